This design comes from an exercise in tuning for small area, a short achievable clock period and few clock cycles per item on the open sky130 flow, not from production work.
At most, simulation tests tie the RTL to the original design; equivalence was not proved.
Order is by start time. A run may have started before the one above it ended, and the first run may already hold edits.
Some runs may be left out. An edit can pass the tests and still lose a function that they never use.
No functional check of the RTL was part of runs 3 to 6, 8, 10 to 13, 17 to 22 and 28.
Power is estimated from default activity; no workload was simulated.

==> design/flow/run.sh <==
#!/bin/bash
# synth_recipe.tcl (not shown) runs the flow's synth.tcl, then flattens the netlist and writes it again
# the make line also repeats each setting of config.mk as NAME=value (left out here)
make -C /OpenROAD-flow-scripts/flow DESIGN_CONFIG=/design/flow/config.mk WORK_HOME=/design/flow/orfs CLKGATE_MAP_FILE= SYNTH_SCRIPT=/design/flow/synth_recipe.tcl finish
==> design/flow/config.mk <==
export PLATFORM = sky130hd
export DESIGN_NAME = longest_prefix_route_lookup
export DESIGN_NICKNAME = longest_prefix_route_lookup
export VERILOG_FILES = /design/flow/design.v
export SDC_FILE = /design/flow/constraint.sdc
export NUM_CORES = 4
export LEC_CHECK = 0
export CAP_MARGIN = 20
export CORE_MARGIN = 2
export CORE_UTILIZATION = 40
export SLEW_MARGIN = 20
==> design/flow/constraint.sdc <==
create_clock -name core_clock -period 5.0 [get_ports {clk}]
set_input_delay 1.0000 -clock core_clock [delete_from_list [all_inputs] [get_ports {clk}]]
set_output_delay 1.0000 -clock core_clock [all_outputs]
set_load 0.01 [all_outputs]
==> design/flow/design.v <==
package lprl_pkg;
    localparam int ENTRIES = 16;
    localparam int ADDR_W  = 32;
    localparam int INDEX_W = 4;
    localparam int LEN_W   = 6;
    function automatic logic [LEN_W-1:0] lead_ones(input logic [ADDR_W-1:0] m);
        logic [LEN_W-1:0] n;
        n = LEN_W'(ADDR_W);
        for (int i = 0; i < ADDR_W; i++)
        begin
            if (!m[i])
            begin
                n = LEN_W'(ADDR_W - 1 - i);
            end
        end
        lead_ones = n;
    endfunction
endpackage
import lprl_pkg::*;
module lprl_ctrl
(
    input  logic [ENTRIES-1:0] alive_in,
    input  logic [ENTRIES-1:0] b1,
    input  logic [ENTRIES-1:0] b0,
    output logic [ENTRIES-1:0] alive_out,
    output logic [1:0]         best
);
    logic any_hi;
    logic any_11;
    logic any_b0;
    assign any_hi = |(alive_in & b1);
    assign any_11 = |(alive_in & b1 & b0);
    assign any_b0 = |(alive_in & b0);
    assign best[1] = any_hi;
    assign best[0] = any_hi ? any_11 : any_b0;
    always_comb
    begin
        for (int i = 0; i < ENTRIES; i++)
        begin
            alive_out[i] = alive_in[i] && (b1[i] == best[1]) && (b0[i] == best[0]);
        end
    end
endmodule
import lprl_pkg::*;
module lprl_dp
(
    input  logic [ADDR_W-1:0]  addr,
    input  logic [ENTRIES-1:0][ADDR_W-1:0] c1,
    input  logic [ENTRIES-1:0][ADDR_W-1:0] c0,
    input  logic [ENTRIES-1:0] valid,
    output logic [ENTRIES-1:0] match
);
    always_comb
    begin
        for (int i = 0; i < ENTRIES; i++)
        begin
            match[i] = valid[i] && (((c1[i] & ~addr) | (c0[i] & addr)) == '0);
        end
    end
endmodule
import lprl_pkg::*;
module longest_prefix_route_lookup
(
    input  logic               clk,
    input  logic               rst_n,
    input  logic               req_valid,
    output logic               req_ready,
    input  logic               req_func,
    input  logic [INDEX_W-1:0] req_entry_index,
    input  logic               req_entry_valid,
    input  logic [ADDR_W-1:0]  req_entry_prefix,
    input  logic [ADDR_W-1:0]  req_entry_mask,
    input  logic [ADDR_W-1:0]  req_lookup_addr,
    output logic               rsp_valid,
    input  logic               rsp_ready,
    output logic               rsp_hit,
    output logic [INDEX_W-1:0] rsp_best_index,
    output logic [LEN_W-1:0]   rsp_best_length
);
    logic [ENTRIES-1:0][ADDR_W-1:0] c1_mem;
    logic [ENTRIES-1:0][ADDR_W-1:0] c0_mem;
    logic [ENTRIES-1:0]             valid_reg;
    logic [ENTRIES-1:0][1:0]        len54_mem;
    logic [ENTRIES-1:0][1:0]        len32_mem;
    logic [ENTRIES-1:0][1:0]        len10_mem;
    logic               adv;
    logic               acc;
    logic               wr;
    logic               s1_v;
    logic               s1_lk;
    logic [ADDR_W-1:0]  s1_addr;
    logic               s2_v;
    logic [ENTRIES-1:0] s2_alive;
    logic               s3_v;
    logic [ENTRIES-1:0] s3_alive;
    logic [1:0]         s3_len;
    logic               s4_v;
    logic [ENTRIES-1:0] s4_alive;
    logic [3:0]         s4_len;
    logic               s5_v;
    logic [ENTRIES-1:0] s5_alive;
    logic [LEN_W-1:0]   s5_len;
    logic               wa_v;
    logic [INDEX_W-1:0] wa_idx;
    logic [LEN_W-1:0]   wa_len;
    logic               wb_v;
    logic [INDEX_W-1:0] wb_idx;
    logic [3:0]         wb_len;
    logic               wc_v;
    logic [INDEX_W-1:0] wc_idx;
    logic [1:0]         wc_len;
    logic               out_v;
    logic               out_hit;
    logic [INDEX_W-1:0] out_idx;
    logic [LEN_W-1:0]   out_len;
    logic               sk_v;
    logic               sk_hit;
    logic [INDEX_W-1:0] sk_idx;
    logic [LEN_W-1:0]   sk_len;
    assign adv       = !sk_v;
    assign req_ready = adv;
    assign acc       = req_valid && adv;
    assign wr        = acc && (req_func == 1'b0);
    always_ff @(posedge clk)
    begin
        for (int i = 0; i < ENTRIES; i++)
        begin
            if (wr && (req_entry_index == INDEX_W'(i)))
            begin
                c1_mem[i] <= req_entry_prefix & req_entry_mask;
                c0_mem[i] <= ~req_entry_prefix & req_entry_mask;
            end
            if (adv && wa_v && (wa_idx == INDEX_W'(i)))
            begin
                len54_mem[i] <= wa_len[5:4];
            end
            if (adv && wb_v && (wb_idx == INDEX_W'(i)))
            begin
                len32_mem[i] <= wb_len[3:2];
            end
            if (adv && wc_v && (wc_idx == INDEX_W'(i)))
            begin
                len10_mem[i] <= wc_len[1:0];
            end
        end
    end
    always_ff @(posedge clk or negedge rst_n)
    begin
        if (!rst_n)
        begin
            valid_reg <= '0;
        end
        else
        begin
            for (int i = 0; i < ENTRIES; i++)
            begin
                if (wr && (req_entry_index == INDEX_W'(i)))
                begin
                    valid_reg[i] <= req_entry_valid;
                end
            end
        end
    end
    logic [ENTRIES-1:0] match;
    lprl_dp u_dp (
        .addr  (s1_addr),
        .c1    (c1_mem),
        .c0    (c0_mem),
        .valid (valid_reg),
        .match (match)
    );
    logic [ENTRIES-1:0] b54_1, b54_0, b32_1, b32_0, b10_1, b10_0;
    logic [ENTRIES-1:0] alive2, alive3, alive4;
    logic [1:0]         best54, best32, best10;
    always_comb
    begin
        for (int i = 0; i < ENTRIES; i++)
        begin
            b54_1[i] = len54_mem[i][1];
            b54_0[i] = len54_mem[i][0];
            b32_1[i] = len32_mem[i][1];
            b32_0[i] = len32_mem[i][0];
            b10_1[i] = len10_mem[i][1];
            b10_0[i] = len10_mem[i][0];
        end
    end
    lprl_ctrl u_st54 (.alive_in(s2_alive), .b1(b54_1), .b0(b54_0), .alive_out(alive2), .best(best54));
    lprl_ctrl u_st32 (.alive_in(s3_alive), .b1(b32_1), .b0(b32_0), .alive_out(alive3), .best(best32));
    lprl_ctrl u_st10 (.alive_in(s4_alive), .b1(b10_1), .b0(b10_0), .alive_out(alive4), .best(best10));
    logic               enc_hit;
    logic [INDEX_W-1:0] enc_idx;
    always_comb
    begin
        enc_hit = |s5_alive;
        enc_idx = '0;
        for (int i = ENTRIES - 1; i >= 0; i--)
        begin
            if (s5_alive[i])
            begin
                enc_idx = INDEX_W'(i);
            end
        end
    end
    always_ff @(posedge clk)
    begin
        if (adv)
        begin
            s1_lk    <= req_func;
            s1_addr  <= req_lookup_addr;
            s2_alive <= s1_lk ? match : '0;
            s3_alive <= alive2;
            s3_len   <= best54;
            s4_alive <= alive3;
            s4_len   <= {s3_len, best32};
            s5_alive <= alive4;
            s5_len   <= {s4_len, best10};
            wa_idx   <= req_entry_index;
            wa_len   <= lprl_pkg::lead_ones(req_entry_mask);
            wb_idx   <= wa_idx;
            wb_len   <= wa_len[3:0];
            wc_idx   <= wb_idx;
            wc_len   <= wb_len[1:0];
        end
    end
    always_ff @(posedge clk or negedge rst_n)
    begin
        if (!rst_n)
        begin
            s1_v <= 1'b0;
            s2_v <= 1'b0;
            s3_v <= 1'b0;
            s4_v <= 1'b0;
            s5_v <= 1'b0;
            wa_v <= 1'b0;
            wb_v <= 1'b0;
            wc_v <= 1'b0;
        end
        else if (adv)
        begin
            s1_v <= acc;
            s2_v <= s1_v;
            s3_v <= s2_v;
            s4_v <= s3_v;
            s5_v <= s4_v;
            wa_v <= wr;
            wb_v <= wa_v;
            wc_v <= wb_v;
        end
    end
    logic pop;
    logic push;
    assign pop  = out_v && rsp_ready;
    assign push = adv && s5_v;
    always_ff @(posedge clk or negedge rst_n)
    begin
        if (!rst_n)
        begin
            out_v <= 1'b0;
            sk_v  <= 1'b0;
        end
        else
        begin
            out_v <= sk_v || push || (out_v && !rsp_ready);
            sk_v  <= (sk_v || push) && out_v && !rsp_ready;
        end
    end
    always_ff @(posedge clk)
    begin
        if (!out_v || rsp_ready)
        begin
            if (sk_v)
            begin
                out_hit <= sk_hit;
                out_idx <= sk_idx;
                out_len <= sk_len;
            end
            else
            begin
                out_hit <= enc_hit;
                out_idx <= enc_idx;
                out_len <= s5_len;
            end
        end
        if (!sk_v)
        begin
            sk_hit <= enc_hit;
            sk_idx <= enc_idx;
            sk_len <= s5_len;
        end
    end
    assign rsp_valid       = out_v;
    assign rsp_hit         = out_hit;
    assign rsp_best_index  = out_idx;
    assign rsp_best_length = out_len;
endmodule
==> out/metrics.csv, run 1 <==
stage,metric,value,unit
sta,skew final,0.0432,ns
clock_tree,root buffer cell,clkbuf_16,
critical_path,critical path arrival,2.70,ns
sta,Final Setup Violations,0,
logic_synthesis,ranking of synthesized cells by area,"edfxtp_1 (78%), mux2i_1 (6.7%), nand4_1 (1.7%), dfrtp_1 (1.3%), a22oi_1 (1.2%)",
global_routing,first-pass GRT wire length,230000,µm
critical_path,WP data required,4.00,ns
critical_path,critical path peak fanout,61,
placement,pre-CTS setup slack,1.06,ns
run,Max Cap Viol,0,
drt,routed via count,29200,
floorplan,Std-Cell Core Area,120000,µm²
logic_synthesis,number of enable flip-flop cells after synthesis,1264,
critical_path,Crit Path Class,reg -> out,
status,outcome,"complete, no violations",
power,Switching Share,28.7,%
drt,vias per cell,6.25,
logic_synthesis,ys async rst share,2.00,%
global_routing,largest net degree at the start of global routing,66,
logic_synthesis,Synth top area share,78.2,%
global_routing,initial antenna violation count,24,
power,internal power,20100,µW
floorplan,Ports,119,
sta,measured slew at the worst slew-check pin,1.25,ns
floorplan,Vert. Die Dim,352,µm
logic_synthesis,largest area contributor in the netlist,edfxtp_1,
floorplan,standard-cell rows,127,
global_routing,GRT overflow,0,
drt,Avg WL per Cell,36.8,µm
cells_and_area,P&R area growth vs syn,18.2,%
sta,max-slew violation count,0,
drt,Routed Wire Length,172000,µm
floorplan,Die Width,352,µm
critical_path,Worst Setup End Kind,output port,
clock_tree,clk slew on worst S/H paths,0.07,ns
global_routing,vias in the first global route,27400,
min_path,HP Class,in -> async,
clock_tree,cts hold-fix bufs,0,
power,maximum vdd drop,0.368,mV
sta,final hold violations,0,
drt,DRC,0,
sta,Final Cycle Share,74.0,%
clock_tree,TritonCTS clock tree,built,
drt,DRT iter0 DRCs,5679,
floorplan,Die Area,124000,µm²
logic_synthesis,most frequent cells after synthesis,"edfxtp_1 (1264), mux2i_1 (326), nand4_1 (129)",
power,overall power,28300,µW
power,Reg power frac,48.9,%
sta,setup_tns,0,ns
cells_and_area,share of cells above drive strength 1,15.5,%
cells_and_area,final core occ,47.8,%
clock_tree,CTS resizes,0,
sta,post-route minimum period,3.70,ns
sta,setup ws final,1.30,ns
sta,Max Freq,0.270,GHz
logic_synthesis,Post-Syn Area,48500,µm²
placement,Detailed Place HPWL,105000,µm
clock_tree,CTS Sinks,1301,
global_routing,Total GRT Usage,27.4,%
logic_synthesis,synthesized area per cell,18.5,µm²
logic_synthesis,Synth Instances,2630,
power,Pleak,0.0197,µW
logic_synthesis,syn_nets,2736,
critical_path,startpoint types,flop,
logic_synthesis,most frequent cell after synthesis,edfxtp_1,
logic_synthesis,Synth Warn #,3,
power,Clk pwr share,36.0,%
logic_synthesis,"Distinct cells, synth",62,
clock_tree,worst-case clock buffer depth,3,
logic_synthesis,register area share after synthesis,80.0,%
logic_synthesis,Synth Flop Type,edfxtp_1,
clock_tree,later-pin clock latency in the skew report,0.77,ns
sta,RSZ-0062 raised after global routing,no,
power,pwr dens,492,nW/µm²
power,Gate power share,15.1,%
clock_tree,number of buffers created by CTS,137,
sta,Slew HR,16.5,%
drt,Detailed Routing Iterations Pass 1,6,
logic_synthesis,post-synthesis register bit count,1301,
clock_tree,CTS HTree Levels,4,
placement,PortBufs,118,
cells_and_area,Layout Nets,3052,
power,P_sw,8120,µW
drt,post-route ant nets,0,
clock_tree,setup bufs post-CTS,0,
placement,Placer Congestion,0.922,
floorplan,initial core utilization,40.4,%
cells_and_area,biggest regs,"c0_mem (512), c1_mem (512)",
layer usage:
layer / global-route usage [%] / routed length (µm) / up-vias
li1: - / - / 11400
met1: 37.7 / 64100 / 15000
met2: 41.9 / 77500 / 2479
met3: 6.83 / 23500 / 382
met4: 10.5 / 7220 / 2
met5: 0 / 8 / -
critical path, cell delays in order, from the launching register on:
cell and delay, ns:
dfrtp_1 0.50, buf_4 0.28, inv_6 0.46, clkdlybuf4s50_1 0.66
path summary, 6_finish.rpt:
path                                             from                          to  slack (ns)  cells past startpoint
worst max-delay path                   sk_v$_DFF_PN0_                   req_ready        1.30                      3
worst min-delay path                            rst_n            wb_v$_DFFE_PN0N_        0.37                      2
worst max register to register  s1_addr[14]$_DFFE_PN_  s2_alive[10]$_SDFFCE_PN0N_        1.62                      7
worst min register to register    s4_len[1]$_DFFE_PN_         s5_len[3]$_DFFE_PN_        0.42                      0
max in group asynchronous                       rst_n    valid_reg[5]$_DFFE_PN0P_        4.16                      2
min in group core_clock           s4_len[1]$_DFFE_PN_         s5_len[3]$_DFFE_PN_        0.42                      0
cells in the final DEF (no fill, tap or decap), drive strengths merged, types with 3 or more instances in the layout:
cell type      Yosys  routed
mux2i            327     327
a221oi            56      56
o21ai             10      10
o211a             11      11
clkbuf            42     171
o221a             38      38
a2111oi            9       9
or4                3       3
a222oi            11      11
nand3             60      60
nand2             74      74
and2              40      40
a221o              4       4
nor3              30      30
nand2b            11      11
clkinv             0      52
xnor2             10      10
or3                7       7
edfxtp          1264    1264
and3               7       7
a22oi             79      79
nor4              19      19
a211oi             4       4
a22o              46      46
mux2              46      46
inv               53      64
and4               6       6
diode              0       6
bufinv             0      11
dfrtp             26      26
dfxtp             11      11
clkinvlp           0       7
a21oi             16      16
nor2              95      95
nand4            129     129
clkdlybuf4s50      0     117
buf               34     136
nor2b             32      32
kinds of logic (layout without fill, tap and decap cells):
family	after synthesis	count (layout)	synth area share (%)
xor gates and xnor gates	10	10	0.180
muxes	373	373	7.85
AOI/OAI and AO/OA	298	298	5.21
other	0	6	0
DFF	1301	1301	80.0
buffers and inverters	129	558	1.04
and+or+nand+nor	519	519	5.74
stage by stage:
stage | area, µm² | hold slack, ns | cells
6_report | 57400 | 0.374 | 4677
5_1_grt | 57400 | 0.378 | 4671
4_1_cts | 57400 | 0.351 | 4671
3_5_place_dp | 52900 | 0.406 | 4419
3_3_place_gp | 52900 | 0.415 | 4418
2_1_floorplan | 48600 | 0.400 | 2630
layout make-up:
cell class / instances / area [µm²]
Fill cell: 10100 / 62700
Sequential cell: 1301 / 38800
Multi-Input combinational cell: 1200 / 9450
Clock buffer: 171 / 3660
Timing Repair Buffer: 253 / 2380
Tap cell: 1612 / 2020
Clock inverter: 81 / 838
Inverter: 53 / 204
Antenna cell: 6 / 15.0
power by group through the flow:
stage / registers [µW] / logic, µW / clock network (µW)
finish: 13800 / 4270 / 10200
CTS: 13800 / 4180 / 10200
global route: 13900 / 4360 / 10600
floorplan: 13500 / 2240 / 0
global placement: 14000 / 4150 / 0
detailed placement: 14000 / 4170 / 0
Testbench counts, summed over its fixed seeds: cycles 2,576, items 2,528.
==> run 2, diff against run 1 <==
--- a/design/flow/config.mk
+++ b/design/flow/config.mk
@@ -7,2 +7,3 @@
 export LEC_CHECK = 0
+export ABC_CLOCK_PERIOD_IN_PS = 2200
 export CAP_MARGIN = 20
@@ -10,2 +11,3 @@
 export CORE_UTILIZATION = 40
+export SETUP_SLACK_MARGIN = 2.8
 export SLEW_MARGIN = 20
==> run 2 against run 1 <==
Compared with the run above:
- still clean on timing, DRC and antenna
- combinational power increased by 43%
- sequential cell count unchanged
- sequential share of layout area decreased by 7.7 points
- global-route usage increased by 1.9 points
- clock-buffer cell count increased by 7
- power increased by 4.1%
- first-iteration DRC count increased by 2.1%
- largest cell class unchanged
==> out/metrics.csv, run 2 <==
stage,metric,value,unit,change
logic_synthesis,Synth top area share,78.2,%,unchanged
clock_tree,TritonCTS clock tree,built,,
logic_synthesis,Synth Flop Type,edfxtp_1,,
clock_tree,CTS HTree Levels,4,,unchanged
drt,DRT iter0 DRCs,5801,,+2.1%
min_path,HP Class,reg -> reg,,
logic_synthesis,largest area contributor in the netlist,edfxtp_1,,
critical_path,WP data required,5.65,ns,+1.65 ns
drt,Avg WL per Cell,37.0,µm,+0.45%
floorplan,Die Area,124000,µm²,unchanged
clock_tree,number of buffers created by CTS,133,,-2.9%
power,maximum vdd drop,0.350,mV,-4.7%
placement,PortBufs,118,,unchanged
clock_tree,worst-case clock buffer depth,3,,unchanged
logic_synthesis,"Distinct cells, synth",62,,unchanged
drt,post-route ant nets,0,,unchanged
cells_and_area,biggest regs,"c0_mem (512), c1_mem (512)",,
placement,# placed instances,4419,,unchanged
cells_and_area,Filler cells,9226,,-8.4%
sta,post-route minimum period,2.63,ns,-1.07 ns
critical_path,Worst Setup End Kind,flop,,
critical_path,crit path launch,sk_v$_DFF_PN0_,,
drt,DRC,0,,unchanged
global_routing,largest net degree at the start of global routing,55,,-17%
cells_and_area,"commonest non-fill, non-tap cell in the layout",edfxtp_1,,
sta,Slew HR,18.3,%,+1.8 points
floorplan,standard-cell rows,127,,unchanged
placement,Detailed Place HPWL,104000,µm,-1.4%
drt,vias per cell,6.33,,+1.3%
cells_and_area,final std cells w/o fill,5115,,+9.4%
sta,measured slew at the worst slew-check pin,1.22,ns,-0.0297 ns
sta,max-slew violation count,0,,unchanged
placement,Placer Congestion,0.942,,+2.2%
floorplan,Ports,119,,unchanged
drt,met2 WL,83200,µm,+7.3%
logic_synthesis,ys async rst share,2.00,%,unchanged
cells_and_area,register cell area after layout,38800,µm²,about the same
logic_synthesis,post-synthesis register bit count,1301,,unchanged
status,outcome,"complete, no violations",,
drt,DR top layer,met5,,
sta,RSZ-0062 raised after global routing,yes,,
logic_synthesis,most frequent cells after synthesis,"edfxtp_1 (1264), mux2i_1 (326), nand4_1 (129)",,
logic_synthesis,register area share after synthesis,80.0,%,unchanged
logic_synthesis,Synth Warn #,3,,unchanged
sta,setup_tns,0,ns,unchanged
sta,final hold violations,0,,unchanged
clock_tree,CTS Sinks,1301,,unchanged
logic_synthesis,syn_nets,2736,,unchanged
power,pwr dens,454,nW/µm²,-7.7%
critical_path,critical path arrival,3.28,ns,+0.58 ns
clock_tree,root buffer cell,clkbuf_16,,
logic_synthesis,synthesized area per cell,18.5,µm²,unchanged
run,Max Cap Viol,0,,unchanged
power,Pleak,0.0230,µW,+17%
critical_path,Crit Path Class,reg -> reg,,
drt,Detailed Routing Iterations Pass 1,11,,+5
cells_and_area,most frequent cells in the layout,"edfxtp_1 (1264), mux2i_1 (317), buf_4 (271)",,
floorplan,initial core utilization,40.4,%,unchanged
floorplan,Std-Cell Core Area,120000,µm²,unchanged
drt,routed via count,32400,,+11%
clock_tree,clk slew on worst S/H paths,0.06,ns,about the same
drt,DR WL met3,29100,µm,+24%
global_routing,Total GRT Usage,29.2,%,+1.9 points
cells_and_area,area of the multi-input gates,10300,µm²,+8.6%
floorplan,Vert. Die Dim,352,µm,unchanged
global_routing,initial antenna violation count,27,,+13%
global_routing,vias in the first global route,30200,,+10%
sta,Max Freq,0.380,GHz,+41%
cells_and_area,share of cells above drive strength 1,29.3,%,+14 points
global_routing,first-pass GRT wire length,248000,µm,+7.5%
sta,Final Cycle Share,52.6,%,-21 points
cells_and_area,P&R area growth vs syn,33.4,%,
global_routing,GRT overflow,0,,unchanged
clock_tree,later-pin clock latency in the skew report,0.78,ns,about the same
cells_and_area,Layout Nets,3492,,+14%
logic_synthesis,Post-Syn Area,48500,µm²,unchanged
critical_path,worst reg2reg path startpoint,sk_v$_DFF_PN0_,,
logic_synthesis,Synth Instances,2630,,unchanged
logic_synthesis,ranking of synthesized cells by area,"edfxtp_1 (78%), mux2i_1 (6.7%), nand4_1 (1.7%), dfrtp_1 (1.3%), a22oi_1 (1.2%)",,
logic_synthesis,number of enable flip-flop cells after synthesis,1264,,unchanged
sta,Final Setup Violations,0,,unchanged
min_path,Hold Startpoint,s4_len[2]$_DFFE_PN_,,
drt,DRT met1 WL,63300,µm,-1.2%
drt,Routed Wire Length,189000,µm,+9.9%
floorplan,Die Width,352,µm,unchanged
critical_path,startpoint types,flop,,
logic_synthesis,most frequent cell after synthesis,edfxtp_1,,
sta,skew final,0.0431,ns,-0.0000918 ns
critical_path,critical path peak fanout,13,,-79%
==> run 2: cell count changes in the layout (fill, tap and decap cells not counted), sizes merged, moves of 5 or more <==
cell	delta
clkinvlp	+17
clkinv	-6
clkbuf	+34
nor2	+5
buf	+405
clkdlybuf4s50	-22
bufbuf	+17
dlygate4sd2	+6
inv	-23
==> run 2: cells by family after synthesis <==
family / share of synthesized area (%)
muxes: 7.85
DFF: 80.0
and+or+nand+nor: 5.74
buffers and inverters: 1.04
AOI/OAI and AO/OA: 5.21
xor gates and xnor gates: 0.180
==> run 2: area by class of cell <==
class / count / area share, %
antenna: 10 / 0.0386
timing repair inverter: 1 / 0.00773
multi-input combinational: 1209 / 15.9
inverter: 53 / 0.439
sequential: 1301 / 60.0
timing repair buffer: 687 / 14.1
clock buffer: 178 / 5.53
clock inverter: 64 / 0.924
tap: 1612 / 3.11
==> run 2: repair_timing <==
action                                  in CTS  in global routing
gates cloned                                75                 32
resized for setup                          384                138
hold endpoints to repair                     0                  0
pin swaps                                   49                 58
setup buffers                              221                116
endpoints found under the setup margin    1237               1045
hold buffers                                 0                  0
==> run 2: worst paths after layout <==
kind	slack, ns	end	depth (start not counted)
min reg2reg	0.42	s5_len[4]$_DFFE_PN_	0
min in group asynchronous	0.43	valid_reg[6]$_DFFE_PN0P_	1
max reg2reg	2.37	valid_reg[5]$_DFFE_PN0P_	10
max	2.37	valid_reg[5]$_DFFE_PN0P_	10
max in group asynchronous	3.85	sk_v$_DFF_PN0_	1
min	0.42	s5_len[4]$_DFFE_PN_	0
==> run 2: critical path, cell delays in order (launching register included) <==
cell     delay (ns)
dfrtp_2        0.42
buf_4          0.16
buf_12         0.15
or3b_4         0.44
buf_6          0.15
nor2_4         0.16
nand2_8        0.11
nor2_4         0.31
buf_8          0.20
buf_4          0.13
mux2_4         0.29
==> run 2: metal layers <==
layer / up-vias / track usage [%]
met5: - / 0
met4: 10 / 17.4
met3: 698 / 9.03
met2: 3133 / 44.3
met1: 16200 / 37.0
li1: 12300 / -
==> run 2: per-stage QoR <==
step	util, %	hold WS, ns	worst slack (ns)	total power, µW	cell area (µm²)
6_report	53.9	0.418	2.37	29400	64700
5_1_grt	53.9	0.423	2.33	30000	64700
4_1_cts	51.9	0.420	2.38	28600	62400
3_5_place_dp	44.0	0.407	1.21	18100	52900
3_3_place_gp	44.0	0.403	1.27	18100	52800
2_1_floorplan	-	0.400	1.05	15800	48700
==> run 2: power by group <==
| part | switching [µW] | total [µW] | leakage (µW) | internal, µW |
|---|---|---|---|---|
| clock | 4310 | 9700 | 0.00203 | 5390 |
| combinational | 3670 | 6100 | 0.00880 | 2430 |
| sequential | 670 | 13600 | 0.0122 | 12900 |
| total | 8650 | 29400 | 0.0230 | 20800 |
==> run 3, diff against run 2 <==
--- a/design/flow/design.v
+++ b/design/flow/design.v
@@ -43,2 +43,12 @@
 endmodule
+module lprl_step1
+(
+    input  logic [ENTRIES-1:0] alive_in,
+    input  logic [ENTRIES-1:0] b0,
+    output logic [ENTRIES-1:0] alive_out,
+    output logic               best
+);
+    assign best      = |(alive_in & b0);
+    assign alive_out = alive_in & (b0 | {ENTRIES{!best}});
+endmodule
 import lprl_pkg::*;
@@ -46,7 +56,6 @@
 (
-    input  logic [ADDR_W-1:0]  addr,
+    input  logic [ADDR_W-1:0]              addr,
     input  logic [ENTRIES-1:0][ADDR_W-1:0] c1,
     input  logic [ENTRIES-1:0][ADDR_W-1:0] c0,
-    input  logic [ENTRIES-1:0] valid,
-    output logic [ENTRIES-1:0] match
+    output logic [ENTRIES-1:0]             match
 );
@@ -56,3 +65,3 @@
         begin
-            match[i] = valid[i] && (((c1[i] & ~addr) | (c0[i] & addr)) == '0);
+            match[i] = (((c1[i] & ~addr) | (c0[i] & addr)) == '0);
         end
@@ -79,8 +88,9 @@
 );
-    logic [ENTRIES-1:0][ADDR_W-1:0] c1_mem;
-    logic [ENTRIES-1:0][ADDR_W-1:0] c0_mem;
-    logic [ENTRIES-1:0]             valid_reg;
-    logic [ENTRIES-1:0][1:0]        len54_mem;
-    logic [ENTRIES-1:0][1:0]        len32_mem;
-    logic [ENTRIES-1:0][1:0]        len10_mem;
+    logic [ENTRIES-1:0][ADDR_W-1:1] c1_mem;
+    logic [ENTRIES-1:0][ADDR_W-1:1] c0_mem;
+    logic [ENTRIES-1:0]             c1_b0;
+    logic [ENTRIES-1:0]             c0_b0;
+    logic [ENTRIES-1:0][2:0]        len543_mem;
+    logic [ENTRIES-1:0][1:0]        len21_mem;
+    logic [ENTRIES-1:0]             len0_mem;
     logic               adv;
@@ -88,25 +98,20 @@
     logic               wr;
+    logic [ENTRIES-1:0] wr_sel;
+    logic [ADDR_W-1:0]  wr_c1;
+    logic [ADDR_W-1:0]  wr_c0;
+    logic [LEN_W-1:0]   wr_len;
     logic               s1_v;
-    logic               s1_lk;
-    logic [ADDR_W-1:0]  s1_addr;
+    logic [ENTRIES-1:0] s1_alive;
     logic               s2_v;
     logic [ENTRIES-1:0] s2_alive;
+    logic [2:0]         s2_len;
     logic               s3_v;
     logic [ENTRIES-1:0] s3_alive;
-    logic [1:0]         s3_len;
-    logic               s4_v;
-    logic [ENTRIES-1:0] s4_alive;
-    logic [3:0]         s4_len;
-    logic               s5_v;
-    logic [ENTRIES-1:0] s5_alive;
-    logic [LEN_W-1:0]   s5_len;
+    logic [4:0]         s3_len;
     logic               wa_v;
     logic [INDEX_W-1:0] wa_idx;
-    logic [LEN_W-1:0]   wa_len;
+    logic [2:0]         wa_len;
     logic               wb_v;
     logic [INDEX_W-1:0] wb_idx;
-    logic [3:0]         wb_len;
-    logic               wc_v;
-    logic [INDEX_W-1:0] wc_idx;
-    logic [1:0]         wc_len;
+    logic               wb_len;
     logic               out_v;
@@ -123,2 +128,12 @@
     assign wr        = acc && (req_func == 1'b0);
+    always_comb
+    begin
+        for (int i = 0; i < ENTRIES; i++)
+        begin
+            wr_sel[i] = wr && (req_entry_index == INDEX_W'(i));
+        end
+    end
+    assign wr_c1  = (req_entry_prefix & req_entry_mask) | {31'd0, !req_entry_valid};
+    assign wr_c0  = (~req_entry_prefix & req_entry_mask) | {31'd0, !req_entry_valid};
+    assign wr_len = lprl_pkg::lead_ones(req_entry_mask);
     always_ff @(posedge clk)
@@ -127,6 +142,7 @@
         begin
-            if (wr && (req_entry_index == INDEX_W'(i)))
+            if (wr_sel[i])
             begin
-                c1_mem[i] <= req_entry_prefix & req_entry_mask;
-                c0_mem[i] <= ~req_entry_prefix & req_entry_mask;
+                c1_mem[i]     <= wr_c1[ADDR_W-1:1];
+                c0_mem[i]     <= wr_c0[ADDR_W-1:1];
+                len543_mem[i] <= wr_len[5:3];
             end
@@ -134,3 +150,3 @@
             begin
-                len54_mem[i] <= wa_len[5:4];
+                len21_mem[i] <= wa_len[2:1];
             end
@@ -138,7 +154,3 @@
             begin
-                len32_mem[i] <= wb_len[3:2];
-            end
-            if (adv && wc_v && (wc_idx == INDEX_W'(i)))
-            begin
-                len10_mem[i] <= wc_len[1:0];
+                len0_mem[i] <= wb_len;
             end
@@ -150,3 +162,4 @@
         begin
-            valid_reg <= '0;
+            c1_b0 <= '1;
+            c0_b0 <= '1;
         end
@@ -156,5 +169,6 @@
             begin
-                if (wr && (req_entry_index == INDEX_W'(i)))
+                if (wr_sel[i])
                 begin
-                    valid_reg[i] <= req_entry_valid;
+                    c1_b0[i] <= wr_c1[0];
+                    c0_b0[i] <= wr_c0[0];
                 end
@@ -164,12 +178,23 @@
     logic [ENTRIES-1:0] match;
+    logic [ENTRIES-1:0][ADDR_W-1:0] c1_all;
+    logic [ENTRIES-1:0][ADDR_W-1:0] c0_all;
+    always_comb
+    begin
+        for (int i = 0; i < ENTRIES; i++)
+        begin
+            c1_all[i] = {c1_mem[i], c1_b0[i]};
+            c0_all[i] = {c0_mem[i], c0_b0[i]};
+        end
+    end
     lprl_dp u_dp (
-        .addr  (s1_addr),
-        .c1    (c1_mem),
-        .c0    (c0_mem),
-        .valid (valid_reg),
+        .addr  (req_lookup_addr),
+        .c1    (c1_all),
+        .c0    (c0_all),
         .match (match)
     );
-    logic [ENTRIES-1:0] b54_1, b54_0, b32_1, b32_0, b10_1, b10_0;
-    logic [ENTRIES-1:0] alive2, alive3, alive4;
-    logic [1:0]         best54, best32, best10;
+    logic [ENTRIES-1:0] b5, b4, b3, b2, b1, b0;
+    logic [ENTRIES-1:0] alive43, alive2, alive3, alive4;
+    logic [1:0]         best43, best21;
+    logic               any32;
+    logic               best0;
     always_comb
@@ -178,18 +203,21 @@
         begin
-            b54_1[i] = len54_mem[i][1];
-            b54_0[i] = len54_mem[i][0];
-            b32_1[i] = len32_mem[i][1];
-            b32_0[i] = len32_mem[i][0];
-            b10_1[i] = len10_mem[i][1];
-            b10_0[i] = len10_mem[i][0];
+            b5[i] = len543_mem[i][2];
+            b4[i] = len543_mem[i][1];
+            b3[i] = len543_mem[i][0];
+            b2[i] = len21_mem[i][1];
+            b1[i] = len21_mem[i][0];
+            b0[i] = len0_mem[i];
         end
     end
-    lprl_ctrl u_st54 (.alive_in(s2_alive), .b1(b54_1), .b0(b54_0), .alive_out(alive2), .best(best54));
-    lprl_ctrl u_st32 (.alive_in(s3_alive), .b1(b32_1), .b0(b32_0), .alive_out(alive3), .best(best32));
-    lprl_ctrl u_st10 (.alive_in(s4_alive), .b1(b10_1), .b0(b10_0), .alive_out(alive4), .best(best10));
+    assign any32  = |(s1_alive & b5);
+    lprl_ctrl u_st43 (.alive_in(s1_alive), .b1(b4), .b0(b3), .alive_out(alive43), .best(best43));
+    assign alive2 = any32 ? (s1_alive & b5) : alive43;
+    lprl_ctrl  u_st21 (.alive_in(s2_alive), .b1(b2), .b0(b1), .alive_out(alive3), .best(best21));
+    lprl_step1 u_st0  (.alive_in(s3_alive), .b0(b0), .alive_out(alive4), .best(best0));
     logic               enc_hit;
     logic [INDEX_W-1:0] enc_idx;
+    logic [LEN_W-1:0]   enc_len;
     always_comb
     begin
-        enc_hit = |s5_alive;
+        enc_hit = |alive4;
         enc_idx = '0;
@@ -197,3 +225,3 @@
         begin
-            if (s5_alive[i])
+            if (alive4[i])
             begin
@@ -203,2 +231,3 @@
     end
+    assign enc_len = {s3_len, best0};
     always_ff @(posedge clk)
@@ -207,17 +236,11 @@
         begin
-            s1_lk    <= req_func;
-            s1_addr  <= req_lookup_addr;
-            s2_alive <= s1_lk ? match : '0;
-            s3_alive <= alive2;
-            s3_len   <= best54;
-            s4_alive <= alive3;
-            s4_len   <= {s3_len, best32};
-            s5_alive <= alive4;
-            s5_len   <= {s4_len, best10};
+            s1_alive <= (req_func == 1'b1) ? match : '0;
+            s2_alive <= alive2;
+            s2_len   <= {any32, any32 ? 2'b00 : best43};
+            s3_alive <= alive3;
+            s3_len   <= {s2_len, best21};
             wa_idx   <= req_entry_index;
-            wa_len   <= lprl_pkg::lead_ones(req_entry_mask);
+            wa_len   <= wr_len[2:0];
             wb_idx   <= wa_idx;
-            wb_len   <= wa_len[3:0];
-            wc_idx   <= wb_idx;
-            wc_len   <= wb_len[1:0];
+            wb_len   <= wa_len[0];
         end
@@ -231,7 +254,4 @@
             s3_v <= 1'b0;
-            s4_v <= 1'b0;
-            s5_v <= 1'b0;
             wa_v <= 1'b0;
             wb_v <= 1'b0;
-            wc_v <= 1'b0;
         end
@@ -242,13 +262,8 @@
             s3_v <= s2_v;
-            s4_v <= s3_v;
-            s5_v <= s4_v;
             wa_v <= wr;
             wb_v <= wa_v;
-            wc_v <= wb_v;
         end
     end
-    logic pop;
     logic push;
-    assign pop  = out_v && rsp_ready;
-    assign push = adv && s5_v;
+    assign push = adv && s3_v;
     always_ff @(posedge clk or negedge rst_n)
@@ -280,3 +295,3 @@
                 out_idx <= enc_idx;
-                out_len <= s5_len;
+                out_len <= enc_len;
             end
@@ -287,3 +302,3 @@
             sk_idx <= enc_idx;
-            sk_len <= s5_len;
+            sk_len <= enc_len;
         end
--- a/design/flow/config.mk
+++ b/design/flow/config.mk
@@ -7,3 +7,3 @@
 export LEC_CHECK = 0
-export ABC_CLOCK_PERIOD_IN_PS = 2200
+export ABC_CLOCK_PERIOD_IN_PS = 2500
 export CAP_MARGIN = 20
@@ -11,3 +11,6 @@
 export CORE_UTILIZATION = 40
-export SETUP_SLACK_MARGIN = 2.8
+export CTS_BUF_LIST = sky130_fd_sc_hd__clkbuf_16
+export CTS_CLUSTER_DIAMETER = 60
+export CTS_CLUSTER_SIZE = 24
+export SETUP_SLACK_MARGIN = 2.5
 export SLEW_MARGIN = 20
==> run 3 against run 2 <==
Compared with the run above:
- routed wire length shrank 15%
- core utilization shrank 5.7 points
- still clean on timing, DRC and antenna
- clock skew grew 0.012 ns
- largest power group unchanged
- combinational power shrank 52%
==> out/metrics.csv, run 3 <==
stage,metric,value,unit,change
status,outcome,"complete, no violations",,
clock_tree,worst-case clock buffer depth,3,,unchanged
power,Pleak,0.0189,µW,-18%
sta,post-route minimum period,2.53,ns,-0.104 ns
drt,routed via count,27600,,-15%
clock_tree,root buffer cell,clkbuf_16,,
drt,vias per cell,6.07,,-4.2%
logic_synthesis,largest area contributor in the netlist,edfxtp_1,,
critical_path,critical path arrival,3.06,ns,-0.22 ns
power,pwr dens,420,nW/µm²,-7.5%
floorplan,Ports,119,,unchanged
global_routing,largest net degree at the start of global routing,70,,+27%
logic_synthesis,most frequent cells after synthesis,"edfxtp_1 (1167), mux2i_1 (371), nand4_1 (113)",,
cells_and_area,Layout Nets,3068,,-12%
run,Max Cap Viol,0,,unchanged
power,maximum vdd drop,0.315,mV,-10%
floorplan,Std-Cell Core Area,114000,µm²,-4.8%
critical_path,crit path launch,req_lookup_addr[28],,
drt,Routed Wire Length,160000,µm,-15%
cells_and_area,area of the multi-input gates,9840,µm²,-4.2%
drt,DR WL met3,18100,µm,-38%
sta,Max Freq,0.396,GHz,+4.1%
sta,skew final,0.0551,ns,+0.0120 ns
floorplan,Vert. Die Dim,344,µm,-2.5%
global_routing,Total GRT Usage,26.7,%,-2.5 points
logic_synthesis,ranking of synthesized cells by area,"edfxtp_1 (76%), mux2i_1 (8.1%), dfstp_2 (1.8%), nand4_1 (1.5%), a22oi_1 (1.2%)",,
cells_and_area,"commonest non-fill, non-tap cell in the layout",edfxtp_1,,
clock_tree,number of buffers created by CTS,89,,-33%
critical_path,critical path peak fanout,9,,-4
sta,Final Cycle Share,50.5,%,-2.1 points
sta,measured slew at the worst slew-check pin,1.34,ns,+0.119 ns
logic_synthesis,Synth Warn #,3,,unchanged
placement,pre-CTS setup slack,0.511,ns,-0.701 ns
clock_tree,CTS Sinks,1217,,-6.5%
drt,DR top layer,met5,,
logic_synthesis,"Distinct cells, synth",65,,+4.8%
logic_synthesis,post-synthesis register bit count,1217,,-6.5%
clock_tree,later-pin clock latency in the skew report,0.72,ns,-0.06 ns
floorplan,initial core utilization,40.3,%,-0.077 points
logic_synthesis,Synth Instances,2590,,-1.5%
logic_synthesis,register area share after synthesis,78.7,%,-1.3 points
sta,Hold WS,0.426,ns,+0.00746 ns
min_path,HP Class,reg -> reg,,
critical_path,Worst Setup End Kind,flop,,
drt,DRC,0,,unchanged
drt,DRT iter0 DRCs,4221,,-27%
placement,Placer Congestion,0.973,,+3.2%
sta,setup ws final,2.47,ns,+0.104 ns
logic_synthesis,ys async rst share,3.20,%,+1.2 points
critical_path,max incr delay on CP,0.47,ns,+0.03 ns
floorplan,Die Width,344,µm,-2.5%
critical_path,CP max stage cell,nor2_2,,
drt,DRT met1 WL,59900,µm,-5.4%
logic_synthesis,syn_nets,2696,,-1.5%
drt,post-route ant nets,0,,unchanged
global_routing,vias in the first global route,25900,,-14%
logic_synthesis,number of enable flip-flop cells after synthesis,1167,,-7.7%
min_path,hold path depth,0,,unchanged
critical_path,startpoint types,input port,,
clock_tree,clk slew on worst S/H paths,0.09,ns,+0.03 ns
floorplan,standard-cell rows,124,,-2.4%
global_routing,initial antenna violation count,15,,-44%
power,overall power,23100,µW,-21%
logic_synthesis,Synth top area share,76.0,%,-2.2 points
cells_and_area,share of cells above drive strength 1,20.9,%,-8.4 points
critical_path,Crit Path Class,in -> reg,,
critical_path,CP dominant cell by count,nand4_1,,
critical_path,WP data required,5.53,ns,-0.12 ns
clock_tree,TritonCTS clock tree,built,,
drt,met2 WL,73900,µm,-11%
sta,Slew HR,10.5,%,-7.8 points
clock_tree,CTS HTree Levels,3,,-1
min_path,Hold Startpoint,s2_len[1]$_SDFFCE_PP0N_,,
placement,PortBufs,118,,unchanged
floorplan,Die Area,118000,µm²,-4.9%
sta,setup_tns,0,ns,unchanged
critical_path,worst reg2reg path startpoint,s1_alive[6]$_SDFFCE_PN0N_,,
cells_and_area,biggest regs,"c0_mem (496), c1_mem (496), len543_mem (48)",,
sta,Final Setup Violations,0,,unchanged
sta,max-slew violation count,0,,unchanged
drt,Avg WL per Cell,35.2,µm,-4.9%
logic_synthesis,Post-Syn Area,46100,µm²,-5.0%
placement,Detailed Place HPWL,104000,µm,+0.24%
cells_and_area,register cell area after layout,36300,µm²,-6.6%
drt,Detailed Routing Iterations Pass 1,5,,-6
sta,RSZ-0062 raised after global routing,yes,,
cells_and_area,Filler cells,9434,,+2.3%
critical_path,crit path cell chain,clkdlybuf4s18_2 > mux2i_1 > nand4_1 > nor2_2 > nand4_1 > nor4_2,,
global_routing,GRT overflow,0,,unchanged
cells_and_area,most frequent cells in the layout,"edfxtp_1 (1167), mux2i_1 (355), buf_4 (183)",,
cells_and_area,P&R area growth vs syn,19.5,%,
global_routing,first-pass GRT wire length,214000,µm,-13%
critical_path,R2R cell count,9,,-1
logic_synthesis,most frequent cell after synthesis,edfxtp_1,,
logic_synthesis,synthesized area per cell,17.8,µm²,-3.5%
logic_synthesis,Synth Flop Type,edfxtp_1,,
sta,final hold violations,0,,unchanged
-- run 3: report_power, final --
group          switching [µW]  total [µW]  internal [µW]
clock network            4040        7880           3840
registers                 444       12300          11900
logic                    1880        2940           1050
total                    6360       23100          16800
-- run 3: path summary, 6_finish.rpt --
path / endpoint / slack (ns)
max: s1_alive[12]$_SDFFCE_PN0N_ / 2.47
min: s3_len[3]$_DFFE_PN_ / 0.43
min in group asynchronous: out_v$_DFF_PN0_ / 0.45
max in group asynchronous: s3_v$_DFFE_PN0N_ / 3.99
max reg2reg: s2_alive[4]$_DFFE_PN_ / 2.57
min reg2reg: s3_len[3]$_DFFE_PN_ / 0.43
-- run 3: timing repair --
action,CTS,global route
setup buffers,66,28
hold buffers,0,0
setup endpoints to repair,789,414
gates cloned,2,4
pin swaps,26,21
resized for setup,258,91
-- run 3: cells by family after synthesis --
group           share of synthesized area [%]
simple gates                             6.14
flops                                    78.7
xor+xnor                                0.190
mux                                      8.50
compound gates                           5.15
buf+inv                                  1.36
-- run 3: final cells by class --
| type | count | area share (%) |
|---|---|---|
| sequential | 1217 | 65.8 |
| multi-input combinational | 1240 | 17.9 |
| timing repair buffer | 360 | 6.50 |
| clock buffer | 91 | 4.13 |
| tap | 1512 | 3.43 |
| clock inverter | 76 | 1.71 |
| inverter | 54 | 0.509 |
| antenna | 4 | 0.0182 |
-- run 3: worst max-delay path: cells and delay by family --
family / cells / cell delay (ns)
AND/OR/NAND/NOR: 4 / 1.27
buffers and inverters: 1 / 0.46
multiplexers: 1 / 0.32
-- run 3: routing by layer --
| metal | up-vias | global-route usage [%] |
|---|---|---|
| li1 | 11200 | - |
| met4 | 6 | 11.3 |
| met2 | 1892 | 42.5 |
| met5 | - | 0 |
| met1 | 14200 | 35.3 |
| met3 | 341 | 6.32 |
-- run 3: per-stage QoR --
step / instances / cell area, µm² / util [%]
after global placement: 4282 / 50200 / 43.9
after CTS: 4517 / 54500 / 47.7
after floorplan: 2590 / 46200 / -
after global routing: 4551 / 55100 / 48.2
final: 4554 / 55100 / 48.2
after detailed placement: 4282 / 50200 / 43.9
==> run 4, diff against run 3 <==
--- a/design/flow/config.mk
+++ b/design/flow/config.mk
@@ -11,5 +11,5 @@
 export CORE_UTILIZATION = 40
-export CTS_BUF_LIST = sky130_fd_sc_hd__clkbuf_16
-export CTS_CLUSTER_DIAMETER = 60
-export CTS_CLUSTER_SIZE = 24
+export CTS_BUF_LIST = sky130_fd_sc_hd__clkbuf_8
+export CTS_CLUSTER_DIAMETER = 50
+export CTS_CLUSTER_SIZE = 16
 export SETUP_SLACK_MARGIN = 2.5
==> run 4 against run 3 <==
Compared with the run above:
- register-to-register slack worse by 0.04 ns
- sequential power hardly changed
- synthesized cell count did not move
- sequential share of layout area increased by 1.4 points
- critical path depth did not move
- fmax shrank 0.86%
- first-iteration DRC count up 1.1%
- worst setup slack lost 0.022 ns
- largest power group unchanged
==> out/metrics.csv, run 4 <==
stage,metric,value,unit,change
sta,post-route minimum period,2.55,ns,+0.0219 ns
sta,measured slew at the worst slew-check pin,1.35,ns,+0.00809 ns
sta,max-slew violation count,0,,unchanged
clock_tree,root buffer cell,clkbuf_8,,
cells_and_area,Layout Nets,3073,,+0.16%
critical_path,critical path arrival,3.19,ns,+0.13 ns
logic_synthesis,post-synthesis register bit count,1217,,unchanged
sta,Final Setup Violations,0,,unchanged
floorplan,standard-cell rows,124,,unchanged
clock_tree,CTS Sinks,1217,,unchanged
clock_tree,cts hold-fix bufs,0,,unchanged
placement,Detailed Place HPWL,104000,µm,unchanged
drt,vias per cell,6.00,,-1.1%
cells_and_area,cell area after layout,53900,µm²,-2.1%
clock_tree,TritonCTS clock tree,built,,
status,outcome,"complete, no violations",,
logic_synthesis,fraction of the mapped netlist area in adder cells,0,%,unchanged
drt,Avg WL per Cell,35.0,µm,-0.60%
floorplan,Vert. Die Dim,344,µm,unchanged
drt,Routed Wire Length,160000,µm,-0.25%
sta,RSZ-0062 raised after global routing,yes,,
cells_and_area,P&R area growth vs syn,16.9,%,
logic_synthesis,syn_nets,2696,,unchanged
logic_synthesis,most frequent cell after synthesis,edfxtp_1,,
global_routing,Total GRT Usage,26.9,%,+0.14 points
power,P_sw,5900,µW,-7.4%
logic_synthesis,most frequent cells after synthesis,"edfxtp_1 (1167), mux2i_1 (371), nand4_1 (113)",,
global_routing,largest net degree at the start of global routing,70,,unchanged
global_routing,vias in the first global route,26100,,+0.75%
logic_synthesis,register area share after synthesis,78.7,%,unchanged
power,Clk pwr share,29.6,%,-4.4 points
sta,Slew HR,9.97,%,-0.54 points
power,maximum vdd drop,0.207,mV,-34%
global_routing,first-pass GRT wire length,215000,µm,+0.51%
drt,Detailed Routing Iterations Pass 1,7,,+2
drt,post-route ant nets,0,,unchanged
clock_tree,number of buffers created by CTS,108,,+21%
critical_path,WP data required,5.64,ns,+0.11 ns
critical_path,R2R cell count,7,,-2
clock_tree,clk slew on worst S/H paths,0.10,ns,about the same
placement,Placed Area,50200,µm²,unchanged
run,Max Cap Viol,0,,unchanged
sta,Final Cycle Share,51.0,%,+0.44 points
power,internal power,15800,µW,-6.1%
cells_and_area,most frequent cells in the layout,"edfxtp_1 (1167), mux2i_1 (357), buf_4 (175)",,
logic_synthesis,Synth top area share,76.0,%,unchanged
logic_synthesis,largest area contributor in the netlist,edfxtp_1,,
logic_synthesis,post-synthesis simple-gate area fraction,6.14,%,unchanged
logic_synthesis,post-synthesis mux area share,8.50,%,unchanged
global_routing,GRT overflow,0,,unchanged
logic_synthesis,main combinational cell family by area after synthesis,multiplexers,,
placement,Placer Congestion,0.973,,unchanged
logic_synthesis,synthesized area per cell,17.8,µm²,unchanged
sta,setup_tns,0,ns,unchanged
clock_tree,CTS HTree Levels,3,,unchanged
logic_synthesis,number of enable flip-flop cells after synthesis,1167,,unchanged
sta,final hold violations,0,,unchanged
logic_synthesis,Synth Warn #,3,,unchanged
critical_path,Crit Path Class,in -> reg,,
critical_path,Worst Setup End Kind,flop,,
drt,DRT iter0 DRCs,4266,,+1.1%
placement,PortBufs,118,,unchanged
drt,routed via count,27400,,-0.76%
logic_synthesis,Synth Instances,2590,,unchanged
power,Switching Share,27.2,%,-0.26 points
sta,Max Freq,0.392,GHz,-0.86%
floorplan,Die Width,344,µm,unchanged
clock_tree,worst-case clock buffer depth,3,,unchanged
floorplan,Die Area,118000,µm²,unchanged
floorplan,Ports,119,,unchanged
logic_synthesis,Synth Flop Type,edfxtp_1,,
logic_synthesis,post-synthesis compound-gate area fraction,5.15,%,unchanged
global_routing,initial antenna violation count,10,,-5
power,Reg power frac,57.0,%,+3.7 points
critical_path,startpoint types,input port,,
cells_and_area,share of cells above drive strength 1,20.4,%,-0.55 points
min_path,HP Class,in -> async,,
cells_and_area,biggest regs,"c0_mem (496), c1_mem (496), len543_mem (48)",,
logic_synthesis,xor/xnor share of the synthesized area,0.190,%,unchanged
sta,skew final,0.0899,ns,+0.0348 ns
logic_synthesis,ys async rst share,3.20,%,unchanged
critical_path,critical path peak fanout,11,,+2
logic_synthesis,Post-Syn Area,46100,µm²,unchanged
power,pwr dens,402,nW/µm²,-4.4%
power,Pleak,0.0184,µW,-2.7%
logic_synthesis,"Distinct cells, synth",65,,unchanged
drt,DRC,0,,unchanged
floorplan,initial core utilization,40.3,%,unchanged
floorplan,Std-Cell Core Area,114000,µm²,unchanged
power,Gate power share,13.4,%,+0.7 points
clock_tree,later-pin clock latency in the skew report,0.84,ns,+0.12 ns
cells_and_area,"commonest non-fill, non-tap cell in the layout",edfxtp_1,,
logic_synthesis,ranking of synthesized cells by area,"edfxtp_1 (76%), mux2i_1 (8.1%), dfstp_2 (1.8%), nand4_1 (1.5%), a22oi_1 (1.2%)",,
-- run 4: layout make-up --
cell class | count | area, µm²
fill | 9575 | 60400
sequential | 1217 | 36300
multi-input combinational | 1240 | 9730
timing repair buffer | 346 | 3350
tap | 1512 | 1890
clock buffer | 110 | 1510
clock inverter | 79 | 870
inverter | 54 | 255
antenna | 12 | 30.0
-- run 4: layer usage --
| metal | GRT usage (%) | share of wire (%) | up-vias |
|---|---|---|---|
| met5 | 0 | 0 | - |
| met4 | 10.8 | 4.3 | 0 |
| met3 | 6.03 | 11 | 286 |
| met2 | 42.7 | 47 | 1857 |
| met1 | 35.9 | 38 | 14100 |
| li1 | - | - | 11100 |
-- run 4: repair_timing --
item | 4_1_cts | 5_1_grt
setup endpoints to repair | 656 | 264
endpoints found under the hold margin | 0 | 0
cloned | 3 | 0
pin swaps | 19 | 15
resized for setup | 203 | 72
setup buffers | 58 | 25
-- run 4: power by group through the flow --
stage	Combinational [µW]	Sequential, µW	Clock (µW)
2_1_floorplan	1450	12400	0
3_3_place_gp	2540	12600	0
3_5_place_dp	2550	12600	0
4_1_cts	2740	12300	6460
5_1_grt	3050	12400	6830
6_report	2900	12300	6400
-- run 4: logic make-up after synthesis --
| group | after synthesis |
|---|---|
| and+or+nand+nor | 532 |
| xor gates and xnor gates | 10 |
| DFF | 1217 |
| AOI/OAI and AO/OA | 307 |
| buffers and inverters | 135 |
| muxes | 389 |
-- run 4: worst max-delay path, cell delays in order --
cell     delay (ns)
buf_2          0.31
buf_4          0.31
mux2i_1        0.38
nand4_1        0.32
or4_1          0.56
nor4_2         0.29
-- run 4: through the flow --
step,utilization (%),hold WS (ns),power [µW],std cells,setup WS (ns)
2_1_floorplan,-,0.400,13800,2590,1.17
3_3_place_gp,43.9,0.411,15100,4282,0.401
3_5_place_dp,43.9,0.410,15200,4282,0.511
4_1_cts,46.8,0.345,21500,4532,2.28
5_1_grt,47.1,0.397,22300,4559,2.49
6_report,47.2,0.348,21700,4570,2.45
-- run 4: path summary, 6_finish.rpt --
| path | startpoint | to | slack (ns) |
|---|---|---|---|
| max | req_lookup_addr[3] | s1_alive[12]$_SDFFCE_PN0N_ | 2.45 |
| max reg2reg | s1_alive[0]$_SDFFCE_PN0N_ | s2_alive[5]$_DFFE_PN_ | 2.53 |
| min | rst_n | out_v$_DFF_PN0_ | 0.35 |
| max in group asynchronous | rst_n | wb_v$_DFFE_PN0N_ | 4.11 |
| min in group core_clock | s2_len[2]$_DFFE_PN_ | s3_len[4]$_DFFE_PN_ | 0.43 |
| min reg2reg | s2_len[2]$_DFFE_PN_ | s3_len[4]$_DFFE_PN_ | 0.43 |
==> run 5, diff against run 4 <==
--- a/design/flow/config.mk
+++ b/design/flow/config.mk
@@ -11,5 +11,5 @@
 export CORE_UTILIZATION = 40
-export CTS_BUF_LIST = sky130_fd_sc_hd__clkbuf_8
-export CTS_CLUSTER_DIAMETER = 50
-export CTS_CLUSTER_SIZE = 16
+export CTS_BUF_LIST = sky130_fd_sc_hd__clkbuf_16
+export CTS_CLUSTER_DIAMETER = 120
+export CTS_CLUSTER_SIZE = 28
 export SETUP_SLACK_MARGIN = 2.5
==> run 5 against run 4 <==
Compared with the run above:
- still clean
- synthesized cell count unchanged
- final area down 1.5%
- clock power down 24%
- die area unchanged
- cell count down 2.7%
- largest cell class unchanged
- highest routed layer is now met5
==> out/metrics.csv, run 5 <==
stage,metric,value,unit,change
critical_path,Crit Path Class,in -> reg,,
global_routing,Total GRT Usage,26.4,%,-0.43 points
placement,Placer Congestion,0.973,,unchanged
global_routing,vias in the first global route,25400,,-2.8%
logic_synthesis,synthesized area per cell,17.8,µm²,unchanged
logic_synthesis,syn_nets,2696,,unchanged
sta,skew final,0.0424,ns,-0.0475 ns
logic_synthesis,post-synthesis register bit count,1217,,unchanged
logic_synthesis,ys async rst share,3.20,%,unchanged
logic_synthesis,most frequent cells after synthesis,"edfxtp_1 (1167), mux2i_1 (371), nand4_1 (113)",,
global_routing,initial antenna violation count,13,,+3
sta,RSZ-0062 raised after global routing,yes,,
logic_synthesis,largest area contributor in the netlist,edfxtp_1,,
critical_path,WP data required,5.53,ns,-0.11 ns
global_routing,largest net degree at the start of global routing,70,,unchanged
global_routing,GRT overflow,0,,unchanged
floorplan,Die Area,118000,µm²,unchanged
clock_tree,cts hold-fix bufs,0,,unchanged
sta,setup_tns,0,ns,unchanged
power,pwr dens,378,nW/µm²,-5.8%
logic_synthesis,Synth Flop Type,edfxtp_1,,
sta,Max Freq,0.389,GHz,-0.91%
sta,Final Cycle Share,51.4,%,+0.47 points
power,Reg power frac,61.4,%,+4.4 points
critical_path,startpoint types,input port,,
status,outcome,"complete, no violations",,
power,maximum vdd drop,0.285,mV,+38%
cells_and_area,"commonest non-fill, non-tap cell in the layout",edfxtp_1,,
critical_path,Worst R2R End,s2_alive[5]$_DFFE_PN_,,
drt,routed via count,27100,,-1.2%
sta,Slew HR,10.7,%,+0.70 points
clock_tree,CTS Sinks,1217,,unchanged
placement,pre-CTS setup slack,0.511,ns,unchanged
cells_and_area,Layout Nets,3016,,-1.9%
logic_synthesis,ranking of synthesized cells by area,"edfxtp_1 (76%), mux2i_1 (8.1%), dfstp_2 (1.8%), nand4_1 (1.5%), a22oi_1 (1.2%)",,
drt,vias per cell,6.10,,+1.6%
critical_path,critical path arrival,3.10,ns,-0.09 ns
power,P_sw,5360,µW,-9.0%
clock_tree,number of buffers created by CTS,49,,-55%
logic_synthesis,most frequent cell after synthesis,edfxtp_1,,
drt,Avg WL per Cell,35.6,µm,+1.7%
power,Gate power share,14.3,%,+0.9 points
cells_and_area,most frequent cells in the layout,"edfxtp_1 (1167), mux2i_1 (356), buf_4 (178)",,
drt,Detailed Routing Iterations Pass 1,6,,-1
floorplan,Ports,119,,unchanged
floorplan,standard-cell rows,124,,unchanged
sta,final hold violations,0,,unchanged
logic_synthesis,Synth top area share,76.0,%,unchanged
placement,PortBufs,118,,unchanged
placement,Detailed Place HPWL,104000,µm,unchanged
clock_tree,CTS HTree Levels,2,,-1
power,Pleak,0.0180,µW,-2.3%
logic_synthesis,"Distinct cells, synth",65,,unchanged
floorplan,initial core utilization,40.3,%,unchanged
logic_synthesis,Synth Instances,2590,,unchanged
global_routing,first-pass GRT wire length,212000,µm,-1.7%
critical_path,Worst Setup End Kind,flop,,
cells_and_area,P&R area growth vs syn,15.2,%,
clock_tree,worst-case clock buffer depth,3,,unchanged
power,Switching Share,26.7,%,-0.55 points
sta,Final Setup Violations,0,,unchanged
cells_and_area,share of cells above drive strength 1,17.6,%,-2.7 points
critical_path,worst reg2reg path startpoint,s1_alive[4]$_SDFFCE_PN0N_,,
drt,Routed Wire Length,158000,µm,-1.1%
critical_path,reg2reg setup slack,2.55,ns,+0.02 ns
power,Clk pwr share,24.3,%,-5.3 points
logic_synthesis,register area share after synthesis,78.7,%,unchanged
floorplan,Std-Cell Core Area,114000,µm²,unchanged
drt,post-route ant nets,0,,unchanged
clock_tree,later-pin clock latency in the skew report,0.72,ns,-0.12 ns
sta,post-route minimum period,2.57,ns,+0.0234 ns
drt,DRT iter0 DRCs,4132,,-3.1%
min_path,HP Class,in -> async,,
sta,setup ws final,2.43,ns,-0.0234 ns
drt,DRC,0,,unchanged
clock_tree,root buffer cell,clkbuf_16,,
critical_path,R2R cell count,7,,unchanged
power,internal power,14700,µW,-6.5%
cells_and_area,biggest regs,"c0_mem (496), c1_mem (496), len543_mem (48)",,
sta,max-slew violation count,0,,unchanged
logic_synthesis,Synth Warn #,3,,unchanged
sta,measured slew at the worst slew-check pin,1.34,ns,-0.0105 ns
logic_synthesis,number of enable flip-flop cells after synthesis,1167,,unchanged
critical_path,critical path peak fanout,9,,-2
floorplan,Vert. Die Dim,344,µm,unchanged
floorplan,Die Width,344,µm,unchanged
clock_tree,TritonCTS clock tree,built,,
cells_and_area,Filler cells,9609,,+0.36%
run,Max Cap Viol,0,,unchanged
logic_synthesis,Post-Syn Area,46100,µm²,unchanged
clock_tree,clk slew on worst S/H paths,0.11,ns,about the same
-- run 5: logic make-up (layout without fill, tap and decap cells) --
kind of cell              after synthesis  after routing  share of synthesized area [%]
AOI/OAI and AO/OA                     307            307                           5.15
xor gates and xnor gates               10             10                          0.190
buffers and inverters                 135            471                           1.36
DFF                                  1217           1217                           78.7
muxes                                 389            389                           8.50
other                                   0              6                              0
and+or+nand+nor                       532            534                           6.14
-- run 5: layer usage --
metal	up-vias	part of all wire [%]	GRT usage, %
met1	14000	37	35.3
met3	289	12	6.05
li1	11000	-	-
met4	8	4.3	9.43
met5	-	0.035	0
met2	1842	47	42.6
-- run 5: how the worst max path moves through the flow --
stage                        startpoint                         end  slack (ns)  cells past startpoint
global placement     req_lookup_addr[4]   s1_alive[8]$_SDFFCE_PN0N_        0.40                      6
finish              req_lookup_addr[28]  s1_alive[12]$_SDFFCE_PN0N_        2.43                      6
CTS                  req_lookup_addr[0]   s1_alive[1]$_SDFFCE_PN0N_        2.22                      7
global route        req_lookup_addr[17]   s1_alive[4]$_SDFFCE_PN0N_        2.43                      7
detailed placement  req_lookup_addr[31]   s1_alive[1]$_SDFFCE_PN0N_        0.51                      9
floorplan                      req_func         c0_mem[0]$_DFFE_PP_        1.17                      5
-- run 5: through the flow --
stage / util, % / cell area, µm² / hold WS (ns) / total power (µW) / std cells
3_5_place_dp: 43.9 / 50200 / 0.410 / 15200 / 4282
5_1_grt: 46.4 / 53100 / 0.438 / 20700 / 4441
6_report: 46.5 / 53100 / 0.428 / 20100 / 4446
3_3_place_gp: 43.9 / 50200 / 0.411 / 15100 / 4282
2_1_floorplan: - / 46200 / 0.400 / 13800 / 2590
4_1_cts: 46.0 / 52600 / 0.435 / 20000 / 4407
-- run 5: layout make-up --
cell class	count	area [µm²]	area share, %
diodes	6	15.0	0.0283
clock buffers	49	1230	2.31
clock inverters	20	146	0.276
inverters	54	278	0.523
multi-input cells	1240	9860	18.6
flip-flops and latches	1217	36300	68.3
well taps	1512	1890	3.56
repair buffers	348	3420	6.44
-- run 5: repair_timing --
action                                  CTS  global route
setup buffers                            55            31
gates cloned                              1             2
endpoints found under the setup margin  769           335
pin swaps                                28            17
endpoints found under the hold margin     0             0
resized for setup                       242            90
-- run 5: power by group through the flow --
stage	combinational (µW)	sequential, µW	clock [µW]
after global placement	2540	12600	0
after global routing	3040	12400	5250
after CTS	2730	12300	4920
after detailed placement	2550	12600	0
after floorplan	1450	12400	0
final	2880	12300	4880
-- run 5: worst max-delay path, stage by stage --
cell and delay (ns):
clkdlybuf4s15_2 0.47, mux2i_1 0.34, nand4_1 0.45, nor2_2 0.48, nand4_1 0.16, nor4_2 0.18
==> run 6, diff against run 5 <==
==> design/flow/flow/run.sh (new file) <==
#!/bin/bash
# The standard layout with a few settings of ORFS's own changed:
#  - port buffers are buf_2 instead of the delay cell buffer_ports picks by default
#  - the resizer may swap a cell for one with another footprint
#  - clock tree: large sink clusters of clkbuf_16, no dummy loads
set -uo pipefail
bash standard.sh \
  MATCH_CELL_FOOTPRINT=0 \
  "BUFFER_PORTS_ARGS=-buffer_cell sky130_fd_sc_hd__buf_2" \
  "CTS_ARGS=-sink_clustering_enable -repair_clock_nets -buf_list sky130_fd_sc_hd__clkbuf_16 -sink_clustering_size 28 -sink_clustering_max_diameter 120 -dont_use_dummy_load" \
  finish > flow.log 2>&1
==> design/flow/standard.sh (new file) <==
#!/bin/bash
# synth_recipe.tcl (not shown) runs the flow's synth.tcl, then flattens the netlist and writes it again
# the make line also repeats each setting of config.mk as NAME=value (left out here)
make -C /OpenROAD-flow-scripts/flow DESIGN_CONFIG=/design/flow/config.mk WORK_HOME=/design/flow/orfs CLKGATE_MAP_FILE= SYNTH_SCRIPT=/design/flow/synth_recipe.tcl "${@:-finish}"
removed: design/flow/run.sh
==> run 6 against run 5 <==
Compared with the run above:
- critical endpoint is now s1_alive[1]$_SDFFCE_PN0N_
- final area is 2.9% lower
- fmax is 3.0% lower
- core utilization is 1.3 points lower
- sequential cell count stayed put
- largest cell class unchanged
- worst setup slack worse by 0.081 ns
- clock power is 2% lower
==> out/metrics.csv, run 6 <==
stage,metric,value,unit,change
placement,Detailed Place HPWL,104000,µm,+0.13%
run,Max Cap Viol,0,,unchanged
logic_synthesis,most frequent cells after synthesis,"edfxtp_1 (1167), mux2i_1 (371), nand4_1 (113)",,
floorplan,Std-Cell Core Area,114000,µm²,unchanged
critical_path,R2R cell count,10,,+3
clock_tree,worst-case clock buffer depth,3,,unchanged
drt,DRT iter0 DRCs,4222,,+2.2%
floorplan,initial core utilization,40.3,%,unchanged
drt,Detailed Routing Iterations Pass 1,7,,+1
critical_path,critical path arrival,3.07,ns,-0.03 ns
sta,RSZ-0062 raised after global routing,yes,,
status,outcome,"complete, no violations",,
sta,setup_tns,0,ns,unchanged
cells_and_area,biggest regs,"c0_mem (496), c1_mem (496), len543_mem (48)",,
cells_and_area,Layout Nets,2939,,-2.6%
drt,vias per cell,6.19,,+1.5%
logic_synthesis,Synth Flop Type,edfxtp_1,,
global_routing,met1 usage,37.3,%,+1.9 points
clock_tree,CTS Sinks,1217,,unchanged
power,Clk pwr share,23.9,%,-0.4 points
clock_tree,later-pin clock latency in the skew report,0.71,ns,about the same
cells_and_area,Filler cells,9783,,+1.8%
critical_path,Worst Setup End Kind,flop,,
floorplan,standard-cell rows,124,,unchanged
sta,max-slew violation count,0,,unchanged
drt,Avg WL per Cell,36.6,µm,+3.0%
global_routing,Total GRT Usage,26.7,%,+0.28 points
sta,final hold violations,0,,unchanged
power,Gate power share,14.1,%,-0.2 points
sta,Max Freq,0.377,GHz,-3.0%
sta,skew final,0.101,ns,+0.0586 ns
drt,routed via count,26900,,-0.78%
power,pwr dens,385,nW/µm²,+1.8%
logic_synthesis,synthesized area per cell,17.8,µm²,unchanged
global_routing,initial antenna violation count,17,,+4
placement,Placer Congestion,0.927,,-4.7%
power,Pleak,0.0174,µW,-3.2%
cells_and_area,most frequent cells in the layout,"edfxtp_1 (1167), mux2i_1 (361), buf_4 (122)",,
logic_synthesis,most frequent cell after synthesis,edfxtp_1,,
power,maximum vdd drop,0.267,mV,-6.4%
global_routing,vias in the first global route,25600,,+1.1%
drt,DRC,0,,unchanged
power,internal power,14600,µW,-0.95%
critical_path,WP data required,5.42,ns,-0.11 ns
clock_tree,number of buffers created by CTS,49,,unchanged
clock_tree,root buffer cell,clkbuf_16,,
logic_synthesis,Synth top area share,76.0,%,unchanged
power,P_sw,5280,µW,-1.5%
sta,post-route minimum period,2.65,ns,+0.0806 ns
global_routing,GRT busiest layer,met2,,
min_path,hold path depth,2,,
clock_tree,TritonCTS clock tree,built,,
logic_synthesis,ys async rst share,3.20,%,unchanged
sta,Slew HR,15.3,%,+4.6 points
sta,Final Cycle Share,53.1,%,+1.6 points
critical_path,startpoint types,input port,,
logic_synthesis,number of enable flip-flop cells after synthesis,1167,,unchanged
logic_synthesis,syn_nets,2696,,unchanged
logic_synthesis,Post-Syn Area,46100,µm²,unchanged
global_routing,GRT overflow,0,,unchanged
logic_synthesis,post-synthesis register bit count,1217,,unchanged
global_routing,largest net degree at the start of global routing,70,,unchanged
sta,measured slew at the worst slew-check pin,1.27,ns,-0.0687 ns
drt,post-route ant nets,0,,unchanged
cells_and_area,cell area after layout,51600,µm²,-2.9%
floorplan,Die Area,118000,µm²,unchanged
logic_synthesis,register area share after synthesis,78.7,%,unchanged
cells_and_area,"commonest non-fill, non-tap cell in the layout",edfxtp_1,,
logic_synthesis,"Distinct cells, synth",65,,unchanged
min_path,HP Class,reg -> reg,,
global_routing,met3 GRT Util,3.88,%,-2.2 points
floorplan,Ports,119,,unchanged
sta,Final Setup Violations,0,,unchanged
logic_synthesis,Synth Instances,2590,,unchanged
logic_synthesis,Synth Warn #,3,,unchanged
clock_tree,CTS HTree Levels,2,,unchanged
power,Reg power frac,62.0,%,+0.6 points
floorplan,Die Width,344,µm,unchanged
cells_and_area,P&R area growth vs syn,11.9,%,
placement,Placed Area,49300,µm²,-1.7%
drt,Routed Wire Length,159000,µm,+0.73%
clock_tree,cts hold-fix bufs,0,,unchanged
power,overall power,19900,µW,-1.1%
critical_path,Crit Path Class,in -> reg,,
floorplan,Vert. Die Dim,344,µm,unchanged
global_routing,first-pass GRT wire length,215000,µm,+1.4%
placement,PortBufs,118,,unchanged
power,Switching Share,26.6,%,-0.11 points
clock_tree,clk slew on worst S/H paths,0.11,ns,about the same
logic_synthesis,ranking of synthesized cells by area,"edfxtp_1 (76%), mux2i_1 (8.1%), dfstp_2 (1.8%), nand4_1 (1.5%), a22oi_1 (1.2%)",,
global_routing,GR Util met2,43.3,%,+0.76 points
critical_path,critical path peak fanout,13,,+4
cells_and_area,share of cells above drive strength 1,17.9,%,+0.29 points
logic_synthesis,largest area contributor in the netlist,edfxtp_1,,
run 6: metal layers:
metal  wire (µm)  vias to the layer above
met2       75200                     1757
met5          20                        -
met4        6050                        4
li1            -                    10800
met1       62100                    14100
met3       15800                      229
run 6: critical path: stages:
cell and delay (ns):
buf_6 0.28, inv_1 0.14, a22oi_1 0.33, nand4_1 0.34
nor4_4 0.39, nand3_2 0.19, nor4_4 0.38
run 6: logic make-up (layout without fill, tap and decap cells):
| logic type | after synthesis | count (layout) | share of synthesized area [%] |
|---|---|---|---|
| DFF | 1217 | 1217 | 78.7 |
| and+or+nand+nor | 532 | 534 | 6.14 |
| muxes | 389 | 389 | 8.50 |
| AOI/OAI and AO/OA | 307 | 307 | 5.15 |
| buffers and inverters | 135 | 374 | 1.36 |
| xor gates and xnor gates | 10 | 10 | 0.190 |
| other | 0 | 3 | 0 |
run 6: worst paths after layout:
path                                              to                  startpoint  slack [ns]
max                        s1_alive[1]$_SDFFCE_PN0N_         req_lookup_addr[11]        2.35
min                                sk_idx[1]$_DFF_P_           sk_idx[1]$_DFF_P_        0.47
max reg2reg                    s2_alive[4]$_DFFE_PN_  s1_alive[11]$_SDFFCE_PN0N_        2.53
min reg2reg                        sk_idx[1]$_DFF_P_           sk_idx[1]$_DFF_P_        0.47
max in group asynchronous             sk_v$_DFF_PN0_                       rst_n        3.94
min in group asynchronous           s1_v$_DFFE_PN0N_                       rst_n        0.48
run 6: repair_timing:
item,in CTS,in global routing
gates resized for setup,144,68
gates cloned,0,2
endpoints found under the hold margin,0,0
setup endpoints to repair,586,137
pin swaps,22,9
setup buffers,31,10
run 6: metrics by stage:
step	util [%]	worst slack, ns	cells	hold slack [ns]
floorplan	-	1.19	2590	0.400
detailed placement	43.1	0.695	4251	0.459
finish	45.1	2.35	4346	0.473
CTS	44.8	2.25	4331	0.475
global route	45.1	2.38	4343	0.504
global placement	43.1	0.656	4250	0.432
run 6: power groups by stage:
stage	Sequential [µW]	Clock (µW)	Combinational [µW]
2_1_floorplan	12400	0	1450
3_3_place_gp	12600	0	2440
3_5_place_dp	12600	0	2470
4_1_cts	12300	4790	2680
5_1_grt	12400	5120	2960
6_report	12300	4760	2800
run 6: final cells by class:
type	count	area (µm²)	share of cell area [%]
Sequential cell	1217	36300	70.3
Tap cell	1512	1890	3.67
Clock buffer	49	1230	2.38
Antenna cell	3	7.51	0.0145
Timing Repair Buffer	271	2200	4.27
Inverter	54	282	0.546
Multi-Input combinational cell	1240	9710	18.8
==> run 7, diff against run 6 <==
--- a/design/flow/design.v
+++ b/design/flow/design.v
@@ -47,7 +47,29 @@
     input  logic [ENTRIES-1:0] b0,
-    output logic [ENTRIES-1:0] alive_out,
+    output logic               hit,
+    output logic [INDEX_W-1:0] idx,
     output logic               best
 );
-    assign best      = |(alive_in & b0);
-    assign alive_out = alive_in & (b0 | {ENTRIES{!best}});
+    logic [ENTRIES-1:0] set;
+    logic [INDEX_W-1:0] idx_set;
+    logic [INDEX_W-1:0] idx_all;
+    assign set  = alive_in & b0;
+    assign best = |set;
+    assign hit  = |alive_in;
+    always_comb
+    begin
+        idx_set = '0;
+        idx_all = '0;
+        for (int i = ENTRIES - 1; i >= 0; i--)
+        begin
+            if (set[i])
+            begin
+                idx_set = INDEX_W'(i);
+            end
+            if (alive_in[i])
+            begin
+                idx_all = INDEX_W'(i);
+            end
+        end
+    end
+    assign idx = best ? idx_set : idx_all;
 endmodule
@@ -59,3 +81,4 @@
     input  logic [ENTRIES-1:0][ADDR_W-1:0] c0,
-    output logic [ENTRIES-1:0]             match
+    output logic [ENTRIES-1:0]             match_hi,
+    output logic [ENTRIES-1:0]             match_lo
 );
@@ -65,3 +88,4 @@
         begin
-            match[i] = (((c1[i] & ~addr) | (c0[i] & addr)) == '0);
+            match_hi[i] = (((c1[i][31:16] & ~addr[31:16]) | (c0[i][31:16] & addr[31:16])) == '0);
+            match_lo[i] = (((c1[i][15:0] & ~addr[15:0]) | (c0[i][15:0] & addr[15:0])) == '0);
         end
@@ -103,2 +127,4 @@
     logic               s1_v;
+    logic [ENTRIES-1:0] s1_hi;
+    logic [ENTRIES-1:0] s1_lo;
     logic [ENTRIES-1:0] s1_alive;
@@ -177,3 +203,4 @@
     end
-    logic [ENTRIES-1:0] match;
+    logic [ENTRIES-1:0] match_hi;
+    logic [ENTRIES-1:0] match_lo;
     logic [ENTRIES-1:0][ADDR_W-1:0] c1_all;
@@ -192,6 +219,8 @@
         .c0    (c0_all),
-        .match (match)
+        .match_hi (match_hi),
+        .match_lo (match_lo)
     );
+    assign s1_alive = s1_hi & s1_lo;
     logic [ENTRIES-1:0] b5, b4, b3, b2, b1, b0;
-    logic [ENTRIES-1:0] alive43, alive2, alive3, alive4;
+    logic [ENTRIES-1:0] alive43, alive2, alive3;
     logic [1:0]         best43, best21;
@@ -215,3 +244,2 @@
     lprl_ctrl  u_st21 (.alive_in(s2_alive), .b1(b2), .b0(b1), .alive_out(alive3), .best(best21));
-    lprl_step1 u_st0  (.alive_in(s3_alive), .b0(b0), .alive_out(alive4), .best(best0));
     logic               enc_hit;
@@ -219,14 +247,3 @@
     logic [LEN_W-1:0]   enc_len;
-    always_comb
-    begin
-        enc_hit = |alive4;
-        enc_idx = '0;
-        for (int i = ENTRIES - 1; i >= 0; i--)
-        begin
-            if (alive4[i])
-            begin
-                enc_idx = INDEX_W'(i);
-            end
-        end
-    end
+    lprl_step1 u_st0  (.alive_in(s3_alive), .b0(b0), .hit(enc_hit), .idx(enc_idx), .best(best0));
     assign enc_len = {s3_len, best0};
@@ -236,3 +253,4 @@
         begin
-            s1_alive <= (req_func == 1'b1) ? match : '0;
+            s1_hi    <= (req_func == 1'b1) ? match_hi : '0;
+            s1_lo    <= match_lo;
             s2_alive <= alive2;
--- a/design/flow/config.mk
+++ b/design/flow/config.mk
@@ -10,6 +10,3 @@
 export CORE_MARGIN = 2
-export CORE_UTILIZATION = 40
-export CTS_BUF_LIST = sky130_fd_sc_hd__clkbuf_16
-export CTS_CLUSTER_DIAMETER = 120
-export CTS_CLUSTER_SIZE = 28
+export CORE_UTILIZATION = 60
 export SETUP_SLACK_MARGIN = 2.5
==> run 7 against run 6 <==
Compared with the run above:
- sequential power barely moved
- area after synthesis rose by 1.7%
- global-route usage is 4.0 points higher
- critical endpoint is now s2_alive[5]$_DFFE_PN_
- clock skew decreased by 0.054 ns
- clock power decreased by 2%
- hold slack worse by 0.051 ns
- core utilization rose by 21 points
- sequential cell count is 16 higher
- power grew 1.0%
- still clean on timing, DRC and antenna
- worst setup slack improved by 0.11 ns
- critical path type is now reg -> reg
- register-to-register slack worse by 0.08 ns
==> out/metrics.csv, run 7 <==
stage,metric,value,unit,change
clock_tree,later-pin clock latency in the skew report,0.65,ns,-0.06 ns
cells_and_area,biggest regs,"c0_mem (496), c1_mem (496), len543_mem (48)",,
min_path,Hold Startpoint,s2_len[2]$_DFFE_PN_,,
cells_and_area,most frequent cells in the layout,"edfxtp_1 (1183), mux2i_1 (512), nand4_1 (129)",,
cells_and_area,Filler cells,5286,,-46%
critical_path,Worst Setup End Kind,flop,,
cells_and_area,Layout Nets,2898,,-1.4%
logic_synthesis,post-synthesis mux area share,11.7,%,+3.2 points
power,pwr dens,391,nW/µm²,+1.6%
global_routing,largest net degree at the start of global routing,69,,-1.4%
sta,Slew HR,19.8,%,+4.5 points
critical_path,R2R cell count,7,,-3
clock_tree,CTS Sinks,1233,,+1.3%
global_routing,Total GRT Usage,30.8,%,+4.0 points
logic_synthesis,ranking of synthesized cells by area,"edfxtp_1 (76%), mux2i_1 (11%), dfstp_2 (1.8%), nand4_1 (1.7%), nand3_1 (0.96%)",,
clock_tree,number of buffers created by CTS,50,,+2.0%
global_routing,vias in the first global route,24200,,-5.7%
drt,Detailed Routing Iterations Pass 1,6,,-1
critical_path,reg2reg setup slack,2.45,ns,-0.08 ns
power,maximum vdd drop,0.412,mV,+54%
drt,DRC,0,,unchanged
clock_tree,TritonCTS clock tree,built,,
clock_tree,worst-case clock buffer depth,3,,unchanged
logic_synthesis,Synth Warn #,4,,+1
min_path,hold endpoint,s3_len[4]$_DFFE_PN_,,
drt,post-route ant nets,0,,unchanged
critical_path,worst reg2reg path startpoint,s1_hi[2]$_SDFFCE_PN0N_,,
floorplan,Vert. Die Dim,284,µm,-17%
cells_and_area,share of cells above drive strength 1,15.4,%,-2.5 points
critical_path,crit path cell chain,buf_4 > nand3_1 > o2111ai_1 > nor4_4 > inv_4 > or4_1 > o211ai_1,,
logic_synthesis,most frequent cell after synthesis,edfxtp_1,,
clock_tree,cts hold-fix bufs,0,,unchanged
cells_and_area,P&R area growth vs syn,9.40,%,
logic_synthesis,largest area contributor in the netlist,edfxtp_1,,
logic_synthesis,fraction of the mapped netlist area in adder cells,0,%,unchanged
status,outcome,"complete, no violations",,
drt,Avg WL per Cell,32.4,µm,-11%
floorplan,standard-cell rows,102,,-18%
min_path,hold path depth,0,,-2
drt,Routed Wire Length,124000,µm,-22%
logic_synthesis,Post-Syn Area,46900,µm²,+1.7%
critical_path,max incr delay on CP,0.53,ns,+0.14 ns
floorplan,initial core utilization,60.5,%,+20 points
sta,post-route minimum period,2.55,ns,-0.107 ns
logic_synthesis,post-synthesis compound-gate area fraction,2.45,%,-2.7 points
logic_synthesis,Synth top area share,75.7,%,-0.24 points
logic_synthesis,xor/xnor share of the synthesized area,0,%,-0.19 points
logic_synthesis,Synth Instances,2590,,unchanged
logic_synthesis,syn_nets,2696,,unchanged
drt,vias per cell,6.55,,+5.8%
sta,measured slew at the worst slew-check pin,1.20,ns,-0.0735 ns
cells_and_area,"commonest non-fill, non-tap cell in the layout",edfxtp_1,,
sta,setup_tns,0,ns,unchanged
sta,Max Freq,0.393,GHz,+4.2%
floorplan,Ports,119,,unchanged
logic_synthesis,"Distinct cells, synth",64,,-1.5%
logic_synthesis,most frequent cells after synthesis,"edfxtp_1 (1183), mux2i_1 (512), nand4_1 (129)",,
sta,skew final,0.0471,ns,-0.0539 ns
sta,Final Cycle Share,50.9,%,-2.1 points
floorplan,Die Width,284,µm,-17%
critical_path,WP data required,5.46,ns,+0.04 ns
clock_tree,CTS HTree Levels,2,,unchanged
floorplan,Die Area,80400,µm²,-32%
critical_path,CP max stage cell,edfxtp_1,,
clock_tree,root buffer cell,clkbuf_16,,
sta,Hold WS,0.422,ns,-0.0509 ns
critical_path,critical path arrival,3.00,ns,-0.07 ns
sta,final hold violations,0,,unchanged
run,Max Cap Viol,0,,unchanged
placement,Placer Congestion,0.887,,-4.3%
logic_synthesis,post-synthesis register bit count,1233,,+1.3%
clock_tree,clk slew on worst S/H paths,0.11,ns,about the same
drt,DRT iter0 DRCs,3019,,-28%
logic_synthesis,post-synthesis simple-gate area fraction,6.54,%,+0.40 points
logic_synthesis,register area share after synthesis,78.4,%,-0.29 points
logic_synthesis,synthesized area per cell,18.1,µm²,+1.7%
power,Pleak,0.0177,µW,+2.0%
logic_synthesis,Synth Flop Type,edfxtp_1,,
logic_synthesis,main combinational cell family by area after synthesis,multiplexers,,
logic_synthesis,ys async rst share,3.16,%,-0.042 points
global_routing,GRT overflow,0,,unchanged
global_routing,first-pass GRT wire length,174000,µm,-19%
floorplan,Std-Cell Core Area,77500,µm²,-32%
cells_and_area,cell area after layout,51300,µm²,-0.56%
critical_path,Crit Path Class,reg -> reg,,
placement,Detailed Place HPWL,78100,µm,-25%
critical_path,Critical path buffers and inverters,2,,unchanged
logic_synthesis,number of enable flip-flop cells after synthesis,1183,,+1.4%
critical_path,Worst path top cell family by delay,simple AND/OR/NAND/NOR gates,,
critical_path,critical path peak fanout,13,,unchanged
critical_path,Worst R2R End,s2_alive[5]$_DFFE_PN_,,
placement,PortBufs,118,,unchanged
critical_path,startpoint types,flop,,
sta,RSZ-0062 raised after global routing,yes,,
drt,routed via count,25100,,-6.6%
sta,Final Setup Violations,0,,unchanged
min_path,HP Class,reg -> reg,,
sta,max-slew violation count,0,,unchanged
global_routing,initial antenna violation count,13,,-4
placement,Placed Area,49300,µm²,about the same
-- run 7: changes by cell type in the layout (fill, tap and decap cells not counted), sizes merged, moves of 17 or more --
cell / delta
o21ai: -21
nor4: +24
mux2i: +142
buf: -43
a22oi: -64
a221oi: -34
a22o: -19
nor3: -22
nand2: -17
o21a: -21
-- run 7: routing by layer --
metal / share of wire (%) / wire length, µm / GRT usage (%)
met2: 47 / 58300 / 49.0
met4: 3.5 / 4390 / 9.40
met3: 9.9 / 12300 / 5.73
met5: 0.045 / 56 / 0
met1: 40 / 49300 / 43.9
-- run 7: worst max path at each step --
stage	start	cells past startpoint	slack, ns	to
floorplan	req_func	5	1.03	c0_b0[0]$_DFFE_PN1P_
finish	s1_hi[2]$_SDFFCE_PN0N_	7	2.45	s2_alive[5]$_DFFE_PN_
CTS	sk_v$_DFF_PN0_	7	2.38	c1_b0[7]$_DFFE_PN1P_
global route	s1_lo[2]$_DFFE_PN_	7	2.36	s2_alive[5]$_DFFE_PN_
global placement	s1_lo[14]$_DFFE_PN_	6	1.68	s2_alive[4]$_DFFE_PN_
detailed placement	req_valid	7	1.64	c1_mem[73]$_DFFE_PP_
-- run 7: layout make-up --
class,count,area (µm²),share of cell area (%)
flip-flops and latches,1233,36800,71.6
diodes,5,12.5,0.0244
multi-input cells,1253,10100,19.8
clock buffers,50,1250,2.44
repair buffers,225,1710,3.34
inverters,29,134,0.261
well taps,1040,1300,2.54
-- run 7: repair_timing --
item	in CTS	in global routing
pin swaps	11	7
setup buffers	24	20
endpoints found under the setup margin	886	440
gates cloned	3	1
gates resized for setup	42	21
-- run 7: cells by family (layout without fill, tap and decap cells) --
group,count (synthesis),in the layout
flip-flops,1233,1233
other,0,5
multiplexers,546,546
AO/OA/AOI/OAI,151,151
AND/OR/NAND/NOR,554,556
buffers and inverters,106,304
-- run 7: power by group --
group / total, µW / leakage, µW / internal [µW] / switching [µW]
sequential: 12600 / 0.0114 / 12100 / 505
combinational: 2850 / 0.00567 / 1070 / 1790
clock: 4670 / 0.000616 / 1800 / 2870
-- run 7: stage by stage --
step                total power, µW  worst slack, ns  std cells  utilization (%)
floorplan                     14100             1.03       2590                -
global placement              15100             1.68       3731             63.6
detailed placement            15200             1.64       3731             63.6
CTS                           20000             2.38       3808             65.8
global route                  20700             2.36       3831             66.2
finish                        20100             2.45       3835             66.2
Testbench counts for the RTL of run 7, summed over its fixed seeds: cycles 2,560, items 2,528.
==> run 8, diff against run 7 <==
--- a/design/flow/design.v
+++ b/design/flow/design.v
@@ -147,2 +147,3 @@
     logic               sk_v;
+    logic               rdy_q;
     logic               sk_hit;
@@ -151,3 +152,3 @@
     assign adv       = !sk_v;
-    assign req_ready = adv;
+    assign req_ready = rdy_q;
     assign acc       = req_valid && adv;
@@ -292,2 +293,3 @@
             sk_v  <= 1'b0;
+            rdy_q <= 1'b1;
         end
@@ -297,2 +299,3 @@
             sk_v  <= (sk_v || push) && out_v && !rsp_ready;
+            rdy_q <= !((sk_v || push) && out_v && !rsp_ready);
         end
--- a/design/flow/config.mk
+++ b/design/flow/config.mk
@@ -10,4 +10,7 @@
 export CORE_MARGIN = 2
-export CORE_UTILIZATION = 60
-export SETUP_SLACK_MARGIN = 2.5
+export CORE_UTILIZATION = 40
+export CTS_BUF_LIST = sky130_fd_sc_hd__clkbuf_16
+export CTS_CLUSTER_DIAMETER = 120
+export CTS_CLUSTER_SIZE = 28
+export SETUP_SLACK_MARGIN = 2.8
 export SLEW_MARGIN = 20
==> run 8 against run 7 <==
Compared with the run above:
- cell count up 16%
- sequential share of layout area shrank 4.4 points
- critical path depth did not move
- sequential power about the same
- clock-buffer cell count is the same
- fmax rose by 4.9%
- via count is 2.1% higher
- area after synthesis is essentially flat
- worst setup slack improved by 0.12 ns
- final area rose by 6.6%
- synthesized cell count grew 0.81%
- critical path type unchanged
- critical endpoint is now s2_alive[8]$_DFFE_PN_
- largest cell class unchanged
==> out/metrics.csv, run 8 <==
stage,metric,value,unit,change
status,outcome,"complete, no violations",,
power,Gate power share,17.2,%,+3.0 points
sta,final hold violations,0,,unchanged
critical_path,Critical path buffers and inverters,2,,unchanged
sta,measured slew at the worst slew-check pin,1.23,ns,+0.0357 ns
logic_synthesis,register area share after synthesis,78.4,%,about the same
floorplan,Ports,119,,unchanged
drt,Avg WL per Cell,30.0,µm,-7.3%
min_path,HP Class,reg -> reg,,
global_routing,vias in the first global route,24600,,+1.7%
power,P_sw,5580,µW,+8.2%
power,Pleak,0.0189,µW,+6.4%
cells_and_area,"commonest non-fill, non-tap cell in the layout",edfxtp_1,,
floorplan,standard-cell rows,125,,+23%
cells_and_area,share of cells above drive strength 1,21.1,%,+5.7 points
sta,Final Setup Violations,0,,unchanged
power,internal power,15300,µW,+2.5%
clock_tree,CTS Sinks,1234,,+0.081%
logic_synthesis,"Distinct cells, synth",66,,+3.1%
global_routing,first-pass GRT wire length,183000,µm,+5.0%
clock_tree,worst-case clock buffer depth,3,,unchanged
placement,Placer Congestion,0.839,,-5.4%
logic_synthesis,syn_nets,2717,,+0.78%
logic_synthesis,post-synthesis register bit count,1234,,+0.081%
power,maximum vdd drop,0.302,mV,-27%
sta,Slew HR,17.8,%,-2.0 points
floorplan,Die Area,120000,µm²,+49%
floorplan,Std-Cell Core Area,116000,µm²,+50%
logic_synthesis,largest area contributor in the netlist,edfxtp_1,,
power,Switching Share,26.8,%,+1.1 points
logic_synthesis,Synth Flop Type,edfxtp_1,,
logic_synthesis,Synth top area share,75.7,%,about the same
cells_and_area,biggest regs,"c0_mem (496), c1_mem (496), len543_mem (48)",,
floorplan,Die Width,347,µm,+22%
critical_path,Worst path top cell family by delay,simple AND/OR/NAND/NOR gates,,
logic_synthesis,Synth Instances,2611,,+0.81%
critical_path,Worst Setup End Kind,flop,,
power,Reg power frac,60.3,%,-2.3 points
sta,max-slew violation count,0,,unchanged
logic_synthesis,number of enable flip-flop cells after synthesis,1183,,unchanged
cells_and_area,most frequent cells in the layout,"edfxtp_1 (1183), mux2i_1 (512), nand4_1 (133)",,
logic_synthesis,ranking of synthesized cells by area,"edfxtp_1 (76%), mux2i_1 (11%), dfstp_2 (1.8%), nand4_1 (1.8%), nand3_1 (1.1%)",,
floorplan,initial core utilization,40.4,%,-20 points
logic_synthesis,most frequent cells after synthesis,"edfxtp_1 (1183), mux2i_1 (512), nand4_1 (133)",,
logic_synthesis,Synth Warn #,4,,unchanged
drt,post-route ant nets,0,,unchanged
sta,post-route minimum period,2.43,ns,-0.119 ns
global_routing,Total GRT Usage,21.5,%,-9.3 points
power,pwr dens,381,nW/µm²,-2.5%
drt,routed via count,25600,,+2.1%
drt,DRT iter0 DRCs,2821,,-6.6%
floorplan,Vert. Die Dim,347,µm,+22%
logic_synthesis,Post-Syn Area,46900,µm²,about the same
clock_tree,number of buffers created by CTS,50,,unchanged
critical_path,critical path peak fanout,4,,-9
drt,Detailed Routing Iterations Pass 1,6,,unchanged
sta,RSZ-0062 raised after global routing,yes,,
drt,DRC,0,,unchanged
critical_path,crit path cell chain,buf_6 > nand3_4 > o2111ai_4 > nor4_4 > bufinv_8 > or4_4 > o211ai_2,,
placement,Detailed Place HPWL,77200,µm,-1.2%
power,overall power,20900,µW,+3.9%
sta,Max Freq,0.412,GHz,+4.9%
placement,PortBufs,118,,unchanged
logic_synthesis,most frequent cell after synthesis,edfxtp_1,,
clock_tree,clk slew on worst S/H paths,0.11,ns,about the same
logic_synthesis,synthesized area per cell,18.0,µm²,-0.74%
global_routing,largest net degree at the start of global routing,70,,+1.4%
drt,Routed Wire Length,134000,µm,+7.9%
drt,vias per cell,5.74,,-12%
clock_tree,later-pin clock latency in the skew report,0.71,ns,+0.06 ns
run,Max Cap Viol,0,,unchanged
clock_tree,root buffer cell,clkbuf_16,,
sta,Final Cycle Share,48.5,%,-2.4 points
critical_path,startpoint types,flop,,
critical_path,Crit Path Class,reg -> reg,,
sta,setup_tns,0,ns,unchanged
cells_and_area,P&R area growth vs syn,16.6,%,
logic_synthesis,ys async rst share,3.24,%,+0.078 points
global_routing,initial antenna violation count,17,,+4
critical_path,WP data required,5.50,ns,+0.04 ns
sta,Hold WS,0.441,ns,+0.0194 ns
power,Clk pwr share,22.5,%,-0.8 points
clock_tree,TritonCTS clock tree,built,,
critical_path,max incr delay on CP,0.54,ns,about the same
cells_and_area,Layout Nets,3046,,+5.1%
critical_path,CP max stage cell,edfxtp_1,,
critical_path,critical path arrival,2.93,ns,-0.07 ns
global_routing,GRT overflow,0,,unchanged
sta,skew final,0.0715,ns,+0.0244 ns
clock_tree,CTS HTree Levels,2,,unchanged
## run 8: cell count changes after synthesis, moves of 8 or more
cell,change
and3_1,-11
a22o_1,-9
a21oi_1,+11
clkbuf_1,-28
o311ai_1,+8
nand2_1,+8
o211ai_1,-13
mux2_2,-24
nor2_1,+12
a221oi_1,-9
buf_2,+28
nand3_1,+10
a22oi_1,+16
## run 8: metal layers
layer	vias to the layer above	wire length, µm	GRT usage (%)
li1	11000	-	-
met1	13300	54700	29.6
met2	1124	63900	34.7
met3	167	11300	4.25
met4	18	4130	6.22
met5	-	116	0
## run 8: stage by stage
step | cell area [µm²] | util [%] | std cells | setup WS [ns]
final | 54700 | 47.1 | 4466 | 2.57
after CTS | 53400 | 46.0 | 4408 | 2.65
after detailed placement | 49900 | 42.9 | 4248 | 1.61
after global placement | 49800 | 42.9 | 4247 | 1.63
after global routing | 54700 | 47.1 | 4462 | 2.54
after floorplan | 47000 | - | 2611 | 1.12
## run 8: power groups by stage
stage | registers, µW | logic (µW) | clock network [µW]
after detailed placement | 12800 | 2320 | 0
after global routing | 12600 | 3770 | 5090
final | 12600 | 3580 | 4700
after global placement | 12800 | 2290 | 0
after CTS | 12600 | 3210 | 4780
after floorplan | 12600 | 1470 | 0
## run 8: worst paths after layout
check | startpoint | end | slack [ns] | cells after the start
worst max register to register | s1_lo[0]$_DFFE_PN_ | s2_alive[8]$_DFFE_PN_ | 2.57 | 7
worst min register to register | s2_len[0]$_SDFFCE_PP0N_ | s3_len[2]$_DFFE_PN_ | 0.44 | 0
min in group asynchronous | rst_n | c0_b0[8]$_DFFE_PN1P_ | 0.50 | 1
worst max-delay path | s1_lo[0]$_DFFE_PN_ | s2_alive[8]$_DFFE_PN_ | 2.57 | 7
max in group asynchronous | rst_n | rdy_q$_DFF_PN1_ | 4.20 | 2
worst min-delay path | s2_len[0]$_SDFFCE_PP0N_ | s3_len[2]$_DFFE_PN_ | 0.44 | 0
## run 8: cells by family (layout without fill, tap and decap cells)
logic type / count (synthesis) / count (layout) / synth area share [%]
flops: 1234 / 1234 / 78.4
other cells: 0 / 4 / 0
simple gates: 579 / 579 / 6.76
compound gates: 169 / 169 / 2.76
mux: 520 / 520 / 11.1
buf+inv: 109 / 436 / 0.978
## run 8: repair_timing
item,in CTS,in global routing
endpoints found under the setup margin,1179,840
hold buffers,0,0
cloned,49,21
gates resized for setup,232,127
pin swaps,38,24
setup buffers,61,32
hold endpoints to repair,0,0
## run 8: area by class of cell
cell class | instances | area, µm²
antenna | 4 | 10.0
clock buffer | 50 | 1250
fill | 9592 | 61500
inverter | 32 | 239
multi-input combinational | 1268 | 10700
sequential | 1234 | 36800
tap | 1524 | 1910
timing repair buffer | 344 | 3710
timing repair inverter | 10 | 106
==> run 9, diff against run 8 <==
--- a/design/flow/design.v
+++ b/design/flow/design.v
@@ -147,3 +147,2 @@
     logic               sk_v;
-    logic               rdy_q;
     logic               sk_hit;
@@ -152,3 +151,3 @@
     assign adv       = !sk_v;
-    assign req_ready = rdy_q;
+    assign req_ready = adv;
     assign acc       = req_valid && adv;
@@ -293,3 +292,2 @@
             sk_v  <= 1'b0;
-            rdy_q <= 1'b1;
         end
@@ -299,3 +297,2 @@
             sk_v  <= (sk_v || push) && out_v && !rsp_ready;
-            rdy_q <= !((sk_v || push) && out_v && !rsp_ready);
         end
--- a/design/flow/config.mk
+++ b/design/flow/config.mk
@@ -14,3 +14,3 @@
 export CTS_CLUSTER_SIZE = 28
-export SETUP_SLACK_MARGIN = 2.8
+export SETUP_SLACK_MARGIN = 2.5
 export SLEW_MARGIN = 20
==> run 9 against run 8 <==
Compared with the run above:
- still clean
- cell count shrank 3.0%
- fmax fell by 2.8%
- hold slack worse by 0.043 ns
- area after synthesis about the same
- routed wire length is 5.5% lower
- register-to-register slack got worse by 0.03 ns
- critical path depth is 3 lower
- worst setup slack worse by 0.070 ns
==> out/metrics.csv, run 9 <==
stage,metric,value,unit,change
sta,Max Freq,0.400,GHz,-2.8%
floorplan,Ports,119,,unchanged
clock_tree,later-pin clock latency in the skew report,0.71,ns,about the same
logic_synthesis,ys async rst share,3.16,%,-0.078 points
clock_tree,number of buffers created by CTS,50,,unchanged
sta,Final Cycle Share,49.9,%,+1.4 points
cells_and_area,Filler cells,9874,,+2.9%
global_routing,initial antenna violation count,10,,-7
floorplan,Die Area,120000,µm²,about the same
logic_synthesis,xor/xnor share of the synthesized area,0,%,unchanged
logic_synthesis,post-synthesis mux area share,11.7,%,+0.64 points
placement,Placed Area,50000,µm²,+0.25%
cells_and_area,register cell area after layout,36800,µm²,about the same
logic_synthesis,Post-Syn Area,46900,µm²,about the same
clock_tree,TritonCTS clock tree,built,,
cells_and_area,final std cells w/o fill,4330,,-3.0%
sta,setup_tns,0,ns,unchanged
logic_synthesis,Synth Flop Type,edfxtp_1,,
clock_tree,clk slew on worst S/H paths,0.11,ns,about the same
status,outcome,"complete, no violations",,
logic_synthesis,register area share after synthesis,78.4,%,about the same
power,Pleak,0.0178,µW,-5.7%
floorplan,Std-Cell Core Area,116000,µm²,unchanged
cells_and_area,Layout Nets,2910,,-4.5%
logic_synthesis,Synth top area share,75.7,%,about the same
cells_and_area,most frequent cells in the layout,"edfxtp_1 (1183), mux2i_1 (512), nand4_1 (129)",,
sta,skew final,0.106,ns,+0.0344 ns
clock_tree,CTS HTree Levels,2,,unchanged
drt,DRC,0,,unchanged
global_routing,GRT overflow,0,,unchanged
floorplan,initial core utilization,40.4,%,about the same
critical_path,CP max stage cell,dfrtp_1,,
cells_and_area,"commonest non-fill, non-tap cell in the layout",edfxtp_1,,
floorplan,Die Width,346,µm,about the same
sta,post-route minimum period,2.50,ns,+0.0701 ns
drt,Routed Wire Length,127000,µm,-5.5%
global_routing,first-pass GRT wire length,177000,µm,-3.1%
logic_synthesis,Synth Warn #,4,,unchanged
logic_synthesis,most frequent cells after synthesis,"edfxtp_1 (1183), mux2i_1 (512), nand4_1 (129)",,
logic_synthesis,post-synthesis compound-gate area fraction,2.45,%,-0.32 points
drt,routed via count,24900,,-2.7%
clock_tree,worst-case clock buffer depth,3,,unchanged
critical_path,Worst Setup End Kind,output port,,
global_routing,vias in the first global route,24000,,-2.3%
drt,post-route ant nets,0,,unchanged
critical_path,crit path cell chain,buf_12 > buf_8 > clkinv_8 > buf_6,,
floorplan,standard-cell rows,125,,unchanged
placement,# placed instances,4229,,-0.45%
logic_synthesis,synthesized area per cell,18.1,µm²,+0.75%
sta,max-slew violation count,0,,unchanged
power,pwr dens,387,nW/µm²,+1.4%
min_path,HP Class,in -> async,,
cells_and_area,P&R area growth vs syn,10.8,%,
logic_synthesis,syn_nets,2696,,-0.77%
drt,vias per cell,5.76,,+0.40%
critical_path,max incr delay on CP,0.42,ns,-0.12 ns
logic_synthesis,ranking of synthesized cells by area,"edfxtp_1 (76%), mux2i_1 (11%), dfstp_2 (1.8%), nand4_1 (1.7%), nand3_1 (0.96%)",,
cells_and_area,area of the multi-input gates,10100,µm²,-5.5%
logic_synthesis,fraction of the mapped netlist area in adder cells,0,%,unchanged
logic_synthesis,main combinational cell family by area after synthesis,multiplexers,,
drt,DRT iter0 DRCs,2626,,-6.9%
critical_path,critical path peak fanout,2,,-2
sta,Slew HR,20.7,%,+2.9 points
drt,Detailed Routing Iterations Pass 1,7,,+1
sta,measured slew at the worst slew-check pin,1.18,ns,-0.0493 ns
logic_synthesis,Synth Instances,2590,,-0.80%
sta,RSZ-0062 raised after global routing,yes,,
logic_synthesis,most frequent cell after synthesis,edfxtp_1,,
floorplan,Vert. Die Dim,346,µm,about the same
critical_path,WP data required,4.00,ns,-1.50 ns
placement,Placer Congestion,0.880,,+4.9%
clock_tree,CTS Sinks,1233,,-0.081%
sta,final hold violations,0,,unchanged
logic_synthesis,largest area contributor in the netlist,edfxtp_1,,
drt,Avg WL per Cell,29.3,µm,-2.6%
logic_synthesis,"Distinct cells, synth",64,,-3.0%
cells_and_area,share of cells above drive strength 1,15.8,%,-5.3 points
logic_synthesis,post-synthesis simple-gate area fraction,6.54,%,-0.22 points
placement,PortBufs,118,,unchanged
global_routing,largest net degree at the start of global routing,83,,+19%
sta,Final Setup Violations,0,,unchanged
global_routing,Total GRT Usage,20.7,%,-0.78 points
clock_tree,cts hold-fix bufs,0,,unchanged
cells_and_area,cell area after layout,52000,µm²,-5.0%
critical_path,startpoint types,flop,,
cells_and_area,biggest regs,"c0_mem (496), c1_mem (496), len543_mem (48)",,
clock_tree,root buffer cell,clkbuf_16,,
critical_path,Crit Path Class,reg -> out,,
logic_synthesis,post-synthesis register bit count,1233,,-0.081%
power,maximum vdd drop,0.244,mV,-19%
placement,Detailed Place HPWL,79300,µm,+2.7%
critical_path,critical path arrival,1.50,ns,-1.43 ns
logic_synthesis,number of enable flip-flop cells after synthesis,1183,,unchanged
run,Max Cap Viol,0,,unchanged
## run 9: cell types whose count changed after synthesis, moves of 11 or more
cell,change
nor2_1,-12
clkbuf_1,+28
a22oi_1,-16
o211ai_1,+13
and3_1,+11
mux2_2,+24
buf_2,-28
a21oi_1,-11
## run 9: final timing paths
check,start,end,slack [ns],cells past startpoint
setup / recovery,sk_v$_DFF_PN0_,req_ready,2.50,4
hold / removal,rst_n,wa_v$_DFFE_PN0N_,0.40,2
setup reg to reg,sk_v$_DFF_PN0_,c1_mem[12]$_DFFE_PP_,2.54,8
hold reg to reg,s2_len[0]$_SDFFCE_PP0N_,s3_len[2]$_DFFE_PN_,0.42,0
max in group asynchronous,rst_n,c1_b0[3]$_DFFE_PN1P_,4.22,2
min in group core_clock,s2_len[0]$_SDFFCE_PP0N_,s3_len[2]$_DFFE_PN_,0.42,0
## run 9: power breakdown
part | internal (µW) | switching [µW] | leakage [µW] | total [µW]
Combinational | 1090 | 1740 | 0.00573 | 2830
Clock | 1800 | 2910 | 0.000616 | 4710
Sequential | 12100 | 501 | 0.0114 | 12600
Total | 14900 | 5150 | 0.0178 | 20100
## run 9: per-stage QoR
stage                     hold slack, ns  setup WS [ns]  power [µW]  util (%)
final                              0.398           2.50       20100      44.7
after global routing               0.406           2.42       20800      44.7
after CTS                          0.373           2.43       20000      44.5
after detailed placement           0.413           1.76       15100      43.0
after global placement             0.417           1.79       15100      43.0
after floorplan                    0.400           1.03       14100         -
## run 9: final cells by class
class | instances | share of cell area, %
Antenna cell | 4 | 0.0193
Clock buffer | 50 | 2.41
Inverter | 29 | 0.274
Multi-Input combinational cell | 1252 | 19.4
Sequential cell | 1233 | 70.7
Tap cell | 1524 | 3.67
Timing Repair Buffer | 238 | 3.45
## run 9: cells by family after synthesis
family,after synthesis
and+or+nand+nor,554
AOI/OAI and AO/OA,151
DFF,1233
muxes,546
buffers and inverters,106
## run 9: repair_timing
item	4_1_cts	5_1_grt
pin swaps	7	6
gates cloned	6	1
endpoints found under the setup margin	631	355
setup buffers	27	13
resized for setup	50	21
## run 9: critical path, delay by kind of cell (launching register included)
family / cells / cell delay (ns)
buffers and inverters: 4 / 0.40
DFF: 1 / 0.42
## run 9: routing by layer
metal	vias up	wire length, µm	GRT usage (%)
met5	-	38	0
met4	6	2330	3.90
met3	140	10100	3.60
met2	1055	60100	33.6
met1	13000	54200	29.5
li1	10700	-	-
Testbench counts for the RTL of run 9, summed over its fixed seeds: cycles 2,560, items 2,528.
==> run 10, diff against run 9 <==
--- a/design/flow/design.v
+++ b/design/flow/design.v
@@ -147,2 +147,3 @@
     logic               sk_v;
+    logic               rdy_q;
     logic               sk_hit;
@@ -151,3 +152,3 @@
     assign adv       = !sk_v;
-    assign req_ready = adv;
+    assign req_ready = rdy_q;
     assign acc       = req_valid && adv;
@@ -292,2 +293,3 @@
             sk_v  <= 1'b0;
+            rdy_q <= 1'b1;
         end
@@ -297,2 +299,3 @@
             sk_v  <= (sk_v || push) && out_v && !rsp_ready;
+            rdy_q <= !((sk_v || push) && out_v && !rsp_ready);
         end
==> run 10 against run 9 <==
Compared with the run above:
- sequential power about the same
- still clean
- global-route usage shrank 0.54 points
- combinational power about the same
- critical path depth unchanged
- register-to-register slack hardly changed
- largest cell class unchanged
==> out/metrics.csv, run 10 <==
stage,metric,value,unit,change
status,outcome,"complete, no violations",,
drt,DRT iter0 DRCs,2761,,+5.1%
power,overall power,20100,µW,-0.12%
logic_synthesis,largest area contributor in the netlist,edfxtp_1,,
drt,vias per cell,5.67,,-1.5%
global_routing,Total GRT Usage,20.2,%,-0.54 points
power,Gate power share,14.1,%,about the same
global_routing,GRT overflow,0,,unchanged
clock_tree,clk slew on worst S/H paths,0.11,ns,about the same
run,Max Cap Viol,0,,unchanged
floorplan,Vert. Die Dim,347,µm,about the same
sta,measured slew at the worst slew-check pin,1.19,ns,+0.00723 ns
clock_tree,worst-case clock buffer depth,3,,unchanged
placement,Placer Congestion,0.839,,-4.6%
logic_synthesis,Synth top area share,75.7,%,about the same
logic_synthesis,post-synthesis register bit count,1234,,+0.081%
critical_path,Worst Setup End Kind,flop,,
critical_path,Worst R2R End,s2_alive[8]$_DFFE_PN_,,
critical_path,Worst setup endpoint,s1_hi[12]$_SDFFCE_PN0N_,,
sta,Max Freq,0.398,GHz,-0.67%
sta,RSZ-0062 raised after global routing,yes,,
power,internal power,14900,µW,-0.50%
power,maximum vdd drop,0.300,mV,+23%
cells_and_area,most frequent cells in the layout,"edfxtp_1 (1183), mux2i_1 (512), nand4_1 (133)",,
logic_synthesis,ys async rst share,3.24,%,+0.078 points
logic_synthesis,register area share after synthesis,78.4,%,about the same
global_routing,vias in the first global route,24000,,-0.19%
floorplan,Ports,119,,unchanged
critical_path,WP data required,5.39,ns,+1.39 ns
cells_and_area,share of cells above drive strength 1,15.5,%,-0.40 points
critical_path,startpoint types,input port,,
sta,Final Setup Violations,0,,unchanged
placement,Detailed Place HPWL,77200,µm,-2.6%
cells_and_area,final std cells w/o fill,4348,,+0.42%
sta,Slew HR,20.6,%,-0.12 points
critical_path,Crit Path Class,in -> reg,,
power,Clk pwr share,23.3,%,about the same
critical_path,critical path arrival,2.91,ns,+1.41 ns
logic_synthesis,"Distinct cells, synth",66,,+3.1%
drt,post-route ant nets,0,,unchanged
critical_path,reg2reg setup slack,2.53,ns,about the same
cells_and_area,cell area after layout,52000,µm²,about the same
clock_tree,root buffer cell,clkbuf_16,,
sta,Final Cycle Share,50.3,%,+0.34 points
clock_tree,later-pin clock latency in the skew report,0.70,ns,about the same
placement,Placed Area,49900,µm²,-0.25%
clock_tree,CTS HTree Levels,2,,unchanged
floorplan,Die Area,120000,µm²,about the same
drt,Routed Wire Length,124000,µm,-2.0%
clock_tree,CTS Sinks,1234,,+0.081%
critical_path,worst reg2reg path startpoint,s1_hi[13]$_SDFFCE_PN0N_,,
power,Switching Share,25.9,%,+0.28 points
logic_synthesis,number of enable flip-flop cells after synthesis,1183,,unchanged
clock_tree,number of buffers created by CTS,50,,unchanged
floorplan,initial core utilization,40.4,%,about the same
critical_path,R2R cell count,6,,-2
clock_tree,TritonCTS clock tree,built,,
logic_synthesis,syn_nets,2717,,+0.78%
critical_path,crit path launch,req_lookup_addr[25],,
sta,final hold violations,0,,unchanged
drt,Detailed Routing Iterations Pass 1,7,,unchanged
placement,PortBufs,118,,unchanged
min_path,HP Class,reg -> reg,,
cells_and_area,biggest regs,"c0_mem (496), c1_mem (496), len543_mem (48)",,
drt,DRC,0,,unchanged
sta,post-route minimum period,2.51,ns,+0.0168 ns
sta,max-slew violation count,0,,unchanged
global_routing,largest net degree at the start of global routing,70,,-16%
drt,routed via count,24700,,-1.1%
logic_synthesis,most frequent cell after synthesis,edfxtp_1,,
logic_synthesis,synthesized area per cell,18.0,µm²,-0.74%
power,pwr dens,386,nW/µm²,-0.12%
critical_path,critical path peak fanout,16,,+14
sta,skew final,0.0688,ns,-0.0370 ns
logic_synthesis,Post-Syn Area,46900,µm²,about the same
drt,Avg WL per Cell,28.6,µm,-2.4%
cells_and_area,"commonest non-fill, non-tap cell in the layout",edfxtp_1,,
logic_synthesis,Synth Instances,2611,,+0.81%
logic_synthesis,ranking of synthesized cells by area,"edfxtp_1 (76%), mux2i_1 (11%), dfstp_2 (1.8%), nand4_1 (1.8%), nand3_1 (1.1%)",,
logic_synthesis,Synth Warn #,4,,unchanged
global_routing,initial antenna violation count,18,,+8
floorplan,Std-Cell Core Area,116000,µm²,unchanged
logic_synthesis,Synth Flop Type,edfxtp_1,,
power,Reg power frac,62.6,%,about the same
power,P_sw,5200,µW,+0.99%
cells_and_area,Layout Nets,2930,,+0.69%
floorplan,Die Width,347,µm,about the same
sta,setup_tns,0,ns,unchanged
power,Pleak,0.0177,µW,-0.30%
floorplan,standard-cell rows,125,,unchanged
cells_and_area,P&R area growth vs syn,10.7,%,about the same
placement,# placed instances,4248,,+0.45%
cells_and_area,Filler cells,9861,,-0.13%
global_routing,first-pass GRT wire length,173000,µm,-2.3%
logic_synthesis,most frequent cells after synthesis,"edfxtp_1 (1183), mux2i_1 (512), nand4_1 (133)",,
## run 10: cell count changes after synthesis, moves of 9 or more
cell	previous run	this run
buf_2	3	31
clkbuf_1	71	43
mux2_2	32	8
a22oi_1	10	26
o211ai_1	14	1
nor2_1	84	96
a21oi_1	18	29
and3_1	13	2
nand3_1	90	100
a221oi_1	11	2
a22o_1	11	2
## run 10: area by class of cell
class	instances	area [µm²]	area share [%]
flip-flops and latches	1234	36800	70.8
multi-input cells	1268	10100	19.4
well taps	1524	1910	3.67
repair buffers	235	1700	3.27
clock buffers	50	1250	2.41
inverters	32	225	0.433
repair inverters	3	20.0	0.0385
diodes	2	5.00	0.00963
## run 10: repair_timing
item,CTS,global route
pin swaps,4,8
gates cloned,3,4
hold buffers,0,0
endpoints found under the setup margin,935,424
resized for setup,64,48
setup buffers,18,23
## run 10: critical path: stages
cell	delay (ns)
buf_2	0.67
mux2i_1	0.28
nand4_1	0.20
nor4_1	0.72
## run 10: how the worst min path moves through the flow
| stage | startpoint | endpoint | slack [ns] | depth (start not counted) |
|---|---|---|---|---|
| 2_1_floorplan | s2_len[0]$_SDFFCE_PP0N_ | s3_len[2]$_DFFE_PN_ | 0.40 | 0 |
| 3_3_place_gp | s2_len[0]$_SDFFCE_PP0N_ | s3_len[2]$_DFFE_PN_ | 0.41 | 0 |
| 3_5_place_dp | s2_len[0]$_SDFFCE_PP0N_ | s3_len[2]$_DFFE_PN_ | 0.42 | 0 |
| 4_1_cts | s2_len[0]$_SDFFCE_PP0N_ | s3_len[2]$_DFFE_PN_ | 0.44 | 0 |
| 5_1_grt | s2_len[0]$_SDFFCE_PP0N_ | s3_len[2]$_DFFE_PN_ | 0.45 | 0 |
| 6_report | s2_len[0]$_SDFFCE_PP0N_ | s3_len[2]$_DFFE_PN_ | 0.44 | 0 |
## run 10: kinds of logic (layout without fill, tap and decap cells)
kind of cell           after synthesis  count (layout)  synth area share (%)
AO/OA/AOI/OAI                      169             169                  2.76
buffers and inverters              109             320                 0.978
flip-flops                        1234            1234                  78.4
multiplexers                       520             520                  11.1
other                                0               2                     0
AND/OR/NAND/NOR                    579             579                  6.76
## run 10: power by group through the flow
stage	combinational, µW	sequential (µW)	clock [µW]
detailed placement	2320	12800	0
global route	3020	12600	5100
global placement	2290	12800	0
floorplan	1470	12600	0
finish	2820	12600	4680
CTS	2520	12600	4780
## run 10: per-stage QoR
stage / setup WS (ns) / hold WS (ns) / util [%]
2_1_floorplan: 1.12 / 0.400 / -
3_3_place_gp: 1.63 / 0.410 / 42.9
3_5_place_dp: 1.61 / 0.415 / 42.9
4_1_cts: 2.45 / 0.441 / 44.3
5_1_grt: 2.42 / 0.449 / 44.7
6_report: 2.49 / 0.440 / 44.7
## run 10: layer usage
layer | up-vias | GRT usage [%] | wire length, µm
li1 | 10800 | - | -
met1 | 12700 | 27.6 | 51300
met2 | 982 | 32.8 | 59000
met3 | 182 | 3.87 | 9910
met4 | 22 | 5.94 | 3890
met5 | - | 0 | 144
==> run 11, diff against run 10 <==
--- a/design/flow/config.mk
+++ b/design/flow/config.mk
@@ -7,3 +7,3 @@
 export LEC_CHECK = 0
-export ABC_CLOCK_PERIOD_IN_PS = 2500
+export ABC_AREA = 1
 export CAP_MARGIN = 20
@@ -11,5 +11,2 @@
 export CORE_UTILIZATION = 40
-export CTS_BUF_LIST = sky130_fd_sc_hd__clkbuf_16
-export CTS_CLUSTER_DIAMETER = 120
-export CTS_CLUSTER_SIZE = 28
 export SETUP_SLACK_MARGIN = 2.5
==> run 11 against run 10 <==
Compared with the run above:
- fmax fell by 2.0%
- sequential power barely moved
- power fell by 3.1%
- core utilization rose by 0.39 points
- die area barely moved
- synthesized cell count rose by 16%
- hold slack got worse by 0.0087 ns
- final area rose by 0.86%
- first-iteration DRC count rose by 29%
- non-clock buffer count rose by 34
- largest cell class unchanged
==> out/metrics.csv, run 11 <==
stage,metric,value,unit,change
drt,vias per cell,5.68,,+0.18%
sta,Hold WS,0.431,ns,-0.00869 ns
sta,Final Cycle Share,51.3,%,+1.0 points
power,Gate power share,11.4,%,-2.7 points
power,pwr dens,371,nW/µm²,-3.9%
logic_synthesis,synthesized area per cell,15.4,µm²,-14%
floorplan,Std-Cell Core Area,116000,µm²,unchanged
logic_synthesis,Post-Syn Area,46900,µm²,about the same
cells_and_area,share of cells above drive strength 1,17.7,%,+2.3 points
min_path,HP Class,reg -> reg,,
clock_tree,later-pin clock latency in the skew report,0.74,ns,+0.04 ns
logic_synthesis,largest area contributor in the netlist,edfxtp_1,,
floorplan,Die Area,120000,µm²,about the same
power,Clk pwr share,24.7,%,+1.4 points
drt,DRT iter0 DRCs,3550,,+29%
cells_and_area,final std cells w/o fill,4792,,+10%
logic_synthesis,number of enable flip-flop cells after synthesis,1183,,unchanged
logic_synthesis,Synth Flop Type,edfxtp_1,,
power,internal power,14500,µW,-2.4%
clock_tree,worst-case clock buffer depth,3,,unchanged
sta,setup ws final,2.43,ns,-0.0521 ns
global_routing,GRT overflow,0,,unchanged
critical_path,critical path arrival,3.01,ns,+0.10 ns
clock_tree,CTS Sinks,1234,,unchanged
drt,Detailed Routing Iterations Pass 1,7,,unchanged
run,Max Cap Viol,0,,unchanged
floorplan,Vert. Die Dim,346,µm,about the same
power,Reg power frac,64.0,%,+1.4 points
critical_path,startpoint types,input port,,
drt,Avg WL per Cell,28.8,µm,+0.71%
placement,Detailed Place HPWL,84300,µm,+9.3%
placement,pre-CTS setup slack,0.695,ns,-0.913 ns
global_routing,Total GRT Usage,22.5,%,+2.4 points
clock_tree,number of buffers created by CTS,50,,unchanged
global_routing,largest net degree at the start of global routing,67,,-4.3%
critical_path,WP data required,5.45,ns,+0.06 ns
sta,skew final,0.134,ns,+0.0654 ns
global_routing,initial antenna violation count,11,,-7
global_routing,first-pass GRT wire length,193000,µm,+12%
logic_synthesis,ranking of synthesized cells by area,"edfxtp_1 (76%), nand2_1 (3.7%), mux2_2 (2.7%), mux2i_1 (2.1%), inv_1 (1.9%)",,
global_routing,vias in the first global route,25700,,+7.3%
sta,final hold violations,0,,unchanged
sta,Slew HR,15.5,%,-5.1 points
logic_synthesis,post-synthesis register bit count,1234,,unchanged
sta,setup_tns,0,ns,unchanged
cells_and_area,P&R area growth vs syn,11.8,%,
power,P_sw,4940,µW,-5.1%
logic_synthesis,ys async rst share,3.24,%,unchanged
logic_synthesis,syn_nets,3142,,+16%
floorplan,Die Width,346,µm,about the same
power,Pleak,0.0183,µW,+3.3%
logic_synthesis,Synth top area share,75.7,%,about the same
power,overall power,19500,µW,-3.1%
placement,# placed instances,4658,,+9.7%
power,maximum vdd drop,0.277,mV,-7.6%
clock_tree,clk slew on worst S/H paths,0.11,ns,about the same
floorplan,initial core utilization,40.4,%,about the same
cells_and_area,"commonest non-fill, non-tap cell in the layout",edfxtp_1,,
logic_synthesis,Synth Instances,3036,,+16%
clock_tree,cts hold-fix bufs,0,,unchanged
sta,measured slew at the worst slew-check pin,1.26,ns,+0.0713 ns
logic_synthesis,most frequent cells after synthesis,"edfxtp_1 (1183), nand2_1 (460), inv_1 (238)",,
logic_synthesis,most frequent cell after synthesis,edfxtp_1,,
cells_and_area,Filler cells,10100,,+2.3%
status,outcome,"complete, no violations",,
critical_path,reg2reg setup slack,2.54,ns,about the same
cells_and_area,Layout Nets,3371,,+15%
sta,Max Freq,0.390,GHz,-2.0%
clock_tree,root buffer cell,clkbuf_16,,
placement,Placer Congestion,0.869,,+3.6%
clock_tree,TritonCTS clock tree,built,,
sta,post-route minimum period,2.57,ns,+0.0521 ns
critical_path,critical path peak fanout,10,,-6
sta,max-slew violation count,0,,unchanged
placement,PortBufs,118,,unchanged
drt,DRC,0,,unchanged
floorplan,Ports,119,,unchanged
drt,routed via count,27200,,+10%
drt,Routed Wire Length,138000,µm,+11%
critical_path,Worst Setup End Kind,flop,,
critical_path,Crit Path Class,in -> reg,,
logic_synthesis,Synth Warn #,4,,unchanged
logic_synthesis,register area share after synthesis,78.4,%,about the same
cells_and_area,biggest regs,"c0_mem (496), c1_mem (496), len543_mem (48)",,
sta,Final Setup Violations,0,,unchanged
power,Switching Share,25.4,%,-0.53 points
sta,RSZ-0062 raised after global routing,yes,,
cells_and_area,most frequent cells in the layout,"edfxtp_1 (1183), nand2_1 (449), inv_1 (215)",,
clock_tree,CTS HTree Levels,2,,unchanged
logic_synthesis,"Distinct cells, synth",47,,-29%
floorplan,standard-cell rows,125,,unchanged
drt,post-route ant nets,0,,unchanged
[run 11: cell count changes after synthesis, moves of 77 or more]
cell and delta:
nor2_1 +122, inv_1 +208, mux2_2 +104, a22o_1 +77, mux2i_1 -413, nand2_1 +387
[run 11: worst paths after layout]
path,start,to,cells after the start
setup / recovery,req_lookup_addr[24],s1_hi[9]$_SDFFCE_PN0N_,7
hold / removal,s2_len[1]$_SDFFCE_PP0N_,s3_len[3]$_DFFE_PN_,0
hold reg to reg,s2_len[1]$_SDFFCE_PP0N_,s3_len[3]$_DFFE_PN_,0
max in group asynchronous,rst_n,s3_v$_DFFE_PN0N_,2
min in group asynchronous,rst_n,wa_v$_DFFE_PN0N_,2
setup reg to reg,s1_hi[14]$_SDFFCE_PN0N_,s2_alive[10]$_DFFE_PN_,8
[run 11: cell type report]
cell class | count | area, µm² | share of cell area, %
repair buffers | 269 | 2140 | 4.07
well taps | 1524 | 1910 | 3.64
repair inverters | 1 | 7.51 | 0.0143
inverters | 242 | 993 | 1.90
multi-input cells | 1467 | 9330 | 17.8
flip-flops and latches | 1234 | 36800 | 70.2
diodes | 5 | 12.5 | 0.0239
clock buffers | 50 | 1250 | 2.39
[run 11: routing by layer]
layer  GRT usage (%)  share of wire, %  vias up
li1                -                 -    11800
met1            31.1                40    13800
met2            35.6                46     1475
met3            4.98                10      238
met4            6.85               3.5        8
met5               0             0.031        -
[run 11: logic make-up (layout without fill, tap and decap cells)]
logic type,count (synthesis),in the layout,synth area share [%]
and+or+nand+nor,852,854,7.67
DFF,1234,1234,78.4
xor gates and xnor gates,9,9,0.168
buffers and inverters,337,562,2.72
AOI/OAI and AO/OA,393,393,6.21
muxes,211,211,4.80
other,0,5,0
[run 11: critical path, stage by stage]
cell and delay, ns:
buf_4 0.22, clkinvlp_4 0.19, buf_4 0.22, a22o_1 0.21
nor4_1 0.42, nand4_1 0.31, a2111oi_4 0.40
[run 11: stage by stage]
stage          cell area, µm²  utilization [%]
6_report                52400             45.1
5_1_grt                 52400             45.1
4_1_cts                 52100             44.8
3_5_place_dp            49900             42.9
3_3_place_gp            49900             42.9
2_1_floorplan           47100                -
[run 11: timing repair]
action,4_1_cts,5_1_grt
setup buffers,61,7
cloned,8,3
gates resized for setup,74,72
endpoints found under the setup margin,1126,597
pin swaps,16,15
[run 11: power by group through the flow]
stage	Clock (µW)	Combinational [µW]	Sequential, µW
5_1_grt	5190	2440	12500
4_1_cts	4860	2180	12400
3_3_place_gp	0	2050	12700
2_1_floorplan	0	1250	12500
3_5_place_dp	0	2070	12700
6_report	4800	2220	12400
==> run 12, diff against run 11 <==
--- a/design/flow/config.mk
+++ b/design/flow/config.mk
@@ -7,3 +7,3 @@
 export LEC_CHECK = 0
-export ABC_AREA = 1
+export ABC_CLOCK_PERIOD_IN_PS = 2500
 export CAP_MARGIN = 20
@@ -11,3 +11,4 @@
 export CORE_UTILIZATION = 40
-export SETUP_SLACK_MARGIN = 2.5
+export SETUP_SLACK_MARGIN = 2.8
 export SLEW_MARGIN = 20
+export TNS_END_PERCENT = 5
==> run 12 against run 11 <==
Compared with the run above:
- still clean on timing, DRC and antenna
- global-route usage is 1.6 points lower
- die area about the same
- register-to-register slack gained 0.03 ns
- clock power down 2%
- first-iteration DRC count decreased by 11%
- clock skew shrank 0.083 ns
- via count is 7.2% lower
- non-clock buffer count fell by 14
- clock-buffer cell count is the same
- sequential share of layout area shrank 0.24 points
- core utilization is 0.15 points higher
- combinational power is 43% higher
==> out/metrics.csv, run 12 <==
stage,metric,value,unit,change
status,outcome,"complete, no violations",,
logic_synthesis,ys async rst share,3.24,%,unchanged
floorplan,Die Area,120000,µm²,about the same
logic_synthesis,Synth Warn #,4,,unchanged
power,Clk pwr share,23.0,%,-1.7 points
sta,skew final,0.0513,ns,-0.0829 ns
power,Switching Share,26.4,%,+1.1 points
logic_synthesis,fraction of the mapped netlist area in adder cells,0,%,unchanged
sta,RSZ-0062 raised after global routing,yes,,
drt,routed via count,25300,,-7.2%
logic_synthesis,synthesized area per cell,18.0,µm²,+16%
floorplan,standard-cell rows,125,,unchanged
drt,Avg WL per Cell,29.3,µm,+2.0%
logic_synthesis,number of enable flip-flop cells after synthesis,1183,,unchanged
floorplan,Vert. Die Dim,347,µm,about the same
critical_path,Worst setup endpoint,s1_hi[6]$_SDFFCE_PN0N_,,
critical_path,max incr delay on CP,0.62,ns,+0.20 ns
critical_path,crit path cell chain,buf_2 > buf_4 > mux2i_1 > nand4_1 > nor4_2,,
cells_and_area,"commonest non-fill, non-tap cell in the layout",edfxtp_1,,
power,maximum vdd drop,0.255,mV,-8.1%
logic_synthesis,post-synthesis compound-gate area fraction,2.76,%,-3.4 points
cells_and_area,register cell area after layout,36800,µm²,about the same
drt,DRC,0,,unchanged
cells_and_area,area of the multi-input gates,10300,µm²,+10%
critical_path,Crit Path Class,in -> reg,,
clock_tree,cts hold-fix bufs,0,,unchanged
run,Max Cap Viol,0,,unchanged
global_routing,GRT overflow,0,,unchanged
placement,Detailed Place HPWL,78200,µm,-7.2%
critical_path,Worst Setup End Kind,flop,,
clock_tree,clk slew on worst S/H paths,0.11,ns,about the same
logic_synthesis,largest area contributor in the netlist,edfxtp_1,,
drt,DRT iter0 DRCs,3158,,-11%
logic_synthesis,register area share after synthesis,78.4,%,about the same
critical_path,critical path arrival,2.86,ns,-0.15 ns
power,Pleak,0.0180,µW,-1.9%
floorplan,Die Width,347,µm,about the same
logic_synthesis,Post-Syn Area,46900,µm²,about the same
critical_path,R2R cell count,7,,-1
drt,Detailed Routing Iterations Pass 1,7,,unchanged
global_routing,first-pass GRT wire length,179000,µm,-7.3%
logic_synthesis,post-synthesis mux area share,11.1,%,+6.3 points
cells_and_area,Filler cells,9812,,-2.7%
floorplan,Std-Cell Core Area,116000,µm²,unchanged
clock_tree,CTS HTree Levels,2,,unchanged
power,P_sw,5410,µW,+9.6%
critical_path,CP max stage cell,nor4_2,,
critical_path,crit path launch,req_lookup_addr[25],,
sta,setup ws final,2.56,ns,+0.125 ns
min_path,HP Class,reg -> reg,,
power,Reg power frac,61.5,%,-2.5 points
sta,final hold violations,0,,unchanged
sta,post-route minimum period,2.44,ns,-0.125 ns
logic_synthesis,syn_nets,2717,,-14%
critical_path,Worst R2R End,s2_alive[8]$_DFFE_PN_,,
clock_tree,later-pin clock latency in the skew report,0.66,ns,-0.08 ns
power,internal power,15100,µW,+3.7%
placement,Placed Area,49800,µm²,-0.16%
global_routing,Total GRT Usage,20.9,%,-1.6 points
cells_and_area,share of cells above drive strength 1,16.7,%,-1.0 points
logic_synthesis,most frequent cell after synthesis,edfxtp_1,,
logic_synthesis,main combinational cell family by area after synthesis,multiplexers,,
critical_path,reg2reg setup slack,2.57,ns,+0.03 ns
cells_and_area,biggest regs,"c0_mem (496), c1_mem (496), len543_mem (48)",,
sta,Final Cycle Share,48.8,%,-2.5 points
critical_path,worst reg2reg path startpoint,s1_lo[5]$_DFFE_PN_,,
cells_and_area,Layout Nets,2951,,-12%
sta,measured slew at the worst slew-check pin,1.09,ns,-0.174 ns
placement,PortBufs,118,,unchanged
clock_tree,root buffer cell,clkbuf_16,,
power,overall power,20500,µW,+5.2%
cells_and_area,cell area after layout,52600,µm²,+0.34%
logic_synthesis,Synth Flop Type,edfxtp_1,,
clock_tree,CTS Sinks,1234,,unchanged
floorplan,initial core utilization,40.4,%,about the same
placement,Placer Congestion,0.853,,-1.9%
global_routing,initial antenna violation count,14,,+3
power,pwr dens,389,nW/µm²,+4.9%
floorplan,Ports,119,,unchanged
drt,vias per cell,5.78,,+1.7%
cells_and_area,most frequent cells in the layout,"edfxtp_1 (1183), mux2i_1 (512), nand4_1 (133)",,
global_routing,vias in the first global route,24200,,-5.9%
drt,post-route ant nets,0,,unchanged
sta,Slew HR,27.1,%,+12 points
drt,Routed Wire Length,128000,µm,-6.9%
global_routing,largest net degree at the start of global routing,70,,+4.5%
logic_synthesis,post-synthesis register bit count,1234,,unchanged
critical_path,critical path peak fanout,11,,+1
logic_synthesis,Synth Instances,2611,,-14%
clock_tree,TritonCTS clock tree,built,,
logic_synthesis,post-synthesis simple-gate area fraction,6.76,%,-0.91 points
logic_synthesis,ranking of synthesized cells by area,"edfxtp_1 (76%), mux2i_1 (11%), dfstp_2 (1.8%), nand4_1 (1.8%), nand3_1 (1.1%)",,
clock_tree,number of buffers created by CTS,50,,unchanged
logic_synthesis,"Distinct cells, synth",66,,+40%
clock_tree,worst-case clock buffer depth,3,,unchanged
critical_path,startpoint types,input port,,
sta,Final Setup Violations,0,,unchanged
sta,setup_tns,0,ns,unchanged
logic_synthesis,xor/xnor share of the synthesized area,0,%,-0.17 points
logic_synthesis,most frequent cells after synthesis,"edfxtp_1 (1183), mux2i_1 (512), nand4_1 (133)",,
logic_synthesis,Synth top area share,75.7,%,about the same
sta,Max Freq,0.410,GHz,+5.1%
cells_and_area,P&R area growth vs syn,12.1,%,
sta,max-slew violation count,0,,unchanged
critical_path,WP data required,5.42,ns,-0.03 ns
power,Gate power share,15.5,%,+4.1 points
placement,pre-CTS setup slack,1.51,ns,+0.820 ns
## run 12: cell count changes after synthesis, sizes merged, moves of 32 or more
cell and delta:
mux2i +413, nand2 -388, inv -210, nor2 -120
mux2 -104, a22o -77, nand3 +59, nand4 +52
a221oi -45, clkbuf -43, o21ai -37, and2 +32
## run 12: power by group through the flow
stage | Sequential (µW) | Clock (µW) | Combinational [µW]
3_5_place_dp | 12900 | 0 | 2340
4_1_cts | 12600 | 4790 | 2890
2_1_floorplan | 12600 | 0 | 1460
5_1_grt | 12700 | 5110 | 3360
3_3_place_gp | 12800 | 0 | 2310
6_report | 12600 | 4710 | 3170
## run 12: cell families after synthesis
family | Yosys count
compound gates | 169
mux | 520
flops | 1234
buf+inv | 109
simple gates | 579
## run 12: worst min path at each step
stage | slack [ns] | cells past startpoint | end | from
after floorplan | 0.40 | 0 | s3_len[2]$_DFFE_PN_ | s2_len[0]$_SDFFCE_PP0N_
after global placement | 0.41 | 0 | s3_len[2]$_DFFE_PN_ | s2_len[0]$_SDFFCE_PP0N_
after global routing | 0.45 | 0 | s3_len[2]$_DFFE_PN_ | s2_len[0]$_SDFFCE_PP0N_
final | 0.43 | 0 | s3_len[2]$_DFFE_PN_ | s2_len[0]$_SDFFCE_PP0N_
after detailed placement | 0.41 | 0 | s3_len[2]$_DFFE_PN_ | s2_len[0]$_SDFFCE_PP0N_
after CTS | 0.44 | 0 | s3_len[2]$_DFFE_PN_ | s2_len[0]$_SDFFCE_PP0N_
## run 12: critical path: cells and delay by family
kind / cells / cell delay [ns]
buffers and inverters: 2 / 0.77
AND/OR/NAND/NOR: 2 / 0.85
multiplexers: 1 / 0.20
## run 12: stage by stage
step,hold slack [ns],utilization (%),instances
after floorplan,0.400,-,2611
after global placement,0.405,42.9,4244
after detailed placement,0.409,42.9,4244
after CTS,0.436,44.8,4341
after global routing,0.446,45.2,4368
final,0.434,45.3,4376
## run 12: routing by layer
layer	global-route usage, %	routed length (µm)
met2	34.6	61500
met4	5.29	3130
met3	3.16	9390
met1	28.9	54300
met5	0	86
## run 12: cell type report
class	count	share of cell area [%]
sequential	1234	69.9
multi-input combinational	1268	19.5
timing repair buffer	255	4.11
tap	1524	3.63
clock buffer	50	2.38
inverter	32	0.350
timing repair inverter	4	0.0571
antenna	9	0.0428
## run 12: timing repair
action / 4_1_cts / 5_1_grt
resized for setup: 123 / 45
pin swaps: 19 / 20
cloned: 12 / 8
setup buffers: 35 / 18
endpoints found under the setup margin: 1217 / 948
==> run 13, diff against run 12 <==
--- a/design/flow/config.mk
+++ b/design/flow/config.mk
@@ -11,3 +11,3 @@
 export CORE_UTILIZATION = 40
-export SETUP_SLACK_MARGIN = 2.8
+export SETUP_SLACK_MARGIN = 3.0
 export SLEW_MARGIN = 20
==> run 13 against run 12 <==
Compared with the run above:
- highest routed layer unchanged
- clock skew up 0.00066 ns
- register-to-register slack about the same
- clock-buffer cell count unchanged
- first-iteration DRC count down 4.4%
- cell count up 0.41%
- core utilization up 0.46 points
- fmax about the same
- hold slack about the same
- via count about the same
- area after synthesis unchanged
- still clean on timing, DRC and antenna
- routed wire length up 1.2%
==> out/metrics.csv, run 13 <==
stage,metric,value,unit,change
status,outcome,"complete, no violations",,
critical_path,Worst Setup End Kind,flop,,
power,overall power,20600,µW,+0.77%
logic_synthesis,largest area contributor in the netlist,edfxtp_1,,
floorplan,initial core utilization,40.4,%,unchanged
critical_path,Crit Path Class,reg -> reg,,
placement,Detailed Place HPWL,78200,µm,unchanged
floorplan,Std-Cell Core Area,116000,µm²,unchanged
critical_path,Worst path top cell family by delay,simple AND/OR/NAND/NOR gates,,
clock_tree,worst-case clock buffer depth,3,,unchanged
cells_and_area,Layout Nets,2975,,+0.81%
run,Max Cap Viol,0,,unchanged
sta,Slew HR,27.1,%,about the same
sta,Final Setup Violations,0,,unchanged
logic_synthesis,ys async rst share,3.24,%,unchanged
sta,post-route minimum period,2.44,ns,-0.00115 ns
floorplan,Die Width,347,µm,unchanged
drt,Detailed Routing Iterations Pass 1,7,,unchanged
power,maximum vdd drop,0.251,mV,-1.4%
clock_tree,CTS HTree Levels,2,,unchanged
logic_synthesis,most frequent cells after synthesis,"edfxtp_1 (1183), mux2i_1 (512), nand4_1 (133)",,
power,internal power,15200,µW,+0.67%
logic_synthesis,Synth Warn #,4,,unchanged
min_path,hold path depth,0,,unchanged
cells_and_area,P&R area growth vs syn,13.2,%,
cells_and_area,Filler cells,9766,,-0.47%
placement,PortBufs,118,,unchanged
logic_synthesis,"Distinct cells, synth",66,,unchanged
drt,Routed Wire Length,130000,µm,+1.2%
cells_and_area,"commonest non-fill, non-tap cell in the layout",edfxtp_1,,
logic_synthesis,syn_nets,2717,,unchanged
power,P_sw,5470,µW,+1.0%
floorplan,Ports,119,,unchanged
clock_tree,later-pin clock latency in the skew report,0.66,ns,about the same
clock_tree,root buffer cell,clkbuf_16,,
sta,RSZ-0062 raised after global routing,yes,,
min_path,hold endpoint,s3_len[2]$_DFFE_PN_,,
global_routing,first-pass GRT wire length,181000,µm,+0.92%
logic_synthesis,Synth Instances,2611,,unchanged
global_routing,initial antenna violation count,14,,unchanged
cells_and_area,most frequent cells in the layout,"edfxtp_1 (1183), mux2i_1 (512), nand4_1 (133)",,
min_path,Hold Startpoint,s2_len[0]$_SDFFCE_PP0N_,,
sta,Final Cycle Share,48.8,%,about the same
power,Clk pwr share,22.8,%,-0.2 points
logic_synthesis,synthesized area per cell,18.0,µm²,unchanged
cells_and_area,biggest regs,"c0_mem (496), c1_mem (496), len543_mem (48)",,
sta,Max Freq,0.410,GHz,about the same
logic_synthesis,ranking of synthesized cells by area,"edfxtp_1 (76%), mux2i_1 (11%), dfstp_2 (1.8%), nand4_1 (1.8%), nand3_1 (1.1%)",,
global_routing,vias in the first global route,24400,,+0.92%
power,Pleak,0.0182,µW,+1.3%
sta,setup_tns,0,ns,unchanged
power,Gate power share,16.2,%,+0.7 points
critical_path,CP max stage cell,edfxtp_1,,
clock_tree,clk slew on worst S/H paths,0.11,ns,about the same
drt,DRC,0,,unchanged
placement,Placer Congestion,0.853,,unchanged
cells_and_area,share of cells above drive strength 1,17.9,%,+1.1 points
critical_path,critical path arrival,2.90,ns,+0.04 ns
logic_synthesis,register area share after synthesis,78.4,%,unchanged
logic_synthesis,Synth Flop Type,edfxtp_1,,
clock_tree,TritonCTS clock tree,built,,
clock_tree,number of buffers created by CTS,50,,unchanged
critical_path,max incr delay on CP,0.66,ns,+0.04 ns
drt,Avg WL per Cell,29.6,µm,+0.76%
global_routing,largest net degree at the start of global routing,70,,unchanged
sta,final hold violations,0,,unchanged
power,Switching Share,26.5,%,+0.072 points
critical_path,crit path cell chain,nand3_1 > nand4_1 > nor4_4 > buf_6 > nor4b_4 > buf_4 > nor2_4 > buf_12 > a221oi_4,,
drt,post-route ant nets,0,,unchanged
placement,# placed instances,4244,,unchanged
power,pwr dens,388,nW/µm²,-0.24%
cells_and_area,final std cells w/o fill,4394,,+0.41%
global_routing,Total GRT Usage,21.1,%,+0.23 points
sta,measured slew at the worst slew-check pin,1.09,ns,+0.00474 ns
global_routing,GRT overflow,0,,unchanged
critical_path,critical path peak fanout,8,,-3
floorplan,Vert. Die Dim,347,µm,unchanged
cells_and_area,cell area after layout,53100,µm²,+1.0%
critical_path,R2R cell count,9,,+2
floorplan,Die Area,120000,µm²,unchanged
floorplan,standard-cell rows,125,,unchanged
critical_path,Critical path buffers and inverters,3,,+1
critical_path,startpoint types,flop,,
logic_synthesis,Synth top area share,75.7,%,unchanged
critical_path,worst reg2reg path startpoint,s1_hi[13]$_SDFFCE_PN0N_,,
logic_synthesis,Post-Syn Area,46900,µm²,unchanged
drt,routed via count,25300,,-0.099%
logic_synthesis,number of enable flip-flop cells after synthesis,1183,,unchanged
sta,skew final,0.0520,ns,+0.000659 ns
placement,Placed Area,49800,µm²,unchanged
logic_synthesis,post-synthesis register bit count,1234,,unchanged
critical_path,WP data required,5.46,ns,+0.04 ns
drt,vias per cell,5.75,,-0.51%
sta,max-slew violation count,0,,unchanged
critical_path,Worst R2R End,s2_alive[6]$_DFFE_PN_,,
critical_path,reg2reg setup slack,2.56,ns,about the same
power,Reg power frac,61.0,%,-0.5 points
drt,DRT iter0 DRCs,3018,,-4.4%
min_path,HP Class,reg -> reg,,
clock_tree,CTS Sinks,1234,,unchanged
logic_synthesis,most frequent cell after synthesis,edfxtp_1,,
-- run 13: power by group through the flow --
| stage | sequential, µW | combinational (µW) | clock [µW] |
|---|---|---|---|
| final | 12600 | 3340 | 4700 |
| after global routing | 12600 | 3520 | 5110 |
| after CTS | 12600 | 2940 | 4790 |
| after detailed placement | 12900 | 2340 | 0 |
| after global placement | 12800 | 2310 | 0 |
| after floorplan | 12600 | 1460 | 0 |
-- run 13: layer usage --
layer | global-route usage [%] | wire (µm) | vias up | share of wire [%]
li1 | - | - | 10900 | -
met1 | 29.0 | 54900 | 13300 | 42
met2 | 35.1 | 62800 | 962 | 48
met3 | 3.33 | 9010 | 150 | 6.9
met4 | 5.35 | 3090 | 18 | 2.4
met5 | 0 | 103 | - | 0.079
-- run 13: metrics by stage --
step	util, %	worst slack, ns	hold WS [ns]
finish	45.7	2.56	0.434
global route	45.7	2.46	0.446
CTS	45.0	2.58	0.436
detailed placement	42.9	1.51	0.409
global placement	42.9	1.44	0.405
floorplan	-	1.12	0.400
-- run 13: worst reg2reg max path, cell delays in order (launching register included) --
cell	delay, ns
edfxtp_1	0.66
nand3_1	0.20
nand4_1	0.19
nor4_4	0.08
buf_6	0.14
nor4b_4	0.24
buf_4	0.19
nor2_4	0.04
buf_12	0.15
a221oi_4	0.35
-- run 13: layout make-up --
class                           count  area, µm²  share of cell area [%]
Timing Repair inverter              4       30.0                  0.0565
Sequential cell                  1234      36800                    69.2
Inverter                           32        190                   0.358
Antenna cell                        3       7.51                  0.0141
Clock buffer                       50       1250                    2.35
Timing Repair Buffer              279       2560                    4.82
Multi-Input combinational cell   1268      10400                    19.6
Tap cell                         1524       1910                    3.59
-- run 13: logic make-up (layout without fill, tap and decap cells) --
logic type	Yosys count	in the layout	share of synthesized area (%)
mux	520	520	11.1
buf+inv	109	365	0.978
simple gates	579	579	6.76
flops	1234	1234	78.4
other cells	0	3	0
compound gates	169	169	2.76
-- run 13: how the worst max path moves through the flow --
stage	from	to	slack (ns)	cells after the start
6_report	s1_hi[13]$_SDFFCE_PN0N_	s2_alive[6]$_DFFE_PN_	2.56	9
5_1_grt	s1_lo[1]$_DFFE_PN_	s2_alive[6]$_DFFE_PN_	2.46	8
4_1_cts	s1_lo[3]$_DFFE_PN_	s2_alive[8]$_DFFE_PN_	2.58	7
3_5_place_dp	req_lookup_addr[25]	s1_hi[6]$_SDFFCE_PN0N_	1.51	5
3_3_place_gp	req_lookup_addr[25]	s1_hi[6]$_SDFFCE_PN0N_	1.44	5
2_1_floorplan	req_func	c0_mem[0]$_DFFE_PP_	1.12	4
-- run 13: timing repair --
| item | CTS | global route |
|---|---|---|
| setup endpoints to repair | 1245 | 1207 |
| pin swaps | 22 | 37 |
| resized for setup | 139 | 99 |
| hold buffers | 0 | 0 |
| setup buffers | 43 | 28 |
| cloned | 19 | 7 |
==> run 14, diff against run 13 <==
--- a/design/flow/design.v
+++ b/design/flow/design.v
@@ -46,2 +46,3 @@
     input  logic [ENTRIES-1:0] alive_in,
+    input  logic [ENTRIES-1:0] b1,
     input  logic [ENTRIES-1:0] b0,
@@ -49,13 +50,18 @@
     output logic [INDEX_W-1:0] idx,
-    output logic               best
+    output logic [1:0]         best
 );
-    logic [ENTRIES-1:0] set;
-    logic [INDEX_W-1:0] idx_set;
+    logic [ENTRIES-1:0] set11;
+    logic [ENTRIES-1:0] set1x;
+    logic [INDEX_W-1:0] idx11;
+    logic [INDEX_W-1:0] idx1x;
     logic [INDEX_W-1:0] idx_all;
-    assign set  = alive_in & b0;
-    assign best = |set;
-    assign hit  = |alive_in;
+    assign set11 = alive_in & b1 & b0;
+    assign set1x = alive_in & b1;
+    assign best[1] = |set1x;
+    assign best[0] = |set11;
+    assign hit     = |alive_in;
     always_comb
     begin
-        idx_set = '0;
+        idx11   = '0;
+        idx1x   = '0;
         idx_all = '0;
@@ -63,5 +69,9 @@
         begin
-            if (set[i])
+            if (set11[i])
             begin
-                idx_set = INDEX_W'(i);
+                idx11 = INDEX_W'(i);
+            end
+            if (set1x[i])
+            begin
+                idx1x = INDEX_W'(i);
             end
@@ -73,3 +83,3 @@
     end
-    assign idx = best ? idx_set : idx_all;
+    assign idx = best[0] ? idx11 : (best[1] ? idx1x : idx_all);
 endmodule
@@ -116,5 +126,5 @@
     logic [ENTRIES-1:0]             c0_b0;
-    logic [ENTRIES-1:0][2:0]        len543_mem;
-    logic [ENTRIES-1:0][1:0]        len21_mem;
-    logic [ENTRIES-1:0]             len0_mem;
+    logic [ENTRIES-1:0][1:0]        k43_mem;
+    logic [ENTRIES-1:0][1:0]        k21_mem;
+    logic [ENTRIES-1:0][1:0]        k0f_mem;
     logic               adv;
@@ -126,2 +136,3 @@
     logic [LEN_W-1:0]   wr_len;
+    logic [LEN_W-1:0]   wr_key;
     logic               s1_v;
@@ -132,12 +143,12 @@
     logic [ENTRIES-1:0] s2_alive;
-    logic [2:0]         s2_len;
+    logic [1:0]         s2_key;
     logic               s3_v;
     logic [ENTRIES-1:0] s3_alive;
-    logic [4:0]         s3_len;
+    logic [3:0]         s3_key;
     logic               wa_v;
     logic [INDEX_W-1:0] wa_idx;
-    logic [2:0]         wa_len;
+    logic [3:0]         wa_key;
     logic               wb_v;
     logic [INDEX_W-1:0] wb_idx;
-    logic               wb_len;
+    logic [1:0]         wb_key;
     logic               out_v;
@@ -147,3 +158,2 @@
     logic               sk_v;
-    logic               rdy_q;
     logic               sk_hit;
@@ -151,2 +161,3 @@
     logic [LEN_W-1:0]   sk_len;
+    logic               rdy_q;
     assign adv       = !sk_v;
@@ -165,2 +176,3 @@
     assign wr_len = lprl_pkg::lead_ones(req_entry_mask);
+    assign wr_key = {wr_len[5], wr_len[4:0] | {5{wr_len[5]}}};
     always_ff @(posedge clk)
@@ -171,5 +183,5 @@
             begin
-                c1_mem[i]     <= wr_c1[ADDR_W-1:1];
-                c0_mem[i]     <= wr_c0[ADDR_W-1:1];
-                len543_mem[i] <= wr_len[5:3];
+                c1_mem[i]  <= wr_c1[ADDR_W-1:1];
+                c0_mem[i]  <= wr_c0[ADDR_W-1:1];
+                k43_mem[i] <= wr_key[4:3];
             end
@@ -177,3 +189,3 @@
             begin
-                len21_mem[i] <= wa_len[2:1];
+                k21_mem[i] <= wa_key[3:2];
             end
@@ -181,3 +193,3 @@
             begin
-                len0_mem[i] <= wb_len;
+                k0f_mem[i] <= wb_key;
             end
@@ -217,5 +229,5 @@
     lprl_dp u_dp (
-        .addr  (req_lookup_addr),
-        .c1    (c1_all),
-        .c0    (c0_all),
+        .addr     (req_lookup_addr),
+        .c1       (c1_all),
+        .c0       (c0_all),
         .match_hi (match_hi),
@@ -224,7 +236,5 @@
     assign s1_alive = s1_hi & s1_lo;
-    logic [ENTRIES-1:0] b5, b4, b3, b2, b1, b0;
-    logic [ENTRIES-1:0] alive43, alive2, alive3;
-    logic [1:0]         best43, best21;
-    logic               any32;
-    logic               best0;
+    logic [ENTRIES-1:0] k4, k3, k2, k1, k0, kf;
+    logic [ENTRIES-1:0] alive2, alive3;
+    logic [1:0]         best43, best21, best0f;
     always_comb
@@ -233,14 +243,12 @@
         begin
-            b5[i] = len543_mem[i][2];
-            b4[i] = len543_mem[i][1];
-            b3[i] = len543_mem[i][0];
-            b2[i] = len21_mem[i][1];
-            b1[i] = len21_mem[i][0];
-            b0[i] = len0_mem[i];
+            k4[i] = k43_mem[i][1];
+            k3[i] = k43_mem[i][0];
+            k2[i] = k21_mem[i][1];
+            k1[i] = k21_mem[i][0];
+            k0[i] = k0f_mem[i][1];
+            kf[i] = k0f_mem[i][0];
         end
     end
-    assign any32  = |(s1_alive & b5);
-    lprl_ctrl u_st43 (.alive_in(s1_alive), .b1(b4), .b0(b3), .alive_out(alive43), .best(best43));
-    assign alive2 = any32 ? (s1_alive & b5) : alive43;
-    lprl_ctrl  u_st21 (.alive_in(s2_alive), .b1(b2), .b0(b1), .alive_out(alive3), .best(best21));
+    lprl_ctrl u_st43 (.alive_in(s1_alive), .b1(k4), .b0(k3), .alive_out(alive2), .best(best43));
+    lprl_ctrl u_st21 (.alive_in(s2_alive), .b1(k2), .b0(k1), .alive_out(alive3), .best(best21));
     logic               enc_hit;
@@ -248,4 +256,4 @@
     logic [LEN_W-1:0]   enc_len;
-    lprl_step1 u_st0  (.alive_in(s3_alive), .b0(b0), .hit(enc_hit), .idx(enc_idx), .best(best0));
-    assign enc_len = {s3_len, best0};
+    lprl_step1 u_st0f (.alive_in(s3_alive), .b1(k0), .b0(kf), .hit(enc_hit), .idx(enc_idx), .best(best0f));
+    assign enc_len = best0f[0] ? LEN_W'(32) : {1'b0, s3_key, best0f[1]};
     always_ff @(posedge clk)
@@ -257,9 +265,9 @@
             s2_alive <= alive2;
-            s2_len   <= {any32, any32 ? 2'b00 : best43};
+            s2_key   <= best43;
             s3_alive <= alive3;
-            s3_len   <= {s2_len, best21};
+            s3_key   <= {s2_key, best21};
             wa_idx   <= req_entry_index;
-            wa_len   <= wr_len[2:0];
+            wa_key   <= {wr_key[2:0], wr_key[5]};
             wb_idx   <= wa_idx;
-            wb_len   <= wa_len[0];
+            wb_key   <= wa_key[1:0];
         end
--- a/design/flow/config.mk
+++ b/design/flow/config.mk
@@ -11,4 +11,6 @@
 export CORE_UTILIZATION = 40
-export SETUP_SLACK_MARGIN = 3.0
+export CTS_BUF_LIST = sky130_fd_sc_hd__clkbuf_16
+export CTS_CLUSTER_DIAMETER = 120
+export CTS_CLUSTER_SIZE = 28
+export SETUP_SLACK_MARGIN = 2.5
 export SLEW_MARGIN = 20
-export TNS_END_PERCENT = 5
==> run 14 against run 13 <==
Compared with the run above:
- first-iteration DRC count is 11% higher
- fmax is 5.0% lower
- clock power hardly changed
- synthesized cell count is 0.31% higher
- clock skew is 0.035 ns higher
- power is 3.8% lower
- critical path depth is 3 lower
- die area is 0.22% higher
==> out/metrics.csv, run 14 <==
stage,metric,value,unit,change
floorplan,Vert. Die Dim,347,µm,+0.11%
cells_and_area,Layout Nets,2937,,-1.3%
global_routing,initial antenna violation count,17,,+3
drt,routed via count,25400,,+0.68%
logic_synthesis,Synth Warn #,4,,unchanged
cells_and_area,biggest regs,"c0_mem (496), c1_mem (496)",,
drt,Avg WL per Cell,30.7,µm,+3.9%
run,Max Cap Viol,0,,unchanged
cells_and_area,"commonest non-fill, non-tap cell in the layout",edfxtp_1,,
clock_tree,clk slew on worst S/H paths,0.11,ns,about the same
sta,Max Freq,0.390,GHz,-5.0%
critical_path,Worst Setup End Kind,flop,,
logic_synthesis,synthesized area per cell,18.0,µm²,about the same
global_routing,first-pass GRT wire length,185000,µm,+2.5%
clock_tree,cts hold-fix bufs,0,,unchanged
floorplan,Ports,119,,unchanged
drt,DRC,0,,unchanged
logic_synthesis,ys async rst share,3.24,%,unchanged
critical_path,startpoint types,input port,,
placement,Placer Congestion,0.863,,+1.1%
clock_tree,TritonCTS clock tree,built,,
drt,Detailed Routing Iterations Pass 1,6,,-1
clock_tree,CTS Sinks,1234,,unchanged
logic_synthesis,syn_nets,2725,,+0.29%
critical_path,WP data required,5.40,ns,-0.06 ns
global_routing,largest net degree at the start of global routing,69,,-1.4%
cells_and_area,ant diodes,0,,-3
power,pwr dens,383,nW/µm²,-1.3%
logic_synthesis,Post-Syn Area,47000,µm²,+0.22%
clock_tree,number of buffers created by CTS,50,,unchanged
status,outcome,"complete, no violations",,
drt,post-route ant nets,0,,unchanged
floorplan,Die Width,347,µm,+0.11%
sta,Final Cycle Share,51.3,%,+2.6 points
drt,vias per cell,5.84,,+1.6%
power,Pleak,0.0179,µW,-1.6%
floorplan,Die Area,120000,µm²,+0.22%
critical_path,critical path peak fanout,11,,+3
placement,PortBufs,118,,unchanged
critical_path,Crit Path Class,in -> reg,,
logic_synthesis,most frequent cell after synthesis,edfxtp_1,,
clock_tree,CTS HTree Levels,2,,unchanged
sta,skew final,0.0866,ns,+0.0346 ns
floorplan,Std-Cell Core Area,116000,µm²,+0.14%
critical_path,critical path arrival,2.97,ns,+0.07 ns
clock_tree,root buffer cell,clkbuf_16,,
sta,max-slew violation count,0,,unchanged
logic_synthesis,most frequent cells after synthesis,"edfxtp_1 (1183), mux2i_1 (513), nand4_1 (124)",,
drt,DRT iter0 DRCs,3360,,+11%
clock_tree,later-pin clock latency in the skew report,0.71,ns,+0.05 ns
logic_synthesis,Synth top area share,75.5,%,-0.17 points
cells_and_area,share of cells above drive strength 1,14.7,%,-3.1 points
placement,Detailed Place HPWL,81100,µm,+3.6%
logic_synthesis,largest area contributor in the netlist,edfxtp_1,,
floorplan,standard-cell rows,125,,unchanged
sta,Final Setup Violations,0,,unchanged
sta,setup_tns,0,ns,unchanged
sta,final hold violations,0,,unchanged
sta,post-route minimum period,2.57,ns,+0.128 ns
sta,Slew HR,16.5,%,-11 points
floorplan,initial core utilization,40.4,%,about the same
sta,Hold WS,0.415,ns,-0.0188 ns
logic_synthesis,Synth Instances,2619,,+0.31%
global_routing,GRT overflow,0,,unchanged
min_path,HP Class,in -> async,,
power,maximum vdd drop,0.318,mV,+26%
clock_tree,worst-case clock buffer depth,3,,unchanged
sta,RSZ-0062 raised after global routing,no,,
sta,measured slew at the worst slew-check pin,1.25,ns,+0.159 ns
logic_synthesis,register area share after synthesis,78.2,%,-0.17 points
logic_synthesis,post-synthesis register bit count,1234,,unchanged
logic_synthesis,"Distinct cells, synth",71,,+7.6%
logic_synthesis,number of enable flip-flop cells after synthesis,1183,,unchanged
logic_synthesis,ranking of synthesized cells by area,"edfxtp_1 (76%), mux2i_1 (11%), dfstp_2 (1.8%), nand4_1 (1.6%), nand3_1 (1.0%)",,
global_routing,vias in the first global route,24400,,+0.16%
global_routing,Total GRT Usage,21.8,%,+0.70 points
cells_and_area,most frequent cells in the layout,"edfxtp_1 (1183), mux2i_1 (512), nand4_1 (124)",,
drt,Routed Wire Length,134000,µm,+3.0%
cells_and_area,P&R area growth vs syn,10.1,%,
logic_synthesis,Synth Flop Type,edfxtp_1,,
==> run 14: cell count changes in the layout (fill, tap and decap cells not counted), sizes merged, moves of 8 or more <==
cell      change
clkbuf       -34
a21oi        +22
o211ai       +18
o211a        +14
buf          -13
nor2         -13
o221a        -13
xor2         +13
a22oi        -11
clkinvlp     +11
and3         +10
o2111ai      -10
nand4         -8
o311ai        -8
==> run 14: cell type report <==
type,instances,area [µm²]
repair buffers,232,1650
repair inverters,5,30.0
multi-input cells,1270,9970
clock buffers,50,1250
flip-flops and latches,1234,36800
fillers,10000,64600
inverters,38,170
well taps,1524,1910
==> run 14: final timing paths <==
path	slack (ns)	to	from	cells past startpoint
min in group core_clock	0.44	wb_key[1]$_DFFE_PN_	wa_key[1]$_DFFE_PN_	0
hold reg to reg	0.44	wb_key[1]$_DFFE_PN_	wa_key[1]$_DFFE_PN_	0
max in group asynchronous	4.13	sk_v$_DFF_PN0_	rst_n	2
hold / removal	0.42	out_v$_DFF_PN0_	rst_n	2
setup / recovery	2.43	s1_hi[15]$_SDFFCE_PN0N_	req_lookup_addr[31]	6
setup reg to reg	2.53	c0_mem[28]$_DFFE_PP_	sk_v$_DFF_PN0_	6
==> run 14: per-stage QoR <==
stage / setup slack (ns) / instances / total power, µW / utilization [%] / area (µm²)
6_report: 2.43 / 4353 / 19800 / 44.5 / 51800
5_1_grt: 2.48 / 4353 / 20500 / 44.5 / 51800
4_1_cts: 2.46 / 4343 / 19900 / 44.4 / 51600
3_5_place_dp: 1.47 / 4276 / 15300 / 43.1 / 50200
2_1_floorplan: 1.21 / 2619 / 14100 / - / 47200
3_3_place_gp: 1.55 / 4274 / 15200 / 43.1 / 50100
==> run 14: routing by layer <==
metal	track usage, %	wire [µm]
met1	31.2	56200
met2	35.1	62700
met3	3.92	12200
met4	4.29	2630
met5	0	11
==> run 14: worst max-delay path: stages <==
cell     delay (ns)
buf_2          0.47
buf_4          0.34
mux2i_1        0.33
and4_1         0.25
nand3_1        0.07
nor4_1         0.49
==> run 14: power breakdown <==
| group | switching (µW) | leakage, µW | internal, µW | total (µW) |
|---|---|---|---|---|
| Clock | 2920 | 0.000616 | 1800 | 4720 |
| Sequential | 536 | 0.0115 | 12100 | 12600 |
| Combinational | 1690 | 0.00581 | 803 | 2490 |
| Total | 5140 | 0.0179 | 14700 | 19800 |
==> run 14: what timing repair did <==
action                                  in CTS  in global routing
endpoints found under the setup margin     813                522
cloned                                       6                  2
resized for setup                           32                 13
pin swaps                                    3                  2
setup buffers                               11                  8
==> run 14: kinds of logic (layout without fill, tap and decap cells) <==
kind of cell | after synthesis | in the layout | synth area share [%]
simple gates | 552 | 553 | 6.58
mux | 515 | 515 | 11.0
xor+xnor | 13 | 13 | 0.242
flops | 1234 | 1234 | 78.2
compound gates | 189 | 189 | 2.91
buf+inv | 116 | 325 | 1.09
Testbench counts for the RTL of run 14, summed over its fixed seeds: cycles 2,560, items 2,528.
==> run 15, diff against run 14 <==
--- a/design/flow/config.mk
+++ b/design/flow/config.mk
@@ -11,6 +11,4 @@
 export CORE_UTILIZATION = 40
-export CTS_BUF_LIST = sky130_fd_sc_hd__clkbuf_16
-export CTS_CLUSTER_DIAMETER = 120
-export CTS_CLUSTER_SIZE = 28
-export SETUP_SLACK_MARGIN = 2.5
+export SETUP_SLACK_MARGIN = 2.8
 export SLEW_MARGIN = 20
+export TNS_END_PERCENT = 5
==> run 15 against run 14 <==
Compared with the run above:
- die area is the same
- clock skew grew 0.019 ns
- synthesized cell count is the same
- clock-buffer cell count is the same
- sequential power is essentially flat
- critical path depth shrank 1
- largest cell class unchanged
==> out/metrics.csv, run 15 <==
stage,metric,value,unit,change
drt,routed via count,25000,,-1.6%
global_routing,largest net degree at the start of global routing,69,,unchanged
logic_synthesis,Synth top area share,75.5,%,unchanged
run,Max Cap Viol,0,,unchanged
floorplan,Die Area,120000,µm²,unchanged
drt,vias per cell,5.79,,-0.93%
drt,DRC,0,,unchanged
cells_and_area,"commonest non-fill, non-tap cell in the layout",edfxtp_1,,
critical_path,WP depth,5,,-1
clock_tree,clk slew on worst S/H paths,0.11,ns,about the same
critical_path,CP max stage cell,nor4_2,,
sta,max-slew violation count,0,,unchanged
placement,Placer Congestion,0.871,,+0.97%
logic_synthesis,synthesized area per cell,18.0,µm²,unchanged
critical_path,max incr delay on CP,0.66,ns,+0.17 ns
logic_synthesis,post-synthesis register bit count,1234,,unchanged
global_routing,vias in the first global route,24200,,-0.84%
global_routing,Total GRT Usage,21.2,%,-0.60 points
logic_synthesis,Synth Instances,2619,,unchanged
floorplan,Die Width,347,µm,unchanged
critical_path,WP data required,5.36,ns,-0.04 ns
logic_synthesis,Synth Flop Type,edfxtp_1,,
logic_synthesis,"Distinct cells, synth",71,,unchanged
cells_and_area,share of cells above drive strength 1,13.9,%,-0.88 points
critical_path,critical path arrival,2.73,ns,-0.24 ns
cells_and_area,ant diodes,0,,unchanged
status,outcome,"complete, no violations",,
sta,Final Cycle Share,47.2,%,-4.1 points
logic_synthesis,register area share after synthesis,78.2,%,unchanged
logic_synthesis,ranking of synthesized cells by area,"edfxtp_1 (76%), mux2i_1 (11%), dfstp_2 (1.8%), nand4_1 (1.6%), nand3_1 (1.0%)",,
critical_path,Critical path buffers and inverters,1,,-1
drt,DRT iter0 DRCs,3054,,-9.1%
critical_path,reg2reg setup slack,2.74,ns,+0.21 ns
drt,Detailed Routing Iterations Pass 1,5,,-1
drt,Routed Wire Length,130000,µm,-3.0%
critical_path,Worst Setup End Kind,flop,,
logic_synthesis,Synth Warn #,4,,unchanged
drt,post-route ant nets,0,,unchanged
clock_tree,CTS Sinks,1234,,unchanged
placement,# placed instances,4253,,-0.54%
cells_and_area,final std cells w/o fill,4323,,-0.69%
placement,Detailed Place HPWL,78900,µm,-2.6%
clock_tree,TritonCTS clock tree,built,,
critical_path,Worst path top cell family by delay,simple AND/OR/NAND/NOR gates,,
logic_synthesis,most frequent cells after synthesis,"edfxtp_1 (1183), mux2i_1 (513), nand4_1 (124)",,
critical_path,crit path cell chain,buf_2 > mux2i_1 > and4_1 > nand3_1 > nor4_2,,
cells_and_area,most frequent cells in the layout,"edfxtp_1 (1183), mux2i_1 (512), nand4_1 (124)",,
floorplan,Ports,119,,unchanged
clock_tree,root buffer cell,clkbuf_16,,
drt,Avg WL per Cell,30.0,µm,-2.3%
floorplan,Std-Cell Core Area,116000,µm²,unchanged
clock_tree,number of buffers created by CTS,50,,unchanged
critical_path,Worst setup endpoint,s1_hi[14]$_SDFFCE_PN0N_,,
power,pwr dens,386,nW/µm²,+0.78%
sta,setup_tns,0,ns,unchanged
sta,Final Setup Violations,0,,unchanged
clock_tree,later-pin clock latency in the skew report,0.72,ns,about the same
cells_and_area,Layout Nets,2907,,-1.0%
floorplan,initial core utilization,40.4,%,unchanged
floorplan,Vert. Die Dim,347,µm,unchanged
critical_path,R2R cell count,6,,unchanged
sta,skew final,0.106,ns,+0.0189 ns
logic_synthesis,Post-Syn Area,47000,µm²,unchanged
critical_path,crit path launch,req_lookup_addr[17],,
global_routing,first-pass GRT wire length,181000,µm,-1.9%
logic_synthesis,most frequent cell after synthesis,edfxtp_1,,
sta,measured slew at the worst slew-check pin,1.18,ns,-0.0733 ns
clock_tree,worst-case clock buffer depth,3,,unchanged
critical_path,startpoint types,input port,,
placement,PortBufs,118,,unchanged
logic_synthesis,syn_nets,2725,,unchanged
sta,post-route minimum period,2.36,ns,-0.206 ns
min_path,HP Class,in -> async,,
cells_and_area,P&R area growth vs syn,9.73,%,
sta,final hold violations,0,,unchanged
floorplan,standard-cell rows,125,,unchanged
power,Pleak,0.0178,µW,-0.41%
sta,Slew HR,21.4,%,+4.9 points
power,maximum vdd drop,0.351,mV,+10%
cells_and_area,final core occ,44.4,%,-0.13 points
global_routing,GRT overflow,0,,unchanged
logic_synthesis,ys async rst share,3.24,%,unchanged
critical_path,Crit Path Class,in -> reg,,
critical_path,worst reg2reg path startpoint,sk_v$_DFF_PN0_,,
critical_path,critical path peak fanout,10,,-1
sta,Max Freq,0.423,GHz,+8.7%
logic_synthesis,number of enable flip-flop cells after synthesis,1183,,unchanged
sta,RSZ-0062 raised after global routing,yes,,
logic_synthesis,largest area contributor in the netlist,edfxtp_1,,
global_routing,initial antenna violation count,9,,-8
critical_path,Worst R2R End,c0_mem[242]$_DFFE_PP_,,
clock_tree,CTS HTree Levels,2,,unchanged
cells_and_area,biggest regs,"c0_mem (496), c1_mem (496)",,
[run 15: cell counts after synthesis]
Identical to the previous run, type by type.
[run 15: kinds of logic (layout without fill, tap and decap cells)]
group | Yosys count | count (layout) | share of synthesized area, %
xor gates and xnor gates | 13 | 13 | 0.242
muxes | 515 | 515 | 11.0
DFF | 1234 | 1234 | 78.2
buffers and inverters | 116 | 296 | 1.09
AOI/OAI and AO/OA | 189 | 189 | 2.91
and+or+nand+nor | 552 | 552 | 6.58
[run 15: per-layer routing]
metal | part of all wire (%) | wire length, µm | GRT usage (%)
met5 | 0.010 | 13 | 0
met4 | 1.8 | 2320 | 3.91
met3 | 7.6 | 9820 | 2.94
met2 | 47 | 61400 | 34.5
met1 | 43 | 56100 | 30.8
[run 15: worst min path at each step]
stage / slack [ns] / endpoint / cells after the start / from
2_1_floorplan: 0.40 / s3_key[2]$_DFFE_PN_ / 0 / s2_key[0]$_DFFE_PN_
5_1_grt: 0.42 / wb_v$_DFFE_PN0N_ / 2 / rst_n
6_report: 0.39 / s1_v$_DFFE_PN0N_ / 2 / rst_n
3_3_place_gp: 0.40 / wb_key[0]$_DFFE_PN_ / 0 / wa_key[0]$_DFFE_PN_
4_1_cts: 0.37 / s1_v$_DFFE_PN0N_ / 2 / rst_n
3_5_place_dp: 0.41 / wb_key[1]$_DFFE_PN_ / 0 / wa_key[1]$_DFFE_PN_
[run 15: where the power goes]
part / switching (µW) / internal, µW / total (µW)
clock: 2910 / 1800 / 4710
combinational: 1690 / 914 / 2610
sequential: 524 / 12100 / 12600
[run 15: cell type report]
cell class                 count  area (µm²)
fill                       10000       64800
sequential                  1234       36800
multi-input combinational   1269       10000
tap                         1524        1910
timing repair buffer         206        1430
clock buffer                  50        1250
inverter                      38         211
timing repair inverter         2        17.5
[run 15: repair_timing]
item,in CTS,in global routing
cloned,3,0
pin swaps,7,2
setup buffers,12,4
endpoints found under the hold margin,0,0
resized for setup,69,20
endpoints found under the setup margin,1037,797
hold buffers,0,0
[run 15: metrics by stage]
stage / setup slack [ns] / hold WS, ns / instance area [µm²] / power (µW)
2_1_floorplan: 1.21 / 0.400 / 47100 / 14100
3_3_place_gp: 1.30 / 0.404 / 49800 / 15200
3_5_place_dp: 1.28 / 0.406 / 49900 / 15200
4_1_cts: 2.62 / 0.369 / 51500 / 20000
5_1_grt: 2.62 / 0.415 / 51600 / 20600
6_report: 2.64 / 0.388 / 51600 / 19900
==> run 16, diff against run 15 <==
--- a/design/flow/config.mk
+++ b/design/flow/config.mk
@@ -11,3 +11,3 @@
 export CORE_UTILIZATION = 40
-export SETUP_SLACK_MARGIN = 2.8
+export SETUP_SLACK_MARGIN = 3.0
 export SLEW_MARGIN = 20
==> run 16 against run 15 <==
Compared with the run above:
- cell count increased by 0.30%
- critical path depth decreased by 1
- routed wire length increased by 0.91%
==> out/metrics.csv, run 16 <==
stage,metric,value,unit,change
status,outcome,"complete, no violations",,
run,Max Cap Viol,0,,unchanged
sta,post-route minimum period,2.36,ns,+0.00327 ns
global_routing,Total GRT Usage,21.3,%,+0.074 points
sta,Max Freq,0.423,GHz,-0.14%
floorplan,Die Area,120000,µm²,unchanged
drt,DRC,0,,unchanged
floorplan,Vert. Die Dim,347,µm,unchanged
logic_synthesis,Post-Syn Area,47000,µm²,unchanged
logic_synthesis,post-synthesis register bit count,1234,,unchanged
drt,DRT iter0 DRCs,3165,,+3.6%
cells_and_area,final std cells w/o fill,4336,,+0.30%
clock_tree,CTS HTree Levels,2,,unchanged
sta,final hold violations,0,,unchanged
logic_synthesis,most frequent cell after synthesis,edfxtp_1,,
logic_synthesis,largest area contributor in the netlist,edfxtp_1,,
critical_path,Worst Setup End Kind,flop,,
clock_tree,worst-case clock buffer depth,3,,unchanged
sta,measured slew at the worst slew-check pin,1.16,ns,-0.0167 ns
cells_and_area,biggest regs,"c0_mem (496), c1_mem (496)",,
floorplan,Std-Cell Core Area,116000,µm²,unchanged
critical_path,R2R cell count,5,,-1
clock_tree,TritonCTS clock tree,built,,
logic_synthesis,"Distinct cells, synth",71,,unchanged
logic_synthesis,synthesized area per cell,18.0,µm²,unchanged
clock_tree,clk slew on worst S/H paths,0.11,ns,about the same
clock_tree,CTS Sinks,1234,,unchanged
clock_tree,later-pin clock latency in the skew report,0.72,ns,about the same
power,Pleak,0.0180,µW,+0.75%
drt,Routed Wire Length,131000,µm,+0.91%
logic_synthesis,Synth Flop Type,edfxtp_1,,
sta,setup_tns,0,ns,unchanged
placement,pre-CTS setup slack,1.28,ns,unchanged
cells_and_area,share of cells above drive strength 1,14.3,%,+0.44 points
critical_path,worst reg2reg path startpoint,s2_alive[9]$_DFFE_PN_,,
cells_and_area,Layout Nets,2919,,+0.41%
sta,RSZ-0062 raised after global routing,yes,,
power,P_sw,5140,µW,+0.30%
cells_and_area,"commonest non-fill, non-tap cell in the layout",edfxtp_1,,
sta,max-slew violation count,0,,unchanged
global_routing,vias in the first global route,24300,,+0.27%
global_routing,initial antenna violation count,9,,unchanged
placement,# placed instances,4253,,unchanged
logic_synthesis,number of enable flip-flop cells after synthesis,1183,,unchanged
critical_path,critical path peak fanout,16,,+6
logic_synthesis,Synth Warn #,4,,unchanged
power,Switching Share,25.7,%,+0.030 points
power,Reg power frac,63.2,%,about the same
sta,Slew HR,22.5,%,+1.1 points
logic_synthesis,register area share after synthesis,78.2,%,unchanged
sta,Final Cycle Share,47.3,%,+0.065 points
logic_synthesis,Synth Instances,2619,,unchanged
drt,Avg WL per Cell,30.2,µm,+0.61%
sta,setup ws final,2.64,ns,-0.00327 ns
drt,routed via count,25200,,+0.73%
drt,Detailed Routing Iterations Pass 1,5,,unchanged
logic_synthesis,syn_nets,2725,,unchanged
logic_synthesis,ranking of synthesized cells by area,"edfxtp_1 (76%), mux2i_1 (11%), dfstp_2 (1.8%), nand4_1 (1.6%), nand3_1 (1.0%)",,
logic_synthesis,most frequent cells after synthesis,"edfxtp_1 (1183), mux2i_1 (513), nand4_1 (124)",,
cells_and_area,most frequent cells in the layout,"edfxtp_1 (1183), mux2i_1 (512), nand4_1 (124)",,
clock_tree,number of buffers created by CTS,50,,unchanged
logic_synthesis,ys async rst share,3.24,%,unchanged
logic_synthesis,Synth top area share,75.5,%,unchanged
critical_path,reg2reg setup slack,2.74,ns,about the same
placement,PortBufs,118,,unchanged
critical_path,Worst R2R End,s3_alive[10]$_DFFE_PN_,,
cells_and_area,P&R area growth vs syn,10.4,%,
floorplan,Die Width,347,µm,unchanged
floorplan,Ports,119,,unchanged
critical_path,critical path arrival,2.79,ns,+0.06 ns
power,pwr dens,385,nW/µm²,-0.46%
sta,Final Setup Violations,0,,unchanged
power,internal power,14800,µW,+0.14%
clock_tree,root buffer cell,clkbuf_16,,
power,Clk pwr share,23.5,%,about the same
critical_path,WP data required,5.42,ns,+0.06 ns
min_path,HP Class,in -> async,,
floorplan,initial core utilization,40.4,%,unchanged
floorplan,standard-cell rows,125,,unchanged
critical_path,Crit Path Class,in -> reg,,
global_routing,GRT overflow,0,,unchanged
power,Gate power share,13.3,%,+0.2 points
sta,skew final,0.110,ns,+0.00490 ns
drt,vias per cell,5.81,,+0.43%
critical_path,startpoint types,input port,,
power,maximum vdd drop,0.351,mV,about the same
global_routing,largest net degree at the start of global routing,69,,unchanged
placement,Placer Congestion,0.871,,unchanged
placement,Detailed Place HPWL,78900,µm,unchanged
global_routing,first-pass GRT wire length,182000,µm,+0.37%
drt,post-route ant nets,0,,unchanged
[run 16: what timing repair did]
item | CTS | global route
endpoints found under the setup margin | 1220 | 1122
hold buffers | 0 | 0
setup buffers | 16 | 7
gates cloned | 5 | 3
gates resized for setup | 88 | 36
pin swaps | 17 | 3
[run 16: per-stage QoR]
| step | total power (µW) | utilization, % | hold slack [ns] | cell area [µm²] |
|---|---|---|---|---|
| after global placement | 15200 | 42.8 | 0.404 | 49800 |
| after global routing | 20700 | 44.6 | 0.409 | 51900 |
| after detailed placement | 15200 | 42.8 | 0.406 | 49900 |
| final | 20000 | 44.6 | 0.390 | 51900 |
| after CTS | 20000 | 44.4 | 0.369 | 51700 |
| after floorplan | 14100 | - | 0.400 | 47100 |
[run 16: area by class of cell]
class	instances	area, µm²
Fill cell	9985	64400
Sequential cell	1234	36800
Multi-Input combinational cell	1269	10100
Tap cell	1524	1910
Timing Repair Buffer	217	1660
Clock buffer	50	1250
Inverter	38	243
Timing Repair inverter	3	28.8
Antenna cell	1	2.50
[run 16: power groups by stage]
stage | Sequential [µW] | Combinational [µW] | Clock [µW]
after detailed placement | 12900 | 2370 | 0
final | 12600 | 2650 | 4700
after CTS | 12600 | 2620 | 4800
after floorplan | 12600 | 1480 | 0
after global routing | 12700 | 2840 | 5120
after global placement | 12800 | 2340 | 0
[run 16: routing by layer]
metal	up-vias	routed length (µm)	track usage (%)
li1	10700	-	-
met1	13200	56200	30.7
met2	1099	61700	34.6
met3	142	10300	3.00
met4	2	2730	4.13
met5	-	13	0
[run 16: worst max-delay path by stage]
stage / start / endpoint / cells after the start
floorplan: req_func / c0_mem[0]$_DFFE_PP_ / 4
global placement: req_func / c0_mem[407]$_DFFE_PP_ / 6
detailed placement: req_func / c1_mem[407]$_DFFE_PP_ / 6
CTS: rdy_q$_DFF_PN1_ / req_ready / 1
global route: rdy_q$_DFF_PN1_ / req_ready / 1
finish: req_lookup_addr[10] / s1_lo[14]$_DFFE_PN_ / 4
[run 16: cells by family after synthesis]
group / after synthesis / share of synthesized area (%)
AO/OA/AOI/OAI: 189 / 2.91
multiplexers: 515 / 11.0
XOR/XNOR: 13 / 0.242
buffers and inverters: 116 / 1.09
AND/OR/NAND/NOR: 552 / 6.58
flip-flops: 1234 / 78.2
[run 16: worst max-delay path, cell delays in order]
cell and delay (ns):
buf_2 0.60, mux2i_1 0.26, nand4_1 0.33, nor4_2 0.58
==> run 17, diff against run 16 <==
--- a/design/flow/design.v
+++ b/design/flow/design.v
@@ -149,3 +149,3 @@
     logic [INDEX_W-1:0] wa_idx;
-    logic [3:0]         wa_key;
+    logic [LEN_W-1:0]   wa_key;
     logic               wb_v;
@@ -185,3 +185,2 @@
                 c0_mem[i]  <= wr_c0[ADDR_W-1:1];
-                k43_mem[i] <= wr_key[4:3];
             end
@@ -189,3 +188,4 @@
             begin
-                k21_mem[i] <= wa_key[3:2];
+                k43_mem[i] <= wa_key[4:3];
+                k21_mem[i] <= wa_key[2:1];
             end
@@ -269,5 +269,5 @@
             wa_idx   <= req_entry_index;
-            wa_key   <= {wr_key[2:0], wr_key[5]};
+            wa_key   <= wr_key;
             wb_idx   <= wa_idx;
-            wb_key   <= wa_key[1:0];
+            wb_key   <= {wa_key[0], wa_key[5]};
         end
--- a/design/flow/config.mk
+++ b/design/flow/config.mk
@@ -11,3 +11,3 @@
 export CORE_UTILIZATION = 40
-export SETUP_SLACK_MARGIN = 3.0
+export SETUP_SLACK_MARGIN = 2.8
 export SLEW_MARGIN = 20
==> run 17 against run 16 <==
Compared with the run above:
- still clean on timing, DRC and antenna
- synthesized cell count barely moved
- clock skew increased by 0.039 ns
- worst setup slack improved by 0.0089 ns
- cell count increased by 0.76%
- global-route usage grew 0.14 points
- via count is essentially flat
- core utilization increased by 0.28 points
- clock power about the same
- largest power group unchanged
- highest routed layer unchanged
==> out/metrics.csv, run 17 <==
stage,metric,value,unit,change
critical_path,crit path launch,req_lookup_addr[3],,
floorplan,Ports,119,,unchanged
sta,measured slew at the worst slew-check pin,1.20,ns,+0.0393 ns
global_routing,met1 usage,29.3,%,-1.5 points
critical_path,critical path arrival,2.84,ns,+0.05 ns
critical_path,R2R cell count,7,,+2
logic_synthesis,largest area contributor in the netlist,edfxtp_1,,
sta,max-slew violation count,0,,unchanged
drt,routed via count,25200,,-0.024%
clock_tree,TritonCTS clock tree,built,,
global_routing,vias in the first global route,24500,,+0.65%
power,maximum vdd drop,0.301,mV,-14%
power,P_sw,5130,µW,-0.29%
critical_path,reg2reg setup slack,2.68,ns,-0.06 ns
global_routing,met3 GRT Util,3.93,%,+0.93 points
sta,skew final,0.150,ns,+0.0394 ns
clock_tree,CTS HTree Levels,2,,unchanged
cells_and_area,most frequent cells in the layout,"edfxtp_1 (1185), mux2i_1 (512), nand4_1 (124)",,
placement,Detailed Place HPWL,83200,µm,+5.4%
cells_and_area,share of cells above drive strength 1,15.4,%,+1.1 points
power,Switching Share,25.7,%,-0.071 points
global_routing,first-pass GRT wire length,183000,µm,+0.47%
logic_synthesis,post-synthesis register bit count,1236,,+0.16%
floorplan,Std-Cell Core Area,117000,µm²,+0.13%
drt,vias per cell,5.77,,-0.78%
power,internal power,14800,µW,about the same
min_path,hold endpoint,s3_key[3]$_DFFE_PN_,,
global_routing,Total GRT Usage,21.4,%,+0.14 points
floorplan,initial core utilization,40.4,%,about the same
drt,Routed Wire Length,133000,µm,+1.3%
logic_synthesis,syn_nets,2727,,+0.073%
critical_path,max incr delay on CP,0.39,ns,-0.21 ns
critical_path,Worst Setup End Kind,flop,,
logic_synthesis,number of enable flip-flop cells after synthesis,1185,,+0.17%
cells_and_area,"commonest non-fill, non-tap cell in the layout",edfxtp_1,,
cells_and_area,biggest regs,"c0_mem (496), c1_mem (496)",,
logic_synthesis,ys async rst share,3.24,%,-0.0052 points
min_path,Hold Startpoint,s2_key[1]$_DFFE_PN_,,
min_path,HP Class,reg -> reg,,
placement,PortBufs,118,,unchanged
clock_tree,clk slew on worst S/H paths,0.11,ns,about the same
logic_synthesis,Synth Warn #,4,,unchanged
sta,final hold violations,0,,unchanged
critical_path,WP data required,5.49,ns,+0.07 ns
clock_tree,CTS Sinks,1236,,+0.16%
sta,Slew HR,19.9,%,-2.6 points
sta,Final Cycle Share,47.1,%,-0.18 points
critical_path,CP dominant cell by count,buf_4,,
global_routing,largest net degree at the start of global routing,67,,-2.9%
cells_and_area,Layout Nets,2948,,+0.99%
critical_path,worst reg2reg path startpoint,sk_v$_DFF_PN0_,,
drt,DRT iter0 DRCs,2808,,-11%
clock_tree,cts hold-fix bufs,0,,unchanged
power,pwr dens,382,nW/µm²,-0.77%
floorplan,Die Width,347,µm,about the same
drt,post-route ant nets,0,,unchanged
sta,Max Freq,0.424,GHz,+0.38%
logic_synthesis,Synth Instances,2621,,+0.076%
sta,RSZ-0062 raised after global routing,yes,,
global_routing,GR Util met2,35.1,%,+0.44 points
clock_tree,worst-case clock buffer depth,3,,unchanged
cells_and_area,Filler cells,9855,,-1.3%
floorplan,Die Area,120000,µm²,+0.13%
run,Max Cap Viol,0,,unchanged
global_routing,GRT overflow,0,,unchanged
logic_synthesis,Post-Syn Area,47100,µm²,+0.13%
power,Gate power share,12.8,%,-0.5 points
critical_path,startpoint types,input port,,
critical_path,Crit Path Class,in -> reg,,
logic_synthesis,"Distinct cells, synth",71,,unchanged
logic_synthesis,Synth top area share,75.6,%,about the same
clock_tree,later-pin clock latency in the skew report,0.71,ns,about the same
global_routing,GRT busiest layer,met2,,
clock_tree,number of buffers created by CTS,50,,unchanged
logic_synthesis,synthesized area per cell,18.0,µm²,about the same
floorplan,Vert. Die Dim,347,µm,about the same
critical_path,Worst R2R End,c1_mem[378]$_DFFE_PP_,,
sta,setup_tns,0,ns,unchanged
sta,Final Setup Violations,0,,unchanged
power,Reg power frac,63.5,%,+0.3 points
clock_tree,root buffer cell,clkbuf_16,,
power,overall power,20000,µW,about the same
floorplan,standard-cell rows,125,,unchanged
logic_synthesis,ranking of synthesized cells by area,"edfxtp_1 (76%), mux2i_1 (11%), dfstp_2 (1.8%), nand4_1 (1.6%), nand3_1 (1.0%)",,
logic_synthesis,most frequent cell after synthesis,edfxtp_1,,
sta,post-route minimum period,2.36,ns,-0.00892 ns
logic_synthesis,register area share after synthesis,78.2,%,about the same
power,Pleak,0.0182,µW,+1.1%
drt,Detailed Routing Iterations Pass 1,6,,+1
logic_synthesis,Synth Flop Type,edfxtp_1,,
logic_synthesis,most frequent cells after synthesis,"edfxtp_1 (1185), mux2i_1 (513), nand4_1 (124)",,
placement,Placer Congestion,0.884,,+1.5%
cells_and_area,P&R area growth vs syn,11.1,%,
critical_path,CP max stage cell,buf_2,,
status,outcome,"complete, no violations",,
critical_path,critical path peak fanout,10,,-6
drt,DRC,0,,unchanged
global_routing,initial antenna violation count,15,,+6
drt,Avg WL per Cell,30.4,µm,+0.56%
critical_path,crit path cell chain,buf_2 > buf_4 > mux2i_1 > nand4_1 > nor4_1 > buf_4,,
power,Clk pwr share,23.7,%,+0.2 points
min_path,hold path depth,0,,
==> run 17: kinds of logic (layout without fill, tap and decap cells) <==
group                  count (synthesis)  after routing  share of synthesized area (%)
other                                  0              5                              0
multiplexers                         515            515                           11.0
flip-flops                          1236           1236                           78.2
AND/OR/NAND/NOR                      552            552                           6.58
AO/OA/AOI/OAI                        189            189                           2.91
buffers and inverters                116            335                           1.09
XOR/XNOR                              13             13                          0.242
==> run 17: worst max path at each step <==
stage | to | slack (ns) | cells past startpoint
after floorplan | c0_mem[0]$_DFFE_PP_ | 1.25 | 4
after global placement | s1_hi[3]$_SDFFCE_PN0N_ | 0.61 | 4
after detailed placement | c0_mem[105]$_DFFE_PP_ | 1.59 | 6
after CTS | c1_mem[13]$_DFFE_PP_ | 2.64 | 7
after global routing | s1_hi[2]$_SDFFCE_PN0N_ | 2.64 | 5
final | s1_lo[8]$_DFFE_PN_ | 2.64 | 6
==> run 17: critical path, delay by kind of cell <==
family | cells | cell delay [ns]
and+or+nand+nor | 2 | 0.71
buffers and inverters | 3 | 0.90
muxes | 1 | 0.21
==> run 17: area by class of cell <==
type	count	area [µm²]	share of cell area (%)
sequential	1236	36800	70.4
multi-input combinational	1269	10100	19.2
timing repair buffer	246	2030	3.88
tap	1524	1910	3.64
clock buffer	50	1250	2.39
inverter	38	210	0.402
antenna	5	12.5	0.0239
timing repair inverter	1	8.76	0.0167
==> run 17: per-layer routing <==
metal / up-vias / part of all wire (%) / routed length (µm)
met4: 10 / 2.9 / 3860
met2: 1096 / 48 / 63200
met3: 163 / 7.9 / 10400
met5: - / 0.046 / 61
li1: 10800 / - / -
met1: 13100 / 42 / 55100
==> run 17: through the flow <==
| step | instance area [µm²] | worst slack [ns] | hold slack (ns) | util (%) | std cells |
|---|---|---|---|---|---|
| after floorplan | 47100 | 1.25 | 0.400 | - | 2621 |
| after global placement | 50100 | 0.614 | 0.421 | 43.0 | 4274 |
| after detailed placement | 50100 | 1.59 | 0.421 | 43.0 | 4277 |
| after CTS | 51900 | 2.64 | 0.433 | 44.6 | 4347 |
| after global routing | 52300 | 2.64 | 0.465 | 44.9 | 4365 |
| final | 52300 | 2.64 | 0.442 | 44.9 | 4369 |
==> run 17: what timing repair did <==
action,CTS,global route
pin swaps,7,6
gates resized for setup,92,33
setup endpoints to repair,1127,836
cloned,3,10
setup buffers,17,7
==> run 17: power by group through the flow <==
stage | Combinational (µW) | Clock [µW] | Sequential (µW)
finish | 2550 | 4730 | 12700
global route | 2740 | 5150 | 12800
CTS | 2470 | 4830 | 12700
detailed placement | 2300 | 0 | 13000
global placement | 2260 | 0 | 13000
floorplan | 1430 | 0 | 12700
==> run 18, diff against run 17 <==
--- a/design/flow/config.mk
+++ b/design/flow/config.mk
@@ -10,3 +10,3 @@
 export CORE_MARGIN = 2
-export CORE_UTILIZATION = 40
+export CORE_UTILIZATION = 55
 export SETUP_SLACK_MARGIN = 2.8
==> run 18 against run 17 <==
Compared with the run above:
- area after synthesis is the same
- combinational power is essentially flat
- clock-buffer cell count is the same
- worst setup slack lost 0.082 ns
- final area shrank 2.2%
- routed wire length shrank 6.0%
- largest power group unchanged
- highest routed layer unchanged
- still clean
==> out/metrics.csv, run 18 <==
stage,metric,value,unit,change
critical_path,critical path peak fanout,16,,+6
clock_tree,clk slew on worst S/H paths,0.11,ns,about the same
clock_tree,TritonCTS clock tree,built,,
sta,final hold violations,0,,unchanged
cells_and_area,final std cells w/o fill,3939,,-9.8%
logic_synthesis,register area share after synthesis,78.2,%,unchanged
status,outcome,"complete, no violations",,
cells_and_area,share of cells above drive strength 1,13.8,%,-1.6 points
sta,Slew HR,20.2,%,+0.37 points
critical_path,Worst R2R End,k43_mem[1]$_DFFE_PP_,,
critical_path,Crit Path Class,in -> reg,,
sta,post-route minimum period,2.44,ns,+0.0817 ns
sta,skew final,0.0566,ns,-0.0932 ns
global_routing,first-pass GRT wire length,172000,µm,-5.9%
global_routing,vias in the first global route,23300,,-4.8%
floorplan,standard-cell rows,107,,-14%
sta,setup_tns,0,ns,unchanged
drt,Detailed Routing Iterations Pass 1,6,,unchanged
drt,vias per cell,6.28,,+8.8%
floorplan,initial core utilization,55.4,%,+15 points
floorplan,Die Width,297,µm,-15%
floorplan,Die Area,88000,µm²,-27%
power,maximum vdd drop,0.288,mV,-4.1%
global_routing,initial antenna violation count,10,,-5
placement,PortBufs,118,,unchanged
clock_tree,number of buffers created by CTS,50,,unchanged
sta,RSZ-0062 raised after global routing,yes,,
min_path,hold path depth,0,,unchanged
critical_path,reg2reg setup slack,2.61,ns,-0.07 ns
drt,post-route ant nets,0,,unchanged
global_routing,GRT overflow,0,,unchanged
run,Max Cap Viol,0,,unchanged
logic_synthesis,most frequent cells after synthesis,"edfxtp_1 (1185), mux2i_1 (513), nand4_1 (124)",,
placement,Placer Congestion,0.880,,-0.46%
global_routing,Total GRT Usage,28.3,%,+6.9 points
cells_and_area,P&R area growth vs syn,8.74,%,
cells_and_area,most frequent cells in the layout,"edfxtp_1 (1185), mux2i_1 (512), nand4_1 (124)",,
sta,max-slew violation count,0,,unchanged
logic_synthesis,synthesized area per cell,18.0,µm²,unchanged
clock_tree,later-pin clock latency in the skew report,0.64,ns,-0.07 ns
clock_tree,cts hold-fix bufs,0,,unchanged
sta,Final Cycle Share,48.7,%,+1.6 points
critical_path,startpoint types,input port,,
floorplan,Ports,119,,unchanged
critical_path,R2R cell count,5,,-2
placement,Placed Area,49400,µm²,-1.5%
logic_synthesis,most frequent cell after synthesis,edfxtp_1,,
cells_and_area,cell area after layout,51200,µm²,-2.2%
cells_and_area,biggest regs,"c0_mem (496), c1_mem (496)",,
logic_synthesis,Post-Syn Area,47100,µm²,unchanged
critical_path,Worst Setup End Kind,flop,,
placement,Detailed Place HPWL,77800,µm,-6.6%
power,pwr dens,390,nW/µm²,+2.2%
sta,Final Setup Violations,0,,unchanged
clock_tree,root buffer cell,clkbuf_16,,
min_path,Hold Startpoint,s2_key[1]$_DFFE_PN_,,
logic_synthesis,largest area contributor in the netlist,edfxtp_1,,
power,overall power,20000,µW,about the same
critical_path,critical path arrival,2.78,ns,-0.06 ns
cells_and_area,Layout Nets,2902,,-1.6%
logic_synthesis,Synth Flop Type,edfxtp_1,,
logic_synthesis,number of enable flip-flop cells after synthesis,1185,,unchanged
critical_path,worst reg2reg path startpoint,sk_v$_DFF_PN0_,,
drt,DRT iter0 DRCs,2833,,+0.89%
clock_tree,CTS Sinks,1236,,unchanged
global_routing,largest net degree at the start of global routing,67,,unchanged
logic_synthesis,Synth Instances,2621,,unchanged
power,Pleak,0.0178,µW,-1.8%
logic_synthesis,Synth top area share,75.6,%,unchanged
critical_path,WP data required,5.34,ns,-0.15 ns
drt,DRC,0,,unchanged
floorplan,Vert. Die Dim,297,µm,-15%
logic_synthesis,"Distinct cells, synth",71,,unchanged
drt,Routed Wire Length,125000,µm,-6.0%
drt,Avg WL per Cell,31.6,µm,+4.2%
sta,Max Freq,0.410,GHz,-3.4%
cells_and_area,final core occ,60.2,%,+15 points
logic_synthesis,Synth Warn #,4,,unchanged
min_path,hold endpoint,s3_key[3]$_DFFE_PN_,,
placement,# placed instances,3862,,-9.7%
clock_tree,CTS HTree Levels,2,,unchanged
cells_and_area,"commonest non-fill, non-tap cell in the layout",edfxtp_1,,
clock_tree,worst-case clock buffer depth,3,,unchanged
min_path,HP Class,reg -> reg,,
floorplan,Std-Cell Core Area,85000,µm²,-27%
logic_synthesis,syn_nets,2727,,unchanged
drt,routed via count,24700,,-1.9%
logic_synthesis,post-synthesis register bit count,1236,,unchanged
sta,measured slew at the worst slew-check pin,1.20,ns,-0.00559 ns
logic_synthesis,ys async rst share,3.24,%,unchanged
logic_synthesis,ranking of synthesized cells by area,"edfxtp_1 (76%), mux2i_1 (11%), dfstp_2 (1.8%), nand4_1 (1.6%), nand3_1 (1.0%)",,
run 18: changes by cell type in the layout (fill, tap and decap cells not counted), sizes merged:
cell | previous run | this run
buf | 231 | 187
clkinv | 5 | 2
diode | 5 | 1
nor2 | 84 | 85
bufinv | 0 | 1
inv | 34 | 36
clkbuf | 65 | 62
run 18: repair_timing:
| action | CTS | global route |
|---|---|---|
| resized for setup | 57 | 42 |
| gates cloned | 2 | 1 |
| setup buffers | 12 | 11 |
| pin swaps | 5 | 10 |
| endpoints found under the setup margin | 1040 | 859 |
run 18: final cells by class:
class / count / area [µm²]
Timing Repair inverter: 1 / 11.3
Fill cell: 6238 / 33800
Multi-Input combinational cell: 1270 / 10000
Antenna cell: 1 / 2.50
Tap cell: 1144 / 1430
Timing Repair Buffer: 199 / 1420
Inverter: 38 / 203
Sequential cell: 1236 / 36800
Clock buffer: 50 / 1250
run 18: metal layers:
metal / wire, µm / track usage, %
met5: 42 / 0
met4: 2800 / 6.44
met3: 10900 / 5.12
met2: 57500 / 43.8
met1: 53500 / 42.3
run 18: cell families (layout without fill, tap and decap cells):
kind of cell              count (synthesis)  count (layout)  synth area share, %
buffers and inverters                   116             288                 1.09
muxes                                   515             515                 11.0
DFF                                    1236            1236                 78.2
AOI/OAI and AO/OA                       189             189                 2.91
xor gates and xnor gates                 13              13                0.242
other                                     0               1                    0
and+or+nand+nor                         552             553                 6.58
run 18: worst max-delay path: stages:
cell and delay [ns]:
buf_2 0.55, mux2i_1 0.27, nand4_1 0.29, nor4_1 0.65
run 18: power by group:
part / switching (µW) / internal (µW) / leakage (µW)
logic: 1660 / 880 / 0.00567
registers: 575 / 12200 / 0.0115
clock network: 2900 / 1800 / 0.000616
total: 5130 / 14800 / 0.0178
run 18: worst max-delay path by stage:
stage	start	cells past startpoint	to
after floorplan	req_func	4	c0_mem[0]$_DFFE_PP_
after global placement	req_func	6	c1_mem[428]$_DFFE_PP_
after detailed placement	req_func	6	c1_mem[428]$_DFFE_PP_
after CTS	req_entry_index[2]	5	c1_mem[356]$_DFFE_PP_
after global routing	req_entry_index[3]	5	c0_mem[221]$_DFFE_PP_
final	req_lookup_addr[4]	4	s1_lo[1]$_DFFE_PN_
run 18: per-stage QoR:
stage | worst slack [ns] | hold WS, ns
detailed placement | 1.39 | 0.407
floorplan | 1.25 | 0.400
finish | 2.56 | 0.430
CTS | 2.60 | 0.431
global route | 2.57 | 0.444
global placement | 1.48 | 0.405
==> run 19, diff against run 18 <==
==> design/flow/flow/run.sh (replaced) <==
#!/bin/bash
# The standard layout with a few settings of ORFS's own changed:
#  - port buffers are buf_4 instead of the delay cell buffer_ports picks by default
#  - the resizer may swap a cell for one with another footprint
#  - clock tree: large sink clusters of clkbuf_16, no dummy loads
set -uo pipefail
bash standard.sh \
  MATCH_CELL_FOOTPRINT=0 \
  "BUFFER_PORTS_ARGS=-buffer_cell sky130_fd_sc_hd__buf_4" \
  "CTS_ARGS=-sink_clustering_enable -repair_clock_nets -buf_list sky130_fd_sc_hd__clkbuf_16 -sink_clustering_size 28 -sink_clustering_max_diameter 120 -dont_use_dummy_load" \
  finish > flow.log 2>&1
--- a/design/flow/config.mk
+++ b/design/flow/config.mk
@@ -10,3 +10,3 @@
 export CORE_MARGIN = 2
-export CORE_UTILIZATION = 55
+export CORE_UTILIZATION = 40
 export SETUP_SLACK_MARGIN = 2.8
==> run 19 against run 18 <==
Compared with the run above:
- global-route usage down 7.4 points
- worst setup slack worse by 0.17 ns
- still clean
- largest power group unchanged
- core utilization down 16 points
- non-clock buffer count down 11
- clock-buffer cell count up 1
- cell count up 9.4%
- combinational power down 4%
- clock power up 1%
- hold slack worse by 0.074 ns
==> out/metrics.csv, run 19 <==
stage,metric,value,unit,change
floorplan,Vert. Die Dim,347,µm,+17%
logic_synthesis,largest area contributor in the netlist,edfxtp_1,,
power,maximum vdd drop,0.273,mV,-5.3%
min_path,HP Class,in -> async,,
cells_and_area,register cell area after layout,36800,µm²,unchanged
cells_and_area,final core occ,44.4,%,-16 points
placement,Detailed Place HPWL,78700,µm,+1.3%
drt,Avg WL per Cell,29.8,µm,-5.8%
sta,skew final,0.0581,ns,+0.00151 ns
global_routing,GRT overflow,0,,unchanged
logic_synthesis,most frequent cells after synthesis,"edfxtp_1 (1185), mux2i_1 (513), nand4_1 (124)",,
logic_synthesis,synthesized area per cell,18.0,µm²,unchanged
clock_tree,later-pin clock latency in the skew report,0.64,ns,about the same
sta,post-route minimum period,2.61,ns,+0.170 ns
floorplan,initial core utilization,40.4,%,-15 points
global_routing,Total GRT Usage,20.9,%,-7.4 points
clock_tree,clk slew on worst S/H paths,0.11,ns,about the same
drt,Detailed Routing Iterations Pass 1,5,,-1
drt,Routed Wire Length,128000,µm,+3.1%
floorplan,Ports,119,,unchanged
sta,Final Setup Violations,0,,unchanged
cells_and_area,area of the multi-input gates,10000,µm²,-0.49%
sta,measured slew at the worst slew-check pin,1.18,ns,-0.0206 ns
critical_path,max incr delay on CP,0.45,ns,-0.20 ns
critical_path,WP depth,6,,+2
drt,routed via count,24900,,+0.56%
logic_synthesis,Synth top area share,75.6,%,unchanged
cells_and_area,Layout Nets,2891,,-0.38%
critical_path,critical path arrival,2.92,ns,+0.14 ns
floorplan,Std-Cell Core Area,117000,µm²,+37%
critical_path,CP dominant cell by count,buf_4,,
cells_and_area,P&R area growth vs syn,9.88,%,
sta,setup_tns,0,ns,unchanged
power,pwr dens,385,nW/µm²,-1.2%
clock_tree,root buffer cell,clkbuf_16,,
sta,Slew HR,21.6,%,+1.4 points
status,outcome,"complete, no violations",,
critical_path,Worst Setup End Kind,flop,,
critical_path,Critical path buffers and inverters,3,,+2
sta,Final Cycle Share,52.1,%,+3.4 points
critical_path,worst reg2reg path startpoint,sk_v$_DFF_PN0_,,
run,Max Cap Viol,0,,unchanged
logic_synthesis,Synth Warn #,4,,unchanged
critical_path,crit path launch,req_func,,
clock_tree,CTS HTree Levels,2,,unchanged
cells_and_area,"commonest non-fill, non-tap cell in the layout",edfxtp_1,,
logic_synthesis,Post-Syn Area,47100,µm²,unchanged
sta,final hold violations,0,,unchanged
drt,DRT iter0 DRCs,2968,,+4.8%
cells_and_area,most frequent cells in the layout,"edfxtp_1 (1185), mux2i_1 (512), buf_4 (176)",,
critical_path,Worst R2R End,c0_mem[364]$_DFFE_PP_,,
global_routing,initial antenna violation count,9,,-1
clock_tree,CTS Sinks,1236,,unchanged
logic_synthesis,Synth Instances,2621,,unchanged
drt,DR top layer,met5,,
cells_and_area,share of cells above drive strength 1,13.2,%,-0.59 points
logic_synthesis,number of enable flip-flop cells after synthesis,1185,,unchanged
critical_path,crit path cell chain,buf_4 > nor2_4 > nand3_1 > or2_2 > inv_4 > buf_4,,
drt,met2 WL,61700,µm,+7.3%
floorplan,Die Width,347,µm,+17%
placement,PortBufs,118,,unchanged
clock_tree,number of buffers created by CTS,51,,+2.0%
critical_path,Worst setup endpoint,c0_mem[364]$_DFFE_PP_,,
logic_synthesis,syn_nets,2727,,unchanged
sta,Max Freq,0.384,GHz,-6.5%
critical_path,WP data required,5.31,ns,-0.03 ns
logic_synthesis,ranking of synthesized cells by area,"edfxtp_1 (76%), mux2i_1 (11%), dfstp_2 (1.8%), nand4_1 (1.6%), nand3_1 (1.0%)",,
global_routing,largest net degree at the start of global routing,67,,unchanged
clock_tree,worst-case clock buffer depth,3,,unchanged
critical_path,startpoint types,input port,,
sta,RSZ-0062 raised after global routing,yes,,
global_routing,vias in the first global route,24100,,+3.3%
sta,max-slew violation count,0,,unchanged
floorplan,Die Area,120000,µm²,+37%
logic_synthesis,"Distinct cells, synth",71,,unchanged
logic_synthesis,most frequent cell after synthesis,edfxtp_1,,
drt,post-route ant nets,0,,unchanged
critical_path,R2R cell count,6,,+1
cells_and_area,Filler cells,9891,,+59%
logic_synthesis,register area share after synthesis,78.2,%,unchanged
cells_and_area,biggest regs,"c0_mem (496), c1_mem (496)",,
clock_tree,TritonCTS clock tree,built,,
critical_path,reg2reg setup slack,2.51,ns,-0.10 ns
power,Pleak,0.0179,µW,+0.19%
placement,Placer Congestion,0.838,,-4.8%
floorplan,standard-cell rows,125,,+17%
critical_path,CP max stage cell,buf_4,,
drt,DRC,0,,unchanged
drt,DR WL met3,9140,µm,-16%
critical_path,critical path peak fanout,32,,+16
critical_path,Crit Path Class,in -> reg,,
drt,DRT met1 WL,55300,µm,+3.5%
logic_synthesis,ys async rst share,3.24,%,unchanged
logic_synthesis,Synth Flop Type,edfxtp_1,,
critical_path,Worst path top cell family by delay,buffers and inverters,,
drt,vias per cell,5.77,,-8.1%
logic_synthesis,post-synthesis register bit count,1236,,unchanged
global_routing,first-pass GRT wire length,179000,µm,+3.7%
==> run 19: cell counts after synthesis <==
Identical to the previous run, type by type.
==> run 19: how the worst min path moves through the flow <==
stage | startpoint | end | slack, ns | cells after the start
floorplan | s2_key[0]$_DFFE_PN_ | s3_key[2]$_DFFE_PN_ | 0.40 | 0
global placement | s2_key[1]$_DFFE_PN_ | s3_key[3]$_DFFE_PN_ | 0.42 | 0
detailed placement | s2_key[1]$_DFFE_PN_ | s3_key[3]$_DFFE_PN_ | 0.41 | 0
CTS | rst_n | out_v$_DFF_PN0_ | 0.33 | 1
global route | rst_n | s2_v$_DFFE_PN0N_ | 0.36 | 1
finish | rst_n | out_v$_DFF_PN0_ | 0.36 | 1
==> run 19: layout make-up <==
| type | instances | share of cell area [%] |
|---|---|---|
| sequential | 1236 | 71.2 |
| timing repair buffer | 188 | 2.90 |
| clock buffer | 51 | 2.47 |
| multi-input combinational | 1269 | 19.3 |
| timing repair inverter | 1 | 0.0169 |
| tap | 1524 | 3.68 |
| antenna | 3 | 0.0145 |
| inverter | 38 | 0.384 |
==> run 19: where the power goes <==
part / total (µW) / internal [µW] / leakage [µW] / switching, µW
Clock: 4770 / 1830 / 0.000628 / 2940
Sequential: 12700 / 12200 / 0.0115 / 561
Combinational: 2440 / 852 / 0.00569 / 1590
Total: 19900 / 14800 / 0.0179 / 5090
==> run 19: timing repair <==
item                                    in CTS  in global routing
setup buffers                               12                  0
gates resized for setup                     31                 14
endpoints found under the setup margin    1036               1073
cloned                                       1                  2
pin swaps                                    7                  1
hold buffers                                 0                  0
==> run 19: cell families after synthesis <==
logic type             share of synthesized area, %
buffers and inverters                          1.09
AO/OA/AOI/OAI                                  2.91
multiplexers                                   11.0
AND/OR/NAND/NOR                                6.58
XOR/XNOR                                      0.242
flip-flops                                     78.2
==> run 19: per-layer routing <==
metal,GRT usage (%),up-vias
met5,0,-
met4,3.91,2
li1,-,10700
met1,29.9,13000
met3,2.78,122
met2,34.6,1040
==> run 19: per-stage QoR <==
step / setup WS, ns / cell area (µm²) / hold slack (ns) / std cells / total power, µW
2_1_floorplan: 1.25 / 47100 / 0.400 / 2621 / 14200
3_3_place_gp: 1.47 / 50100 / 0.416 / 4240 / 15300
3_5_place_dp: 1.44 / 50100 / 0.411 / 4241 / 15300
4_1_cts: 2.44 / 51700 / 0.329 / 4305 / 20000
5_1_grt: 2.36 / 51700 / 0.361 / 4308 / 20600
6_report: 2.39 / 51700 / 0.356 / 4310 / 19900
==> run 19: worst register-to-register path: stages, from the launching register on <==
cell and delay, ns:
dfrtp_1 0.40, nand2b_4 0.17, nor2_4 0.13, nand3_1 0.20
or2_2 0.41, inv_4 0.38, buf_4 0.46
==> run 20, diff against run 19 <==
==> design/flow/flow/run.sh (replaced) <==
#!/bin/bash
# The standard layout with a few changes:
#  - port buffers are buf_2 instead of the delay cell buffer_ports picks by default
#  - the resizer may swap a cell for one with another footprint
#  - clock tree: large sink clusters of clkbuf_16, no dummy loads
#  - after the standard synthesis, each mux2i_1 whose select net drives four
#    or more of them becomes an a22oi_1 fed by one shared inverter of that
#    net (same function, smaller); the rewrite is kept only if Yosys proves
#    the netlists equivalent. Registers are not touched.
set -uo pipefail
W=$PWD
VARS=(
  MATCH_CELL_FOOTPRINT=0
  "BUFFER_PORTS_ARGS=-buffer_cell sky130_fd_sc_hd__buf_2"
  "CTS_ARGS=-sink_clustering_enable -repair_clock_nets -buf_list sky130_fd_sc_hd__clkbuf_16 -sink_clustering_size 28 -sink_clustering_max_diameter 120 -dont_use_dummy_load"
)
bash standard.sh "${VARS[@]}" synth > synth.log 2>&1
R=$W/orfs/results/sky130hd/longest_prefix_route_lookup/base
LIB=$FLOW_HOME/platforms/sky130hd/lib/sky130_fd_sc_hd__tt_025C_1v80.lib
if [[ -f $R/1_2_yosys.v ]]; then
  cp $R/1_2_yosys.v $W/standard_1_2_yosys.v
  if python3 $W/flow/remap.py $W/standard_1_2_yosys.v $W/remap_1_2_yosys.v 4 > remap.log 2>&1; then
    sed -e "s#@LIB@#$LIB#" -e "s#@GOLD@#$W/standard_1_2_yosys.v#" -e "s#@GATE@#$W/remap_1_2_yosys.v#" \
      $W/flow/eq.ys.in > $W/eq.ys
    if yosys -q $W/eq.ys > eq.log 2>&1; then
      echo "equivalent: using the rewritten netlist" >> remap.log
      cp $W/remap_1_2_yosys.v $R/1_2_yosys.v
      rm -f $R/1_synth.odb $R/1_synth.sdc
    else
      echo "not proven equivalent: keeping the standard netlist" >> remap.log
    fi
  fi
fi
bash standard.sh "${VARS[@]}" finish > flow.log 2>&1
==> design/flow/flow/eq.ys.in (new file) <==
read_liberty -ignore_miss_func @LIB@
read_verilog @GOLD@
rename longest_prefix_route_lookup gold
read_verilog @GATE@
rename longest_prefix_route_lookup gate
hierarchy -check
flatten gold gate
async2sync
rename -hide w:*.*
opt_clean
equiv_make gold gate equiv
hierarchy -top equiv
equiv_simple
equiv_induct
equiv_status -assert
==> design/flow/flow/remap.py (new file) <==
#!/usr/bin/env python3
# Rewrite mux2i_1 cells whose select net drives several of them as a22oi_1
# fed by one shared inverter of the select net:
#   mux2i: Y = !(S ? A1 : A0)   a22oi: Y = !((A1 & A2) | (B1 & B2))
#   so A1=A0, A2=!S, B1=A1, B2=S
import re, sys, collections
src, dst = sys.argv[1], sys.argv[2]
minfan = int(sys.argv[3]) if len(sys.argv) > 3 else 4
text = open(src).read()
inst_re = re.compile(r'sky130_fd_sc_hd__mux2i_1\s+(\S+)\s*\((.*?)\);', re.S)
pin_re = re.compile(r'\.(\w+)\((.*?)\)\s*(?:,|$)', re.S)
def pins(body):
    return {m.group(1): m.group(2).strip() for m in pin_re.finditer(body.strip())}
found = [(m, pins(m.group(2))) for m in inst_re.finditer(text)]
fan = collections.Counter(p['S'] for m, p in found)
inv_of = {}
out = []
last = 0
n = 0
for m, p in found:
    s = p['S']
    if fan[s] < minfan:
        continue
    if s not in inv_of:
        inv_of[s] = 'remap_sn_%d' % len(inv_of)
    out.append(text[last:m.start()])
    out.append('sky130_fd_sc_hd__a22oi_1 %s (.A1(%s ),\n    .A2(%s),\n    .B1(%s ),\n    .B2(%s ),\n    .Y(%s ));' % (
        m.group(1), p['A0'], inv_of[s], p['A1'], s, p['Y']))
    last = m.end()
    n += 1
out.append(text[last:])
text = ''.join(out)
# declare the inverted select nets and their inverters before endmodule
decl = ''.join(' wire %s;\n' % w for w in inv_of.values())
insts = ''.join(' sky130_fd_sc_hd__inv_2 remap_inv_%d (.A(%s ),\n    .Y(%s));\n' % (i, s, w) for i, (s, w) in enumerate(inv_of.items()))
assert text.count('endmodule') == 1
text = text.replace('endmodule', decl + insts + 'endmodule')
open(dst, 'w').write(text)
print('remapped %d mux2i_1 cells on %d select nets' % (n, len(inv_of)))
==> run 20 against run 19 <==
Compared with the run above:
- still clean on timing, DRC and antenna
- clock power barely moved
- combinational power is essentially flat
- first-iteration DRC count grew 37%
- critical path depth fell by 1
- fmax rose by 7.7%
- cell count grew 1.7%
- worst setup slack improved by 0.19 ns
- hold slack gained 0.068 ns
- critical endpoint is now s1_lo[12]$_DFFE_PN_
- highest routed layer unchanged
==> out/metrics.csv, run 20 <==
stage,metric,value,unit,change
status,outcome,"complete, no violations",,
critical_path,startpoint types,input port,,
drt,DR WL met3,13800,µm,+51%
drt,post-route ant nets,0,,unchanged
global_routing,largest net degree at the start of global routing,69,,+3.0%
clock_tree,later-pin clock latency in the skew report,0.72,ns,+0.08 ns
clock_tree,worst-case clock buffer depth,3,,unchanged
sta,measured slew at the worst slew-check pin,1.16,ns,-0.0184 ns
run,Max Cap Viol,0,,unchanged
floorplan,Die Area,118000,µm²,-2.2%
global_routing,initial antenna violation count,8,,-1
floorplan,Std-Cell Core Area,114000,µm²,-2.0%
sta,Final Setup Violations,0,,unchanged
sta,Slew HR,22.5,%,+0.88 points
critical_path,CP max stage cell,nor4_1,,
global_routing,Total GRT Usage,22.6,%,+1.7 points
global_routing,first-pass GRT wire length,191000,µm,+6.9%
placement,# placed instances,4285,,+1.0%
floorplan,Die Width,343,µm,-1.1%
clock_tree,root buffer cell,clkbuf_16,,
drt,DRT met1 WL,56100,µm,+1.3%
sta,RSZ-0062 raised after global routing,yes,,
logic_synthesis,Synth Instances,2685,,+2.4%
cells_and_area,final core occ,44.7,%,+0.25 points
placement,Placed Area,48700,µm²,-2.9%
clock_tree,clk slew on worst S/H paths,0.11,ns,about the same
power,Gate power share,12.4,%,about the same
sta,Final Cycle Share,48.4,%,-3.7 points
drt,Detailed Routing Iterations Pass 1,6,,+1
drt,DR top layer,met5,,
cells_and_area,share of cells above drive strength 1,16.1,%,+2.9 points
cells_and_area,biggest regs,"c0_mem (496), c1_mem (496)",,
critical_path,critical path arrival,2.86,ns,-0.06 ns
critical_path,crit path cell chain,buf_2 > inv_2 > a22oi_1 > nand4_1 > nor4_1,,
cells_and_area,P&R area growth vs syn,10.7,%,
floorplan,Vert. Die Dim,343,µm,-1.1%
cells_and_area,most frequent cells in the layout,"edfxtp_1 (1185), a22oi_1 (523), nand4_1 (124)",,
critical_path,Crit Path Class,in -> reg,,
critical_path,max incr delay on CP,0.55,ns,+0.10 ns
floorplan,standard-cell rows,124,,-0.80%
power,internal power,14800,µW,-0.41%
power,Pleak,0.0166,µW,-7.2%
sta,skew final,0.103,ns,+0.0449 ns
drt,met2 WL,63100,µm,+2.3%
critical_path,critical path peak fanout,18,,-44%
sta,Max Freq,0.413,GHz,+7.7%
clock_tree,CTS Sinks,1236,,unchanged
placement,Placer Congestion,0.927,,+11%
drt,routed via count,26900,,+8.4%
power,P_sw,5170,µW,+1.5%
drt,vias per cell,6.14,,+6.5%
min_path,HP Class,reg -> reg,,
cells_and_area,"commonest non-fill, non-tap cell in the layout",edfxtp_1,,
logic_synthesis,Synth Warn #,4,,unchanged
global_routing,vias in the first global route,25800,,+7.2%
drt,Routed Wire Length,137000,µm,+6.4%
drt,Avg WL per Cell,31.2,µm,+4.5%
cells_and_area,Layout Nets,2978,,+3.0%
sta,max-slew violation count,0,,unchanged
power,Clk pwr share,23.8,%,about the same
drt,DRC,0,,unchanged
cells_and_area,final std cells w/o fill,4385,,+1.7%
placement,PortBufs,118,,unchanged
logic_synthesis,synthesized area per cell,17.2,µm²,-4.5%
floorplan,initial core utilization,40.3,%,-0.087 points
critical_path,WP data required,5.44,ns,+0.13 ns
critical_path,Worst Setup End Kind,flop,,
floorplan,Ports,119,,unchanged
clock_tree,number of buffers created by CTS,50,,-2.0%
sta,post-route minimum period,2.42,ns,-0.186 ns
cells_and_area,cell area after layout,51000,µm²,-1.5%
placement,Detailed Place HPWL,90600,µm,+15%
power,Switching Share,25.9,%,+0.36 points
global_routing,GRT overflow,0,,unchanged
sta,setup_tns,0,ns,unchanged
clock_tree,TritonCTS clock tree,built,,
power,Reg power frac,63.8,%,about the same
drt,DRT iter0 DRCs,4072,,+37%
logic_synthesis,syn_nets,2791,,+2.3%
power,pwr dens,391,nW/µm²,+1.5%
power,maximum vdd drop,0.272,mV,-0.52%
logic_synthesis,Post-Syn Area,46100,µm²,-2.2%
sta,final hold violations,0,,unchanged
clock_tree,CTS HTree Levels,2,,unchanged
## run 20: final cells by class
| cell class | instances | area (µm²) |
|---|---|---|
| multi-input cells | 1270 | 8800 |
| repair inverters | 4 | 35.0 |
| fillers | 9911 | 63200 |
| clock buffers | 50 | 1250 |
| well taps | 1512 | 1890 |
| repair buffers | 208 | 1690 |
| inverters | 102 | 479 |
| flip-flops and latches | 1236 | 36800 |
| diodes | 3 | 7.51 |
## run 20: repair_timing
action,4_1_cts,5_1_grt
setup buffers,29,3
hold buffers,0,0
resized for setup,75,54
endpoints found under the setup margin,1074,958
gates cloned,8,7
pin swaps,10,7
## run 20: path summary, 6_finish.rpt
| kind | slack (ns) | end | from | cells after the start |
|---|---|---|---|---|
| setup / recovery | 2.58 | s1_lo[12]$_DFFE_PN_ | req_lookup_addr[3] | 5 |
| hold / removal | 0.42 | s3_key[3]$_DFFE_PN_ | s2_key[1]$_DFFE_PN_ | 0 |
| setup reg to reg | 2.61 | c0_mem[6]$_DFFE_PP_ | sk_v$_DFF_PN0_ | 7 |
| hold reg to reg | 0.42 | s3_key[3]$_DFFE_PN_ | s2_key[1]$_DFFE_PN_ | 0 |
| max in group asynchronous | 4.14 | sk_v$_DFF_PN0_ | rst_n | 2 |
| min in group asynchronous | 0.45 | s1_v$_DFFE_PN0N_ | rst_n | 2 |
## run 20: critical path, delay by kind of cell
kind / cells / cell delay, ns
AND/OR/NAND/NOR: 2 / 0.86
AO/OA/AOI/OAI: 1 / 0.27
buffers and inverters: 2 / 0.71
## run 20: stage by stage
step                total power (µW)  setup slack [ns]  hold WS, ns
finish                         20000              2.58        0.424
global route                   20600              2.53        0.438
CTS                            20000              2.52        0.426
detailed placement             15200              1.32        0.412
global placement               15200              1.39        0.418
floorplan                      14200              1.25        0.400
## run 20: routing by layer
| layer | track usage (%) | up-vias |
|---|---|---|
| met3 | 4.76 | 165 |
| met2 | 35.4 | 1480 |
| met5 | 0 | - |
| li1 | - | 11400 |
| met4 | 5.28 | 6 |
| met1 | 32.5 | 13900 |
## run 20: power groups by stage
stage / sequential, µW / combinational (µW) / clock (µW)
global placement: 13000 / 2200 / 0
detailed placement: 13000 / 2240 / 0
floorplan: 12700 / 1430 / 0
global route: 12800 / 2670 / 5160
finish: 12700 / 2470 / 4760
CTS: 12700 / 2440 / 4840
==> run 21, diff against run 20 <==
--- a/design/flow/design.v
+++ b/design/flow/design.v
@@ -91,4 +91,3 @@
     input  logic [ENTRIES-1:0][ADDR_W-1:0] c0,
-    output logic [ENTRIES-1:0]             match_hi,
-    output logic [ENTRIES-1:0]             match_lo
+    output logic [3:0][ENTRIES-1:0]        match_q
 );
@@ -96,6 +95,8 @@
     begin
-        for (int i = 0; i < ENTRIES; i++)
+        for (int q = 0; q < 4; q++)
         begin
-            match_hi[i] = (((c1[i][31:16] & ~addr[31:16]) | (c0[i][31:16] & addr[31:16])) == '0);
-            match_lo[i] = (((c1[i][15:0] & ~addr[15:0]) | (c0[i][15:0] & addr[15:0])) == '0);
+            for (int i = 0; i < ENTRIES; i++)
+            begin
+                match_q[q][i] = (((c1[i][8*q +: 8] & ~addr[8*q +: 8]) | (c0[i][8*q +: 8] & addr[8*q +: 8])) == '0);
+            end
         end
@@ -138,4 +139,3 @@
     logic               s1_v;
-    logic [ENTRIES-1:0] s1_hi;
-    logic [ENTRIES-1:0] s1_lo;
+    logic [3:0][ENTRIES-1:0] s1_q;
     logic [ENTRIES-1:0] s1_alive;
@@ -216,4 +216,3 @@
     end
-    logic [ENTRIES-1:0] match_hi;
-    logic [ENTRIES-1:0] match_lo;
+    logic [3:0][ENTRIES-1:0] match_q;
     logic [ENTRIES-1:0][ADDR_W-1:0] c1_all;
@@ -232,6 +231,5 @@
         .c0       (c0_all),
-        .match_hi (match_hi),
-        .match_lo (match_lo)
+        .match_q  (match_q)
     );
-    assign s1_alive = s1_hi & s1_lo;
+    assign s1_alive = s1_q[3] & s1_q[2] & s1_q[1] & s1_q[0];
     logic [ENTRIES-1:0] k4, k3, k2, k1, k0, kf;
@@ -262,4 +260,4 @@
         begin
-            s1_hi    <= (req_func == 1'b1) ? match_hi : '0;
-            s1_lo    <= match_lo;
+            s1_q[3]  <= (req_func == 1'b1) ? match_q[3] : '0;
+            s1_q[2:0] <= match_q[2:0];
             s2_alive <= alive2;
==> run 21 against run 20 <==
Compared with the run above:
- first-iteration DRC count down 6.9%
- register-to-register slack worse by 0.04 ns
- hold slack worse by 0.093 ns
- routed wire length down 4.4%
- sequential share of layout area up 0.91 points
- critical endpoint is now s2_alive[5]$_DFFE_PN_
- largest cell class unchanged
- largest power group unchanged
==> out/metrics.csv, run 21 <==
stage,metric,value,unit,change
clock_tree,later-pin clock latency in the skew report,0.71,ns,about the same
critical_path,crit path cell chain,and4_4 > buf_4 > a22oi_1 > nand4_1 > nor2_4 > mux2_4 > o221a_1,,
sta,Slew HR,23.1,%,+0.62 points
sta,setup_tns,0,ns,unchanged
min_path,HP Class,in -> async,,
drt,post-route ant nets,0,,unchanged
clock_tree,cts hold-fix bufs,0,,unchanged
cells_and_area,Filler cells,9957,,+0.46%
logic_synthesis,Synth Warn #,4,,unchanged
drt,DRC,0,,unchanged
clock_tree,clk slew on worst S/H paths,0.11,ns,about the same
critical_path,worst reg2reg path startpoint,s1_q[17]$_DFFE_PN_,,
power,overall power,20200,µW,+0.97%
critical_path,Worst R2R End,s2_alive[5]$_DFFE_PN_,,
critical_path,R2R cell count,7,,unchanged
cells_and_area,Layout Nets,2995,,+0.57%
global_routing,first-pass GRT wire length,184000,µm,-3.6%
critical_path,crit path launch,s1_q[17]$_DFFE_PN_,,
power,Switching Share,25.0,%,-0.86 points
power,maximum vdd drop,0.282,mV,+4.0%
critical_path,Worst Setup End Kind,flop,,
cells_and_area,P&R area growth vs syn,10.5,%,
drt,vias per cell,6.13,,-0.31%
drt,DRT iter0 DRCs,3789,,-6.9%
sta,Max Freq,0.411,GHz,-0.47%
critical_path,Worst path top cell family by delay,simple AND/OR/NAND/NOR gates,,
cells_and_area,final std cells w/o fill,4418,,+0.75%
power,internal power,15100,µW,+2.1%
clock_tree,CTS Sinks,1268,,+2.6%
sta,post-route minimum period,2.43,ns,+0.0115 ns
clock_tree,CTS HTree Levels,2,,unchanged
power,Reg power frac,65.2,%,+1.4 points
critical_path,Crit Path Class,reg -> reg,,
placement,Placer Congestion,0.883,,-4.8%
critical_path,reg2reg setup slack,2.57,ns,-0.04 ns
global_routing,largest net degree at the start of global routing,71,,+2.9%
sta,max-slew violation count,0,,unchanged
global_routing,GRT overflow,0,,unchanged
power,Pleak,0.0167,µW,+0.43%
logic_synthesis,synthesized area per cell,17.3,µm²,+0.68%
drt,Avg WL per Cell,29.6,µm,-5.1%
power,P_sw,5050,µW,-2.4%
floorplan,Vert. Die Dim,346,µm,+0.74%
floorplan,Ports,119,,unchanged
logic_synthesis,syn_nets,2813,,+0.79%
floorplan,standard-cell rows,125,,+0.81%
sta,RSZ-0062 raised after global routing,yes,,
critical_path,Critical path buffers and inverters,1,,-1
clock_tree,worst-case clock buffer depth,3,,unchanged
placement,# placed instances,4307,,+0.51%
sta,Final Setup Violations,0,,unchanged
power,Clk pwr share,24.0,%,+0.2 points
sta,Final Cycle Share,48.7,%,+0.23 points
clock_tree,TritonCTS clock tree,built,,
floorplan,Die Area,120000,µm²,+1.5%
clock_tree,root buffer cell,clkbuf_16,,
cells_and_area,share of cells above drive strength 1,15.3,%,-0.82 points
cells_and_area,most frequent cells in the layout,"edfxtp_1 (1217), a22oi_1 (543), nand4_1 (142)",,
cells_and_area,biggest regs,"c0_mem (496), c1_mem (496), s1_q (64)",,
drt,Routed Wire Length,131000,µm,-4.4%
critical_path,critical path peak fanout,7,,-11
floorplan,Std-Cell Core Area,116000,µm²,+1.6%
power,Gate power share,10.8,%,-1.6 points
floorplan,initial core utilization,40.3,%,-0.048 points
critical_path,WP data required,5.51,ns,+0.07 ns
global_routing,Total GRT Usage,21.0,%,-1.6 points
status,outcome,"complete, no violations",,
power,pwr dens,390,nW/µm²,-0.36%
critical_path,startpoint types,flop,,
placement,Detailed Place HPWL,81200,µm,-10%
clock_tree,number of buffers created by CTS,51,,+2.0%
sta,final hold violations,0,,unchanged
cells_and_area,"commonest non-fill, non-tap cell in the layout",edfxtp_1,,
logic_synthesis,Post-Syn Area,46700,µm²,+1.5%
sta,measured slew at the worst slew-check pin,1.15,ns,-0.00921 ns
logic_synthesis,Synth Instances,2707,,+0.82%
global_routing,vias in the first global route,26200,,+1.6%
floorplan,Die Width,346,µm,+0.74%
drt,Detailed Routing Iterations Pass 1,6,,unchanged
cells_and_area,area of the multi-input gates,8620,µm²,-2.0%
cells_and_area,register cell area after layout,37800,µm²,+2.6%
placement,PortBufs,118,,unchanged
critical_path,CP max stage cell,edfxtp_1,,
run,Max Cap Viol,0,,unchanged
drt,routed via count,27100,,+0.44%
global_routing,initial antenna violation count,19,,+11
critical_path,critical path arrival,2.94,ns,+0.08 ns
critical_path,max incr delay on CP,0.59,ns,+0.04 ns
sta,skew final,0.106,ns,+0.00320 ns
==> run 21: worst reg2reg max path, cell delays in order, from the launching register on <==
cell	delay, ns
edfxtp_1	0.59
and4_4	0.29
buf_4	0.14
a22oi_1	0.30
nand4_1	0.24
nor2_4	0.21
mux2_4	0.24
o221a_1	0.24
==> run 21: cell type report <==
class / instances / share of cell area, %
Multi-Input combinational cell: 1275 / 16.7
Clock buffer: 51 / 2.47
Sequential cell: 1268 / 73.2
Timing Repair inverter: 2 / 0.0339
Antenna cell: 7 / 0.0339
Timing Repair Buffer: 201 / 3.13
Tap cell: 1524 / 3.69
Inverter: 90 / 0.799
==> run 21: stage by stage <==
step / hold slack (ns) / worst slack (ns) / util [%] / area [µm²]
after CTS: 0.430 / 2.63 / 44.2 / 51300
after detailed placement: 0.405 / 1.43 / 42.6 / 49400
after global routing: 0.353 / 2.60 / 44.5 / 51700
final: 0.331 / 2.57 / 44.5 / 51700
after global placement: 0.403 / 1.46 / 42.5 / 49400
after floorplan: 0.400 / 1.19 / - / 46800
==> run 21: power groups by stage <==
stage	combinational (µW)	sequential (µW)	clock (µW)
6_report	2180	13100	4840
5_1_grt	2360	13200	5240
4_1_cts	2100	13100	4910
3_5_place_dp	2020	13400	0
3_3_place_gp	1980	13300	0
2_1_floorplan	1270	13100	0
==> run 21: routing by layer <==
metal | GRT usage [%] | vias to the layer above | wire [µm]
met4 | 5.58 | 18 | 3660
met1 | 28.8 | 14000 | 51600
li1 | - | 11400 | -
met5 | 0 | - | 110
met3 | 3.32 | 208 | 11900
met2 | 35.1 | 1405 | 63300
==> run 21: worst max-delay path by stage <==
stage / endpoint / depth (start not counted)
after floorplan: c0_mem[0]$_DFFE_PP_ / 4
after global placement: c0_mem[449]$_DFFE_PP_ / 7
after detailed placement: c1_mem[40]$_DFFE_PP_ / 6
after CTS: c1_mem[5]$_DFFE_PP_ / 7
after global routing: s2_alive[5]$_DFFE_PN_ / 7
final: s2_alive[5]$_DFFE_PN_ / 7
==> run 21: what timing repair did <==
action,CTS,global route
setup buffers,25,13
gates cloned,6,9
resized for setup,81,30
pin swaps,13,16
setup endpoints to repair,1157,868
==> run 22, diff against run 21 <==
--- a/design/flow/design.v
+++ b/design/flow/design.v
@@ -91,3 +91,4 @@
     input  logic [ENTRIES-1:0][ADDR_W-1:0] c0,
-    output logic [3:0][ENTRIES-1:0]        match_q
+    output logic [ENTRIES-1:0]             match_hi,
+    output logic [ENTRIES-1:0]             match_lo
 );
@@ -95,8 +96,6 @@
     begin
-        for (int q = 0; q < 4; q++)
+        for (int i = 0; i < ENTRIES; i++)
         begin
-            for (int i = 0; i < ENTRIES; i++)
-            begin
-                match_q[q][i] = (((c1[i][8*q +: 8] & ~addr[8*q +: 8]) | (c0[i][8*q +: 8] & addr[8*q +: 8])) == '0);
-            end
+            match_hi[i] = (((c1[i][31:16] & ~addr[31:16]) | (c0[i][31:16] & addr[31:16])) == '0);
+            match_lo[i] = (((c1[i][15:0] & ~addr[15:0]) | (c0[i][15:0] & addr[15:0])) == '0);
         end
@@ -139,3 +138,4 @@
     logic               s1_v;
-    logic [3:0][ENTRIES-1:0] s1_q;
+    logic [ENTRIES-1:0] s1_hi;
+    logic [ENTRIES-1:0] s1_lo;
     logic [ENTRIES-1:0] s1_alive;
@@ -216,3 +216,4 @@
     end
-    logic [3:0][ENTRIES-1:0] match_q;
+    logic [ENTRIES-1:0] match_hi;
+    logic [ENTRIES-1:0] match_lo;
     logic [ENTRIES-1:0][ADDR_W-1:0] c1_all;
@@ -231,5 +232,6 @@
         .c0       (c0_all),
-        .match_q  (match_q)
+        .match_hi (match_hi),
+        .match_lo (match_lo)
     );
-    assign s1_alive = s1_q[3] & s1_q[2] & s1_q[1] & s1_q[0];
+    assign s1_alive = s1_hi & s1_lo;
     logic [ENTRIES-1:0] k4, k3, k2, k1, k0, kf;
@@ -260,4 +262,4 @@
         begin
-            s1_q[3]  <= (req_func == 1'b1) ? match_q[3] : '0;
-            s1_q[2:0] <= match_q[2:0];
+            s1_hi    <= (req_func == 1'b1) ? match_hi : '0;
+            s1_lo    <= match_lo;
             s2_alive <= alive2;
--- a/design/flow/flow/run.sh
+++ b/design/flow/flow/run.sh
@@ -4,3 +4,3 @@
 #  - the resizer may swap a cell for one with another footprint
-#  - clock tree: large sink clusters of clkbuf_16, no dummy loads
+#  - clock tree: sink clusters of 16, clkbuf_8 and clkbuf_16, no dummy loads
 #  - after the standard synthesis, each mux2i_1 whose select net drives four
@@ -14,3 +14,3 @@
   "BUFFER_PORTS_ARGS=-buffer_cell sky130_fd_sc_hd__buf_2"
-  "CTS_ARGS=-sink_clustering_enable -repair_clock_nets -buf_list sky130_fd_sc_hd__clkbuf_16 -sink_clustering_size 28 -sink_clustering_max_diameter 120 -dont_use_dummy_load"
+  "CTS_ARGS=-sink_clustering_enable -repair_clock_nets -buf_list {sky130_fd_sc_hd__clkbuf_8 sky130_fd_sc_hd__clkbuf_16} -sink_clustering_size 16 -sink_clustering_max_diameter 70 -dont_use_dummy_load"
 )
==> run 22 against run 21 <==
Compared with the run above:
- still clean
- cell count grew 0.23%
- first-iteration DRC count grew 16%
- core utilization grew 1.1 points
- fmax shrank 0.94%
- final area grew 0.72%
- global-route usage grew 1.7 points
- largest cell class unchanged
==> out/metrics.csv, run 22 <==
stage,metric,value,unit,change
clock_tree,root buffer cell,clkbuf_16,,
logic_synthesis,Synth Warn #,4,,unchanged
drt,DR top layer,met5,,
cells_and_area,final core occ,45.6,%,+1.1 points
global_routing,GRT overflow,0,,unchanged
power,pwr dens,417,nW/µm²,+7.1%
power,maximum vdd drop,0.251,mV,-11%
drt,DR WL met3,14400,µm,+21%
sta,skew final,0.0933,ns,-0.0129 ns
sta,setup_tns,0,ns,unchanged
global_routing,initial antenna violation count,9,,-10
drt,post-route ant nets,0,,unchanged
placement,Placer Congestion,0.927,,+5.0%
drt,vias per cell,6.17,,+0.77%
floorplan,Die Area,118000,µm²,-1.5%
critical_path,Crit Path Class,in -> reg,,
clock_tree,worst-case clock buffer depth,3,,unchanged
drt,DRT met1 WL,56900,µm,+10%
critical_path,WP data required,5.36,ns,-0.15 ns
drt,routed via count,27300,,+1.0%
clock_tree,clk slew on worst S/H paths,0.07,ns,-0.04 ns
critical_path,startpoint types,input port,,
power,Pleak,0.0171,µW,+2.6%
cells_and_area,"commonest non-fill, non-tap cell in the layout",edfxtp_1,,
cells_and_area,most frequent cells in the layout,"edfxtp_1 (1185), a22oi_1 (520), nand4_1 (124)",,
sta,max-slew violation count,0,,unchanged
cells_and_area,Filler cells,9830,,-1.3%
critical_path,critical path peak fanout,18,,+11
sta,measured slew at the worst slew-check pin,1.16,ns,+0.00998 ns
drt,Routed Wire Length,139000,µm,+6.1%
logic_synthesis,syn_nets,2791,,-0.78%
clock_tree,number of buffers created by CTS,91,,+78%
drt,DRC,0,,unchanged
clock_tree,later-pin clock latency in the skew report,0.70,ns,about the same
global_routing,vias in the first global route,26100,,-0.38%
power,overall power,21700,µW,+7.8%
sta,Max Freq,0.407,GHz,-0.94%
sta,Final Setup Violations,0,,unchanged
floorplan,Die Width,343,µm,-0.74%
cells_and_area,Layout Nets,3020,,+0.83%
drt,DRT iter0 DRCs,4384,,+16%
critical_path,crit path launch,req_lookup_addr[12],,
global_routing,Total GRT Usage,22.8,%,+1.7 points
run,Max Cap Viol,0,,unchanged
drt,Avg WL per Cell,31.3,µm,+5.9%
clock_tree,TritonCTS clock tree,built,,
critical_path,Worst Setup End Kind,flop,,
cells_and_area,share of cells above drive strength 1,17.4,%,+2.1 points
floorplan,initial core utilization,40.3,%,+0.048 points
logic_synthesis,Post-Syn Area,46100,µm²,-1.5%
sta,RSZ-0062 raised after global routing,yes,,
cells_and_area,biggest regs,"c0_mem (496), c1_mem (496)",,
drt,Detailed Routing Iterations Pass 1,9,,+3
global_routing,largest net degree at the start of global routing,69,,-2.8%
logic_synthesis,Synth Instances,2685,,-0.81%
global_routing,first-pass GRT wire length,192000,µm,+4.3%
floorplan,standard-cell rows,124,,-0.80%
critical_path,critical path arrival,2.82,ns,-0.12 ns
cells_and_area,P&R area growth vs syn,13.0,%,
placement,PortBufs,118,,unchanged
sta,final hold violations,0,,unchanged
clock_tree,CTS HTree Levels,3,,+1
floorplan,Ports,119,,unchanged
min_path,HP Class,in -> async,,
floorplan,Vert. Die Dim,343,µm,-0.74%
sta,post-route minimum period,2.46,ns,+0.0230 ns
floorplan,Std-Cell Core Area,114000,µm²,-1.6%
clock_tree,CTS Sinks,1236,,-2.5%
sta,Final Cycle Share,49.1,%,+0.46 points
logic_synthesis,synthesized area per cell,17.2,µm²,-0.68%
sta,Slew HR,22.4,%,-0.67 points
status,outcome,"complete, no violations",,
drt,met2 WL,63700,µm,+0.62%
placement,Detailed Place HPWL,90600,µm,+12%
critical_path,worst reg2reg path startpoint,sk_v$_DFF_PN0_,,
==> run 22: worst paths after layout <==
| path | cells after the start | to | slack (ns) |
|---|---|---|---|
| min in group core_clock | 0 | s3_key[3]$_DFFE_PN_ | 0.44 |
| min reg2reg | 0 | s3_key[3]$_DFFE_PN_ | 0.43 |
| max reg2reg | 6 | c1_mem[397]$_DFFE_PP_ | 2.66 |
| min | 2 | wb_v$_DFFE_PN0N_ | 0.43 |
| max in group asynchronous | 2 | sk_v$_DFF_PN0_ | 4.09 |
| max | 5 | s1_lo[5]$_DFFE_PN_ | 2.54 |
==> run 22: area by class of cell <==
class | count | area [µm²] | area share, %
timing repair inverter | 4 | 35.0 | 0.0673
inverter | 102 | 482 | 0.925
timing repair buffer | 209 | 1690 | 3.25
sequential | 1236 | 36800 | 70.8
clock buffer | 91 | 2280 | 4.37
tap | 1512 | 1890 | 3.63
multi-input combinational | 1270 | 8810 | 16.9
antenna | 4 | 10.0 | 0.0192
==> run 22: timing repair <==
item / CTS / global route
hold buffers: 0 / 0
resized for setup: 60 / 85
setup endpoints to repair: 1016 / 1001
pin swaps: 6 / 14
setup buffers: 13 / 21
gates cloned: 4 / 10
==> run 22: power by group <==
part	total (µW)	leakage (µW)	internal [µW]	switching [µW]
combinational	2520	0.00443	860	1660
sequential	12700	0.0115	12200	566
clock	6460	0.00112	3200	3260
==> run 22: routing by layer <==
| metal | up-vias | GRT usage (%) |
|---|---|---|
| li1 | 11500 | - |
| met1 | 14100 | 32.7 |
| met2 | 1570 | 35.6 |
| met3 | 179 | 4.49 |
| met4 | 6 | 5.92 |
| met5 | - | 0 |
==> run 22: worst max-delay path, cell delays in order <==
cell	delay [ns]
buf_2	0.44
inv_2	0.29
a22oi_1	0.25
nand4_1	0.19
nor4_1	0.63
==> run 22: metrics by stage <==
| stage | worst slack, ns | cell area (µm²) | hold slack [ns] | cells |
|---|---|---|---|---|
| 2_1_floorplan | 1.25 | 46100 | 0.400 | 2685 |
| 3_3_place_gp | 1.39 | 48700 | 0.418 | 4285 |
| 3_5_place_dp | 1.32 | 48700 | 0.412 | 4285 |
| 4_1_cts | 2.54 | 51400 | 0.417 | 4393 |
| 5_1_grt | 2.56 | 52000 | 0.457 | 4426 |
| 6_report | 2.54 | 52000 | 0.435 | 4428 |
==> run 23, diff against run 22 <==
--- a/design/flow/design.v
+++ b/design/flow/design.v
@@ -149,3 +149,3 @@
     logic [INDEX_W-1:0] wa_idx;
-    logic [LEN_W-1:0]   wa_key;
+    logic [3:0]         wa_key;
     logic               wb_v;
@@ -185,2 +185,3 @@
                 c0_mem[i]  <= wr_c0[ADDR_W-1:1];
+                k43_mem[i] <= wr_key[4:3];
             end
@@ -188,4 +189,3 @@
             begin
-                k43_mem[i] <= wa_key[4:3];
-                k21_mem[i] <= wa_key[2:1];
+                k21_mem[i] <= wa_key[3:2];
             end
@@ -269,5 +269,5 @@
             wa_idx   <= req_entry_index;
-            wa_key   <= wr_key;
+            wa_key   <= {wr_key[2:0], wr_key[5]};
             wb_idx   <= wa_idx;
-            wb_key   <= {wa_key[0], wa_key[5]};
+            wb_key   <= wa_key[1:0];
         end
--- a/design/flow/flow/run.sh
+++ b/design/flow/flow/run.sh
@@ -4,3 +4,3 @@
 #  - the resizer may swap a cell for one with another footprint
-#  - clock tree: sink clusters of 16, clkbuf_8 and clkbuf_16, no dummy loads
+#  - clock tree: large sink clusters of clkbuf_16, no dummy loads
 #  - after the standard synthesis, each mux2i_1 whose select net drives four
@@ -14,3 +14,3 @@
   "BUFFER_PORTS_ARGS=-buffer_cell sky130_fd_sc_hd__buf_2"
-  "CTS_ARGS=-sink_clustering_enable -repair_clock_nets -buf_list {sky130_fd_sc_hd__clkbuf_8 sky130_fd_sc_hd__clkbuf_16} -sink_clustering_size 16 -sink_clustering_max_diameter 70 -dont_use_dummy_load"
+  "CTS_ARGS=-sink_clustering_enable -repair_clock_nets -buf_list sky130_fd_sc_hd__clkbuf_16 -sink_clustering_size 28 -sink_clustering_max_diameter 120 -dont_use_dummy_load"
 )
==> run 23 against run 22 <==
Compared with the run above:
- sequential share of layout area up 1.3 points
- area after synthesis down 0.13%
- still clean
- global-route usage down 0.84 points
- clock-buffer cell count down 41
- critical path depth unchanged
- first-iteration DRC count down 14%
- non-clock buffer count up 2
- final area down 2.0%
==> out/metrics.csv, run 23 <==
stage,metric,value,unit,change
logic_synthesis,syn_nets,2789,,-0.072%
placement,Placed Area,48600,µm²,about the same
drt,Routed Wire Length,134000,µm,-3.4%
drt,post-route ant nets,0,,unchanged
power,maximum vdd drop,0.254,mV,+0.83%
power,Pleak,0.0166,µW,-3.0%
drt,Detailed Routing Iterations Pass 1,8,,-1
global_routing,GRT overflow,0,,unchanged
placement,Detailed Place HPWL,87600,µm,-3.3%
sta,Final Cycle Share,49.8,%,+0.65 points
cells_and_area,final std cells w/o fill,4384,,-0.99%
logic_synthesis,Post-Syn Area,46000,µm²,-0.13%
cells_and_area,cell area after layout,51000,µm²,-2.0%
drt,routed via count,26600,,-2.6%
global_routing,Total GRT Usage,21.9,%,-0.84 points
sta,setup_tns,0,ns,unchanged
clock_tree,clk slew on worst S/H paths,0.10,ns,+0.03 ns
critical_path,critical path peak fanout,18,,unchanged
floorplan,Std-Cell Core Area,114000,µm²,unchanged
drt,vias per cell,6.08,,-1.6%
cells_and_area,biggest regs,"c0_mem (496), c1_mem (496)",,
cells_and_area,Layout Nets,2979,,-1.4%
logic_synthesis,Synth Instances,2683,,-0.074%
floorplan,Ports,119,,unchanged
critical_path,startpoint types,input port,,
floorplan,Vert. Die Dim,343,µm,about the same
drt,DRC,0,,unchanged
drt,Avg WL per Cell,30.6,µm,-2.4%
status,outcome,"complete, no violations",,
global_routing,vias in the first global route,25200,,-3.3%
critical_path,Worst Setup End Kind,flop,,
sta,max-slew violation count,0,,unchanged
clock_tree,worst-case clock buffer depth,3,,unchanged
placement,Placer Congestion,0.878,,-5.3%
clock_tree,number of buffers created by CTS,50,,-45%
sta,skew final,0.0408,ns,-0.0525 ns
drt,DRT iter0 DRCs,3765,,-14%
clock_tree,CTS HTree Levels,2,,-1
clock_tree,CTS Sinks,1234,,-0.16%
sta,post-route minimum period,2.49,ns,+0.0325 ns
cells_and_area,"commonest non-fill, non-tap cell in the layout",edfxtp_1,,
clock_tree,root buffer cell,clkbuf_16,,
cells_and_area,share of cells above drive strength 1,15.6,%,-1.8 points
sta,Slew HR,23.2,%,+0.78 points
floorplan,standard-cell rows,124,,unchanged
global_routing,initial antenna violation count,2,,-7
cells_and_area,most frequent cells in the layout,"edfxtp_1 (1183), a22oi_1 (527), nand4_1 (124)",,
floorplan,initial core utilization,40.3,%,-0.053 points
sta,RSZ-0062 raised after global routing,yes,,
floorplan,Die Area,118000,µm²,-0.13%
floorplan,Die Width,343,µm,about the same
critical_path,critical path arrival,2.88,ns,+0.06 ns
sta,Final Setup Violations,0,,unchanged
cells_and_area,P&R area growth vs syn,10.9,%,
global_routing,largest net degree at the start of global routing,69,,unchanged
placement,PortBufs,118,,unchanged
global_routing,first-pass GRT wire length,185000,µm,-3.6%
logic_synthesis,synthesized area per cell,17.1,µm²,about the same
clock_tree,later-pin clock latency in the skew report,0.66,ns,-0.04 ns
placement,# placed instances,4285,,unchanged
min_path,HP Class,reg -> reg,,
power,pwr dens,389,nW/µm²,-6.8%
power,overall power,19800,µW,-8.7%
critical_path,WP data required,5.39,ns,+0.03 ns
sta,measured slew at the worst slew-check pin,1.15,ns,-0.00645 ns
cells_and_area,final core occ,44.7,%,-0.90 points
sta,final hold violations,0,,unchanged
clock_tree,TritonCTS clock tree,built,,
logic_synthesis,Synth Warn #,4,,unchanged
run,Max Cap Viol,0,,unchanged
critical_path,Crit Path Class,in -> reg,,
sta,Max Freq,0.402,GHz,-1.3%
[run 23: critical path: stages]
cell     delay, ns
buf_2         0.39
inv_2         0.23
a22oi_1       0.40
nand4_1       0.28
nor4_1        0.55
[run 23: what timing repair did]
action	CTS	global route
pin swaps	6	6
endpoints found under the hold margin	0	0
hold buffers	0	0
gates resized for setup	92	36
gates cloned	11	11
endpoints found under the setup margin	1142	975
setup buffers	14	12
[run 23: path summary, 6_finish.rpt]
kind	startpoint	end	slack, ns	cells after the start
max	req_lookup_addr[1]	s1_lo[3]$_DFFE_PN_	2.51	5
min	s2_key[1]$_DFFE_PN_	s3_key[3]$_DFFE_PN_	0.41	0
max reg2reg	sk_v$_DFF_PN0_	c0_mem[22]$_DFFE_PP_	2.65	7
min reg2reg	s2_key[1]$_DFFE_PN_	s3_key[3]$_DFFE_PN_	0.41	0
max in group asynchronous	rst_n	wa_v$_DFFE_PN0N_	3.95	1
min in group asynchronous	rst_n	sk_v$_DFF_PN0_	0.46	1
[run 23: cell type report]
type                    count  area (µm²)
repair inverters            5        43.8
multi-input cells        1269        8690
fillers                  9824       63200
repair buffers            211        1870
clock buffers              50        1250
flip-flops and latches   1234       36800
diodes                      1        2.50
well taps                1512        1890
inverters                 102         484
[run 23: report_power, final]
group	internal [µW]	total [µW]	leakage (µW)	switching (µW)
combinational	816	2490	0.00449	1680
clock	1800	4710	0.000616	2920
sequential	12100	12600	0.0115	532
total	14700	19800	0.0166	5120
[run 23: layer usage]
metal | vias up | GRT usage [%] | part of all wire (%)
met3 | 150 | 3.50 | 9.5
li1 | 11400 | - | -
met5 | - | 0 | 0
met2 | 1386 | 33.8 | 46
met1 | 13700 | 32.2 | 42
met4 | 0 | 6.38 | 3.0
[run 23: metrics by stage]
step,hold WS [ns],worst slack [ns]
floorplan,0.400,1.21
global placement,0.415,1.27
detailed placement,0.414,1.18
CTS,0.419,2.58
global route,0.422,2.57
finish,0.411,2.51
Testbench counts for the RTL of run 23, summed over its fixed seeds: cycles 2,560, items 2,528.
==> run 24, diff against run 23 <==
--- a/design/flow/design.v
+++ b/design/flow/design.v
@@ -27,10 +27,10 @@
 );
-    logic any_hi;
-    logic any_11;
-    logic any_b0;
-    assign any_hi = |(alive_in & b1);
-    assign any_11 = |(alive_in & b1 & b0);
-    assign any_b0 = |(alive_in & b0);
-    assign best[1] = any_hi;
-    assign best[0] = any_hi ? any_11 : any_b0;
+    logic ge1;    
+    logic ge2;    
+    logic ge3;    
+    assign ge1 = |(alive_in & (b1 | b0));
+    assign ge2 = |(alive_in & b1);
+    assign ge3 = |(alive_in & b1 & b0);
+    assign best[1] = ge2;
+    assign best[0] = ge3 || (ge1 && !ge2);
     always_comb
@@ -39,3 +39,6 @@
         begin
-            alive_out[i] = alive_in[i] && (b1[i] == best[1]) && (b0[i] == best[0]);
+            alive_out[i] = alive_in[i]
+                           && !((!b1[i] && !b0[i] && ge1)
+                             || (!b1[i] &&  b0[i] && ge2)
+                             || ( b1[i] && !b0[i] && ge3));
         end
@@ -91,4 +94,3 @@
     input  logic [ENTRIES-1:0][ADDR_W-1:0] c0,
-    output logic [ENTRIES-1:0]             match_hi,
-    output logic [ENTRIES-1:0]             match_lo
+    output logic [3:0][ENTRIES-1:0]        match_q
 );
@@ -96,6 +98,8 @@
     begin
-        for (int i = 0; i < ENTRIES; i++)
+        for (int q = 0; q < 4; q++)
         begin
-            match_hi[i] = (((c1[i][31:16] & ~addr[31:16]) | (c0[i][31:16] & addr[31:16])) == '0);
-            match_lo[i] = (((c1[i][15:0] & ~addr[15:0]) | (c0[i][15:0] & addr[15:0])) == '0);
+            for (int i = 0; i < ENTRIES; i++)
+            begin
+                match_q[q][i] = (((c1[i][8*q +: 8] & ~addr[8*q +: 8]) | (c0[i][8*q +: 8] & addr[8*q +: 8])) == '0);
+            end
         end
@@ -138,4 +142,3 @@
     logic               s1_v;
-    logic [ENTRIES-1:0] s1_hi;
-    logic [ENTRIES-1:0] s1_lo;
+    logic [3:0][ENTRIES-1:0] s1_q;
     logic [ENTRIES-1:0] s1_alive;
@@ -149,3 +152,3 @@
     logic [INDEX_W-1:0] wa_idx;
-    logic [3:0]         wa_key;
+    logic [LEN_W-1:0]   wa_key;
     logic               wb_v;
@@ -166,7 +169,14 @@
     assign wr        = acc && (req_func == 1'b0);
+    logic [3:0] wr_hi;
+    logic [3:0] wr_lo;
     always_comb
     begin
+        for (int j = 0; j < 4; j++)
+        begin
+            wr_hi[j] = wr && (req_entry_index[3:2] == 2'(j));
+            wr_lo[j] = (req_entry_index[1:0] == 2'(j));
+        end
         for (int i = 0; i < ENTRIES; i++)
         begin
-            wr_sel[i] = wr && (req_entry_index == INDEX_W'(i));
+            wr_sel[i] = wr_hi[i / 4] && wr_lo[i % 4];
         end
@@ -185,3 +195,2 @@
                 c0_mem[i]  <= wr_c0[ADDR_W-1:1];
-                k43_mem[i] <= wr_key[4:3];
             end
@@ -189,3 +198,4 @@
             begin
-                k21_mem[i] <= wa_key[3:2];
+                k43_mem[i] <= wa_key[4:3];
+                k21_mem[i] <= wa_key[2:1];
             end
@@ -216,4 +226,3 @@
     end
-    logic [ENTRIES-1:0] match_hi;
-    logic [ENTRIES-1:0] match_lo;
+    logic [3:0][ENTRIES-1:0] match_q;
     logic [ENTRIES-1:0][ADDR_W-1:0] c1_all;
@@ -232,6 +241,5 @@
         .c0       (c0_all),
-        .match_hi (match_hi),
-        .match_lo (match_lo)
+        .match_q  (match_q)
     );
-    assign s1_alive = s1_hi & s1_lo;
+    assign s1_alive = s1_q[3] & s1_q[2] & s1_q[1] & s1_q[0];
     logic [ENTRIES-1:0] k4, k3, k2, k1, k0, kf;
@@ -262,4 +270,4 @@
         begin
-            s1_hi    <= (req_func == 1'b1) ? match_hi : '0;
-            s1_lo    <= match_lo;
+            s1_q[3]  <= (req_func == 1'b1) ? match_q[3] : '0;
+            s1_q[2:0] <= match_q[2:0];
             s2_alive <= alive2;
@@ -269,5 +277,5 @@
             wa_idx   <= req_entry_index;
-            wa_key   <= {wr_key[2:0], wr_key[5]};
+            wa_key   <= wr_key;
             wb_idx   <= wa_idx;
-            wb_key   <= wa_key[1:0];
+            wb_key   <= {wa_key[0], wa_key[5]};
         end
==> run 24 against run 23 <==
Compared with the run above:
- first-iteration DRC count fell by 7.7%
- via count rose by 1.3%
- largest cell class unchanged
- register-to-register slack barely moved
- power rose by 2.1%
- highest routed layer is now met5
- worst setup slack improved by 0.14 ns
- synthesized cell count rose by 4.4%
- hold slack improved by 0.030 ns
==> out/metrics.csv, run 24 <==
stage,metric,value,unit,change
sta,Final Cycle Share,47.0,%,-2.8 points
floorplan,Std-Cell Core Area,118000,µm²,+3.0%
placement,PortBufs,118,,unchanged
status,outcome,"complete, no violations",,
sta,setup ws final,2.65,ns,+0.138 ns
floorplan,Vert. Die Dim,348,µm,+1.3%
sta,final hold violations,0,,unchanged
placement,# placed instances,4415,,+3.0%
sta,skew final,0.0641,ns,+0.0233 ns
critical_path,Worst path top cell family by delay,flip-flops,,
cells_and_area,"commonest non-fill, non-tap cell in the layout",edfxtp_1,,
global_routing,initial antenna violation count,24,,+22
clock_tree,clk slew on worst S/H paths,0.11,ns,about the same
critical_path,WP data required,4.00,ns,-1.39 ns
floorplan,Die Area,121000,µm²,+2.7%
critical_path,startpoint types,flop,,
floorplan,Ports,119,,unchanged
drt,Avg WL per Cell,28.7,µm,-6.2%
global_routing,first-pass GRT wire length,184000,µm,-0.76%
logic_synthesis,Post-Syn Area,47200,µm²,+2.7%
critical_path,Crit Path Class,reg -> out,,
global_routing,Total GRT Usage,21.0,%,-0.95 points
sta,post-route minimum period,2.35,ns,-0.138 ns
critical_path,Critical path buffers and inverters,1,,-1
clock_tree,CTS Sinks,1268,,+2.8%
sta,Slew HR,20.1,%,-3.2 points
power,overall power,20300,µW,+2.1%
sta,Final Setup Violations,0,,unchanged
logic_synthesis,syn_nets,2906,,+4.2%
cells_and_area,share of cells above drive strength 1,14.1,%,-1.5 points
sta,Hold WS,0.441,ns,+0.0303 ns
cells_and_area,P&R area growth vs syn,10.4,%,
clock_tree,worst-case clock buffer depth,3,,unchanged
power,maximum vdd drop,0.242,mV,-4.6%
placement,Detailed Place HPWL,80900,µm,-7.6%
drt,vias per cell,5.96,,-1.9%
sta,measured slew at the worst slew-check pin,1.19,ns,+0.0419 ns
drt,DRT iter0 DRCs,3474,,-7.7%
critical_path,CP max stage cell,dfstp_2,,
placement,pre-CTS setup slack,1.51,ns,+0.324 ns
run,Max Cap Viol,0,,unchanged
global_routing,vias in the first global route,25600,,+1.5%
critical_path,Worst Setup End Kind,output port,,
floorplan,standard-cell rows,126,,+1.6%
cells_and_area,Layout Nets,3088,,+3.7%
sta,setup_tns,0,ns,unchanged
critical_path,critical path arrival,1.35,ns,-1.53 ns
drt,routed via count,27000,,+1.3%
clock_tree,number of buffers created by CTS,51,,+2.0%
power,pwr dens,388,nW/µm²,-0.12%
logic_synthesis,synthesized area per cell,16.9,µm²,-1.6%
power,Pleak,0.0170,µW,+2.7%
floorplan,Die Width,348,µm,+1.3%
cells_and_area,Filler cells,10200,,+4.2%
global_routing,largest net degree at the start of global routing,67,,-2.9%
drt,DRC,0,,unchanged
min_path,HP Class,in -> async,,
sta,RSZ-0062 raised after global routing,yes,,
critical_path,max incr delay on CP,0.56,ns,about the same
placement,Placer Congestion,0.850,,-3.2%
drt,Detailed Routing Iterations Pass 1,6,,-2
sta,Max Freq,0.426,GHz,+5.9%
sta,max-slew violation count,0,,unchanged
cells_and_area,final std cells w/o fill,4525,,+3.2%
clock_tree,root buffer cell,clkbuf_16,,
logic_synthesis,Synth Warn #,4,,unchanged
global_routing,GRT overflow,0,,unchanged
floorplan,initial core utilization,40.2,%,-0.12 points
clock_tree,CTS HTree Levels,2,,unchanged
critical_path,crit path cell chain,buf_6,,
logic_synthesis,Synth Instances,2800,,+4.4%
cells_and_area,most frequent cells in the layout,"edfxtp_1 (1217), a22oi_1 (532), nand4_1 (139)",,
clock_tree,later-pin clock latency in the skew report,0.70,ns,+0.04 ns
drt,Routed Wire Length,130000,µm,-3.1%
clock_tree,TritonCTS clock tree,built,,
cells_and_area,biggest regs,"c0_mem (496), c1_mem (496), s1_q (64)",,
drt,post-route ant nets,0,,unchanged
critical_path,critical path peak fanout,1,,-17
-- run 24: cell type report --
class                   instances  area (µm²)  share of cell area (%)
diodes                          9        22.5                  0.0432
repair buffers                202        1630                    3.12
well taps                    1536        1920                    3.69
repair inverters                5        42.5                  0.0816
flip-flops and latches       1268       37800                    72.5
clock buffers                  51        1280                    2.45
inverters                      86         434                   0.833
multi-input cells            1368        9010                    17.3
-- run 24: where the power goes --
| part | internal [µW] | switching, µW |
|---|---|---|
| clock network | 1840 | 3060 |
| registers | 12600 | 563 |
| logic | 756 | 1490 |
-- run 24: timing repair --
item	CTS	global route
setup endpoints to repair	1205	927
gates cloned	13	5
pin swaps	11	5
gates resized for setup	84	20
setup buffers	27	5
hold buffers	0	0
-- run 24: worst paths after layout --
check / to / slack, ns / from / cells past startpoint
worst min-delay path: sk_v$_DFF_PN0_ / 0.44 / rst_n / 1
min in group core_clock: s3_key[3]$_DFFE_PN_ / 0.44 / s2_key[1]$_DFFE_PN_ / 0
worst max register to register: c1_mem[246]$_DFFE_PP_ / 2.66 / sk_v$_DFF_PN0_ / 6
worst max-delay path: req_ready / 2.65 / rdy_q$_DFF_PN1_ / 1
max in group asynchronous: out_v$_DFF_PN0_ / 3.97 / rst_n / 1
worst min register to register: s3_key[3]$_DFFE_PN_ / 0.44 / s2_key[1]$_DFFE_PN_ / 0
-- run 24: metal layers --
layer	global-route usage [%]	share of wire (%)	vias up
met5	0	0.034	-
met4	6.49	3.1	6
met3	2.69	6.5	167
met2	34.8	49	1080
met1	28.8	42	14000
li1	-	-	11700
-- run 24: through the flow --
step / util, % / area, µm²
detailed placement: 42.4 / 49900
floorplan: - / 47300
finish: 44.3 / 52100
global placement: 42.4 / 49900
global route: 44.3 / 52100
CTS: 44.2 / 51900
Testbench counts for the RTL of run 24, summed over its fixed seeds: cycles 2,560, items 2,528.
==> run 25, diff against run 24 <==
--- a/design/flow/config.mk
+++ b/design/flow/config.mk
@@ -11,3 +11,3 @@
 export CORE_UTILIZATION = 40
-export SETUP_SLACK_MARGIN = 2.8
+export SETUP_SLACK_MARGIN = 3.1
 export SLEW_MARGIN = 20
==> run 25 against run 24 <==
Compared with the run above:
- routed wire length grew 0.90%
- highest routed layer unchanged
- clock power grew 1%
- clock-buffer cell count grew 1
- via count grew 0.49%
- global-route usage grew 0.27 points
- combinational power grew 6%
- clock skew grew 0.052 ns
- core utilization grew 0.34 points
- sequential cell count is the same
- sequential share of layout area shrank 0.56 points
- critical path depth grew 4
- cell count grew 0.35%
- critical path type is now in -> reg
==> out/metrics.csv, run 25 <==
stage,metric,value,unit,change
status,outcome,"complete, no violations",,
critical_path,crit path launch,req_lookup_addr[10],,
sta,measured slew at the worst slew-check pin,1.19,ns,+0.00149 ns
cells_and_area,P&R area growth vs syn,11.3,%,
sta,Max Freq,0.424,GHz,-0.37%
critical_path,startpoint types,input port,,
drt,DRT iter0 DRCs,3283,,-5.5%
clock_tree,CTS HTree Levels,2,,unchanged
sta,max-slew violation count,0,,unchanged
critical_path,reg2reg setup slack,2.66,ns,about the same
clock_tree,TritonCTS clock tree,built,,
power,maximum vdd drop,0.302,mV,+25%
cells_and_area,final std cells w/o fill,4541,,+0.35%
logic_synthesis,Synth Warn #,4,,unchanged
cells_and_area,area of the multi-input gates,9210,µm²,+2.1%
global_routing,GRT overflow,0,,unchanged
floorplan,initial core utilization,40.2,%,unchanged
sta,Slew HR,20.0,%,-0.10 points
cells_and_area,Filler cells,10200,,-0.049%
placement,Detailed Place HPWL,80900,µm,about the same
cells_and_area,most frequent cells in the layout,"edfxtp_1 (1217), a22oi_1 (528), nand4_1 (139)",,
global_routing,first-pass GRT wire length,186000,µm,+1.1%
critical_path,crit path cell chain,buf_2 > inv_2 > a22oi_1 > nand4_1 > nor2_1,,
clock_tree,later-pin clock latency in the skew report,0.72,ns,+0.02 ns
floorplan,standard-cell rows,126,,unchanged
floorplan,Std-Cell Core Area,118000,µm²,unchanged
cells_and_area,share of cells above drive strength 1,15.6,%,+1.5 points
logic_synthesis,Synth Instances,2800,,unchanged
placement,Placer Congestion,0.834,,-2.0%
global_routing,Total GRT Usage,21.2,%,+0.27 points
drt,Detailed Routing Iterations Pass 1,6,,unchanged
floorplan,Ports,119,,unchanged
logic_synthesis,synthesized area per cell,16.9,µm²,unchanged
drt,post-route ant nets,0,,unchanged
floorplan,Die Width,348,µm,unchanged
global_routing,largest net degree at the start of global routing,67,,unchanged
drt,vias per cell,5.97,,+0.14%
sta,Final Setup Violations,0,,unchanged
logic_synthesis,syn_nets,2906,,unchanged
clock_tree,cts hold-fix bufs,0,,unchanged
clock_tree,CTS Sinks,1268,,unchanged
sta,skew final,0.116,ns,+0.0517 ns
clock_tree,worst-case clock buffer depth,3,,unchanged
floorplan,Die Area,121000,µm²,unchanged
floorplan,Vert. Die Dim,348,µm,unchanged
sta,RSZ-0062 raised after global routing,yes,,
critical_path,R2R cell count,5,,-1
critical_path,critical path peak fanout,18,,+17
power,pwr dens,388,nW/µm²,about the same
logic_synthesis,Post-Syn Area,47200,µm²,unchanged
critical_path,critical path arrival,2.75,ns,+1.40 ns
critical_path,max incr delay on CP,0.46,ns,-0.10 ns
drt,Avg WL per Cell,28.8,µm,+0.55%
global_routing,vias in the first global route,25600,,-0.012%
drt,Routed Wire Length,131000,µm,+0.90%
critical_path,Crit Path Class,in -> reg,,
cells_and_area,biggest regs,"c0_mem (496), c1_mem (496), s1_q (64)",,
critical_path,worst reg2reg path startpoint,s1_q[53]$_SDFFCE_PN0N_,,
critical_path,Worst R2R End,s2_key[0]$_DFFE_PN_,,
critical_path,Worst Setup End Kind,flop,,
drt,DRC,0,,unchanged
power,Pleak,0.0172,µW,+0.89%
sta,setup_tns,0,ns,unchanged
run,Max Cap Viol,0,,unchanged
placement,# placed instances,4410,,-0.11%
sta,post-route minimum period,2.36,ns,+0.00881 ns
critical_path,Worst setup endpoint,s1_q[22]$_DFFE_PN_,,
cells_and_area,Layout Nets,3108,,+0.65%
critical_path,WP data required,5.39,ns,+1.39 ns
clock_tree,clk slew on worst S/H paths,0.10,ns,about the same
sta,Final Cycle Share,47.2,%,+0.18 points
critical_path,CP max stage cell,buf_2,,
clock_tree,root buffer cell,clkbuf_16,,
global_routing,initial antenna violation count,15,,-38%
min_path,HP Class,in -> async,,
clock_tree,number of buffers created by CTS,52,,+2.0%
drt,routed via count,27100,,+0.49%
placement,PortBufs,118,,unchanged
sta,final hold violations,0,,unchanged
cells_and_area,register cell area after layout,37800,µm²,about the same
cells_and_area,"commonest non-fill, non-tap cell in the layout",edfxtp_1,,
[run 25: cell types whose count changed in the layout (fill, tap and decap cells not counted), sizes merged]
cell    delta
inv        +9
bufinv     -4
diode      -4
buf        +7
clkbuf     +8
[run 25: worst max-delay path, delay by kind of cell]
kind / cells / cell delay (ns)
buffers and inverters: 2 / 0.73
and+or+nand+nor: 2 / 0.67
AOI/OAI and AO/OA: 1 / 0.31
[run 25: how the worst min path moves through the flow]
stage / end / slack [ns] / cells after the start
floorplan: s3_key[2]$_DFFE_PN_ / 0.40 / 0
global placement: s3_key[3]$_DFFE_PN_ / 0.41 / 0
detailed placement: s3_key[3]$_DFFE_PN_ / 0.41 / 0
CTS: s3_key[3]$_DFFE_PN_ / 0.42 / 0
global route: out_v$_DFF_PN0_ / 0.34 / 1
finish: out_v$_DFF_PN0_ / 0.33 / 1
[run 25: stage by stage]
stage / hold slack [ns] / power, µW / util [%] / worst slack (ns) / cell area [µm²]
floorplan: 0.400 / 14400 / - / 1.19 / 47300
finish: 0.330 / 20400 / 44.7 / 2.64 / 52600
detailed placement: 0.412 / 15400 / 42.4 / 1.35 / 49900
global route: 0.339 / 21100 / 44.7 / 2.65 / 52500
CTS: 0.425 / 20300 / 44.3 / 2.66 / 52100
global placement: 0.410 / 15400 / 42.4 / 1.43 / 49900
[run 25: layout make-up]
class / count / share of cell area [%]
Inverter: 86 / 0.798
Antenna cell: 5 / 0.0238
Multi-Input combinational cell: 1368 / 17.5
Timing Repair Buffer: 216 / 3.41
Sequential cell: 1268 / 71.9
Tap cell: 1536 / 3.66
Clock buffer: 52 / 2.48
Timing Repair inverter: 10 / 0.164
[run 25: power by group]
group          leakage, µW  internal, µW  total (µW)  switching [µW]
clock             0.000641          1870        4950            3080
combinational      0.00465           841        2380            1540
sequential          0.0119         12500       13100             540
[run 25: metal layers]
metal | share of wire [%] | track usage [%] | vias to the layer above
li1 | - | - | 11800
met1 | 42 | 30.5 | 14000
met2 | 47 | 34.0 | 1139
met3 | 8.0 | 2.95 | 159
met4 | 2.6 | 5.80 | 10
met5 | 0.053 | 0 | -
[run 25: timing repair]
action                                   CTS  global route
endpoints found under the setup margin  1304          1189
setup buffers                             26            28
hold endpoints to repair                   0             0
pin swaps                                 12            21
cloned                                    17             3
gates resized for setup                  120            64
==> run 26, diff against run 25 <==
--- a/design/flow/config.mk
+++ b/design/flow/config.mk
@@ -11,4 +11,4 @@
 export CORE_UTILIZATION = 40
-export SETUP_SLACK_MARGIN = 3.1
+export SETUP_SLACK_MARGIN = 2.8
 export SLEW_MARGIN = 20
-export TNS_END_PERCENT = 5
+export TNS_END_PERCENT = 20
==> run 26 against run 25 <==
Compared with the run above:
- still clean on timing, DRC and antenna
- non-clock buffer count shrank 40
- cell count shrank 0.97%
- routed wire length shrank 1.6%
- worst setup slack gained 0.0068 ns
- power shrank 1.2%
- sequential share of layout area grew 0.93 points
- final area shrank 1.3%
- area after synthesis is the same
- via count shrank 0.80%
- clock skew shrank 0.027 ns
- global-route usage shrank 0.32 points
- clock power shrank 0.8%
- critical path type unchanged
- largest cell class unchanged
- highest routed layer unchanged
==> out/metrics.csv, run 26 <==
stage,metric,value,unit,change
status,outcome,"complete, no violations",,
cells_and_area,biggest regs,"c0_mem (496), c1_mem (496), s1_q (64)",,
logic_synthesis,Post-Syn Area,47200,µm²,unchanged
clock_tree,CTS HTree Levels,2,,unchanged
clock_tree,CTS Sinks,1268,,unchanged
drt,Detailed Routing Iterations Pass 1,6,,unchanged
placement,Detailed Place HPWL,80700,µm,-0.25%
sta,skew final,0.0886,ns,-0.0272 ns
drt,vias per cell,5.98,,+0.17%
clock_tree,number of buffers created by CTS,52,,unchanged
power,Pleak,0.0169,µW,-1.7%
sta,RSZ-0062 raised after global routing,yes,,
sta,post-route minimum period,2.35,ns,-0.00676 ns
global_routing,Total GRT Usage,20.9,%,-0.32 points
critical_path,critical path arrival,2.73,ns,-0.02 ns
critical_path,reg2reg setup slack,2.68,ns,+0.02 ns
placement,Placer Congestion,0.868,,+4.1%
logic_synthesis,Synth Instances,2800,,unchanged
drt,routed via count,26900,,-0.80%
power,pwr dens,389,nW/µm²,+0.12%
cells_and_area,P&R area growth vs syn,9.84,%,
clock_tree,clk slew on worst S/H paths,0.11,ns,about the same
critical_path,startpoint types,input port,,
power,maximum vdd drop,0.289,mV,-4.5%
min_path,HP Class,in -> async,,
global_routing,largest net degree at the start of global routing,67,,unchanged
clock_tree,root buffer cell,clkbuf_16,,
drt,Routed Wire Length,129000,µm,-1.6%
sta,setup_tns,0,ns,unchanged
sta,Final Cycle Share,47.0,%,-0.14 points
critical_path,worst reg2reg path startpoint,sk_v$_DFF_PN0_,,
logic_synthesis,syn_nets,2906,,unchanged
sta,measured slew at the worst slew-check pin,1.22,ns,+0.0284 ns
global_routing,initial antenna violation count,11,,-4
sta,final hold violations,0,,unchanged
floorplan,Std-Cell Core Area,118000,µm²,unchanged
sta,Max Freq,0.425,GHz,+0.29%
floorplan,Die Area,121000,µm²,unchanged
critical_path,Crit Path Class,in -> reg,,
cells_and_area,"commonest non-fill, non-tap cell in the layout",edfxtp_1,,
clock_tree,TritonCTS clock tree,built,,
clock_tree,later-pin clock latency in the skew report,0.72,ns,about the same
critical_path,Worst Setup End Kind,flop,,
global_routing,vias in the first global route,25400,,-0.66%
clock_tree,worst-case clock buffer depth,3,,unchanged
critical_path,critical path peak fanout,18,,unchanged
cells_and_area,Layout Nets,3066,,-1.4%
drt,post-route ant nets,0,,unchanged
critical_path,WP data required,5.38,ns,about the same
logic_synthesis,Synth Warn #,4,,unchanged
placement,PortBufs,118,,unchanged
cells_and_area,most frequent cells in the layout,"edfxtp_1 (1217), a22oi_1 (532), nand4_1 (139)",,
logic_synthesis,synthesized area per cell,16.9,µm²,unchanged
floorplan,initial core utilization,40.2,%,unchanged
floorplan,standard-cell rows,126,,unchanged
floorplan,Die Width,348,µm,unchanged
global_routing,first-pass GRT wire length,183000,µm,-1.4%
sta,Slew HR,18.1,%,-1.9 points
cells_and_area,share of cells above drive strength 1,14.2,%,-1.4 points
run,Max Cap Viol,0,,unchanged
sta,max-slew violation count,0,,unchanged
drt,DRT iter0 DRCs,3197,,-2.6%
global_routing,GRT overflow,0,,unchanged
floorplan,Ports,119,,unchanged
drt,Avg WL per Cell,28.6,µm,-0.64%
cells_and_area,final core occ,44.1,%,-0.57 points
drt,DRC,0,,unchanged
floorplan,Vert. Die Dim,348,µm,unchanged
critical_path,crit path launch,req_lookup_addr[25],,
sta,Final Setup Violations,0,,unchanged
-- run 26: routing by layer --
metal | wire length (µm) | vias up | share of wire (%) | track usage [%]
met5 | 79 | - | 0.061 | 0
met4 | 3690 | 12 | 2.9 | 5.94
met3 | 8850 | 170 | 6.9 | 3.17
met2 | 61400 | 1034 | 48 | 34.2
met1 | 54800 | 14000 | 43 | 29.1
li1 | - | 11700 | - | -
-- run 26: through the flow --
stage | hold slack (ns) | total power [µW] | cell area, µm² | std cells | setup slack (ns)
6_report | 0.424 | 20200 | 51900 | 4497 | 2.65
3_5_place_dp | 0.428 | 15400 | 49900 | 4410 | 1.27
3_3_place_gp | 0.406 | 15400 | 49900 | 4409 | 1.33
4_1_cts | 0.426 | 20200 | 51800 | 4490 | 2.63
5_1_grt | 0.444 | 20900 | 51900 | 4495 | 2.60
2_1_floorplan | 0.400 | 14400 | 47300 | 2800 | 1.19
-- run 26: timing repair --
action,4_1_cts,5_1_grt
hold buffers,0,0
resized for setup,112,12
pin swaps,18,3
endpoints found under the setup margin,1061,713
cloned,14,1
setup buffers,14,3
-- run 26: final cells by class --
cell class                 count  area (µm²)
fill                       10400       65700
sequential                  1268       37800
tap                         1536        1920
multi-input combinational   1370        9110
timing repair buffer         176        1260
antenna                        3        7.51
timing repair inverter         6        48.8
inverter                      86         425
clock buffer                  52        1300
-- run 26: final timing paths --
check | endpoint | depth (start not counted)
worst min-delay path | out_v$_DFF_PN0_ | 2
min in group core_clock | s3_key[2]$_DFFE_PN_ | 0
worst min register to register | s3_key[2]$_DFFE_PN_ | 0
worst max-delay path | s1_q[62]$_SDFFCE_PN0N_ | 5
worst max register to register | c1_mem[458]$_DFFE_PP_ | 6
max in group asynchronous | c1_b0[5]$_DFFE_PN1P_ | 2
-- run 26: critical path, stage by stage --
cell and delay, ns:
buf_2 0.46, inv_2 0.31, a22oi_1 0.26, nand4_1 0.11
nor3_1 0.57
-- run 26: power breakdown --
part,internal (µW),total (µW),switching [µW],leakage (µW)
Combinational,701,2180,1480,0.00436
Sequential,12500,13100,537,0.0119
Clock,1870,4910,3050,0.000641
Total,15100,20200,5060,0.0169
==> run 27, diff against run 26 <==
--- a/design/flow/config.mk
+++ b/design/flow/config.mk
@@ -11,4 +11,4 @@
 export CORE_UTILIZATION = 40
-export SETUP_SLACK_MARGIN = 2.8
+export SETUP_SLACK_MARGIN = 2.6
 export SLEW_MARGIN = 20
-export TNS_END_PERCENT = 20
+export TNS_END_PERCENT = 5
==> run 27 against run 26 <==
Compared with the run above:
- global-route usage shrank 0.30 points
- cell count hardly changed
- non-clock buffer count increased by 3
- clock power about the same
- fmax shrank 3.9%
- routed wire length decreased by 0.73%
- final area is 0.28% lower
==> out/metrics.csv, run 27 <==
stage,metric,value,unit,change
global_routing,largest net degree at the start of global routing,67,,unchanged
drt,vias per cell,5.97,,-0.25%
critical_path,R2R cell count,6,,unchanged
critical_path,Worst path top cell family by delay,simple AND/OR/NAND/NOR gates,,
power,Clk pwr share,24.2,%,-0.2 points
placement,Detailed Place HPWL,80900,µm,+0.23%
power,pwr dens,389,nW/µm²,about the same
drt,DRT iter0 DRCs,3262,,+2.0%
global_routing,vias in the first global route,25500,,+0.26%
floorplan,Die Width,348,µm,unchanged
clock_tree,CTS HTree Levels,2,,unchanged
cells_and_area,cell area after layout,51700,µm²,-0.28%
global_routing,Total GRT Usage,20.6,%,-0.30 points
floorplan,Std-Cell Core Area,118000,µm²,unchanged
drt,Detailed Routing Iterations Pass 1,6,,unchanged
clock_tree,TritonCTS clock tree,built,,
sta,setup ws final,2.55,ns,-0.0952 ns
critical_path,crit path cell chain,buf_6 > nand2b_4 > or2_4 > or3_4 > nor2_4 > buf_6,,
sta,Slew HR,17.2,%,-0.87 points
critical_path,WP data required,5.34,ns,-0.04 ns
critical_path,Crit Path Class,reg -> reg,,
clock_tree,worst-case clock buffer depth,3,,unchanged
run,Max Cap Viol,0,,unchanged
power,P_sw,5070,µW,+0.11%
sta,RSZ-0062 raised after global routing,yes,,
drt,Avg WL per Cell,28.4,µm,-0.79%
cells_and_area,most frequent cells in the layout,"edfxtp_1 (1217), a22oi_1 (532), nand4_1 (139)",,
sta,skew final,0.0577,ns,-0.0309 ns
power,Pleak,0.0168,µW,-0.40%
sta,Final Setup Violations,0,,unchanged
sta,Max Freq,0.409,GHz,-3.9%
power,Reg power frac,65.1,%,+0.2 points
placement,PortBufs,118,,unchanged
logic_synthesis,Synth Instances,2800,,unchanged
status,outcome,"complete, no violations",,
cells_and_area,Layout Nets,3062,,-0.13%
logic_synthesis,synthesized area per cell,16.9,µm²,unchanged
global_routing,initial antenna violation count,24,,+13
critical_path,Critical path buffers and inverters,2,,unchanged
drt,DRC,0,,unchanged
floorplan,Vert. Die Dim,348,µm,unchanged
power,internal power,15100,µW,-0.38%
global_routing,GRT overflow,0,,unchanged
clock_tree,root buffer cell,clkbuf_16,,
drt,Routed Wire Length,128000,µm,-0.73%
critical_path,max incr delay on CP,0.41,ns,-0.16 ns
critical_path,critical path arrival,2.78,ns,+0.05 ns
critical_path,critical path peak fanout,33,,+15
cells_and_area,final core occ,44.0,%,-0.12 points
floorplan,Ports,119,,unchanged
logic_synthesis,Synth Warn #,4,,unchanged
cells_and_area,share of cells above drive strength 1,13.3,%,-0.96 points
placement,Placed Area,49900,µm²,about the same
placement,pre-CTS setup slack,1.51,ns,+0.242 ns
cells_and_area,final std cells w/o fill,4500,,+0.067%
cells_and_area,"commonest non-fill, non-tap cell in the layout",edfxtp_1,,
placement,# placed instances,4415,,+0.11%
floorplan,standard-cell rows,126,,unchanged
critical_path,Worst Setup End Kind,flop,,
critical_path,CP max stage cell,or3_4,,
sta,post-route minimum period,2.45,ns,+0.0952 ns
critical_path,WP depth,6,,+1
sta,setup_tns,0,ns,unchanged
critical_path,CP dominant cell by count,buf_6,,
power,maximum vdd drop,0.248,mV,-14%
logic_synthesis,syn_nets,2906,,unchanged
power,Gate power share,10.6,%,-0.2 points
floorplan,initial core utilization,40.2,%,unchanged
sta,measured slew at the worst slew-check pin,1.24,ns,+0.0129 ns
clock_tree,CTS Sinks,1268,,unchanged
drt,post-route ant nets,0,,unchanged
sta,max-slew violation count,0,,unchanged
power,Switching Share,25.2,%,+0.093 points
clock_tree,number of buffers created by CTS,51,,-1.9%
cells_and_area,biggest regs,"c0_mem (496), c1_mem (496), s1_q (64)",,
clock_tree,clk slew on worst S/H paths,0.10,ns,about the same
clock_tree,cts hold-fix bufs,0,,unchanged
min_path,HP Class,in -> async,,
clock_tree,later-pin clock latency in the skew report,0.70,ns,-0.02 ns
sta,final hold violations,0,,unchanged
critical_path,startpoint types,flop,,
global_routing,first-pass GRT wire length,181000,µm,-1.1%
cells_and_area,P&R area growth vs syn,9.53,%,
floorplan,Die Area,121000,µm²,unchanged
placement,Placer Congestion,0.850,,-2.0%
logic_synthesis,Post-Syn Area,47200,µm²,unchanged
sta,Final Cycle Share,48.9,%,+1.9 points
drt,routed via count,26800,,-0.18%
-- run 27: cell types whose count changed in the layout (fill, tap and decap cells not counted), sizes merged --
cell	previous run	this run
diode	3	10
inv	86	82
or4	8	4
buf	173	175
bufinv	2	3
clkinv	2	3
-- run 27: power by group through the flow --
stage | Clock, µW | Sequential, µW | Combinational [µW]
6_report | 4880 | 13100 | 2140
5_1_grt | 5280 | 13200 | 2350
4_1_cts | 4980 | 13100 | 2140
3_5_place_dp | 0 | 13400 | 2100
3_3_place_gp | 0 | 13300 | 2070
2_1_floorplan | 0 | 13100 | 1300
-- run 27: final cells by class --
cell class	count	area (µm²)
antenna	10	25.0
clock buffer	51	1280
fill	10300	65900
inverter	86	415
multi-input combinational	1366	8980
sequential	1268	37800
tap	1536	1920
timing repair buffer	179	1280
timing repair inverter	4	33.8
-- run 27: through the flow --
stage / hold WS [ns] / power, µW
2_1_floorplan: 0.400 / 14400
3_3_place_gp: 0.411 / 15400
3_5_place_dp: 0.407 / 15500
4_1_cts: 0.437 / 20200
5_1_grt: 0.466 / 20800
6_report: 0.442 / 20100
-- run 27: final timing paths --
path	from	to	slack, ns
max reg2reg	sk_v$_DFF_PN0_	c1_mem[51]$_DFFE_PP_	2.55
min reg2reg	s2_key[1]$_DFFE_PN_	s3_key[3]$_DFFE_PN_	0.44
max	sk_v$_DFF_PN0_	c1_mem[51]$_DFFE_PP_	2.55
min in group core_clock	s2_key[1]$_DFFE_PN_	s3_key[3]$_DFFE_PN_	0.44
min	rst_n	sk_v$_DFF_PN0_	0.44
max in group asynchronous	rst_n	out_v$_DFF_PN0_	3.97
-- run 27: routing by layer --
metal	up-vias	part of all wire [%]	track usage, %
met5	-	0.033	0
met4	6	3.0	6.12
met3	165	6.8	2.53
met2	1019	49	34.5
met1	14000	41	28.3
li1	11700	-	-
-- run 27: timing repair --
action	4_1_cts	5_1_grt
setup buffers	16	0
resized for setup	40	33
pin swaps	8	1
cloned	4	4
endpoints found under the setup margin	1055	628
==> run 28, diff against run 27 <==
--- a/design/flow/design.v
+++ b/design/flow/design.v
@@ -94,3 +94,3 @@
     input  logic [ENTRIES-1:0][ADDR_W-1:0] c0,
-    output logic [3:0][ENTRIES-1:0]        match_q
+    output logic [2:0][ENTRIES-1:0]        match_q
 );
@@ -98,8 +98,7 @@
     begin
-        for (int q = 0; q < 4; q++)
+        for (int i = 0; i < ENTRIES; i++)
         begin
-            for (int i = 0; i < ENTRIES; i++)
-            begin
-                match_q[q][i] = (((c1[i][8*q +: 8] & ~addr[8*q +: 8]) | (c0[i][8*q +: 8] & addr[8*q +: 8])) == '0);
-            end
+            match_q[2][i] = (((c1[i][31:21] & ~addr[31:21]) | (c0[i][31:21] & addr[31:21])) == '0);
+            match_q[1][i] = (((c1[i][20:10] & ~addr[20:10]) | (c0[i][20:10] & addr[20:10])) == '0);
+            match_q[0][i] = (((c1[i][9:0]   & ~addr[9:0])   | (c0[i][9:0]   & addr[9:0]))   == '0);
         end
@@ -142,3 +141,3 @@
     logic               s1_v;
-    logic [3:0][ENTRIES-1:0] s1_q;
+    logic [2:0][ENTRIES-1:0] s1_q;
     logic [ENTRIES-1:0] s1_alive;
@@ -226,3 +225,3 @@
     end
-    logic [3:0][ENTRIES-1:0] match_q;
+    logic [2:0][ENTRIES-1:0] match_q;
     logic [ENTRIES-1:0][ADDR_W-1:0] c1_all;
@@ -243,3 +242,3 @@
     );
-    assign s1_alive = s1_q[3] & s1_q[2] & s1_q[1] & s1_q[0];
+    assign s1_alive = s1_q[2] & s1_q[1] & s1_q[0];
     logic [ENTRIES-1:0] k4, k3, k2, k1, k0, kf;
@@ -270,4 +269,4 @@
         begin
-            s1_q[3]  <= (req_func == 1'b1) ? match_q[3] : '0;
-            s1_q[2:0] <= match_q[2:0];
+            s1_q[2]  <= (req_func == 1'b1) ? match_q[2] : '0;
+            s1_q[1:0] <= match_q[1:0];
             s2_alive <= alive2;
--- a/design/flow/config.mk
+++ b/design/flow/config.mk
@@ -11,3 +11,3 @@
 export CORE_UTILIZATION = 40
-export SETUP_SLACK_MARGIN = 2.6
+export SETUP_SLACK_MARGIN = 2.8
 export SLEW_MARGIN = 20
==> run 28 against run 27 <==
Compared with the run above:
- non-clock buffer count increased by 38
- routed wire length rose by 7.7%
- clock skew rose by 0.031 ns
- clock power about the same
- critical endpoint is now s1_q[33]$_SDFFCE_PN0N_
==> out/metrics.csv, run 28 <==
stage,metric,value,unit,change
power,pwr dens,389,nW/µm²,-0.12%
critical_path,critical path peak fanout,18,,-45%
clock_tree,worst-case clock buffer depth,3,,unchanged
status,outcome,"complete, no violations",,
logic_synthesis,syn_nets,2938,,+1.1%
global_routing,met3 GRT Util,3.31,%,+0.78 points
global_routing,Total GRT Usage,22.1,%,+1.5 points
floorplan,initial core utilization,40.4,%,+0.25 points
sta,Final Cycle Share,48.0,%,-0.94 points
cells_and_area,"commonest non-fill, non-tap cell in the layout",edfxtp_1,,
sta,Max Freq,0.417,GHz,+2.0%
floorplan,standard-cell rows,125,,-0.79%
global_routing,largest net degree at the start of global routing,67,,unchanged
cells_and_area,area of the multi-input gates,9470,µm²,+5.5%
floorplan,Die Area,120000,µm²,-0.45%
clock_tree,number of buffers created by CTS,51,,unchanged
clock_tree,CTS Sinks,1252,,-1.3%
drt,DRT iter0 DRCs,3704,,+14%
placement,PortBufs,118,,unchanged
drt,Detailed Routing Iterations Pass 1,5,,-1
critical_path,Worst Setup End Kind,flop,,
sta,Slew HR,23.3,%,+6.1 points
critical_path,startpoint types,input port,,
min_path,HP Class,in -> async,,
sta,max-slew violation count,0,,unchanged
logic_synthesis,Post-Syn Area,47000,µm²,-0.45%
critical_path,Worst path top cell family by delay,buffers and inverters,,
drt,post-route ant nets,0,,unchanged
cells_and_area,Layout Nets,3139,,+2.5%
floorplan,Die Width,347,µm,-0.22%
cells_and_area,P&R area growth vs syn,11.3,%,
clock_tree,later-pin clock latency in the skew report,0.69,ns,about the same
sta,final hold violations,0,,unchanged
critical_path,max incr delay on CP,0.50,ns,+0.09 ns
global_routing,met1 usage,30.9,%,+2.6 points
cells_and_area,register cell area after layout,37300,µm²,-1.3%
critical_path,CP max stage cell,nor3_1,,
drt,vias per cell,6.10,,+2.3%
sta,Final Setup Violations,0,,unchanged
critical_path,Crit Path Class,in -> reg,,
placement,Placer Congestion,0.858,,+0.87%
clock_tree,root buffer cell,clkbuf_16,,
clock_tree,cts hold-fix bufs,0,,unchanged
sta,skew final,0.0891,ns,+0.0314 ns
cells_and_area,share of cells above drive strength 1,16.3,%,+3.0 points
clock_tree,CTS HTree Levels,2,,unchanged
logic_synthesis,Synth Instances,2832,,+1.1%
logic_synthesis,Synth Warn #,4,,unchanged
clock_tree,TritonCTS clock tree,built,,
drt,Avg WL per Cell,30.2,µm,+6.4%
global_routing,vias in the first global route,26000,,+2.0%
floorplan,Vert. Die Dim,347,µm,-0.22%
drt,routed via count,27800,,+3.6%
clock_tree,clk slew on worst S/H paths,0.11,ns,about the same
logic_synthesis,synthesized area per cell,16.6,µm²,-1.6%
sta,setup_tns,0,ns,unchanged
sta,post-route minimum period,2.40,ns,-0.0471 ns
global_routing,GRT overflow,0,,unchanged
drt,DRC,0,,unchanged
critical_path,critical path arrival,2.77,ns,about the same
global_routing,first-pass GRT wire length,191000,µm,+5.7%
power,maximum vdd drop,0.286,mV,+15%
critical_path,crit path cell chain,buf_2 > inv_2 > a22oi_1 > nand4_1 > nor3_1,,
cells_and_area,most frequent cells in the layout,"edfxtp_1 (1201), a22oi_1 (485), nand2_1 (126)",,
cells_and_area,Filler cells,10100,,-1.7%
global_routing,GRT busiest layer,met2,,
placement,Detailed Place HPWL,84100,µm,+3.9%
floorplan,Std-Cell Core Area,116000,µm²,-1.1%
drt,Routed Wire Length,138000,µm,+7.7%
sta,RSZ-0062 raised after global routing,yes,,
run,Max Cap Viol,0,,unchanged
global_routing,GR Util met2,35.3,%,+0.88 points
critical_path,Critical path buffers and inverters,2,,unchanged
critical_path,WP data required,5.37,ns,+0.03 ns
sta,measured slew at the worst slew-check pin,1.15,ns,-0.0861 ns
power,Pleak,0.0171,µW,+1.4%
cells_and_area,biggest regs,"c0_mem (496), c1_mem (496), s1_q (48)",,
floorplan,Ports,119,,unchanged
power,overall power,20300,µW,+1.0%
global_routing,initial antenna violation count,7,,-71%
sta,Hold WS,0.376,ns,-0.0669 ns
==> run 28: worst reg2reg max path, stage by stage, from the launching register on <==
cell and delay (ns):
edfxtp_1 0.51, o2111ai_1 0.32, o2111ai_1 0.22, or4_4 0.57, nor2_1 0.13, a211oi_1 0.06
a211oi_2 0.33
==> run 28: path summary, 6_finish.rpt <==
check	from	slack, ns	cells past startpoint	to
setup / recovery	req_lookup_addr[31]	2.60	5	s1_q[33]$_SDFFCE_PN0N_
hold / removal	rst_n	0.38	1	wa_v$_DFFE_PN0N_
setup reg to reg	k43_mem[7]$_DFFE_PP_	2.66	6	s2_alive[12]$_DFFE_PN_
hold reg to reg	s2_key[0]$_DFFE_PN_	0.44	0	s3_key[2]$_DFFE_PN_
max in group asynchronous	rst_n	4.19	1	sk_v$_DFF_PN0_
min in group core_clock	s2_key[0]$_DFFE_PN_	0.44	0	s3_key[2]$_DFFE_PN_
==> run 28: final cells by class <==
class / instances / share of cell area [%]
Antenna cell: 2 / 0.00957
Clock buffer: 51 / 2.44
Inverter: 96 / 0.933
Multi-Input combinational cell: 1409 / 18.1
Sequential cell: 1252 / 71.3
Tap cell: 1524 / 3.64
Timing Repair Buffer: 217 / 3.43
Timing Repair inverter: 6 / 0.100
==> run 28: what timing repair did <==
action	in CTS	in global routing
setup endpoints to repair	1086	921
gates cloned	11	8
setup buffers	28	22
pin swaps	13	26
gates resized for setup	109	58
==> run 28: stage by stage <==
step	area [µm²]	setup slack, ns	std cells	utilization [%]
after floorplan	47100	1.19	2832	-
after global placement	49600	1.25	4433	42.7
after detailed placement	49700	1.23	4434	42.7
after CTS	51800	2.66	4524	44.5
after global routing	52300	2.61	4555	45.0
final	52300	2.60	4557	45.0
==> run 28: power breakdown <==
part           leakage (µW)  switching (µW)  internal [µW]
Clock              0.000628            3030           1830
Sequential           0.0117             607          12400
Combinational       0.00472            1640            855
==> run 28: layer usage <==
metal,share of wire (%),vias to the layer above
li1,-,11900
met1,41,14400
met2,47,1380
met3,8.4,192
met4,3.8,6
met5,0.030,-
==> run 29, diff against run 28 <==
--- a/design/flow/design.v
+++ b/design/flow/design.v
@@ -94,3 +94,3 @@
     input  logic [ENTRIES-1:0][ADDR_W-1:0] c0,
-    output logic [2:0][ENTRIES-1:0]        match_q
+    output logic [3:0][ENTRIES-1:0]        match_q
 );
@@ -98,7 +98,8 @@
     begin
-        for (int i = 0; i < ENTRIES; i++)
+        for (int q = 0; q < 4; q++)
         begin
-            match_q[2][i] = (((c1[i][31:21] & ~addr[31:21]) | (c0[i][31:21] & addr[31:21])) == '0);
-            match_q[1][i] = (((c1[i][20:10] & ~addr[20:10]) | (c0[i][20:10] & addr[20:10])) == '0);
-            match_q[0][i] = (((c1[i][9:0]   & ~addr[9:0])   | (c0[i][9:0]   & addr[9:0]))   == '0);
+            for (int i = 0; i < ENTRIES; i++)
+            begin
+                match_q[q][i] = (((c1[i][8*q +: 8] & ~addr[8*q +: 8]) | (c0[i][8*q +: 8] & addr[8*q +: 8])) == '0);
+            end
         end
@@ -141,3 +142,3 @@
     logic               s1_v;
-    logic [2:0][ENTRIES-1:0] s1_q;
+    logic [3:0][ENTRIES-1:0] s1_q;
     logic [ENTRIES-1:0] s1_alive;
@@ -225,3 +226,3 @@
     end
-    logic [2:0][ENTRIES-1:0] match_q;
+    logic [3:0][ENTRIES-1:0] match_q;
     logic [ENTRIES-1:0][ADDR_W-1:0] c1_all;
@@ -242,3 +243,3 @@
     );
-    assign s1_alive = s1_q[2] & s1_q[1] & s1_q[0];
+    assign s1_alive = s1_q[3] & s1_q[2] & s1_q[1] & s1_q[0];
     logic [ENTRIES-1:0] k4, k3, k2, k1, k0, kf;
@@ -269,4 +270,4 @@
         begin
-            s1_q[2]  <= (req_func == 1'b1) ? match_q[2] : '0;
-            s1_q[1:0] <= match_q[1:0];
+            s1_q[3]  <= (req_func == 1'b1) ? match_q[3] : '0;
+            s1_q[2:0] <= match_q[2:0];
             s2_alive <= alive2;
--- a/design/flow/config.mk
+++ b/design/flow/config.mk
@@ -11,2 +11,3 @@
 export CORE_UTILIZATION = 40
+export PLACE_DENSITY = 0.8
 export SETUP_SLACK_MARGIN = 2.8
==> run 29 against run 28 <==
Compared with the run above:
- largest cell class unchanged
- synthesized cell count fell by 1.1%
- combinational power fell by 11%
- sequential cell count rose by 16
- largest power group unchanged
- hold slack improved by 0.063 ns
- register-to-register slack got worse by 0.11 ns
==> out/metrics.csv, run 29 <==
stage,metric,value,unit,change
critical_path,critical path arrival,2.92,ns,+0.15 ns
clock_tree,worst-case clock buffer depth,3,,unchanged
power,Switching Share,24.8,%,-1.2 points
clock_tree,root buffer cell,clkbuf_16,,
sta,skew final,0.0882,ns,-0.000924 ns
power,internal power,15100,µW,+0.43%
cells_and_area,register cell area after layout,37800,µm²,+1.3%
floorplan,Ports,119,,unchanged
placement,PortBufs,118,,unchanged
cells_and_area,most frequent cells in the layout,"edfxtp_1 (1217), a22oi_1 (532), nand4_1 (139)",,
global_routing,largest net degree at the start of global routing,67,,unchanged
clock_tree,number of buffers created by CTS,51,,unchanged
sta,Final Setup Violations,0,,unchanged
cells_and_area,share of cells above drive strength 1,14.0,%,-2.3 points
status,outcome,"complete, no violations",,
floorplan,standard-cell rows,126,,+0.80%
min_path,HP Class,reg -> reg,,
logic_synthesis,syn_nets,2906,,-1.1%
power,pwr dens,385,nW/µm²,-0.87%
logic_synthesis,Post-Syn Area,47200,µm²,+0.46%
cells_and_area,biggest regs,"c0_mem (496), c1_mem (496), s1_q (64)",,
power,Pleak,0.0171,µW,about the same
critical_path,Worst path top cell family by delay,simple AND/OR/NAND/NOR gates,,
critical_path,Crit Path Class,reg -> reg,,
global_routing,Total GRT Usage,20.1,%,-2.0 points
drt,Detailed Routing Iterations Pass 1,7,,+2
sta,final hold violations,0,,unchanged
global_routing,initial antenna violation count,17,,+10
drt,post-route ant nets,0,,unchanged
cells_and_area,Filler cells,9788,,-3.1%
run,Max Cap Viol,0,,unchanged
power,Clk pwr share,23.8,%,about the same
placement,Detailed Place HPWL,79100,µm,-5.9%
drt,vias per cell,6.26,,+2.6%
cells_and_area,Layout Nets,3094,,-1.4%
power,maximum vdd drop,0.371,mV,+29%
critical_path,WP data required,5.47,ns,+0.10 ns
clock_tree,later-pin clock latency in the skew report,0.69,ns,about the same
cells_and_area,P&R area growth vs syn,10.5,%,
cells_and_area,"commonest non-fill, non-tap cell in the layout",edfxtp_1,,
sta,measured slew at the worst slew-check pin,1.20,ns,+0.0492 ns
floorplan,Die Width,348,µm,+0.22%
placement,Placed Area,50000,µm²,+0.61%
sta,setup_tns,0,ns,unchanged
critical_path,Critical path buffers and inverters,0,,-2
critical_path,max incr delay on CP,0.65,ns,+0.15 ns
global_routing,vias in the first global route,26600,,+2.1%
sta,Final Cycle Share,49.0,%,+0.95 points
cells_and_area,area of the multi-input gates,9030,µm²,-4.6%
power,Reg power frac,65.2,%,+1.4 points
sta,post-route minimum period,2.45,ns,+0.0475 ns
cells_and_area,final core occ,44.4,%,-0.58 points
logic_synthesis,synthesized area per cell,16.9,µm²,+1.6%
floorplan,Die Area,121000,µm²,+0.45%
clock_tree,TritonCTS clock tree,built,,
power,Gate power share,11.0,%,-1.3 points
logic_synthesis,Synth Warn #,4,,unchanged
drt,Routed Wire Length,128000,µm,-7.1%
critical_path,Worst Setup End Kind,flop,,
critical_path,CP max stage cell,or4_4,,
critical_path,critical path peak fanout,5,,-13
drt,DRT iter0 DRCs,5118,,+38%
clock_tree,CTS Sinks,1268,,+1.3%
global_routing,first-pass GRT wire length,179000,µm,-6.3%
global_routing,GRT overflow,0,,unchanged
clock_tree,CTS HTree Levels,2,,unchanged
clock_tree,clk slew on worst S/H paths,0.11,ns,about the same
cells_and_area,cell area after layout,52200,µm²,-0.24%
floorplan,Vert. Die Dim,348,µm,+0.22%
floorplan,initial core utilization,40.2,%,-0.25 points
sta,Slew HR,19.9,%,-3.4 points
drt,routed via count,28300,,+1.9%
drt,DRC,0,,unchanged
power,P_sw,4990,µW,-5.5%
floorplan,Std-Cell Core Area,118000,µm²,+1.1%
critical_path,crit path cell chain,and4_1 > o21ai_0 > nand4_1 > or4_4 > mux2i_1 > o211a_1,,
sta,Max Freq,0.409,GHz,-1.9%
placement,Placer Congestion,0.896,,+4.5%
drt,Avg WL per Cell,28.3,µm,-6.4%
critical_path,startpoint types,flop,,
logic_synthesis,Synth Instances,2800,,-1.1%
sta,RSZ-0062 raised after global routing,yes,,
sta,max-slew violation count,0,,unchanged
## run 29: layout make-up
cell class	instances	area share [%]
repair inverters	5	0.0839
multi-input cells	1372	17.3
repair buffers	204	3.23
clock buffers	51	2.45
diodes	4	0.0192
inverters	86	0.793
well taps	1536	3.68
flip-flops and latches	1268	72.4
## run 29: through the flow
stage	hold slack (ns)	cells	power (µW)	setup slack (ns)
2_1_floorplan	0.400	2800	14400	1.19
3_3_place_gp	0.420	4422	15300	1.39
3_5_place_dp	0.412	4422	15400	1.35
4_1_cts	0.439	4511	20000	2.51
5_1_grt	0.460	4523	20700	2.58
6_report	0.438	4526	20100	2.55
## run 29: what timing repair did
item / CTS / global route
pin swaps: 9 / 4
endpoints found under the setup margin: 1111 / 1009
gates cloned: 17 / 7
setup buffers: 21 / 4
hold buffers: 0 / 0
gates resized for setup: 56 / 41
## run 29: final timing paths
| path | endpoint | slack (ns) | cells after the start | startpoint |
|---|---|---|---|---|
| worst max-delay path | s2_alive[11]$_DFFE_PN_ | 2.55 | 6 | s1_q[63]$_SDFFCE_PN0N_ |
| worst min-delay path | s3_key[3]$_DFFE_PN_ | 0.44 | 0 | s2_key[1]$_DFFE_PN_ |
| worst max register to register | s2_alive[11]$_DFFE_PN_ | 2.55 | 6 | s1_q[63]$_SDFFCE_PN0N_ |
| worst min register to register | s3_key[3]$_DFFE_PN_ | 0.44 | 0 | s2_key[1]$_DFFE_PN_ |
| max in group asynchronous | sk_v$_DFF_PN0_ | 4.08 | 2 | rst_n |
| min in group asynchronous | wa_v$_DFFE_PN0N_ | 0.48 | 2 | rst_n |
## run 29: power by group through the flow
stage          clock [µW]  combinational [µW]  sequential [µW]
2_1_floorplan           0                1300            13100
3_3_place_gp            0                1990            13300
3_5_place_dp            0                2050            13300
4_1_cts              4770                2130            13100
5_1_grt              5100                2390            13200
6_report             4780                2210            13100
## run 29: routing by layer
| metal | GRT usage (%) | vias to the layer above | routed length (µm) |
|---|---|---|---|
| li1 | - | 11800 | - |
| met1 | 26.8 | 14000 | 45100 |
| met2 | 31.6 | 2262 | 58300 |
| met3 | 6.04 | 314 | 19600 |
| met4 | 6.71 | 6 | 4920 |
| met5 | 0 | - | 41 |
Testbench counts for the RTL of run 29, summed over its fixed seeds: cycles 2,560, items 2,528.
==> run 30, diff against run 29 <==
--- a/design/flow/config.mk
+++ b/design/flow/config.mk
@@ -11,3 +11,3 @@
 export CORE_UTILIZATION = 40
-export PLACE_DENSITY = 0.8
+export PLACE_DENSITY = 0.7
 export SETUP_SLACK_MARGIN = 2.8
==> run 30 against run 29 <==
Compared with the run above:
- still clean
- global-route usage down 0.28 points
- die area unchanged
- clock power about the same
- sequential cell count unchanged
- core utilization down 0.15 points
- via count down 4.0%
- final area down 0.33%
- non-clock buffer count down 13
- synthesized cell count unchanged
- critical path depth unchanged
- clock skew down 0.027 ns
- combinational power about the same
- critical path type unchanged
- highest routed layer unchanged
==> out/metrics.csv, run 30 <==
stage,metric,value,unit,change
sta,Max Freq,0.414,GHz,+1.2%
placement,Placer Congestion,0.867,,-3.3%
cells_and_area,Filler cells,10100,,+3.5%
floorplan,Std-Cell Core Area,118000,µm²,unchanged
sta,Final Setup Violations,0,,unchanged
min_path,hold path depth,0,,unchanged
placement,# placed instances,4418,,-0.090%
drt,DR WL met3,12000,µm,-39%
logic_synthesis,syn_nets,2906,,unchanged
critical_path,Worst R2R End,s2_alive[13]$_DFFE_PN_,,
critical_path,crit path cell chain,and4_1 > o21ai_0 > nand4_1 > or4_4 > mux2i_1 > o211a_1,,
sta,max-slew violation count,0,,unchanged
drt,met2 WL,58900,µm,+0.88%
global_routing,largest net degree at the start of global routing,67,,unchanged
power,pwr dens,386,nW/µm²,+0.14%
cells_and_area,most frequent cells in the layout,"edfxtp_1 (1217), a22oi_1 (532), nand4_1 (139)",,
sta,Slew HR,26.8,%,+6.8 points
power,maximum vdd drop,0.242,mV,-35%
floorplan,Ports,119,,unchanged
drt,DRC,0,,unchanged
sta,RSZ-0062 raised after global routing,yes,,
status,outcome,"complete, no violations",,
clock_tree,root buffer cell,clkbuf_16,,
drt,DRT iter0 DRCs,4004,,-22%
floorplan,Die Area,121000,µm²,unchanged
sta,skew final,0.0608,ns,-0.0274 ns
floorplan,initial core utilization,40.2,%,unchanged
critical_path,Crit Path Class,reg -> reg,,
sta,measured slew at the worst slew-check pin,1.09,ns,-0.106 ns
cells_and_area,"commonest non-fill, non-tap cell in the layout",edfxtp_1,,
critical_path,Worst path top cell family by delay,simple AND/OR/NAND/NOR gates,,
critical_path,R2R cell count,6,,unchanged
critical_path,Critical path buffers and inverters,0,,unchanged
global_routing,GRT overflow,0,,unchanged
logic_synthesis,Synth Warn #,4,,unchanged
drt,vias per cell,6.03,,-3.8%
clock_tree,TritonCTS clock tree,built,,
critical_path,worst reg2reg path startpoint,s1_q[19]$_DFFE_PN_,,
min_path,hold endpoint,s3_key[3]$_DFFE_PN_,,
cells_and_area,final std cells w/o fill,4512,,-0.31%
drt,Detailed Routing Iterations Pass 1,8,,+1
global_routing,Total GRT Usage,19.8,%,-0.28 points
min_path,HP Class,reg -> reg,,
critical_path,max incr delay on CP,0.64,ns,about the same
drt,post-route ant nets,0,,unchanged
power,Pleak,0.0170,µW,-0.64%
cells_and_area,P&R area growth vs syn,10.1,%,
clock_tree,number of buffers created by CTS,51,,unchanged
sta,final hold violations,0,,unchanged
global_routing,initial antenna violation count,18,,+1
drt,DR top layer,met5,,
clock_tree,later-pin clock latency in the skew report,0.68,ns,about the same
placement,Detailed Place HPWL,78400,µm,-0.94%
floorplan,Die Width,348,µm,unchanged
placement,PortBufs,118,,unchanged
logic_synthesis,Post-Syn Area,47200,µm²,unchanged
critical_path,critical path peak fanout,5,,unchanged
critical_path,startpoint types,flop,,
clock_tree,clk slew on worst S/H paths,0.11,ns,about the same
critical_path,critical path arrival,2.90,ns,-0.02 ns
run,Max Cap Viol,0,,unchanged
sta,Final Cycle Share,48.4,%,-0.60 points
sta,post-route minimum period,2.42,ns,-0.0298 ns
critical_path,WP data required,5.48,ns,about the same
min_path,Hold Startpoint,s2_key[1]$_DFFE_PN_,,
cells_and_area,share of cells above drive strength 1,13.4,%,-0.55 points
clock_tree,CTS Sinks,1268,,unchanged
clock_tree,cts hold-fix bufs,0,,unchanged
critical_path,reg2reg setup slack,2.58,ns,+0.03 ns
global_routing,vias in the first global route,25600,,-3.5%
sta,setup_tns,0,ns,unchanged
drt,DRT met1 WL,49800,µm,+11%
critical_path,Worst Setup End Kind,flop,,
cells_and_area,biggest regs,"c0_mem (496), c1_mem (496), s1_q (64)",,
cells_and_area,Layout Nets,3075,,-0.61%
global_routing,first-pass GRT wire length,176000,µm,-1.6%
clock_tree,CTS HTree Levels,2,,unchanged
floorplan,standard-cell rows,126,,unchanged
clock_tree,worst-case clock buffer depth,3,,unchanged
floorplan,Vert. Die Dim,348,µm,unchanged
drt,Routed Wire Length,124000,µm,-3.3%
critical_path,CP max stage cell,or4_4,,
logic_synthesis,Synth Instances,2800,,unchanged
drt,Avg WL per Cell,27.4,µm,-3.0%
logic_synthesis,synthesized area per cell,16.9,µm²,unchanged
drt,routed via count,27200,,-4.0%
-- run 30: layer usage --
layer,up-vias,global-route usage [%]
met3,162,2.88
li1,11700,-
met1,13900,28.1
met4,10,4.82
met5,-,0
met2,1433,32.4
-- run 30: report_power, final --
group          leakage, µW  switching, µW  internal (µW)
logic              0.00443           1470            736
clock network     0.000629           2930           1830
registers           0.0119            544          12500
-- run 30: worst reg2reg max path, cell delays in order (launching register included) --
cell      delay (ns)
edfxtp_1        0.48
and4_1          0.30
o21ai_0         0.19
nand4_1         0.23
or4_4           0.64
mux2i_1         0.19
o211a_1         0.20
-- run 30: layout make-up --
| cell class | count | area, µm² | area share [%] |
|---|---|---|---|
| flip-flops and latches | 1268 | 37800 | 72.7 |
| multi-input cells | 1368 | 9000 | 17.3 |
| well taps | 1536 | 1920 | 3.69 |
| repair buffers | 191 | 1500 | 2.89 |
| clock buffers | 51 | 1280 | 2.45 |
| inverters | 86 | 457 | 0.878 |
| repair inverters | 3 | 26.3 | 0.0505 |
| diodes | 9 | 22.5 | 0.0433 |
-- run 30: stage by stage --
step                utilization (%)  area [µm²]  total power [µW]  hold WS, ns  worst slack [ns]
CTS                            44.1       51800             20100        0.442              2.59
floorplan                         -       47300             14400        0.400              1.19
detailed placement             42.5       49900             15400        0.416              1.47
finish                         44.2       52000             20100        0.436              2.58
global route                   44.2       52000             20700        0.452              2.61
global placement               42.4       49900             15300        0.410              1.50
-- run 30: worst max path at each step --
stage                                   from                endpoint  slack (ns)  cells past startpoint
after floorplan                     req_func     c0_mem[0]$_DFFE_PP_        1.19                      4
after global placement             req_valid   c0_mem[218]$_DFFE_PP_        1.50                      7
after detailed placement            req_func   c1_mem[218]$_DFFE_PP_        1.47                      6
after CTS                     sk_v$_DFF_PN0_      s1_q[16]$_DFFE_PN_        2.59                      4
after global routing          sk_v$_DFF_PN0_   k21_mem[24]$_DFFE_PP_        2.61                      5
final                     s1_q[19]$_DFFE_PN_  s2_alive[13]$_DFFE_PN_        2.58                      6
-- run 30: repair_timing --
item | CTS | global route
endpoints found under the setup margin | 1133 | 859
gates resized for setup | 83 | 26
pin swaps | 10 | 4
cloned | 10 | 4
setup buffers | 19 | 1

-- static timing again, ports no longer ideal --
In the flow no input, the clock included, has a driving cell. The finished layouts below were timed again as built, in two steps. Step 1 (the two cells are an assumption about what drives the block):
set clk [get_ports {clk}]
set_driving_cell -lib_cell sky130_fd_sc_hd__clkbuf_16 $clk
set_driving_cell -lib_cell sky130_fd_sc_hd__buf_2 [delete_from_list [all_inputs] $clk]
Step 2, shift: input delay + t, output delay - t, t = (earliest + latest rising clock arrival at the registers) / 2. This alone moves slack from input paths to output paths. Slacks: no drivers / after step 1 / after step 2; pairs: no drivers / after step 1.
| run | t (ns) | setup slack, ns | hold slack, ns | worst setup path at the end | worst data-port slew with drivers (ns) |
|---|---|---|---|---|---|
| run 1 | 0.816 | 1.300 / 1.230 / 0.970 | 0.374 / 0.328 / 0.419 | input to register | 0.12 |
| run 2 | 0.831 | 2.369 / 2.339 / 1.756 | 0.418 / 0.383 / 0.418 | input to register | 0.10 |
| run 3 | 0.766 | 2.473 / 2.506 / 1.749 | 0.426 / 0.408 / 0.426 | input to register | 0.10 |
| run 4 | 0.863 | 2.451 / 2.473 / 1.611 | 0.348 / 0.316 / 0.429 | input to register | 0.10 |
| run 5 | 0.774 | 2.428 / 2.472 / 1.698 | 0.428 / 0.385 / 0.433 | input to register | 0.09 |
| run 6 | 0.733 | 2.347 / 2.377 / 1.645 | 0.473 / 0.439 / 0.473 | input to register | 0.10 |
| run 7 | 0.686 | 2.454 / 2.454 / 1.810 | 0.422 / 0.422 / 0.422 | input to register | 0.12 |
| run 8 | 0.728 | 2.573 / 2.573 / 2.083 | 0.441 / 0.441 / 0.441 | input to register | 0.15 |
| run 9 | 0.737 | 2.503 / 2.427 / 1.889 | 0.398 / 0.353 / 0.424 | input to register | 0.13 |
| run 10 | 0.722 | 2.486 / 2.526 / 1.806 | 0.440 / 0.440 / 0.440 | input to register | 0.14 |
| run 11 | 0.744 | 2.434 / 2.480 / 1.736 | 0.431 / 0.429 / 0.431 | input to register | 0.17 |
| run 12 | 0.725 | 2.559 / 2.570 / 1.856 | 0.434 / 0.434 / 0.434 | input to register | 0.16 |
| run 13 | 0.723 | 2.561 / 2.561 / 2.048 | 0.434 / 0.434 / 0.434 | input to register | 0.15 |
| run 14 | 0.731 | 2.433 / 2.463 / 1.732 | 0.415 / 0.369 / 0.436 | input to register | 0.08 |
| run 15 | 0.739 | 2.639 / 2.598 / 1.938 | 0.388 / 0.342 / 0.431 | input to register | 0.08 |
| run 16 | 0.736 | 2.635 / 2.600 / 1.927 | 0.390 / 0.345 / 0.431 | input to register | 0.08 |
| run 17 | 0.702 | 2.644 / 2.667 / 1.986 | 0.442 / 0.408 / 0.442 | input to register | 0.15 |
| run 18 | 0.681 | 2.563 / 2.574 / 1.893 | 0.430 / 0.430 / 0.430 | input to register | 0.13 |
| run 19 | 0.703 | 2.393 / 2.410 / 1.707 | 0.356 / 0.308 / 0.432 | input to register | 0.16 |
| run 20 | 0.731 | 2.579 / 2.614 / 1.892 | 0.424 / 0.406 / 0.424 | input to register | 0.18 |
| run 21 | 0.730 | 2.567 / 2.567 / 1.921 | 0.331 / 0.294 / 0.428 | input to register | 0.18 |
| run 22 | 0.716 | 2.544 / 2.580 / 1.864 | 0.435 / 0.391 / 0.443 | input to register | 0.19 |
| run 23 | 0.714 | 2.512 / 2.536 / 1.823 | 0.411 / 0.411 / 0.411 | input to register | 0.11 |
| run 24 | 0.738 | 2.650 / 2.580 / 1.989 | 0.441 / 0.406 / 0.441 | input to register | 0.17 |
| run 25 | 0.736 | 2.641 / 2.641 / 1.957 | 0.330 / 0.286 / 0.420 | input to register | 0.14 |
| run 26 | 0.731 | 2.648 / 2.640 / 1.923 | 0.424 / 0.378 / 0.446 | input to register | 0.15 |
| run 27 | 0.735 | 2.553 / 2.553 / 1.969 | 0.442 / 0.405 / 0.442 | input to register | 0.18 |
| run 28 | 0.724 | 2.600 / 2.630 / 1.906 | 0.376 / 0.328 / 0.436 | input to register | 0.11 |
| run 29 | 0.715 | 2.552 / 2.552 / 1.940 | 0.438 / 0.438 / 0.438 | input to register | 0.16 |
| run 30 | 0.707 | 2.582 / 2.582 / 1.982 | 0.436 / 0.436 / 0.436 | input to register | 0.13 |
After both steps every run listed still meets setup and hold. For run 4, which loses most, drivers alone change the setup slack by +0.022 ns; drivers and shift together by -0.840 ns.
